Background: an optimization exercise with open tools, aiming at small area, a short achievable clock period and few clock cycles per item. Do not read the settings as production practice.
At most, simulation tests tie the RTL to the original design; equivalence was not proved.
Order is by start time. A run may have started before the one above it ended, and the first run may already hold edits.
Not every run is shown, and edits may drop behaviour that the tests do not exercise.
The RTL of runs 12, 26, 27 and 32 was laid out without a check of its function.

--- flow/run.sh ---
#!/bin/bash
# synth_recipe.tcl (not shown) runs the flow's synth.tcl, then flattens the netlist and writes it again
# the make line also repeats each setting of config.mk as NAME=value (left out here)
make -C /OpenROAD-flow-scripts/flow DESIGN_CONFIG=/design/flow/config.mk WORK_HOME=/design/flow/orfs CLKGATE_MAP_FILE= SYNTH_SCRIPT=/design/flow/synth_recipe.tcl finish
--- flow/config.mk ---
export PLATFORM = sky130hd
export DESIGN_NAME = nearest_neighbor_multi_metric
export DESIGN_NICKNAME = nearest_neighbor_multi_metric
export VERILOG_FILES = /design/flow/design.v
export SDC_FILE = /design/flow/constraint.sdc
export NUM_CORES = 4
export LEC_CHECK = 0
export CAP_MARGIN = 35
export CORE_MARGIN = 2
export CORE_UTILIZATION = 40
export SLEW_MARGIN = 35
--- flow/constraint.sdc ---
create_clock -name core_clock -period 11.0 [get_ports {clk}]
set_input_delay 2.2000 -clock core_clock [delete_from_list [all_inputs] [get_ports {clk}]]
set_output_delay 2.2000 -clock core_clock [all_outputs]
set_load 0.01 [all_outputs]
--- flow/design.v ---
`timescale 1ns / 1ps
package nnmm_pkg;
	localparam int FeatW = 16;
	localparam int ScoreW = 41;
	localparam int NormW = 40;
	localparam int ProdW = 82;
	localparam int RootW = 42;
	localparam int IdxW = 10;
	localparam int ModeW = 2;
	localparam logic [ModeW-1:0] MODE_MAN = 2'd0;
	localparam logic [ModeW-1:0] MODE_EUC = 2'd1;
	localparam logic [ModeW-1:0] MODE_COS = 2'd2;
	localparam logic [ScoreW-1:0] MAX_SCORE = {1'b0, {(ScoreW-1){1'b1}}};
	typedef struct packed {
		logic signed [ScoreW-1:0] accum;
		logic [NormW-1:0] qnorm;
		logic [NormW-1:0] rnorm;
		logic [ModeW-1:0] mode;
		logic last_row;
	} row_job_t;
endpackage
`timescale 1ns / 1ps
module nnmm_ram #(
	parameter int WIDTH = 16,
	parameter int DEPTH = 64
) (
	input  logic clk,
	input  logic we,
	input  logic [$clog2(DEPTH)-1:0] waddr,
	input  logic [WIDTH-1:0] wdata,
	input  logic [$clog2(DEPTH)-1:0] raddr,
	output logic [WIDTH-1:0] rdata
);
	logic [WIDTH-1:0] mem [DEPTH];
	always_ff @(posedge clk) begin
		if (we) begin
			mem[waddr] <= wdata;
		end
		rdata <= mem[raddr];
	end
endmodule
`timescale 1ns / 1ps
module nnmm_front #(
	parameter int VECTOR_LEN = 64
) (
	input  logic clk,
	input  logic arst_n,
	input  logic [nnmm_pkg::ModeW-1:0] mode,
	input  logic in_valid,
	output logic in_ready,
	input  logic signed [nnmm_pkg::FeatW-1:0] feature_value,
	input  logic is_query,
	input  logic last_element,
	input  logic last_row,
	output logic job_valid,
	input  logic job_ready,
	output nnmm_pkg::row_job_t job,
	output logic restart
);
	localparam int AW = (VECTOR_LEN > 1) ? $clog2(VECTOR_LEN) : 1;
	logic [AW-1:0] count_q;
	logic [nnmm_pkg::NormW-1:0] qnorm_q;
	logic signed [nnmm_pkg::ScoreW-1:0] accum_q;
	logic [nnmm_pkg::NormW-1:0] rnorm_q;
	logic accept, vec_end;
	logic [nnmm_pkg::FeatW-1:0] qraw;
	logic v_s1, q_s1, end_s1, lrow_s1, first_s1;
	logic signed [nnmm_pkg::FeatW-1:0] val_s1;
	logic [nnmm_pkg::ModeW-1:0] mode_s1;
	logic signed [nnmm_pkg::FeatW:0] diff;
	logic [nnmm_pkg::NormW-1:0] vsq, dsq;
	logic signed [nnmm_pkg::ScoreW-1:0] term, base_acc;
	logic [nnmm_pkg::NormW-1:0] base_rn, base_qn;
	logic signed [31:0] xv;
	logic row_end_s1;
	logic job_pend_q;
	nnmm_pkg::row_job_t job_data_q;
	assign row_end_s1 = v_s1 && !q_s1 && end_s1;
	assign in_ready = !row_end_s1 && (!job_pend_q || job_ready);
	assign accept = in_valid && in_ready;
	assign vec_end = last_element || (32'(count_q) >= 32'(VECTOR_LEN - 1));
	nnmm_ram #(.WIDTH(nnmm_pkg::FeatW), .DEPTH(VECTOR_LEN)) u_qram (
		.clk(clk), .we(accept && is_query), .waddr(count_q), .wdata(feature_value),
		.raddr(count_q), .rdata(qraw)
	);
	always_ff @(posedge clk or negedge arst_n) begin
		if (!arst_n) begin
			count_q <= '0;
			v_s1 <= 1'b0;
		end else begin
			if (accept) begin
				count_q <= vec_end ? '0 : count_q + AW'(1);
			end
			v_s1 <= accept;
		end
	end
	always_ff @(posedge clk) begin
		if (accept) begin
			q_s1 <= is_query;
			end_s1 <= vec_end;
			lrow_s1 <= last_row;
			first_s1 <= (count_q == '0);
			val_s1 <= feature_value;
			mode_s1 <= mode;
		end
	end
	assign diff = (nnmm_pkg::FeatW+1)'(signed'(qraw)) - (nnmm_pkg::FeatW+1)'(val_s1);
	assign xv = 32'(signed'(qraw)) * 32'(val_s1);
	assign vsq = nnmm_pkg::NormW'(32'(val_s1) * 32'(val_s1));
	assign dsq = nnmm_pkg::NormW'(33'(diff) * 33'(diff));
	assign base_acc = first_s1 ? '0 : accum_q;
	assign base_rn = first_s1 ? '0 : rnorm_q;
	assign base_qn = first_s1 ? '0 : qnorm_q;
	always_comb begin
		case (mode_s1)
			nnmm_pkg::MODE_EUC: term = nnmm_pkg::ScoreW'(dsq);
			nnmm_pkg::MODE_COS: term = nnmm_pkg::ScoreW'(xv);
			default: term = diff[nnmm_pkg::FeatW] ? -(nnmm_pkg::ScoreW'(diff))
				: nnmm_pkg::ScoreW'(diff);
		endcase
	end
	always_ff @(posedge clk or negedge arst_n) begin
		if (!arst_n) begin
			qnorm_q <= '0;
			accum_q <= '0;
			rnorm_q <= '0;
		end else if (v_s1) begin
			if (q_s1) begin
				qnorm_q <= base_qn + vsq;
			end else begin
				accum_q <= base_acc + term;
				rnorm_q <= base_rn + vsq;
			end
		end
	end
	always_ff @(posedge clk or negedge arst_n) begin
		if (!arst_n) begin
			job_pend_q <= 1'b0;
		end else if (row_end_s1) begin
			job_pend_q <= 1'b1;
		end else if (job_ready) begin
			job_pend_q <= 1'b0;
		end
	end
	always_ff @(posedge clk) begin
		if (row_end_s1) begin
			job_data_q.accum <= base_acc + term;
			job_data_q.rnorm <= base_rn + vsq;
			job_data_q.qnorm <= qnorm_q;
			job_data_q.mode <= mode_s1;
			job_data_q.last_row <= lrow_s1;
		end
	end
	assign job_valid = job_pend_q;
	assign restart = v_s1 && q_s1 && end_s1;
	assign job = job_data_q;
endmodule
`timescale 1ns / 1ps
module nnmm_back #(
	parameter int MAX_ROWS = 1024
) (
	input  logic clk,
	input  logic arst_n,
	input  logic job_valid,
	output logic job_ready,
	input  nnmm_pkg::row_job_t job,
	input  logic restart,
	output logic out_valid,
	input  logic out_ready,
	output logic signed [nnmm_pkg::ScoreW-1:0] score,
	output logic [nnmm_pkg::IdxW-1:0] row_index,
	output logic [nnmm_pkg::IdxW-1:0] best_index,
	output logic is_final
);
	typedef enum logic [5:0] {
		ST_IDLE = 6'b000001, ST_MUL = 6'b000010, ST_ROOT = 6'b000100,
		ST_DIV = 6'b001000, ST_CMP = 6'b010000, ST_OUT = 6'b100000
	} state_t;
	localparam int DW = nnmm_pkg::ScoreW + 16;
	localparam int HW = nnmm_pkg::NormW / 2;
	state_t state_q;
	nnmm_pkg::row_job_t job_q;
	logic [nnmm_pkg::ProdW-1:0] prod_q, rem_q;
	logic [nnmm_pkg::RootW-1:0] root_q;
	logic [6:0] step_q;
	logic [DW-1:0] num_q, quo_q;
	logic [DW:0] drem_q;
	logic signed [nnmm_pkg::ScoreW-1:0] score_q, best_q;
	logic [nnmm_pkg::IdxW-1:0] row_q, best_row_q;
	logic pend_restart_q;
	logic neg_q;
	logic [nnmm_pkg::ProdW+1:0] trial;
	logic [nnmm_pkg::ProdW+1:0] rem_sh;
	logic [DW:0] dsh;
	logic better;
	logic [nnmm_pkg::ScoreW:0] mag;
	logic [HW-1:0] ma, mb;
	logic [nnmm_pkg::NormW-1:0] mpart;
	logic [6:0] mshift;
	assign job_ready = (state_q == ST_IDLE);
	assign out_valid = (state_q == ST_OUT);
	assign ma = step_q[1] ? job_q.qnorm[nnmm_pkg::NormW-1:HW] : job_q.qnorm[HW-1:0];
	assign mb = step_q[0] ? job_q.rnorm[nnmm_pkg::NormW-1:HW] : job_q.rnorm[HW-1:0];
	assign mpart = {{HW{1'b0}}, ma} * {{HW{1'b0}}, mb};
	assign mshift = (step_q[1] ? 7'(HW) : 7'd0) + (step_q[0] ? 7'(HW) : 7'd0);
	assign rem_sh = {rem_q, prod_q[nnmm_pkg::ProdW-1 -: 2]};
	assign trial = {root_q, 2'b01};
	assign dsh = {drem_q[DW-1:0], num_q[DW-1]};
	assign mag = job_q.accum[nnmm_pkg::ScoreW-1] ? -{job_q.accum[nnmm_pkg::ScoreW-1],
		job_q.accum} : {1'b0, job_q.accum};
	always_comb begin
		if (row_q == '0) begin
			better = 1'b1;
		end else if (job_q.mode == nnmm_pkg::MODE_COS) begin
			better = score_q > best_q;
		end else begin
			better = score_q < best_q;
		end
	end
	always_ff @(posedge clk) begin
		case (state_q)
			ST_IDLE: begin
				if (job_valid) begin
					job_q <= job;
					score_q <= job.accum;
					prod_q <= '0;
					step_q <= 7'd0;
				end
			end
			ST_MUL: begin
				prod_q <= prod_q + (nnmm_pkg::ProdW'(mpart) << mshift);
				rem_q <= '0;
				root_q <= '0;
				step_q <= (step_q == 7'd3) ? 7'(nnmm_pkg::ProdW / 2) : step_q + 7'd1;
				neg_q <= job_q.accum[nnmm_pkg::ScoreW-1];
				num_q <= {mag[nnmm_pkg::ScoreW-1:0], 16'h0};
			end
			ST_ROOT: begin
				prod_q <= prod_q << 2;
				if (rem_sh >= trial) begin
					rem_q <= nnmm_pkg::ProdW'(rem_sh - trial);
					root_q <= {root_q[nnmm_pkg::RootW-2:0], 1'b1};
				end else begin
					rem_q <= nnmm_pkg::ProdW'(rem_sh);
					root_q <= {root_q[nnmm_pkg::RootW-2:0], 1'b0};
				end
				step_q <= (step_q == 7'd1) ? 7'(DW) : step_q - 7'd1;
				drem_q <= '0;
			end
			ST_DIV: begin
				num_q <= num_q << 1;
				if (dsh >= (DW+1)'(root_q)) begin
					drem_q <= dsh - (DW+1)'(root_q);
					quo_q <= {quo_q[DW-2:0], 1'b1};
				end else begin
					drem_q <= dsh;
					quo_q <= {quo_q[DW-2:0], 1'b0};
				end
				step_q <= step_q - 7'd1;
			end
			ST_CMP: begin
			end
			default: begin
			end
		endcase
		if (state_q == ST_DIV && step_q == 7'd1) begin
			if (root_q == '0) begin
				score_q <= '0;
			end else if ({quo_q[DW-2:0], !(dsh < (DW+1)'(root_q))} >
				DW'(nnmm_pkg::MAX_SCORE)) begin
				score_q <= neg_q ? -nnmm_pkg::MAX_SCORE : nnmm_pkg::MAX_SCORE;
			end else begin
				score_q <= neg_q ? -(nnmm_pkg::ScoreW'({quo_q[DW-2:0], !(dsh < (DW+1)'(root_q))}))
					: nnmm_pkg::ScoreW'({quo_q[DW-2:0], !(dsh < (DW+1)'(root_q))});
			end
		end
	end
	always_ff @(posedge clk or negedge arst_n) begin
		if (!arst_n) begin
			state_q <= ST_IDLE;
			row_q <= '0;
			best_row_q <= '0;
			best_q <= '0;
			pend_restart_q <= 1'b0;
		end else begin
			if (state_q == ST_IDLE && job_valid) begin
				pend_restart_q <= 1'b0;
			end else if (restart) begin
				pend_restart_q <= 1'b1;
			end
			case (state_q)
				ST_IDLE: begin
					if (job_valid) begin
						if (pend_restart_q || restart) begin
							row_q <= '0;
						end
						state_q <= (job.mode == nnmm_pkg::MODE_COS) ? ST_MUL : ST_CMP;
					end
				end
				ST_MUL: if (step_q == 7'd3) state_q <= ST_ROOT;
				ST_ROOT: if (step_q == 7'd1) state_q <= ST_DIV;
				ST_DIV: if (step_q == 7'd1) state_q <= ST_CMP;
				ST_CMP: begin
					if (better) begin
						best_q <= score_q;
						best_row_q <= row_q;
					end
					state_q <= ST_OUT;
				end
				ST_OUT: begin
					if (out_ready) begin
						state_q <= ST_IDLE;
						if (job_q.last_row) begin
							row_q <= '0;
						end else if (32'(row_q) < MAX_ROWS - 1) begin
							row_q <= row_q + 1'b1;
						end
					end
				end
				default: state_q <= ST_IDLE;
			endcase
		end
	end
	always_comb begin
		score = score_q;
		row_index = row_q;
		best_index = best_row_q;
		is_final = job_q.last_row;
	end
endmodule
`timescale 1ns / 1ps
module nearest_neighbor_multi_metric #(
	parameter int VECTOR_LEN = 64,
	parameter int MAX_ROWS = 1024
) (
	input  logic clk,
	input  logic arst_n,
	input  logic psel,
	input  logic penable,
	input  logic pwrite,
	input  logic [1:0] paddr,
	input  logic [31:0] pwdata,
	output logic [31:0] prdata,
	output logic pready,
	input  logic in_valid,
	output logic in_ready,
	input  logic signed [15:0] feature_value,
	input  logic is_query,
	input  logic last_element,
	input  logic last_row,
	output logic out_valid,
	input  logic out_ready,
	output logic signed [40:0] score,
	output logic [9:0] row_index,
	output logic [9:0] best_index,
	output logic is_final
);
	logic [nnmm_pkg::ModeW-1:0] mode_q;
	logic job_valid, job_ready, restart;
	nnmm_pkg::row_job_t job;
	assign pready = 1'b1;
	assign prdata = (paddr == 2'd0) ? 32'(mode_q) : 32'h0;
	always_ff @(posedge clk or negedge arst_n) begin
		if (!arst_n) begin
			mode_q <= nnmm_pkg::MODE_MAN;
		end else if (psel && penable && pwrite && paddr == 2'd0) begin
			mode_q <= pwdata[1:0];
		end
	end
	nnmm_front #(.VECTOR_LEN(VECTOR_LEN)) u_front (
		.clk(clk), .arst_n(arst_n), .mode(mode_q), .in_valid(in_valid),
		.in_ready(in_ready), .feature_value(feature_value), .is_query(is_query),
		.last_element(last_element), .last_row(last_row), .job_valid(job_valid),
		.job_ready(job_ready), .job(job), .restart(restart)
	);
	nnmm_back #(.MAX_ROWS(MAX_ROWS)) u_back (
		.clk(clk), .arst_n(arst_n), .job_valid(job_valid), .job_ready(job_ready),
		.job(job), .restart(restart), .out_valid(out_valid), .out_ready(out_ready),
		.score(score), .row_index(row_index), .best_index(best_index),
		.is_final(is_final)
	);
endmodule
==> results.sh, run 1 <==
export IMPL_status="finished clean"
export IMPL_hold_path_class="flop to flop"
export IMPL_grt_usage=0.211
export IMPL_period_share=0.968
export IMPL_final_cells=17200
export IMPL_cts_root_buf="clkbuf_16"
export IMPL_final_common_cell="edfxtp_1"
export IMPL_worst_clock_skew_ps=97.8
export IMPL_regArea_um2=56400
export IMPL_die_y_um=582
export IMPL_final_cell_mix="1703 x edfxtp_1, 1482 x inv_1, 1235 x nand2_1"
export IMPL_critPathSlowestCell="fa_1"
export IMPL_crit_type="flop to flop"
export IMPL_fp_row_count=212
export IMPL_vias=93500
export IMPL_grt_max_degree=126
export IMPL_drive_gt1_frac=0.0995
export IMPL_via_per_inst=5.44
export IMPL_drv_slew=0
export IMPL_synth_edf_count=1703
export IMPL_synth_area_leaders="edfxtp_1 38%, fa_1 16%, ha_1 7.4%, inv_1 4.2%, dfrtp_1 3.7%"
export IMPL_gp_congestion=0.899
export IMPL_first_pass_iters=6
export IMPL_drt_iter0_markers=7564
export IMPL_fmax_mhz=93.9
export IMPL_yosysTopAreaCell="edfxtp_1"
export IMPL_first_global_vias=93500
export IMPL_wire_per_inst_um=21.1
export IMPL_synthCells=12200
export IMPL_syn_area_um2=134000
export IMPL_initial_utilization=0.401
export IMPL_relSlewSlack=0.348
export IMPL_worstPathRequired_ps=11750
export IMPL_hold_buffers=0
export IMPL_synth_seq_cells=1918
export IMPL_yosysTopAreaCellShare=0.383
export IMPL_avgSynthCellArea_um2=10.9
export IMPL_cts_buffers=212
export IMPL_nFillCells=30900
export IMPL_cts_clk_slew_worst_paths_ps=60
export IMPL_min_period_ps=10650
export IMPL_grt_pass1_wl_mm=556
export IMPL_cap_violations=0
export IMPL_multi_input_area_um2=70600
export IMPL_cp_end_kind="flop"
export IMPL_cpPeakStageDelay_ps=540
export IMPL_worst_pin_slew_ps=975
export IMPL_dp_hpwl_mm=254
export IMPL_ctsHtreeMaxLevel=4
export IMPL_area_growth_pct=12.9
export IMPL_dp_cells=16800
export IMPL_nets=14600
export IMPL_hold_viol=0
export IMPL_totalWireLength_mm=363
export IMPL_cts_tree="built"
export IMPL_async_flop_share=0.104
export IMPL_cp_start_kind="flop"
export IMPL_io_buffers=95
export IMPL_die_x_um=582
export IMPL_dieArea_um2=339000
export IMPL_synth_warnings=4
export IMPL_synth_seq_area_share=0.422
export IMPL_clk_insertion_delay_late_ps=930
export IMPL_route_detailed_drc=0
export IMPL_synth_ff_type="edfxtp_1"
export IMPL_yosysUniqueCellTypes=94
export IMPL_core_um2=333000
export IMPL_final_setup_viol_count=0
export IMPL_overflow=0
export IMPL_cp_arrival_ps=11400
export IMPL_ioPinCount=157
export IMPL_clockBufferDepth=4
export IMPL_cp_max_fo=4
export IMPL_numClockSinks=1918
export IMPL_antenna_found_initial=15
export IMPL_ant_nets=0
[critical path, delay by kind of cell (launching register included)]
family | cells | cell delay [ps]
AOI/OAI and AO/OA | 18 | 3010
xor gates and xnor gates | 3 | 730
adders and majority gates | 9 | 3950
buffers and inverters | 13 | 1510
DFF | 1 | 470
muxes | 1 | 270
and+or+nand+nor | 4 | 490
[metrics by stage]
step	setup TNS (ps)	util	area, um2	worst slack, ps	hold WS [ps]
6_report	0	0.453	151000	355	396
4_1_cts	0	0.449	150000	3.25	398
5_1_grt	-686	0.453	151000	-76.4	413
2_1_floorplan	0	-	134000	55.8	400
3_5_place_dp	-2950	0.428	142000	-399	405
3_3_place_gp	-2810	0.428	142000	-396	401
[flip-flops by register name, summed over array words and instances (netlist names), 2 cells and up]
name,count
u_front.u_qram.mem,1024
u_back.job_q,124
u_front.job_data_q,124
u_back.prod_q,82
u_back.rem_q,82
u_back.drem_q,57
u_back.quo_q,56
u_back.root_q,42
u_back.best_q,41
u_back.num_q,41
u_back.score_q,41
u_front.accum_q,41
u_front.qnorm_q,40
u_front.rnorm_q,40
u_front.u_qram.rdata,16
u_front.val_s1,16
u_back.best_row_q,10
u_back.row_q,10
u_back.step_q,7
u_back.state_q,6
u_front.count_q,6
mode_q,2
u_front.mode_s1,2
[layer usage]
layer,part of all wire,track usage,vias up
li1,-,-,43300
met3,0.064,0.0262,535
met4,0.032,0.0637,6
met2,0.47,0.348,2850
met5,0.00010,0,-
met1,0.43,0.290,46800
[cell usage after synthesis (all sizes together) (57+ instances only)]
cell    instances
fa           1095
a22oi         365
and3           62
a31oi         124
ha            792
clkbuf        443
xnor2         326
a221oi        104
and2          131
a22o           89
a211oi         59
dfrtp         198
a21o          219
o21bai         57
o21a           58
inv          1494
nand3         124
mux2i          63
nor2          888
mux2          115
nor2b         191
nand2        1248
buf            90
xor2          197
nor3          119
o21ai         455
nand2b         87
edfxtp       1703
a21oi         566
nand4         144
[timing repair]
action                     CTS  global route
gates cloned                 0             6
resized for setup           17           189
setup endpoints to repair   23            59
setup buffers                0            39
pin swaps                    2            75
[layout make-up]
class,count,share of cell area
antenna,7,0.000116
clock buffer,277,0.0381
clock inverter,112,0.00802
inverter,1504,0.0376
multi-input combinational,8314,0.468
sequential,1918,0.374
tap,4387,0.0364
timing repair buffer,674,0.0379
[kinds of logic (layout without fill, tap and decap cells)]
family          Yosys count  after routing  share of synthesized area
buf+inv                2037           2567                     0.0581
other cells               2             38                  0.0000562
mux                     178            178                     0.0144
simple gates           3243           3243                      0.111
fa+ha+maj              1887           1887                      0.238
xor+xnor                523            523                     0.0343
flops                  1918           1918                      0.422
compound gates         2452           2452                      0.121
[worst paths after layout]
check,cells past startpoint,end,from,slack [ps]
worst min register to register,0,u_front.job_data_q[0],u_front.lrow_s1,400
max in group asynchronous,2,u_back.best_q[2],arst_n,8330
worst min-delay path,0,u_front.job_data_q[0],u_front.lrow_s1,400
worst max register to register,48,u_front.accum_q[38],u_front.val_s1[1],350
worst max-delay path,48,u_front.accum_q[38],u_front.val_s1[1],350
min in group asynchronous,1,u_front.count_q[0],arst_n,1370
Testbench counts, summed over its fixed seeds: cycles 50,296, items 598.
Power of run 1 is left out: the tool's default activity adds up to more than one toggle a clock period on the data nets, which glitch-free logic cannot reach.
==> run 2, diff against run 1 <==
==> flow/design.v (replaced) <==
`timescale 1ns / 1ps
package nnmm_pkg;
	localparam int FeatW = 16;
	localparam int AccW = 39;    
	localparam int NormW = 37;   
	localparam int IdxW = 10;
	localparam int ModeW = 2;
	localparam logic [ModeW-1:0] MODE_MAN = 2'd0;
	localparam logic [ModeW-1:0] MODE_EUC = 2'd1;
	localparam logic [ModeW-1:0] MODE_COS = 2'd2;
endpackage
`timescale 1ns / 1ps
module nnmm_ram #(
	parameter int WIDTH = 16,
	parameter int DEPTH = 64
) (
	input  logic clk,
	input  logic we,
	input  logic [WIDTH-1:0] wdata,
	output logic [WIDTH-1:0] head,
	output logic [WIDTH-1:0] tail
);
	logic [DEPTH*WIDTH-1:0] ring;
	always_ff @(posedge clk) begin
		ring <= {we ? wdata : ring[WIDTH-1:0], ring[DEPTH*WIDTH-1:WIDTH]};
	end
	assign head = ring[WIDTH-1:0];
	assign tail = ring[DEPTH*WIDTH-1 -: WIDTH];
endmodule
`timescale 1ns / 1ps
module nnmm_front #(
	parameter int VECTOR_LEN = 64
) (
	input  logic clk,
	input  logic arst_n,
	input  logic [nnmm_pkg::ModeW-1:0] mode,
	input  logic in_valid,
	output logic in_ready,
	input  logic signed [nnmm_pkg::FeatW-1:0] feature_value,
	input  logic is_query,
	input  logic last_element,
	input  logic last_row,
	input  logic m_free,
	output logic j_we,
	output logic signed [nnmm_pkg::AccW-1:0] j_acc,
	output logic [nnmm_pkg::NormW-1:0] j_norm,
	output logic j_cos,
	output logic j_last,
	output logic j_first,
	output logic [nnmm_pkg::NormW-1:0] qnorm
);
	localparam int FW = nnmm_pkg::FeatW;
	localparam int AW = nnmm_pkg::AccW;
	localparam int NW = nnmm_pkg::NormW;
	localparam int CW = $clog2(VECTOR_LEN);
	logic rdy_q, v1, isq1, le1, lr1;
	logic signed [FW-1:0] f1;
	logic [nnmm_pkg::ModeW-1:0] m1;
	logic [CW-1:0] cnt_q, pos_q;
	logic first_row_q;
	logic v2, isq2, cos2, euc2, first2, vend2, lr2, rf2;
	logic signed [FW:0] x2;
	logic v3, isq3, cos3, euc3, first3, vend3, lr3, rf3;
	logic [31:0] sq3;
	logic signed [31:0] pr3;
	logic signed [AW-1:0] acc_q;
	logic [NW-1:0] nrm_q, qn_q;
	logic [FW-1:0] q_head, q_tail;
	logic accept, start_q, aligned, vend1, vend_busy, fire;
	logic v1_n, isq1_n, le1_n, vend1_n, pred_ok, fire_pred;
	logic [CW-1:0] cnt_n, pos_n;
	assign in_ready = rdy_q;
	assign accept = in_valid && rdy_q;
	assign aligned = (pos_q == cnt_q);
	assign start_q = isq1 && (cnt_q == '0);
	assign vend1 = le1 || (cnt_q == CW'(VECTOR_LEN - 1));
	assign vend_busy = !m_free || (v2 && vend2) || (v3 && vend3);
	assign fire = v1 && (start_q || aligned) && (!vend1 || !vend_busy);
	assign v1_n = accept || (v1 && !fire);
	assign isq1_n = accept ? is_query : isq1;
	assign le1_n = accept ? last_element : le1;
	assign cnt_n = fire ? (vend1 ? '0 : cnt_q + CW'(1)) : cnt_q;
	assign pos_n = (fire && start_q) ? CW'(1) : pos_q + CW'(1);
	assign vend1_n = le1_n || (cnt_n == CW'(VECTOR_LEN - 1));
	assign pred_ok = m_free && !(v2 && vend2) && !(v3 && vend3) && !(fire && vend1);
	assign fire_pred = ((isq1_n && cnt_n == '0) || pos_n == cnt_n) && (!vend1_n || pred_ok);
	always_ff @(posedge clk or negedge arst_n) begin
		if (!arst_n) begin
			rdy_q <= 1'b0;
			v1 <= 1'b0;
			cnt_q <= '0;
			pos_q <= '0;
			first_row_q <= 1'b1;
			v2 <= 1'b0;
			v3 <= 1'b0;
		end else begin
			rdy_q <= !v1_n || fire_pred;
			v1 <= v1_n;
			cnt_q <= cnt_n;
			pos_q <= pos_n;
			if (fire && vend1) begin
				first_row_q <= isq1 || lr1;
			end
			v2 <= fire;
			v3 <= v2;
		end
	end
	always_ff @(posedge clk) begin
		if (accept) begin
			f1 <= feature_value;
			lr1 <= last_row;
			m1 <= mode;
		end
		isq1 <= isq1_n;
		le1 <= le1_n;
	end
	nnmm_ram #(.WIDTH(FW), .DEPTH(VECTOR_LEN)) u_ring (
		.clk(clk), .we(fire && isq1), .wdata(f1), .head(q_head), .tail(q_tail)
	);
	logic signed [FW:0] d1;
	assign d1 = (FW+1)'(signed'(q_head)) - (FW+1)'(f1);
	always_ff @(posedge clk) begin
		x2 <= (isq1 || m1 == nnmm_pkg::MODE_COS) ? (FW+1)'(f1) : d1;
		isq2 <= isq1;
		cos2 <= (m1 == nnmm_pkg::MODE_COS);
		euc2 <= (m1 == nnmm_pkg::MODE_EUC);
		first2 <= (cnt_q == '0);
		vend2 <= vend1;
		lr2 <= lr1;
		rf2 <= first_row_q;
	end
	logic signed [2*FW+1:0] sq2;
	logic signed [2*FW-1:0] pm2;
	logic [FW-1:0] ab2;
	assign sq2 = x2 * x2;
	assign pm2 = signed'(q_tail) * signed'(x2[FW-1:0]);
	assign ab2 = x2[FW] ? FW'(-x2) : FW'(x2);
	always_ff @(posedge clk) begin
		sq3 <= sq2[31:0];
		pr3 <= cos2 ? pm2 : 32'(ab2);
		isq3 <= isq2;
		cos3 <= cos2;
		euc3 <= euc2;
		first3 <= first2;
		vend3 <= vend2;
		lr3 <= lr2;
		rf3 <= rf2;
	end
	logic signed [AW-1:0] term, acc_n;
	logic [NW-1:0] nrm_n;
	assign term = euc3 ? AW'(sq3) : AW'(pr3);
	assign acc_n = (first3 ? '0 : acc_q) + term;
	assign nrm_n = (first3 ? '0 : nrm_q) + NW'(sq3);
	always_ff @(posedge clk) begin
		if (v3) begin
			acc_q <= acc_n;
			nrm_q <= nrm_n;
		end
		if (v3 && isq3 && vend3) begin
			qn_q <= nrm_n;
		end
	end
	assign j_we = v3 && !isq3 && vend3;
	assign j_acc = acc_n;
	assign j_norm = nrm_n;
	assign j_cos = cos3;
	assign j_last = lr3;
	assign j_first = rf3;
	assign qnorm = qn_q;
endmodule
`timescale 1ns / 1ps
module nnmm_back #(
	parameter int MAX_ROWS = 1024
) (
	input  logic clk,
	input  logic arst_n,
	input  logic j_we,
	input  logic signed [nnmm_pkg::AccW-1:0] j_acc,
	input  logic [nnmm_pkg::NormW-1:0] j_norm,
	input  logic j_cos,
	input  logic j_last,
	input  logic j_first,
	input  logic [nnmm_pkg::NormW-1:0] qnorm,
	output logic m_free,
	output logic out_valid,
	input  logic out_ready,
	output logic signed [40:0] score,
	output logic [nnmm_pkg::IdxW-1:0] row_index,
	output logic [nnmm_pkg::IdxW-1:0] best_index,
	output logic is_final
);
	localparam int AW = nnmm_pkg::AccW;
	localparam int NW = nnmm_pkg::NormW;
	localparam int IW = nnmm_pkg::IdxW;
	localparam int PW = 2 * NW;
	logic mv, mcos, mlast, mfirst;
	logic signed [AW-1:0] md;
	logic [NW-1:0] mhi, mlo;
	logic [5:0] mcnt;
	logic m_done, m_to_sd;
	logic [NW:0] msum;
	assign m_done = mv && (!mcos || mcnt == 6'(NW));
	assign m_free = !mv;
	assign msum = {1'b0, mhi} + (mlo[0] ? {1'b0, qnorm} : '0);
	always_ff @(posedge clk) begin
		if (j_we) begin
			md <= j_acc;
			mlo <= j_norm;
			mhi <= '0;
			mcnt <= '0;
			mcos <= j_cos;
			mlast <= j_last;
			mfirst <= j_first;
		end else if (mv && !m_done) begin
			{mhi, mlo} <= {msum, mlo[NW-1:1]};
			mcnt <= mcnt + 6'd1;
		end
	end
	localparam logic [1:0] PH_SQRT = 2'd0, PH_DIVL = 2'd1, PH_DIV = 2'd2, PH_DONE = 2'd3;
	logic sdv, sdcos, sdlast, sdfirst, sdneg, sdfin;
	logic [1:0] ph;
	logic signed [AW-1:0] sdd;
	logic [PW-1:0] p;
	logic [NW:0] rem;
	logic [NW-1:0] root;
	logic [5:0] sdcnt;
	logic sd_done, c_take;
	logic [NW+2:0] a_op, b_op;
	logic [NW+3:0] diff;
	logic ge;
	logic [AW-1:0] dabs;
	logic [16:0] quo;
	always_comb begin
		if (ph == PH_SQRT) begin
			a_op = {rem, p[PW-1 -: 2]};
			b_op = {1'b0, root, 2'b01};
		end else begin
			a_op = {2'b0, rem[NW-1:0], p[PW-1]};
			b_op = {3'b0, root};
		end
	end
	assign diff = {1'b0, a_op} - {1'b0, b_op};
	assign ge = !diff[NW+3];
	assign dabs = sdd[AW-1] ? AW'(-sdd) : AW'(sdd);
	assign quo = sdd[16:0];
	assign m_to_sd = m_done && !sdv;
	assign sd_done = sdv && ph == PH_DONE;
	always_ff @(posedge clk) begin
		if (m_to_sd) begin
			sdd <= md;
			p <= {mhi, mlo};
			rem <= '0;
			root <= '0;
			sdcnt <= '0;
			ph <= mcos ? PH_SQRT : PH_DONE;
			sdcos <= mcos;
			sdlast <= mlast;
			sdfirst <= mfirst;
		end else if (sdv) begin
			case (ph)
				PH_SQRT: begin
					p <= p << 2;
					rem <= ge ? diff[NW:0] : a_op[NW:0];
					root <= {root[NW-2:0], ge};
					sdcnt <= sdcnt + 6'd1;
					if (sdcnt == 6'(NW - 1)) begin
						ph <= PH_DIVL;
					end
				end
				PH_DIVL: begin
					rem <= {2'b0, dabs[NW-1:1]};
					p[PW-1] <= dabs[0];
					sdneg <= sdd[AW-1];
					sdcnt <= '0;
					ph <= PH_DIV;
				end
				PH_DIV: begin
					p <= p << 1;
					rem <= ge ? diff[NW:0] : a_op[NW:0];
					sdd <= {sdd[AW-2:0], ge};
					sdcnt <= sdcnt + 6'd1;
					if (sdcnt == 6'd17) begin
						sdd <= (root == '0) ? '0 : sdneg ? -(AW'(quo)) : AW'(quo);
						ph <= PH_DONE;
					end
				end
				default: begin
				end
			endcase
		end
	end
	logic ov, ofin;
	logic signed [AW-1:0] osc, best;
	logic [IW-1:0] oidx, obest, idx;
	logic better;
	assign c_take = sd_done && (!ov || out_ready);
	assign idx = sdfirst ? '0 : (32'(oidx) >= MAX_ROWS - 1) ? oidx : oidx + IW'(1);
	assign better = sdfirst || (sdcos ? (sdd > best) : (sdd < best));
	always_ff @(posedge clk) begin
		if (c_take) begin
			osc <= sdd;
			oidx <= idx;
			ofin <= sdlast;
			if (better) begin
				best <= sdd;
				obest <= idx;
			end
		end
	end
	always_ff @(posedge clk or negedge arst_n) begin
		if (!arst_n) begin
			mv <= 1'b0;
			sdv <= 1'b0;
			ov <= 1'b0;
		end else begin
			if (j_we) begin
				mv <= 1'b1;
			end else if (m_to_sd) begin
				mv <= 1'b0;
			end
			if (m_to_sd) begin
				sdv <= 1'b1;
			end else if (c_take) begin
				sdv <= 1'b0;
			end
			if (c_take) begin
				ov <= 1'b1;
			end else if (out_ready) begin
				ov <= 1'b0;
			end
		end
	end
	assign out_valid = ov;
	assign score = 41'(osc);
	assign row_index = oidx;
	assign best_index = obest;
	assign is_final = ofin;
endmodule
`timescale 1ns / 1ps
module nearest_neighbor_multi_metric #(
	parameter int VECTOR_LEN = 64,
	parameter int MAX_ROWS = 1024
) (
	input  logic clk,
	input  logic arst_n,
	input  logic psel,
	input  logic penable,
	input  logic pwrite,
	input  logic [1:0] paddr,
	input  logic [31:0] pwdata,
	output logic [31:0] prdata,
	output logic pready,
	input  logic in_valid,
	output logic in_ready,
	input  logic signed [15:0] feature_value,
	input  logic is_query,
	input  logic last_element,
	input  logic last_row,
	output logic out_valid,
	input  logic out_ready,
	output logic signed [40:0] score,
	output logic [9:0] row_index,
	output logic [9:0] best_index,
	output logic is_final
);
	logic [nnmm_pkg::ModeW-1:0] mode_q;
	logic m_free, j_we, j_cos, j_last, j_first;
	logic signed [nnmm_pkg::AccW-1:0] j_acc;
	logic [nnmm_pkg::NormW-1:0] j_norm, qnorm;
	assign pready = 1'b1;
	assign prdata = (paddr == 2'd0) ? 32'(mode_q) : 32'h0;
	always_ff @(posedge clk or negedge arst_n) begin
		if (!arst_n) begin
			mode_q <= nnmm_pkg::MODE_MAN;
		end else if (psel && penable && pwrite && paddr == 2'd0) begin
			mode_q <= pwdata[1:0];
		end
	end
	nnmm_front #(.VECTOR_LEN(VECTOR_LEN)) u_front (
		.clk(clk), .arst_n(arst_n), .mode(mode_q), .in_valid(in_valid),
		.in_ready(in_ready), .feature_value(feature_value), .is_query(is_query),
		.last_element(last_element), .last_row(last_row), .m_free(m_free),
		.j_we(j_we), .j_acc(j_acc), .j_norm(j_norm), .j_cos(j_cos),
		.j_last(j_last), .j_first(j_first), .qnorm(qnorm)
	);
	nnmm_back #(.MAX_ROWS(MAX_ROWS)) u_back (
		.clk(clk), .arst_n(arst_n), .j_we(j_we), .j_acc(j_acc), .j_norm(j_norm),
		.j_cos(j_cos), .j_last(j_last), .j_first(j_first), .qnorm(qnorm),
		.m_free(m_free), .out_valid(out_valid), .out_ready(out_ready),
		.score(score), .row_index(row_index), .best_index(best_index),
		.is_final(is_final)
	);
endmodule
==> results.sh, run 2 <==
export IMPL_syn_area_um2=76700
export IMPL_drive_gt1_frac=0.0666
export IMPL_core_um2=190000
export IMPL_cts_buffers=166
export IMPL_gp_congestion=0.840
export IMPL_worst_pin_slew_ps=930
export IMPL_avgSynthCellArea_um2=11.2
export IMPL_dp_hpwl_mm=114
export IMPL_period_share=0.678
export IMPL_io_buffers=95
export IMPL_die_y_um=442
export IMPL_cts_tree="built"
export IMPL_synth_warnings=4
export IMPL_ctsHtreeMaxLevel=4
export IMPL_route_detailed_drc=0
export IMPL_cap_violations=0
export IMPL_overflow=0
export IMPL_min_period_ps=7460
export IMPL_yosysMostFrequentCell="dfxtp_1"
export IMPL_numClockSinks=1695
export IMPL_regToRegSetupSlack_ps=3540
export IMPL_initial_utilization=0.403
export IMPL_synth_seq_cells=1695
export IMPL_final_cell_mix="1239 x dfxtp_1, 778 x inv_1, 703 x nand2_1"
export IMPL_hold_buffers=0
export IMPL_via_per_inst=4.90
export IMPL_grt_usage=0.166
export IMPL_largest_register="u_front.u_ring.ring"
export IMPL_synth_seq_area_share=0.500
export IMPL_status="finished clean"
export IMPL_fp_row_count=160
export IMPL_postCtsSetupRepairBufs=0
export IMPL_yosysTopAreaCellShare=0.325
export IMPL_wire_per_inst_um=16.8
export IMPL_critPathSlowestCell="clkinv_1"
export IMPL_clockBufferDepth=3
export IMPL_drt_iter0_markers=2326
export IMPL_area_growth_pct=12.4
export IMPL_dieArea_um2=195000
export IMPL_cts_clk_slew_worst_paths_ps=60
export IMPL_cp_max_fo=20
export IMPL_hold_viol=0
export IMPL_top_regs="u_front.u_ring.ring: 1024 flops, u_back.p: 74 flops"
export IMPL_crit_type="flop to flop"
export IMPL_grt_pass1_wl_mm=262
export IMPL_multi_input_area_um2=34500
export IMPL_postCtsResizedCells=0
export IMPL_finalSetupTns_ps=0
export IMPL_crit_chain="buf_4, clkinv_1, nor2_1, fa_1, inv_1, fa_1, inv_1, fa_1, fa_1, fa_1, inv_1, fa_1, inv_1, ha_1, o21a_1, o21ai_0, o32ai_1, a31o_2, o211ai_1, o21bai_1, o22a_1, a21oi_1, o21ai_0, xnor2_1"
export IMPL_drv_slew=0
export IMPL_final_setup_viol_count=0
export IMPL_yosysTopAreaCell="dfxtp_1"
export IMPL_clk_insertion_delay_late_ps=820
export IMPL_nFillCells=17400
export IMPL_worst_clock_skew_ps=54.5
export IMPL_crit_path_frequent_cell="fa_1"
export IMPL_grt_max_degree=178
export IMPL_yosysUniqueCellTypes=91
export IMPL_cp_start_kind="flop"
export IMPL_synth_commonest_cells="1244 x dfxtp_1, 781 x inv_1, 704 x nand2_1"
export IMPL_relSlewSlack=0.379
export IMPL_fmax_mhz=134
export IMPL_nets=7873
export IMPL_rsz0062_at_grt="false"
export IMPL_cp_arrival_ps=8170
export IMPL_antenna_found_initial=2
export IMPL_regArea_um2=38300
export IMPL_cts_root_buf="clkbuf_16"
export IMPL_worstPathRequired_ps=11700
export IMPL_synth_area_leaders="dfxtp_1 32%, edfxtp_1 17%, fa_1 14%, ha_1 6.3%, inv_1 3.8%"
export IMPL_largest_reg_flops=1024
export IMPL_first_global_vias=49300
export IMPL_ioPinCount=157
export IMPL_async_flop_share=0.0130
export IMPL_hold_path_class="flop to flop"
export IMPL_die_x_um=442
export IMPL_synth_edf_count=429
export IMPL_first_pass_iters=5
export IMPL_synthCells=6818
export IMPL_vias=46800
export IMPL_ant_nets=0
export IMPL_totalWireLength_mm=160
export IMPL_final_common_cell="dfxtp_1"
export IMPL_cp_end_kind="flop"
export IMPL_synth_ff_type="dfxtp_1"
export IMPL_cpPeakStageDelay_ps=780
[run 2: metal layers]
| metal | track usage | share of wire | vias to the layer above |
|---|---|---|---|
| li1 | - | - | 22600 |
| met1 | 0.211 | 0.45 | 23000 |
| met2 | 0.286 | 0.48 | 871 |
| met3 | 0.0245 | 0.037 | 309 |
| met4 | 0.0595 | 0.031 | 0 |
| met5 | 0 | 0 | - |
[run 2: worst max-delay path: cells and delay by family (launching register included)]
| family | cells | cell delay (ps) |
|---|---|---|
| AO/OA/AOI/OAI | 9 | 1900 |
| XOR/XNOR | 1 | 140 |
| AND/OR/NAND/NOR | 1 | 540 |
| buffers and inverters | 6 | 1360 |
| flip-flops | 1 | 310 |
| adder cells (fa/ha/maj) | 7 | 3110 |
[run 2: cells by family (layout without fill, tap and decap cells)]
kind of cell | after synthesis | count (layout) | synth area share
multiplexers | 208 | 208 | 0.0286
buffers and inverters | 1046 | 1244 | 0.0529
adder cells (fa/ha/maj) | 909 | 909 | 0.199
AND/OR/NAND/NOR | 1665 | 1665 | 0.104
flip-flops | 1695 | 1695 | 0.500
other | 2 | 32 | 0.0000979
AO/OA/AOI/OAI | 999 | 999 | 0.0812
XOR/XNOR | 294 | 294 | 0.0336
[run 2: stage by stage]
step	setup slack (ps)	instances	area, um2	utilization	hold slack, ps
finish	3540	9557	86200	0.453	294
global route	3090	9557	86200	0.453	308
CTS	3480	9556	86200	0.453	292
detailed placement	3520	9247	80300	0.422	312
global placement	3550	9246	80200	0.422	310
floorplan	3050	6847	76800	-	310
[run 2: path summary, 6_finish.rpt]
check / cells after the start / endpoint / start
worst max register to register: 24 / u_front.sq3[31] / u_front.x2[15]
worst max-delay path: 24 / u_front.sq3[31] / u_front.x2[15]
worst min register to register: 0 / u_front.u_ring.ring[954] / u_front.u_ring.ring[970]
worst min-delay path: 0 / u_front.u_ring.ring[954] / u_front.u_ring.ring[970]
max in group asynchronous: 2 / u_front.first_row_q / arst_n
min in group asynchronous: 2 / u_front.rdy_q / arst_n
[run 2: final cells by class]
cell class,instances,share of cell area
flip-flops and latches,1695,0.445
multi-input cells,4106,0.400
clock buffers,227,0.0545
well taps,2511,0.0364
inverters,788,0.0344
repair buffers,147,0.0158
clock inverters,82,0.0142
diodes,1,0.0000290
Testbench counts for the RTL of run 2, summed over its fixed seeds: cycles 41,860, items 598.
Power of run 2 is left out for the same reason.
==> run 3, diff against run 2 <==
--- a/flow/config.mk
+++ b/flow/config.mk
@@ -6,6 +6,8 @@
 export NUM_CORES = 4
 export LEC_CHECK = 0
+export ABC_CLOCK_PERIOD_IN_PS = 4000
 export CAP_MARGIN = 35
 export CORE_MARGIN = 2
 export CORE_UTILIZATION = 40
+export SETUP_SLACK_MARGIN = 5
 export SLEW_MARGIN = 35
==> results.sh, run 3 <==
export IMPL_status="finished clean"
export IMPL_top_regs="u_front.u_ring.ring: 1024 flops, u_back.p: 74 flops"
export IMPL_synth_warnings=4
export IMPL_first_global_vias=48800
export IMPL_vias=47000
export IMPL_clockBufferDepth=3
export IMPL_io_buffers=95
export IMPL_gp_congestion=0.875
export IMPL_final_cell_mix="1219 x dfxtp_1, 762 x inv_1, 690 x nand2_1"
export IMPL_avgSynthCellArea_um2=11.2
export IMPL_clk_insertion_delay_late_ps=820
export IMPL_route_detailed_drc=0
export IMPL_crit_type="flop to flop"
export IMPL_drv_slew=0
export IMPL_crit_path_frequent_cell="fa_1"
export IMPL_yosysMostFrequentCell="dfxtp_1"
export IMPL_cp_arrival_ps=7040
export IMPL_die_x_um=442
export IMPL_synthCells=6818
export IMPL_synth_mux_area_frac=0.0286
export IMPL_via_per_inst=4.88
export IMPL_dp_hpwl_mm=112
export IMPL_largest_register="u_front.u_ring.ring"
export IMPL_cap_violations=0
export IMPL_synth_comb_area_leader="adder cells"
export IMPL_final_common_cell="dfxtp_1"
export IMPL_synth_seq_cells=1695
export IMPL_ioPinCount=157
export IMPL_drt_iter0_markers=2508
export IMPL_nFillCells=17200
export IMPL_reg2reg_from="u_front.x2[4]"
export IMPL_worstPathRequired_ps=11720
export IMPL_worst_pin_slew_ps=869
export IMPL_cp_max_fo=7
export IMPL_fin_util=0.463
export IMPL_wire_per_inst_um=17.0
export IMPL_totalWireLength_mm=163
export IMPL_yosysUniqueCellTypes=91
export IMPL_die_y_um=442
export IMPL_core_um2=190000
export IMPL_numClockSinks=1695
export IMPL_synth_commonest_cells="1244 x dfxtp_1, 781 x inv_1, 704 x nand2_1"
export IMPL_synth_edf_count=429
export IMPL_finalSetupTns_ps=0
export IMPL_async_flop_share=0.0130
export IMPL_fmax_mhz=158
export IMPL_critPathLaunch="u_front.x2[4]"
export IMPL_regArea_um2=38400
export IMPL_synthXorXnorAreaFrac=0.0336
export IMPL_cts_clk_slew_worst_paths_ps=70
export IMPL_hold_start="u_front.u_ring.ring[964]"
export IMPL_synth_area_leaders="dfxtp_1 32%, edfxtp_1 17%, fa_1 14%, ha_1 6.3%, inv_1 3.8%"
export IMPL_relSlewSlack=0.421
export IMPL_overflow=0
export IMPL_cpPeakStageDelay_ps=540
export IMPL_nets=7955
export IMPL_first_pass_iters=5
export IMPL_dieArea_um2=195000
export IMPL_cts_buffers=164
export IMPL_path_buf_inv=7
export IMPL_cp_end_kind="flop"
export IMPL_multi_input_area_um2=35100
export IMPL_yosysTopAreaCell="dfxtp_1"
export IMPL_synth_seq_area_share=0.500
export IMPL_antenna_found_initial=3
export IMPL_synth_ff_type="dfxtp_1"
export IMPL_min_period_ps=6320
export IMPL_cp_start_kind="flop"
export IMPL_hold_path_class="flop to flop"
export IMPL_yosysTopAreaCellShare=0.325
export IMPL_area_growth_pct=14.9
export IMPL_worst_clock_skew_ps=35.2
export IMPL_largest_reg_flops=1024
export IMPL_period_share=0.575
export IMPL_crit_chain="buf_6, and2_1, fa_1, inv_1, fa_1, fa_1, inv_1, fa_1, fa_1, inv_1, fa_1, inv_2, ha_4, and3_4, a221o_1, a221oi_4, o21ai_2, a311o_1, buf_4, buf_6, a21o_1, a21oi_2, xnor2_1, and2_1"
export IMPL_fp_row_count=160
export IMPL_critPathSlowestCell="fa_1"
export IMPL_cts_tree="built"
export IMPL_cts_root_buf="clkbuf_16"
export IMPL_syn_area_um2=76700
export IMPL_cp_top_family="adder cells"
export IMPL_grt_max_degree=89
export IMPL_drive_gt1_frac=0.0987
export IMPL_initial_utilization=0.403
export IMPL_synth_compound_area_frac=0.0812
export IMPL_ant_nets=0
export IMPL_synth_adder_area_share=0.199
export IMPL_final_setup_viol_count=0
export IMPL_ctsHtreeMaxLevel=4
export IMPL_grt_usage=0.167
export IMPL_rsz0062_at_grt="true"
export IMPL_hold_buffers=0
export IMPL_hold_viol=0
export IMPL_grt_pass1_wl_mm=262
export IMPL_synth_simple_area_share=0.104
## run 3: per-stage QoR
stage          area, um2  std cells  hold WS (ps)  setup slack, ps
3_3_place_gp       80400       9247           310             4140
3_5_place_dp       80500       9251           312             4120
5_1_grt            88100       9635           292             4500
4_1_cts            87500       9612           287             4600
6_report           88100       9637           293             4680
2_1_floorplan      77200       6847           310             4860
## run 3: cell type report
| class | count | share of cell area |
|---|---|---|
| antenna | 3 | 0.0000852 |
| clock buffer | 224 | 0.0536 |
| clock inverter | 79 | 0.0127 |
| inverter | 788 | 0.0341 |
| multi-input combinational | 4106 | 0.398 |
| sequential | 1695 | 0.436 |
| tap | 2511 | 0.0357 |
| timing repair buffer | 231 | 0.0294 |
## run 3: worst paths after layout
check,endpoint,slack [ps],cells past startpoint
max,u_front.pr3[23],4680,24
min,u_front.u_ring.ring[948],290,0
max reg2reg,u_front.pr3[23],4680,24
min reg2reg,u_front.u_ring.ring[948],290,0
max in group asynchronous,u_front.v3,8860,2
min in group asynchronous,u_front.pos_q[3],1790,2
## run 3: cells by family (layout without fill, tap and decap cells)
family	count (synthesis)	in the layout
other cells	2	34
mux	208	208
fa+ha+maj	909	909
buf+inv	1046	1322
simple gates	1665	1665
compound gates	999	999
flops	1695	1695
xor+xnor	294	294
## run 3: timing repair
| action | 4_1_cts | 5_1_grt |
|---|---|---|
| setup buffers | 50 | 18 |
| cloned | 8 | 3 |
| resized for setup | 136 | 89 |
| setup endpoints to repair | 44 | 38 |
| pin swaps | 52 | 54 |
## run 3: routing by layer
metal	vias up	GRT usage	share of wire
li1	22800	-	-
met1	22900	0.214	0.45
met2	908	0.278	0.47
met3	361	0.0270	0.038
met4	0	0.0724	0.045
met5	-	0	0
Power of run 3 is left out for the same reason.
==> run 4, diff against run 3 <==
--- a/flow/design.v
+++ b/flow/design.v
@@ -28,4 +28,604 @@
 	assign tail = ring[DEPTH*WIDTH-1 -: WIDTH];
 endmodule
+module nnmm_mul_cs (
+	input  logic [15:0] a,
+	input  logic [7:0] one,
+	input  logic [7:0] two,
+	input  logic [7:0] neg,
+	input  logic [15:0] e,
+	output logic [38:0] s,
+	output logic [38:0] c
+);
+	logic t1, t2, t3, t4, t5, t6, t7, t8, t9, t10, t11, t12, t13, t14, t15, t16, t17, t18, t19, t20, t21, t22, t23, t24, t25, t26, t27, t28, t29, t30, t31, t32, t33, t34, t35, t36, t37, t38, t39, t40, t41, t42, t43, t44, t45, t46, t47, t48, t49, t50, t51, t52, t53, t54, t55, t56, t57, t58, t59, t60, t61, t62, t63, t64, t65, t66, t67, t68, t69, t70, t71, t72, t73, t74, t75, t76, t77, t78, t79, t80, t81, t82, t83, t84, t85, t86, t87, t88, t89, t90, t91, t92, t93, t94, t95, t96, t97, t98, t99, t100, t101, t102, t103, t104, t105, t106, t107, t108, t109, t110, t111, t112, t113, t114, t115, t116, t117, t118, t119, t120, t121, t122, t123, t124, t125, t126, t127, t128, t129, t130, t131, t132, t133, t134, t135, t136, t137, t138, t139, t140, t141, t142, t143, t144, t145, t146, t147, t148, t149, t150, t151, t152, t153, t154, t155, t156, t157, t158, t159, t160, t161, t162, t163, t164, t165, t166, t167, t168, t169, t170, t171, t172, t173, t174, t175, t176, t177, t178, t179, t180, t181, t182, t183, t184, t185, t186, t187, t188, t189, t190, t191, t192, t193, t194, t195, t196, t197, t198, t199, t200, t201, t202, t203, t204, t205, t206, t207, t208, t209, t210, t211, t212, t213, t214, t215, t216, t217, t218, t219, t220, t221, t222, t223, t224, t225, t226, t227, t228, t229, t230, t231, t232, t233, t234, t235, t236, t237, t238, t239, t240, t241, t242, t243, t244, t245, t246, t247, t248, t249, t250, t251, t252, t253, t254, t255, t256, t257, t258;
+	assign t1 = e[14] ^ neg[7];
+	assign t2 = e[14] & neg[7];
+	assign t3 = e[15] ^ (((one[7] & a[1]) | (two[7] & a[0])) ^ neg[7]);
+	assign t4 = e[15] & (((one[7] & a[1]) | (two[7] & a[0])) ^ neg[7]);
+	assign t5 = 1'b1 ^ (((one[7] & a[2]) | (two[7] & a[1])) ^ neg[7]);
+	assign t6 = 1'b1 & (((one[7] & a[2]) | (two[7] & a[1])) ^ neg[7]);
+	assign t7 = e[8] ^ neg[4];
+	assign t8 = e[8] & neg[4];
+	assign t9 = e[9] ^ (((one[4] & a[1]) | (two[4] & a[0])) ^ neg[4]);
+	assign t10 = e[9] & (((one[4] & a[1]) | (two[4] & a[0])) ^ neg[4]);
+	assign t11 = e[10] ^ neg[5] ^ ((one[5] & a[0]) ^ neg[5]);
+	assign t12 = (e[10] & neg[5]) | (e[10] & ((one[5] & a[0]) ^ neg[5])) | (neg[5] & ((one[5] & a[0]) ^ neg[5]));
+	assign t13 = (((one[4] & a[2]) | (two[4] & a[1])) ^ neg[4]) ^ (((one[3] & a[4]) | (two[3] & a[3])) ^ neg[3]);
+	assign t14 = (((one[4] & a[2]) | (two[4] & a[1])) ^ neg[4]) & (((one[3] & a[4]) | (two[3] & a[3])) ^ neg[3]);
+	assign t15 = e[11] ^ (((one[5] & a[1]) | (two[5] & a[0])) ^ neg[5]) ^ (((one[4] & a[3]) | (two[4] & a[2])) ^ neg[4]);
+	assign t16 = (e[11] & (((one[5] & a[1]) | (two[5] & a[0])) ^ neg[5])) | (e[11] & (((one[4] & a[3]) | (two[4] & a[2])) ^ neg[4])) | ((((one[5] & a[1]) | (two[5] & a[0])) ^ neg[5]) & (((one[4] & a[3]) | (two[4] & a[2])) ^ neg[4]));
+	assign t17 = (((one[3] & a[5]) | (two[3] & a[4])) ^ neg[3]) ^ (((one[2] & a[7]) | (two[2] & a[6])) ^ neg[2]);
+	assign t18 = (((one[3] & a[5]) | (two[3] & a[4])) ^ neg[3]) & (((one[2] & a[7]) | (two[2] & a[6])) ^ neg[2]);
+	assign t19 = e[12] ^ neg[6] ^ ((one[6] & a[0]) ^ neg[6]);
+	assign t20 = (e[12] & neg[6]) | (e[12] & ((one[6] & a[0]) ^ neg[6])) | (neg[6] & ((one[6] & a[0]) ^ neg[6]));
+	assign t21 = (((one[5] & a[2]) | (two[5] & a[1])) ^ neg[5]) ^ (((one[4] & a[4]) | (two[4] & a[3])) ^ neg[4]) ^ (((one[3] & a[6]) | (two[3] & a[5])) ^ neg[3]);
+	assign t22 = ((((one[5] & a[2]) | (two[5] & a[1])) ^ neg[5]) & (((one[4] & a[4]) | (two[4] & a[3])) ^ neg[4])) | ((((one[5] & a[2]) | (two[5] & a[1])) ^ neg[5]) & (((one[3] & a[6]) | (two[3] & a[5])) ^ neg[3])) | ((((one[4] & a[4]) | (two[4] & a[3])) ^ neg[4]) & (((one[3] & a[6]) | (two[3] & a[5])) ^ neg[3]));
+	assign t23 = (((one[2] & a[8]) | (two[2] & a[7])) ^ neg[2]) ^ (((one[1] & a[10]) | (two[1] & a[9])) ^ neg[1]);
+	assign t24 = (((one[2] & a[8]) | (two[2] & a[7])) ^ neg[2]) & (((one[1] & a[10]) | (two[1] & a[9])) ^ neg[1]);
+	assign t25 = e[13] ^ (((one[6] & a[1]) | (two[6] & a[0])) ^ neg[6]) ^ (((one[5] & a[3]) | (two[5] & a[2])) ^ neg[5]);
+	assign t26 = (e[13] & (((one[6] & a[1]) | (two[6] & a[0])) ^ neg[6])) | (e[13] & (((one[5] & a[3]) | (two[5] & a[2])) ^ neg[5])) | ((((one[6] & a[1]) | (two[6] & a[0])) ^ neg[6]) & (((one[5] & a[3]) | (two[5] & a[2])) ^ neg[5]));
+	assign t27 = (((one[4] & a[5]) | (two[4] & a[4])) ^ neg[4]) ^ (((one[3] & a[7]) | (two[3] & a[6])) ^ neg[3]) ^ (((one[2] & a[9]) | (two[2] & a[8])) ^ neg[2]);
+	assign t28 = ((((one[4] & a[5]) | (two[4] & a[4])) ^ neg[4]) & (((one[3] & a[7]) | (two[3] & a[6])) ^ neg[3])) | ((((one[4] & a[5]) | (two[4] & a[4])) ^ neg[4]) & (((one[2] & a[9]) | (two[2] & a[8])) ^ neg[2])) | ((((one[3] & a[7]) | (two[3] & a[6])) ^ neg[3]) & (((one[2] & a[9]) | (two[2] & a[8])) ^ neg[2]));
+	assign t29 = (((one[1] & a[11]) | (two[1] & a[10])) ^ neg[1]) ^ (((one[0] & a[13]) | (two[0] & a[12])) ^ neg[0]);
+	assign t30 = (((one[1] & a[11]) | (two[1] & a[10])) ^ neg[1]) & (((one[0] & a[13]) | (two[0] & a[12])) ^ neg[0]);
+	assign t31 = ((one[7] & a[0]) ^ neg[7]) ^ (((one[6] & a[2]) | (two[6] & a[1])) ^ neg[6]) ^ (((one[5] & a[4]) | (two[5] & a[3])) ^ neg[5]);
+	assign t32 = (((one[7] & a[0]) ^ neg[7]) & (((one[6] & a[2]) | (two[6] & a[1])) ^ neg[6])) | (((one[7] & a[0]) ^ neg[7]) & (((one[5] & a[4]) | (two[5] & a[3])) ^ neg[5])) | ((((one[6] & a[2]) | (two[6] & a[1])) ^ neg[6]) & (((one[5] & a[4]) | (two[5] & a[3])) ^ neg[5]));
+	assign t33 = (((one[4] & a[6]) | (two[4] & a[5])) ^ neg[4]) ^ (((one[3] & a[8]) | (two[3] & a[7])) ^ neg[3]) ^ (((one[2] & a[10]) | (two[2] & a[9])) ^ neg[2]);
+	assign t34 = ((((one[4] & a[6]) | (two[4] & a[5])) ^ neg[4]) & (((one[3] & a[8]) | (two[3] & a[7])) ^ neg[3])) | ((((one[4] & a[6]) | (two[4] & a[5])) ^ neg[4]) & (((one[2] & a[10]) | (two[2] & a[9])) ^ neg[2])) | ((((one[3] & a[8]) | (two[3] & a[7])) ^ neg[3]) & (((one[2] & a[10]) | (two[2] & a[9])) ^ neg[2]));
+	assign t35 = (((one[1] & a[12]) | (two[1] & a[11])) ^ neg[1]) ^ (((one[0] & a[14]) | (two[0] & a[13])) ^ neg[0]) ^ t1;
+	assign t36 = ((((one[1] & a[12]) | (two[1] & a[11])) ^ neg[1]) & (((one[0] & a[14]) | (two[0] & a[13])) ^ neg[0])) | ((((one[1] & a[12]) | (two[1] & a[11])) ^ neg[1]) & t1) | ((((one[0] & a[14]) | (two[0] & a[13])) ^ neg[0]) & t1);
+	assign t37 = (((one[6] & a[3]) | (two[6] & a[2])) ^ neg[6]) ^ (((one[5] & a[5]) | (two[5] & a[4])) ^ neg[5]) ^ (((one[4] & a[7]) | (two[4] & a[6])) ^ neg[4]);
+	assign t38 = ((((one[6] & a[3]) | (two[6] & a[2])) ^ neg[6]) & (((one[5] & a[5]) | (two[5] & a[4])) ^ neg[5])) | ((((one[6] & a[3]) | (two[6] & a[2])) ^ neg[6]) & (((one[4] & a[7]) | (two[4] & a[6])) ^ neg[4])) | ((((one[5] & a[5]) | (two[5] & a[4])) ^ neg[5]) & (((one[4] & a[7]) | (two[4] & a[6])) ^ neg[4]));
+	assign t39 = (((one[3] & a[9]) | (two[3] & a[8])) ^ neg[3]) ^ (((one[2] & a[11]) | (two[2] & a[10])) ^ neg[2]) ^ (((one[1] & a[13]) | (two[1] & a[12])) ^ neg[1]);
+	assign t40 = ((((one[3] & a[9]) | (two[3] & a[8])) ^ neg[3]) & (((one[2] & a[11]) | (two[2] & a[10])) ^ neg[2])) | ((((one[3] & a[9]) | (two[3] & a[8])) ^ neg[3]) & (((one[1] & a[13]) | (two[1] & a[12])) ^ neg[1])) | ((((one[2] & a[11]) | (two[2] & a[10])) ^ neg[2]) & (((one[1] & a[13]) | (two[1] & a[12])) ^ neg[1]));
+	assign t41 = (((one[0] & a[15]) | (two[0] & a[14])) ^ neg[0]) ^ t3 ^ t2;
+	assign t42 = ((((one[0] & a[15]) | (two[0] & a[14])) ^ neg[0]) & t3) | ((((one[0] & a[15]) | (two[0] & a[14])) ^ neg[0]) & t2) | (t3 & t2);
+	assign t43 = (((one[6] & a[4]) | (two[6] & a[3])) ^ neg[6]) ^ (((one[5] & a[6]) | (two[5] & a[5])) ^ neg[5]) ^ (((one[4] & a[8]) | (two[4] & a[7])) ^ neg[4]);
+	assign t44 = ((((one[6] & a[4]) | (two[6] & a[3])) ^ neg[6]) & (((one[5] & a[6]) | (two[5] & a[5])) ^ neg[5])) | ((((one[6] & a[4]) | (two[6] & a[3])) ^ neg[6]) & (((one[4] & a[8]) | (two[4] & a[7])) ^ neg[4])) | ((((one[5] & a[6]) | (two[5] & a[5])) ^ neg[5]) & (((one[4] & a[8]) | (two[4] & a[7])) ^ neg[4]));
+	assign t45 = (((one[3] & a[10]) | (two[3] & a[9])) ^ neg[3]) ^ (((one[2] & a[12]) | (two[2] & a[11])) ^ neg[2]) ^ (((one[1] & a[14]) | (two[1] & a[13])) ^ neg[1]);
+	assign t46 = ((((one[3] & a[10]) | (two[3] & a[9])) ^ neg[3]) & (((one[2] & a[12]) | (two[2] & a[11])) ^ neg[2])) | ((((one[3] & a[10]) | (two[3] & a[9])) ^ neg[3]) & (((one[1] & a[14]) | (two[1] & a[13])) ^ neg[1])) | ((((one[2] & a[12]) | (two[2] & a[11])) ^ neg[2]) & (((one[1] & a[14]) | (two[1] & a[13])) ^ neg[1]));
+	assign t47 = ~(((one[0] & a[15]) | (two[0] & a[15])) ^ neg[0]) ^ t5 ^ t4;
+	assign t48 = (~(((one[0] & a[15]) | (two[0] & a[15])) ^ neg[0]) & t5) | (~(((one[0] & a[15]) | (two[0] & a[15])) ^ neg[0]) & t4) | (t5 & t4);
+	assign t49 = 1'b1 ^ (((one[7] & a[3]) | (two[7] & a[2])) ^ neg[7]) ^ (((one[6] & a[5]) | (two[6] & a[4])) ^ neg[6]);
+	assign t50 = (1'b1 & (((one[7] & a[3]) | (two[7] & a[2])) ^ neg[7])) | (1'b1 & (((one[6] & a[5]) | (two[6] & a[4])) ^ neg[6])) | ((((one[7] & a[3]) | (two[7] & a[2])) ^ neg[7]) & (((one[6] & a[5]) | (two[6] & a[4])) ^ neg[6]));
+	assign t51 = (((one[5] & a[7]) | (two[5] & a[6])) ^ neg[5]) ^ (((one[4] & a[9]) | (two[4] & a[8])) ^ neg[4]) ^ (((one[3] & a[11]) | (two[3] & a[10])) ^ neg[3]);
+	assign t52 = ((((one[5] & a[7]) | (two[5] & a[6])) ^ neg[5]) & (((one[4] & a[9]) | (two[4] & a[8])) ^ neg[4])) | ((((one[5] & a[7]) | (two[5] & a[6])) ^ neg[5]) & (((one[3] & a[11]) | (two[3] & a[10])) ^ neg[3])) | ((((one[4] & a[9]) | (two[4] & a[8])) ^ neg[4]) & (((one[3] & a[11]) | (two[3] & a[10])) ^ neg[3]));
+	assign t53 = (((one[2] & a[13]) | (two[2] & a[12])) ^ neg[2]) ^ (((one[1] & a[15]) | (two[1] & a[14])) ^ neg[1]) ^ t6;
+	assign t54 = ((((one[2] & a[13]) | (two[2] & a[12])) ^ neg[2]) & (((one[1] & a[15]) | (two[1] & a[14])) ^ neg[1])) | ((((one[2] & a[13]) | (two[2] & a[12])) ^ neg[2]) & t6) | ((((one[1] & a[15]) | (two[1] & a[14])) ^ neg[1]) & t6);
+	assign t55 = (((one[7] & a[4]) | (two[7] & a[3])) ^ neg[7]) ^ (((one[6] & a[6]) | (two[6] & a[5])) ^ neg[6]) ^ (((one[5] & a[8]) | (two[5] & a[7])) ^ neg[5]);
+	assign t56 = ((((one[7] & a[4]) | (two[7] & a[3])) ^ neg[7]) & (((one[6] & a[6]) | (two[6] & a[5])) ^ neg[6])) | ((((one[7] & a[4]) | (two[7] & a[3])) ^ neg[7]) & (((one[5] & a[8]) | (two[5] & a[7])) ^ neg[5])) | ((((one[6] & a[6]) | (two[6] & a[5])) ^ neg[6]) & (((one[5] & a[8]) | (two[5] & a[7])) ^ neg[5]));
+	assign t57 = (((one[4] & a[10]) | (two[4] & a[9])) ^ neg[4]) ^ (((one[3] & a[12]) | (two[3] & a[11])) ^ neg[3]) ^ (((one[2] & a[14]) | (two[2] & a[13])) ^ neg[2]);
+	assign t58 = ((((one[4] & a[10]) | (two[4] & a[9])) ^ neg[4]) & (((one[3] & a[12]) | (two[3] & a[11])) ^ neg[3])) | ((((one[4] & a[10]) | (two[4] & a[9])) ^ neg[4]) & (((one[2] & a[14]) | (two[2] & a[13])) ^ neg[2])) | ((((one[3] & a[12]) | (two[3] & a[11])) ^ neg[3]) & (((one[2] & a[14]) | (two[2] & a[13])) ^ neg[2]));
+	assign t59 = 1'b1 ^ (((one[7] & a[5]) | (two[7] & a[4])) ^ neg[7]) ^ (((one[6] & a[7]) | (two[6] & a[6])) ^ neg[6]);
+	assign t60 = (1'b1 & (((one[7] & a[5]) | (two[7] & a[4])) ^ neg[7])) | (1'b1 & (((one[6] & a[7]) | (two[6] & a[6])) ^ neg[6])) | ((((one[7] & a[5]) | (two[7] & a[4])) ^ neg[7]) & (((one[6] & a[7]) | (two[6] & a[6])) ^ neg[6]));
+	assign t61 = (((one[5] & a[9]) | (two[5] & a[8])) ^ neg[5]) ^ (((one[4] & a[11]) | (two[4] & a[10])) ^ neg[4]);
+	assign t62 = (((one[5] & a[9]) | (two[5] & a[8])) ^ neg[5]) & (((one[4] & a[11]) | (two[4] & a[10])) ^ neg[4]);
+	assign t63 = (((one[7] & a[6]) | (two[7] & a[5])) ^ neg[7]) ^ (((one[6] & a[8]) | (two[6] & a[7])) ^ neg[6]) ^ (((one[5] & a[10]) | (two[5] & a[9])) ^ neg[5]);
+	assign t64 = ((((one[7] & a[6]) | (two[7] & a[5])) ^ neg[7]) & (((one[6] & a[8]) | (two[6] & a[7])) ^ neg[6])) | ((((one[7] & a[6]) | (two[7] & a[5])) ^ neg[7]) & (((one[5] & a[10]) | (two[5] & a[9])) ^ neg[5])) | ((((one[6] & a[8]) | (two[6] & a[7])) ^ neg[6]) & (((one[5] & a[10]) | (two[5] & a[9])) ^ neg[5]));
+	assign t65 = 1'b1 ^ (((one[7] & a[7]) | (two[7] & a[6])) ^ neg[7]);
+	assign t66 = 1'b1 & (((one[7] & a[7]) | (two[7] & a[6])) ^ neg[7]);
+	assign t67 = e[4] ^ neg[2];
+	assign t68 = e[4] & neg[2];
+	assign t69 = e[5] ^ (((one[2] & a[1]) | (two[2] & a[0])) ^ neg[2]);
+	assign t70 = e[5] & (((one[2] & a[1]) | (two[2] & a[0])) ^ neg[2]);
+	assign t71 = e[6] ^ neg[3] ^ ((one[3] & a[0]) ^ neg[3]);
+	assign t72 = (e[6] & neg[3]) | (e[6] & ((one[3] & a[0]) ^ neg[3])) | (neg[3] & ((one[3] & a[0]) ^ neg[3]));
+	assign t73 = (((one[2] & a[2]) | (two[2] & a[1])) ^ neg[2]) ^ (((one[1] & a[4]) | (two[1] & a[3])) ^ neg[1]);
+	assign t74 = (((one[2] & a[2]) | (two[2] & a[1])) ^ neg[2]) & (((one[1] & a[4]) | (two[1] & a[3])) ^ neg[1]);
+	assign t75 = e[7] ^ (((one[3] & a[1]) | (two[3] & a[0])) ^ neg[3]) ^ (((one[2] & a[3]) | (two[2] & a[2])) ^ neg[2]);
+	assign t76 = (e[7] & (((one[3] & a[1]) | (two[3] & a[0])) ^ neg[3])) | (e[7] & (((one[2] & a[3]) | (two[2] & a[2])) ^ neg[2])) | ((((one[3] & a[1]) | (two[3] & a[0])) ^ neg[3]) & (((one[2] & a[3]) | (two[2] & a[2])) ^ neg[2]));
+	assign t77 = (((one[1] & a[5]) | (two[1] & a[4])) ^ neg[1]) ^ (((one[0] & a[7]) | (two[0] & a[6])) ^ neg[0]);
+	assign t78 = (((one[1] & a[5]) | (two[1] & a[4])) ^ neg[1]) & (((one[0] & a[7]) | (two[0] & a[6])) ^ neg[0]);
+	assign t79 = ((one[4] & a[0]) ^ neg[4]) ^ (((one[3] & a[2]) | (two[3] & a[1])) ^ neg[3]) ^ (((one[2] & a[4]) | (two[2] & a[3])) ^ neg[2]);
+	assign t80 = (((one[4] & a[0]) ^ neg[4]) & (((one[3] & a[2]) | (two[3] & a[1])) ^ neg[3])) | (((one[4] & a[0]) ^ neg[4]) & (((one[2] & a[4]) | (two[2] & a[3])) ^ neg[2])) | ((((one[3] & a[2]) | (two[3] & a[1])) ^ neg[3]) & (((one[2] & a[4]) | (two[2] & a[3])) ^ neg[2]));
+	assign t81 = (((one[1] & a[6]) | (two[1] & a[5])) ^ neg[1]) ^ (((one[0] & a[8]) | (two[0] & a[7])) ^ neg[0]) ^ t7;
+	assign t82 = ((((one[1] & a[6]) | (two[1] & a[5])) ^ neg[1]) & (((one[0] & a[8]) | (two[0] & a[7])) ^ neg[0])) | ((((one[1] & a[6]) | (two[1] & a[5])) ^ neg[1]) & t7) | ((((one[0] & a[8]) | (two[0] & a[7])) ^ neg[0]) & t7);
+	assign t83 = (((one[3] & a[3]) | (two[3] & a[2])) ^ neg[3]) ^ (((one[2] & a[5]) | (two[2] & a[4])) ^ neg[2]) ^ (((one[1] & a[7]) | (two[1] & a[6])) ^ neg[1]);
+	assign t84 = ((((one[3] & a[3]) | (two[3] & a[2])) ^ neg[3]) & (((one[2] & a[5]) | (two[2] & a[4])) ^ neg[2])) | ((((one[3] & a[3]) | (two[3] & a[2])) ^ neg[3]) & (((one[1] & a[7]) | (two[1] & a[6])) ^ neg[1])) | ((((one[2] & a[5]) | (two[2] & a[4])) ^ neg[2]) & (((one[1] & a[7]) | (two[1] & a[6])) ^ neg[1]));
+	assign t85 = (((one[0] & a[9]) | (two[0] & a[8])) ^ neg[0]) ^ t9 ^ t8;
+	assign t86 = ((((one[0] & a[9]) | (two[0] & a[8])) ^ neg[0]) & t9) | ((((one[0] & a[9]) | (two[0] & a[8])) ^ neg[0]) & t8) | (t9 & t8);
+	assign t87 = (((one[2] & a[6]) | (two[2] & a[5])) ^ neg[2]) ^ (((one[1] & a[8]) | (two[1] & a[7])) ^ neg[1]) ^ (((one[0] & a[10]) | (two[0] & a[9])) ^ neg[0]);
+	assign t88 = ((((one[2] & a[6]) | (two[2] & a[5])) ^ neg[2]) & (((one[1] & a[8]) | (two[1] & a[7])) ^ neg[1])) | ((((one[2] & a[6]) | (two[2] & a[5])) ^ neg[2]) & (((one[0] & a[10]) | (two[0] & a[9])) ^ neg[0])) | ((((one[1] & a[8]) | (two[1] & a[7])) ^ neg[1]) & (((one[0] & a[10]) | (two[0] & a[9])) ^ neg[0]));
+	assign t89 = t13 ^ t11 ^ t10;
+	assign t90 = (t13 & t11) | (t13 & t10) | (t11 & t10);
+	assign t91 = (((one[1] & a[9]) | (two[1] & a[8])) ^ neg[1]) ^ (((one[0] & a[11]) | (two[0] & a[10])) ^ neg[0]) ^ t17;
+	assign t92 = ((((one[1] & a[9]) | (two[1] & a[8])) ^ neg[1]) & (((one[0] & a[11]) | (two[0] & a[10])) ^ neg[0])) | ((((one[1] & a[9]) | (two[1] & a[8])) ^ neg[1]) & t17) | ((((one[0] & a[11]) | (two[0] & a[10])) ^ neg[0]) & t17);
+	assign t93 = t15 ^ t14 ^ t12;
+	assign t94 = (t15 & t14) | (t15 & t12) | (t14 & t12);
+	assign t95 = (((one[0] & a[12]) | (two[0] & a[11])) ^ neg[0]) ^ t23 ^ t21;
+	assign t96 = ((((one[0] & a[12]) | (two[0] & a[11])) ^ neg[0]) & t23) | ((((one[0] & a[12]) | (two[0] & a[11])) ^ neg[0]) & t21) | (t23 & t21);
+	assign t97 = t19 ^ t18 ^ t16;
+	assign t98 = (t19 & t18) | (t19 & t16) | (t18 & t16);
+	assign t99 = t29 ^ t27 ^ t25;
+	assign t100 = (t29 & t27) | (t29 & t25) | (t27 & t25);
+	assign t101 = t24 ^ t22 ^ t20;
+	assign t102 = (t24 & t22) | (t24 & t20) | (t22 & t20);
+	assign t103 = t35 ^ t33 ^ t31;
+	assign t104 = (t35 & t33) | (t35 & t31) | (t33 & t31);
+	assign t105 = t30 ^ t28 ^ t26;
+	assign t106 = (t30 & t28) | (t30 & t26) | (t28 & t26);
+	assign t107 = t41 ^ t39 ^ t37;
+	assign t108 = (t41 & t39) | (t41 & t37) | (t39 & t37);
+	assign t109 = t36 ^ t34 ^ t32;
+	assign t110 = (t36 & t34) | (t36 & t32) | (t34 & t32);
+	assign t111 = t47 ^ t45 ^ t43;
+	assign t112 = (t47 & t45) | (t47 & t43) | (t45 & t43);
+	assign t113 = t42 ^ t40 ^ t38;
+	assign t114 = (t42 & t40) | (t42 & t38) | (t40 & t38);
+	assign t115 = t53 ^ t51 ^ t49;
+	assign t116 = (t53 & t51) | (t53 & t49) | (t51 & t49);
+	assign t117 = t48 ^ t46 ^ t44;
+	assign t118 = (t48 & t46) | (t48 & t44) | (t46 & t44);
+	assign t119 = ~(((one[1] & a[15]) | (two[1] & a[15])) ^ neg[1]) ^ t57 ^ t55;
+	assign t120 = (~(((one[1] & a[15]) | (two[1] & a[15])) ^ neg[1]) & t57) | (~(((one[1] & a[15]) | (two[1] & a[15])) ^ neg[1]) & t55) | (t57 & t55);
+	assign t121 = t54 ^ t52 ^ t50;
+	assign t122 = (t54 & t52) | (t54 & t50) | (t52 & t50);
+	assign t123 = (((one[3] & a[13]) | (two[3] & a[12])) ^ neg[3]) ^ (((one[2] & a[15]) | (two[2] & a[14])) ^ neg[2]) ^ t61;
+	assign t124 = ((((one[3] & a[13]) | (two[3] & a[12])) ^ neg[3]) & (((one[2] & a[15]) | (two[2] & a[14])) ^ neg[2])) | ((((one[3] & a[13]) | (two[3] & a[12])) ^ neg[3]) & t61) | ((((one[2] & a[15]) | (two[2] & a[14])) ^ neg[2]) & t61);
+	assign t125 = t59 ^ t58 ^ t56;
+	assign t126 = (t59 & t58) | (t59 & t56) | (t58 & t56);
+	assign t127 = (((one[4] & a[12]) | (two[4] & a[11])) ^ neg[4]) ^ (((one[3] & a[14]) | (two[3] & a[13])) ^ neg[3]) ^ ~(((one[2] & a[15]) | (two[2] & a[15])) ^ neg[2]);
+	assign t128 = ((((one[4] & a[12]) | (two[4] & a[11])) ^ neg[4]) & (((one[3] & a[14]) | (two[3] & a[13])) ^ neg[3])) | ((((one[4] & a[12]) | (two[4] & a[11])) ^ neg[4]) & ~(((one[2] & a[15]) | (two[2] & a[15])) ^ neg[2])) | ((((one[3] & a[14]) | (two[3] & a[13])) ^ neg[3]) & ~(((one[2] & a[15]) | (two[2] & a[15])) ^ neg[2]));
+	assign t129 = t63 ^ t62 ^ t60;
+	assign t130 = (t63 & t62) | (t63 & t60) | (t62 & t60);
+	assign t131 = (((one[6] & a[9]) | (two[6] & a[8])) ^ neg[6]) ^ (((one[5] & a[11]) | (two[5] & a[10])) ^ neg[5]) ^ (((one[4] & a[13]) | (two[4] & a[12])) ^ neg[4]);
+	assign t132 = ((((one[6] & a[9]) | (two[6] & a[8])) ^ neg[6]) & (((one[5] & a[11]) | (two[5] & a[10])) ^ neg[5])) | ((((one[6] & a[9]) | (two[6] & a[8])) ^ neg[6]) & (((one[4] & a[13]) | (two[4] & a[12])) ^ neg[4])) | ((((one[5] & a[11]) | (two[5] & a[10])) ^ neg[5]) & (((one[4] & a[13]) | (two[4] & a[12])) ^ neg[4]));
+	assign t133 = (((one[3] & a[15]) | (two[3] & a[14])) ^ neg[3]) ^ t65 ^ t64;
+	assign t134 = ((((one[3] & a[15]) | (two[3] & a[14])) ^ neg[3]) & t65) | ((((one[3] & a[15]) | (two[3] & a[14])) ^ neg[3]) & t64) | (t65 & t64);
+	assign t135 = (((one[7] & a[8]) | (two[7] & a[7])) ^ neg[7]) ^ (((one[6] & a[10]) | (two[6] & a[9])) ^ neg[6]) ^ (((one[5] & a[12]) | (two[5] & a[11])) ^ neg[5]);
+	assign t136 = ((((one[7] & a[8]) | (two[7] & a[7])) ^ neg[7]) & (((one[6] & a[10]) | (two[6] & a[9])) ^ neg[6])) | ((((one[7] & a[8]) | (two[7] & a[7])) ^ neg[7]) & (((one[5] & a[12]) | (two[5] & a[11])) ^ neg[5])) | ((((one[6] & a[10]) | (two[6] & a[9])) ^ neg[6]) & (((one[5] & a[12]) | (two[5] & a[11])) ^ neg[5]));
+	assign t137 = (((one[4] & a[14]) | (two[4] & a[13])) ^ neg[4]) ^ ~(((one[3] & a[15]) | (two[3] & a[15])) ^ neg[3]) ^ t66;
+	assign t138 = ((((one[4] & a[14]) | (two[4] & a[13])) ^ neg[4]) & ~(((one[3] & a[15]) | (two[3] & a[15])) ^ neg[3])) | ((((one[4] & a[14]) | (two[4] & a[13])) ^ neg[4]) & t66) | (~(((one[3] & a[15]) | (two[3] & a[15])) ^ neg[3]) & t66);
+	assign t139 = 1'b1 ^ (((one[7] & a[9]) | (two[7] & a[8])) ^ neg[7]) ^ (((one[6] & a[11]) | (two[6] & a[10])) ^ neg[6]);
+	assign t140 = (1'b1 & (((one[7] & a[9]) | (two[7] & a[8])) ^ neg[7])) | (1'b1 & (((one[6] & a[11]) | (two[6] & a[10])) ^ neg[6])) | ((((one[7] & a[9]) | (two[7] & a[8])) ^ neg[7]) & (((one[6] & a[11]) | (two[6] & a[10])) ^ neg[6]));
+	assign t141 = (((one[5] & a[13]) | (two[5] & a[12])) ^ neg[5]) ^ (((one[4] & a[15]) | (two[4] & a[14])) ^ neg[4]);
+	assign t142 = (((one[5] & a[13]) | (two[5] & a[12])) ^ neg[5]) & (((one[4] & a[15]) | (two[4] & a[14])) ^ neg[4]);
+	assign t143 = (((one[7] & a[10]) | (two[7] & a[9])) ^ neg[7]) ^ (((one[6] & a[12]) | (two[6] & a[11])) ^ neg[6]) ^ (((one[5] & a[14]) | (two[5] & a[13])) ^ neg[5]);
+	assign t144 = ((((one[7] & a[10]) | (two[7] & a[9])) ^ neg[7]) & (((one[6] & a[12]) | (two[6] & a[11])) ^ neg[6])) | ((((one[7] & a[10]) | (two[7] & a[9])) ^ neg[7]) & (((one[5] & a[14]) | (two[5] & a[13])) ^ neg[5])) | ((((one[6] & a[12]) | (two[6] & a[11])) ^ neg[6]) & (((one[5] & a[14]) | (two[5] & a[13])) ^ neg[5]));
+	assign t145 = 1'b1 ^ (((one[7] & a[11]) | (two[7] & a[10])) ^ neg[7]);
+	assign t146 = 1'b1 & (((one[7] & a[11]) | (two[7] & a[10])) ^ neg[7]);
+	assign t147 = e[2] ^ neg[1];
+	assign t148 = e[2] & neg[1];
+	assign t149 = e[3] ^ (((one[1] & a[1]) | (two[1] & a[0])) ^ neg[1]);
+	assign t150 = e[3] & (((one[1] & a[1]) | (two[1] & a[0])) ^ neg[1]);
+	assign t151 = ((one[2] & a[0]) ^ neg[2]) ^ (((one[1] & a[2]) | (two[1] & a[1])) ^ neg[1]) ^ (((one[0] & a[4]) | (two[0] & a[3])) ^ neg[0]);
+	assign t152 = (((one[2] & a[0]) ^ neg[2]) & (((one[1] & a[2]) | (two[1] & a[1])) ^ neg[1])) | (((one[2] & a[0]) ^ neg[2]) & (((one[0] & a[4]) | (two[0] & a[3])) ^ neg[0])) | ((((one[1] & a[2]) | (two[1] & a[1])) ^ neg[1]) & (((one[0] & a[4]) | (two[0] & a[3])) ^ neg[0]));
+	assign t153 = (((one[1] & a[3]) | (two[1] & a[2])) ^ neg[1]) ^ (((one[0] & a[5]) | (two[0] & a[4])) ^ neg[0]) ^ t69;
+	assign t154 = ((((one[1] & a[3]) | (two[1] & a[2])) ^ neg[1]) & (((one[0] & a[5]) | (two[0] & a[4])) ^ neg[0])) | ((((one[1] & a[3]) | (two[1] & a[2])) ^ neg[1]) & t69) | ((((one[0] & a[5]) | (two[0] & a[4])) ^ neg[0]) & t69);
+	assign t155 = (((one[0] & a[6]) | (two[0] & a[5])) ^ neg[0]) ^ t73 ^ t71;
+	assign t156 = ((((one[0] & a[6]) | (two[0] & a[5])) ^ neg[0]) & t73) | ((((one[0] & a[6]) | (two[0] & a[5])) ^ neg[0]) & t71) | (t73 & t71);
+	assign t157 = t77 ^ t75 ^ t74;
+	assign t158 = (t77 & t75) | (t77 & t74) | (t75 & t74);
+	assign t159 = t81 ^ t79 ^ t78;
+	assign t160 = (t81 & t79) | (t81 & t78) | (t79 & t78);
+	assign t161 = t85 ^ t83 ^ t82;
+	assign t162 = (t85 & t83) | (t85 & t82) | (t83 & t82);
+	assign t163 = t89 ^ t87 ^ t86;
+	assign t164 = (t89 & t87) | (t89 & t86) | (t87 & t86);
+	assign t165 = t93 ^ t91 ^ t90;
+	assign t166 = (t93 & t91) | (t93 & t90) | (t91 & t90);
+	assign t167 = t97 ^ t95 ^ t94;
+	assign t168 = (t97 & t95) | (t97 & t94) | (t95 & t94);
+	assign t169 = t101 ^ t99 ^ t98;
+	assign t170 = (t101 & t99) | (t101 & t98) | (t99 & t98);
+	assign t171 = t105 ^ t103 ^ t102;
+	assign t172 = (t105 & t103) | (t105 & t102) | (t103 & t102);
+	assign t173 = t109 ^ t107 ^ t106;
+	assign t174 = (t109 & t107) | (t109 & t106) | (t107 & t106);
+	assign t175 = t113 ^ t111 ^ t110;
+	assign t176 = (t113 & t111) | (t113 & t110) | (t111 & t110);
+	assign t177 = t117 ^ t115 ^ t114;
+	assign t178 = (t117 & t115) | (t117 & t114) | (t115 & t114);
+	assign t179 = t121 ^ t119 ^ t118;
+	assign t180 = (t121 & t119) | (t121 & t118) | (t119 & t118);
+	assign t181 = t125 ^ t123 ^ t122;
+	assign t182 = (t125 & t123) | (t125 & t122) | (t123 & t122);
+	assign t183 = t129 ^ t127 ^ t126;
+	assign t184 = (t129 & t127) | (t129 & t126) | (t127 & t126);
+	assign t185 = t133 ^ t131 ^ t130;
+	assign t186 = (t133 & t131) | (t133 & t130) | (t131 & t130);
+	assign t187 = t137 ^ t135 ^ t134;
+	assign t188 = (t137 & t135) | (t137 & t134) | (t135 & t134);
+	assign t189 = t141 ^ t139 ^ t138;
+	assign t190 = (t141 & t139) | (t141 & t138) | (t139 & t138);
+	assign t191 = ~(((one[4] & a[15]) | (two[4] & a[15])) ^ neg[4]) ^ t143 ^ t142;
+	assign t192 = (~(((one[4] & a[15]) | (two[4] & a[15])) ^ neg[4]) & t143) | (~(((one[4] & a[15]) | (two[4] & a[15])) ^ neg[4]) & t142) | (t143 & t142);
+	assign t193 = (((one[6] & a[13]) | (two[6] & a[12])) ^ neg[6]) ^ (((one[5] & a[15]) | (two[5] & a[14])) ^ neg[5]) ^ t145;
+	assign t194 = ((((one[6] & a[13]) | (two[6] & a[12])) ^ neg[6]) & (((one[5] & a[15]) | (two[5] & a[14])) ^ neg[5])) | ((((one[6] & a[13]) | (two[6] & a[12])) ^ neg[6]) & t145) | ((((one[5] & a[15]) | (two[5] & a[14])) ^ neg[5]) & t145);
+	assign t195 = (((one[7] & a[12]) | (two[7] & a[11])) ^ neg[7]) ^ (((one[6] & a[14]) | (two[6] & a[13])) ^ neg[6]) ^ ~(((one[5] & a[15]) | (two[5] & a[15])) ^ neg[5]);
+	assign t196 = ((((one[7] & a[12]) | (two[7] & a[11])) ^ neg[7]) & (((one[6] & a[14]) | (two[6] & a[13])) ^ neg[6])) | ((((one[7] & a[12]) | (two[7] & a[11])) ^ neg[7]) & ~(((one[5] & a[15]) | (two[5] & a[15])) ^ neg[5])) | ((((one[6] & a[14]) | (two[6] & a[13])) ^ neg[6]) & ~(((one[5] & a[15]) | (two[5] & a[15])) ^ neg[5]));
+	assign t197 = 1'b1 ^ (((one[7] & a[13]) | (two[7] & a[12])) ^ neg[7]);
+	assign t198 = 1'b1 & (((one[7] & a[13]) | (two[7] & a[12])) ^ neg[7]);
+	assign t199 = e[0] ^ neg[0];
+	assign t200 = e[0] & neg[0];
+	assign t201 = e[1] ^ (((one[0] & a[1]) | (two[0] & a[0])) ^ neg[0]);
+	assign t202 = e[1] & (((one[0] & a[1]) | (two[0] & a[0])) ^ neg[0]);
+	assign t203 = ((one[1] & a[0]) ^ neg[1]) ^ (((one[0] & a[2]) | (two[0] & a[1])) ^ neg[0]) ^ t147;
+	assign t204 = (((one[1] & a[0]) ^ neg[1]) & (((one[0] & a[2]) | (two[0] & a[1])) ^ neg[0])) | (((one[1] & a[0]) ^ neg[1]) & t147) | ((((one[0] & a[2]) | (two[0] & a[1])) ^ neg[0]) & t147);
+	assign t205 = (((one[0] & a[3]) | (two[0] & a[2])) ^ neg[0]) ^ t149 ^ t148;
+	assign t206 = ((((one[0] & a[3]) | (two[0] & a[2])) ^ neg[0]) & t149) | ((((one[0] & a[3]) | (two[0] & a[2])) ^ neg[0]) & t148) | (t149 & t148);
+	assign t207 = t67 ^ t151 ^ t150;
+	assign t208 = (t67 & t151) | (t67 & t150) | (t151 & t150);
+	assign t209 = t68 ^ t153 ^ t152;
+	assign t210 = (t68 & t153) | (t68 & t152) | (t153 & t152);
+	assign t211 = t70 ^ t155 ^ t154;
+	assign t212 = (t70 & t155) | (t70 & t154) | (t155 & t154);
+	assign t213 = t72 ^ t157 ^ t156;
+	assign t214 = (t72 & t157) | (t72 & t156) | (t157 & t156);
+	assign t215 = t76 ^ t159 ^ t158;
+	assign t216 = (t76 & t159) | (t76 & t158) | (t159 & t158);
+	assign t217 = t80 ^ t161 ^ t160;
+	assign t218 = (t80 & t161) | (t80 & t160) | (t161 & t160);
+	assign t219 = t84 ^ t163 ^ t162;
+	assign t220 = (t84 & t163) | (t84 & t162) | (t163 & t162);
+	assign t221 = t88 ^ t165 ^ t164;
+	assign t222 = (t88 & t165) | (t88 & t164) | (t165 & t164);
+	assign t223 = t92 ^ t167 ^ t166;
+	assign t224 = (t92 & t167) | (t92 & t166) | (t167 & t166);
+	assign t225 = t96 ^ t169 ^ t168;
+	assign t226 = (t96 & t169) | (t96 & t168) | (t169 & t168);
+	assign t227 = t100 ^ t171 ^ t170;
+	assign t228 = (t100 & t171) | (t100 & t170) | (t171 & t170);
+	assign t229 = t104 ^ t173 ^ t172;
+	assign t230 = (t104 & t173) | (t104 & t172) | (t173 & t172);
+	assign t231 = t108 ^ t175 ^ t174;
+	assign t232 = (t108 & t175) | (t108 & t174) | (t175 & t174);
+	assign t233 = t112 ^ t177 ^ t176;
+	assign t234 = (t112 & t177) | (t112 & t176) | (t177 & t176);
+	assign t235 = t116 ^ t179 ^ t178;
+	assign t236 = (t116 & t179) | (t116 & t178) | (t179 & t178);
+	assign t237 = t120 ^ t181 ^ t180;
+	assign t238 = (t120 & t181) | (t120 & t180) | (t181 & t180);
+	assign t239 = t124 ^ t183 ^ t182;
+	assign t240 = (t124 & t183) | (t124 & t182) | (t183 & t182);
+	assign t241 = t128 ^ t185 ^ t184;
+	assign t242 = (t128 & t185) | (t128 & t184) | (t185 & t184);
+	assign t243 = t132 ^ t187 ^ t186;
+	assign t244 = (t132 & t187) | (t132 & t186) | (t187 & t186);
+	assign t245 = t136 ^ t189 ^ t188;
+	assign t246 = (t136 & t189) | (t136 & t188) | (t189 & t188);
+	assign t247 = t140 ^ t191 ^ t190;
+	assign t248 = (t140 & t191) | (t140 & t190) | (t191 & t190);
+	assign t249 = t144 ^ t193 ^ t192;
+	assign t250 = (t144 & t193) | (t144 & t192) | (t193 & t192);
+	assign t251 = t146 ^ t195 ^ t194;
+	assign t252 = (t146 & t195) | (t146 & t194) | (t195 & t194);
+	assign t253 = (((one[6] & a[15]) | (two[6] & a[14])) ^ neg[6]) ^ t197 ^ t196;
+	assign t254 = ((((one[6] & a[15]) | (two[6] & a[14])) ^ neg[6]) & t197) | ((((one[6] & a[15]) | (two[6] & a[14])) ^ neg[6]) & t196) | (t197 & t196);
+	assign t255 = (((one[7] & a[14]) | (two[7] & a[13])) ^ neg[7]) ^ ~(((one[6] & a[15]) | (two[6] & a[15])) ^ neg[6]) ^ t198;
+	assign t256 = ((((one[7] & a[14]) | (two[7] & a[13])) ^ neg[7]) & ~(((one[6] & a[15]) | (two[6] & a[15])) ^ neg[6])) | ((((one[7] & a[14]) | (two[7] & a[13])) ^ neg[7]) & t198) | (~(((one[6] & a[15]) | (two[6] & a[15])) ^ neg[6]) & t198);
+	assign t257 = 1'b1 ^ (((one[7] & a[15]) | (two[7] & a[14])) ^ neg[7]);
+	assign t258 = 1'b1 & (((one[7] & a[15]) | (two[7] & a[14])) ^ neg[7]);
+	assign s[0] = t199;
+	assign c[0] = ((one[0] & a[0]) ^ neg[0]);
+	assign s[1] = t200;
+	assign c[1] = t201;
+	assign s[2] = t202;
+	assign c[2] = t203;
+	assign s[3] = t204;
+	assign c[3] = t205;
+	assign s[4] = t206;
+	assign c[4] = t207;
+	assign s[5] = t208;
+	assign c[5] = t209;
+	assign s[6] = t210;
+	assign c[6] = t211;
+	assign s[7] = t212;
+	assign c[7] = t213;
+	assign s[8] = t214;
+	assign c[8] = t215;
+	assign s[9] = t216;
+	assign c[9] = t217;
+	assign s[10] = t218;
+	assign c[10] = t219;
+	assign s[11] = t220;
+	assign c[11] = t221;
+	assign s[12] = t222;
+	assign c[12] = t223;
+	assign s[13] = t224;
+	assign c[13] = t225;
+	assign s[14] = t226;
+	assign c[14] = t227;
+	assign s[15] = t228;
+	assign c[15] = t229;
+	assign s[16] = t230;
+	assign c[16] = t231;
+	assign s[17] = t232;
+	assign c[17] = t233;
+	assign s[18] = t234;
+	assign c[18] = t235;
+	assign s[19] = t236;
+	assign c[19] = t237;
+	assign s[20] = t238;
+	assign c[20] = t239;
+	assign s[21] = t240;
+	assign c[21] = t241;
+	assign s[22] = t242;
+	assign c[22] = t243;
+	assign s[23] = t244;
+	assign c[23] = t245;
+	assign s[24] = t246;
+	assign c[24] = t247;
+	assign s[25] = t248;
+	assign c[25] = t249;
+	assign s[26] = t250;
+	assign c[26] = t251;
+	assign s[27] = t252;
+	assign c[27] = t253;
+	assign s[28] = t254;
+	assign c[28] = t255;
+	assign s[29] = t256;
+	assign c[29] = t257;
+	assign s[30] = t258;
+	assign c[30] = ~(((one[7] & a[15]) | (two[7] & a[15])) ^ neg[7]);
+	assign s[31] = 1'b1;
+	assign c[31] = 1'b0;
+	assign s[32] = 1'b1;
+	assign c[32] = 1'b0;
+	assign s[33] = 1'b1;
+	assign c[33] = 1'b0;
+	assign s[34] = 1'b1;
+	assign c[34] = 1'b0;
+	assign s[35] = 1'b1;
+	assign c[35] = 1'b0;
+	assign s[36] = 1'b1;
+	assign c[36] = 1'b0;
+	assign s[37] = 1'b1;
+	assign c[37] = 1'b0;
+	assign s[38] = 1'b1;
+	assign c[38] = 1'b0;
+endmodule
+module nnmm_sqr_cs (
+	input  logic [15:0] u,
+	output logic [31:0] s,
+	output logic [31:0] c
+);
+	logic t1, t2, t3, t4, t5, t6, t7, t8, t9, t10, t11, t12, t13, t14, t15, t16, t17, t18, t19, t20, t21, t22, t23, t24, t25, t26, t27, t28, t29, t30, t31, t32, t33, t34, t35, t36, t37, t38, t39, t40, t41, t42, t43, t44, t45, t46, t47, t48, t49, t50, t51, t52, t53, t54, t55, t56, t57, t58, t59, t60, t61, t62, t63, t64, t65, t66, t67, t68, t69, t70, t71, t72, t73, t74, t75, t76, t77, t78, t79, t80, t81, t82, t83, t84, t85, t86, t87, t88, t89, t90, t91, t92, t93, t94, t95, t96, t97, t98, t99, t100, t101, t102, t103, t104, t105, t106, t107, t108, t109, t110, t111, t112, t113, t114, t115, t116, t117, t118, t119, t120, t121, t122, t123, t124, t125, t126, t127, t128, t129, t130, t131, t132, t133, t134, t135, t136, t137, t138, t139, t140, t141, t142, t143, t144, t145, t146, t147, t148, t149, t150, t151, t152, t153, t154, t155, t156, t157, t158, t159, t160, t161, t162, t163, t164, t165, t166, t167, t168, t169, t170, t171, t172, t173, t174, t175, t176, t177, t178, t179, t180, t181, t182;
+	assign t1 = u[6] ^ (u[5] & u[6]);
+	assign t2 = u[6] & (u[5] & u[6]);
+	assign t3 = (u[5] & u[7]) ^ (u[4] & u[8]);
+	assign t4 = (u[5] & u[7]) & (u[4] & u[8]);
+	assign t5 = u[7] ^ (u[6] & u[7]) ^ (u[5] & u[8]);
+	assign t6 = (u[7] & (u[6] & u[7])) | (u[7] & (u[5] & u[8])) | ((u[6] & u[7]) & (u[5] & u[8]));
+	assign t7 = (u[4] & u[9]) ^ (u[3] & u[10]);
+	assign t8 = (u[4] & u[9]) & (u[3] & u[10]);
+	assign t9 = (u[6] & u[8]) ^ (u[5] & u[9]) ^ (u[4] & u[10]);
+	assign t10 = ((u[6] & u[8]) & (u[5] & u[9])) | ((u[6] & u[8]) & (u[4] & u[10])) | ((u[5] & u[9]) & (u[4] & u[10]));
+	assign t11 = (u[3] & u[11]) ^ (u[2] & u[12]);
+	assign t12 = (u[3] & u[11]) & (u[2] & u[12]);
+	assign t13 = u[8] ^ (u[7] & u[8]) ^ (u[6] & u[9]);
+	assign t14 = (u[8] & (u[7] & u[8])) | (u[8] & (u[6] & u[9])) | ((u[7] & u[8]) & (u[6] & u[9]));
+	assign t15 = (u[5] & u[10]) ^ (u[4] & u[11]) ^ (u[3] & u[12]);
+	assign t16 = ((u[5] & u[10]) & (u[4] & u[11])) | ((u[5] & u[10]) & (u[3] & u[12])) | ((u[4] & u[11]) & (u[3] & u[12]));
+	assign t17 = (u[2] & u[13]) ^ (u[1] & u[14]);
+	assign t18 = (u[2] & u[13]) & (u[1] & u[14]);
+	assign t19 = (u[7] & u[9]) ^ (u[6] & u[10]) ^ (u[5] & u[11]);
+	assign t20 = ((u[7] & u[9]) & (u[6] & u[10])) | ((u[7] & u[9]) & (u[5] & u[11])) | ((u[6] & u[10]) & (u[5] & u[11]));
+	assign t21 = (u[4] & u[12]) ^ (u[3] & u[13]) ^ (u[2] & u[14]);
+	assign t22 = ((u[4] & u[12]) & (u[3] & u[13])) | ((u[4] & u[12]) & (u[2] & u[14])) | ((u[3] & u[13]) & (u[2] & u[14]));
+	assign t23 = u[9] ^ (u[8] & u[9]) ^ (u[7] & u[10]);
+	assign t24 = (u[9] & (u[8] & u[9])) | (u[9] & (u[7] & u[10])) | ((u[8] & u[9]) & (u[7] & u[10]));
+	assign t25 = (u[6] & u[11]) ^ (u[5] & u[12]) ^ (u[4] & u[13]);
+	assign t26 = ((u[6] & u[11]) & (u[5] & u[12])) | ((u[6] & u[11]) & (u[4] & u[13])) | ((u[5] & u[12]) & (u[4] & u[13]));
+	assign t27 = (u[8] & u[10]) ^ (u[7] & u[11]) ^ (u[6] & u[12]);
+	assign t28 = ((u[8] & u[10]) & (u[7] & u[11])) | ((u[8] & u[10]) & (u[6] & u[12])) | ((u[7] & u[11]) & (u[6] & u[12]));
+	assign t29 = u[10] ^ (u[9] & u[10]) ^ (u[8] & u[11]);
+	assign t30 = (u[10] & (u[9] & u[10])) | (u[10] & (u[8] & u[11])) | ((u[9] & u[10]) & (u[8] & u[11]));
+	assign t31 = u[4] ^ (u[3] & u[4]);
+	assign t32 = u[4] & (u[3] & u[4]);
+	assign t33 = (u[3] & u[5]) ^ (u[2] & u[6]);
+	assign t34 = (u[3] & u[5]) & (u[2] & u[6]);
+	assign t35 = u[5] ^ (u[4] & u[5]) ^ (u[3] & u[6]);
+	assign t36 = (u[5] & (u[4] & u[5])) | (u[5] & (u[3] & u[6])) | ((u[4] & u[5]) & (u[3] & u[6]));
+	assign t37 = (u[2] & u[7]) ^ (u[1] & u[8]);
+	assign t38 = (u[2] & u[7]) & (u[1] & u[8]);
+	assign t39 = (u[4] & u[6]) ^ (u[3] & u[7]) ^ (u[2] & u[8]);
+	assign t40 = ((u[4] & u[6]) & (u[3] & u[7])) | ((u[4] & u[6]) & (u[2] & u[8])) | ((u[3] & u[7]) & (u[2] & u[8]));
+	assign t41 = (u[1] & u[9]) ^ (u[0] & u[10]);
+	assign t42 = (u[1] & u[9]) & (u[0] & u[10]);
+	assign t43 = (u[4] & u[7]) ^ (u[3] & u[8]) ^ (u[2] & u[9]);
+	assign t44 = ((u[4] & u[7]) & (u[3] & u[8])) | ((u[4] & u[7]) & (u[2] & u[9])) | ((u[3] & u[8]) & (u[2] & u[9]));
+	assign t45 = (u[1] & u[10]) ^ (u[0] & u[11]) ^ t1;
+	assign t46 = ((u[1] & u[10]) & (u[0] & u[11])) | ((u[1] & u[10]) & t1) | ((u[0] & u[11]) & t1);
+	assign t47 = (u[3] & u[9]) ^ (u[2] & u[10]) ^ (u[1] & u[11]);
+	assign t48 = ((u[3] & u[9]) & (u[2] & u[10])) | ((u[3] & u[9]) & (u[1] & u[11])) | ((u[2] & u[10]) & (u[1] & u[11]));
+	assign t49 = (u[0] & u[12]) ^ t3 ^ t2;
+	assign t50 = ((u[0] & u[12]) & t3) | ((u[0] & u[12]) & t2) | (t3 & t2);
+	assign t51 = (u[2] & u[11]) ^ (u[1] & u[12]) ^ (u[0] & u[13]);
+	assign t52 = ((u[2] & u[11]) & (u[1] & u[12])) | ((u[2] & u[11]) & (u[0] & u[13])) | ((u[1] & u[12]) & (u[0] & u[13]));
+	assign t53 = t7 ^ t5 ^ t4;
+	assign t54 = (t7 & t5) | (t7 & t4) | (t5 & t4);
+	assign t55 = (u[1] & u[13]) ^ (u[0] & u[14]) ^ t11;
+	assign t56 = ((u[1] & u[13]) & (u[0] & u[14])) | ((u[1] & u[13]) & t11) | ((u[0] & u[14]) & t11);
+	assign t57 = t9 ^ t8 ^ t6;
+	assign t58 = (t9 & t8) | (t9 & t6) | (t8 & t6);
+	assign t59 = (u[0] & u[15]) ^ t17 ^ t15;
+	assign t60 = ((u[0] & u[15]) & t17) | ((u[0] & u[15]) & t15) | (t17 & t15);
+	assign t61 = t13 ^ t12 ^ t10;
+	assign t62 = (t13 & t12) | (t13 & t10) | (t12 & t10);
+	assign t63 = (u[1] & u[15]) ^ t21 ^ t19;
+	assign t64 = ((u[1] & u[15]) & t21) | ((u[1] & u[15]) & t19) | (t21 & t19);
+	assign t65 = t18 ^ t16 ^ t14;
+	assign t66 = (t18 & t16) | (t18 & t14) | (t16 & t14);
+	assign t67 = (u[3] & u[14]) ^ (u[2] & u[15]) ^ t25;
+	assign t68 = ((u[3] & u[14]) & (u[2] & u[15])) | ((u[3] & u[14]) & t25) | ((u[2] & u[15]) & t25);
+	assign t69 = t23 ^ t22 ^ t20;
+	assign t70 = (t23 & t22) | (t23 & t20) | (t22 & t20);
+	assign t71 = (u[5] & u[13]) ^ (u[4] & u[14]) ^ (u[3] & u[15]);
+	assign t72 = ((u[5] & u[13]) & (u[4] & u[14])) | ((u[5] & u[13]) & (u[3] & u[15])) | ((u[4] & u[14]) & (u[3] & u[15]));
+	assign t73 = t27 ^ t26 ^ t24;
+	assign t74 = (t27 & t26) | (t27 & t24) | (t26 & t24);
+	assign t75 = (u[7] & u[12]) ^ (u[6] & u[13]) ^ (u[5] & u[14]);
+	assign t76 = ((u[7] & u[12]) & (u[6] & u[13])) | ((u[7] & u[12]) & (u[5] & u[14])) | ((u[6] & u[13]) & (u[5] & u[14]));
+	assign t77 = (u[4] & u[15]) ^ t29 ^ t28;
+	assign t78 = ((u[4] & u[15]) & t29) | ((u[4] & u[15]) & t28) | (t29 & t28);
+	assign t79 = (u[9] & u[11]) ^ (u[8] & u[12]) ^ (u[7] & u[13]);
+	assign t80 = ((u[9] & u[11]) & (u[8] & u[12])) | ((u[9] & u[11]) & (u[7] & u[13])) | ((u[8] & u[12]) & (u[7] & u[13]));
+	assign t81 = (u[6] & u[14]) ^ (u[5] & u[15]) ^ t30;
+	assign t82 = ((u[6] & u[14]) & (u[5] & u[15])) | ((u[6] & u[14]) & t30) | ((u[5] & u[15]) & t30);
+	assign t83 = u[11] ^ (u[10] & u[11]) ^ (u[9] & u[12]);
+	assign t84 = (u[11] & (u[10] & u[11])) | (u[11] & (u[9] & u[12])) | ((u[10] & u[11]) & (u[9] & u[12]));
+	assign t85 = (u[8] & u[13]) ^ (u[7] & u[14]) ^ (u[6] & u[15]);
+	assign t86 = ((u[8] & u[13]) & (u[7] & u[14])) | ((u[8] & u[13]) & (u[6] & u[15])) | ((u[7] & u[14]) & (u[6] & u[15]));
+	assign t87 = (u[10] & u[12]) ^ (u[9] & u[13]) ^ (u[8] & u[14]);
+	assign t88 = ((u[10] & u[12]) & (u[9] & u[13])) | ((u[10] & u[12]) & (u[8] & u[14])) | ((u[9] & u[13]) & (u[8] & u[14]));
+	assign t89 = u[12] ^ (u[11] & u[12]) ^ (u[10] & u[13]);
+	assign t90 = (u[12] & (u[11] & u[12])) | (u[12] & (u[10] & u[13])) | ((u[11] & u[12]) & (u[10] & u[13]));
+	assign t91 = u[3] ^ (u[2] & u[3]);
+	assign t92 = u[3] & (u[2] & u[3]);
+	assign t93 = (u[2] & u[4]) ^ (u[1] & u[5]);
+	assign t94 = (u[2] & u[4]) & (u[1] & u[5]);
+	assign t95 = (u[2] & u[5]) ^ (u[1] & u[6]) ^ (u[0] & u[7]);
+	assign t96 = ((u[2] & u[5]) & (u[1] & u[6])) | ((u[2] & u[5]) & (u[0] & u[7])) | ((u[1] & u[6]) & (u[0] & u[7]));
+	assign t97 = (u[1] & u[7]) ^ (u[0] & u[8]) ^ t33;
+	assign t98 = ((u[1] & u[7]) & (u[0] & u[8])) | ((u[1] & u[7]) & t33) | ((u[0] & u[8]) & t33);
+	assign t99 = (u[0] & u[9]) ^ t37 ^ t35;
+	assign t100 = ((u[0] & u[9]) & t37) | ((u[0] & u[9]) & t35) | (t37 & t35);
+	assign t101 = t41 ^ t39 ^ t38;
+	assign t102 = (t41 & t39) | (t41 & t38) | (t39 & t38);
+	assign t103 = t45 ^ t43 ^ t42;
+	assign t104 = (t45 & t43) | (t45 & t42) | (t43 & t42);
+	assign t105 = t49 ^ t47 ^ t46;
+	assign t106 = (t49 & t47) | (t49 & t46) | (t47 & t46);
+	assign t107 = t53 ^ t51 ^ t50;
+	assign t108 = (t53 & t51) | (t53 & t50) | (t51 & t50);
+	assign t109 = t57 ^ t55 ^ t54;
+	assign t110 = (t57 & t55) | (t57 & t54) | (t55 & t54);
+	assign t111 = t61 ^ t59 ^ t58;
+	assign t112 = (t61 & t59) | (t61 & t58) | (t59 & t58);
+	assign t113 = t65 ^ t63 ^ t62;
+	assign t114 = (t65 & t63) | (t65 & t62) | (t63 & t62);
+	assign t115 = t69 ^ t67 ^ t66;
+	assign t116 = (t69 & t67) | (t69 & t66) | (t67 & t66);
+	assign t117 = t73 ^ t71 ^ t70;
+	assign t118 = (t73 & t71) | (t73 & t70) | (t71 & t70);
+	assign t119 = t77 ^ t75 ^ t74;
+	assign t120 = (t77 & t75) | (t77 & t74) | (t75 & t74);
+	assign t121 = t81 ^ t79 ^ t78;
+	assign t122 = (t81 & t79) | (t81 & t78) | (t79 & t78);
+	assign t123 = t85 ^ t83 ^ t82;
+	assign t124 = (t85 & t83) | (t85 & t82) | (t83 & t82);
+	assign t125 = (u[7] & u[15]) ^ t87 ^ t86;
+	assign t126 = ((u[7] & u[15]) & t87) | ((u[7] & u[15]) & t86) | (t87 & t86);
+	assign t127 = (u[9] & u[14]) ^ (u[8] & u[15]) ^ t89;
+	assign t128 = ((u[9] & u[14]) & (u[8] & u[15])) | ((u[9] & u[14]) & t89) | ((u[8] & u[15]) & t89);
+	assign t129 = (u[11] & u[13]) ^ (u[10] & u[14]) ^ (u[9] & u[15]);
+	assign t130 = ((u[11] & u[13]) & (u[10] & u[14])) | ((u[11] & u[13]) & (u[9] & u[15])) | ((u[10] & u[14]) & (u[9] & u[15]));
+	assign t131 = u[13] ^ (u[12] & u[13]) ^ (u[11] & u[14]);
+	assign t132 = (u[13] & (u[12] & u[13])) | (u[13] & (u[11] & u[14])) | ((u[12] & u[13]) & (u[11] & u[14]));
+	assign t133 = u[2] ^ (u[1] & u[2]);
+	assign t134 = u[2] & (u[1] & u[2]);
+	assign t135 = (u[1] & u[3]) ^ (u[0] & u[4]);
+	assign t136 = (u[1] & u[3]) & (u[0] & u[4]);
+	assign t137 = (u[1] & u[4]) ^ (u[0] & u[5]) ^ t91;
+	assign t138 = ((u[1] & u[4]) & (u[0] & u[5])) | ((u[1] & u[4]) & t91) | ((u[0] & u[5]) & t91);
+	assign t139 = (u[0] & u[6]) ^ t93 ^ t92;
+	assign t140 = ((u[0] & u[6]) & t93) | ((u[0] & u[6]) & t92) | (t93 & t92);
+	assign t141 = t31 ^ t95 ^ t94;
+	assign t142 = (t31 & t95) | (t31 & t94) | (t95 & t94);
+	assign t143 = t32 ^ t97 ^ t96;
+	assign t144 = (t32 & t97) | (t32 & t96) | (t97 & t96);
+	assign t145 = t34 ^ t99 ^ t98;
+	assign t146 = (t34 & t99) | (t34 & t98) | (t99 & t98);
+	assign t147 = t36 ^ t101 ^ t100;
+	assign t148 = (t36 & t101) | (t36 & t100) | (t101 & t100);
+	assign t149 = t40 ^ t103 ^ t102;
+	assign t150 = (t40 & t103) | (t40 & t102) | (t103 & t102);
+	assign t151 = t44 ^ t105 ^ t104;
+	assign t152 = (t44 & t105) | (t44 & t104) | (t105 & t104);
+	assign t153 = t48 ^ t107 ^ t106;
+	assign t154 = (t48 & t107) | (t48 & t106) | (t107 & t106);
+	assign t155 = t52 ^ t109 ^ t108;
+	assign t156 = (t52 & t109) | (t52 & t108) | (t109 & t108);
+	assign t157 = t56 ^ t111 ^ t110;
+	assign t158 = (t56 & t111) | (t56 & t110) | (t111 & t110);
+	assign t159 = t60 ^ t113 ^ t112;
+	assign t160 = (t60 & t113) | (t60 & t112) | (t113 & t112);
+	assign t161 = t64 ^ t115 ^ t114;
+	assign t162 = (t64 & t115) | (t64 & t114) | (t115 & t114);
+	assign t163 = t68 ^ t117 ^ t116;
+	assign t164 = (t68 & t117) | (t68 & t116) | (t117 & t116);
+	assign t165 = t72 ^ t119 ^ t118;
+	assign t166 = (t72 & t119) | (t72 & t118) | (t119 & t118);
+	assign t167 = t76 ^ t121 ^ t120;
+	assign t168 = (t76 & t121) | (t76 & t120) | (t121 & t120);
+	assign t169 = t80 ^ t123 ^ t122;
+	assign t170 = (t80 & t123) | (t80 & t122) | (t123 & t122);
+	assign t171 = t84 ^ t125 ^ t124;
+	assign t172 = (t84 & t125) | (t84 & t124) | (t125 & t124);
+	assign t173 = t88 ^ t127 ^ t126;
+	assign t174 = (t88 & t127) | (t88 & t126) | (t127 & t126);
+	assign t175 = t90 ^ t129 ^ t128;
+	assign t176 = (t90 & t129) | (t90 & t128) | (t129 & t128);
+	assign t177 = (u[10] & u[15]) ^ t131 ^ t130;
+	assign t178 = ((u[10] & u[15]) & t131) | ((u[10] & u[15]) & t130) | (t131 & t130);
+	assign t179 = (u[12] & u[14]) ^ (u[11] & u[15]) ^ t132;
+	assign t180 = ((u[12] & u[14]) & (u[11] & u[15])) | ((u[12] & u[14]) & t132) | ((u[11] & u[15]) & t132);
+	assign t181 = u[14] ^ (u[13] & u[14]) ^ (u[12] & u[15]);
+	assign t182 = (u[14] & (u[13] & u[14])) | (u[14] & (u[12] & u[15])) | ((u[13] & u[14]) & (u[12] & u[15]));
+	assign s[0] = u[0];
+	assign c[0] = 1'b0;
+	assign s[1] = 1'b0;
+	assign c[1] = 1'b0;
+	assign s[2] = (u[0] & u[1]);
+	assign c[2] = u[1];
+	assign s[3] = (u[0] & u[2]);
+	assign c[3] = 1'b0;
+	assign s[4] = t133;
+	assign c[4] = (u[0] & u[3]);
+	assign s[5] = t134;
+	assign c[5] = t135;
+	assign s[6] = t136;
+	assign c[6] = t137;
+	assign s[7] = t138;
+	assign c[7] = t139;
+	assign s[8] = t140;
+	assign c[8] = t141;
+	assign s[9] = t142;
+	assign c[9] = t143;
+	assign s[10] = t144;
+	assign c[10] = t145;
+	assign s[11] = t146;
+	assign c[11] = t147;
+	assign s[12] = t148;
+	assign c[12] = t149;
+	assign s[13] = t150;
+	assign c[13] = t151;
+	assign s[14] = t152;
+	assign c[14] = t153;
+	assign s[15] = t154;
+	assign c[15] = t155;
+	assign s[16] = t156;
+	assign c[16] = t157;
+	assign s[17] = t158;
+	assign c[17] = t159;
+	assign s[18] = t160;
+	assign c[18] = t161;
+	assign s[19] = t162;
+	assign c[19] = t163;
+	assign s[20] = t164;
+	assign c[20] = t165;
+	assign s[21] = t166;
+	assign c[21] = t167;
+	assign s[22] = t168;
+	assign c[22] = t169;
+	assign s[23] = t170;
+	assign c[23] = t171;
+	assign s[24] = t172;
+	assign c[24] = t173;
+	assign s[25] = t174;
+	assign c[25] = t175;
+	assign s[26] = t176;
+	assign c[26] = t177;
+	assign s[27] = t178;
+	assign c[27] = t179;
+	assign s[28] = t180;
+	assign c[28] = t181;
+	assign s[29] = t182;
+	assign c[29] = (u[13] & u[15]);
+	assign s[30] = (u[14] & u[15]);
+	assign c[30] = u[15];
+	assign s[31] = 1'b0;
+	assign c[31] = 1'b0;
+endmodule
 `timescale 1ns / 1ps
 module nnmm_front #(
@@ -59,14 +659,9 @@
 	logic [CW-1:0] cnt_q, pos_q;
 	logic first_row_q;
-	logic v2, isq2, cos2, euc2, first2, vend2, lr2, rf2;
-	logic signed [FW:0] x2;
-	logic v3, isq3, cos3, euc3, first3, vend3, lr3, rf3;
-	logic [31:0] sq3;
-	logic signed [31:0] pr3;
-	logic signed [AW-1:0] acc_q;
-	logic [NW-1:0] nrm_q, qn_q;
+	logic v2, isq2, euc2, man2, cos2, first2, vend2, lr2, rf2;
+	logic v3, isq3, euc3, cos3, first3, vend3, lr3, rf3;
 	logic [FW-1:0] q_head, q_tail;
-	logic accept, start_q, aligned, vend1, vend_busy, fire;
-	logic v1_n, isq1_n, le1_n, vend1_n, pred_ok, fire_pred;
+	logic accept, start_q, aligned, vend1, vend_busy, fire, keep;
+	logic pred_ok, z_n, m_n, e_n, p_new, p_old;
 	logic [CW-1:0] cnt_n, pos_n;
 	assign in_ready = rdy_q;
@@ -77,12 +672,13 @@
 	assign vend_busy = !m_free || (v2 && vend2) || (v3 && vend3);
 	assign fire = v1 && (start_q || aligned) && (!vend1 || !vend_busy);
-	assign v1_n = accept || (v1 && !fire);
-	assign isq1_n = accept ? is_query : isq1;
-	assign le1_n = accept ? last_element : le1;
+	assign keep = v1 && !fire;
 	assign cnt_n = fire ? (vend1 ? '0 : cnt_q + CW'(1)) : cnt_q;
 	assign pos_n = (fire && start_q) ? CW'(1) : pos_q + CW'(1);
-	assign vend1_n = le1_n || (cnt_n == CW'(VECTOR_LEN - 1));
 	assign pred_ok = m_free && !(v2 && vend2) && !(v3 && vend3) && !(fire && vend1);
-	assign fire_pred = ((isq1_n && cnt_n == '0) || pos_n == cnt_n) && (!vend1_n || pred_ok);
+	assign z_n = (cnt_n == '0);
+	assign m_n = (pos_n == cnt_n);
+	assign e_n = (cnt_n == CW'(VECTOR_LEN - 1));
+	assign p_new = ((is_query && z_n) || m_n) && ((!last_element && !e_n) || pred_ok);
+	assign p_old = !keep || (((isq1 && z_n) || m_n) && ((!le1 && !e_n) || pred_ok));
 	always_ff @(posedge clk or negedge arst_n) begin
 		if (!arst_n) begin
@@ -95,6 +691,6 @@
 			v3 <= 1'b0;
 		end else begin
-			rdy_q <= !v1_n || fire_pred;
-			v1 <= v1_n;
+			rdy_q <= accept ? p_new : p_old;
+			v1 <= accept || keep;
 			cnt_q <= cnt_n;
 			pos_q <= pos_n;
@@ -109,20 +705,36 @@
 		if (accept) begin
 			f1 <= feature_value;
+			isq1 <= is_query;
+			le1 <= last_element;
 			lr1 <= last_row;
 			m1 <= mode;
 		end
-		isq1 <= isq1_n;
-		le1 <= le1_n;
 	end
 	nnmm_ram #(.WIDTH(FW), .DEPTH(VECTOR_LEN)) u_ring (
 		.clk(clk), .we(fire && isq1), .wdata(f1), .head(q_head), .tail(q_tail)
 	);
-	logic signed [FW:0] d1;
-	assign d1 = (FW+1)'(signed'(q_head)) - (FW+1)'(f1);
+	logic [FW-1:0] u2;
+	logic [7:0] one2, two2, neg2;
+	logic signed [FW:0] dqr, drq;
+	logic [FW-1:0] ad1, ar1;
+	logic cos1;
+	logic [FW:0] rb;
+	assign cos1 = (m1 == nnmm_pkg::MODE_COS);
+	assign dqr = (FW+1)'(signed'(q_head)) - (FW+1)'(f1);
+	assign drq = (FW+1)'(f1) - (FW+1)'(signed'(q_head));
+	assign ad1 = dqr[FW] ? FW'(drq) : FW'(dqr);
+	assign ar1 = f1[FW-1] ? FW'(-f1) : FW'(f1);
+	assign rb = {f1, 1'b0};
 	always_ff @(posedge clk) begin
-		x2 <= (isq1 || m1 == nnmm_pkg::MODE_COS) ? (FW+1)'(f1) : d1;
+		u2 <= (isq1 || cos1) ? ar1 : ad1;
+		for (int j = 0; j < 8; j++) begin
+			one2[j] <= cos1 && (rb[2*j+1] ^ rb[2*j]);
+			two2[j] <= cos1 && ((rb[2*j+2 -: 3] == 3'b011) || (rb[2*j+2 -: 3] == 3'b100));
+			neg2[j] <= cos1 && rb[2*j+2];
+		end
 		isq2 <= isq1;
-		cos2 <= (m1 == nnmm_pkg::MODE_COS);
 		euc2 <= (m1 == nnmm_pkg::MODE_EUC);
+		man2 <= (m1 == nnmm_pkg::MODE_MAN) || (m1 == 2'd3);
+		cos2 <= cos1;
 		first2 <= (cnt_q == '0);
 		vend2 <= vend1;
@@ -130,16 +742,19 @@
 		rf2 <= first_row_q;
 	end
-	logic signed [2*FW+1:0] sq2;
-	logic signed [2*FW-1:0] pm2;
-	logic [FW-1:0] ab2;
-	assign sq2 = x2 * x2;
-	assign pm2 = signed'(q_tail) * signed'(x2[FW-1:0]);
-	assign ab2 = x2[FW] ? FW'(-x2) : FW'(x2);
+	logic [AW-1:0] mul_s, mul_c, ps3, pc3;
+	logic [31:0] sqr_s, sqr_c, ss3, sc3;
+	nnmm_mul_cs u_mul (
+		.a(q_tail), .one(one2), .two(two2), .neg(neg2),
+		.e(man2 ? u2 : '0), .s(mul_s), .c(mul_c)
+	);
+	nnmm_sqr_cs u_sqr (.u(u2), .s(sqr_s), .c(sqr_c));
 	always_ff @(posedge clk) begin
-		sq3 <= sq2[31:0];
-		pr3 <= cos2 ? pm2 : 32'(ab2);
+		ps3 <= mul_s;
+		pc3 <= mul_c;
+		ss3 <= sqr_s;
+		sc3 <= sqr_c;
 		isq3 <= isq2;
-		cos3 <= cos2;
 		euc3 <= euc2;
+		cos3 <= cos2;
 		first3 <= first2;
 		vend3 <= vend2;
@@ -147,9 +762,20 @@
 		rf3 <= rf2;
 	end
-	logic signed [AW-1:0] term, acc_n;
-	logic [NW-1:0] nrm_n;
-	assign term = euc3 ? AW'(sq3) : AW'(pr3);
-	assign acc_n = (first3 ? '0 : acc_q) + term;
-	assign nrm_n = (first3 ? '0 : nrm_q) + NW'(sq3);
+	logic [AW-1:0] acc_q, ta, tb, ba, xa, ya, acc_n;
+	logic [NW-1:0] nrm_q, qn_q, bn, sn, cn, xn, yn, nrm_n;
+	assign ta = euc3 ? AW'(ss3) : ps3;
+	assign tb = euc3 ? AW'(sc3) : pc3;
+	assign ba = first3 ? '0 : acc_q;
+	assign xa = ba ^ ta ^ tb;
+	assign ya = {(ba[AW-2:0] & ta[AW-2:0]) | (ba[AW-2:0] & tb[AW-2:0])
+		| (ta[AW-2:0] & tb[AW-2:0]), 1'b0};
+	assign acc_n = xa + ya;
+	assign bn = first3 ? '0 : nrm_q;
+	assign sn = NW'(ss3);
+	assign cn = NW'(sc3);
+	assign xn = bn ^ sn ^ cn;
+	assign yn = {(bn[NW-2:0] & sn[NW-2:0]) | (bn[NW-2:0] & cn[NW-2:0])
+		| (sn[NW-2:0] & cn[NW-2:0]), 1'b0};
+	assign nrm_n = xn + yn;
 	always_ff @(posedge clk) begin
 		if (v3) begin
@@ -194,5 +820,6 @@
 	localparam int IW = nnmm_pkg::IdxW;
 	localparam int PW = 2 * NW;
-	logic mv, mcos, mlast, mfirst;
+	localparam int RW = NW + 5;
+	logic mv, mcos, mlast, mfirst, mbusy;
 	logic signed [AW-1:0] md;
 	logic [NW-1:0] mhi, mlo;
@@ -200,5 +827,5 @@
 	logic m_done, m_to_sd;
 	logic [NW:0] msum;
-	assign m_done = mv && (!mcos || mcnt == 6'(NW));
+	assign m_done = mv && !mbusy;
 	assign m_free = !mv;
 	assign msum = {1'b0, mhi} + (mlo[0] ? {1'b0, qnorm} : '0);
@@ -209,83 +836,87 @@
 			mhi <= '0;
 			mcnt <= '0;
+			mbusy <= j_cos;
 			mcos <= j_cos;
 			mlast <= j_last;
 			mfirst <= j_first;
-		end else if (mv && !m_done) begin
+		end else if (mbusy) begin
 			{mhi, mlo} <= {msum, mlo[NW-1:1]};
 			mcnt <= mcnt + 6'd1;
+			if (mcnt == 6'(NW - 1)) begin
+				mbusy <= 1'b0;
+			end
 		end
 	end
-	localparam logic [1:0] PH_SQRT = 2'd0, PH_DIVL = 2'd1, PH_DIV = 2'd2, PH_DONE = 2'd3;
-	logic sdv, sdcos, sdlast, sdfirst, sdneg, sdfin;
-	logic [1:0] ph;
+	logic sdv, sdcos, sdlast, sdfirst, sdneg;
+	logic ph_sq, ph_dl, ph_dv, ph_fin;
 	logic signed [AW-1:0] sdd;
 	logic [PW-1:0] p;
-	logic [NW:0] rem;
+	logic [RW-1:0] rr;
 	logic [NW-1:0] root;
 	logic [5:0] sdcnt;
-	logic sd_done, c_take;
-	logic [NW+2:0] a_op, b_op;
-	logic [NW+3:0] diff;
-	logic ge;
+	logic sd_done, c_take, pos;
+	logic [RW-1:0] a_op, x_op, sum;
 	logic [AW-1:0] dabs;
 	logic [16:0] quo;
+	assign pos = !rr[RW-1];
 	always_comb begin
-		if (ph == PH_SQRT) begin
-			a_op = {rem, p[PW-1 -: 2]};
-			b_op = {1'b0, root, 2'b01};
+		if (ph_sq) begin
+			a_op = {rr[RW-3:0], p[PW-1 -: 2]};
+			x_op = {{3{pos}}, root ^ {NW{pos}}, 2'b11};
 		end else begin
-			a_op = {2'b0, rem[NW-1:0], p[PW-1]};
-			b_op = {3'b0, root};
+			a_op = {rr[RW-2:0], pos};
+			x_op = {{4{pos}}, root ^ {NW{pos}}, pos};
 		end
 	end
-	assign diff = {1'b0, a_op} - {1'b0, b_op};
-	assign ge = !diff[NW+3];
+	assign sum = a_op + x_op;
 	assign dabs = sdd[AW-1] ? AW'(-sdd) : AW'(sdd);
 	assign quo = sdd[16:0];
 	assign m_to_sd = m_done && !sdv;
-	assign sd_done = sdv && ph == PH_DONE;
+	assign sd_done = sdv && !(ph_sq || ph_dl || ph_dv || ph_fin);
 	always_ff @(posedge clk) begin
 		if (m_to_sd) begin
 			sdd <= md;
 			p <= {mhi, mlo};
-			rem <= '0;
+			rr <= '0;
 			root <= '0;
 			sdcnt <= '0;
-			ph <= mcos ? PH_SQRT : PH_DONE;
+			ph_sq <= mcos;
+			ph_dl <= 1'b0;
+			ph_dv <= 1'b0;
+			ph_fin <= 1'b0;
 			sdcos <= mcos;
 			sdlast <= mlast;
 			sdfirst <= mfirst;
-		end else if (sdv) begin
-			case (ph)
-				PH_SQRT: begin
-					p <= p << 2;
-					rem <= ge ? diff[NW:0] : a_op[NW:0];
-					root <= {root[NW-2:0], ge};
-					sdcnt <= sdcnt + 6'd1;
-					if (sdcnt == 6'(NW - 1)) begin
-						ph <= PH_DIVL;
-					end
-				end
-				PH_DIVL: begin
-					rem <= {2'b0, dabs[NW-1:1]};
-					p[PW-1] <= dabs[0];
-					sdneg <= sdd[AW-1];
-					sdcnt <= '0;
-					ph <= PH_DIV;
-				end
-				PH_DIV: begin
-					p <= p << 1;
-					rem <= ge ? diff[NW:0] : a_op[NW:0];
-					sdd <= {sdd[AW-2:0], ge};
-					sdcnt <= sdcnt + 6'd1;
-					if (sdcnt == 6'd17) begin
-						sdd <= (root == '0) ? '0 : sdneg ? -(AW'(quo)) : AW'(quo);
-						ph <= PH_DONE;
-					end
+		end else begin
+			if (ph_sq) begin
+				p <= p << 2;
+				rr <= sum;
+				root <= {root[NW-2:0], !sum[RW-1]};
+				sdcnt <= sdcnt + 6'd1;
+				if (sdcnt == 6'(NW - 1)) begin
+					ph_sq <= 1'b0;
+					ph_dl <= 1'b1;
 				end
-				default: begin
+			end
+			if (ph_dl) begin
+				rr <= RW'(dabs);
+				sdneg <= sdd[AW-1];
+				sdcnt <= '0;
+				ph_dl <= 1'b0;
+				ph_dv <= 1'b1;
+			end
+			if (ph_dv) begin
+				rr <= sum;
+				sdd <= {sdd[AW-2:0], !sum[RW-1]};
+				sdcnt <= sdcnt + 6'd1;
+				if (sdcnt == 6'd16) begin
+					ph_dv <= 1'b0;
+					ph_fin <= 1'b1;
 				end
-			endcase
+			end
+			if (ph_fin) begin
+				sdd <= (root == '0) ? '0 : sdneg ? -(AW'(quo)) : AW'(quo);
+				ph_fin <= 1'b0;
+			end
 		end
 	end
==> results.sh, run 4 <==
export IMPL_synth_ff_type="dfxtp_1"
export IMPL_area_growth_pct=13.3
export IMPL_cts_buffers=170
export IMPL_rsz0062_at_grt="false"
export IMPL_critPathSlowestCell="clkdlybuf4s50_1"
export IMPL_period_share=0.517
export IMPL_worstPathRequired_ps=8800
export IMPL_cpPeakStageDelay_ps=540
export IMPL_final_common_cell="dfxtp_1"
export IMPL_r2r_cells=16
export IMPL_cts_tree="built"
export IMPL_finalSetupTns_ps=0
export IMPL_final_setup_viol_count=0
export IMPL_synth_area_leaders="dfxtp_1 38%, edfxtp_1 18%, fa_1 6.7%, ha_1 5.1%, xnor2_1 3.3%"
export IMPL_worstReg2RegEnd="u_back.md[37]"
export IMPL_cp_start_kind="primary input"
export IMPL_wire_per_inst_um=17.3
export IMPL_hold_start="u_front.u_ring.ring[881]"
export IMPL_hold_path_class="flop to flop"
export IMPL_dp_hpwl_mm=102
export IMPL_route_detailed_drc=0
export IMPL_first_pass_iters=6
export IMPL_hold_viol=0
export IMPL_cp_max_fo=3
export IMPL_yosysMostFrequentCell="dfxtp_1"
export IMPL_multi_input_area_um2=26700
export IMPL_dpl_cell_area_um2=72900
export IMPL_clk_insertion_delay_late_ps=820
export IMPL_synth_commonest_cells="1332 x dfxtp_1, 556 x nand2_1, 471 x inv_1"
export IMPL_totalWireLength_mm=148
export IMPL_fmax_mhz=176
export IMPL_crit_path_frequent_cell="clkdlybuf4s50_1"
export IMPL_synth_edf_count=429
export IMPL_ctsHtreeMaxLevel=4
export IMPL_post_route_cell_area_um2=78900
export IMPL_yosysUniqueCellTypes=87
export IMPL_regToRegSetupSlack_ps=5820
export IMPL_critPathLaunch="paddr[1]"
export IMPL_drv_slew=0
export IMPL_numClockSinks=1783
export IMPL_postCtsSetupRepairBufs=0
export IMPL_drive_gt1_frac=0.0716
export IMPL_final_cell_mix="1321 x dfxtp_1, 556 x nand2_1, 468 x inv_1"
export IMPL_layout_setup_ws_ps=5310
export IMPL_dp_slack_ps=5300
export IMPL_cap_violations=0
export IMPL_cts_clk_slew_worst_paths_ps=60
export IMPL_status="finished clean"
export IMPL_grt_usage=0.166
export IMPL_vias=41500
export IMPL_hold_depth=0
export IMPL_avgSynthCellArea_um2=11.6
export IMPL_worst_clock_skew_ps=47.9
export IMPL_synth_seq_cells=1783
export IMPL_synthCells=6000
export IMPL_async_flop_share=0.0123
export IMPL_overflow=0
export IMPL_top_regs="u_front.u_ring.ring: 1024 flops, u_back.p: 74 flops, u_back.rr: 42 flops"
export IMPL_grt_max_degree=81
export IMPL_die_y_um=421
export IMPL_grt_pass1_wl_mm=236
export IMPL_yosysTopAreaCellShare=0.383
export IMPL_min_period_ps=5690
export IMPL_reg2reg_from="u_front.first3"
export IMPL_yosysTopAreaCell="dfxtp_1"
export IMPL_cp_arrival_ps=3490
export IMPL_cp_end_kind="output pin"
export IMPL_antenna_found_initial=7
export IMPL_syn_area_um2=69700
export IMPL_synth_warnings=4
export IMPL_cts_root_buf="clkbuf_16"
export IMPL_dieArea_um2=178000
export IMPL_synth_seq_area_share=0.576
export IMPL_worst_pin_slew_ps=1010
export IMPL_hold_buffers=0
export IMPL_postCtsResizedCells=0
export IMPL_largest_register="u_front.u_ring.ring"
export IMPL_ioPinCount=157
export IMPL_regArea_um2=40100
export IMPL_gp_congestion=0.889
export IMPL_ant_nets=0
export IMPL_timing_hold_ws_ps=296
export IMPL_via_per_inst=4.86
export IMPL_hold_end="u_front.u_ring.ring[865]"
export IMPL_initial_utilization=0.402
export IMPL_fp_row_count=153
export IMPL_largest_reg_flops=1024
export IMPL_nFillCells=15900
export IMPL_crit_chain="clkdlybuf4s50_1, nor2_1, and2_1, clkdlybuf4s50_1"
export IMPL_core_um2=173000
export IMPL_relSlewSlack=0.327
export IMPL_drt_iter0_markers=2667
export IMPL_clockBufferDepth=3
export IMPL_die_x_um=421
export IMPL_path_buf_inv=2
export IMPL_crit_type="primary input to output pin"
export IMPL_first_global_vias=42000
export IMPL_io_buffers=95
export IMPL_nets=6628
export IMPL_cp_top_family="buffers and inverters"
run 4: cell families (layout without fill, tap and decap cells):
group	Yosys count	after routing	synth area share
flops	1783	1783	0.576
other cells	2	32	0.000108
buf+inv	762	936	0.0429
compound gates	934	934	0.0874
simple gates	1410	1410	0.0973
mux	190	190	0.0283
xor+xnor	404	404	0.0508
fa+ha+maj	515	515	0.118
run 4: layout make-up:
class	count	area share
Sequential cell	1783	0.508
Multi-Input combinational cell	3484	0.339
Clock buffer	232	0.0605
Tap cell	2325	0.0369
Inverter	474	0.0227
Timing Repair Buffer	140	0.0170
Clock inverter	90	0.0156
Antenna cell	1	0.0000317
run 4: metal layers:
metal	global-route usage	vias up	wire (um)
li1	-	20200	-
met1	0.224	20200	68500
met2	0.269	877	68700
met3	0.0274	249	6540
met4	0.0568	4	4080
met5	0	-	32
run 4: worst max path at each step:
stage                          end  slack [ps]  cells after the start
floorplan           u_back.best[0]        5300                      4
global placement         prdata[0]        5390                      4
detailed placement       prdata[1]        5300                      4
CTS                      prdata[1]        5290                      4
global route             prdata[1]        5230                      4
finish                   prdata[1]        5310                      4
run 4: stage by stage:
stage	cells	utilization
4_1_cts	8528	0.455
6_report	8529	0.455
3_5_place_dp	8206	0.420
3_3_place_gp	8202	0.420
5_1_grt	8529	0.455
2_1_floorplan	6029	-
run 4: worst reg2reg max path, stage by stage, from the launching register on:
cell and delay [ps]:
dfxtp_2 310, buf_4 620, nor2b_1 170, fa_1 590, ha_1 210, inv_1 70
fa_1 410, nor2b_1 180, o31a_1 230, o2111ai_1 350, a211oi_1 340, o32ai_1 170
o21bai_1 350, a41oi_1 210, a21oi_1 310, nor4_1 80, a211o_1 310
Testbench counts for the RTL of run 4, summed over its fixed seeds: cycles 41,860, items 598.
Power of run 4 is not shown: the default activity estimate is doubtful for this run.
==> run 5, diff against run 4 <==
--- a/flow/design.v
+++ b/flow/design.v
@@ -742,5 +742,5 @@
 		rf2 <= first_row_q;
 	end
-	logic [AW-1:0] mul_s, mul_c, ps3, pc3;
+	logic [AW-1:0] mul_s, mul_c, ta3, tb3;
 	logic [31:0] sqr_s, sqr_c, ss3, sc3;
 	nnmm_mul_cs u_mul (
@@ -750,6 +750,6 @@
 	nnmm_sqr_cs u_sqr (.u(u2), .s(sqr_s), .c(sqr_c));
 	always_ff @(posedge clk) begin
-		ps3 <= mul_s;
-		pc3 <= mul_c;
+		ta3 <= euc2 ? AW'(sqr_s) : mul_s;
+		tb3 <= euc2 ? AW'(sqr_c) : mul_c;
 		ss3 <= sqr_s;
 		sc3 <= sqr_c;
@@ -762,25 +762,26 @@
 		rf3 <= rf2;
 	end
-	logic [AW-1:0] acc_q, ta, tb, ba, xa, ya, acc_n;
-	logic [NW-1:0] nrm_q, qn_q, bn, sn, cn, xn, yn, nrm_n;
-	assign ta = euc3 ? AW'(ss3) : ps3;
-	assign tb = euc3 ? AW'(sc3) : pc3;
-	assign ba = first3 ? '0 : acc_q;
-	assign xa = ba ^ ta ^ tb;
-	assign ya = {(ba[AW-2:0] & ta[AW-2:0]) | (ba[AW-2:0] & tb[AW-2:0])
-		| (ta[AW-2:0] & tb[AW-2:0]), 1'b0};
+	logic [AW-1:0] acc_q, xa, ya, acc_n;
+	logic [NW-1:0] nrm_q, qn_q, sn, cn, xn, yn, nrm_n;
+	assign xa = acc_q ^ ta3 ^ tb3;
+	assign ya = {(acc_q[AW-2:0] & ta3[AW-2:0]) | (acc_q[AW-2:0] & tb3[AW-2:0])
+		| (ta3[AW-2:0] & tb3[AW-2:0]), 1'b0};
 	assign acc_n = xa + ya;
-	assign bn = first3 ? '0 : nrm_q;
 	assign sn = NW'(ss3);
 	assign cn = NW'(sc3);
-	assign xn = bn ^ sn ^ cn;
-	assign yn = {(bn[NW-2:0] & sn[NW-2:0]) | (bn[NW-2:0] & cn[NW-2:0])
+	assign xn = nrm_q ^ sn ^ cn;
+	assign yn = {(nrm_q[NW-2:0] & sn[NW-2:0]) | (nrm_q[NW-2:0] & cn[NW-2:0])
 		| (sn[NW-2:0] & cn[NW-2:0]), 1'b0};
 	assign nrm_n = xn + yn;
-	always_ff @(posedge clk) begin
-		if (v3) begin
-			acc_q <= acc_n;
-			nrm_q <= nrm_n;
+	always_ff @(posedge clk or negedge arst_n) begin
+		if (!arst_n) begin
+			acc_q <= '0;
+			nrm_q <= '0;
+		end else if (v3) begin
+			acc_q <= vend3 ? '0 : acc_n;
+			nrm_q <= vend3 ? '0 : nrm_n;
 		end
+	end
+	always_ff @(posedge clk) begin
 		if (v3 && isq3 && vend3) begin
 			qn_q <= nrm_n;
@@ -856,18 +857,15 @@
 	logic [5:0] sdcnt;
 	logic sd_done, c_take, pos;
-	logic [RW-1:0] a_op, x_op, sum;
+	logic [RW-1:0] a_sq, x_sq, sum_sq;
+	logic [NW+2:0] a_dv, x_dv, sum_dv;
 	logic [AW-1:0] dabs;
 	logic [16:0] quo;
 	assign pos = !rr[RW-1];
-	always_comb begin
-		if (ph_sq) begin
-			a_op = {rr[RW-3:0], p[PW-1 -: 2]};
-			x_op = {{3{pos}}, root ^ {NW{pos}}, 2'b11};
-		end else begin
-			a_op = {rr[RW-2:0], pos};
-			x_op = {{4{pos}}, root ^ {NW{pos}}, pos};
-		end
-	end
-	assign sum = a_op + x_op;
+	assign a_sq = {rr[RW-3:0], p[PW-1 -: 2]};
+	assign x_sq = {{3{pos}}, root ^ {NW{pos}}, 2'b11};
+	assign sum_sq = a_sq + x_sq;
+	assign a_dv = {rr[NW+1:0], pos};
+	assign x_dv = {{2{pos}}, root ^ {NW{pos}}, pos};
+	assign sum_dv = a_dv + x_dv;
 	assign dabs = sdd[AW-1] ? AW'(-sdd) : AW'(sdd);
 	assign quo = sdd[16:0];
@@ -891,6 +889,6 @@
 			if (ph_sq) begin
 				p <= p << 2;
-				rr <= sum;
-				root <= {root[NW-2:0], !sum[RW-1]};
+				rr <= sum_sq;
+				root <= {root[NW-2:0], !sum_sq[RW-1]};
 				sdcnt <= sdcnt + 6'd1;
 				if (sdcnt == 6'(NW - 1)) begin
@@ -907,6 +905,6 @@
 			end
 			if (ph_dv) begin
-				rr <= sum;
-				sdd <= {sdd[AW-2:0], !sum[RW-1]};
+				rr <= {{(RW-NW-3){sum_dv[NW+2]}}, sum_dv};
+				sdd <= {sdd[AW-2:0], !sum_dv[NW+2]};
 				sdcnt <= sdcnt + 6'd1;
 				if (sdcnt == 6'd16) begin
@@ -1000,10 +998,15 @@
 	logic [nnmm_pkg::NormW-1:0] j_norm, qnorm;
 	assign pready = 1'b1;
-	assign prdata = (paddr == 2'd0) ? 32'(mode_q) : 32'h0;
+	logic [nnmm_pkg::ModeW-1:0] rd_q;
+	assign prdata = 32'(rd_q);
 	always_ff @(posedge clk or negedge arst_n) begin
 		if (!arst_n) begin
 			mode_q <= nnmm_pkg::MODE_MAN;
-		end else if (psel && penable && pwrite && paddr == 2'd0) begin
-			mode_q <= pwdata[1:0];
+			rd_q <= '0;
+		end else begin
+			if (psel && penable && pwrite && paddr == 2'd0) begin
+				mode_q <= pwdata[1:0];
+			end
+			rd_q <= (paddr == 2'd0) ? mode_q : '0;
 		end
 	end
==> results.sh, run 5 <==
export IMPL_status="finished clean"
export IMPL_final_cells=8602
export IMPL_first_pass_iters=5
export IMPL_dieArea_um2=179000
export IMPL_synth_ff_type="dfxtp_1"
export IMPL_hold_viol=0
export IMPL_dpl_cell_area_um2=73300
export IMPL_period_share=0.421
export IMPL_multi_input_area_um2=28000
export IMPL_min_period_ps=4630
export IMPL_die_x_um=423
export IMPL_die_y_um=423
export IMPL_grt_usage=0.179
export IMPL_timing_hold_ws_ps=314
export IMPL_cp_max_fo=43
export IMPL_nets=6700
export IMPL_post_route_cell_area_um2=79400
export IMPL_cts_tree="built"
export IMPL_final_common_cell="dfxtp_1"
export IMPL_gp_congestion=0.912
export IMPL_hold_buffers=0
export IMPL_yosysTopAreaCell="dfxtp_1"
export IMPL_cap_violations=0
export IMPL_synth_warnings=4
export IMPL_finalSetupTns_ps=0
export IMPL_crit_path_frequent_cell="a21o_1"
export IMPL_path_buf_inv=1
export IMPL_largest_reg_flops=1024
export IMPL_synthCells=6091
export IMPL_worstPathRequired_ps=11730
export IMPL_crit_type="flop to flop"
export IMPL_cpPeakStageDelay_ps=590
export IMPL_critPathSlowestCell="a211oi_1"
export IMPL_final_setup_viol_count=0
export IMPL_largest_register="u_front.u_ring.ring"
export IMPL_fp_row_count=153
export IMPL_yosysTopAreaCellShare=0.379
export IMPL_cp_start_kind="flop"
export IMPL_async_flop_share=0.0561
export IMPL_regToRegSetupSlack_ps=6370
export IMPL_top_regs="u_front.u_ring.ring: 1024 flops, u_back.p: 74 flops, u_back.rr: 41 flops"
export IMPL_numClockSinks=1782
export IMPL_fmax_mhz=216
export IMPL_ant_nets=0
export IMPL_cp_end_kind="flop"
export IMPL_regArea_um2=39700
export IMPL_yosysUniqueCellTypes=88
export IMPL_synth_commonest_cells="1329 x dfxtp_1, 535 x nand2_1, 353 x edfxtp_1"
export IMPL_area_growth_pct=13.2
export IMPL_final_cell_mix="1316 x dfxtp_1, 534 x nand2_1, 353 x edfxtp_1"
export IMPL_totalWireLength_mm=160
export IMPL_reg2reg_from="u_back.rr[41]"
export IMPL_grt_max_degree=82
export IMPL_core_um2=174000
export IMPL_cts_buffers=173
export IMPL_r2r_cells=13
export IMPL_synth_area_leaders="dfxtp_1 38%, edfxtp_1 15%, fa_1 6.6%, ha_1 5.1%, dfrtp_1 3.5%"
export IMPL_cp_arrival_ps=5350
export IMPL_ioPinCount=157
export IMPL_hold_start="u_front.u_ring.ring[769]"
export IMPL_ctsHtreeMaxLevel=4
export IMPL_dp_hpwl_mm=112
export IMPL_overflow=0
export IMPL_yosysMostFrequentCell="dfxtp_1"
export IMPL_nFillCells=15900
export IMPL_vias=43000
export IMPL_worstReg2RegEnd="u_back.rr[30]"
export IMPL_first_global_vias=43600
export IMPL_initial_utilization=0.403
export IMPL_clk_insertion_delay_late_ps=820
export IMPL_synth_seq_area_share=0.566
export IMPL_drt_iter0_markers=3085
export IMPL_postCtsSetupRepairBufs=0
export IMPL_rsz0062_at_grt="false"
export IMPL_io_buffers=95
export IMPL_worst_clock_skew_ps=42.3
export IMPL_synth_seq_cells=1782
export IMPL_route_detailed_drc=0
export IMPL_drive_gt1_frac=0.0754
export IMPL_clockBufferDepth=3
export IMPL_syn_area_um2=70100
export IMPL_antenna_found_initial=5
export IMPL_drv_slew=0
export IMPL_dp_cells=8275
export IMPL_hold_path_class="flop to flop"
export IMPL_grt_pass1_wl_mm=253
export IMPL_cts_clk_slew_worst_paths_ps=60
export IMPL_relSlewSlack=0.380
export IMPL_hold_depth=0
export IMPL_cts_root_buf="clkbuf_16"
export IMPL_postCtsResizedCells=0
export IMPL_hold_end="u_front.u_ring.ring[753]"
export IMPL_wire_per_inst_um=18.6
export IMPL_avgSynthCellArea_um2=11.5
export IMPL_cp_top_family="compound AO/OA/AOI/OAI gates"
export IMPL_synth_edf_count=353
export IMPL_worst_pin_slew_ps=929
export IMPL_crit_chain="buf_4, xnor2_1, ha_1, a21o_1, a21o_1, a211oi_1, o221ai_1, a221oi_1, xor2_1, nand2_1, o21ai_0, a2111oi_0, a31o_1"
export IMPL_via_per_inst=5.00
run 5: cell count changes after synthesis, sizes merged, moves of 28 or more:
cell	delta
inv	-137
a21oi	+28
mux2i	-45
dfrtp	+78
xor2	+29
a22o	+40
o2bb2ai	+30
edfxtp	-76
o21ai	+88
nand2b	-56
nor2	+30
clkbuf	+45
run 5: per-stage QoR:
stage	util	worst slack (ps)
after floorplan	-	6160
final	0.456	6370
after global placement	0.421	6190
after CTS	0.456	6360
after detailed placement	0.421	6220
after global routing	0.456	5940
run 5: logic make-up after synthesis:
family / Yosys count / synth area share
XOR/XNOR: 451 / 0.0563
buffers and inverters: 657 / 0.0370
AO/OA/AOI/OAI: 1157 / 0.108
other: 2 / 0.000107
AND/OR/NAND/NOR: 1380 / 0.0943
adder cells (fa/ha/maj): 514 / 0.116
multiplexers: 148 / 0.0222
flip-flops: 1782 / 0.566
run 5: worst reg2reg max path, delay by kind of cell (launching register included):
family / cells / cell delay (ps)
AOI/OAI and AO/OA: 8 / 2740
and+or+nand+nor: 1 / 90
buffers and inverters: 1 / 560
adders and majority gates: 1 / 440
xor gates and xnor gates: 2 / 380
DFF: 1 / 340
run 5: final cells by class:
class	instances	area share
inverter	340	0.0161
sequential	1782	0.500
timing repair buffer	148	0.0175
multi-input combinational	3681	0.352
clock inverter	85	0.0147
tap	2325	0.0366
clock buffer	239	0.0622
antenna	2	0.0000630
run 5: worst max path at each step:
stage | depth (start not counted) | slack [ps] | from | end
CTS | 12 | 6360 | u_back.rr[41] | u_back.rr[30]
global placement | 5 | 6190 | out_ready | u_back.best[8]
finish | 13 | 6370 | u_back.rr[41] | u_back.rr[30]
detailed placement | 5 | 6220 | out_ready | u_back.best[8]
global route | 13 | 5940 | u_back.rr[41] | u_back.rr[30]
floorplan | 3 | 6160 | out_ready | u_back.best[0]
run 5: routing by layer:
layer  vias to the layer above  routed length (um)  track usage  share of wire
met5                         -                   0            0              0
met4                         0                5840       0.0738          0.036
met3                       277                6900       0.0272          0.043
met2                      1027               72700        0.281           0.45
met1                     20900               74900        0.246           0.47
li1                      20800                   -            -              -
Testbench counts for the RTL of run 5, summed over its fixed seeds: cycles 41,860, items 598.
Power of run 5 is not shown: the default activity estimate is doubtful for this run.
==> run 6, diff against run 5 <==
--- a/flow/config.mk
+++ b/flow/config.mk
@@ -6,5 +6,5 @@
 export NUM_CORES = 4
 export LEC_CHECK = 0
-export ABC_CLOCK_PERIOD_IN_PS = 4000
+export ABC_CLOCK_PERIOD_IN_PS = 2000
 export CAP_MARGIN = 35
 export CORE_MARGIN = 2
==> results.sh, run 6 <==
export IMPL_drt_iter0_markers=3085
export IMPL_totalWireLength_mm=160
export IMPL_hold_buffers=0
export IMPL_final_setup_viol_count=0
export IMPL_worst_pin_slew_ps=929
export IMPL_fp_row_count=153
export IMPL_final_common_cell="dfxtp_1"
export IMPL_ioPinCount=157
export IMPL_worst_clock_skew_ps=42.3
export IMPL_min_period_ps=4630
export IMPL_core_um2=174000
export IMPL_synth_edf_count=353
export IMPL_clockBufferDepth=3
export IMPL_status="finished clean"
export IMPL_rsz0062_at_grt="false"
export IMPL_relSlewSlack=0.380
export IMPL_avgSynthCellArea_um2=11.5
export IMPL_drive_gt1_frac=0.0754
export IMPL_postCtsResizedCells=0
export IMPL_antenna_found_initial=5
export IMPL_dp_hpwl_mm=112
export IMPL_period_share=0.421
export IMPL_overflow=0
export IMPL_area_growth_pct=13.2
export IMPL_r2r_cells=13
export IMPL_worstPathRequired_ps=11730
export IMPL_yosysTopAreaCellShare=0.379
export IMPL_cp_arrival_ps=5350
export IMPL_finalSetupTns_ps=0
export IMPL_dieArea_um2=179000
export IMPL_die_x_um=423
export IMPL_top_regs="u_front.u_ring.ring: 1024 flops, u_back.p: 74 flops, u_back.rr: 41 flops"
export IMPL_final_cell_mix="1316 x dfxtp_1, 534 x nand2_1, 353 x edfxtp_1"
export IMPL_via_per_inst=5.00
export IMPL_grt_max_degree=82
export IMPL_crit_type="flop to flop"
export IMPL_grt_pass1_wl_mm=253
export IMPL_yosysUniqueCellTypes=88
export IMPL_numClockSinks=1782
export IMPL_first_global_vias=43600
export IMPL_wire_per_inst_um=18.6
export IMPL_io_buffers=95
export IMPL_cp_max_fo=43
export IMPL_synth_ff_type="dfxtp_1"
export IMPL_cp_endpoint="u_back.rr[30]"
export IMPL_critPathLaunch="u_back.rr[41]"
export IMPL_reg2reg_from="u_back.rr[41]"
export IMPL_async_flop_share=0.0561
export IMPL_first_pass_iters=5
export IMPL_worstReg2RegEnd="u_back.rr[30]"
export IMPL_postCtsSetupRepairBufs=0
export IMPL_grt_usage=0.179
export IMPL_largest_register="u_front.u_ring.ring"
export IMPL_yosysTopAreaCell="dfxtp_1"
export IMPL_cts_tree="built"
export IMPL_ant_nets=0
export IMPL_cts_clk_slew_worst_paths_ps=60
export IMPL_vias=43000
export IMPL_ctsHtreeMaxLevel=4
export IMPL_cts_buffers=173
export IMPL_synth_seq_area_share=0.566
export IMPL_cap_violations=0
export IMPL_initial_utilization=0.403
export IMPL_regToRegSetupSlack_ps=6370
export IMPL_synthCells=6091
export IMPL_cts_root_buf="clkbuf_16"
export IMPL_fmax_mhz=216
export IMPL_route_detailed_drc=0
export IMPL_synth_seq_cells=1782
export IMPL_yosysMostFrequentCell="dfxtp_1"
export IMPL_cp_end_kind="flop"
export IMPL_nets=6700
export IMPL_die_y_um=423
export IMPL_cp_start_kind="flop"
export IMPL_synth_commonest_cells="1329 x dfxtp_1, 535 x nand2_1, 353 x edfxtp_1"
export IMPL_hold_viol=0
export IMPL_drv_slew=0
export IMPL_syn_area_um2=70100
export IMPL_synth_warnings=4
export IMPL_hold_path_class="flop to flop"
export IMPL_gp_congestion=0.912
export IMPL_synth_area_leaders="dfxtp_1 38%, edfxtp_1 15%, fa_1 6.6%, ha_1 5.1%, dfrtp_1 3.5%"
export IMPL_largest_reg_flops=1024
export IMPL_clk_insertion_delay_late_ps=820
-- run 6: cell counts after synthesis --
Identical to the previous run, type by type.
-- run 6: per-layer routing --
metal | GRT usage | wire [um] | share of wire
met1 | 0.246 | 74900 | 0.47
met2 | 0.281 | 72700 | 0.45
met3 | 0.0272 | 6900 | 0.043
met4 | 0.0738 | 5840 | 0.036
met5 | 0 | 0 | 0
-- run 6: worst min path at each step --
stage	slack, ps	startpoint	depth (start not counted)	end
after floorplan	310	u_front.cos2	0	u_front.cos3
after global placement	310	u_front.u_ring.ring[340]	0	u_front.u_ring.ring[324]
after detailed placement	310	u_front.u_ring.ring[169]	0	u_front.u_ring.ring[153]
after CTS	310	u_front.u_ring.ring[617]	0	u_front.u_ring.ring[601]
after global routing	320	u_front.u_ring.ring[769]	0	u_front.u_ring.ring[753]
final	310	u_front.u_ring.ring[769]	0	u_front.u_ring.ring[753]
-- run 6: layout make-up --
cell class	count	area [um2]
fillers	15900	94600
flip-flops and latches	1782	39700
multi-input cells	3681	28000
clock buffers	239	4940
well taps	2325	2910
repair buffers	148	1390
inverters	340	1280
clock inverters	85	1160
diodes	2	5.00
-- run 6: worst max-delay path, cell delays in order (launching register included) --
cell,delay [ps]
dfxtp_2,340
buf_4,560
xnor2_1,170
ha_1,440
a21o_1,230
a21o_1,190
a211oi_1,590
o221ai_1,380
a221oi_1,500
xor2_1,130
nand2_1,90
o21ai_0,160
a2111oi_0,540
a31o_1,150
-- run 6: kinds of logic (layout without fill, tap and decap cells) --
| family | count (synthesis) | in the layout | share of synthesized area |
|---|---|---|---|
| flip-flops | 1782 | 1782 | 0.566 |
| AO/OA/AOI/OAI | 1157 | 1157 | 0.108 |
| adder cells (fa/ha/maj) | 514 | 514 | 0.116 |
| XOR/XNOR | 451 | 451 | 0.0563 |
| AND/OR/NAND/NOR | 1380 | 1380 | 0.0943 |
| multiplexers | 148 | 148 | 0.0222 |
| other | 2 | 33 | 0.000107 |
| buffers and inverters | 657 | 812 | 0.0370 |
-- run 6: per-stage QoR --
step	utilization	hold WS (ps)	std cells	area [um2]	setup WS, ps
CTS	0.456	307	8599	79400	6360
floorplan	-	310	6120	70200	6160
finish	0.456	314	8602	79400	6370
global placement	0.421	311	8272	73200	6190
global route	0.456	316	8601	79400	5940
detailed placement	0.421	312	8275	73300	6220
Power of run 6 is not shown: the default activity estimate is doubtful for this run.
==> run 7, diff against run 6 <==
--- a/flow/config.mk
+++ b/flow/config.mk
@@ -6,8 +6,7 @@
 export NUM_CORES = 4
 export LEC_CHECK = 0
-export ABC_CLOCK_PERIOD_IN_PS = 2000
 export CAP_MARGIN = 35
 export CORE_MARGIN = 2
-export CORE_UTILIZATION = 40
+export CORE_UTILIZATION = 65
 export SETUP_SLACK_MARGIN = 5
 export SLEW_MARGIN = 35
==> results.sh, run 7 <==
export IMPL_top_regs="u_front.u_ring.ring: 1024 flops, u_back.p: 74 flops, u_back.rr: 41 flops"
export IMPL_totalWireLength_mm=163
export IMPL_yosysTopAreaCellShare=0.379
export IMPL_dieArea_um2=111000
export IMPL_hold_buffers=0
export IMPL_core_um2=107000
export IMPL_ant_nets=0
export IMPL_synth_commonest_cells="1329 x dfxtp_1, 535 x nand2_1, 353 x edfxtp_1"
export IMPL_area_growth_pct=11.0
export IMPL_min_period_ps=4920
export IMPL_gp_congestion=0.924
export IMPL_first_global_vias=44100
export IMPL_crit_type="flop to flop"
export IMPL_largest_register="u_front.u_ring.ring"
export IMPL_crit_chain="buf_4, xnor2_1, ha_1, nand2_1, o31ai_1, a21oi_1, o21a_1, o41ai_1, a31oi_1, o21ai_0, xor2_1, a221oi_1, nor2_1"
export IMPL_worst_pin_slew_ps=1020
export IMPL_cts_root_buf="clkbuf_16"
export IMPL_path_buf_inv=1
export IMPL_cts_tree="built"
export IMPL_numClockSinks=1782
export IMPL_postCtsResizedCells=0
export IMPL_postCtsSetupRepairBufs=0
export IMPL_synthCells=6091
export IMPL_nets=6685
export IMPL_synth_ff_type="dfxtp_1"
export IMPL_clk_insertion_delay_late_ps=820
export IMPL_hold_path_class="flop to flop"
export IMPL_synth_edf_count=353
export IMPL_grt_usage=0.297
export IMPL_syn_area_um2=70100
export IMPL_initial_utilization=0.655
export IMPL_cts_clk_slew_worst_paths_ps=60
export IMPL_ioPinCount=157
export IMPL_ctsHtreeMaxLevel=4
export IMPL_grt_pass1_wl_mm=256
export IMPL_layout_setup_ws_ps=6080
export IMPL_clockBufferDepth=3
export IMPL_cp_end_kind="flop"
export IMPL_dp_hpwl_mm=107
export IMPL_cpPeakStageDelay_ps=730
export IMPL_cts_buffers=164
export IMPL_dp_slack_ps=6210
export IMPL_via_per_inst=5.76
export IMPL_nFillCells=7244
export IMPL_async_flop_share=0.0561
export IMPL_multi_input_area_um2=28000
export IMPL_overflow=0
export IMPL_final_cell_mix="1317 x dfxtp_1, 533 x nand2_1, 353 x edfxtp_1"
export IMPL_drive_gt1_frac=0.0703
export IMPL_worst_clock_skew_ps=77.8
export IMPL_cp_max_fo=25
export IMPL_cp_top_family="compound AO/OA/AOI/OAI gates"
export IMPL_synth_area_leaders="dfxtp_1 38%, edfxtp_1 15%, fa_1 6.6%, ha_1 5.1%, dfrtp_1 3.5%"
export IMPL_drt_iter0_markers=3390
export IMPL_wire_per_inst_um=21.3
export IMPL_rsz0062_at_grt="false"
export IMPL_fmax_mhz=203
export IMPL_diodes=0
export IMPL_avgSynthCellArea_um2=11.5
export IMPL_relSlewSlack=0.321
export IMPL_yosysTopAreaCell="dfxtp_1"
export IMPL_cp_start_kind="flop"
export IMPL_cap_violations=0
export IMPL_synth_seq_cells=1782
export IMPL_antenna_found_initial=3
export IMPL_status="finished clean"
export IMPL_final_setup_viol_count=0
export IMPL_io_buffers=95
export IMPL_yosysMostFrequentCell="dfxtp_1"
export IMPL_fp_row_count=120
export IMPL_yosysUniqueCellTypes=88
export IMPL_finalSetupTns_ps=0
export IMPL_grt_max_degree=172
export IMPL_largest_reg_flops=1024
export IMPL_cp_arrival_ps=5530
export IMPL_final_common_cell="dfxtp_1"
export IMPL_vias=44000
export IMPL_period_share=0.447
export IMPL_route_detailed_drc=0
export IMPL_synth_seq_area_share=0.566
export IMPL_die_x_um=332
export IMPL_regArea_um2=39700
export IMPL_drv_slew=0
export IMPL_worstPathRequired_ps=11610
export IMPL_critPathSlowestCell="dfxtp_2"
export IMPL_die_y_um=332
export IMPL_hold_viol=0
export IMPL_first_pass_iters=7
export IMPL_synth_warnings=4
[run 7: cell counts after synthesis]
Identical to the previous run, type by type.
[run 7: cells by family after synthesis]
family                   count (synthesis)  synth area share
multiplexers                           148            0.0222
adder cells (fa/ha/maj)                514             0.116
buffers and inverters                  657            0.0370
other                                    2          0.000107
AO/OA/AOI/OAI                         1157             0.108
flip-flops                            1782             0.566
AND/OR/NAND/NOR                       1380            0.0943
XOR/XNOR                               451            0.0563
[run 7: cell type report]
| type | count | share of cell area |
|---|---|---|
| inverter | 340 | 0.0165 |
| timing repair buffer | 142 | 0.0174 |
| clock inverter | 73 | 0.0141 |
| sequential | 1782 | 0.510 |
| tap | 1403 | 0.0225 |
| clock buffer | 229 | 0.0600 |
| multi-input combinational | 3681 | 0.359 |
[run 7: layer usage]
layer,GRT usage,part of all wire,vias up
met1,0.406,0.44,21500
met2,0.479,0.47,1420
met5,0,0.00017,-
met4,0.116,0.038,4
li1,-,-,20800
met3,0.0443,0.056,330
[run 7: final timing paths]
path | from | cells past startpoint | slack (ps) | end
setup / recovery | u_back.rr[41] | 13 | 6080 | u_back.rr[36]
hold / removal | u_front.u_ring.ring[215] | 0 | 280 | u_front.u_ring.ring[199]
setup reg to reg | u_back.rr[41] | 13 | 6080 | u_back.rr[36]
hold reg to reg | u_front.u_ring.ring[215] | 0 | 280 | u_front.u_ring.ring[199]
max in group asynchronous | arst_n | 2 | 8410 | u_front.v2
min in group asynchronous | arst_n | 1 | 1460 | u_front.acc_q[37]
[run 7: metrics by stage]
step / hold WS (ps) / util / std cells / area, um2
after floorplan: 310 / - / 6120 / 70200
after global placement: 310 / 0.673 / 7345 / 72000
after detailed placement: 312 / 0.673 / 7346 / 72100
after CTS: 270 / 0.727 / 7648 / 77800
after global routing: 290 / 0.727 / 7650 / 77900
final: 280 / 0.727 / 7650 / 77900
Power of run 7 is not shown: the default activity estimate is doubtful for this run.
==> run 8, diff against run 7 <==
==> flow/flow/run.sh (new file) <==
#!/bin/bash
set -euo pipefail
export SETUP_SLACK_MARGIN=7.8
bash standard.sh > standard_flow.log 2>&1
==> flow/standard.sh (new file) <==
#!/bin/bash
# synth_recipe.tcl (not shown) runs the flow's synth.tcl, then flattens the netlist and writes it again
# the make line also repeats each setting of config.mk as NAME=value (left out here)
make -C /OpenROAD-flow-scripts/flow DESIGN_CONFIG=/design/flow/config.mk WORK_HOME=/design/flow/orfs CLKGATE_MAP_FILE= SYNTH_SCRIPT=/design/flow/synth_recipe.tcl "${@:-finish}"
--- a/flow/config.mk
+++ b/flow/config.mk
@@ -8,5 +8,4 @@
 export CAP_MARGIN = 35
 export CORE_MARGIN = 2
-export CORE_UTILIZATION = 65
-export SETUP_SLACK_MARGIN = 5
+export CORE_UTILIZATION = 40
 export SLEW_MARGIN = 35
removed: flow/run.sh
==> results.sh, run 8 <==
export IMPL_status="finished clean"
export IMPL_synth_simple_area_share=0.0943
export IMPL_finalSetupTns_ps=0
export IMPL_synth_comb_area_leader="adder cells"
export IMPL_synth_seq_cells=1782
export IMPL_yosysMostFrequentCell="dfxtp_1"
export IMPL_cp_end_kind="output pin"
export IMPL_numClockSinks=1782
export IMPL_synth_compound_area_frac=0.108
export IMPL_drt_iter0_markers=3233
export IMPL_clk_insertion_delay_late_ps=820
export IMPL_largest_register="u_front.u_ring.ring"
export IMPL_rsz0062_at_grt="true"
export IMPL_regArea_um2=39900
export IMPL_grt_usage=0.189
export IMPL_hold_end="u_front.u_ring.ring[23]"
export IMPL_worstPathRequired_ps=8800
export IMPL_r2r_cells=15
export IMPL_synth_ff_type="dfxtp_1"
export IMPL_regToRegSetupSlack_ps=7360
export IMPL_cap_violations=0
export IMPL_grt_pass1_wl_mm=265
export IMPL_cp_top_family="flip-flops"
export IMPL_synth_area_leaders="dfxtp_1 38%, edfxtp_1 15%, fa_1 6.6%, ha_1 5.1%, dfrtp_1 3.5%"
export IMPL_synth_edf_count=353
export IMPL_ioPinCount=157
export IMPL_yosysTopAreaCellShare=0.379
export IMPL_worstReg2RegEnd="u_back.rr[32]"
export IMPL_first_global_vias=45500
export IMPL_hold_viol=0
export IMPL_io_buffers=95
export IMPL_multi_input_area_um2=31900
export IMPL_via_per_inst=5.07
export IMPL_nFillCells=14900
export IMPL_syn_area_um2=70100
export IMPL_path_depth=1
export IMPL_vias=45700
export IMPL_final_cell_mix="1275 x dfxtp_1, 522 x nand2_1, 355 x buf_4"
export IMPL_hold_start="u_front.u_ring.ring[39]"
export IMPL_antenna_found_initial=8
export IMPL_period_share=0.338
export IMPL_largest_reg_flops=1024
export IMPL_area_growth_pct=24.3
export IMPL_async_flop_share=0.0561
export IMPL_hold_depth=0
export IMPL_cts_clk_slew_worst_paths_ps=60
export IMPL_initial_utilization=0.403
export IMPL_first_pass_iters=6
export IMPL_ctsHtreeMaxLevel=4
export IMPL_dieArea_um2=179000
export IMPL_wire_per_inst_um=19.3
export IMPL_gp_congestion=0.920
export IMPL_totalWireLength_mm=174
export IMPL_dp_hpwl_mm=111
export IMPL_grt_max_degree=106
export IMPL_cts_root_buf="clkbuf_16"
export IMPL_cts_tree="built"
export IMPL_cts_buffers=172
export IMPL_worst_pin_slew_ps=857
export IMPL_synth_warnings=4
export IMPL_die_y_um=423
export IMPL_fp_row_count=153
export IMPL_cp_max_fo=1
export IMPL_nets=7121
export IMPL_hold_path_class="flop to flop"
export IMPL_die_x_um=423
export IMPL_synthXorXnorAreaFrac=0.0563
export IMPL_route_detailed_drc=0
export IMPL_crit_chain="buf_2"
export IMPL_final_setup_viol_count=0
export IMPL_yosysUniqueCellTypes=88
export IMPL_drive_gt1_frac=0.230
export IMPL_reg2reg_from="u_back.sdd[1]"
export IMPL_fmax_mhz=269
export IMPL_synth_seq_area_share=0.566
export IMPL_overflow=0
export IMPL_cp_start_kind="flop"
export IMPL_worst_clock_skew_ps=49.9
export IMPL_synth_adder_area_share=0.116
export IMPL_cpPeakStageDelay_ps=530
export IMPL_crit_type="flop to output pin"
export IMPL_synth_mux_area_frac=0.0222
export IMPL_ant_nets=0
export IMPL_avgSynthCellArea_um2=11.5
export IMPL_cp_arrival_ps=1510
export IMPL_relSlewSlack=0.424
export IMPL_clockBufferDepth=3
export IMPL_yosysTopAreaCell="dfxtp_1"
export IMPL_min_period_ps=3710
export IMPL_synth_commonest_cells="1329 x dfxtp_1, 535 x nand2_1, 353 x edfxtp_1"
export IMPL_core_um2=174000
export IMPL_critPathSlowestCell="edfxtp_1"
export IMPL_path_buf_inv=1
export IMPL_top_regs="u_front.u_ring.ring: 1024 flops, u_back.p: 74 flops, u_back.rr: 41 flops"
export IMPL_synthCells=6091
export IMPL_drv_slew=0
export IMPL_final_common_cell="dfxtp_1"
[run 8: worst max path at each step]
stage,from,slack [ps],end
after floorplan,out_ready,6930,u_back.best[0]
after global placement,u_back.rr[41],6040,u_back.rr[41]
after detailed placement,u_back.rr[41],6100,u_back.rr[41]
after CTS,u_back.osc[12],7230,score[12]
after global routing,u_back.sdd[1],7230,u_back.best[35]
final,u_back.osc[12],7290,score[12]
[run 8: timing repair]
item | in CTS | in global routing
hold endpoints to repair | 0 | 0
pin swaps | 231 | 237
endpoints found under the setup margin | 557 | 325
hold buffers | 0 | 0
setup buffers | 252 | 159
gates cloned | 11 | 3
resized for setup | 865 | 351
[run 8: kinds of logic (layout without fill, tap and decap cells)]
group | count (synthesis) | in the layout
flip-flops | 1782 | 1782
AND/OR/NAND/NOR | 1380 | 1381
AO/OA/AOI/OAI | 1157 | 1157
buffers and inverters | 657 | 1222
adder cells (fa/ha/maj) | 514 | 514
XOR/XNOR | 451 | 451
multiplexers | 148 | 148
other | 2 | 33
[run 8: layout make-up]
| cell class | count | area share |
|---|---|---|
| Clock buffer | 232 | 0.0560 |
| Inverter | 340 | 0.0149 |
| Antenna cell | 2 | 0.0000574 |
| Clock inverter | 81 | 0.0130 |
| Multi-Input combinational cell | 3682 | 0.366 |
| Sequential cell | 1782 | 0.457 |
| Tap cell | 2325 | 0.0334 |
| Timing Repair Buffer | 569 | 0.0594 |
[run 8: stage by stage]
step / cells / util / instance area, um2 / hold slack (ps) / worst slack [ps]
6_report: 9013 / 0.501 / 87200 / 293 / 7290
3_3_place_gp: 8271 / 0.423 / 73600 / 311 / 6040
3_5_place_dp: 8273 / 0.423 / 73600 / 312 / 6100
4_1_cts: 8849 / 0.485 / 84300 / 285 / 7230
5_1_grt: 9012 / 0.501 / 87200 / 298 / 7230
2_1_floorplan: 6120 / - / 71100 / 310 / 6930
[run 8: layer usage]
metal,track usage,vias up,routed length [um]
li1,-,21700,-
met1,0.253,22400,78100
met2,0.299,1275,79500
met3,0.0293,374,8490
met4,0.0907,4,8110
met5,0,-,25
Power of run 8 is not shown: the default activity estimate is doubtful for this run.
==> run 9, diff against run 8 <==
==> flow/flow/run.sh (replaced) <==
#!/bin/bash
set -euo pipefail
export SETUP_SLACK_MARGIN=8.3
bash standard.sh > standard_flow.log 2>&1
==> results.sh, run 9 <==
export IMPL_cts_clk_slew_worst_paths_ps=60
export IMPL_numClockSinks=1782
export IMPL_async_flop_share=0.0561
export IMPL_gp_congestion=0.884
export IMPL_io_buffers=95
export IMPL_syn_area_um2=70100
export IMPL_nets=7218
export IMPL_initial_utilization=0.403
export IMPL_fmax_mhz=278
export IMPL_ioPinCount=157
export IMPL_fin_util=0.516
export IMPL_regToRegSetupSlack_ps=7460
export IMPL_critPathSlowestCell="edfxtp_1"
export IMPL_cts_buffers=174
export IMPL_yosysMostFrequentCell="dfxtp_1"
export IMPL_die_y_um=423
export IMPL_r2r_cells=18
export IMPL_cts_tree="built"
export IMPL_via_per_inst=5.05
export IMPL_cp_max_fo=4
export IMPL_final_common_cell="dfxtp_1"
export IMPL_relSlewSlack=0.350
export IMPL_area_growth_pct=28.0
export IMPL_avgSynthCellArea_um2=11.5
export IMPL_cp_top_family="flip-flops"
export IMPL_multi_input_area_um2=33400
export IMPL_core_um2=174000
export IMPL_hold_depth=0
export IMPL_dp_hpwl_mm=110
export IMPL_crit_chain="buf_2"
export IMPL_synth_seq_cells=1782
export IMPL_cts_root_buf="clkbuf_16"
export IMPL_antenna_found_initial=3
export IMPL_rsz0062_at_grt="true"
export IMPL_worstPathRequired_ps=8800
export IMPL_synthCells=6091
export IMPL_cap_violations=0
export IMPL_vias=46100
export IMPL_hold_viol=0
export IMPL_grt_max_degree=107
export IMPL_min_period_ps=3590
export IMPL_clockBufferDepth=3
export IMPL_finalSetupTns_ps=0
export IMPL_status="finished clean"
export IMPL_cpPeakStageDelay_ps=440
export IMPL_period_share=0.327
export IMPL_wire_per_inst_um=18.9
export IMPL_synth_warnings=4
export IMPL_regArea_um2=39900
export IMPL_synth_commonest_cells="1329 x dfxtp_1, 535 x nand2_1, 353 x edfxtp_1"
export IMPL_hold_end="u_front.u_ring.ring[304]"
export IMPL_overflow=0
export IMPL_nFillCells=14800
export IMPL_yosysUniqueCellTypes=88
export IMPL_ctsHtreeMaxLevel=4
export IMPL_drt_iter0_markers=3322
export IMPL_worstReg2RegEnd="u_back.best[16]"
export IMPL_clk_insertion_delay_late_ps=820
export IMPL_drive_gt1_frac=0.276
export IMPL_drv_slew=0
export IMPL_worst_pin_slew_ps=976
export IMPL_synth_area_leaders="dfxtp_1 38%, edfxtp_1 15%, fa_1 6.6%, ha_1 5.1%, dfrtp_1 3.5%"
export IMPL_dieArea_um2=179000
export IMPL_synth_seq_area_share=0.566
export IMPL_path_buf_inv=1
export IMPL_grt_usage=0.189
export IMPL_fp_row_count=153
export IMPL_top_regs="u_front.u_ring.ring: 1024 flops, u_back.p: 74 flops, u_back.rr: 41 flops"
export IMPL_largest_register="u_front.u_ring.ring"
export IMPL_synth_edf_count=353
export IMPL_hold_start="u_front.u_ring.ring[320]"
export IMPL_ant_nets=0
export IMPL_first_global_vias=46700
export IMPL_totalWireLength_mm=173
export IMPL_worst_clock_skew_ps=53.0
export IMPL_crit_type="flop to output pin"
export IMPL_largest_reg_flops=1024
export IMPL_cp_arrival_ps=1390
export IMPL_reg2reg_from="u_back.sdd[1]"
export IMPL_yosysTopAreaCellShare=0.379
export IMPL_first_pass_iters=6
export IMPL_hold_path_class="flop to flop"
export IMPL_final_cell_mix="1261 x dfxtp_1, 510 x nand2_1, 385 x buf_4"
export IMPL_route_detailed_drc=0
export IMPL_grt_pass1_wl_mm=268
export IMPL_cp_start_kind="flop"
export IMPL_yosysTopAreaCell="dfxtp_1"
export IMPL_synth_ff_type="dfxtp_1"
export IMPL_final_setup_viol_count=0
export IMPL_die_x_um=423
export IMPL_cp_end_kind="output pin"
run 9: cell counts after synthesis:
No cell type changed its count.
run 9: what timing repair did:
action                                   CTS  global route
hold buffers                               0             0
gates cloned                              11             1
setup buffers                            373           133
endpoints found under the setup margin   721           495
endpoints found under the hold margin      0             0
resized for setup                       1075           321
pin swaps                                319           234
run 9: metal layers:
layer	track usage	vias to the layer above	wire length, um
met5	0	-	0
met1	0.255	22700	77500
met2	0.303	1203	80100
met3	0.0273	364	7950
li1	-	21900	-
met4	0.0779	0	7040
run 9: worst max path at each step:
stage,startpoint,end,slack [ps],cells past startpoint
global placement,u_back.rr[41],u_back.rr[41],6330,13
floorplan,out_ready,u_back.best[0],6930,3
CTS,u_back.oidx[8],row_index[8],7310,1
global route,u_front.acc_q[1],u_front.acc_q[37],7340,13
detailed placement,out_ready,u_back.obest[5],6300,5
finish,u_back.oidx[8],row_index[8],7410,1
run 9: cells by family (layout without fill, tap and decap cells):
logic type                 count (synthesis)  in the layout  share of synthesized area
muxes                                    148            148                     0.0222
buffers and inverters                    657           1328                     0.0370
DFF                                     1782           1782                      0.566
adders and majority gates                514            514                      0.116
and+or+nand+nor                         1380           1381                     0.0943
xor gates and xnor gates                 451            451                     0.0563
AOI/OAI and AO/OA                       1157           1157                      0.108
other                                      2             32                   0.000107
run 9: per-stage QoR:
step / hold slack, ps / setup slack, ps / cells / cell area, um2
finish: 285 / 7410 / 9118 / 89800
global placement: 310 / 6330 / 8274 / 74600
floorplan: 310 / 6930 / 6120 / 72500
detailed placement: 312 / 6300 / 8275 / 74600
global route: 296 / 7340 / 9118 / 89800
CTS: 296 / 7310 / 8983 / 87200
run 9: final cells by class:
type | count | area share
Antenna cell | 1 | 0.0000279
Multi-Input combinational cell | 3682 | 0.372
Tap cell | 2325 | 0.0324
Clock inverter | 90 | 0.0135
Timing Repair Buffer | 663 | 0.0676
Sequential cell | 1782 | 0.444
Timing Repair inverter | 1 | 0.0000557
Clock buffer | 234 | 0.0550
Inverter | 340 | 0.0147
Power of run 9 is not shown: the default activity estimate is doubtful for this run.
==> run 10, diff against run 9 <==
==> flow/flow/run.sh (replaced) <==
#!/bin/bash
set -euo pipefail
export SETUP_SLACK_MARGIN=7.3
bash standard.sh > standard_flow.log 2>&1
--- a/flow/config.mk
+++ b/flow/config.mk
@@ -9,3 +9,4 @@
 export CORE_MARGIN = 2
 export CORE_UTILIZATION = 40
+export CTS_BUF_LIST = sky130_fd_sc_hd__clkbuf_8
 export SLEW_MARGIN = 35
==> results.sh, run 10 <==
export IMPL_die_x_um=423
export IMPL_cp_max_fo=1
export IMPL_synth_area_leaders="dfxtp_1 38%, edfxtp_1 15%, fa_1 6.6%, ha_1 5.1%, dfrtp_1 3.5%"
export IMPL_min_period_ps=3940
export IMPL_largest_reg_flops=1024
export IMPL_cts_clk_slew_worst_paths_ps=60
export IMPL_cap_violations=0
export IMPL_fmax_mhz=254
export IMPL_via_per_inst=4.97
export IMPL_gp_congestion=0.900
export IMPL_dieArea_um2=179000
export IMPL_io_buffers=95
export IMPL_cpPeakStageDelay_ps=550
export IMPL_hold_buffers=0
export IMPL_numClockSinks=1782
export IMPL_synth_ff_type="dfxtp_1"
export IMPL_synth_commonest_cells="1329 x dfxtp_1, 535 x nand2_1, 353 x edfxtp_1"
export IMPL_cp_end_kind="output pin"
export IMPL_cp_start_kind="flop"
export IMPL_grt_usage=0.181
export IMPL_avgSynthCellArea_um2=11.5
export IMPL_first_global_vias=44500
export IMPL_period_share=0.358
export IMPL_cp_arrival_ps=1740
export IMPL_core_um2=174000
export IMPL_cts_root_buf="clkbuf_8"
export IMPL_route_detailed_drc=0
export IMPL_yosysTopAreaCellShare=0.379
export IMPL_path_buf_inv=1
export IMPL_largest_register="u_front.u_ring.ring"
export IMPL_critPathSlowestCell="edfxtp_1"
export IMPL_reg2reg_from="u_back.rr[41]"
export IMPL_synth_warnings=4
export IMPL_synth_edf_count=353
export IMPL_rsz0062_at_grt="true"
export IMPL_dp_hpwl_mm=111
export IMPL_post_route_cell_area_um2=79600
export IMPL_final_cell_mix="1285 x dfxtp_1, 532 x nand2_1, 438 x inv_1"
export IMPL_grt_pass1_wl_mm=255
export IMPL_fp_row_count=153
export IMPL_wire_per_inst_um=18.5
export IMPL_area_growth_pct=13.6
export IMPL_hold_depth=0
export IMPL_synthCells=6091
export IMPL_initial_utilization=0.403
export IMPL_synth_seq_cells=1782
export IMPL_die_y_um=423
export IMPL_relSlewSlack=0.403
export IMPL_regToRegSetupSlack_ps=7240
export IMPL_hold_viol=0
export IMPL_first_pass_iters=7
export IMPL_final_common_cell="dfxtp_1"
export IMPL_grt_max_degree=92
export IMPL_worst_clock_skew_ps=83.8
export IMPL_hold_end="u_front.u_ring.ring[543]"
export IMPL_cts_buffers=289
export IMPL_worstPathRequired_ps=8800
export IMPL_cts_tree="built"
export IMPL_overflow=0
export IMPL_yosysMostFrequentCell="dfxtp_1"
export IMPL_final_setup_viol_count=0
export IMPL_hold_start="u_front.u_ring.ring[559]"
export IMPL_worst_pin_slew_ps=894
export IMPL_worstReg2RegEnd="u_back.rr[41]"
export IMPL_yosysUniqueCellTypes=88
export IMPL_status="finished clean"
export IMPL_syn_area_um2=70100
export IMPL_drt_iter0_markers=3125
export IMPL_ctsHtreeMaxLevel=5
export IMPL_top_regs="u_front.u_ring.ring: 1024 flops, u_back.p: 74 flops, u_back.rr: 41 flops"
export IMPL_timing_hold_ws_ps=275
export IMPL_vias=43900
export IMPL_synth_seq_area_share=0.566
export IMPL_crit_type="flop to output pin"
export IMPL_dpl_cell_area_um2=73300
export IMPL_ioPinCount=157
export IMPL_hold_path_class="flop to flop"
export IMPL_totalWireLength_mm=163
export IMPL_nets=6866
export IMPL_clockBufferDepth=4
export IMPL_cp_top_family="flip-flops"
export IMPL_clk_insertion_delay_late_ps=1000
export IMPL_finalSetupTns_ps=0
export IMPL_yosysTopAreaCell="dfxtp_1"
export IMPL_drive_gt1_frac=0.124
export IMPL_antenna_found_initial=5
export IMPL_ant_nets=0
export IMPL_async_flop_share=0.0561
export IMPL_drv_slew=0
export IMPL_crit_chain="buf_2"
export IMPL_r2r_cells=12
## run 10: changes by cell type in the layout (fill, tap and decap cells not counted), moves of 80 or more
cell and delta:
ha_1 +83, clkbuf_8 +301, buf_6 -122, buf_4 -290
inv_1 +134, a21oi_1 +80, clkbuf_16 -179, o21ai_0 +96
## run 10: how the worst max path moves through the flow
stage | start | endpoint | slack, ps | depth (start not counted)
after floorplan | out_ready | u_back.best[0] | 6930 | 3
after global placement | u_back.rr[41] | u_back.rr[36] | 6380 | 13
after detailed placement | u_back.rr[41] | u_back.rr[41] | 6350 | 13
after CTS | u_back.osc[14] | score[14] | 6960 | 1
after global routing | u_back.osc[14] | score[14] | 7020 | 1
final | u_back.osc[14] | score[14] | 7060 | 1
## run 10: timing repair
item	in CTS	in global routing
setup buffers	24	27
resized for setup	345	121
pin swaps	10	25
cloned	1	1
setup endpoints to repair	215	190
## run 10: layout make-up
class,count,area [um2]
Fill cell,16000,94400
Sequential cell,1782,39800
Multi-Input combinational cell,3681,28700
Clock buffer,326,4490
Tap cell,2325,2910
Timing Repair Buffer,198,1530
Inverter,340,1280
Clock inverter,163,977
Antenna cell,5,12.5
## run 10: stage by stage
stage,worst slack (ps),util,cells
5_1_grt,7020,0.458,8817
3_3_place_gp,6380,0.421,8270
2_1_floorplan,6930,-,6120
3_5_place_dp,6350,0.421,8273
4_1_cts,6960,0.454,8787
6_report,7060,0.458,8820
## run 10: cell families (layout without fill, tap and decap cells)
kind of cell    Yosys count  after routing  share of synthesized area
compound gates         1157           1157                      0.108
xor+xnor                451            451                     0.0563
buf+inv                 657           1027                     0.0370
flops                  1782           1782                      0.566
mux                     148            148                     0.0222
other cells               2             36                   0.000107
simple gates           1380           1380                     0.0943
fa+ha+maj               514            514                      0.116
## run 10: metal layers
layer  GRT usage  vias up  routed length, um
li1            -    21200                  -
met1       0.246    21200              75000
met2       0.282     1114              73500
met3      0.0297      335               7670
met4      0.0829        2               6580
met5           0        -                 13
Power of run 10 is not shown: the default activity estimate is doubtful for this run.
==> run 11, diff against run 10 <==
--- a/flow/config.mk
+++ b/flow/config.mk
@@ -9,4 +9,5 @@
 export CORE_MARGIN = 2
 export CORE_UTILIZATION = 40
-export CTS_BUF_LIST = sky130_fd_sc_hd__clkbuf_8
+export CTS_BUF_LIST = sky130_fd_sc_hd__clkbuf_4
+export CTS_CLUSTER_SIZE = 20
 export SLEW_MARGIN = 35
==> results.sh, run 11 <==
export IMPL_status="finished clean"
export IMPL_critPathLaunch="u_back.osc[13]"
export IMPL_cts_root_buf="clkbuf_4"
export IMPL_drv_slew=0
export IMPL_cts_buffers=429
export IMPL_initial_utilization=0.403
export IMPL_critPathSlowestCell="edfxtp_1"
export IMPL_path_buf_inv=1
export IMPL_top_regs="u_front.u_ring.ring: 1024 flops, u_back.p: 74 flops, u_back.rr: 41 flops"
export IMPL_area_growth_pct=13.6
export IMPL_dp_cells=8273
export IMPL_yosysUniqueCellTypes=88
export IMPL_layout_setup_ws_ps=6730
export IMPL_ioPinCount=157
export IMPL_wl_met1_mm=75.1
export IMPL_hold_viol=0
export IMPL_dr_max_layer_used="met5"
export IMPL_cp_end_kind="output pin"
export IMPL_grt_usage=0.181
export IMPL_grt_max_degree=92
export IMPL_fmax_mhz=234
export IMPL_min_period_ps=4270
export IMPL_grt_pass1_wl_mm=257
export IMPL_cp_top_family="flip-flops"
export IMPL_fp_row_count=153
export IMPL_io_buffers=95
export IMPL_crit_type="flop to output pin"
export IMPL_vias=44800
export IMPL_overflow=0
export IMPL_synth_edf_count=353
export IMPL_synth_seq_area_share=0.566
export IMPL_cp_max_fo=1
export IMPL_cap_violations=0
export IMPL_worst_pin_slew_ps=947
export IMPL_final_cell_mix="1287 x dfxtp_1, 637 x clkbuf_4, 532 x nand2_1"
export IMPL_cp_start_kind="flop"
export IMPL_hold_start="u_front.u_ring.ring[96]"
export IMPL_worstPathRequired_ps=8800
export IMPL_synth_ff_type="dfxtp_1"
export IMPL_cts_clk_slew_worst_paths_ps=70
export IMPL_dp_slack_ps=6350
export IMPL_die_x_um=423
export IMPL_die_y_um=423
export IMPL_gp_congestion=0.900
export IMPL_final_cells=9074
export IMPL_first_pass_iters=7
export IMPL_period_share=0.388
export IMPL_relSlewSlack=0.368
export IMPL_synth_commonest_cells="1329 x dfxtp_1, 535 x nand2_1, 353 x edfxtp_1"
export IMPL_rsz0062_at_grt="true"
export IMPL_via_per_inst=4.94
export IMPL_cpPeakStageDelay_ps=550
export IMPL_core_um2=174000
export IMPL_async_flop_share=0.0561
export IMPL_final_setup_viol_count=0
export IMPL_avgSynthCellArea_um2=11.5
export IMPL_regToRegSetupSlack_ps=7340
export IMPL_dieArea_um2=179000
export IMPL_ant_nets=0
export IMPL_clockBufferDepth=4
export IMPL_largest_register="u_front.u_ring.ring"
export IMPL_wire_per_inst_um=18.0
export IMPL_finalSetupTns_ps=0
export IMPL_synth_area_leaders="dfxtp_1 38%, edfxtp_1 15%, fa_1 6.6%, ha_1 5.1%, dfrtp_1 3.5%"
export IMPL_syn_area_um2=70100
export IMPL_synth_warnings=4
export IMPL_clk_insertion_delay_late_ps=1360
export IMPL_yosysMostFrequentCell="dfxtp_1"
export IMPL_dp_hpwl_mm=111
export IMPL_hold_end="u_front.u_ring.ring[80]"
export IMPL_antenna_found_initial=8
export IMPL_synthCells=6091
export IMPL_crit_chain="buf_2"
export IMPL_reg2reg_from="u_front.nrm_q[7]"
export IMPL_first_global_vias=45700
export IMPL_r2r_cells=12
export IMPL_dr_wl_met3_mm=7.62
export IMPL_numClockSinks=1782
export IMPL_worstReg2RegEnd="u_back.mlo[35]"
export IMPL_drive_gt1_frac=0.165
export IMPL_cts_tree="built"
export IMPL_nets=7009
export IMPL_worst_clock_skew_ps=118
export IMPL_drt_iter0_markers=2895
export IMPL_ctsHtreeMaxLevel=5
export IMPL_hold_path_class="flop to flop"
export IMPL_route_detailed_drc=0
export IMPL_totalWireLength_mm=163
export IMPL_largest_reg_flops=1024
export IMPL_wl_met2_mm=74.2
export IMPL_cp_arrival_ps=2070
export IMPL_hold_depth=0
export IMPL_yosysTopAreaCell="dfxtp_1"
export IMPL_hold_buffers=0
export IMPL_yosysTopAreaCellShare=0.379
export IMPL_final_common_cell="dfxtp_1"
export IMPL_synth_seq_cells=1782
## run 11: cell types whose count changed in the layout (fill, tap and decap cells not counted), moves of 6 or more
cell        delta
clkinvlp_4     -7
inv_1        -104
clkbuf_8     -325
clkinv_1      +58
clkinv_2      -15
diode_2        +6
inv_2          +7
clkbuf_4     +637
## run 11: cell families (layout without fill, tap and decap cells)
kind of cell | Yosys count | in the layout | synth area share
simple gates | 1380 | 1380 | 0.0943
buf+inv | 657 | 1275 | 0.0370
other cells | 2 | 42 | 0.000107
fa+ha+maj | 514 | 514 | 0.116
xor+xnor | 451 | 451 | 0.0563
compound gates | 1157 | 1157 | 0.108
mux | 148 | 148 | 0.0222
flops | 1782 | 1782 | 0.566
## run 11: per-layer routing
metal	track usage	vias up
met4	0.0827	6
met1	0.242	21600
met5	0	-
li1	-	21700
met2	0.284	1151
met3	0.0356	339
## run 11: worst max-delay path by stage
stage,to,slack [ps],cells past startpoint
2_1_floorplan,u_back.best[0],6930,3
3_3_place_gp,u_back.rr[36],6380,13
3_5_place_dp,u_back.rr[41],6350,13
4_1_cts,score[14],6580,1
5_1_grt,score[13],6600,1
6_report,score[13],6730,1
## run 11: area by class of cell
cell class	count	area, um2
repair buffers	201	1530
diodes	11	27.5
clock buffers	637	4780
well taps	2325	2910
clock inverters	97	556
multi-input cells	3681	28800
flip-flops and latches	1782	39800
inverters	340	1280
fillers	16200	94300
## run 11: metrics by stage
stage,hold WS [ps],area [um2],util
after floorplan,310,70300,-
after global placement,311,73200,0.421
after detailed placement,312,73300,0.421
after CTS,214,78800,0.453
after global routing,202,79700,0.458
final,221,79700,0.458
## run 11: worst reg2reg max path, cell delays in order (launching register included)
cell	delay (ps)
dfrtp_1	400
fa_1	520
ha_4	310
o21a_1	140
o21ai_2	80
a21oi_2	190
a211oi_2	120
or4b_4	580
a31oi_4	230
a41o_1	230
o21a_2	200
xor2_2	100
mux2_2	270
## run 11: repair_timing
| item | CTS | global route |
|---|---|---|
| endpoints found under the setup margin | 213 | 199 |
| pin swaps | 11 | 38 |
| setup buffers | 24 | 31 |
| resized for setup | 355 | 138 |
| endpoints found under the hold margin | 0 | 0 |
| cloned | 1 | 0 |
Power of run 11 is not shown: the default activity estimate is doubtful for this run.
==> run 12, diff against run 11 <==
--- a/flow/design.v
+++ b/flow/design.v
@@ -822,18 +822,23 @@
 	localparam int PW = 2 * NW;
 	localparam int RW = NW + 5;
-	logic mv, mcos, mlast, mfirst, mbusy;
+	logic mv, mcos, mlast, mfirst, mbusy, bprev;
 	logic signed [AW-1:0] md;
-	logic [NW-1:0] mhi, mlo;
-	logic [5:0] mcnt;
+	logic [NW+2:0] phi;
+	logic [NW:0] plo;
+	logic [4:0] mcnt;
 	logic m_done, m_to_sd;
-	logic [NW:0] msum;
+	logic b_one, b_two, b_neg;
+	logic [NW+1:0] bmul;
+	logic [NW+3:0] msum;
+	assign b_one = plo[0] ^ bprev;
+	assign b_two = (plo[1] && !plo[0] && !bprev) || (!plo[1] && plo[0] && bprev);
+	assign b_neg = plo[1];
+	assign bmul = b_one ? {2'b0, qnorm} : b_two ? {1'b0, qnorm, 1'b0} : '0;
+	assign msum = {phi[NW+2], phi} + ({(NW+4){b_neg}} ^ {2'b0, bmul}) + (NW+4)'(b_neg);
 	assign m_done = mv && !mbusy;
-	assign m_free = !mv;
-	assign msum = {1'b0, mhi} + (mlo[0] ? {1'b0, qnorm} : '0);
+	assign m_free = !mv && !ph_sq;
 	always_ff @(posedge clk) begin
 		if (j_we) begin
 			md <= j_acc;
-			mlo <= j_norm;
-			mhi <= '0;
 			mcnt <= '0;
 			mbusy <= j_cos;
@@ -842,7 +847,6 @@
 			mfirst <= j_first;
 		end else if (mbusy) begin
-			{mhi, mlo} <= {msum, mlo[NW-1:1]};
-			mcnt <= mcnt + 6'd1;
-			if (mcnt == 6'(NW - 1)) begin
+			mcnt <= mcnt + 5'd1;
+			if (mcnt == 5'd18) begin
 				mbusy <= 1'b0;
 			end
@@ -852,5 +856,4 @@
 	logic ph_sq, ph_dl, ph_dv, ph_fin;
 	logic signed [AW-1:0] sdd;
-	logic [PW-1:0] p;
 	logic [RW-1:0] rr;
 	logic [NW-1:0] root;
@@ -861,6 +864,20 @@
 	logic [AW-1:0] dabs;
 	logic [16:0] quo;
+	always_ff @(posedge clk) begin
+		if (j_we) begin
+			phi <= '0;
+			plo <= {1'b0, j_norm};
+			bprev <= 1'b0;
+		end else if (mbusy) begin
+			phi <= {msum[NW+3], msum[NW+3:2]};
+			plo <= {msum[1:0], plo[NW:2]};
+			bprev <= plo[1];
+		end else if (ph_sq) begin
+			phi <= {phi[NW:0], plo[NW:NW-1]};
+			plo <= {plo[NW-2:0], 2'b00};
+		end
+	end
 	assign pos = !rr[RW-1];
-	assign a_sq = {rr[RW-3:0], p[PW-1 -: 2]};
+	assign a_sq = {rr[RW-3:0], phi[NW-2 -: 2]};
 	assign x_sq = {{3{pos}}, root ^ {NW{pos}}, 2'b11};
 	assign sum_sq = a_sq + x_sq;
@@ -875,5 +892,4 @@
 		if (m_to_sd) begin
 			sdd <= md;
-			p <= {mhi, mlo};
 			rr <= '0;
 			root <= '0;
@@ -888,5 +904,4 @@
 		end else begin
 			if (ph_sq) begin
-				p <= p << 2;
 				rr <= sum_sq;
 				root <= {root[NW-2:0], !sum_sq[RW-1]};
--- a/flow/config.mk
+++ b/flow/config.mk
@@ -9,5 +9,3 @@
 export CORE_MARGIN = 2
 export CORE_UTILIZATION = 40
-export CTS_BUF_LIST = sky130_fd_sc_hd__clkbuf_4
-export CTS_CLUSTER_SIZE = 20
 export SLEW_MARGIN = 35
==> results.sh, run 12 <==
export IMPL_status="finished clean"
export IMPL_die_x_um=422
export IMPL_core_um2=174000
export IMPL_synth_seq_area_share=0.538
export IMPL_first_pass_iters=6
export IMPL_crit_chain="buf_6, buf_4, bufbuf_16, maj3_1, o22ai_2, a21oi_2, ha_2, a21o_1, a21o_1, a21o_1, a21o_1, a21o_1, a21o_1, a32oi_1, buf_4, buf_4, buf_4, nand4_1, nand3_1"
export IMPL_totalWireLength_mm=162
export IMPL_numClockSinks=1712
export IMPL_via_per_inst=5.10
export IMPL_cts_buffers=164
export IMPL_fmax_mhz=251
export IMPL_antenna_found_initial=3
export IMPL_vias=44700
export IMPL_top_regs="u_front.u_ring.ring: 1024 flops, u_back.rr: 41 flops, u_back.phi: 40 flops"
export IMPL_yosysUniqueCellTypes=105
export IMPL_initial_utilization=0.402
export IMPL_nFillCells=15900
export IMPL_ctsHtreeMaxLevel=4
export IMPL_ioPinCount=157
export IMPL_synth_edf_count=279
export IMPL_finalSetupTns_ps=0
export IMPL_synthCells=6218
export IMPL_cp_arrival_ps=4700
export IMPL_clk_insertion_delay_late_ps=800
export IMPL_yosysMostFrequentCell="dfxtp_1"
export IMPL_layout_setup_ws_ps=7020
export IMPL_drv_slew=0
export IMPL_final_cells=8768
export IMPL_cpPeakStageDelay_ps=460
export IMPL_yosysTopAreaCellShare=0.382
export IMPL_ant_nets=0
export IMPL_final_setup_viol_count=0
export IMPL_cp_end_kind="flop"
export IMPL_grt_max_degree=119
export IMPL_crit_path_frequent_cell="a21o_1"
export IMPL_timing_hold_ws_ps=293
export IMPL_avgSynthCellArea_um2=11.2
export IMPL_hold_viol=0
export IMPL_synth_ff_type="dfxtp_1"
export IMPL_regArea_um2=37700
export IMPL_fp_row_count=153
export IMPL_rsz0062_at_grt="true"
export IMPL_cp_start_kind="flop"
export IMPL_grt_pass1_wl_mm=255
export IMPL_grt_usage=0.178
export IMPL_dp_cells=8346
export IMPL_period_share=0.362
export IMPL_hold_depth=0
export IMPL_synth_warnings=4
export IMPL_crit_type="flop to flop"
export IMPL_cp_max_fo=38
export IMPL_clockBufferDepth=3
export IMPL_cts_tree="built"
export IMPL_largest_register="u_front.u_ring.ring"
export IMPL_final_cell_mix="1283 x dfxtp_1, 362 x nand2_1, 345 x inv_1, 345 x a21oi_1, 279 x edfxtp_1"
export IMPL_yosysTopAreaCell="dfxtp_1"
export IMPL_area_growth_pct=15.6
export IMPL_cts_root_buf="clkbuf_16"
export IMPL_r2r_cells=19
export IMPL_async_flop_share=0.0584
export IMPL_io_buffers=95
export IMPL_gp_congestion=0.896
export IMPL_nets=6879
export IMPL_worstPathRequired_ps=11710
export IMPL_relSlewSlack=0.386
export IMPL_wire_per_inst_um=18.5
export IMPL_critPathSlowestCell="edfxtp_1"
export IMPL_overflow=0
export IMPL_drive_gt1_frac=0.122
export IMPL_worst_clock_skew_ps=61.1
export IMPL_synth_commonest_cells="1333 x dfxtp_1, 371 x a21oi_1, 364 x nand2_1"
export IMPL_dp_hpwl_mm=110
export IMPL_syn_area_um2=69800
export IMPL_cts_clk_slew_worst_paths_ps=60
export IMPL_route_detailed_drc=0
export IMPL_min_period_ps=3980
export IMPL_synth_seq_cells=1712
export IMPL_drt_iter0_markers=3078
export IMPL_path_buf_inv=6
export IMPL_first_global_vias=44700
export IMPL_die_y_um=422
export IMPL_hold_path_class="flop to flop"
export IMPL_cap_violations=0
export IMPL_dp_slack_ps=6010
export IMPL_hold_buffers=0
export IMPL_largest_reg_flops=1024
export IMPL_synth_area_leaders="dfxtp_1 38%, edfxtp_1 12%, fa_1 6.7%, ha_1 5.1%, dfrtp_1 3.5%"
export IMPL_path_depth=19
export IMPL_multi_input_area_um2=30700
export IMPL_dieArea_um2=178000
export IMPL_final_common_cell="dfxtp_1"
export IMPL_cp_top_family="compound AO/OA/AOI/OAI gates"
export IMPL_worst_pin_slew_ps=911
[run 12: changes by cell type in the layout (fill, tap and decap cells not counted), moves of 58 or more]
cell,previous run,this run
clkbuf_4,637,1
edfxtp_1,353,279
a21oi_1,265,345
a211oi_1,35,93
nand2_1,532,362
nor2b_1,53,124
clkbuf_16,0,167
clkinv_1,71,5
[run 12: metrics by stage]
step	util	cell area (um2)
6_report	0.465	80700
5_1_grt	0.465	80700
4_1_cts	0.459	79700
3_5_place_dp	0.419	72700
3_3_place_gp	0.418	72700
2_1_floorplan	-	70000
[run 12: area by class of cell]
| class | instances | share of cell area |
|---|---|---|
| diodes | 1 | 0.0000310 |
| clock buffers | 225 | 0.0575 |
| clock inverters | 81 | 0.0130 |
| inverters | 356 | 0.0169 |
| multi-input cells | 3815 | 0.380 |
| flip-flops and latches | 1712 | 0.467 |
| well taps | 2325 | 0.0360 |
| repair buffers | 253 | 0.0299 |
[run 12: timing repair]
item | 4_1_cts | 5_1_grt
endpoints found under the setup margin | 219 | 223
gates resized for setup | 289 | 161
gates cloned | 10 | 2
endpoints found under the hold margin | 0 | 0
pin swaps | 47 | 71
setup buffers | 61 | 41
[run 12: final timing paths]
kind / slack, ps / endpoint / from
min reg2reg: 290 / u_front.u_ring.ring[859] / u_front.u_ring.ring[875]
max reg2reg: 7020 / u_back.phi[35] / u_back.plo[0]
max: 7020 / u_back.phi[35] / u_back.plo[0]
max in group asynchronous: 8460 / u_front.nrm_q[8] / arst_n
min in group asynchronous: 1410 / u_front.acc_q[33] / arst_n
min: 290 / u_front.u_ring.ring[859] / u_front.u_ring.ring[875]
[run 12: per-layer routing]
| layer | global-route usage | up-vias | share of wire |
|---|---|---|---|
| met3 | 0.0296 | 274 | 0.048 |
| met2 | 0.283 | 1036 | 0.46 |
| met5 | 0 | - | 0.000080 |
| met4 | 0.0643 | 2 | 0.031 |
| li1 | - | 21600 | - |
| met1 | 0.245 | 21800 | 0.46 |
[run 12: cells by family after synthesis]
logic type,count (synthesis),share of synthesized area
other cells,2,0.000108
compound gates,1386,0.130
fa+ha+maj,553,0.123
xor+xnor,448,0.0562
simple gates,1240,0.0888
flops,1712,0.538
mux,153,0.0232
buf+inv,724,0.0415
Power of run 12 is not shown: the default activity estimate is doubtful for this run.
==> run 13, diff against run 12 <==
--- a/flow/design.v
+++ b/flow/design.v
@@ -822,23 +822,18 @@
 	localparam int PW = 2 * NW;
 	localparam int RW = NW + 5;
-	logic mv, mcos, mlast, mfirst, mbusy, bprev;
+	logic mv, mcos, mlast, mfirst, mbusy;
 	logic signed [AW-1:0] md;
-	logic [NW+2:0] phi;
-	logic [NW:0] plo;
-	logic [4:0] mcnt;
+	logic [NW-1:0] mhi, mlo;
+	logic [5:0] mcnt;
 	logic m_done, m_to_sd;
-	logic b_one, b_two, b_neg;
-	logic [NW+1:0] bmul;
-	logic [NW+3:0] msum;
-	assign b_one = plo[0] ^ bprev;
-	assign b_two = (plo[1] && !plo[0] && !bprev) || (!plo[1] && plo[0] && bprev);
-	assign b_neg = plo[1];
-	assign bmul = b_one ? {2'b0, qnorm} : b_two ? {1'b0, qnorm, 1'b0} : '0;
-	assign msum = {phi[NW+2], phi} + ({(NW+4){b_neg}} ^ {2'b0, bmul}) + (NW+4)'(b_neg);
+	logic [NW:0] msum;
 	assign m_done = mv && !mbusy;
-	assign m_free = !mv && !ph_sq;
+	assign m_free = !mv;
+	assign msum = {1'b0, mhi} + (mlo[0] ? {1'b0, qnorm} : '0);
 	always_ff @(posedge clk) begin
 		if (j_we) begin
 			md <= j_acc;
+			mlo <= j_norm;
+			mhi <= '0;
 			mcnt <= '0;
 			mbusy <= j_cos;
@@ -847,6 +842,7 @@
 			mfirst <= j_first;
 		end else if (mbusy) begin
-			mcnt <= mcnt + 5'd1;
-			if (mcnt == 5'd18) begin
+			{mhi, mlo} <= {msum, mlo[NW-1:1]};
+			mcnt <= mcnt + 6'd1;
+			if (mcnt == 6'(NW - 1)) begin
 				mbusy <= 1'b0;
 			end
@@ -856,4 +852,5 @@
 	logic ph_sq, ph_dl, ph_dv, ph_fin;
 	logic signed [AW-1:0] sdd;
+	logic [PW-1:0] p;
 	logic [RW-1:0] rr;
 	logic [NW-1:0] root;
@@ -864,20 +861,6 @@
 	logic [AW-1:0] dabs;
 	logic [16:0] quo;
-	always_ff @(posedge clk) begin
-		if (j_we) begin
-			phi <= '0;
-			plo <= {1'b0, j_norm};
-			bprev <= 1'b0;
-		end else if (mbusy) begin
-			phi <= {msum[NW+3], msum[NW+3:2]};
-			plo <= {msum[1:0], plo[NW:2]};
-			bprev <= plo[1];
-		end else if (ph_sq) begin
-			phi <= {phi[NW:0], plo[NW:NW-1]};
-			plo <= {plo[NW-2:0], 2'b00};
-		end
-	end
 	assign pos = !rr[RW-1];
-	assign a_sq = {rr[RW-3:0], phi[NW-2 -: 2]};
+	assign a_sq = {rr[RW-3:0], p[PW-1 -: 2]};
 	assign x_sq = {{3{pos}}, root ^ {NW{pos}}, 2'b11};
 	assign sum_sq = a_sq + x_sq;
@@ -892,4 +875,5 @@
 		if (m_to_sd) begin
 			sdd <= md;
+			p <= {mhi, mlo};
 			rr <= '0;
 			root <= '0;
@@ -904,4 +888,5 @@
 		end else begin
 			if (ph_sq) begin
+				p <= p << 2;
 				rr <= sum_sq;
 				root <= {root[NW-2:0], !sum_sq[RW-1]};
==> flow/flow/run.sh (replaced) <==
#!/bin/bash
set -euo pipefail
export SETUP_SLACK_MARGIN=7.5
bash standard.sh > standard_flow.log 2>&1
==> results.sh, run 13 <==
export IMPL_io_buffers=95
export IMPL_relSlewSlack=0.406
export IMPL_crit_chain="buf_2"
export IMPL_synth_seq_area_share=0.566
export IMPL_hold_path_class="flop to flop"
export IMPL_multi_input_area_um2=29700
export IMPL_worstPathRequired_ps=8800
export IMPL_largest_reg_flops=1024
export IMPL_yosysUniqueCellTypes=88
export IMPL_async_flop_share=0.0561
export IMPL_path_depth=1
export IMPL_clk_insertion_delay_late_ps=810
export IMPL_synth_commonest_cells="1329 x dfxtp_1, 535 x nand2_1, 353 x edfxtp_1"
export IMPL_cp_end_kind="output pin"
export IMPL_finalSetupTns_ps=0
export IMPL_yosysTopAreaCellShare=0.379
export IMPL_hold_viol=0
export IMPL_initial_utilization=0.403
export IMPL_synth_warnings=4
export IMPL_cpPeakStageDelay_ps=550
export IMPL_final_cells=8738
export IMPL_timing_hold_ws_ps=280
export IMPL_hold_buffers=0
export IMPL_regArea_um2=39800
export IMPL_cp_start_kind="flop"
export IMPL_cts_tree="built"
export IMPL_clockBufferDepth=3
export IMPL_core_um2=174000
export IMPL_worst_pin_slew_ps=890
export IMPL_via_per_inst=5.03
export IMPL_synth_area_leaders="dfxtp_1 38%, edfxtp_1 15%, fa_1 6.6%, ha_1 5.1%, dfrtp_1 3.5%"
export IMPL_post_route_cell_area_um2=82200
export IMPL_overflow=0
export IMPL_antenna_found_initial=6
export IMPL_status="finished clean"
export IMPL_dieArea_um2=179000
export IMPL_nFillCells=15500
export IMPL_worstReg2RegEnd="u_back.mlo[35]"
export IMPL_grt_usage=0.181
export IMPL_vias=44000
export IMPL_ctsHtreeMaxLevel=4
export IMPL_top_regs="u_front.u_ring.ring: 1024 flops, u_back.p: 74 flops, u_back.rr: 41 flops"
export IMPL_drt_iter0_markers=2888
export IMPL_syn_area_um2=70100
export IMPL_cts_buffers=169
export IMPL_rsz0062_at_grt="true"
export IMPL_dp_cells=8271
export IMPL_avgSynthCellArea_um2=11.5
export IMPL_path_buf_inv=1
export IMPL_cp_max_fo=1
export IMPL_drv_slew=0
export IMPL_totalWireLength_mm=163
export IMPL_cp_endpoint="score[12]"
export IMPL_numClockSinks=1782
export IMPL_nets=6845
export IMPL_gp_congestion=0.914
export IMPL_min_period_ps=3740
export IMPL_grt_pass1_wl_mm=256
export IMPL_drive_gt1_frac=0.149
export IMPL_die_y_um=423
export IMPL_ant_nets=0
export IMPL_yosysTopAreaCell="dfxtp_1"
export IMPL_cp_arrival_ps=1540
export IMPL_area_growth_pct=17.2
export IMPL_synth_edf_count=353
export IMPL_wire_per_inst_um=18.7
export IMPL_reg2reg_from="u_front.nrm_q[16]"
export IMPL_synthCells=6091
export IMPL_yosysMostFrequentCell="dfxtp_1"
export IMPL_period_share=0.340
export IMPL_cp_top_family="flip-flops"
export IMPL_critPathSlowestCell="edfxtp_1"
export IMPL_synth_ff_type="dfxtp_1"
export IMPL_critPathLaunch="u_back.osc[12]"
export IMPL_final_common_cell="dfxtp_1"
export IMPL_synth_seq_cells=1782
export IMPL_dp_hpwl_mm=112
export IMPL_die_x_um=423
export IMPL_fmax_mhz=268
export IMPL_crit_type="flop to output pin"
export IMPL_regToRegSetupSlack_ps=7370
export IMPL_ioPinCount=157
export IMPL_largest_register="u_front.u_ring.ring"
export IMPL_first_global_vias=44500
export IMPL_cts_clk_slew_worst_paths_ps=60
export IMPL_route_detailed_drc=0
export IMPL_r2r_cells=12
export IMPL_fp_row_count=153
export IMPL_worst_clock_skew_ps=62.5
export IMPL_cap_violations=0
export IMPL_final_cell_mix="1282 x dfxtp_1, 528 x nand2_1, 353 x edfxtp_1"
export IMPL_first_pass_iters=6
export IMPL_final_setup_viol_count=0
export IMPL_dpl_cell_area_um2=73300
export IMPL_cts_root_buf="clkbuf_16"
export IMPL_grt_max_degree=93
## run 13: changes by cell type after synthesis, moves of 22 or more
cell,before,now
o22ai_1,40,6
o31ai_1,62,15
a211oi_1,102,42
and2_1,104,143
o2bb2ai_1,9,31
maj3_1,36,0
a21oi_1,371,283
xor2_1,201,173
xnor2_1,247,278
nand2_1,364,535
nor2b_1,128,53
edfxtp_1,279,353
## run 13: stage by stage
| stage | setup slack [ps] | utilization |
|---|---|---|
| after global routing | 7230 | 0.472 |
| after global placement | 6350 | 0.421 |
| after detailed placement | 6320 | 0.421 |
| after floorplan | 6930 | - |
| final | 7260 | 0.472 |
| after CTS | 7190 | 0.463 |
## run 13: how the worst min path moves through the flow
stage                                  start                  endpoint  slack (ps)  depth (start not counted)
floorplan                       u_front.cos2              u_front.cos3         310                          0
global placement    u_front.u_ring.ring[789]  u_front.u_ring.ring[773]         310                          0
detailed placement  u_front.u_ring.ring[239]  u_front.u_ring.ring[223]         310                          0
CTS                  u_front.u_ring.ring[86]   u_front.u_ring.ring[70]         280                          0
global route        u_front.u_ring.ring[224]  u_front.u_ring.ring[208]         290                          0
finish              u_front.u_ring.ring[224]  u_front.u_ring.ring[208]         280                          0
## run 13: cells by family after synthesis
group,after synthesis,synth area share
flip-flops,1782,0.566
AND/OR/NAND/NOR,1380,0.0943
other,2,0.000107
buffers and inverters,657,0.0370
adder cells (fa/ha/maj),514,0.116
AO/OA/AOI/OAI,1157,0.108
multiplexers,148,0.0222
XOR/XNOR,451,0.0563
## run 13: metal layers
layer,GRT usage,vias to the layer above,wire [um]
met5,0,-,13
met4,0.0761,2,6450
met3,0.0284,307,7570
met2,0.287,1032,74400
met1,0.245,21500,75000
li1,-,21100,-
## run 13: worst reg2reg max path: stages, from the launching register on
cell	delay (ps)
dfrtp_1	410
fa_1	500
ha_4	300
a21o_1	120
a21o_1	120
a21o_1	210
a41o_1	170
or4b_4	500
a31oi_4	190
a41o_1	240
o21a_1	220
xor2_2	110
mux2_2	270
## run 13: final cells by class
| cell class | count | area share |
|---|---|---|
| clock inverters | 79 | 0.0141 |
| inverters | 340 | 0.0156 |
| multi-input cells | 3681 | 0.361 |
| clock buffers | 232 | 0.0583 |
| repair buffers | 297 | 0.0306 |
| diodes | 2 | 0.0000609 |
| flip-flops and latches | 1782 | 0.485 |
| well taps | 2325 | 0.0354 |
## run 13: what timing repair did
action	in CTS	in global routing
setup buffers	68	76
pin swaps	52	87
gates resized for setup	488	231
endpoints found under the setup margin	313	228
gates cloned	6	3
Testbench counts for the RTL of run 13, summed over its fixed seeds: cycles 41,860, items 598.
Power of run 13 is not shown: the default activity estimate is doubtful for this run.
==> run 14, diff against run 13 <==
==> flow/flow/run.sh (replaced) <==
#!/bin/bash
set -euo pipefail
export SETUP_SLACK_MARGIN=7.3
bash standard.sh > standard_flow.log 2>&1
==> results.sh, run 14 <==
export IMPL_gp_congestion=0.900
export IMPL_cp_start_kind="flop"
export IMPL_min_period_ps=3730
export IMPL_crit_chain="buf_2"
export IMPL_synth_mux_area_frac=0.0222
export IMPL_yosysTopAreaCell="dfxtp_1"
export IMPL_relSlewSlack=0.376
export IMPL_nets=6745
export IMPL_regToRegSetupSlack_ps=7360
export IMPL_io_buffers=95
export IMPL_numClockSinks=1782
export IMPL_cp_arrival_ps=1530
export IMPL_synth_seq_cells=1782
export IMPL_dieArea_um2=179000
export IMPL_grt_pass1_wl_mm=252
export IMPL_first_pass_iters=7
export IMPL_drv_slew=0
export IMPL_final_common_cell="dfxtp_1"
export IMPL_yosysTopAreaCellShare=0.379
export IMPL_rsz0062_at_grt="true"
export IMPL_cpPeakStageDelay_ps=540
export IMPL_cts_clk_slew_worst_paths_ps=60
export IMPL_status="finished clean"
export IMPL_critPathSlowestCell="edfxtp_1"
export IMPL_synth_adder_area_share=0.116
export IMPL_path_buf_inv=1
export IMPL_cts_root_buf="clkbuf_16"
export IMPL_reg2reg_from="u_back.rr[41]"
export IMPL_worstPathRequired_ps=8800
export IMPL_synth_edf_count=353
export IMPL_worst_pin_slew_ps=935
export IMPL_largest_reg_flops=1024
export IMPL_drive_gt1_frac=0.104
export IMPL_overflow=0
export IMPL_grt_usage=0.178
export IMPL_yosysUniqueCellTypes=88
export IMPL_finalSetupTns_ps=0
export IMPL_drt_iter0_markers=3080
export IMPL_cp_max_fo=1
export IMPL_fmax_mhz=268
export IMPL_area_growth_pct=14.4
export IMPL_synth_warnings=4
export IMPL_initial_utilization=0.403
export IMPL_antenna_found_initial=6
export IMPL_hold_start="u_front.u_ring.ring[153]"
export IMPL_crit_type="flop to output pin"
export IMPL_first_global_vias=43400
export IMPL_vias=43100
export IMPL_worst_clock_skew_ps=71.1
export IMPL_wire_per_inst_um=18.6
export IMPL_clk_insertion_delay_late_ps=810
export IMPL_async_flop_share=0.0561
export IMPL_ant_nets=0
export IMPL_synth_commonest_cells="1329 x dfxtp_1, 535 x nand2_1, 353 x edfxtp_1"
export IMPL_cp_end_kind="output pin"
export IMPL_period_share=0.339
export IMPL_final_setup_viol_count=0
export IMPL_critPathLaunch="u_back.osc[14]"
export IMPL_die_x_um=423
export IMPL_yosysMostFrequentCell="dfxtp_1"
export IMPL_synth_simple_area_share=0.0943
export IMPL_synthXorXnorAreaFrac=0.0563
export IMPL_die_y_um=423
export IMPL_syn_area_um2=70100
export IMPL_grt_max_degree=92
export IMPL_synth_compound_area_frac=0.108
export IMPL_cap_violations=0
export IMPL_synth_area_leaders="dfxtp_1 38%, edfxtp_1 15%, fa_1 6.6%, ha_1 5.1%, dfrtp_1 3.5%"
export IMPL_via_per_inst=4.99
export IMPL_route_detailed_drc=0
export IMPL_largest_register="u_front.u_ring.ring"
export IMPL_avgSynthCellArea_um2=11.5
export IMPL_cts_tree="built"
export IMPL_hold_path_class="flop to flop"
export IMPL_totalWireLength_mm=161
export IMPL_synth_comb_area_leader="adder cells"
export IMPL_core_um2=174000
export IMPL_cp_top_family="flip-flops"
export IMPL_ctsHtreeMaxLevel=4
export IMPL_clockBufferDepth=3
export IMPL_final_cell_mix="1283 x dfxtp_1, 532 x nand2_1, 353 x edfxtp_1"
export IMPL_ioPinCount=157
export IMPL_hold_buffers=0
export IMPL_synthCells=6091
export IMPL_fp_row_count=153
export IMPL_top_regs="u_front.u_ring.ring: 1024 flops, u_back.p: 74 flops, u_back.rr: 41 flops"
export IMPL_synth_ff_type="dfxtp_1"
export IMPL_dp_hpwl_mm=111
export IMPL_hold_viol=0
export IMPL_cts_buffers=169
export IMPL_synth_seq_area_share=0.566
==> run 14: final timing paths <==
check,to,cells past startpoint
worst max-delay path,score[14],1
worst min-delay path,u_front.u_ring.ring[137],0
worst max register to register,u_back.rr[41],13
worst min register to register,u_front.u_ring.ring[137],0
max in group asynchronous,u_front.first_row_q,3
min in group asynchronous,u_front.acc_q[22],1
==> run 14: per-layer routing <==
layer  vias up  wire [um]  global-route usage
met4         4       5520              0.0677
met1     21000      74900               0.245
met2       956      73600               0.284
li1      20900          -                   -
met3       264       6470              0.0250
met5         -         27                   0
==> run 14: metrics by stage <==
stage	utilization	hold slack (ps)	instance area [um2]	setup WS [ps]	instances
floorplan	-	310	70300	6930	6120
global placement	0.421	311	73200	6380	8270
detailed placement	0.421	312	73300	6350	8273
CTS	0.458	313	79600	7140	8612
global route	0.461	319	80300	7210	8643
finish	0.461	312	80300	7270	8643
==> run 14: layout make-up <==
cell class	count	area, um2
Antenna cell	1	2.50
Clock buffer	244	4880
Clock inverter	73	1080
Fill cell	15800	93800
Inverter	340	1280
Multi-Input combinational cell	3681	28600
Sequential cell	1782	39800
Tap cell	2325	2910
Timing Repair Buffer	197	1690
==> run 14: cells by family after synthesis <==
logic type | after synthesis
AO/OA/AOI/OAI | 1157
XOR/XNOR | 451
adder cells (fa/ha/maj) | 514
buffers and inverters | 657
flip-flops | 1782
multiplexers | 148
other | 2
AND/OR/NAND/NOR | 1380
==> run 14: what timing repair did <==
action | 4_1_cts | 5_1_grt
setup buffers | 22 | 28
resized for setup | 247 | 110
setup endpoints to repair | 214 | 149
pin swaps | 11 | 26
hold endpoints to repair | 0 | 0
cloned | 0 | 2
Power of run 14 is not shown: the default activity estimate is doubtful for this run.
==> run 15, diff against run 14 <==
--- a/flow/design.v
+++ b/flow/design.v
@@ -856,5 +856,5 @@
 	logic [NW-1:0] root;
 	logic [5:0] sdcnt;
-	logic sd_done, c_take, pos;
+	logic sd_done, pos;
 	logic [RW-1:0] a_sq, x_sq, sum_sq;
 	logic [NW+2:0] a_dv, x_dv, sum_dv;
@@ -919,16 +919,14 @@
 		end
 	end
-	logic ov, ofin;
-	logic signed [AW-1:0] osc, best;
+	logic ov, c_take;
+	logic signed [AW-1:0] best;
 	logic [IW-1:0] oidx, obest, idx;
 	logic better;
-	assign c_take = sd_done && (!ov || out_ready);
+	assign c_take = sd_done && !ov;
 	assign idx = sdfirst ? '0 : (32'(oidx) >= MAX_ROWS - 1) ? oidx : oidx + IW'(1);
 	assign better = sdfirst || (sdcos ? (sdd > best) : (sdd < best));
 	always_ff @(posedge clk) begin
 		if (c_take) begin
-			osc <= sdd;
 			oidx <= idx;
-			ofin <= sdlast;
 			if (better) begin
 				best <= sdd;
@@ -950,5 +948,5 @@
 			if (m_to_sd) begin
 				sdv <= 1'b1;
-			end else if (c_take) begin
+			end else if (ov && out_ready) begin
 				sdv <= 1'b0;
 			end
@@ -961,8 +959,8 @@
 	end
 	assign out_valid = ov;
-	assign score = 41'(osc);
+	assign score = 41'(sdd);
 	assign row_index = oidx;
 	assign best_index = obest;
-	assign is_final = ofin;
+	assign is_final = sdlast;
 endmodule
 `timescale 1ns / 1ps
--- a/flow/config.mk
+++ b/flow/config.mk
@@ -9,3 +9,4 @@
 export CORE_MARGIN = 2
 export CORE_UTILIZATION = 40
+export CTS_CLUSTER_SIZE = 30
 export SLEW_MARGIN = 35
==> results.sh, run 15 <==
export IMPL_clk_insertion_delay_late_ps=840
export IMPL_critPathLaunch="u_back.sdd[38]"
export IMPL_cap_violations=0
export IMPL_cts_buffers=171
export IMPL_cts_clk_slew_worst_paths_ps=60
export IMPL_grt_max_degree=107
export IMPL_cp_start_kind="flop"
export IMPL_antenna_found_initial=6
export IMPL_syn_area_um2=69100
export IMPL_nets=6762
export IMPL_drive_gt1_frac=0.112
export IMPL_synth_seq_area_share=0.558
export IMPL_grt_usage=0.187
export IMPL_route_detailed_drc=0
export IMPL_hold_start="u_front.u_ring.ring[957]"
export IMPL_grt_pass1_wl_mm=256
export IMPL_ioPinCount=157
export IMPL_wire_per_inst_um=19.0
export IMPL_yosysTopAreaCellShare=0.385
export IMPL_cp_top_family="flip-flops"
export IMPL_top_regs="u_front.u_ring.ring: 1024 flops, u_back.p: 74 flops, u_back.rr: 41 flops"
export IMPL_dp_hpwl_mm=109
export IMPL_synthCells=6079
export IMPL_rsz0062_at_grt="true"
export IMPL_die_y_um=419
export IMPL_area_growth_pct=14.9
export IMPL_critPathSlowestCell="edfxtp_1"
export IMPL_numClockSinks=1742
export IMPL_yosysMostFrequentCell="dfxtp_1"
export IMPL_die_x_um=419
export IMPL_synth_area_leaders="dfxtp_1 39%, edfxtp_1 14%, fa_1 6.7%, ha_1 5.1%, dfrtp_1 3.6%"
export IMPL_initial_utilization=0.403
export IMPL_ctsHtreeMaxLevel=4
export IMPL_worst_pin_slew_ps=877
export IMPL_fmax_mhz=267
export IMPL_totalWireLength_mm=164
export IMPL_via_per_inst=5.05
export IMPL_cpPeakStageDelay_ps=440
export IMPL_fp_row_count=152
export IMPL_period_share=0.340
export IMPL_first_pass_iters=8
export IMPL_finalSetupTns_ps=0
export IMPL_io_buffers=95
export IMPL_crit_type="flop to output pin"
export IMPL_worstReg2RegEnd="u_back.mlo[36]"
export IMPL_hold_path_class="flop to flop"
export IMPL_worstPathRequired_ps=8800
export IMPL_r2r_cells=12
export IMPL_crit_chain="buf_12, buf_6"
export IMPL_hold_viol=0
export IMPL_final_common_cell="dfxtp_1"
export IMPL_synth_warnings=4
export IMPL_cp_end_kind="output pin"
export IMPL_yosysTopAreaCell="dfxtp_1"
export IMPL_min_period_ps=3740
export IMPL_ant_nets=0
export IMPL_async_flop_share=0.0574
export IMPL_cts_tree="built"
export IMPL_synth_ff_type="dfxtp_1"
export IMPL_drv_slew=0
export IMPL_gp_congestion=0.889
export IMPL_synth_seq_cells=1742
export IMPL_largest_register="u_front.u_ring.ring"
export IMPL_cp_arrival_ps=1540
export IMPL_cp_max_fo=4
export IMPL_synth_edf_count=313
export IMPL_final_setup_viol_count=0
export IMPL_status="finished clean"
export IMPL_dieArea_um2=176000
export IMPL_final_cell_mix="1282 x dfxtp_1, 565 x nand2_1, 333 x inv_1"
export IMPL_synth_commonest_cells="1329 x dfxtp_1, 567 x nand2_1, 336 x inv_1"
export IMPL_path_buf_inv=2
export IMPL_overflow=0
export IMPL_clockBufferDepth=3
export IMPL_relSlewSlack=0.415
export IMPL_path_depth=2
export IMPL_first_global_vias=43600
export IMPL_core_um2=172000
export IMPL_vias=43700
export IMPL_cp_endpoint="score[38]"
export IMPL_cts_root_buf="clkbuf_16"
export IMPL_regToRegSetupSlack_ps=7310
export IMPL_yosysUniqueCellTypes=91
export IMPL_reg2reg_from="u_front.nrm_q[8]"
export IMPL_drt_iter0_markers=3634
export IMPL_worst_clock_skew_ps=73.6
export IMPL_largest_reg_flops=1024
export IMPL_avgSynthCellArea_um2=11.4
export IMPL_hold_buffers=0
run 15: cell types whose count changed in the layout (fill, tap and decap cells not counted), moves of 10 or more:
| cell | before | now |
|---|---|---|
| a21oi_1 | 268 | 290 |
| buf_2 | 21 | 34 |
| buf_4 | 93 | 128 |
| buf_6 | 5 | 21 |
| clkdlybuf4s15_1 | 24 | 10 |
| dlygate4sd2_1 | 17 | 0 |
| edfxtp_1 | 353 | 313 |
| nand2_1 | 532 | 565 |
| nor2_1 | 276 | 263 |
| nor3_1 | 59 | 49 |
| o21ai_0 | 241 | 213 |
| o21ai_1 | 17 | 27 |
| or2_2 | 18 | 5 |
run 15: metrics by stage:
stage          hold WS [ps]  std cells  utilization  worst slack (ps)  instance area [um2]
6_report                307       8645        0.462              7260                79300
5_1_grt                 307       8643        0.462              7150                79300
4_1_cts                 293       8613        0.459              7110                78700
3_5_place_dp            312       8228        0.420              6680                72100
3_3_place_gp            310       8228        0.420              6710                72000
2_1_floorplan           310       6108            -              7190                69200
run 15: worst min-delay path by stage:
stage | end | slack [ps] | depth (start not counted)
floorplan | u_front.cos3 | 310 | 0
global placement | u_front.u_ring.ring[1] | 310 | 0
detailed placement | u_front.u_ring.ring[491] | 310 | 0
CTS | u_front.u_ring.ring[546] | 290 | 0
global route | u_front.u_ring.ring[804] | 310 | 0
finish | u_front.u_ring.ring[941] | 310 | 0
run 15: kinds of logic (layout without fill, tap and decap cells):
family                     count (synthesis)  in the layout  share of synthesized area
and+or+nand+nor                         1393           1393                     0.0959
adders and majority gates                514            514                      0.118
other                                      2             35                   0.000109
DFF                                     1742           1742                      0.558
xor gates and xnor gates                 452            452                     0.0573
buffers and inverters                    672            895                     0.0386
muxes                                    154            154                     0.0235
AOI/OAI and AO/OA                       1150           1150                      0.109
run 15: layout make-up:
type,instances,area [um2]
diodes,4,10.0
clock buffers,240,4820
clock inverters,76,1070
fillers,15800,92200
inverters,341,1290
multi-input cells,3694,28600
flip-flops and latches,1742,38600
well taps,2310,2890
repair buffers,238,2020
run 15: layer usage:
layer,wire (um),GRT usage,vias up
li1,-,-,20900
met1,76700,0.261,21300
met2,72300,0.285,1167
met3,8640,0.0292,317
met4,6750,0.0847,2
met5,13,0,-
run 15: repair_timing:
| action | 4_1_cts | 5_1_grt |
|---|---|---|
| pin swaps | 15 | 43 |
| cloned | 3 | 0 |
| endpoints found under the setup margin | 209 | 211 |
| setup buffers | 66 | 28 |
| gates resized for setup | 323 | 108 |
Testbench counts for the RTL of run 15, summed over its fixed seeds: cycles 41,860, items 598.
Power of run 15 is not shown: the default activity estimate is doubtful for this run.
==> run 16, diff against run 15 <==
--- a/flow/config.mk
+++ b/flow/config.mk
@@ -9,4 +9,4 @@
 export CORE_MARGIN = 2
 export CORE_UTILIZATION = 40
-export CTS_CLUSTER_SIZE = 30
+export CTS_CLUSTER_SIZE = 60
 export SLEW_MARGIN = 35
==> results.sh, run 16 <==
export IMPL_final_common_cell="dfxtp_1"
export IMPL_regToRegSetupSlack_ps=7310
export IMPL_cts_clk_slew_worst_paths_ps=60
export IMPL_cts_tree="built"
export IMPL_totalWireLength_mm=164
export IMPL_post_route_cell_area_um2=79300
export IMPL_drt_iter0_markers=3634
export IMPL_reg2reg_from="u_front.nrm_q[8]"
export IMPL_cp_start_kind="flop"
export IMPL_rsz0062_at_grt="true"
export IMPL_route_detailed_drc=0
export IMPL_synth_ff_type="dfxtp_1"
export IMPL_cap_violations=0
export IMPL_synth_commonest_cells="1329 x dfxtp_1, 567 x nand2_1, 336 x inv_1"
export IMPL_clockBufferDepth=3
export IMPL_wl_met2_mm=72.3
export IMPL_die_y_um=419
export IMPL_fmax_mhz=267
export IMPL_synth_edf_count=313
export IMPL_core_um2=172000
export IMPL_critPathSlowestCell="edfxtp_1"
export IMPL_relSlewSlack=0.415
export IMPL_antenna_found_initial=6
export IMPL_yosysMostFrequentCell="dfxtp_1"
export IMPL_drive_gt1_frac=0.112
export IMPL_hold_buffers=0
export IMPL_cp_endpoint="score[38]"
export IMPL_cp_end_kind="output pin"
export IMPL_worst_pin_slew_ps=877
export IMPL_top_regs="u_front.u_ring.ring: 1024 flops, u_back.p: 74 flops, u_back.rr: 41 flops"
export IMPL_finalSetupTns_ps=0
export IMPL_final_setup_viol_count=0
export IMPL_cp_top_family="flip-flops"
export IMPL_cts_root_buf="clkbuf_16"
export IMPL_vias=43700
export IMPL_final_cell_mix="1282 x dfxtp_1, 565 x nand2_1, 333 x inv_1"
export IMPL_worstReg2RegEnd="u_back.mlo[36]"
export IMPL_die_x_um=419
export IMPL_hold_path_class="flop to flop"
export IMPL_via_per_inst=5.05
export IMPL_fp_row_count=152
export IMPL_largest_register="u_front.u_ring.ring"
export IMPL_drv_slew=0
export IMPL_cp_arrival_ps=1540
export IMPL_largest_reg_flops=1024
export IMPL_path_buf_inv=2
export IMPL_cts_buffers=171
export IMPL_r2r_cells=12
export IMPL_crit_type="flop to output pin"
export IMPL_syn_area_um2=69100
export IMPL_synth_warnings=4
export IMPL_yosysUniqueCellTypes=91
export IMPL_overflow=0
export IMPL_period_share=0.340
export IMPL_nets=6762
export IMPL_status="finished clean"
export IMPL_first_global_vias=43600
export IMPL_dieArea_um2=176000
export IMPL_synth_area_leaders="dfxtp_1 39%, edfxtp_1 14%, fa_1 6.7%, ha_1 5.1%, dfrtp_1 3.6%"
export IMPL_synthCells=6079
export IMPL_critPathLaunch="u_back.sdd[38]"
export IMPL_worst_clock_skew_ps=73.6
export IMPL_gp_congestion=0.889
export IMPL_async_flop_share=0.0574
export IMPL_numClockSinks=1742
export IMPL_wl_met1_mm=76.7
export IMPL_dp_hpwl_mm=109
export IMPL_initial_utilization=0.403
export IMPL_hold_viol=0
export IMPL_grt_pass1_wl_mm=256
export IMPL_worstPathRequired_ps=8800
export IMPL_crit_chain="buf_12, buf_6"
export IMPL_ioPinCount=157
export IMPL_dr_max_layer_used="met5"
export IMPL_synth_seq_area_share=0.558
export IMPL_yosysTopAreaCell="dfxtp_1"
export IMPL_path_depth=2
export IMPL_min_period_ps=3740
export IMPL_first_pass_iters=8
export IMPL_ctsHtreeMaxLevel=4
export IMPL_avgSynthCellArea_um2=11.4
export IMPL_grt_max_degree=107
export IMPL_area_growth_pct=14.9
export IMPL_clk_insertion_delay_late_ps=840
export IMPL_cpPeakStageDelay_ps=440
export IMPL_dpl_cell_area_um2=72100
export IMPL_wire_per_inst_um=19.0
export IMPL_io_buffers=95
export IMPL_synth_seq_cells=1742
export IMPL_dr_wl_met3_mm=8.64
export IMPL_yosysTopAreaCellShare=0.385
export IMPL_ant_nets=0
export IMPL_cp_max_fo=4
export IMPL_grt_usage=0.187
-- run 16: area by class of cell --
cell class | instances | area (um2)
Multi-Input combinational cell | 3694 | 28600
Timing Repair Buffer | 238 | 2020
Clock buffer | 240 | 4820
Fill cell | 15800 | 92200
Sequential cell | 1742 | 38600
Clock inverter | 76 | 1070
Tap cell | 2310 | 2890
Inverter | 341 | 1290
Antenna cell | 4 | 10.0
-- run 16: cell families (layout without fill, tap and decap cells) --
family,after synthesis,in the layout,share of synthesized area
mux,154,154,0.0235
fa+ha+maj,514,514,0.118
buf+inv,672,895,0.0386
simple gates,1393,1393,0.0959
flops,1742,1742,0.558
other cells,2,35,0.000109
compound gates,1150,1150,0.109
xor+xnor,452,452,0.0573
-- run 16: metrics by stage --
| step | hold WS, ps | setup WS, ps | instances | utilization |
|---|---|---|---|---|
| after floorplan | 310 | 7190 | 6108 | - |
| after global placement | 310 | 6710 | 8228 | 0.420 |
| after detailed placement | 312 | 6680 | 8228 | 0.420 |
| after CTS | 293 | 7110 | 8613 | 0.459 |
| after global routing | 307 | 7150 | 8643 | 0.462 |
| final | 307 | 7260 | 8645 | 0.462 |
-- run 16: layer usage --
| metal | up-vias | track usage |
|---|---|---|
| met2 | 1167 | 0.285 |
| met3 | 317 | 0.0292 |
| met5 | - | 0 |
| met1 | 21300 | 0.261 |
| li1 | 20900 | - |
| met4 | 2 | 0.0847 |
-- run 16: how the worst min path moves through the flow --
stage,from,to,slack (ps),cells after the start
CTS,u_front.u_ring.ring[562],u_front.u_ring.ring[546],290,0
finish,u_front.u_ring.ring[957],u_front.u_ring.ring[941],310,0
floorplan,u_front.cos2,u_front.cos3,310,0
global placement,u_front.u_ring.ring[17],u_front.u_ring.ring[1],310,0
detailed placement,u_front.u_ring.ring[507],u_front.u_ring.ring[491],310,0
global route,u_front.u_ring.ring[820],u_front.u_ring.ring[804],310,0
-- run 16: timing repair --
action                                  CTS  global route
setup buffers                            66            28
pin swaps                                15            43
gates resized for setup                 323           108
endpoints found under the setup margin  209           211
cloned                                    3             0
Power of run 16 is not shown: the default activity estimate is doubtful for this run.
==> run 17, diff against run 16 <==
--- a/flow/config.mk
+++ b/flow/config.mk
@@ -9,4 +9,4 @@
 export CORE_MARGIN = 2
 export CORE_UTILIZATION = 40
-export CTS_CLUSTER_SIZE = 60
+export CTS_CLUSTER_DIAMETER = 200
 export SLEW_MARGIN = 35
==> results.sh, run 17 <==
export IMPL_status="finished clean"
export IMPL_yosysTopAreaCellShare=0.385
export IMPL_nFillCells=15800
export IMPL_numClockSinks=1742
export IMPL_avgSynthCellArea_um2=11.4
export IMPL_cp_arrival_ps=1540
export IMPL_relSlewSlack=0.415
export IMPL_async_flop_share=0.0574
export IMPL_clockBufferDepth=3
export IMPL_multi_input_area_um2=28600
export IMPL_vias=43700
export IMPL_gp_congestion=0.889
export IMPL_regToRegSetupSlack_ps=7310
export IMPL_final_setup_viol_count=0
export IMPL_synthCells=6079
export IMPL_timing_hold_ws_ps=307
export IMPL_cp_endpoint="score[38]"
export IMPL_drv_slew=0
export IMPL_via_per_inst=5.05
export IMPL_final_cell_mix="1282 x dfxtp_1, 565 x nand2_1, 333 x inv_1"
export IMPL_first_global_vias=43600
export IMPL_final_common_cell="dfxtp_1"
export IMPL_cp_top_family="flip-flops"
export IMPL_worstReg2RegEnd="u_back.mlo[36]"
export IMPL_ant_nets=0
export IMPL_wire_per_inst_um=19.0
export IMPL_worst_pin_slew_ps=877
export IMPL_fmax_mhz=267
export IMPL_cts_buffers=171
export IMPL_synth_edf_count=313
export IMPL_yosysUniqueCellTypes=91
export IMPL_r2r_cells=12
export IMPL_synth_commonest_cells="1329 x dfxtp_1, 567 x nand2_1, 336 x inv_1"
export IMPL_crit_type="flop to output pin"
export IMPL_initial_utilization=0.403
export IMPL_min_period_ps=3740
export IMPL_yosysTopAreaCell="dfxtp_1"
export IMPL_dp_hpwl_mm=109
export IMPL_grt_max_degree=107
export IMPL_cp_end_kind="output pin"
export IMPL_hold_path_class="flop to flop"
export IMPL_worst_clock_skew_ps=73.6
export IMPL_syn_area_um2=69100
export IMPL_regArea_um2=38600
export IMPL_finalSetupTns_ps=0
export IMPL_overflow=0
export IMPL_cap_violations=0
export IMPL_core_um2=172000
export IMPL_worstPathRequired_ps=8800
export IMPL_cts_clk_slew_worst_paths_ps=60
export IMPL_critPathSlowestCell="edfxtp_1"
export IMPL_nets=6762
export IMPL_synth_seq_area_share=0.558
export IMPL_cts_tree="built"
export IMPL_hold_buffers=0
export IMPL_rsz0062_at_grt="true"
export IMPL_cpPeakStageDelay_ps=440
export IMPL_crit_chain="buf_12, buf_6"
export IMPL_drive_gt1_frac=0.112
export IMPL_area_growth_pct=14.9
export IMPL_period_share=0.340
export IMPL_route_detailed_drc=0
export IMPL_synth_warnings=4
export IMPL_die_y_um=419
export IMPL_grt_usage=0.187
export IMPL_cts_root_buf="clkbuf_16"
export IMPL_layout_setup_ws_ps=7260
export IMPL_synth_seq_cells=1742
export IMPL_hold_viol=0
export IMPL_dieArea_um2=176000
export IMPL_fp_row_count=152
export IMPL_ctsHtreeMaxLevel=4
export IMPL_die_x_um=419
export IMPL_totalWireLength_mm=164
export IMPL_first_pass_iters=8
export IMPL_antenna_found_initial=6
export IMPL_yosysMostFrequentCell="dfxtp_1"
export IMPL_drt_iter0_markers=3634
export IMPL_hold_start="u_front.u_ring.ring[957]"
export IMPL_synth_area_leaders="dfxtp_1 39%, edfxtp_1 14%, fa_1 6.7%, ha_1 5.1%, dfrtp_1 3.6%"
export IMPL_synth_ff_type="dfxtp_1"
export IMPL_cp_start_kind="flop"
export IMPL_reg2reg_from="u_front.nrm_q[8]"
export IMPL_dp_slack_ps=6680
export IMPL_path_depth=2
export IMPL_top_regs="u_front.u_ring.ring: 1024 flops, u_back.p: 74 flops, u_back.rr: 41 flops"
export IMPL_path_buf_inv=2
export IMPL_cp_max_fo=4
export IMPL_clk_insertion_delay_late_ps=840
export IMPL_grt_pass1_wl_mm=256
export IMPL_ioPinCount=157
export IMPL_io_buffers=95
export IMPL_critPathLaunch="u_back.sdd[38]"
export IMPL_largest_reg_flops=1024
export IMPL_largest_register="u_front.u_ring.ring"
## run 17: cell counts in the layout (fill, tap and decap cells not counted)
No cell type changed its count.
## run 17: stage by stage
| step | util | std cells | instance area [um2] |
|---|---|---|---|
| final | 0.462 | 8645 | 79300 |
| after global routing | 0.462 | 8643 | 79300 |
| after CTS | 0.459 | 8613 | 78700 |
| after detailed placement | 0.420 | 8228 | 72100 |
| after global placement | 0.420 | 8228 | 72000 |
| after floorplan | - | 6108 | 69200 |
## run 17: timing repair
item	CTS	global route
pin swaps	15	43
gates resized for setup	323	108
setup buffers	66	28
setup endpoints to repair	209	211
cloned	3	0
## run 17: routing by layer
layer	global-route usage	vias up	wire, um	share of wire
met4	0.0847	2	6750	0.041
met1	0.261	21300	76700	0.47
met5	0	-	13	0.000079
met2	0.285	1167	72300	0.44
li1	-	20900	-	-
met3	0.0292	317	8640	0.053
## run 17: logic make-up after synthesis
family,count (synthesis),synth area share
buf+inv,672,0.0386
flops,1742,0.558
fa+ha+maj,514,0.118
other cells,2,0.000109
simple gates,1393,0.0959
mux,154,0.0235
compound gates,1150,0.109
xor+xnor,452,0.0573
## run 17: final cells by class
cell class	instances	area share
multi-input combinational	3694	0.361
clock buffer	240	0.0608
timing repair buffer	238	0.0255
tap	2310	0.0364
antenna	4	0.000126
clock inverter	76	0.0135
inverter	341	0.0163
sequential	1742	0.486
## run 17: worst min path at each step
| stage | to | slack, ps | depth (start not counted) |
|---|---|---|---|
| 2_1_floorplan | u_front.cos3 | 310 | 0 |
| 3_3_place_gp | u_front.u_ring.ring[1] | 310 | 0 |
| 3_5_place_dp | u_front.u_ring.ring[491] | 310 | 0 |
| 4_1_cts | u_front.u_ring.ring[546] | 290 | 0 |
| 5_1_grt | u_front.u_ring.ring[804] | 310 | 0 |
| 6_report | u_front.u_ring.ring[941] | 310 | 0 |
Power of run 17 is not shown: the default activity estimate is doubtful for this run.
==> run 18, diff against run 17 <==
--- a/flow/config.mk
+++ b/flow/config.mk
@@ -9,4 +9,4 @@
 export CORE_MARGIN = 2
 export CORE_UTILIZATION = 40
-export CTS_CLUSTER_DIAMETER = 200
+export CTS_CLUSTER_DIAMETER = 400
 export SLEW_MARGIN = 35
==> results.sh, run 18 <==
export IMPL_core_um2=172000
export IMPL_crit_type="flop to output pin"
export IMPL_regToRegSetupSlack_ps=7310
export IMPL_initial_utilization=0.403
export IMPL_relSlewSlack=0.415
export IMPL_async_flop_share=0.0574
export IMPL_ioPinCount=157
export IMPL_nets=6762
export IMPL_largest_register="u_front.u_ring.ring"
export IMPL_min_period_ps=3740
export IMPL_cp_end_kind="output pin"
export IMPL_yosysMostFrequentCell="dfxtp_1"
export IMPL_synth_commonest_cells="1329 x dfxtp_1, 567 x nand2_1, 336 x inv_1"
export IMPL_cp_endpoint="score[38]"
export IMPL_area_growth_pct=14.9
export IMPL_period_share=0.340
export IMPL_hold_path_class="flop to flop"
export IMPL_ant_nets=0
export IMPL_hold_viol=0
export IMPL_overflow=0
export IMPL_reg2reg_from="u_front.nrm_q[8]"
export IMPL_cts_buffers=171
export IMPL_grt_pass1_wl_mm=256
export IMPL_cts_root_buf="clkbuf_16"
export IMPL_final_common_cell="dfxtp_1"
export IMPL_nFillCells=15800
export IMPL_drv_slew=0
export IMPL_critPathSlowestCell="edfxtp_1"
export IMPL_final_setup_viol_count=0
export IMPL_synth_ff_type="dfxtp_1"
export IMPL_cap_violations=0
export IMPL_syn_area_um2=69100
export IMPL_dp_hpwl_mm=109
export IMPL_worstPathRequired_ps=8800
export IMPL_path_depth=2
export IMPL_avgSynthCellArea_um2=11.4
export IMPL_cpPeakStageDelay_ps=440
export IMPL_cts_tree="built"
export IMPL_worst_clock_skew_ps=73.6
export IMPL_synth_seq_area_share=0.558
export IMPL_worst_pin_slew_ps=877
export IMPL_route_detailed_drc=0
export IMPL_gp_congestion=0.889
export IMPL_numClockSinks=1742
export IMPL_worstReg2RegEnd="u_back.mlo[36]"
export IMPL_ctsHtreeMaxLevel=4
export IMPL_vias=43700
export IMPL_synthCells=6079
export IMPL_die_y_um=419
export IMPL_cp_top_family="flip-flops"
export IMPL_synth_edf_count=313
export IMPL_drive_gt1_frac=0.112
export IMPL_fp_row_count=152
export IMPL_io_buffers=95
export IMPL_yosysTopAreaCell="dfxtp_1"
export IMPL_rsz0062_at_grt="true"
export IMPL_synth_area_leaders="dfxtp_1 39%, edfxtp_1 14%, fa_1 6.7%, ha_1 5.1%, dfrtp_1 3.6%"
export IMPL_cp_start_kind="flop"
export IMPL_die_x_um=419
export IMPL_clk_insertion_delay_late_ps=840
export IMPL_r2r_cells=12
export IMPL_yosysTopAreaCellShare=0.385
export IMPL_hold_buffers=0
export IMPL_wire_per_inst_um=19.0
export IMPL_synth_seq_cells=1742
export IMPL_final_cell_mix="1282 x dfxtp_1, 565 x nand2_1, 333 x inv_1"
export IMPL_largest_reg_flops=1024
export IMPL_first_global_vias=43600
export IMPL_drt_iter0_markers=3634
export IMPL_synth_warnings=4
export IMPL_cp_max_fo=4
export IMPL_hold_depth=0
export IMPL_status="finished clean"
export IMPL_grt_max_degree=107
export IMPL_clockBufferDepth=3
export IMPL_via_per_inst=5.05
export IMPL_first_pass_iters=8
export IMPL_fmax_mhz=267
export IMPL_cp_arrival_ps=1540
export IMPL_antenna_found_initial=6
export IMPL_critPathLaunch="u_back.sdd[38]"
export IMPL_totalWireLength_mm=164
export IMPL_cts_clk_slew_worst_paths_ps=60
export IMPL_grt_usage=0.187
export IMPL_top_regs="u_front.u_ring.ring: 1024 flops, u_back.p: 74 flops, u_back.rr: 41 flops"
export IMPL_finalSetupTns_ps=0
export IMPL_dieArea_um2=176000
export IMPL_yosysUniqueCellTypes=91
export IMPL_crit_chain="buf_12, buf_6"
export IMPL_path_buf_inv=2
==> run 18: cell counts after synthesis <==
Identical to the previous run, type by type.
==> run 18: kinds of logic after synthesis <==
| family | synth area share |
|---|---|
| compound gates | 0.109 |
| xor+xnor | 0.0573 |
| fa+ha+maj | 0.118 |
| buf+inv | 0.0386 |
| flops | 0.558 |
| mux | 0.0235 |
| other cells | 0.000109 |
| simple gates | 0.0959 |
==> run 18: layout make-up <==
type	instances	area, um2	share of cell area
Antenna cell	4	10.0	0.000126
Clock buffer	240	4820	0.0608
Clock inverter	76	1070	0.0135
Inverter	341	1290	0.0163
Multi-Input combinational cell	3694	28600	0.361
Sequential cell	1742	38600	0.486
Tap cell	2310	2890	0.0364
Timing Repair Buffer	238	2020	0.0255
==> run 18: what timing repair did <==
action,in CTS,in global routing
gates cloned,3,0
gates resized for setup,323,108
endpoints found under the setup margin,209,211
setup buffers,66,28
pin swaps,15,43
hold endpoints to repair,0,0
==> run 18: how the worst min path moves through the flow <==
stage,endpoint,startpoint,slack [ps]
finish,u_front.u_ring.ring[941],u_front.u_ring.ring[957],310
global route,u_front.u_ring.ring[804],u_front.u_ring.ring[820],310
CTS,u_front.u_ring.ring[546],u_front.u_ring.ring[562],290
detailed placement,u_front.u_ring.ring[491],u_front.u_ring.ring[507],310
global placement,u_front.u_ring.ring[1],u_front.u_ring.ring[17],310
floorplan,u_front.cos3,u_front.cos2,310
==> run 18: through the flow <==
| step | instance area (um2) | instances | hold slack [ps] | setup WS [ps] | utilization |
|---|---|---|---|---|---|
| 2_1_floorplan | 69200 | 6108 | 310 | 7190 | - |
| 3_3_place_gp | 72000 | 8228 | 310 | 6710 | 0.420 |
| 3_5_place_dp | 72100 | 8228 | 312 | 6680 | 0.420 |
| 4_1_cts | 78700 | 8613 | 293 | 7110 | 0.459 |
| 5_1_grt | 79300 | 8643 | 307 | 7150 | 0.462 |
| 6_report | 79300 | 8645 | 307 | 7260 | 0.462 |
==> run 18: worst reg2reg max path, stage by stage (launching register included) <==
cell	delay, ps
dfrtp_1	410
fa_1	480
ha_4	320
and3_4	210
nand4_1	130
o21a_1	230
a2111o_1	470
a21oi_2	220
o2111ai_2	130
a41oi_2	250
and3_4	270
xor2_2	80
mux2_4	260
==> run 18: layer usage <==
metal  part of all wire  track usage
met5           0.000079            0
met4              0.041       0.0847
met3              0.053       0.0292
met2               0.44        0.285
met1               0.47        0.261
Power of run 18 is not shown: the default activity estimate is doubtful for this run.
==> run 19, diff against run 18 <==
--- a/flow/config.mk
+++ b/flow/config.mk
@@ -9,4 +9,3 @@
 export CORE_MARGIN = 2
 export CORE_UTILIZATION = 40
-export CTS_CLUSTER_DIAMETER = 400
 export SLEW_MARGIN = 35
==> results.sh, run 19 <==
export IMPL_yosysTopAreaCell="dfxtp_1"
export IMPL_synth_seq_area_share=0.558
export IMPL_hold_depth=0
export IMPL_critPathSlowestCell="edfxtp_1"
export IMPL_largest_register="u_front.u_ring.ring"
export IMPL_cp_arrival_ps=1540
export IMPL_hold_start="u_front.u_ring.ring[957]"
export IMPL_avgSynthCellArea_um2=11.4
export IMPL_yosysUniqueCellTypes=91
export IMPL_yosysMostFrequentCell="dfxtp_1"
export IMPL_antenna_found_initial=6
export IMPL_overflow=0
export IMPL_core_um2=172000
export IMPL_cts_clk_slew_worst_paths_ps=60
export IMPL_via_per_inst=5.05
export IMPL_relSlewSlack=0.415
export IMPL_grt_max_degree=107
export IMPL_cts_root_buf="clkbuf_16"
export IMPL_wire_per_inst_um=19.0
export IMPL_crit_chain="buf_12, buf_6"
export IMPL_drive_gt1_frac=0.112
export IMPL_die_x_um=419
export IMPL_cpPeakStageDelay_ps=440
export IMPL_ioPinCount=157
export IMPL_cp_max_fo=4
export IMPL_worstPathRequired_ps=8800
export IMPL_synth_area_leaders="dfxtp_1 39%, edfxtp_1 14%, fa_1 6.7%, ha_1 5.1%, dfrtp_1 3.6%"
export IMPL_nets=6762
export IMPL_area_growth_pct=14.9
export IMPL_worst_clock_skew_ps=73.6
export IMPL_ant_nets=0
export IMPL_path_buf_inv=2
export IMPL_clk_insertion_delay_late_ps=840
export IMPL_status="finished clean"
export IMPL_fp_row_count=152
export IMPL_synth_seq_cells=1742
export IMPL_top_regs="u_front.u_ring.ring: 1024 flops, u_back.p: 74 flops, u_back.rr: 41 flops"
export IMPL_cts_buffers=171
export IMPL_cp_end_kind="output pin"
export IMPL_min_period_ps=3740
export IMPL_drv_slew=0
export IMPL_gp_congestion=0.889
export IMPL_final_setup_viol_count=0
export IMPL_period_share=0.340
export IMPL_ctsHtreeMaxLevel=4
export IMPL_finalSetupTns_ps=0
export IMPL_r2r_cells=12
export IMPL_fmax_mhz=267
export IMPL_hold_viol=0
export IMPL_first_pass_iters=8
export IMPL_totalWireLength_mm=164
export IMPL_hold_end="u_front.u_ring.ring[941]"
export IMPL_final_common_cell="dfxtp_1"
export IMPL_final_cell_mix="1282 x dfxtp_1, 565 x nand2_1, 333 x inv_1"
export IMPL_numClockSinks=1742
export IMPL_synth_commonest_cells="1329 x dfxtp_1, 567 x nand2_1, 336 x inv_1"
export IMPL_cap_violations=0
export IMPL_largest_reg_flops=1024
export IMPL_clockBufferDepth=3
export IMPL_crit_type="flop to output pin"
export IMPL_worstReg2RegEnd="u_back.mlo[36]"
export IMPL_path_depth=2
export IMPL_reg2reg_from="u_front.nrm_q[8]"
export IMPL_grt_usage=0.187
export IMPL_dp_hpwl_mm=109
export IMPL_synth_ff_type="dfxtp_1"
export IMPL_synth_edf_count=313
export IMPL_regToRegSetupSlack_ps=7310
export IMPL_cp_top_family="flip-flops"
export IMPL_io_buffers=95
export IMPL_syn_area_um2=69100
export IMPL_hold_buffers=0
export IMPL_route_detailed_drc=0
export IMPL_grt_pass1_wl_mm=256
export IMPL_synthCells=6079
export IMPL_cts_tree="built"
export IMPL_die_y_um=419
export IMPL_initial_utilization=0.403
export IMPL_dieArea_um2=176000
export IMPL_async_flop_share=0.0574
export IMPL_first_global_vias=43600
export IMPL_worst_pin_slew_ps=877
export IMPL_cp_start_kind="flop"
export IMPL_yosysTopAreaCellShare=0.385
export IMPL_vias=43700
export IMPL_hold_path_class="flop to flop"
export IMPL_synth_warnings=4
export IMPL_drt_iter0_markers=3634
export IMPL_rsz0062_at_grt="true"
[run 19: cell counts in the layout (fill, tap and decap cells not counted)]
No cell type changed its count.
[run 19: final cells by class]
type                       instances  area [um2]
clock buffer                     240        4820
timing repair buffer             238        2020
tap                             2310        2890
antenna                            4        10.0
sequential                      1742       38600
fill                           15800       92200
inverter                         341        1290
clock inverter                    76        1070
multi-input combinational       3694       28600
[run 19: kinds of logic (layout without fill, tap and decap cells)]
family / after synthesis / after routing / synth area share
flip-flops: 1742 / 1742 / 0.558
multiplexers: 154 / 154 / 0.0235
adder cells (fa/ha/maj): 514 / 514 / 0.118
other: 2 / 35 / 0.000109
AO/OA/AOI/OAI: 1150 / 1150 / 0.109
buffers and inverters: 672 / 895 / 0.0386
AND/OR/NAND/NOR: 1393 / 1393 / 0.0959
XOR/XNOR: 452 / 452 / 0.0573
[run 19: per-layer routing]
layer | global-route usage | routed length (um) | up-vias
met5 | 0 | 13 | -
met4 | 0.0847 | 6750 | 2
met3 | 0.0292 | 8640 | 317
met2 | 0.285 | 72300 | 1167
met1 | 0.261 | 76700 | 21300
li1 | - | - | 20900
[run 19: through the flow]
step           std cells  area (um2)  hold WS (ps)  utilization  worst slack, ps
2_1_floorplan       6108       69200           310            -             7190
3_3_place_gp        8228       72000           310        0.420             6710
3_5_place_dp        8228       72100           312        0.420             6680
4_1_cts             8613       78700           293        0.459             7110
5_1_grt             8643       79300           307        0.462             7150
6_report            8645       79300           307        0.462             7260
[run 19: timing repair]
item,4_1_cts,5_1_grt
setup endpoints to repair,209,211
gates resized for setup,323,108
setup buffers,66,28
pin swaps,15,43
gates cloned,3,0
[run 19: worst max-delay path by stage]
stage,from,to,slack [ps]
after floorplan,u_back.sdd[8],u_back.best[0],7190
after CTS,u_back.sdd[38],score[39],7110
after detailed placement,u_back.rr[41],u_back.rr[41],6680
after global routing,u_front.nrm_q[9],u_back.mlo[36],7150
final,u_back.sdd[38],score[38],7260
after global placement,u_back.rr[41],u_back.rr[41],6710
Power of run 19 is not shown: the default activity estimate is doubtful for this run.
==> run 20, diff against run 19 <==
--- a/flow/design.v
+++ b/flow/design.v
@@ -996,15 +996,12 @@
 	logic [nnmm_pkg::NormW-1:0] j_norm, qnorm;
 	assign pready = 1'b1;
-	logic [nnmm_pkg::ModeW-1:0] rd_q;
-	assign prdata = 32'(rd_q);
+	assign prdata = (paddr == 2'd0) ? 32'(mode_q) : 32'h0;
 	always_ff @(posedge clk or negedge arst_n) begin
 		if (!arst_n) begin
 			mode_q <= nnmm_pkg::MODE_MAN;
-			rd_q <= '0;
 		end else begin
 			if (psel && penable && pwrite && paddr == 2'd0) begin
 				mode_q <= pwdata[1:0];
 			end
-			rd_q <= (paddr == 2'd0) ? mode_q : '0;
 		end
 	end
==> flow/flow/run.sh (replaced) <==
#!/bin/bash
set -euo pipefail
export SETUP_SLACK_MARGIN=6.1
bash standard.sh > standard_flow.log 2>&1
==> results.sh, run 20 <==
export IMPL_final_common_cell="dfxtp_1"
export IMPL_largest_reg_flops=1024
export IMPL_antenna_found_initial=3
export IMPL_min_period_ps=4850
export IMPL_top_regs="u_front.u_ring.ring: 1024 flops, u_back.p: 74 flops, u_back.rr: 41 flops"
export IMPL_drt_iter0_markers=3021
export IMPL_yosysMostFrequentCell="dfxtp_1"
export IMPL_cp_end_kind="output pin"
export IMPL_totalWireLength_mm=162
export IMPL_reg2reg_from="u_back.sdd[8]"
export IMPL_io_buffers=95
export IMPL_cp_arrival_ps=2650
export IMPL_fp_row_count=152
export IMPL_yosysTopAreaCellShare=0.385
export IMPL_via_per_inst=5.03
export IMPL_final_cells=8567
export IMPL_yosysTopAreaCell="dfxtp_1"
export IMPL_dp_hpwl_mm=110
export IMPL_initial_utilization=0.403
export IMPL_cap_violations=0
export IMPL_synth_area_leaders="dfxtp_1 38%, edfxtp_1 14%, fa_1 6.7%, ha_1 5.1%, dfrtp_1 3.5%"
export IMPL_vias=43100
export IMPL_synth_commonest_cells="1329 x dfxtp_1, 591 x nand2_1, 334 x inv_1"
export IMPL_hold_depth=0
export IMPL_worstReg2RegEnd="u_back.obest[0]"
export IMPL_finalSetupTns_ps=0
export IMPL_cts_root_buf="clkbuf_16"
export IMPL_hold_buffers=0
export IMPL_nets=6684
export IMPL_wire_per_inst_um=18.9
export IMPL_first_global_vias=43900
export IMPL_cts_buffers=172
export IMPL_syn_area_um2=69100
export IMPL_final_cell_mix="1312 x dfxtp_1, 590 x nand2_1, 332 x inv_1"
export IMPL_hold_path_class="flop to flop"
export IMPL_synth_ff_type="dfxtp_1"
export IMPL_rsz0062_at_grt="false"
export IMPL_ioPinCount=157
export IMPL_first_pass_iters=6
export IMPL_dieArea_um2=176000
export IMPL_regArea_um2=38500
export IMPL_nFillCells=15700
export IMPL_cp_max_fo=3
export IMPL_hold_viol=0
export IMPL_cp_start_kind="primary input"
export IMPL_period_share=0.441
export IMPL_layout_setup_ws_ps=6150
export IMPL_overflow=0
export IMPL_fmax_mhz=206
export IMPL_final_setup_viol_count=0
export IMPL_dp_cells=8245
export IMPL_grt_usage=0.185
export IMPL_status="finished clean"
export IMPL_worst_clock_skew_ps=60.7
export IMPL_fin_util=0.456
export IMPL_synth_seq_cells=1740
export IMPL_ctsHtreeMaxLevel=4
export IMPL_r2r_cells=12
export IMPL_clk_insertion_delay_late_ps=830
export IMPL_route_detailed_drc=0
export IMPL_relSlewSlack=0.336
export IMPL_gp_congestion=0.897
export IMPL_synth_warnings=4
export IMPL_worst_pin_slew_ps=995
export IMPL_yosysUniqueCellTypes=96
export IMPL_regToRegSetupSlack_ps=6270
export IMPL_hold_start="u_front.u_ring.ring[977]"
export IMPL_grt_pass1_wl_mm=256
export IMPL_grt_max_degree=88
export IMPL_cts_tree="built"
export IMPL_hold_end="u_front.u_ring.ring[961]"
export IMPL_die_x_um=420
export IMPL_avgSynthCellArea_um2=11.3
export IMPL_crit_type="primary input to output pin"
export IMPL_dp_slack_ps=5320
export IMPL_area_growth_pct=13.2
export IMPL_synth_edf_count=313
export IMPL_cts_clk_slew_worst_paths_ps=60
export IMPL_multi_input_area_um2=28200
export IMPL_worstPathRequired_ps=8800
export IMPL_largest_register="u_front.u_ring.ring"
export IMPL_drv_slew=0
export IMPL_ant_nets=0
export IMPL_die_y_um=420
export IMPL_drive_gt1_frac=0.0750
export IMPL_synthCells=6095
export IMPL_clockBufferDepth=3
export IMPL_numClockSinks=1740
export IMPL_synth_seq_area_share=0.556
export IMPL_async_flop_share=0.0563
export IMPL_core_um2=172000
run 20: cell types whose count changed in the layout (fill, tap and decap cells not counted), moves of 26 or more:
cell and delta:
dfxtp_1 +30, buf_2 -32, dfxtp_2 -26, buf_4 -78, o21ai_0 +36, clkdlybuf4s50_1 +62
run 20: per-stage QoR:
step / area [um2] / hold slack (ps)
2_1_floorplan: 69200 / 310
3_3_place_gp: 72100 / 311
3_5_place_dp: 72200 / 312
4_1_cts: 78200 / 291
5_1_grt: 78300 / 289
6_report: 78300 / 295
run 20: worst max path at each step:
stage                     cells after the start         to  startpoint
after floorplan                               2  prdata[0]    paddr[1]
after global placement                        4  prdata[0]    paddr[1]
after detailed placement                      4  prdata[1]    paddr[1]
after CTS                                     4  prdata[1]    paddr[0]
after global routing                          4  prdata[0]    paddr[0]
final                                         4  prdata[1]    paddr[0]
run 20: cell type report:
class,instances,share of cell area
tap,2310,0.0369
sequential,1740,0.491
antenna,2,0.0000639
clock inverter,79,0.0151
inverter,338,0.0163
multi-input combinational,3707,0.360
clock buffer,240,0.0623
timing repair buffer,151,0.0179
run 20: per-layer routing:
| metal | up-vias | track usage | routed length [um] |
|---|---|---|---|
| met3 | 314 | 0.0324 | 8460 |
| met1 | 20900 | 0.250 | 73500 |
| met4 | 0 | 0.0683 | 5740 |
| met2 | 1085 | 0.298 | 73900 |
| li1 | 20700 | - | - |
| met5 | - | 0 | 0 |
run 20: logic make-up (layout without fill, tap and decap cells):
family,count (synthesis),count (layout),synth area share
flip-flops,1740,1740,0.556
AO/OA/AOI/OAI,1137,1137,0.108
multiplexers,149,149,0.0227
XOR/XNOR,446,446,0.0565
buffers and inverters,677,808,0.0386
other,2,33,0.000109
AND/OR/NAND/NOR,1430,1430,0.0994
adder cells (fa/ha/maj),514,514,0.118
run 20: timing repair:
item | in CTS | in global routing
gates resized for setup | 18 | 3
endpoints found under the setup margin | 30 | 2
endpoints found under the hold margin | 0 | 0
setup buffers | 1 | 0
pin swaps | 3 | 1
run 20: worst max-delay path, cell delays in order:
cell and delay [ps]:
buf_2 110, nor2_4 90, and2_4 150, buf_6 90
Testbench counts for the RTL of run 20, summed over its fixed seeds: cycles 41,860, items 598.
Power of run 20 is not shown: the default activity estimate is doubtful for this run.
==> run 21, diff against run 20 <==
--- a/flow/design.v
+++ b/flow/design.v
@@ -996,12 +996,15 @@
 	logic [nnmm_pkg::NormW-1:0] j_norm, qnorm;
 	assign pready = 1'b1;
-	assign prdata = (paddr == 2'd0) ? 32'(mode_q) : 32'h0;
+	logic [nnmm_pkg::ModeW-1:0] rd_q;
+	assign prdata = 32'(rd_q);
 	always_ff @(posedge clk or negedge arst_n) begin
 		if (!arst_n) begin
 			mode_q <= nnmm_pkg::MODE_MAN;
+			rd_q <= '0;
 		end else begin
 			if (psel && penable && pwrite && paddr == 2'd0) begin
 				mode_q <= pwdata[1:0];
 			end
+			rd_q <= (paddr == 2'd0) ? mode_q : '0;
 		end
 	end
==> flow/flow/run.sh (replaced) <==
#!/bin/bash
set -euo pipefail
export SETUP_SLACK_MARGIN=7.3
bash standard.sh > standard_flow.log 2>&1
--- a/flow/config.mk
+++ b/flow/config.mk
@@ -6,6 +6,6 @@
 export NUM_CORES = 4
 export LEC_CHECK = 0
-export CAP_MARGIN = 35
+export CAP_MARGIN = 10
 export CORE_MARGIN = 2
 export CORE_UTILIZATION = 40
-export SLEW_MARGIN = 35
+export SLEW_MARGIN = 10
==> results.sh, run 21 <==
export IMPL_ant_nets=0
export IMPL_synth_commonest_cells="1329 x dfxtp_1, 567 x nand2_1, 336 x inv_1"
export IMPL_async_flop_share=0.0574
export IMPL_synth_area_leaders="dfxtp_1 39%, edfxtp_1 14%, fa_1 6.7%, ha_1 5.1%, dfrtp_1 3.6%"
export IMPL_cts_tree="built"
export IMPL_top_regs="u_front.u_ring.ring: 1024 flops, u_back.p: 74 flops, u_back.rr: 41 flops"
export IMPL_synth_simple_area_share=0.0959
export IMPL_cp_arrival_ps=1550
export IMPL_die_x_um=419
export IMPL_synthXorXnorAreaFrac=0.0573
export IMPL_grt_usage=0.186
export IMPL_dieArea_um2=176000
export IMPL_dp_hpwl_mm=109
export IMPL_ctsHtreeMaxLevel=4
export IMPL_ioPinCount=157
export IMPL_fmax_mhz=267
export IMPL_synth_adder_area_share=0.118
export IMPL_totalWireLength_mm=165
export IMPL_hold_viol=0
export IMPL_multi_input_area_um2=28700
export IMPL_nets=6770
export IMPL_wire_per_inst_um=19.0
export IMPL_synth_mux_area_frac=0.0235
export IMPL_final_setup_viol_count=0
export IMPL_finalSetupTns_ps=0
export IMPL_fp_row_count=152
export IMPL_cap_violations=0
export IMPL_core_um2=172000
export IMPL_first_global_vias=43300
export IMPL_antenna_found_initial=6
export IMPL_grt_pass1_wl_mm=256
export IMPL_nFillCells=15700
export IMPL_synth_seq_cells=1742
export IMPL_regArea_um2=38600
export IMPL_clockBufferDepth=3
export IMPL_cts_buffers=170
export IMPL_synth_seq_area_share=0.558
export IMPL_largest_register="u_front.u_ring.ring"
export IMPL_route_detailed_drc=0
export IMPL_min_period_ps=3750
export IMPL_vias=43500
export IMPL_final_common_cell="dfxtp_1"
export IMPL_numClockSinks=1742
export IMPL_synth_ff_type="dfxtp_1"
export IMPL_cp_end_kind="output pin"
export IMPL_period_share=0.341
export IMPL_cts_root_buf="clkbuf_16"
export IMPL_critPathSlowestCell="edfxtp_1"
export IMPL_yosysMostFrequentCell="dfxtp_1"
export IMPL_yosysTopAreaCellShare=0.385
export IMPL_synth_warnings=4
export IMPL_initial_utilization=0.403
export IMPL_syn_area_um2=69100
export IMPL_rsz0062_at_grt="true"
export IMPL_drt_iter0_markers=3395
export IMPL_largest_reg_flops=1024
export IMPL_cts_clk_slew_worst_paths_ps=60
export IMPL_overflow=0
export IMPL_io_buffers=95
export IMPL_die_y_um=419
export IMPL_first_pass_iters=6
export IMPL_synth_edf_count=313
export IMPL_worstPathRequired_ps=8800
export IMPL_path_buf_inv=1
export IMPL_cp_top_family="flip-flops"
export IMPL_cp_max_fo=2
export IMPL_gp_congestion=0.889
export IMPL_grt_max_degree=107
export IMPL_drv_slew=0
export IMPL_clk_insertion_delay_late_ps=820
export IMPL_hold_buffers=0
export IMPL_relSlewSlack=0.278
export IMPL_crit_type="flop to output pin"
export IMPL_synthCells=6079
export IMPL_cp_start_kind="flop"
export IMPL_drive_gt1_frac=0.113
export IMPL_cpPeakStageDelay_ps=540
export IMPL_synth_comb_area_leader="adder cells"
export IMPL_crit_chain="buf_2"
export IMPL_final_cell_mix="1281 x dfxtp_1, 566 x nand2_1, 334 x inv_1"
export IMPL_avgSynthCellArea_um2=11.4
export IMPL_worst_pin_slew_ps=1080
export IMPL_yosysUniqueCellTypes=91
export IMPL_area_growth_pct=14.9
export IMPL_worst_clock_skew_ps=58.6
export IMPL_status="finished clean"
export IMPL_hold_path_class="flop to flop"
export IMPL_via_per_inst=5.03
export IMPL_yosysTopAreaCell="dfxtp_1"
export IMPL_synth_compound_area_frac=0.109
-- run 21: cell count changes after synthesis, moves of 14 or more --
cell      delta
a21o_1      -25
a21oi_1     +30
clkbuf_1    -18
nand2_1     -24
o21ai_0     -29
o21ai_1     +19
xnor2_1     +20
xor2_1      -14
-- run 21: routing by layer --
layer	GRT usage	part of all wire
met5	0	0.00033
met2	0.288	0.44
met1	0.260	0.46
met4	0.0761	0.039
met3	0.0303	0.055
-- run 21: timing repair --
| action | CTS | global route |
|---|---|---|
| pin swaps | 11 | 47 |
| gates cloned | 3 | 1 |
| setup buffers | 60 | 42 |
| setup endpoints to repair | 235 | 189 |
| gates resized for setup | 329 | 104 |
-- run 21: worst paths after layout --
kind / from / endpoint / slack (ps) / depth (start not counted)
hold / removal: u_front.u_ring.ring[803] / u_front.u_ring.ring[787] / 310 / 0
setup reg to reg: u_front.nrm_q[8] / u_back.mlo[36] / 7280 / 12
max in group asynchronous: arst_n / u_front.nrm_q[14] / 8240 / 2
min in group asynchronous: arst_n / u_back.ov / 1430 / 1
hold reg to reg: u_front.u_ring.ring[803] / u_front.u_ring.ring[787] / 310 / 0
setup / recovery: u_back.sdd[25] / score[25] / 7250 / 1
-- run 21: final cells by class --
class | count | area share
sequential | 1742 | 0.486
multi-input combinational | 3694 | 0.361
clock buffer | 235 | 0.0614
tap | 2310 | 0.0364
timing repair buffer | 247 | 0.0266
inverter | 341 | 0.0162
clock inverter | 75 | 0.0113
antenna | 4 | 0.000126
-- run 21: kinds of logic after synthesis --
family                     after synthesis
DFF                                   1742
and+or+nand+nor                       1393
AOI/OAI and AO/OA                     1150
buffers and inverters                  672
adders and majority gates              514
xor gates and xnor gates               452
muxes                                  154
other                                    2
-- run 21: stage by stage --
stage	setup slack [ps]	instances	util	cell area [um2]	hold slack [ps]
6_report	7250	8648	0.462	79300	313
5_1_grt	7140	8646	0.462	79300	312
4_1_cts	7110	8601	0.458	78500	304
3_5_place_dp	6640	8228	0.420	72000	312
3_3_place_gp	6710	8228	0.420	72000	310
2_1_floorplan	7190	6108	-	69200	310
Testbench counts for the RTL of run 21, summed over its fixed seeds: cycles 41,860, items 598.
Power of run 21 is not shown: the default activity estimate is doubtful for this run.
==> run 22, diff against run 21 <==
--- a/flow/config.mk
+++ b/flow/config.mk
@@ -6,6 +6,7 @@
 export NUM_CORES = 4
 export LEC_CHECK = 0
-export CAP_MARGIN = 10
+export CAP_MARGIN = 35
 export CORE_MARGIN = 2
-export CORE_UTILIZATION = 40
-export SLEW_MARGIN = 10
+export CORE_UTILIZATION = 50
+export CTS_BUF_LIST = sky130_fd_sc_hd__clkbuf_8 sky130_fd_sc_hd__clkbuf_16
+export SLEW_MARGIN = 35
==> results.sh, run 22 <==
export IMPL_status="finished clean"
export IMPL_grt_usage=0.230
export IMPL_first_global_vias=43300
export IMPL_fp_row_count=136
export IMPL_vias=43600
export IMPL_clockBufferDepth=3
export IMPL_ioPinCount=157
export IMPL_fmax_mhz=269
export IMPL_top_regs="u_front.u_ring.ring: 1024 flops, u_back.p: 74 flops, u_back.rr: 41 flops"
export IMPL_synth_edf_count=313
export IMPL_grtUsageMet3=0.0349
export IMPL_grt_busiest_layer="met2"
export IMPL_critPathLaunch="u_back.sdd[38]"
export IMPL_use_met2=0.351
export IMPL_synth_simple_area_share=0.0959
export IMPL_synth_seq_area_share=0.558
export IMPL_crit_type="flop to output pin"
export IMPL_drt_iter0_markers=3392
export IMPL_ant_nets=0
export IMPL_area_growth_pct=14.0
export IMPL_min_period_ps=3720
export IMPL_hold_start="u_front.u_ring.ring[210]"
export IMPL_ctsHtreeMaxLevel=4
export IMPL_synth_ff_type="dfxtp_1"
export IMPL_via_per_inst=5.36
export IMPL_hold_viol=0
export IMPL_cts_tree="built"
export IMPL_worst_pin_slew_ps=871
export IMPL_synthCells=6079
export IMPL_die_y_um=376
export IMPL_core_um2=137000
export IMPL_synth_compound_area_frac=0.109
export IMPL_finalSetupTns_ps=0
export IMPL_synth_adder_area_share=0.118
export IMPL_synth_warnings=4
export IMPL_overflow=0
export IMPL_route_detailed_drc=0
export IMPL_grt_max_degree=138
export IMPL_cap_violations=0
export IMPL_async_flop_share=0.0574
export IMPL_io_buffers=95
export IMPL_drive_gt1_frac=0.109
export IMPL_synth_area_leaders="dfxtp_1 39%, edfxtp_1 14%, fa_1 6.7%, ha_1 5.1%, dfrtp_1 3.6%"
export IMPL_syn_area_um2=69100
export IMPL_worstPathRequired_ps=8800
export IMPL_dieArea_um2=141000
export IMPL_initial_utilization=0.503
export IMPL_largest_reg_flops=1024
export IMPL_cts_buffers=170
export IMPL_yosysTopAreaCell="dfxtp_1"
export IMPL_cp_arrival_ps=1520
export IMPL_gp_congestion=0.916
export IMPL_cp_max_fo=4
export IMPL_yosysTopAreaCellShare=0.385
export IMPL_cp_end_kind="output pin"
export IMPL_dp_cells=7716
export IMPL_synth_seq_cells=1742
export IMPL_final_cell_mix="1283 x dfxtp_1, 564 x nand2_1, 388 x inv_1"
export IMPL_first_pass_iters=6
export IMPL_worst_clock_skew_ps=72.7
export IMPL_synth_commonest_cells="1329 x dfxtp_1, 567 x nand2_1, 336 x inv_1"
export IMPL_cp_start_kind="flop"
export IMPL_largest_register="u_front.u_ring.ring"
export IMPL_cts_clk_slew_worst_paths_ps=70
export IMPL_rsz0062_at_grt="true"
export IMPL_antenna_found_initial=2
export IMPL_synth_mux_area_frac=0.0235
export IMPL_period_share=0.338
export IMPL_clk_insertion_delay_late_ps=820
export IMPL_hold_path_class="flop to flop"
export IMPL_totalWireLength_mm=162
export IMPL_multi_input_area_um2=28600
export IMPL_drv_slew=0
export IMPL_final_common_cell="dfxtp_1"
export IMPL_final_setup_viol_count=0
export IMPL_synth_comb_area_leader="adder cells"
export IMPL_relSlewSlack=0.417
export IMPL_grt_pass1_wl_mm=254
export IMPL_final_cells=8138
export IMPL_yosysMostFrequentCell="dfxtp_1"
export IMPL_yosysUniqueCellTypes=91
export IMPL_reg2reg_from="u_front.u2[7]"
export IMPL_nets=6774
export IMPL_cts_root_buf="clkbuf_16"
export IMPL_avgSynthCellArea_um2=11.4
export IMPL_dp_hpwl_mm=107
export IMPL_numClockSinks=1742
export IMPL_die_x_um=376
export IMPL_regArea_um2=38600
export IMPL_wire_per_inst_um=20.0
export IMPL_nFillCells=11600
export IMPL_synthXorXnorAreaFrac=0.0573
export IMPL_grt_util_met1=0.330
## run 22: cell counts after synthesis
Identical to the previous run, type by type.
## run 22: critical path, cell delays in order, from the launching register on
cell and delay, ps:
edfxtp_1 440, buf_12 170, buf_6 110
## run 22: path summary, 6_finish.rpt
path                                       endpoint  slack (ps)  cells past startpoint
min                        u_front.u_ring.ring[194]         280                      0
min in group asynchronous                 u_back.ov        1210                      1
max reg2reg                         u_front.tb3[19]        7330                      7
min reg2reg                u_front.u_ring.ring[194]         280                      0
max in group asynchronous          u_front.nrm_q[9]        8340                      3
max                                       score[38]        7280                      2
## run 22: timing repair
item / 4_1_cts / 5_1_grt
gates cloned: 3 / 0
resized for setup: 311 / 93
setup endpoints to repair: 186 / 108
setup buffers: 79 / 24
pin swaps: 23 / 32
hold buffers: 0 / 0
## run 22: final cells by class
| class | instances | share of cell area |
|---|---|---|
| flip-flops and latches | 1742 | 0.490 |
| multi-input cells | 3694 | 0.364 |
| clock buffers | 193 | 0.0585 |
| well taps | 1794 | 0.0285 |
| repair buffers | 251 | 0.0270 |
| inverters | 341 | 0.0164 |
| clock inverters | 121 | 0.0159 |
| diodes | 2 | 0.0000636 |
## run 22: stage by stage
step            util  setup slack, ps  instance area, um2  hold WS [ps]
2_1_floorplan      -             7190               69200           310
3_3_place_gp   0.520             6810               71400           310
3_5_place_dp   0.520             6790               71400           312
4_1_cts        0.569             7130               78200           276
5_1_grt        0.573             7200               78700           289
6_report       0.573             7280               78700           284
## run 22: cells by family after synthesis
logic type	Yosys count
adders and majority gates	514
buffers and inverters	672
AOI/OAI and AO/OA	1150
muxes	154
DFF	1742
other	2
and+or+nand+nor	1393
xor gates and xnor gates	452
## run 22: layer usage
layer / routed length, um / up-vias
met5: 0 / -
met4: 5910 / 0
met3: 8460 / 288
met2: 71300 / 1178
met1: 76700 / 21300
li1: - / 20900
Power of run 22 is not shown: the default activity estimate is doubtful for this run.
==> run 23, diff against run 22 <==
--- a/flow/config.mk
+++ b/flow/config.mk
@@ -9,4 +9,4 @@
 export CORE_MARGIN = 2
 export CORE_UTILIZATION = 50
-export CTS_BUF_LIST = sky130_fd_sc_hd__clkbuf_8 sky130_fd_sc_hd__clkbuf_16
+export CTS_BUF_LIST = sky130_fd_sc_hd__clkbuf_4 sky130_fd_sc_hd__clkbuf_8 sky130_fd_sc_hd__clkbuf_16
 export SLEW_MARGIN = 35
==> results.sh, run 23 <==
export IMPL_route_detailed_drc=0
export IMPL_yosysUniqueCellTypes=91
export IMPL_hold_viol=0
export IMPL_gp_congestion=0.916
export IMPL_ioPinCount=157
export IMPL_wire_per_inst_um=20.0
export IMPL_cp_end_kind="output pin"
export IMPL_die_y_um=376
export IMPL_synth_area_leaders="dfxtp_1 39%, edfxtp_1 14%, fa_1 6.7%, ha_1 5.1%, dfrtp_1 3.6%"
export IMPL_crit_type="flop to output pin"
export IMPL_overflow=0
export IMPL_avgSynthCellArea_um2=11.4
export IMPL_clockBufferDepth=3
export IMPL_synth_commonest_cells="1329 x dfxtp_1, 567 x nand2_1, 336 x inv_1"
export IMPL_reg2reg_from="u_front.acc_q[5]"
export IMPL_final_cell_mix="1282 x dfxtp_1, 562 x nand2_1, 333 x inv_1"
export IMPL_grt_pass1_wl_mm=254
export IMPL_period_share=0.338
export IMPL_async_flop_share=0.0574
export IMPL_first_pass_iters=5
export IMPL_yosysTopAreaCell="dfxtp_1"
export IMPL_cap_violations=0
export IMPL_fp_row_count=136
export IMPL_rsz0062_at_grt="true"
export IMPL_synth_seq_cells=1742
export IMPL_nFillCells=11600
export IMPL_fmax_mhz=269
export IMPL_final_setup_viol_count=0
export IMPL_largest_reg_flops=1024
export IMPL_synth_comb_area_leader="adder cells"
export IMPL_ant_nets=0
export IMPL_nets=6775
export IMPL_synth_ff_type="dfxtp_1"
export IMPL_status="finished clean"
export IMPL_synthXorXnorAreaFrac=0.0573
export IMPL_synth_compound_area_frac=0.109
export IMPL_syn_area_um2=69100
export IMPL_io_buffers=95
export IMPL_synth_adder_area_share=0.118
export IMPL_min_period_ps=3720
export IMPL_synth_simple_area_share=0.0959
export IMPL_synthCells=6079
export IMPL_synth_edf_count=313
export IMPL_finalSetupTns_ps=0
export IMPL_core_um2=137000
export IMPL_cts_buffers=170
export IMPL_cts_tree="built"
export IMPL_cp_arrival_ps=1520
export IMPL_cts_root_buf="clkbuf_16"
export IMPL_cp_endpoint="score[38]"
export IMPL_drive_gt1_frac=0.118
export IMPL_dieArea_um2=141000
export IMPL_top_regs="u_front.u_ring.ring: 1024 flops, u_back.p: 74 flops, u_back.rr: 41 flops"
export IMPL_synth_warnings=4
export IMPL_regToRegSetupSlack_ps=7290
export IMPL_area_growth_pct=14.3
export IMPL_drt_iter0_markers=3351
export IMPL_yosysTopAreaCellShare=0.385
export IMPL_cpPeakStageDelay_ps=440
export IMPL_numClockSinks=1742
export IMPL_timing_hold_ws_ps=282
export IMPL_largest_register="u_front.u_ring.ring"
export IMPL_critPathSlowestCell="edfxtp_1"
export IMPL_synth_mux_area_frac=0.0235
export IMPL_diodes=0
export IMPL_vias=43700
export IMPL_fin_util=0.575
export IMPL_initial_utilization=0.503
export IMPL_clk_insertion_delay_late_ps=820
export IMPL_totalWireLength_mm=162
export IMPL_cts_clk_slew_worst_paths_ps=70
export IMPL_final_common_cell="dfxtp_1"
export IMPL_hold_path_class="flop to flop"
export IMPL_first_global_vias=43300
export IMPL_die_x_um=376
export IMPL_dp_hpwl_mm=107
export IMPL_relSlewSlack=0.404
export IMPL_critPathLaunch="u_back.sdd[38]"
export IMPL_worst_pin_slew_ps=890
export IMPL_cp_start_kind="flop"
export IMPL_via_per_inst=5.37
export IMPL_worstReg2RegEnd="u_front.acc_q[38]"
export IMPL_r2r_cells=13
export IMPL_grt_usage=0.230
export IMPL_worst_clock_skew_ps=72.3
export IMPL_drv_slew=0
export IMPL_worstPathRequired_ps=8800
export IMPL_ctsHtreeMaxLevel=4
export IMPL_cp_max_fo=4
export IMPL_synth_seq_area_share=0.558
export IMPL_grt_max_degree=138
export IMPL_yosysMostFrequentCell="dfxtp_1"
export IMPL_antenna_found_initial=2
export IMPL_crit_chain="buf_12, buf_6"
## run 23: what timing repair did
action	in CTS	in global routing
endpoints found under the setup margin	186	109
gates resized for setup	311	97
hold buffers	0	0
gates cloned	3	0
pin swaps	23	37
setup buffers	79	25
## run 23: kinds of logic after synthesis
kind of cell             Yosys count
flip-flops                      1742
AND/OR/NAND/NOR                 1393
AO/OA/AOI/OAI                   1150
buffers and inverters            672
adder cells (fa/ha/maj)          514
XOR/XNOR                         452
multiplexers                     154
other                              2
## run 23: metrics by stage
stage | cells | cell area, um2 | setup slack (ps)
after detailed placement | 7716 | 71400 | 6790
after floorplan | 6108 | 69200 | 7190
after global placement | 7716 | 71400 | 6810
after global routing | 8137 | 78900 | 7140
after CTS | 8112 | 78400 | 7130
final | 8137 | 78900 | 7280
## run 23: worst min path at each step
stage / from / endpoint / slack (ps) / depth (start not counted)
after floorplan: u_front.cos2 / u_front.cos3 / 310 / 0
after global placement: u_front.u_ring.ring[943] / u_front.u_ring.ring[927] / 310 / 0
after detailed placement: u_front.u_ring.ring[229] / u_front.u_ring.ring[213] / 310 / 0
after CTS: u_front.u_ring.ring[404] / u_front.u_ring.ring[388] / 280 / 0
after global routing: u_front.u_ring.ring[404] / u_front.u_ring.ring[388] / 290 / 0
final: u_front.u_ring.ring[210] / u_front.u_ring.ring[194] / 280 / 0
## run 23: cell type report
type	count	area, um2	share of cell area
inverters	341	1290	0.0163
clock buffers	248	5020	0.0636
clock inverters	66	1050	0.0133
repair buffers	252	2140	0.0271
multi-input cells	3694	28600	0.363
flip-flops and latches	1742	38600	0.489
well taps	1794	2240	0.0284
## run 23: worst max-delay path: cells and delay by family (launching register included)
kind | cells | cell delay (ps)
flops | 1 | 440
buf+inv | 2 | 280
## run 23: layer usage
metal	GRT usage	wire [um]	up-vias
met1	0.330	76700	21300
met3	0.0346	8770	288
li1	-	-	20900
met4	0.0896	5890	0
met5	0	0	-
met2	0.351	71100	1242
Power of run 23 is not shown: the default activity estimate is doubtful for this run.
==> run 24, diff against run 23 <==
--- a/flow/config.mk
+++ b/flow/config.mk
@@ -9,4 +9,3 @@
 export CORE_MARGIN = 2
 export CORE_UTILIZATION = 50
-export CTS_BUF_LIST = sky130_fd_sc_hd__clkbuf_4 sky130_fd_sc_hd__clkbuf_8 sky130_fd_sc_hd__clkbuf_16
 export SLEW_MARGIN = 35
==> results.sh, run 24 <==
export IMPL_synth_area_leaders="dfxtp_1 39%, edfxtp_1 14%, fa_1 6.7%, ha_1 5.1%, dfrtp_1 3.6%"
export IMPL_dp_cells=7716
export IMPL_synth_seq_cells=1742
export IMPL_gp_congestion=0.916
export IMPL_finalSetupTns_ps=0
export IMPL_via_per_inst=5.36
export IMPL_hold_viol=0
export IMPL_dieArea_um2=141000
export IMPL_final_common_cell="dfxtp_1"
export IMPL_nets=6771
export IMPL_hold_buffers=0
export IMPL_core_um2=137000
export IMPL_yosysTopAreaCell="dfxtp_1"
export IMPL_synthCells=6079
export IMPL_min_period_ps=3710
export IMPL_drive_gt1_frac=0.108
export IMPL_cts_clk_slew_worst_paths_ps=70
export IMPL_drv_slew=0
export IMPL_final_cells=8135
export IMPL_synth_warnings=4
export IMPL_async_flop_share=0.0574
export IMPL_crit_type="flop to output pin"
export IMPL_path_buf_inv=2
export IMPL_final_setup_viol_count=0
export IMPL_grt_max_degree=138
export IMPL_cts_buffers=170
export IMPL_fp_row_count=136
export IMPL_critPathSlowestCell="edfxtp_1"
export IMPL_route_detailed_drc=0
export IMPL_cts_root_buf="clkbuf_16"
export IMPL_clockBufferDepth=3
export IMPL_cp_start_kind="flop"
export IMPL_initial_utilization=0.503
export IMPL_dr_wl_met3_mm=8.72
export IMPL_ant_nets=0
export IMPL_io_buffers=95
export IMPL_hold_depth=0
export IMPL_synth_commonest_cells="1329 x dfxtp_1, 567 x nand2_1, 336 x inv_1"
export IMPL_top_regs="u_front.u_ring.ring: 1024 flops, u_back.p: 74 flops, u_back.rr: 41 flops"
export IMPL_yosysMostFrequentCell="dfxtp_1"
export IMPL_largest_reg_flops=1024
export IMPL_clk_insertion_delay_late_ps=810
export IMPL_largest_register="u_front.u_ring.ring"
export IMPL_synth_seq_area_share=0.558
export IMPL_nFillCells=11600
export IMPL_hold_path_class="flop to flop"
export IMPL_path_depth=2
export IMPL_first_pass_iters=7
export IMPL_dp_hpwl_mm=107
export IMPL_grt_usage=0.230
export IMPL_area_growth_pct=13.9
export IMPL_cp_top_family="flip-flops"
export IMPL_relSlewSlack=0.394
export IMPL_cp_arrival_ps=1510
export IMPL_period_share=0.337
export IMPL_totalWireLength_mm=162
export IMPL_synth_ff_type="dfxtp_1"
export IMPL_fin_util=0.573
export IMPL_crit_chain="buf_12, buf_6"
export IMPL_wl_met2_mm=71.3
export IMPL_status="finished clean"
export IMPL_final_cell_mix="1283 x dfxtp_1, 564 x nand2_1, 333 x inv_1"
export IMPL_wire_per_inst_um=19.9
export IMPL_numClockSinks=1742
export IMPL_worstPathRequired_ps=8800
export IMPL_multi_input_area_um2=28500
export IMPL_cts_tree="built"
export IMPL_die_x_um=376
export IMPL_r2r_cells=13
export IMPL_ctsHtreeMaxLevel=4
export IMPL_wl_met1_mm=76.3
export IMPL_dr_max_layer_used="met4"
export IMPL_rsz0062_at_grt="true"
export IMPL_synth_edf_count=313
export IMPL_timing_hold_ws_ps=284
export IMPL_regArea_um2=38600
export IMPL_avgSynthCellArea_um2=11.4
export IMPL_cap_violations=0
export IMPL_cp_end_kind="output pin"
export IMPL_vias=43600
export IMPL_yosysTopAreaCellShare=0.385
export IMPL_grt_pass1_wl_mm=254
export IMPL_fmax_mhz=269
export IMPL_drt_iter0_markers=3253
export IMPL_worst_pin_slew_ps=906
export IMPL_cp_max_fo=4
export IMPL_die_y_um=376
export IMPL_ioPinCount=157
export IMPL_yosysUniqueCellTypes=91
export IMPL_overflow=0
export IMPL_syn_area_um2=69100
export IMPL_first_global_vias=43300
export IMPL_antenna_found_initial=2
export IMPL_cpPeakStageDelay_ps=440
export IMPL_worst_clock_skew_ps=67.3
==> run 24: worst paths after layout <==
kind / start / endpoint / slack, ps
worst max-delay path: u_back.sdd[38] / score[38] / 7290
worst min-delay path: u_front.u_ring.ring[210] / u_front.u_ring.ring[194] / 280
worst max register to register: u_front.acc_q[2] / u_front.acc_q[38] / 7330
max in group asynchronous: arst_n / u_front.nrm_q[9] / 8330
worst min register to register: u_front.u_ring.ring[210] / u_front.u_ring.ring[194] / 280
min in group asynchronous: arst_n / u_back.ov / 1210
==> run 24: metal layers <==
| metal | GRT usage | up-vias |
|---|---|---|
| li1 | - | 20900 |
| met1 | 0.330 | 21200 |
| met2 | 0.351 | 1183 |
| met3 | 0.0349 | 270 |
| met4 | 0.0888 | 0 |
| met5 | 0 | - |
==> run 24: metrics by stage <==
step                setup slack [ps]  instance area, um2
finish                          7290               78600
global route                    7170               78600
CTS                             7130               78200
detailed placement              6790               71400
global placement                6810               71400
floorplan                       7190               69200
==> run 24: logic make-up after synthesis <==
family | count (synthesis) | share of synthesized area
flip-flops | 1742 | 0.558
buffers and inverters | 672 | 0.0386
adder cells (fa/ha/maj) | 514 | 0.118
AND/OR/NAND/NOR | 1393 | 0.0959
other | 2 | 0.000109
AO/OA/AOI/OAI | 1150 | 0.109
XOR/XNOR | 452 | 0.0573
multiplexers | 154 | 0.0235
==> run 24: what timing repair did <==
item / 4_1_cts / 5_1_grt
resized for setup: 311 / 82
setup buffers: 79 / 21
pin swaps: 23 / 25
gates cloned: 3 / 0
endpoints found under the setup margin: 186 / 108
==> run 24: layout make-up <==
cell class,count,area share
diodes,2,0.0000637
flip-flops and latches,1742,0.491
multi-input cells,3694,0.363
clock inverters,66,0.0133
inverters,341,0.0164
well taps,1794,0.0286
repair buffers,248,0.0268
clock buffers,248,0.0612
Power of run 24 is not shown: the default activity estimate is doubtful for this run.
==> run 25, diff against run 24 <==
==> flow/flow/run.sh (replaced) <==
#!/bin/bash
set -euo pipefail
export SETUP_SLACK_MARGIN=7.3
export CTS_ARGS="-sink_clustering_enable -repair_clock_nets -sink_buffer_max_cap_derate 0.03"
bash standard.sh > standard_flow.log 2>&1
==> results.sh, run 25 <==
export IMPL_status="finished clean"
export IMPL_grt_usage=0.230
export IMPL_die_y_um=376
export IMPL_dieArea_um2=141000
export IMPL_hold_buffers=0
export IMPL_yosysMostFrequentCell="dfxtp_1"
export IMPL_worst_pin_slew_ps=906
export IMPL_first_global_vias=43300
export IMPL_regArea_um2=38600
export IMPL_clk_insertion_delay_late_ps=810
export IMPL_timing_hold_ws_ps=284
export IMPL_min_period_ps=3710
export IMPL_grt_max_degree=138
export IMPL_initial_utilization=0.503
export IMPL_dp_hpwl_mm=107
export IMPL_top_regs="u_front.u_ring.ring: 1024 flops, u_back.p: 74 flops, u_back.rr: 41 flops"
export IMPL_cp_max_fo=4
export IMPL_crit_type="flop to output pin"
export IMPL_area_growth_pct=13.9
export IMPL_async_flop_share=0.0574
export IMPL_hold_path_class="flop to flop"
export IMPL_largest_register="u_front.u_ring.ring"
export IMPL_synth_area_leaders="dfxtp_1 39%, edfxtp_1 14%, fa_1 6.7%, ha_1 5.1%, dfrtp_1 3.6%"
export IMPL_synth_warnings=4
export IMPL_route_detailed_drc=0
export IMPL_cp_arrival_ps=1510
export IMPL_period_share=0.337
export IMPL_worst_clock_skew_ps=67.3
export IMPL_final_setup_viol_count=0
export IMPL_totalWireLength_mm=162
export IMPL_numClockSinks=1742
export IMPL_cts_root_buf="clkbuf_16"
export IMPL_ant_nets=0
export IMPL_finalSetupTns_ps=0
export IMPL_nFillCells=11600
export IMPL_yosysTopAreaCellShare=0.385
export IMPL_first_pass_iters=7
export IMPL_synth_mux_area_frac=0.0235
export IMPL_synthXorXnorAreaFrac=0.0573
export IMPL_core_um2=137000
export IMPL_ioPinCount=157
export IMPL_rsz0062_at_grt="true"
export IMPL_synth_seq_cells=1742
export IMPL_antenna_found_initial=2
export IMPL_largest_reg_flops=1024
export IMPL_avgSynthCellArea_um2=11.4
export IMPL_synthCells=6079
export IMPL_die_x_um=376
export IMPL_synth_ff_type="dfxtp_1"
export IMPL_nets=6771
export IMPL_fmax_mhz=269
export IMPL_synth_adder_area_share=0.118
export IMPL_cts_buffers=170
export IMPL_overflow=0
export IMPL_final_common_cell="dfxtp_1"
export IMPL_cp_end_kind="output pin"
export IMPL_hold_viol=0
export IMPL_cp_start_kind="flop"
export IMPL_gp_congestion=0.916
export IMPL_fp_row_count=136
export IMPL_final_cell_mix="1283 x dfxtp_1, 564 x nand2_1, 333 x inv_1"
export IMPL_cts_clk_slew_worst_paths_ps=70
export IMPL_synth_compound_area_frac=0.109
export IMPL_drv_slew=0
export IMPL_drt_iter0_markers=3253
export IMPL_wire_per_inst_um=19.9
export IMPL_ctsHtreeMaxLevel=4
export IMPL_relSlewSlack=0.394
export IMPL_synth_edf_count=313
export IMPL_synth_commonest_cells="1329 x dfxtp_1, 567 x nand2_1, 336 x inv_1"
export IMPL_cap_violations=0
export IMPL_grt_pass1_wl_mm=254
export IMPL_multi_input_area_um2=28500
export IMPL_cts_tree="built"
export IMPL_vias=43600
export IMPL_yosysTopAreaCell="dfxtp_1"
export IMPL_synth_seq_area_share=0.558
export IMPL_syn_area_um2=69100
export IMPL_synth_comb_area_leader="adder cells"
export IMPL_clockBufferDepth=3
export IMPL_io_buffers=95
export IMPL_synth_simple_area_share=0.0959
export IMPL_yosysUniqueCellTypes=91
export IMPL_via_per_inst=5.36
export IMPL_worstPathRequired_ps=8800
export IMPL_drive_gt1_frac=0.108
run 25: cell counts in the layout (fill, tap and decap cells not counted):
No cell type changed its count.
run 25: cell type report:
cell class,count,area share
diodes,2,0.0000637
clock buffers,248,0.0612
clock inverters,66,0.0133
inverters,341,0.0164
multi-input cells,3694,0.363
flip-flops and latches,1742,0.491
well taps,1794,0.0286
repair buffers,248,0.0268
run 25: cell families after synthesis:
group	count (synthesis)
compound gates	1150
xor+xnor	452
fa+ha+maj	514
buf+inv	672
flops	1742
mux	154
other cells	2
simple gates	1393
run 25: worst paths after layout:
check                                               from                       end  slack [ps]  depth (start not counted)
worst min register to register  u_front.u_ring.ring[210]  u_front.u_ring.ring[194]         280                          0
min in group asynchronous                         arst_n                 u_back.ov        1210                          1
worst max register to register          u_front.acc_q[2]         u_front.acc_q[38]        7330                         13
worst min-delay path            u_front.u_ring.ring[210]  u_front.u_ring.ring[194]         280                          0
worst max-delay path                      u_back.sdd[38]                 score[38]        7290                          2
max in group asynchronous                         arst_n          u_front.nrm_q[9]        8330                          3
run 25: layer usage:
layer / global-route usage / part of all wire / vias up
li1: - / - / 20900
met5: 0 / 0 / -
met4: 0.0888 / 0.036 / 0
met3: 0.0349 / 0.054 / 270
met1: 0.330 / 0.47 / 21200
met2: 0.351 / 0.44 / 1183
run 25: worst max-delay path: stages (launching register included):
cell and delay, ps:
edfxtp_1 440, buf_12 170, buf_6 110
run 25: timing repair:
item | CTS | global route
pin swaps | 23 | 25
gates cloned | 3 | 0
gates resized for setup | 311 | 82
setup buffers | 79 | 21
setup endpoints to repair | 186 | 108
run 25: metrics by stage:
step	instances	util	setup WS [ps]	instance area [um2]
finish	8135	0.573	7290	78600
global route	8133	0.572	7170	78600
CTS	8112	0.569	7130	78200
detailed placement	7716	0.520	6790	71400
global placement	7716	0.520	6810	71400
floorplan	6108	-	7190	69200
Power of run 25 is not shown: the default activity estimate is doubtful for this run.
==> run 26, diff against run 25 <==
--- a/flow/design.v
+++ b/flow/design.v
@@ -874,5 +874,4 @@
 	always_ff @(posedge clk) begin
 		if (m_to_sd) begin
-			sdd <= md;
 			p <= {mhi, mlo};
 			rr <= '0;
@@ -884,5 +883,4 @@
 			ph_fin <= 1'b0;
 			sdcos <= mcos;
-			sdlast <= mlast;
 			sdfirst <= mfirst;
 		end else begin
@@ -906,5 +904,4 @@
 			if (ph_dv) begin
 				rr <= {{(RW-NW-3){sum_dv[NW+2]}}, sum_dv};
-				sdd <= {sdd[AW-2:0], !sum_dv[NW+2]};
 				sdcnt <= sdcnt + 6'd1;
 				if (sdcnt == 6'd16) begin
@@ -914,9 +911,21 @@
 			end
 			if (ph_fin) begin
-				sdd <= (root == '0) ? '0 : sdneg ? -(AW'(quo)) : AW'(quo);
 				ph_fin <= 1'b0;
 			end
 		end
 	end
+	always_ff @(posedge clk or negedge arst_n) begin
+		if (!arst_n) begin
+			sdd <= '0;
+			sdlast <= 1'b0;
+		end else if (m_to_sd) begin
+			sdd <= md;
+			sdlast <= mlast;
+		end else if (ph_dv) begin
+			sdd <= {sdd[AW-2:0], !sum_dv[NW+2]};
+		end else if (ph_fin) begin
+			sdd <= (root == '0) ? '0 : sdneg ? -(AW'(quo)) : AW'(quo);
+		end
+	end
 	logic ov, c_take;
 	logic signed [AW-1:0] best;
@@ -926,13 +935,20 @@
 	assign idx = sdfirst ? '0 : (32'(oidx) >= MAX_ROWS - 1) ? oidx : oidx + IW'(1);
 	assign better = sdfirst || (sdcos ? (sdd > best) : (sdd < best));
-	always_ff @(posedge clk) begin
-		if (c_take) begin
+	always_ff @(posedge clk or negedge arst_n) begin
+		if (!arst_n) begin
+			oidx <= '0;
+			obest <= '0;
+		end else if (c_take) begin
 			oidx <= idx;
 			if (better) begin
-				best <= sdd;
 				obest <= idx;
 			end
 		end
 	end
+	always_ff @(posedge clk) begin
+		if (c_take && better) begin
+			best <= sdd;
+		end
+	end
 	always_ff @(posedge clk or negedge arst_n) begin
 		if (!arst_n) begin
==> flow/flow/run.sh (replaced) <==
#!/bin/bash
set -euo pipefail
export SETUP_SLACK_MARGIN=7.45
bash standard.sh > standard_flow.log 2>&1
==> results.sh, run 26 <==
export IMPL_totalWireLength_mm=163
export IMPL_synth_commonest_cells="1329 x dfxtp_1, 582 x nand2_1, 337 x inv_1"
export IMPL_worst_clock_skew_ps=50.8
export IMPL_synth_area_leaders="dfxtp_1 39%, edfxtp_1 11%, fa_1 6.7%, dfrtp_1 5.8%, ha_1 5.2%"
export IMPL_cts_clk_slew_worst_paths_ps=60
export IMPL_drive_gt1_frac=0.167
export IMPL_async_flop_share=0.0918
export IMPL_cp_max_fo=3
export IMPL_finalSetupTns_ps=0
export IMPL_nFillCells=11200
export IMPL_synth_seq_area_share=0.556
export IMPL_fmax_mhz=266
export IMPL_rsz0062_at_grt="true"
export IMPL_yosysTopAreaCell="dfxtp_1"
export IMPL_largest_reg_flops=1024
export IMPL_syn_area_um2=68800
export IMPL_first_global_vias=44000
export IMPL_synth_warnings=4
export IMPL_gp_congestion=0.892
export IMPL_min_period_ps=3750
export IMPL_top_regs="u_front.u_ring.ring: 1024 flops, u_back.p: 74 flops, u_back.rr: 41 flops"
export IMPL_nets=6905
export IMPL_die_y_um=375
export IMPL_via_per_inst=5.33
export IMPL_largest_register="u_front.u_ring.ring"
export IMPL_hold_viol=0
export IMPL_yosysTopAreaCellShare=0.387
export IMPL_synthCells=6117
export IMPL_cts_buffers=171
export IMPL_final_setup_viol_count=0
export IMPL_io_buffers=95
export IMPL_clk_insertion_delay_late_ps=810
export IMPL_crit_type="flop to flop"
export IMPL_overflow=0
export IMPL_ant_nets=0
export IMPL_synth_seq_cells=1742
export IMPL_worst_pin_slew_ps=934
export IMPL_yosysMostFrequentCell="dfxtp_1"
export IMPL_final_common_cell="dfxtp_1"
export IMPL_cp_end_kind="flop"
export IMPL_synth_ff_type="dfxtp_1"
export IMPL_drt_iter0_markers=3045
export IMPL_worstPathRequired_ps=11560
export IMPL_cts_tree="built"
export IMPL_hold_path_class="flop to flop"
export IMPL_yosysUniqueCellTypes=90
export IMPL_status="finished clean"
export IMPL_hold_buffers=0
export IMPL_grt_max_degree=101
export IMPL_initial_utilization=0.502
export IMPL_numClockSinks=1742
export IMPL_fp_row_count=136
export IMPL_grt_pass1_wl_mm=255
export IMPL_wire_per_inst_um=19.7
export IMPL_final_cell_mix="1276 x dfxtp_1, 570 x nand2_1, 329 x inv_1"
export IMPL_first_pass_iters=6
export IMPL_area_growth_pct=18.3
export IMPL_avgSynthCellArea_um2=11.2
export IMPL_dieArea_um2=141000
export IMPL_relSlewSlack=0.375
export IMPL_cp_arrival_ps=4310
export IMPL_period_share=0.341
export IMPL_route_detailed_drc=0
export IMPL_drv_slew=0
export IMPL_core_um2=137000
export IMPL_dp_hpwl_mm=108
export IMPL_cts_root_buf="clkbuf_16"
export IMPL_ctsHtreeMaxLevel=4
export IMPL_die_x_um=375
export IMPL_antenna_found_initial=2
export IMPL_clockBufferDepth=3
export IMPL_cap_violations=0
export IMPL_vias=44100
export IMPL_synth_edf_count=253
export IMPL_grt_usage=0.230
export IMPL_ioPinCount=157
export IMPL_cp_start_kind="flop"
[run 26: final timing paths]
check	startpoint	to	slack [ps]	cells after the start
worst min-delay path	u_front.u_ring.ring[626]	u_front.u_ring.ring[610]	290	0
worst max-delay path	u_front.nrm_q[6]	u_back.mlo[36]	7250	15
min in group asynchronous	arst_n	u_front.nrm_q[34]	1420	1
worst max register to register	u_front.nrm_q[6]	u_back.mlo[36]	7250	15
max in group asynchronous	arst_n	u_back.oidx[4]	8260	2
worst min register to register	u_front.u_ring.ring[626]	u_front.u_ring.ring[610]	290	0
[run 26: kinds of logic after synthesis]
group           count (synthesis)  synth area share
fa+ha+maj                     514             0.119
other cells                     2          0.000109
simple gates                 1446            0.0981
mux                           140            0.0215
xor+xnor                      443            0.0564
compound gates               1147             0.110
buf+inv                       683            0.0394
flops                        1742             0.556
[run 26: critical path, stage by stage, from the launching register on]
cell     delay (ps)
dfrtp_1         410
fa_1            570
ha_4            220
and2_4          160
o21ai_4         160
o21ai_4          80
o41a_1          380
buf_6           170
and3_4          150
or3_4           340
nand2_4          90
o31a_1          190
buf_4           140
nor2_4           40
xor2_2          160
mux2_4          270
[run 26: what timing repair did]
item                                    4_1_cts  5_1_grt
setup buffers                               130       75
pin swaps                                    65      115
cloned                                        4        4
gates resized for setup                     619      280
endpoints found under the setup margin      402      270
[run 26: stage by stage]
step / util / hold WS [ps] / std cells / setup WS [ps] / cell area [um2]
2_1_floorplan: - / 310 / 6146 / 7390 / 68900
3_5_place_dp: 0.519 / 312 / 7739 / 5870 / 71100
5_1_grt: 0.594 / 292 / 8268 / 7140 / 81400
6_report: 0.594 / 295 / 8269 / 7250 / 81400
3_3_place_gp: 0.519 / 310 / 7737 / 5310 / 71000
4_1_cts: 0.580 / 281 / 8189 / 7260 / 79400
[run 26: metal layers]
layer | wire, um | vias to the layer above | global-route usage
met3 | 7340 | 258 | 0.0328
met2 | 73800 | 1023 | 0.365
met5 | 23 | - | 0
met4 | 5150 | 4 | 0.0774
li1 | - | 21100 | -
met1 | 76700 | 21600 | 0.323
[run 26: layout make-up]
| cell class | instances | area [um2] | share of cell area |
|---|---|---|---|
| clock inverters | 86 | 1300 | 0.0159 |
| multi-input cells | 3721 | 30000 | 0.368 |
| clock buffers | 230 | 4840 | 0.0594 |
| inverters | 341 | 1300 | 0.0160 |
| diodes | 1 | 2.50 | 0.0000307 |
| repair buffers | 354 | 3340 | 0.0411 |
| well taps | 1794 | 2240 | 0.0276 |
| flip-flops and latches | 1742 | 38400 | 0.472 |
Power of run 26 is not shown: the default activity estimate is doubtful for this run.
==> run 27, diff against run 26 <==
==> flow/flow/run.sh (replaced) <==
#!/bin/bash
set -euo pipefail
export SETUP_SLACK_MARGIN=7.3
bash standard.sh > standard_flow.log 2>&1
==> results.sh, run 27 <==
export IMPL_worstPathRequired_ps=11530
export IMPL_reg2reg_from="u_front.nrm_q[2]"
export IMPL_top_regs="u_front.u_ring.ring: 1024 flops, u_back.p: 74 flops, u_back.rr: 41 flops"
export IMPL_worstReg2RegEnd="u_back.mlo[34]"
export IMPL_crit_type="flop to flop"
export IMPL_syn_area_um2=68800
export IMPL_avgSynthCellArea_um2=11.2
export IMPL_status="finished clean"
export IMPL_grt_usage=0.230
export IMPL_cts_buffers=171
export IMPL_via_per_inst=5.34
export IMPL_regArea_um2=38300
export IMPL_gp_congestion=0.884
export IMPL_critPathLaunch="u_front.nrm_q[2]"
export IMPL_drt_iter0_markers=2972
export IMPL_initial_utilization=0.502
export IMPL_wire_per_inst_um=19.7
export IMPL_die_y_um=375
export IMPL_timing_hold_ws_ps=295
export IMPL_nets=6810
export IMPL_final_cell_mix="1278 x dfxtp_1, 572 x nand2_1, 332 x inv_1"
export IMPL_clockBufferDepth=3
export IMPL_totalWireLength_mm=161
export IMPL_cpPeakStageDelay_ps=440
export IMPL_synthCells=6117
export IMPL_ctsHtreeMaxLevel=4
export IMPL_cts_clk_slew_worst_paths_ps=60
export IMPL_ioPinCount=157
export IMPL_worst_clock_skew_ps=59.2
export IMPL_io_buffers=95
export IMPL_ant_nets=0
export IMPL_fp_row_count=136
export IMPL_hold_viol=0
export IMPL_crit_chain="fa_2, ha_4, a31oi_4, o21ba_2, o21ai_1, o41a_1, and3_4, or3_1, nand2_2, o31a_1, nor2_2, xor2_1, mux2_2"
export IMPL_first_global_vias=43600
export IMPL_hold_path_class="flop to flop"
export IMPL_drv_slew=0
export IMPL_nFillCells=11500
export IMPL_yosysUniqueCellTypes=90
export IMPL_synth_commonest_cells="1329 x dfxtp_1, 582 x nand2_1, 337 x inv_1"
export IMPL_synth_seq_area_share=0.556
export IMPL_vias=43700
export IMPL_diodes=0
export IMPL_grt_pass1_wl_mm=254
export IMPL_synth_edf_count=253
export IMPL_drive_gt1_frac=0.134
export IMPL_cp_arrival_ps=4240
export IMPL_clk_insertion_delay_late_ps=810
export IMPL_cp_start_kind="flop"
export IMPL_antenna_found_initial=0
export IMPL_min_period_ps=3710
export IMPL_hold_buffers=0
export IMPL_cts_tree="built"
export IMPL_dp_hpwl_mm=107
export IMPL_period_share=0.337
export IMPL_yosysMostFrequentCell="dfxtp_1"
export IMPL_overflow=0
export IMPL_first_pass_iters=6
export IMPL_r2r_cells=13
export IMPL_yosysTopAreaCell="dfxtp_1"
export IMPL_area_growth_pct=15.1
export IMPL_async_flop_share=0.0918
export IMPL_cap_violations=0
export IMPL_fmax_mhz=270
export IMPL_relSlewSlack=0.385
export IMPL_dieArea_um2=141000
export IMPL_largest_register="u_front.u_ring.ring"
export IMPL_worst_pin_slew_ps=923
export IMPL_die_x_um=375
export IMPL_numClockSinks=1742
export IMPL_synth_area_leaders="dfxtp_1 39%, edfxtp_1 11%, fa_1 6.7%, dfrtp_1 5.8%, ha_1 5.2%"
export IMPL_multi_input_area_um2=28900
export IMPL_largest_reg_flops=1024
export IMPL_cp_end_kind="flop"
export IMPL_rsz0062_at_grt="true"
export IMPL_final_common_cell="dfxtp_1"
export IMPL_grt_max_degree=90
export IMPL_route_detailed_drc=0
export IMPL_cp_max_fo=4
export IMPL_critPathSlowestCell="o41a_1"
export IMPL_synth_warnings=4
export IMPL_yosysTopAreaCellShare=0.387
export IMPL_cp_endpoint="u_back.mlo[34]"
export IMPL_synth_ff_type="dfxtp_1"
export IMPL_core_um2=137000
export IMPL_finalSetupTns_ps=0
export IMPL_cts_root_buf="clkbuf_16"
export IMPL_regToRegSetupSlack_ps=7290
export IMPL_final_setup_viol_count=0
export IMPL_synth_seq_cells=1742
## run 27: changes by cell type in the layout (fill, tap and decap cells not counted), moves of 13 or more
cell     previous run  this run
buf_2              15        47
buf_4             195       143
buf_6              96        17
dfxtp_2            30        43
dfxtp_4            23         8
ha_1              232       267
ha_4               32         7
o21ai_0           205       223
## run 27: area by class of cell
cell class / count / share of cell area
Timing Repair Buffer: 259 / 0.0274
Clock inverter: 80 / 0.0152
Inverter: 341 / 0.0164
Clock buffer: 242 / 0.0627
Multi-Input combinational cell: 3721 / 0.365
Tap cell: 1794 / 0.0284
Sequential cell: 1742 / 0.485
## run 27: worst min path at each step
stage	start	to	depth (start not counted)
2_1_floorplan	u_front.cos2	u_front.cos3	0
3_3_place_gp	u_front.u_ring.ring[383]	u_front.u_ring.ring[367]	0
3_5_place_dp	u_front.u_ring.ring[300]	u_front.u_ring.ring[284]	0
4_1_cts	u_front.u_ring.ring[140]	u_front.u_ring.ring[124]	0
5_1_grt	u_front.u_ring.ring[140]	u_front.u_ring.ring[124]	0
6_report	u_front.u_ring.ring[140]	u_front.u_ring.ring[124]	0
## run 27: kinds of logic (layout without fill, tap and decap cells)
kind of cell / Yosys count / after routing / synth area share
other: 2 / 31 / 0.000109
muxes: 140 / 140 / 0.0215
and+or+nand+nor: 1446 / 1446 / 0.0981
buffers and inverters: 683 / 922 / 0.0394
xor gates and xnor gates: 443 / 443 / 0.0564
DFF: 1742 / 1742 / 0.556
adders and majority gates: 514 / 514 / 0.119
AOI/OAI and AO/OA: 1147 / 1147 / 0.110
## run 27: critical path, delay by kind of cell (launching register included)
| family | cells | cell delay [ps] |
|---|---|---|
| AOI/OAI and AO/OA | 5 | 1190 |
| xor gates and xnor gates | 1 | 180 |
| adders and majority gates | 2 | 650 |
| DFF | 1 | 410 |
| muxes | 1 | 280 |
| and+or+nand+nor | 4 | 770 |
## run 27: through the flow
step | cell area (um2) | instances | setup slack [ps] | utilization
2_1_floorplan | 68900 | 6146 | 7210 | -
3_3_place_gp | 71000 | 7740 | 5770 | 0.519
3_5_place_dp | 71100 | 7742 | 6340 | 0.519
4_1_cts | 78300 | 8153 | 7190 | 0.572
5_1_grt | 79100 | 8179 | 7170 | 0.578
6_report | 79100 | 8179 | 7290 | 0.578
## run 27: metal layers
metal,track usage,vias up,part of all wire
li1,-,21000,-
met1,0.325,21300,0.47
met2,0.357,1096,0.45
met3,0.0364,277,0.047
met4,0.0868,0,0.035
met5,0,-,0
## run 27: what timing repair did
item | CTS | global route
gates resized for setup | 399 | 142
gates cloned | 3 | 1
setup buffers | 86 | 25
pin swaps | 16 | 38
endpoints found under the setup margin | 359 | 169
Power of run 27 is not shown: the default activity estimate is doubtful for this run.
==> run 28, diff against run 27 <==
--- a/flow/design.v
+++ b/flow/design.v
@@ -874,4 +874,5 @@
 	always_ff @(posedge clk) begin
 		if (m_to_sd) begin
+			sdd <= md;
 			p <= {mhi, mlo};
 			rr <= '0;
@@ -883,4 +884,5 @@
 			ph_fin <= 1'b0;
 			sdcos <= mcos;
+			sdlast <= mlast;
 			sdfirst <= mfirst;
 		end else begin
@@ -904,4 +906,5 @@
 			if (ph_dv) begin
 				rr <= {{(RW-NW-3){sum_dv[NW+2]}}, sum_dv};
+				sdd <= {sdd[AW-2:0], !sum_dv[NW+2]};
 				sdcnt <= sdcnt + 6'd1;
 				if (sdcnt == 6'd16) begin
@@ -911,21 +914,9 @@
 			end
 			if (ph_fin) begin
+				sdd <= (root == '0) ? '0 : sdneg ? -(AW'(quo)) : AW'(quo);
 				ph_fin <= 1'b0;
 			end
 		end
 	end
-	always_ff @(posedge clk or negedge arst_n) begin
-		if (!arst_n) begin
-			sdd <= '0;
-			sdlast <= 1'b0;
-		end else if (m_to_sd) begin
-			sdd <= md;
-			sdlast <= mlast;
-		end else if (ph_dv) begin
-			sdd <= {sdd[AW-2:0], !sum_dv[NW+2]};
-		end else if (ph_fin) begin
-			sdd <= (root == '0) ? '0 : sdneg ? -(AW'(quo)) : AW'(quo);
-		end
-	end
 	logic ov, c_take;
 	logic signed [AW-1:0] best;
@@ -935,20 +926,13 @@
 	assign idx = sdfirst ? '0 : (32'(oidx) >= MAX_ROWS - 1) ? oidx : oidx + IW'(1);
 	assign better = sdfirst || (sdcos ? (sdd > best) : (sdd < best));
-	always_ff @(posedge clk or negedge arst_n) begin
-		if (!arst_n) begin
-			oidx <= '0;
-			obest <= '0;
-		end else if (c_take) begin
+	always_ff @(posedge clk) begin
+		if (c_take) begin
 			oidx <= idx;
 			if (better) begin
+				best <= sdd;
 				obest <= idx;
 			end
 		end
 	end
-	always_ff @(posedge clk) begin
-		if (c_take && better) begin
-			best <= sdd;
-		end
-	end
 	always_ff @(posedge clk or negedge arst_n) begin
 		if (!arst_n) begin
--- a/flow/config.mk
+++ b/flow/config.mk
@@ -9,3 +9,4 @@
 export CORE_MARGIN = 2
 export CORE_UTILIZATION = 50
+export PLACE_DENSITY = 0.7
 export SLEW_MARGIN = 35
==> results.sh, run 28 <==
export IMPL_hold_viol=0
export IMPL_reg2reg_from="u_back.sdd[38]"
export IMPL_hold_start="u_front.u_ring.ring[447]"
export IMPL_synth_simple_area_share=0.0959
export IMPL_relSlewSlack=0.387
export IMPL_antenna_found_initial=3
export IMPL_dieArea_um2=141000
export IMPL_hold_path_class="flop to flop"
export IMPL_die_y_um=376
export IMPL_cpPeakStageDelay_ps=440
export IMPL_critPathSlowestCell="edfxtp_1"
export IMPL_final_cell_mix="1279 x dfxtp_1, 564 x nand2_1, 334 x inv_1"
export IMPL_period_share=0.340
export IMPL_final_cells=8123
export IMPL_cp_start_kind="flop"
export IMPL_clockBufferDepth=3
export IMPL_cts_buffers=166
export IMPL_largest_reg_flops=1024
export IMPL_hold_buffers=0
export IMPL_ioPinCount=157
export IMPL_final_setup_viol_count=0
export IMPL_grt_max_degree=121
export IMPL_synth_mux_area_frac=0.0235
export IMPL_grt_usage=0.227
export IMPL_gp_congestion=0.937
export IMPL_wire_per_inst_um=19.8
export IMPL_final_common_cell="dfxtp_1"
export IMPL_die_x_um=376
export IMPL_synth_comb_area_leader="adder cells"
export IMPL_fp_row_count=136
export IMPL_cap_violations=0
export IMPL_synthCells=6079
export IMPL_fmax_mhz=267
export IMPL_cts_root_buf="clkbuf_16"
export IMPL_first_pass_iters=5
export IMPL_yosysMostFrequentCell="dfxtp_1"
export IMPL_drv_slew=0
export IMPL_via_per_inst=5.43
export IMPL_area_growth_pct=13.6
export IMPL_yosysTopAreaCellShare=0.385
export IMPL_worst_pin_slew_ps=914
export IMPL_cp_end_kind="output pin"
export IMPL_synth_seq_area_share=0.558
export IMPL_crit_type="flop to output pin"
export IMPL_drt_iter0_markers=3554
export IMPL_path_buf_inv=2
export IMPL_worst_clock_skew_ps=50.3
export IMPL_io_buffers=95
export IMPL_min_period_ps=3740
export IMPL_yosysUniqueCellTypes=91
export IMPL_grt_pass1_wl_mm=252
export IMPL_overflow=0
export IMPL_clk_insertion_delay_late_ps=820
export IMPL_cp_max_fo=4
export IMPL_dp_hpwl_mm=105
export IMPL_initial_utilization=0.503
export IMPL_cp_top_family="flip-flops"
export IMPL_cp_arrival_ps=1540
export IMPL_nets=6757
export IMPL_synth_area_leaders="dfxtp_1 39%, edfxtp_1 14%, fa_1 6.7%, ha_1 5.1%, dfrtp_1 3.6%"
export IMPL_drive_gt1_frac=0.109
export IMPL_synth_warnings=4
export IMPL_top_regs="u_front.u_ring.ring: 1024 flops, u_back.p: 74 flops, u_back.rr: 41 flops"
export IMPL_vias=44100
export IMPL_synth_edf_count=313
export IMPL_numClockSinks=1742
export IMPL_async_flop_share=0.0574
export IMPL_ctsHtreeMaxLevel=4
export IMPL_synth_commonest_cells="1329 x dfxtp_1, 567 x nand2_1, 336 x inv_1"
export IMPL_rsz0062_at_grt="true"
export IMPL_totalWireLength_mm=161
export IMPL_synth_seq_cells=1742
export IMPL_critPathLaunch="u_back.sdd[38]"
export IMPL_first_global_vias=44000
export IMPL_route_detailed_drc=0
export IMPL_worstPathRequired_ps=8800
export IMPL_core_um2=137000
export IMPL_syn_area_um2=69100
export IMPL_synth_adder_area_share=0.118
export IMPL_synth_compound_area_frac=0.109
export IMPL_cts_tree="built"
export IMPL_ant_nets=0
export IMPL_synthXorXnorAreaFrac=0.0573
export IMPL_synth_ff_type="dfxtp_1"
export IMPL_crit_chain="buf_12, buf_6"
export IMPL_dp_cells=7706
export IMPL_largest_register="u_front.u_ring.ring"
export IMPL_status="finished clean"
export IMPL_avgSynthCellArea_um2=11.4
export IMPL_finalSetupTns_ps=0
export IMPL_yosysTopAreaCell="dfxtp_1"
export IMPL_cts_clk_slew_worst_paths_ps=70
## run 28: cell types whose count changed after synthesis, moves of 31 or more
cell,previous run,this run
dfrtp_1,159,99
nor2_1,306,266
nor3b_1,3,44
edfxtp_1,253,313
nand3_1,93,62
a21oi_1,250,299
## run 28: layer usage
layer	up-vias	GRT usage	part of all wire
li1	20900	-	-
met1	21400	0.320	0.45
met2	1471	0.347	0.44
met3	344	0.0355	0.061
met4	2	0.104	0.044
met5	-	0	0.000075
## run 28: area by class of cell
class	instances	area, um2
Sequential cell	1742	38600
Fill cell	11200	58900
Clock buffer	235	4630
Tap cell	1794	2240
Clock inverter	76	1110
Antenna cell	3	7.51
Multi-Input combinational cell	3694	28600
Timing Repair Buffer	238	1970
Inverter	341	1290
## run 28: timing repair
action                                  4_1_cts  5_1_grt
gates cloned                                  2        2
resized for setup                           299       96
pin swaps                                    16       28
setup buffers                                73       26
endpoints found under the setup margin      211      111
## run 28: stage by stage
| stage | utilization | hold slack, ps | worst slack [ps] | area [um2] |
|---|---|---|---|---|
| detailed placement | 0.520 | 312 | 6530 | 71400 |
| global placement | 0.519 | 311 | 6600 | 71300 |
| CTS | 0.567 | 293 | 7110 | 77900 |
| floorplan | - | 310 | 7190 | 69200 |
| global route | 0.571 | 302 | 7170 | 78400 |
| finish | 0.571 | 291 | 7260 | 78400 |
## run 28: final timing paths
| kind | end | cells past startpoint | slack, ps |
|---|---|---|---|
| setup / recovery | score[38] | 2 | 7260 |
| hold / removal | u_front.u_ring.ring[431] | 0 | 290 |
| setup reg to reg | u_back.best[25] | 13 | 7260 |
| hold reg to reg | u_front.u_ring.ring[431] | 0 | 290 |
| max in group asynchronous | u_front.nrm_q[19] | 2 | 8550 |
| min in group asynchronous | u_back.ov | 1 | 1330 |
## run 28: logic make-up (layout without fill, tap and decap cells)
logic type	Yosys count	count (layout)
AO/OA/AOI/OAI	1150	1150
adder cells (fa/ha/maj)	514	514
multiplexers	154	154
AND/OR/NAND/NOR	1393	1393
flip-flops	1742	1742
buffers and inverters	672	890
other	2	34
XOR/XNOR	452	452
Testbench counts for the RTL of run 28, summed over its fixed seeds: cycles 41,860, items 598.
Power of run 28 is not shown: the default activity estimate is doubtful for this run.
==> run 29, diff against run 28 <==
--- a/flow/config.mk
+++ b/flow/config.mk
@@ -8,5 +8,4 @@
 export CAP_MARGIN = 35
 export CORE_MARGIN = 2
-export CORE_UTILIZATION = 50
-export PLACE_DENSITY = 0.7
+export CORE_UTILIZATION = 70
 export SLEW_MARGIN = 35
==> results.sh, run 29 <==
export IMPL_dp_hpwl_mm=106
export IMPL_totalWireLength_mm=183
export IMPL_cap_violations=0
export IMPL_nFillCells=5668
export IMPL_crit_chain="ha_1, and3_2, a221oi_4, a211oi_4, o31ai_4, a31oi_4, buf_4, clkbuf_16, nor3_1, and4b_1, a41o_1, o22ai_2"
export IMPL_first_pass_iters=9
export IMPL_grt_max_degree=87
export IMPL_synthCells=6079
export IMPL_overflow=0
export IMPL_area_growth_pct=12.8
export IMPL_final_cell_mix="1277 x dfxtp_1, 563 x nand2_1, 333 x inv_1"
export IMPL_top_regs="u_front.u_ring.ring: 1024 flops, u_back.p: 74 flops, u_back.rr: 41 flops"
export IMPL_cp_max_fo=5
export IMPL_synth_area_leaders="dfxtp_1 39%, edfxtp_1 14%, fa_1 6.7%, ha_1 5.1%, dfrtp_1 3.6%"
export IMPL_status="finished clean"
export IMPL_synth_commonest_cells="1329 x dfxtp_1, 567 x nand2_1, 336 x inv_1"
export IMPL_core_um2=98100
export IMPL_cts_buffers=159
export IMPL_layout_setup_ws_ps=6990
export IMPL_yosysTopAreaCell="dfxtp_1"
export IMPL_cts_tree="built"
export IMPL_yosysUniqueCellTypes=91
export IMPL_cp_end_kind="flop"
export IMPL_yosysMostFrequentCell="dfxtp_1"
export IMPL_timing_hold_ws_ps=304
export IMPL_async_flop_share=0.0574
export IMPL_rsz0062_at_grt="true"
export IMPL_yosysTopAreaCellShare=0.385
export IMPL_syn_area_um2=69100
export IMPL_hold_path_class="flop to flop"
export IMPL_dp_slack_ps=6750
export IMPL_largest_register="u_front.u_ring.ring"
export IMPL_cts_clk_slew_worst_paths_ps=80
export IMPL_gp_congestion=0.972
export IMPL_ioPinCount=157
export IMPL_avgSynthCellArea_um2=11.4
export IMPL_initial_utilization=0.704
export IMPL_first_global_vias=46200
export IMPL_nets=6751
export IMPL_synth_seq_cells=1742
export IMPL_wire_per_inst_um=24.0
export IMPL_io_buffers=95
export IMPL_die_x_um=318
export IMPL_worstPathRequired_ps=11710
export IMPL_cp_start_kind="flop"
export IMPL_numClockSinks=1742
export IMPL_route_detailed_drc=0
export IMPL_regArea_um2=38600
export IMPL_vias=47200
export IMPL_synth_edf_count=313
export IMPL_clk_insertion_delay_late_ps=810
export IMPL_grt_pass1_wl_mm=271
export IMPL_grt_usage=0.346
export IMPL_min_period_ps=4010
export IMPL_synth_ff_type="dfxtp_1"
export IMPL_period_share=0.365
export IMPL_cp_arrival_ps=4720
export IMPL_die_y_um=318
export IMPL_ctsHtreeMaxLevel=4
export IMPL_finalSetupTns_ps=0
export IMPL_drt_iter0_markers=6197
export IMPL_hold_viol=0
export IMPL_ant_nets=0
export IMPL_cts_root_buf="clkbuf_16"
export IMPL_fmax_mhz=249
export IMPL_antenna_found_initial=11
export IMPL_crit_type="flop to flop"
export IMPL_final_setup_viol_count=0
export IMPL_clockBufferDepth=3
export IMPL_critPathSlowestCell="edfxtp_1"
export IMPL_synth_warnings=4
export IMPL_relSlewSlack=0.365
export IMPL_dieArea_um2=101000
export IMPL_final_common_cell="dfxtp_1"
export IMPL_largest_reg_flops=1024
export IMPL_synth_seq_area_share=0.558
export IMPL_worst_clock_skew_ps=62.2
export IMPL_via_per_inst=6.21
export IMPL_worst_pin_slew_ps=951
export IMPL_drive_gt1_frac=0.111
export IMPL_fin_util=0.794
export IMPL_cpPeakStageDelay_ps=540
export IMPL_fp_row_count=115
export IMPL_drv_slew=0
export IMPL_multi_input_area_um2=28700
run 29: worst max-delay path, delay by kind of cell, from the launching register on:
kind | cells | cell delay, ps
AOI/OAI and AO/OA | 6 | 1600
and+or+nand+nor | 3 | 960
DFF | 1 | 540
adders and majority gates | 1 | 440
buffers and inverters | 2 | 350
run 29: timing repair:
item | CTS | global route
resized for setup | 276 | 127
gates cloned | 3 | 1
pin swaps | 10 | 35
setup buffers | 71 | 29
hold buffers | 0 | 0
endpoints found under the hold margin | 0 | 0
endpoints found under the setup margin | 252 | 169
run 29: path summary, 6_finish.rpt:
path | start | to | slack (ps) | cells after the start
max in group asynchronous | arst_n | u_front.nrm_q[1] | 8170 | 2
min in group asynchronous | arst_n | u_back.ov | 1510 | 1
max reg2reg | u_front.f1[6] | u_front.u2[12] | 6990 | 12
min reg2reg | u_front.u_ring.ring[82] | u_front.u_ring.ring[66] | 300 | 0
max | u_front.f1[6] | u_front.u2[12] | 6990 | 12
min | u_front.u_ring.ring[82] | u_front.u_ring.ring[66] | 300 | 0
run 29: cells by family after synthesis:
kind of cell,share of synthesized area
XOR/XNOR,0.0573
buffers and inverters,0.0386
adder cells (fa/ha/maj),0.118
other,0.000109
multiplexers,0.0235
AO/OA/AOI/OAI,0.109
flip-flops,0.558
AND/OR/NAND/NOR,0.0959
run 29: area by class of cell:
cell class                 count  share of cell area
clock inverter                70              0.0130
multi-input combinational   3694               0.368
clock buffer                 227              0.0596
inverter                     341              0.0166
timing repair buffer         239              0.0262
antenna                        4            0.000129
sequential                  1742               0.496
tap                         1287              0.0207
run 29: per-layer routing:
layer	share of wire	global-route usage	vias up	wire [um]
met3	0.096	0.0651	716	17600
met5	0.00046	0	-	84
li1	-	-	20800	-
met1	0.40	0.475	22800	72800
met2	0.45	0.538	2866	82400
met4	0.054	0.159	6	9780
run 29: stage by stage:
step,cell area (um2),instances
4_1_cts,77100,7568
6_report,77900,7604
5_1_grt,77900,7600
3_5_place_dp,70700,7197
2_1_floorplan,69200,6108
3_3_place_gp,70700,7197
Power of run 29 is not shown: the default activity estimate is doubtful for this run.
==> run 30, diff against run 29 <==
==> flow/flow/run.sh (replaced) <==
#!/bin/bash
set -euo pipefail
export SETUP_SLACK_MARGIN=7.35
bash standard.sh > standard_flow.log 2>&1
--- a/flow/config.mk
+++ b/flow/config.mk
@@ -8,4 +8,4 @@
 export CAP_MARGIN = 35
 export CORE_MARGIN = 2
-export CORE_UTILIZATION = 70
+export CORE_UTILIZATION = 60
 export SLEW_MARGIN = 35
==> results.sh, run 30 <==
export IMPL_finalSetupTns_ps=0
export IMPL_fin_util=0.690
export IMPL_synth_warnings=4
export IMPL_dieArea_um2=118000
export IMPL_grt_usage=0.272
export IMPL_synthXorXnorAreaFrac=0.0573
export IMPL_gp_congestion=0.955
export IMPL_reg2reg_from="u_front.nrm_q[10]"
export IMPL_worstPathRequired_ps=8800
export IMPL_hold_viol=0
export IMPL_cp_arrival_ps=1590
export IMPL_crit_type="flop to output pin"
export IMPL_io_buffers=95
export IMPL_dp_hpwl_mm=105
export IMPL_cp_start_kind="flop"
export IMPL_cts_tree="built"
export IMPL_critPathLaunch="u_back.sdd[38]"
export IMPL_grt_max_degree=97
export IMPL_overflow=0
export IMPL_core_um2=114000
export IMPL_synth_ff_type="dfxtp_1"
export IMPL_drive_gt1_frac=0.126
export IMPL_route_detailed_drc=0
export IMPL_yosysMostFrequentCell="dfxtp_1"
export IMPL_rsz0062_at_grt="true"
export IMPL_cp_end_kind="output pin"
export IMPL_via_per_inst=5.56
export IMPL_nets=6810
export IMPL_die_y_um=343
export IMPL_synth_compound_area_frac=0.109
export IMPL_hold_start="u_front.u_ring.ring[61]"
export IMPL_worst_clock_skew_ps=41.2
export IMPL_worst_pin_slew_ps=996
export IMPL_hold_path_class="flop to flop"
export IMPL_status="finished clean"
export IMPL_synth_seq_area_share=0.558
export IMPL_cap_violations=0
export IMPL_drv_slew=0
export IMPL_numClockSinks=1742
export IMPL_synth_simple_area_share=0.0959
export IMPL_cts_clk_slew_worst_paths_ps=60
export IMPL_ioPinCount=157
export IMPL_synthCells=6079
export IMPL_top_regs="u_front.u_ring.ring: 1024 flops, u_back.p: 74 flops, u_back.rr: 41 flops"
export IMPL_die_x_um=343
export IMPL_drt_iter0_markers=3609
export IMPL_hold_buffers=0
export IMPL_yosysTopAreaCell="dfxtp_1"
export IMPL_fmax_mhz=264
export IMPL_yosysTopAreaCellShare=0.385
export IMPL_final_setup_viol_count=0
export IMPL_first_global_vias=43100
export IMPL_yosysUniqueCellTypes=91
export IMPL_synth_comb_area_leader="adder cells"
export IMPL_diodes=0
export IMPL_synth_edf_count=313
export IMPL_vias=43900
export IMPL_period_share=0.344
export IMPL_synth_commonest_cells="1329 x dfxtp_1, 567 x nand2_1, 336 x inv_1"
export IMPL_final_cell_mix="1276 x dfxtp_1, 562 x nand2_1, 332 x inv_1"
export IMPL_relSlewSlack=0.333
export IMPL_wire_per_inst_um=20.3
export IMPL_cts_root_buf="clkbuf_16"
export IMPL_cts_buffers=166
export IMPL_totalWireLength_mm=160
export IMPL_first_pass_iters=5
export IMPL_synth_seq_cells=1742
export IMPL_async_flop_share=0.0574
export IMPL_clk_insertion_delay_late_ps=790
export IMPL_clockBufferDepth=3
export IMPL_area_growth_pct=14.1
export IMPL_ctsHtreeMaxLevel=4
export IMPL_synth_mux_area_frac=0.0235
export IMPL_cp_max_fo=3
export IMPL_grt_pass1_wl_mm=249
export IMPL_syn_area_um2=69100
export IMPL_largest_register="u_front.u_ring.ring"
export IMPL_min_period_ps=3790
export IMPL_synth_adder_area_share=0.118
export IMPL_synth_area_leaders="dfxtp_1 39%, edfxtp_1 14%, fa_1 6.7%, ha_1 5.1%, dfrtp_1 3.6%"
export IMPL_ant_nets=0
export IMPL_fp_row_count=124
export IMPL_avgSynthCellArea_um2=11.4
export IMPL_antenna_found_initial=2
export IMPL_final_common_cell="dfxtp_1"
export IMPL_initial_utilization=0.605
export IMPL_largest_reg_flops=1024
run 30: metal layers:
layer / GRT usage / share of wire / vias up
li1: - / - / 21000
met1: 0.400 / 0.47 / 21200
met2: 0.409 / 0.44 / 1400
met3: 0.0443 / 0.065 / 284
met4: 0.0967 / 0.033 / 2
met5: 0 / 0.000081 / -
run 30: through the flow:
step	area (um2)	instances	setup slack (ps)	hold WS (ps)
finish	78800	7888	7210	301
global route	78800	7888	7110	313
CTS	77800	7840	6930	300
detailed placement	71000	7427	6710	312
global placement	71000	7427	6800	310
floorplan	69200	6108	7190	310
run 30: repair_timing:
item                                    4_1_cts  5_1_grt
pin swaps                                    25       52
gates resized for setup                     336      149
setup buffers                               102       46
endpoints found under the setup margin      222      182
gates cloned                                  3        1
run 30: kinds of logic after synthesis:
kind of cell / count (synthesis)
AOI/OAI and AO/OA: 1150
adders and majority gates: 514
muxes: 154
buffers and inverters: 672
xor gates and xnor gates: 452
DFF: 1742
other: 2
and+or+nand+nor: 1393
run 30: critical path, stage by stage (launching register included):
cell and delay (ps):
edfxtp_1 440, buf_12 160, buf_6 110, buf_6 110
run 30: final timing paths:
path                                      endpoint  cells after the start  slack (ps)
max in group asynchronous               u_front.v3                      2        8360
max                                      score[38]                      3        7210
min reg2reg                u_front.u_ring.ring[45]                      0         300
min                        u_front.u_ring.ring[45]                      0         300
max reg2reg                         u_back.mlo[36]                     12        7240
min in group asynchronous                u_back.ov                      1        1400
run 30: layout make-up:
class                      count  area (um2)
inverter                     341        1290
tap                         1512        1890
sequential                  1742       38600
multi-input combinational   3694       28900
clock buffer                 232        4760
clock inverter                76         887
timing repair buffer         291        2470
fill                        8399       35400
Power of run 30 is not shown: the default activity estimate is doubtful for this run.
==> run 31, diff against run 30 <==
==> flow/flow/run.sh (replaced) <==
#!/bin/bash
set -euo pipefail
export SETUP_SLACK_MARGIN=7.3
bash standard.sh > standard_flow.log 2>&1
==> results.sh, run 31 <==
export IMPL_status="finished clean"
export IMPL_area_growth_pct=12.9
export IMPL_crit_type="flop to output pin"
export IMPL_core_um2=114000
export IMPL_drv_slew=0
export IMPL_hold_start="u_front.u_ring.ring[83]"
export IMPL_hold_buffers=0
export IMPL_worst_clock_skew_ps=53.1
export IMPL_cts_root_buf="clkbuf_16"
export IMPL_worstPathRequired_ps=8800
export IMPL_grt_pass1_wl_mm=251
export IMPL_post_route_cell_area_um2=78000
export IMPL_path_buf_inv=2
export IMPL_worst_pin_slew_ps=922
export IMPL_top_regs="u_front.u_ring.ring: 1024 flops, u_back.p: 74 flops, u_back.rr: 41 flops"
export IMPL_route_detailed_drc=0
export IMPL_dp_slack_ps=6770
export IMPL_via_per_inst=5.62
export IMPL_yosysMostFrequentCell="dfxtp_1"
export IMPL_ctsHtreeMaxLevel=4
export IMPL_die_x_um=343
export IMPL_critPathSlowestCell="edfxtp_1"
export IMPL_rsz0062_at_grt="true"
export IMPL_die_y_um=343
export IMPL_crit_chain="buf_12, buf_6"
export IMPL_dpl_cell_area_um2=71000
export IMPL_wl_met2_mm=71.4
export IMPL_numClockSinks=1742
export IMPL_fmax_mhz=269
export IMPL_cp_end_kind="output pin"
export IMPL_wire_per_inst_um=20.6
export IMPL_yosysTopAreaCell="dfxtp_1"
export IMPL_avgSynthCellArea_um2=11.4
export IMPL_cp_max_fo=5
export IMPL_synth_commonest_cells="1329 x dfxtp_1, 567 x nand2_1, 336 x inv_1"
export IMPL_cts_clk_slew_worst_paths_ps=60
export IMPL_yosysTopAreaCellShare=0.385
export IMPL_final_setup_viol_count=0
export IMPL_cp_arrival_ps=1510
export IMPL_ant_nets=0
export IMPL_first_global_vias=43400
export IMPL_cts_tree="built"
export IMPL_cts_buffers=164
export IMPL_r2r_cells=12
export IMPL_dr_max_layer_used="met4"
export IMPL_hold_depth=0
export IMPL_drive_gt1_frac=0.107
export IMPL_drt_iter0_markers=3487
export IMPL_cpPeakStageDelay_ps=430
export IMPL_initial_utilization=0.605
export IMPL_dp_cells=7426
export IMPL_vias=44000
export IMPL_nets=6754
export IMPL_layout_setup_ws_ps=7290
export IMPL_final_cell_mix="1277 x dfxtp_1, 563 x nand2_1, 334 x inv_1"
export IMPL_cp_start_kind="flop"
export IMPL_final_common_cell="dfxtp_1"
export IMPL_worstReg2RegEnd="u_back.mlo[36]"
export IMPL_reg2reg_from="u_front.nrm_q[8]"
export IMPL_hold_path_class="flop to flop"
export IMPL_fp_row_count=124
export IMPL_period_share=0.337
export IMPL_largest_reg_flops=1024
export IMPL_grt_max_degree=89
export IMPL_totalWireLength_mm=162
export IMPL_dp_hpwl_mm=105
export IMPL_dr_wl_met3_mm=10.7
export IMPL_synthCells=6079
export IMPL_clk_insertion_delay_late_ps=790
export IMPL_overflow=0
export IMPL_ioPinCount=157
export IMPL_io_buffers=95
export IMPL_synth_seq_area_share=0.558
export IMPL_grt_usage=0.275
export IMPL_min_period_ps=3710
export IMPL_synth_seq_cells=1742
export IMPL_cap_violations=0
export IMPL_synth_edf_count=313
export IMPL_largest_register="u_front.u_ring.ring"
export IMPL_dieArea_um2=118000
export IMPL_final_cells=7833
export IMPL_synth_warnings=4
export IMPL_hold_end="u_front.u_ring.ring[67]"
export IMPL_hold_viol=0
export IMPL_async_flop_share=0.0574
export IMPL_finalSetupTns_ps=0
export IMPL_wl_met1_mm=75.0
export IMPL_first_pass_iters=6
export IMPL_relSlewSlack=0.385
export IMPL_regToRegSetupSlack_ps=7330
export IMPL_yosysUniqueCellTypes=91
export IMPL_syn_area_um2=69100
export IMPL_antenna_found_initial=7
export IMPL_synth_area_leaders="dfxtp_1 39%, edfxtp_1 14%, fa_1 6.7%, ha_1 5.1%, dfrtp_1 3.6%"
export IMPL_gp_congestion=0.924
export IMPL_cp_top_family="flip-flops"
export IMPL_path_depth=2
export IMPL_clockBufferDepth=3
export IMPL_synth_ff_type="dfxtp_1"
-- run 31: worst reg2reg max path: cells and delay by family, from the launching register on --
kind	cells	cell delay, ps
AND/OR/NAND/NOR	3	630
adder cells (fa/ha/maj)	2	800
flip-flops	1	410
multiplexers	1	270
AO/OA/AOI/OAI	5	1270
XOR/XNOR	1	90
-- run 31: kinds of logic (layout without fill, tap and decap cells) --
family                   after synthesis  count (layout)  synth area share
adder cells (fa/ha/maj)              514             514             0.118
other                                  2              32          0.000109
AO/OA/AOI/OAI                       1150            1150             0.109
multiplexers                         154             154            0.0235
flip-flops                          1742            1742             0.558
XOR/XNOR                             452             452            0.0573
AND/OR/NAND/NOR                     1393            1393            0.0959
buffers and inverters                672             884            0.0386
-- run 31: routing by layer --
metal | vias up | global-route usage
li1 | 20900 | -
met1 | 21500 | 0.403
met2 | 1437 | 0.417
met3 | 268 | 0.0472
met4 | 0 | 0.0866
met5 | - | 0
-- run 31: worst max path at each step --
| stage | start | to | slack, ps |
|---|---|---|---|
| floorplan | u_back.sdd[8] | u_back.best[0] | 7190 |
| global placement | u_back.mbusy | u_back.sdd[15] | 6780 |
| detailed placement | u_back.mbusy | u_back.sdd[16] | 6770 |
| CTS | u_back.sdd[38] | score[38] | 7120 |
| global route | u_front.acc_q[2] | u_front.acc_q[38] | 7140 |
| finish | u_back.sdd[38] | score[38] | 7290 |
-- run 31: through the flow --
step / hold slack (ps) / util
finish: 289 / 0.683
global route: 289 / 0.683
CTS: 284 / 0.678
detailed placement: 312 / 0.622
global placement: 310 / 0.622
floorplan: 310 / -
-- run 31: repair_timing --
item / 4_1_cts / 5_1_grt
setup buffers: 74 / 20
gates resized for setup: 291 / 88
pin swaps: 13 / 12
setup endpoints to repair: 257 / 129
gates cloned: 2 / 1
-- run 31: final cells by class --
class,count,area [um2]
Inverter,341,1290
Sequential cell,1742,38600
Multi-Input combinational cell,3694,28500
Timing Repair Buffer,237,2070
Tap cell,1512,1890
Clock inverter,75,981
Antenna cell,1,2.50
Fill cell,8482,36200
Clock buffer,231,4680
Power of run 31 is not shown: the default activity estimate is doubtful for this run.
==> run 32, diff against run 31 <==
--- a/flow/design.v
+++ b/flow/design.v
@@ -925,5 +925,7 @@
 	assign c_take = sd_done && !ov;
 	assign idx = sdfirst ? '0 : (32'(oidx) >= MAX_ROWS - 1) ? oidx : oidx + IW'(1);
-	assign better = sdfirst || (sdcos ? (sdd > best) : (sdd < best));
+	logic [AW:0] cmp;
+	assign cmp = {sdd[AW-1], sdd} + {~best[AW-1], ~best} + (AW+1)'(!sdcos);
+	assign better = sdfirst || (sdcos ? !cmp[AW] : cmp[AW]);
 	always_ff @(posedge clk) begin
 		if (c_take) begin
==> results.sh, run 32 <==
export IMPL_status="finished clean"
export IMPL_core_um2=114000
export IMPL_fp_row_count=124
export IMPL_relSlewSlack=0.385
export IMPL_yosysUniqueCellTypes=97
export IMPL_post_route_cell_area_um2=77900
export IMPL_final_cell_mix="1279 x dfxtp_1, 581 x nand2_1, 326 x inv_1"
export IMPL_fmax_mhz=267
export IMPL_syn_area_um2=68800
export IMPL_antenna_found_initial=4
export IMPL_synth_seq_area_share=0.560
export IMPL_drv_slew=0
export IMPL_largest_reg_flops=1024
export IMPL_synth_commonest_cells="1329 x dfxtp_1, 583 x nand2_1, 329 x inv_1"
export IMPL_rsz0062_at_grt="true"
export IMPL_wire_per_inst_um=20.8
export IMPL_dpl_cell_area_um2=70700
export IMPL_synth_warnings=4
export IMPL_dp_hpwl_mm=106
export IMPL_cap_violations=0
export IMPL_area_growth_pct=13.4
export IMPL_nets=6712
export IMPL_ant_nets=0
export IMPL_die_x_um=343
export IMPL_cp_max_fo=4
export IMPL_grt_pass1_wl_mm=252
export IMPL_vias=43500
export IMPL_synth_seq_cells=1742
export IMPL_timing_hold_ws_ps=289
export IMPL_hold_path_class="flop to flop"
export IMPL_dr_max_layer_used="met5"
export IMPL_synth_edf_count=313
export IMPL_period_share=0.341
export IMPL_gp_congestion=0.908
export IMPL_route_detailed_drc=0
export IMPL_cts_buffers=163
export IMPL_synth_area_leaders="dfxtp_1 39%, edfxtp_1 14%, fa_1 6.7%, ha_1 5.2%, dfrtp_1 3.6%"
export IMPL_final_common_cell="dfxtp_1"
export IMPL_cp_start_kind="flop"
export IMPL_ioPinCount=157
export IMPL_overflow=0
export IMPL_wl_met2_mm=73.4
export IMPL_clockBufferDepth=3
export IMPL_async_flop_share=0.0574
export IMPL_cp_end_kind="flop"
export IMPL_regArea_um2=38600
export IMPL_dieArea_um2=117000
export IMPL_cp_arrival_ps=4270
export IMPL_clk_insertion_delay_late_ps=820
export IMPL_initial_utilization=0.603
export IMPL_worst_pin_slew_ps=923
export IMPL_yosysTopAreaCellShare=0.387
export IMPL_r2r_cells=13
export IMPL_dp_slack_ps=6210
export IMPL_totalWireLength_mm=162
export IMPL_cts_tree="built"
export IMPL_first_pass_iters=6
export IMPL_avgSynthCellArea_um2=11.4
export IMPL_io_buffers=95
export IMPL_first_global_vias=43000
export IMPL_cts_clk_slew_worst_paths_ps=70
export IMPL_cts_root_buf="clkbuf_16"
export IMPL_numClockSinks=1742
export IMPL_nFillCells=8579
export IMPL_wl_met1_mm=73.2
export IMPL_ctsHtreeMaxLevel=4
export IMPL_dr_wl_met3_mm=9.01
export IMPL_synth_ff_type="dfxtp_1"
export IMPL_drive_gt1_frac=0.115
export IMPL_layout_setup_ws_ps=7250
export IMPL_via_per_inst=5.59
export IMPL_multi_input_area_um2=28300
export IMPL_grt_max_degree=76
export IMPL_hold_buffers=0
export IMPL_drt_iter0_markers=3172
export IMPL_final_setup_viol_count=0
export IMPL_hold_viol=0
export IMPL_hold_depth=0
export IMPL_grt_usage=0.277
export IMPL_worstPathRequired_ps=11530
export IMPL_synthCells=6021
export IMPL_yosysTopAreaCell="dfxtp_1"
export IMPL_top_regs="u_front.u_ring.ring: 1024 flops, u_back.p: 74 flops, u_back.rr: 41 flops"
export IMPL_finalSetupTns_ps=0
export IMPL_worst_clock_skew_ps=103
export IMPL_yosysMostFrequentCell="dfxtp_1"
export IMPL_min_period_ps=3750
export IMPL_largest_register="u_front.u_ring.ring"
export IMPL_die_y_um=343
export IMPL_crit_type="flop to flop"
run 32: worst max-delay path, cell delays in order, from the launching register on:
cell and delay, ps:
dfrtp_1 400, fa_1 550, ha_4 220, a21o_1 190, a2111oi_4 390, o21ai_2 120, a41o_1 240, o22a_2 290
a21bo_2 240, a21o_1 200, a21oi_2 160, xor2_2 280, buf_4 190, inv_1 40
run 32: cell families (layout without fill, tap and decap cells):
group,Yosys count,after routing,synth area share
AOI/OAI and AO/OA,1146,1147,0.110
xor gates and xnor gates,461,461,0.0587
muxes,142,142,0.0218
DFF,1742,1742,0.560
and+or+nand+nor,1356,1356,0.0925
other,2,33,0.000109
buffers and inverters,658,882,0.0383
adders and majority gates,514,514,0.119
run 32: area by class of cell:
type | instances | share of cell area
Antenna cell | 2 | 0.0000642
Clock buffer | 225 | 0.0597
Clock inverter | 77 | 0.0149
Inverter | 333 | 0.0162
Multi-Input combinational cell | 3651 | 0.364
Sequential cell | 1742 | 0.495
Tap cell | 1512 | 0.0243
Timing Repair Buffer | 247 | 0.0261
run 32: metrics by stage:
stage                     cells   util
after floorplan            6050      -
after global placement     7370  0.619
after detailed placement   7372  0.620
after CTS                  7749  0.677
after global routing       7787  0.683
final                      7789  0.683
run 32: timing repair:
item / 4_1_cts / 5_1_grt
hold endpoints to repair: 0 / 0
setup buffers: 73 / 37
setup endpoints to repair: 226 / 189
pin swaps: 18 / 51
resized for setup: 296 / 116
cloned: 2 / 0
run 32: worst paths after layout:
path	start	slack, ps	end
worst max-delay path	u_front.nrm_q[6]	7250	u_front.qn_q[24]
worst min-delay path	u_front.u_ring.ring[1006]	290	u_front.u_ring.ring[990]
worst max register to register	u_front.nrm_q[6]	7250	u_front.qn_q[24]
worst min register to register	u_front.u_ring.ring[1006]	290	u_front.u_ring.ring[990]
max in group asynchronous	arst_n	8340	u_front.acc_q[11]
min in group asynchronous	arst_n	1470	u_back.ov
run 32: metal layers:
layer | global-route usage | vias up
met5 | 0 | -
met4 | 0.113 | 4
met2 | 0.431 | 1345
met1 | 0.391 | 21200
met3 | 0.0425 | 289
li1 | - | 20600
Power of run 32 is not shown: the default activity estimate is doubtful for this run.

-- re-timing with driven ports --
In the flow no input, the clock included, has a driving cell. The finished layouts below were timed again as built, in two steps. Step 1, drivers: a clkbuf_16 drives clk and a buf_2 each remaining input, both assumed. Step 2 also shifts input and output timing later by t, the mid clock arrival at the registers, as if the neighbouring blocks saw the same clock. Three values: ideal ports, drivers, drivers and shift; two values: the first two.
run | t (ns) | slack for setup (ns) | worst slew at a driven data input, ns
run 1 | 0.985 | 0.355 / 0.355 / 0.355 | 0.18
run 2 | 0.874 | 3.539 / 3.539 / 3.539 | 0.04
run 3 | 0.884 | 4.680 / 4.680 / 4.680 | 0.05
run 4 | 0.871 | 5.314 / 5.287 / 5.287 | 0.13
run 5 | 0.885 | 6.373 / 6.373 / 6.165 | 0.06
run 6 | 0.885 | 6.373 / 6.373 / 6.165 | 0.06
run 7 | 0.857 | 6.078 / 6.078 / 6.078 | 0.06
run 8 | 0.877 | 7.286 / 7.204 / 6.998 | 0.07
run 9 | 0.876 | 7.405 / 7.322 / 7.120 | 0.05
run 10 | 1.038 | 7.057 / 6.975 / 6.740 | 0.09
run 11 | 1.374 | 6.727 / 6.647 / 6.726 | 0.08
run 12 | 0.853 | 7.016 / 7.016 / 6.563 | 0.06
run 13 | 0.869 | 7.262 / 7.181 / 6.723 | 0.09
run 14 | 0.861 | 7.269 / 7.186 / 6.744 | 0.08
run 15 | 0.887 | 7.261 / 7.181 / 7.162 | 0.12
run 16 | 0.887 | 7.261 / 7.181 / 7.162 | 0.12
run 17 | 0.887 | 7.261 / 7.181 / 7.162 | 0.12
run 18 | 0.887 | 7.261 / 7.181 / 7.162 | 0.12
run 19 | 0.887 | 7.261 / 7.181 / 7.162 | 0.12
run 20 | 0.879 | 6.151 / 6.121 / 6.121 | 0.12
run 21 | 0.873 | 7.251 / 7.172 / 7.163 | 0.13
run 22 | 0.857 | 7.282 / 7.207 / 7.130 | 0.12
run 23 | 0.859 | 7.282 / 7.207 / 7.131 | 0.12
run 24 | 0.856 | 7.289 / 7.215 / 7.129 | 0.12
run 25 | 0.856 | 7.289 / 7.215 / 7.129 | 0.12
run 26 | 0.861 | 7.246 / 7.243 / 7.246 | 0.06
run 27 | 0.867 | 7.295 / 7.219 / 7.016 | 0.06
run 28 | 0.869 | 7.257 / 7.183 / 6.983 | 0.07
run 29 | 0.856 | 6.987 / 6.987 / 6.987 | 0.07
run 30 | 0.851 | 7.211 / 7.128 / 7.153 | 0.08
run 31 | 0.847 | 7.288 / 7.208 / 7.157 | 0.07
run 32 | 0.848 | 7.254 / 7.223 / 6.621 | 0.09
After both steps setup and hold are still met in every run listed. The setup slack of run 32, which loses most, moves by -0.031 ns with the drivers and by -0.633 ns with both steps.
